This design comes from an exercise in tuning for small area and a short achievable clock period on the open sky130 flow, not from production work. At most, simulation tests tie the RTL to the original design; equivalence was not proved. Order is by start time. A run may have started before the one above it ended, and the first run may already hold edits. Not every run is shown, and edits may drop behaviour that the tests do not exercise. The RTL of runs 5 to 8, 13, 20 and 26 was laid out without a check of its function. Power is estimated from default activity; no workload was simulated.

$ cat flow/design.v
`default_nettype none
package prog_mem_ctrl_pkg;
    localparam int c_INST_W = 16;
    typedef enum logic [1:0] {
        ST_IDLE = 2'd0,
        ST_LOAD = 2'd1,
        ST_RESP = 2'd2
    } prog_state_e;
endpackage
`default_nettype wire
`default_nettype none
module prog_byte_ram #(
    parameter int DEPTH_BYTES = 256,
    parameter int ADDR_W      = 8
) (
    input  logic              clk,
    input  logic              we,
    input  logic [ADDR_W-1:0] waddr,
    input  logic [7:0]        wdata,
    input  logic [ADDR_W-1:0] raddr_a,
    output logic [7:0]        rdata_a,
    input  logic [ADDR_W-1:0] raddr_b,
    output logic [7:0]        rdata_b
);
    logic [7:0] r_mem [DEPTH_BYTES];
    always_ff @(posedge clk) begin
        if (we) begin
            r_mem[waddr] <= wdata;
        end
    end
    assign rdata_a = r_mem[raddr_a];
    assign rdata_b = r_mem[raddr_b];
endmodule
`default_nettype wire
`default_nettype none
module prog_mem_ctrl #(
    parameter int DEPTH_BYTES = 256,
    parameter int ADDR_W      = 8
) (
    input  logic                clk,
    input  logic                rst,
    input  logic                load_start,
    input  logic                load_valid,
    input  logic [7:0]          load_byte,
    output logic                load_ready,
    input  logic                load_end,
    output logic [ADDR_W:0]     load_count,
    input  logic                fetch_req,
    input  logic [15:0]         fetch_addr,
    output logic                fetch_ready,
    output logic                fetch_valid,
    output logic [prog_mem_ctrl_pkg::c_INST_W-1:0] fetch_inst,
    output logic                fetch_err
);
    localparam logic [1:0]      c_IDLE   = prog_mem_ctrl_pkg::ST_IDLE;
    localparam logic [1:0]      c_LOAD   = prog_mem_ctrl_pkg::ST_LOAD;
    localparam logic [1:0]      c_RESP   = prog_mem_ctrl_pkg::ST_RESP;
    localparam logic [ADDR_W:0] c_LAST   = (ADDR_W+1)'(DEPTH_BYTES - 1);
    localparam logic [16:0]     c_DEPTH  = 17'(DEPTH_BYTES);
    logic [1:0]          r_state;
    logic [ADDR_W:0]     r_wptr;
    logic [ADDR_W:0]     r_load_count;
    logic [15:0]         r_addr;
    logic [prog_mem_ctrl_pkg::c_INST_W-1:0] r_inst_hold;
    logic                r_err_hold;
    logic                w_wr_en;
    logic                w_last;
    logic [ADDR_W:0]     w_wptr_next;
    logic                w_resp;
    logic [ADDR_W-1:0]   w_raddr_a;
    logic [ADDR_W-1:0]   w_raddr_b;
    logic [7:0]          w_rdata_a;
    logic [7:0]          w_rdata_b;
    logic                w_err;
    logic [prog_mem_ctrl_pkg::c_INST_W-1:0] w_inst;
    assign w_wr_en     = (r_state == c_LOAD) && load_valid;
    assign w_last      = w_wr_en && (r_wptr == c_LAST);
    assign w_wptr_next = r_wptr + {{ADDR_W{1'b0}}, w_wr_en};
    assign w_raddr_a = r_addr[ADDR_W-1:0];
    assign w_raddr_b = w_raddr_a + {{(ADDR_W-1){1'b0}}, 1'b1};
    prog_byte_ram #(
        .DEPTH_BYTES (DEPTH_BYTES),
        .ADDR_W      (ADDR_W)
    ) u_ram (
        .clk     (clk),
        .we      (w_wr_en),
        .waddr   (r_wptr[ADDR_W-1:0]),
        .wdata   (load_byte),
        .raddr_a (w_raddr_a),
        .rdata_a (w_rdata_a),
        .raddr_b (w_raddr_b),
        .rdata_b (w_rdata_b)
    );
    logic [16:0] w_a17;
    logic [16:0] w_a17_next;
    assign w_a17      = {1'b0, r_addr};
    assign w_a17_next = w_a17 + 17'd1;
    assign w_err  = r_addr[0] || (w_a17_next >= 17'(r_load_count)) || (w_a17 >= c_DEPTH);
    assign w_inst = w_err ? '0 : {w_rdata_b, w_rdata_a};
    assign w_resp = (r_state == c_RESP) && !rst;
    assign load_ready  = (r_state == c_LOAD);
    assign fetch_ready = (r_state == c_IDLE);
    assign fetch_valid = w_resp;
    assign fetch_inst  = w_resp ? w_inst : r_inst_hold;
    assign fetch_err   = w_resp ? w_err  : r_err_hold;
    assign load_count  = r_load_count;
    always_ff @(posedge clk) begin
        if (rst) begin
            r_state      <= c_IDLE;
            r_wptr       <= '0;
            r_load_count <= '0;
            r_addr       <= '0;
            r_inst_hold  <= '0;
            r_err_hold   <= 1'b0;
        end else begin
            case (r_state)
                c_IDLE: begin
                    if (load_start) begin
                        r_state <= c_LOAD;
                        r_wptr  <= '0;
                    end else if (fetch_req) begin
                        r_addr  <= fetch_addr;
                        r_state <= c_RESP;
                    end
                end
                c_LOAD: begin
                    r_wptr <= w_wptr_next;
                    if (load_end || w_last) begin
                        r_load_count <= w_wptr_next;
                        r_state      <= c_IDLE;
                    end
                end
                c_RESP: begin
                    r_inst_hold <= w_inst;
                    r_err_hold  <= w_err;
                    r_state     <= c_IDLE;
                end
                default: begin
                    r_state <= c_IDLE;
                end
            endcase
        end
    end
endmodule
`default_nettype wire
$ cat flow/run.sh
#!/bin/bash
# synth_recipe.tcl (not shown) runs the flow's synth.tcl, then flattens the netlist and writes it again
# the make line also repeats each setting of config.mk as NAME=value (left out here)
make -C /OpenROAD-flow-scripts/flow DESIGN_CONFIG=/design/flow/config.mk WORK_HOME=/design/flow/orfs CLKGATE_MAP_FILE= SYNTH_SCRIPT=/design/flow/synth_recipe.tcl finish
$ cat flow/config.mk
export PLATFORM = sky130hd
export DESIGN_NAME = prog_mem_ctrl
export DESIGN_NICKNAME = prog_mem_ctrl
export VERILOG_FILES = /design/flow/design.v
export SDC_FILE = /design/flow/constraint.sdc
export NUM_CORES = 4
export LEC_CHECK = 0
export CAP_MARGIN = 20
export CORE_MARGIN = 2
export CORE_UTILIZATION = 40
export SETUP_SLACK_MARGIN = 0.4
export SLEW_MARGIN = 20
$ cat flow/constraint.sdc
create_clock -name core_clock -period 7.0 [get_ports {clk}]
set_input_delay 1.4000 -clock core_clock [delete_from_list [all_inputs] [get_ports {clk}]]
set_output_delay 1.4000 -clock core_clock [all_outputs]
set_load 0.01 [all_outputs]
==> summary.md, run 1 <==
| Metric | Value |
|---|---|
| Commonest non-fill, non-tap cells in the layout | `edfxtp_1, mux4_2, nand2_1` |
| Hold_buf cts | `0` |
| Sw power | `6.61 mW` |
| Cell variety after synth | `77` |
| PwrDens | `between 200 and 250 nW/um^2` |
| Compound-Gate Fraction of Synth Area | `4.63%` |
| Final worst setup slack | `~0.32 ns` |
| Total grt overflow | `0` |
| Pleak | `around 34 nW` |
| Tightest Pin Transition | `around 1.2 ns` |
| RSZ-0062 raised after global routing | `true` |
| Power share of the clock group | `42.1%` |
| Clock latency on the worst-skew pair | `0.89 ns` |
| Final Setup Violations | `0` |
| Length of the first detailed-routing pass in iterations | `6` |
| Area of the die | `252000 sq um` |
| CTS Root Cell | `clkbuf_16` |
| Post-Syn Instances | `5499` |
| H-tree levels | `4` |
| Post-synthesis mux area share | `~25%` |
| Met2 routed WL | `157000 microns` |
| Hold Crit Class | `reg2reg` |
| Fin Setup TNS | `0 ns` |
| Largest net degree at the start of global routing | `174` |
| Post-route DRC | `0` |
| Register area share after synthesis | `a little over three fifths` |
| CP max-delay cell | `clkdlybuf4s50_1` |
| Largest family of logic cells by synthesized area | `multiplexers` |
| Combinational Power Share | `under 10%` |
| Synthesized-area fraction occupied by and/or/nand/nor cells | `between 4 and 5%` |
| Maxcap violations | `0` |
| Total GRT Usage | `26.1%` |
| Vias in the first global route | `59300` |
| Die Wd | `between 500 and 600 microns` |
| Outcome | `no timing/DRC/antenna violations` |
| Adder-Cell Fraction of Synth Area | `less than 1%` |
| Peak VDD IR | `0.335 mV` |
| First-pass GRT wire length | `464000 microns` |
| Layout area overhead | `13.8%` |
| Fin crit period | `6.68 ns` |
| Clock sinks | `2109` |
| DPL Wire Length | `214000 microns` |
| Port Buf Inserts | `58` |
| Gp weighted congestion | `roughly 0.95` |
| Pint | `21.5 mW` |
| Routed WL | `332000 microns` |
| Largest delay share family, worst path | `compound AO/OA/AOI/OAI gates` |
| Commonest non-fill, non-tap cell in the layout | `edfxtp_1` |
| Total CTS buffers | `between 200 and 250` |
| Die height | `between 500 and 600 microns` |
| Relative slew slack | `16.6%` |
| CTS Buffer Depth | `3` |
| Core box area | `246000 sq um` |
| CTS tree | `done` |
| Cell breakdown of the critical path | `buf_4, nand3b_1, a211o_1, buf_4, nand2_4, buf_12, a22oi_1, a32o_1, o41ai_1, buf_4, o41ai_1, o21ai_1, clkdlybuf4s50_1` |
| CP arrival | `approximately 5.3 ns` |
| Critical path launch point type | `register` |
| Most common cell on crit path | `buf_4` |
| Drt initial violations | `8867` |
| CTS clock-pin slew for the worst setup and hold paths | `0.06 ns` |
| Skew final | `between 0.06 and 0.07 ns` |
| Syn_area_per_cell | `18.1 sq um` |
| Power share of the sequential group | `49.3%` |
| Yosys reg bits | `2109` |
| Layout Cells excl Fill | `9181` |
| Per-cell routed wire length | `36.2 microns` |
| Cells after DPL | `8735` |
| Main synth FF type | `edfxtp_1` |
| Worst-path maximum fanout | `24` |
| Met3 routed WL | `34200 microns` |
| Crit share post-route | `95.4%` |
| Nets | `5727` |
| CP Buf/Inv Count | `5` |
| Initial Util | `40.3%` |
| Switch share | `between 20% and 30%` |
| Final Hold Fails | `0` |
| Via density per instance | `6.55` |
| CP required | `5.60 ns` |
| Xor/xnor cell area share of the yosys netlist | `0.0881%` |
| DRT met1 WL | `124000 microns` |
| Syn nets | `5542` |
| Fin. max-slew vios | `0` |
| WS Path Type | `reg2out` |
| Share of layout cells above drive strength 1 | `a little under a third` |
| Post-synthesis async set-or-reset flop share | `0%` |
| Initial antenna violation count | `13` |
| Io pins | `59` |
| DRT antenna net count | `0` |
| Fmax achieved | `150 MHz` |
| Top layer in use | `met5` |
| Post-Place Worst Slack | `0.334 ns` |
| Number of synthesized flops with an enable pin | `2048` |
| Synthesis Warnings | `2` |
| Vias | `60100` |
| CP max stage delay | `0.66 ns` |
| Synth Cell Area | `99400 sq um` |
| Crit end category | `output port` |
| Row cnt | `about 180` |
==> layer usage <==
metal	up-vias	GRT usage (%)
li1	23500	-
met1	32100	34.5
met2	3766	41.0
met3	693	6.11
met4	16	11.9
met5	-	0
==> kinds of logic (layout without fill, tap and decap cells) <==
family	after synthesis	in the layout
AND/OR/NAND/NOR	1029	1029
XOR/XNOR	10	10
multiplexers	1248	1248
flip-flops	2109	2109
other	0	3
AO/OA/AOI/OAI	618	618
buffers and inverters	472	839
adder cells (fa/ha/maj)	13	13
==> flip-flops by register name (all words and copies together) (netlist names), named ones only <==
signal and count:
r_state 2, r_err_hold 1, r_load_count 9, u_ram.r_mem 2048, r_inst_hold 16, r_wptr 9
r_addr 16
==> cells in the mapped netlist (16+ instances only) <==
library cell / instances / area share (%)
a2111oi_0: 16 / 0.14
a211oi_1: 45 / 0.34
a21boi_0: 30 / 0.23
a21oi_1: 88 / 0.44
a221oi_1: 60 / 0.53
a22o_1: 16 / 0.14
a22oi_1: 110 / 0.83
a32o_1: 32 / 0.32
and2_1: 21 / 0.13
buf_1: 16 / 0.060
buf_2: 146 / 0.74
buf_4: 68 / 0.51
buf_6: 23 / 0.26
clkbuf_1: 189 / 0.71
dfxtp_1: 61 / 1.2
edfxtp_1: 2048 / 62
inv_1: 22 / 0.083
mux2_2: 20 / 0.23
mux2i_1: 235 / 2.4
mux4_2: 985 / 22
nand2_1: 463 / 1.7
nand3_1: 99 / 0.50
nand4_1: 16 / 0.10
nor2_1: 309 / 1.2
nor2b_1: 35 / 0.22
nor3_1: 31 / 0.16
o21ai_0: 54 / 0.27
o221ai_1: 18 / 0.16
o22ai_1: 16 / 0.10
==> power groups by stage <==
stage | clock network (mW) | registers, mW | logic (mW)
2_1_floorplan | 0 | 14.1 | 1.32
3_3_place_gp | 0 | 14.2 | 2.30
3_5_place_dp | 0 | 14.2 | 2.31
4_1_cts | 12.0 | 13.9 | 2.38
5_1_grt | 12.4 | 13.9 | 2.50
6_report | 11.8 | 13.9 | 2.42
==> metrics by stage <==
stage,power [mW],utilization [%],cell area (sq um),hold WS (ns)
2_1_floorplan,15.4,-,99400,0.423
3_3_place_gp,16.5,42.6,105000,0.430
3_5_place_dp,16.5,42.6,105000,0.435
4_1_cts,28.2,45.8,113000,0.444
5_1_grt,28.8,45.9,113000,0.471
6_report,28.1,45.9,113000,0.442
==> tightest hold or removal path, cell delays in order (launching register included) <==
cell     delay (ns)
dfxtp_1        0.31
nand2_1        0.05
nand2_1        0.04
==> worst paths after layout <==
path,from,endpoint,slack [ns],cells past startpoint
worst max-delay path,r_addr[3],fetch_inst[9],0.32,13
worst min-delay path,r_inst_hold[4],r_inst_hold[4],0.44,2
worst max register to register,r_state[0],u_ram.r_mem[203][0],2.85,7
worst min register to register,r_inst_hold[4],r_inst_hold[4],0.44,2
==> cell type report <==
class	instances	area, sq um
Fill cell	20900	133000
Sequential cell	2109	62700
Multi-Input combinational cell	2918	34600
Clock buffer	279	5850
Timing Repair Buffer	409	4190
Tap cell	3312	4140
Clock inverter	123	1370
Inverter	26	133
Timing Repair inverter	2	17.5
Antenna cell	3	7.51
==> repair_timing <==
item	in CTS	in global routing
setup buffers	29	4
hold endpoints to repair	0	0
cloned	2	2
pin swaps	6	4
resized for setup	44	28
setup endpoints to repair	17	17
==> inputs of run 2 (changes only) <==
==> flow/design.v (replaced) <==
`default_nettype none
package prog_mem_ctrl_pkg;
    localparam int c_INST_W = 16;
endpackage
`default_nettype wire
`default_nettype none
module prog_byte_ram (
    input  logic        clk,
    input  logic        we,
    input  logic [7:0]  waddr,
    input  logic [7:0]  wdata,
    input  logic [6:0]  raddr,
    output logic [15:0] rdata
);
    logic [7:0] r_lo [128];
    logic [7:0] r_hi [128];
    always_ff @(posedge clk) begin
        if (we && !waddr[0]) r_lo[waddr[7:1]] <= wdata;
        if (we &&  waddr[0]) r_hi[waddr[7:1]] <= wdata;
    end
    assign rdata = {r_hi[raddr], r_lo[raddr]};
endmodule
`default_nettype wire
`default_nettype none
module prog_mem_ctrl (
    input  logic        clk,
    input  logic        rst,
    input  logic        load_start,
    input  logic        load_valid,
    input  logic [7:0]  load_byte,
    output logic        load_ready,
    input  logic        load_end,
    output logic [8:0]  load_count,
    input  logic        fetch_req,
    input  logic [15:0] fetch_addr,
    output logic        fetch_ready,
    output logic        fetch_valid,
    output logic [15:0] fetch_inst,
    output logic        fetch_err
);
    logic        r_idle;
    logic        r_load;
    logic        r_resp;
    logic [7:0]  r_wptr;
    logic [8:0]  r_load_count;
    logic [15:0] r_rd;         
    logic        r_rd_err;     
    logic [15:0] r_inst_hold;
    logic        r_err_hold;
    logic        w_wr_en;
    logic        w_last;
    logic [15:0] w_rdata;
    logic        w_err;
    logic        w_resp;
    logic [15:0] w_inst;
    assign w_wr_en = r_load && load_valid;
    assign w_last  = w_wr_en && (r_wptr == 8'hff);
    prog_byte_ram u_ram (
        .clk   (clk),
        .we    (w_wr_en),
        .waddr (r_wptr),
        .wdata (load_byte),
        .raddr (fetch_addr[7:1]),
        .rdata (w_rdata)
    );
    assign w_err = fetch_addr[0] || (|fetch_addr[15:8]) ||
                   ({1'b0, fetch_addr[7:1]} >= r_load_count[8:1]);
    assign w_resp = r_resp && !rst;
    assign w_inst = r_rd_err ? 16'h0000 : r_rd;
    assign load_ready  = r_load;
    assign fetch_ready = r_idle;
    assign fetch_valid = w_resp;
    assign fetch_inst  = w_resp ? w_inst   : r_inst_hold;
    assign fetch_err   = w_resp ? r_rd_err : r_err_hold;
    assign load_count  = r_load_count;
    always_ff @(posedge clk) begin
        r_rd     <= w_rdata;
        r_rd_err <= w_err;
    end
    always_ff @(posedge clk) begin
        if (rst) begin
            r_idle       <= 1'b1;
            r_load       <= 1'b0;
            r_resp       <= 1'b0;
            r_wptr       <= '0;
            r_load_count <= '0;
            r_inst_hold  <= '0;
            r_err_hold   <= 1'b0;
        end else begin
            r_idle <= (r_idle && !load_start && !fetch_req) || r_resp ||
                      (r_load && (load_end || w_last));
            r_load <= (r_idle && load_start) || (r_load && !load_end && !w_last);
            r_resp <= r_idle && !load_start && fetch_req;
            if (r_idle && load_start) begin
                r_wptr <= '0;
            end else if (w_wr_en) begin
                r_wptr <= r_wptr + 8'd1;
            end
            if (r_load && (load_end || w_last)) begin
                r_load_count <= {1'b0, r_wptr} + {8'd0, w_wr_en};
            end
            if (r_resp) begin
                r_inst_hold <= w_inst;
                r_err_hold  <= r_rd_err;
            end
        end
    end
endmodule
`default_nettype wire
==> run 2 against run 1 <==
Power is 9.7% lower. Critical endpoint is now fetch_inst[2]. Largest power group unchanged. Clock-buffer cell count is 15 lower. Synthesized area is 19% lower. Cell area is 20% lower. Sequential cell count is 7 lower. Routed wire length is 43% lower. Maximum frequency is 23% higher. Worst setup slack better by 1.3 ns. Combinational power is 57% lower. Sequential power hardly changed. Synthesized cell count is 28% lower.
==> summary.md, run 2 <==
| Metric | Value |
|---|---|
| Synthesized-area fraction occupied by and/or/nand/nor cells | `2.60% (-1.8 points)` |
| Io pins | `59 (unchanged)` |
| Port Buf Inserts | `58 (unchanged)` |
| Die height | `453 microns (-9.7%)` |
| CP max-delay cell | `nor2_2` |
| Tightest Pin Transition | `1.25 ns (+0.00307 ns)` |
| DPL Wire Length | `110000 microns (-49%)` |
| Total CTS buffers | `195 (-11%)` |
| Syn nets | `4026 (-27%)` |
| Dominant cell type by area after synthesis | `edfxtp_1` |
| Core box area | `200000 sq um (-19%)` |
| Compound-Gate Fraction of Synth Area | `4.09% (-0.53 points)` |
| Vias | `38500 (-36%)` |
| Fin. max-slew vios | `0 (unchanged)` |
| WS Path Type | `in2out` |
| Post-CTS setup buffers | `0 (-100%)` |
| Drt initial violations | `3915 (-56%)` |
| Initial Util | `40.4% (about the same)` |
| Fmax achieved | `185 MHz (+23%)` |
| Post-Syn Instances | `3985 (-28%)` |
| Final Hold Fails | `0 (unchanged)` |
| Length of the first detailed-routing pass in iterations | `5 (-1)` |
| Register area share after synthesis | `77.4% (+14 points)` |
| Per-cell routed wire length | `27.6 microns (-24%)` |
| Crit share post-route | `77.3% (-18 points)` |
| CTS Root Cell | `clkbuf_16` |
| Gp weighted congestion | `0.819 (-14%)` |
| Post-synthesis async set-or-reset flop share | `0% (unchanged)` |
| Post-Place Worst Slack | `1.60 ns (+1.27 ns)` |
| Crit end category | `output port` |
| Post-route DRC | `0 (unchanged)` |
| Post-synth top area share | `76.1% (+14 points)` |
| Worst-path maximum fanout | `17 (-29%)` |
| Fin Setup TNS | `0 ns (unchanged)` |
| Nets | `4101 (-28%)` |
| Final Setup Violations | `0 (unchanged)` |
| CP arrival | `4.01 ns (-1.27 ns)` |
| Final worst setup slack | `1.59 ns (+1.27 ns)` |
| PwrDens | `280 nW/um^2 (+13%)` |
| Syn_area_per_cell | `20.3 sq um (+12%)` |
| Hold_buf cts | `0 (unchanged)` |
| Cell variety after synth | `42 (-45%)` |
| Reg area | `62600 sq um (-0.26%)` |
| CTS tree | `done` |
| Die Wd | `453 microns (-9.7%)` |
| FF-to-FF End | `u_ram.r_hi[78][4]` |
| Critical Path Sink | `fetch_inst[2]` |
| Area of the die | `206000 sq um (-19%)` |
| Cell count of the worst reg-to-reg path | `3 (-4)` |
| Largest family of logic cells by synthesized area | `multiplexers` |
| Commonest non-fill, non-tap cells in the layout | `edfxtp_1, mux4_2, nor2_1` |
| Post-CTS sizing | `0 (-100%)` |
| Hold Crit Class | `reg2reg` |
| Main synth FF type | `edfxtp_1` |
| Via density per instance | `5.60 (-14%)` |
| Skew final | `0.0305 ns (-0.0342 ns)` |
| DRT antenna net count | `0 (unchanged)` |
| RSZ-0062 raised after global routing | `false` |
| Vias in the first global route | `39200 (-34%)` |
| Initial antenna violation count | `2 (-11)` |
| Cell breakdown of the critical path | `clkdlybuf4s50_1, buf_4, nand2b_1, nor2_2, a22o_1, clkdlybuf4s50_1` |
| Worst R2R Start | `r_wptr[2]` |
| Synthesis Warnings | `2 (unchanged)` |
| Clock sinks | `2102 (-0.33%)` |
| Multi-input gate area | `17000 sq um (-51%)` |
| Flop2flop setup slack | `3.49 ns (+0.64 ns)` |
| Yosys reg bits | `2102 (-0.33%)` |
| First-pass GRT wire length | `276000 microns (-41%)` |
| CP max stage delay | `0.68 ns (+0.02 ns)` |
| Fin crit period | `5.41 ns (-1.27 ns)` |
| Worst Hold Slack | `0.485 ns (+0.0426 ns)` |
| Number of synthesized flops with an enable pin | `2048 (unchanged)` |
| Commonest non-fill, non-tap cell in the layout | `edfxtp_1` |
| CP Buf/Inv Count | `3 (-2)` |
| Layout area overhead | `12.1%` |
| CTS clock-pin slew for the worst setup and hold paths | `0.06 ns (about the same)` |
| CP required | `5.60 ns (about the same)` |
| Outcome | `no timing/DRC/antenna violations` |
| Maxcap violations | `0 (unchanged)` |
| Total grt overflow | `0 (unchanged)` |
| Xor/xnor cell area share of the yosys netlist | `0.130% (+0.042 points)` |
| Post-synthesis mux area share | `13.9% (-11 points)` |
| Peak VDD IR | `0.262 mV (-22%)` |
| Share of layout cells above drive strength 1 | `17.9% (-12 points)` |
| Clock latency on the worst-skew pair | `0.84 ns (-0.05 ns)` |
| Relative slew slack | `16.7% (+0.10 points)` |
| Routed WL | `190000 microns (-43%)` |
| Fin util | `45.2% (-0.67 points)` |
| CTS Buffer Depth | `3 (unchanged)` |
| Critical path launch point type | `primary input` |
| Top cells by area, synth | `edfxtp_1, mux4_2, mux2i_1` |
| Total GRT Usage | `18.4% (-7.7 points)` |
| Most frequent cell after synthesis | `edfxtp_1` |
| Pleak | `28.0 nW (-17%)` |
| Critical Path Stages | `6 (-7)` |
| Setup crit start | `rst` |
| H-tree levels | `4 (unchanged)` |
| Synth top cells by count | `edfxtp_1, mux4_2, nor2_1, mux2i_1, a22oi_1` |
| Adder-Cell Fraction of Synth Area | `0.170% (+0.0066 points)` |
| Largest delay share family, worst path | `simple AND/OR/NAND/NOR gates` |
| Fillcell total | `16900 (-19%)` |
| Row cnt | `164 (-9.9%)` |
| Synth Cell Area | `80800 sq um (-19%)` |
| Largest net degree at the start of global routing | `176 (+1.1%)` |
| Most common cell on crit path | `clkdlybuf4s50_1` |
## run 2: cell count changes after synthesis, sizes merged, moves of 32 or more
cell | previous run | this run
a211oi | 45 | 134
a21oi | 88 | 1
a221oi | 60 | 0
a22oi | 110 | 144
a32o | 32 | 0
buf | 257 | 133
clkbuf | 189 | 115
mux4 | 993 | 384
nand2 | 463 | 122
nand3 | 99 | 33
o21ai | 60 | 0
o22ai | 16 | 128
## run 2: layer usage
metal	routed length [microns]	GRT usage, %	vias to the layer above
met5	0	0	-
met4	5440	5.58	0
met1	80500	25.1	20500
met2	94500	30.4	1086
met3	9650	2.90	256
li1	-	-	16600
## run 2: logic make-up after synthesis
group,Yosys count
DFF,2102
and+or+nand+nor,509
muxes,645
AOI/OAI and AO/OA,448
xor gates and xnor gates,12
buffers and inverters,258
adders and majority gates,11
## run 2: worst min path at each step
stage                                from              end  slack (ns)  cells after the start
final                      r_inst_hold[9]   r_inst_hold[9]        0.48                      1
after global routing      r_inst_hold[14]  r_inst_hold[14]        0.50                      1
after CTS                 r_inst_hold[14]  r_inst_hold[14]        0.48                      1
after detailed placement  r_inst_hold[14]  r_inst_hold[14]        0.46                      1
after global placement     r_inst_hold[0]   r_inst_hold[0]        0.48                      1
after floorplan            r_inst_hold[0]   r_inst_hold[0]        0.44                      1
## run 2: where the power goes
| group | internal [mW] | switching (mW) |
|---|---|---|
| logic | 0.361 | 0.673 |
| registers | 13.8 | 0.0516 |
| clock network | 5.94 | 4.56 |
| total | 20.1 | 5.29 |
## run 2: stage by stage
stage,instances,area (sq um),total power [mW]
finish,6878,90600,25.4
global route,6878,90600,26.1
CTS,6876,90500,25.6
detailed placement,6518,84300,15.2
global placement,6518,84300,15.2
floorplan,3985,80800,14.7
## run 2: final cells by class
class | instances | share of cell area [%]
multi-input cells | 1625 | 18.7
clock buffers | 264 | 5.95
diodes | 1 | 0.00276
flip-flops and latches | 2102 | 69.1
clock inverters | 94 | 0.978
inverters | 10 | 0.0414
repair buffers | 126 | 1.56
well taps | 2656 | 3.67
## run 2: worst register-to-register path: cells and delay by family, from the launching register on
family	cells	cell delay, ns
and+or+nand+nor	3	2.64
DFF	1	0.50
==> inputs of run 3 (changes only) <==
--- a/flow/config.mk
+++ b/flow/config.mk
@@ -8,5 +8,5 @@
 export CAP_MARGIN = 20
 export CORE_MARGIN = 2
 export CORE_UTILIZATION = 40
-export SETUP_SLACK_MARGIN = 0.4
+export SETUP_SLACK_MARGIN = 3.8
 export SLEW_MARGIN = 20
==> run 3 against run 2 <==
Cell area up 2.5%. Worst hold slack got worse by 0.0067 ns. Sequential power is essentially flat. Sequential share of layout area down 1.7 points. Register-to-register slack gained 0.36 ns. Non-clock buffer count grew 44. Clock power about the same. Clock skew grew 0.0051 ns. Core utilization increased by 1.1 points. Synthesized area is the same. Highest routed layer unchanged.
==> summary.md, run 3 <==
| Metric | Value |
|---|---|
| Post-Syn Instances | `3985 (unchanged)` |
| Synthesis Warnings | `2 (unchanged)` |
| Length of the first detailed-routing pass in iterations | `5 (unchanged)` |
| Initial Util | `40.4% (unchanged)` |
| Commonest non-fill, non-tap cells in the layout | `edfxtp_1, mux4_2, mux2i_1` |
| DRT antenna net count | `0 (unchanged)` |
| Skew final | `0.0356 ns (+0.00513 ns)` |
| Total power | `25.5 mW (+0.41%)` |
| Number of synthesized flops with an enable pin | `2048 (unchanged)` |
| Clock sinks | `2102 (unchanged)` |
| Fin Setup TNS | `0 ns (unchanged)` |
| Maxcap violations | `0 (unchanged)` |
| Initial antenna violation count | `1 (-1)` |
| Hold Crit Class | `reg2reg` |
| CTS Root Cell | `clkbuf_16` |
| Io pins | `59 (unchanged)` |
| Synth Cell Area | `80800 sq um (unchanged)` |
| Vias in the first global route | `39800 (+1.5%)` |
| CP arrival | `2.41 ns (-1.60 ns)` |
| CP max stage delay | `0.16 ns (-0.52 ns)` |
| Die Wd | `453 microns (unchanged)` |
| Routed WL | `197000 microns (+3.8%)` |
| Fin crit period | `3.81 ns (-1.60 ns)` |
| CTS clock-pin slew for the worst setup and hold paths | `0.06 ns (about the same)` |
| PwrDens | `275 nW/um^2 (-2.0%)` |
| Relative slew slack | `32.8% (+16 points)` |
| Layout area overhead | `14.9%` |
| Crit end category | `output port` |
| Register area share after synthesis | `77.4% (unchanged)` |
| Hold_buf cts | `0 (unchanged)` |
| Tightest Pin Transition | `1.01 ns (-0.242 ns)` |
| Clock latency on the worst-skew pair | `0.85 ns (about the same)` |
| Final Hold Fails | `0 (unchanged)` |
| Syn_area_per_cell | `20.3 sq um (unchanged)` |
| Share of layout cells above drive strength 1 | `25.0% (+7.1 points)` |
| Cell breakdown of the critical path | `buf_16, nand2b_4, nor2_4, buf_12, buf_16, a22o_1, buf_2` |
| Peak VDD IR | `0.262 mV (about the same)` |
| Most common cell on crit path | `buf_16` |
| Cell variety after synth | `42 (unchanged)` |
| Post-synthesis async set-or-reset flop share | `0% (unchanged)` |
| Pleak | `28.6 nW (+2.1%)` |
| First-pass GRT wire length | `284000 microns (+2.7%)` |
| Dominant cell type by area after synthesis | `edfxtp_1` |
| RSZ-0062 raised after global routing | `true` |
| Row cnt | `164 (unchanged)` |
| Syn nets | `4026 (unchanged)` |
| Port Buf Inserts | `58 (unchanged)` |
| Post-route DRC | `0 (unchanged)` |
| Total CTS buffers | `205 (+5.1%)` |
| Nets | `4159 (+1.4%)` |
| Reg area | `62600 sq um (about the same)` |
| Vias | `39200 (+1.7%)` |
| Crit share post-route | `54.5% (-23 points)` |
| CTS tree | `done` |
| Main synth FF type | `edfxtp_1` |
| Synth top cells by count | `edfxtp_1, mux4_2, nor2_1, mux2i_1, a22oi_1` |
| Fillcell total | `16600 (-1.7%)` |
| Top cells by area, synth | `edfxtp_1, mux4_2, mux2i_1` |
| Total grt overflow | `0 (unchanged)` |
| Total GRT Usage | `19.0% (+0.61 points)` |
| Die height | `453 microns (unchanged)` |
| WS Path Type | `in2out` |
| Gp weighted congestion | `0.810 (-1.1%)` |
| Fin. max-slew vios | `0 (unchanged)` |
| Commonest non-fill, non-tap cell in the layout | `edfxtp_1` |
| H-tree levels | `4 (unchanged)` |
| Outcome | `no timing/DRC/antenna violations` |
| CP max-delay cell | `nand2b_4` |
| CP required | `5.60 ns (about the same)` |
| Core box area | `200000 sq um (unchanged)` |
| Post-synth top area share | `76.1% (unchanged)` |
| Per-cell routed wire length | `28.4 microns (+2.9%)` |
| CTS Buffer Depth | `3 (unchanged)` |
| Final Setup Violations | `0 (unchanged)` |
| Worst-path maximum fanout | `7 (-10)` |
| Multi-input gate area | `18400 sq um (+8.8%)` |
| Largest net degree at the start of global routing | `213 (+21%)` |
| Critical path launch point type | `primary input` |
| Drt initial violations | `4254 (+8.7%)` |
| Fmax achieved | `262 MHz (+42%)` |
| Most frequent cell after synthesis | `edfxtp_1` |
| Yosys reg bits | `2102 (unchanged)` |
| Via density per instance | `5.64 (+0.79%)` |
| DPL Wire Length | `111000 microns (+0.95%)` |
| Area of the die | `206000 sq um (unchanged)` |
[run 3: cell count changes in the layout (fill, tap and decap cells not counted), moves of 11 or more]
cell	change
clkdlybuf4s50_1	-30
buf_4	+14
nor2_4	+152
buf_6	+11
nor2_1	-221
buf_2	+16
nor2_2	+70
clkbuf_16	+11
clkinv_1	+13
[run 3: area by class of cell]
| cell class | count | area share, % |
|---|---|---|
| clock buffers | 265 | 5.92 |
| diodes | 1 | 0.00270 |
| multi-input cells | 1629 | 19.9 |
| repair buffers | 170 | 2.23 |
| inverters | 10 | 0.0431 |
| well taps | 2656 | 3.58 |
| clock inverters | 109 | 0.942 |
| flip-flops and latches | 2102 | 67.4 |
[run 3: worst max-delay path: cells and delay by family]
kind | cells | cell delay (ns)
simple gates | 2 | 0.30
buf+inv | 4 | 0.55
compound gates | 1 | 0.14
[run 3: cell families after synthesis]
group                    Yosys count  share of synthesized area (%)
flip-flops                      2102                           77.4
multiplexers                     645                           13.9
AND/OR/NAND/NOR                  509                           2.60
AO/OA/AOI/OAI                    448                           4.09
buffers and inverters            258                           1.64
XOR/XNOR                          12                          0.130
adder cells (fa/ha/maj)           11                          0.170
[run 3: final timing paths]
kind,startpoint,to,slack (ns),depth (start not counted)
max reg2reg,r_wptr[4],u_ram.r_lo[52][3],3.85,3
max,rst,fetch_inst[7],3.19,7
min,r_inst_hold[2],r_inst_hold[2],0.48,1
min reg2reg,r_inst_hold[2],r_inst_hold[2],0.48,1
[run 3: metrics by stage]
| stage | cell area (sq um) | hold WS (ns) | instances | utilization (%) | setup slack (ns) |
|---|---|---|---|---|---|
| floorplan | 81500 | 0.443 | 3985 | - | 3.45 |
| global placement | 84900 | 0.463 | 6522 | 42.4 | 1.38 |
| detailed placement | 84900 | 0.461 | 6523 | 42.4 | 1.33 |
| CTS | 92300 | 0.477 | 6934 | 46.1 | 3.21 |
| global route | 92800 | 0.498 | 6941 | 46.4 | 3.15 |
| finish | 92800 | 0.478 | 6942 | 46.4 | 3.19 |
[run 3: power by group]
part           internal, mW  switching [mW]
registers              13.8          0.0514
logic                 0.381           0.701
clock network          5.93            4.62
total                  20.1            5.38
[run 3: metal layers]
metal / vias up / part of all wire, % / track usage [%]
met5: - / 0 / 0
met4: 0 / 3.4 / 6.32
met3: 277 / 5.1 / 3.05
met2: 1233 / 50 / 31.7
met1: 20900 / 42 / 25.4
li1: 16800 / - / -
[run 3: repair_timing]
| action | CTS | global route |
|---|---|---|
| setup buffers | 29 | 4 |
| cloned | 8 | 2 |
| pin swaps | 24 | 8 |
| resized for setup | 281 | 88 |
| endpoints found under the setup margin | 1657 | 936 |
==> inputs of run 4 (changes only) <==
--- a/flow/config.mk
+++ b/flow/config.mk
@@ -8,5 +8,5 @@
 export CAP_MARGIN = 20
 export CORE_MARGIN = 2
 export CORE_UTILIZATION = 40
-export SETUP_SLACK_MARGIN = 3.8
+export SETUP_SLACK_MARGIN = 3.0
 export SLEW_MARGIN = 20
==> run 4 against run 3 <==
Clock skew down 0.0063 ns. Non-clock buffer count down 31. Die area unchanged. Cell area down 2.2%. Sequential power about the same. Critical endpoint is now fetch_inst[15].
==> summary.md, run 4 <==
| Metric | Value |
|---|---|
| Gp weighted congestion | `0.819 (+1.1%)` |
| Cell count of the worst reg-to-reg path | `3 (unchanged)` |
| Post-route DRC | `0 (unchanged)` |
| Yosys reg bits | `2102 (unchanged)` |
| Total GRT Usage | `18.4% (-0.57 points)` |
| Fin crit period | `4.07 ns (+0.262 ns)` |
| Combinational Power Share | `4.1% (about the same)` |
| Worst Min Path Start | `r_inst_hold[9]` |
| CP max-delay cell | `buf_12` |
| Critical path launch point type | `primary input` |
| Nets | `4115 (-1.1%)` |
| Setup crit start | `rst` |
| Synth top cells by count | `edfxtp_1, mux4_2, nor2_1, mux2i_1, a22oi_1` |
| Skew final | `0.0293 ns (-0.00628 ns)` |
| Number of synthesized flops with an enable pin | `2048 (unchanged)` |
| First-pass GRT wire length | `277000 microns (-2.4%)` |
| WS Path Type | `in2out` |
| Most common cell on crit path | `buf_6` |
| Critical Path Stages | `10 (+3)` |
| Worst Hold Slack | `0.484 ns (+0.00612 ns)` |
| Post-Syn Instances | `3985 (unchanged)` |
| Final worst setup slack | `2.93 ns (-0.262 ns)` |
| Hold Path Depth | `1 (unchanged)` |
| Area of the die | `206000 sq um (unchanged)` |
| Flop2flop setup slack | `3.46 ns (-0.39 ns)` |
| Port Buf Inserts | `58 (unchanged)` |
| Fmax achieved | `245 MHz (-6.4%)` |
| Main synth FF type | `edfxtp_1` |
| CTS Root Cell | `clkbuf_16` |
| Die Wd | `453 microns (unchanged)` |
| Pint | `20.1 mW (about the same)` |
| Largest net degree at the start of global routing | `176 (-17%)` |
| PwrDens | `280 nW/um^2 (+1.9%)` |
| CP max stage delay | `0.15 ns (about the same)` |
| Register area share after synthesis | `77.4% (unchanged)` |
| Crit end category | `output port` |
| Syn nets | `4026 (unchanged)` |
| Row cnt | `164 (unchanged)` |
| Via density per instance | `5.60 (-0.76%)` |
| Synthesis Warnings | `2 (unchanged)` |
| Largest delay share family, worst path | `buffers and inverters` |
| Total CTS buffers | `195 (-4.9%)` |
| Hold Crit Class | `reg2reg` |
| Vias in the first global route | `39300 (-1.3%)` |
| Length of the first detailed-routing pass in iterations | `6 (+1)` |
| DRT antenna net count | `0 (unchanged)` |
| CP arrival | `2.67 ns (+0.26 ns)` |
| Share of layout cells above drive strength 1 | `19.0% (-6.0 points)` |
| Switch share | `20.9% (-0.23 points)` |
| Top cells by area, synth | `edfxtp_1, mux4_2, mux2i_1` |
| Final Setup Violations | `0 (unchanged)` |
| Fin Setup TNS | `0 ns (unchanged)` |
| Clock sinks | `2102 (unchanged)` |
| Fillcell total | `16900 (+1.5%)` |
| Total grt overflow | `0 (unchanged)` |
| Post-synth top area share | `76.1% (unchanged)` |
| Sw power | `5.30 mW (-1.4%)` |
| Relative slew slack | `16.0% (-17 points)` |
| Initial Util | `40.4% (unchanged)` |
| Syn_area_per_cell | `20.3 sq um (unchanged)` |
| Tightest Pin Transition | `1.26 ns (+0.253 ns)` |
| Synth Cell Area | `80800 sq um (unchanged)` |
| Die height | `453 microns (unchanged)` |
| Cell breakdown of the critical path | `buf_6, buf_6, nand2b_4, buf_12, buf_6, nor2_4, buf_6, buf_16, a22o_1, buf_2` |
| Layout area overhead | `12.3%` |
| Routed WL | `191000 microns (-3.0%)` |
| Pleak | `28.2 nW (-1.5%)` |
| Worst-path maximum fanout | `8 (+1)` |
| DPL Wire Length | `110000 microns (-0.94%)` |
| H-tree levels | `4 (unchanged)` |
| Final Hold Fails | `0 (unchanged)` |
| Vias | `38600 (-1.5%)` |
| Fin. max-slew vios | `0 (unchanged)` |
| CTS Buffer Depth | `3 (unchanged)` |
| Post-Place Worst Slack | `1.60 ns (+0.275 ns)` |
| CTS tree | `done` |
| Outcome | `no timing/DRC/antenna violations` |
| Crit share post-route | `58.2% (+3.7 points)` |
| Per-cell routed wire length | `27.8 microns (-2.3%)` |
| RSZ-0062 raised after global routing | `true` |
| Io pins | `59 (unchanged)` |
| Hold_buf cts | `0 (unchanged)` |
| CP Buf/Inv Count | `7 (+3)` |
| Power share of the clock group | `41.3% (about the same)` |
| CTS clock-pin slew for the worst setup and hold paths | `0.06 ns (about the same)` |
| Core box area | `200000 sq um (unchanged)` |
| Worst R2R Start | `r_wptr[2]` |
| Commonest non-fill, non-tap cell in the layout | `edfxtp_1` |
| Cell variety after synth | `42 (unchanged)` |
| CP required | `5.60 ns (about the same)` |
| Maxcap violations | `0 (unchanged)` |
| Dominant cell type by area after synthesis | `edfxtp_1` |
| Power share of the sequential group | `54.6% (+0.2 points)` |
| Peak VDD IR | `0.263 mV (+0.19%)` |
| Most frequent cell after synthesis | `edfxtp_1` |
| Initial antenna violation count | `3 (+2)` |
| Clock latency on the worst-skew pair | `0.84 ns (about the same)` |
| Commonest non-fill, non-tap cells in the layout | `edfxtp_1, mux4_2, nor2_1` |
| Drt initial violations | `3915 (-8.0%)` |
| Post-synthesis async set-or-reset flop share | `0% (unchanged)` |
run 4: cell count changes in the layout (fill, tap and decap cells not counted), sizes merged, moves of 2 or more:
cell,before,now
buf,136,107
bufbuf,3,1
bufinv,11,15
clkbuf,267,264
clkdlybuf4s50,18,29
clkinv,90,65
clkinvlp,1,5
dlygate4sd2,9,1
inv,17,19
run 4: final timing paths:
path                            end
setup / recovery     fetch_inst[15]
hold reg to reg      r_inst_hold[9]
hold / removal       r_inst_hold[9]
setup reg to reg  u_ram.r_hi[78][4]
run 4: area by class of cell:
| cell class | count | area, sq um | area share, % |
|---|---|---|---|
| well taps | 2656 | 3320 | 3.66 |
| clock buffers | 264 | 5390 | 5.93 |
| multi-input cells | 1626 | 17000 | 18.7 |
| diodes | 2 | 5.00 | 0.00551 |
| repair buffers | 139 | 1550 | 1.71 |
| flip-flops and latches | 2102 | 62600 | 68.9 |
| clock inverters | 94 | 886 | 0.976 |
| inverters | 10 | 37.5 | 0.0413 |
run 4: repair_timing:
item / in CTS / in global routing
endpoints found under the setup margin: 18 / 350
gates resized for setup: 84 / 18
gates cloned: 3 / 1
setup buffers: 10 / 0
pin swaps: 2 / 1
endpoints found under the hold margin: 0 / 0
run 4: logic make-up (layout without fill, tap and decap cells):
logic type / after synthesis / count (layout) / synth area share [%]
AOI/OAI and AO/OA: 448 / 448 / 4.09
xor gates and xnor gates: 12 / 12 / 0.130
adders and majority gates: 11 / 11 / 0.170
buffers and inverters: 258 / 507 / 1.64
DFF: 2102 / 2102 / 77.4
muxes: 645 / 645 / 13.9
other: 0 / 2 / 0
and+or+nand+nor: 509 / 510 / 2.60
run 4: per-stage QoR:
stage               std cells  utilization (%)  power (mW)  instance area (sq um)
global route             6893             45.3        26.1                  90800
global placement         6518             42.1        15.2                  84300
floorplan                3985                -        14.7                  80800
detailed placement       6518             42.1        15.2                  84300
CTS                      6889             45.3        25.6                  90700
finish                   6893             45.3        25.4                  90800
run 4: layer usage:
layer,vias to the layer above,part of all wire [%],track usage (%),wire length (microns)
met5,-,0,0,0
li1,16700,-,-,-
met1,20600,42,25.2,80800
met3,249,5.2,2.92,10000
met4,0,2.6,5.30,5030
met2,1130,50,30.6,95600
run 4: power groups by stage:
stage | combinational (mW) | clock, mW | sequential (mW)
finish | 1.04 | 10.5 | 13.9
CTS | 1.05 | 10.7 | 13.9
floorplan | 0.575 | 0 | 14.1
global placement | 1.04 | 0 | 14.1
detailed placement | 1.05 | 0 | 14.1
global route | 1.11 | 11.1 | 13.9
==> inputs of run 5 (changes only) <==
--- a/flow/design.v
+++ b/flow/design.v
@@ -43,16 +43,15 @@
     logic        r_resp;
     logic [7:0]  r_wptr;
     logic [8:0]  r_load_count;
-    logic [15:0] r_rd;         
-    logic        r_rd_err;     
+    logic [15:0] r_inst_pre;   
+    logic        r_err_pre;    
     logic [15:0] r_inst_hold;
     logic        r_err_hold;
     logic        w_wr_en;
     logic        w_last;
     logic [15:0] w_rdata;
     logic        w_err;
-    logic        w_resp;
-    logic [15:0] w_inst;
+    logic        w_take_fetch;
     assign w_wr_en = r_load && load_valid;
     assign w_last  = w_wr_en && (r_wptr == 8'hff);
     prog_byte_ram u_ram (
@@ -65,18 +64,13 @@
     );
     assign w_err = fetch_addr[0] || (|fetch_addr[15:8]) ||
                    ({1'b0, fetch_addr[7:1]} >= r_load_count[8:1]);
-    assign w_resp = r_resp && !rst;
-    assign w_inst = r_rd_err ? 16'h0000 : r_rd;
+    assign w_take_fetch = r_idle && !load_start && fetch_req;
     assign load_ready  = r_load;
     assign fetch_ready = r_idle;
-    assign fetch_valid = w_resp;
-    assign fetch_inst  = w_resp ? w_inst   : r_inst_hold;
-    assign fetch_err   = w_resp ? r_rd_err : r_err_hold;
+    assign fetch_valid = r_resp && !rst;
+    assign fetch_inst  = rst ? r_inst_hold : r_inst_pre;
+    assign fetch_err   = rst ? r_err_hold  : r_err_pre;
     assign load_count  = r_load_count;
-    always_ff @(posedge clk) begin
-        r_rd     <= w_rdata;
-        r_rd_err <= w_err;
-    end
     always_ff @(posedge clk) begin
         if (rst) begin
             r_idle       <= 1'b1;
@@ -84,13 +78,15 @@
             r_resp       <= 1'b0;
             r_wptr       <= '0;
             r_load_count <= '0;
+            r_inst_pre   <= '0;
+            r_err_pre    <= 1'b0;
             r_inst_hold  <= '0;
             r_err_hold   <= 1'b0;
         end else begin
             r_idle <= (r_idle && !load_start && !fetch_req) || r_resp ||
                       (r_load && (load_end || w_last));
             r_load <= (r_idle && load_start) || (r_load && !load_end && !w_last);
-            r_resp <= r_idle && !load_start && fetch_req;
+            r_resp <= w_take_fetch;
             if (r_idle && load_start) begin
                 r_wptr <= '0;
             end else if (w_wr_en) begin
@@ -99,9 +95,11 @@
             if (r_load && (load_end || w_last)) begin
                 r_load_count <= {1'b0, r_wptr} + {8'd0, w_wr_en};
             end
-            if (r_resp) begin
-                r_inst_hold <= w_inst;
-                r_err_hold  <= r_rd_err;
+            r_inst_hold <= r_inst_pre;
+            r_err_hold  <= r_err_pre;
+            if (w_take_fetch) begin
+                r_inst_pre <= w_err ? 16'h0000 : w_rdata;
+                r_err_pre  <= w_err;
             end
         end
     end
--- a/flow/config.mk
+++ b/flow/config.mk
@@ -8,5 +8,5 @@
 export CAP_MARGIN = 20
 export CORE_MARGIN = 2
 export CORE_UTILIZATION = 40
-export SETUP_SLACK_MARGIN = 3.0
+export SETUP_SLACK_MARGIN = 4.0
 export SLEW_MARGIN = 20
==> run 5 against run 4 <==
Still clean. Sequential power is essentially flat. Final cell count is 6.9% higher. Die area grew 2.0%. Cell area up 9.4%. Via count grew 16%. Synthesized area increased by 2.0%. Sequential cell count stayed put. Critical path depth decreased by 5. Routed wire length grew 32%. Synthesized cell count is 4.2% higher. Core utilization up 3.2 points. Critical path type unchanged. Critical endpoint is now fetch_inst[5]. Largest cell class unchanged.
==> summary.md, run 5 <==
| Metric | Value |
|---|---|
| Gp weighted congestion | `0.852 (+4.0%)` |
| Row cnt | `166 (+1.2%)` |
| Area of the die | `210000 sq um (+2.0%)` |
| RSZ-0062 raised after global routing | `true` |
| CTS Root Cell | `clkbuf_16` |
| Post-synth top area share | `74.6% (-1.5 points)` |
| Skew final | `0.0775 ns (+0.0482 ns)` |
| Synth top cells by count | `edfxtp_1, mux4_2, nor2_1, mux2i_1, nand2_1` |
| CP required | `5.60 ns (about the same)` |
| Post-Syn Instances | `4154 (+4.2%)` |
| CTS tree | `done` |
| Power share of the sequential group | `51.8% (-2.8 points)` |
| Yosys reg bits | `2102 (unchanged)` |
| Peak VDD IR | `0.281 mV (+6.8%)` |
| Pleak | `31.5 nW (+12%)` |
| CP max-delay cell | `a21o_1` |
| Synthesis Warnings | `2 (unchanged)` |
| Switch share | `22.2% (+1.4 points)` |
| Critical path launch point type | `primary input` |
| Hold Path Depth | `1 (unchanged)` |
| Fin Setup TNS | `0 ns (unchanged)` |
| Syn nets | `4195 (+4.2%)` |
| Drt initial violations | `6393 (+63%)` |
| Combinational Power Share | `6.3% (+2.2 points)` |
| CP arrival | `2.27 ns (-0.40 ns)` |
| CP Buf/Inv Count | `3 (-4)` |
| Layout area overhead | `20.5%` |
| Length of the first detailed-routing pass in iterations | `6 (unchanged)` |
| Initial Util | `40.3% (-0.10 points)` |
| Main synth FF type | `edfxtp_1` |
| Hold Crit Class | `reg2reg` |
| Total grt overflow | `0 (unchanged)` |
| Hold_buf cts | `0 (unchanged)` |
| Share of layout cells above drive strength 1 | `32.9% (+14 points)` |
| CTS clock-pin slew for the worst setup and hold paths | `0.06 ns (about the same)` |
| Crit share post-route | `52.4% (-5.8 points)` |
| WS Path Type | `in2out` |
| Vias in the first global route | `43100 (+9.8%)` |
| Routed WL | `252000 microns (+32%)` |
| Tightest Pin Transition | `1.15 ns (-0.111 ns)` |
| Die height | `458 microns (+0.99%)` |
| Synth Cell Area | `82400 sq um (+2.0%)` |
| Cell breakdown of the critical path | `buf_16, buf_16, nor2b_4, a21o_1, buf_2` |
| Maxcap violations | `0 (unchanged)` |
| Most common cell on crit path | `buf_16` |
| Syn_area_per_cell | `19.8 sq um (-2.1%)` |
| Outcome | `no timing/DRC/antenna violations` |
| Final Setup Violations | `0 (unchanged)` |
| H-tree levels | `4 (unchanged)` |
| Fmax achieved | `273 MHz (+11%)` |
| Flop2flop setup slack | `4.11 ns (+0.65 ns)` |
| Crit end category | `output port` |
| Die Wd | `458 microns (+0.99%)` |
| Io pins | `59 (unchanged)` |
| Post-route DRC | `0 (unchanged)` |
| Core box area | `205000 sq um (+2.3%)` |
| Critical Path Stages | `5 (-5)` |
| Number of synthesized flops with an enable pin | `2048 (unchanged)` |
| FF-to-FF End | `u_ram.r_hi[26][1]` |
| Fin. max-slew vios | `0 (unchanged)` |
| Worst Hold Slack | `0.474 ns (-0.00956 ns)` |
| Nets | `4542 (+10%)` |
| Initial antenna violation count | `6 (+3)` |
| CTS Buffer Depth | `3 (unchanged)` |
| Per-cell routed wire length | `34.2 microns (+23%)` |
| Worst-path maximum fanout | `6 (-2)` |
| Via density per instance | `6.07 (+8.4%)` |
| CP max stage delay | `0.22 ns (+0.07 ns)` |
| Largest net degree at the start of global routing | `169 (-4.0%)` |
| Vias | `44700 (+16%)` |
| Port Buf Inserts | `58 (unchanged)` |
| Most frequent cell after synthesis | `edfxtp_1` |
| Register area share after synthesis | `75.9% (-1.5 points)` |
| Relative slew slack | `23.3% (+7.4 points)` |
| Commonest non-fill, non-tap cells in the layout | `edfxtp_1, mux4_2, mux2i_1` |
| Total GRT Usage | `23.2% (+4.8 points)` |
| DRT antenna net count | `0 (unchanged)` |
| Worst R2R Start | `r_wptr[4]` |
| Clock latency on the worst-skew pair | `0.86 ns (+0.02 ns)` |
| Worst Min Path Start | `r_err_pre` |
| Dominant cell type by area after synthesis | `edfxtp_1` |
| DPL Wire Length | `139000 microns (+27%)` |
| Fin crit period | `3.67 ns (-0.406 ns)` |
| Post-synthesis async set-or-reset flop share | `0% (unchanged)` |
| Cell variety after synth | `71 (+69%)` |
| Commonest non-fill, non-tap cell in the layout | `edfxtp_1` |
| Pint | `20.7 mW (+3.1%)` |
| Total power | `26.7 mW (+4.9%)` |
| First-pass GRT wire length | `344000 microns (+24%)` |
| Power share of the clock group | `41.9% (+0.6 points)` |
| Fillcell total | `16600 (-1.4%)` |
| Clock sinks | `2102 (unchanged)` |
| PwrDens | `268 nW/um^2 (-4.2%)` |
| Largest delay share family, worst path | `buffers and inverters` |
| Top cells by area, synth | `edfxtp_1, mux4_2, mux2i_1` |
| WHS Endpoint | `r_err_hold` |
| Cell count of the worst reg-to-reg path | `4 (+1)` |
| Sw power | `5.92 mW (+12%)` |
| Total CTS buffers | `206 (+5.6%)` |
| Final Hold Fails | `0 (unchanged)` |
==> run 5: cell count changes after synthesis, sizes merged, moves of 21 or more <==
cell	change
a22oi	-103
a221oi	+86
nor3	+27
nor2b	+29
o22ai	-116
o21ai	+79
a21oi	+53
nand3	+21
a221o	+26
a22o	-28
a211oi	-107
==> run 5: layout make-up <==
| class | instances | area, sq um | share of cell area, % |
|---|---|---|---|
| clock inverters | 139 | 1380 | 1.39 |
| multi-input cells | 1785 | 21000 | 21.2 |
| flip-flops and latches | 2102 | 62600 | 63.0 |
| inverters | 14 | 98.8 | 0.0995 |
| repair buffers | 392 | 5500 | 5.53 |
| diodes | 1 | 2.50 | 0.00252 |
| clock buffers | 247 | 5390 | 5.43 |
| well taps | 2688 | 3360 | 3.39 |
==> run 5: per-layer routing <==
metal / routed length (microns) / part of all wire (%) / track usage (%)
met2: 117000 / 47 / 36.1
met4: 9330 / 3.7 / 7.98
met1: 102000 / 40 / 33.1
met3: 23700 / 9.4 / 3.89
met5: 10 / 0.0040 / 0
==> run 5: worst register-to-register path, delay by kind of cell, from the launching register on <==
| kind | cells | cell delay [ns] |
|---|---|---|
| flops | 1 | 0.74 |
| buf+inv | 1 | 0.50 |
| simple gates | 3 | 1.30 |
==> run 5: how the worst max path moves through the flow <==
stage                              from        endpoint
final                               rst   fetch_inst[5]
after global routing                rst  fetch_inst[15]
after CTS                           rst  fetch_inst[15]
after detailed placement  fetch_addr[1]   r_inst_pre[4]
after global placement    fetch_addr[1]   r_inst_pre[4]
after floorplan           fetch_addr[1]   r_inst_pre[8]
==> run 5: kinds of logic after synthesis <==
family,Yosys count,share of synthesized area (%)
AO/OA/AOI/OAI,436,3.88
XOR/XNOR,10,0.106
adder cells (fa/ha/maj),11,0.167
buffers and inverters,268,1.99
flip-flops,2102,75.9
multiplexers,700,14.7
AND/OR/NAND/NOR,627,3.28
==> run 5: what timing repair did <==
| item | 4_1_cts | 5_1_grt |
|---|---|---|
| endpoints found under the setup margin | 1972 | 351 |
| pin swaps | 41 | 52 |
| setup buffers | 116 | 62 |
| gates cloned | 31 | 16 |
| gates resized for setup | 466 | 145 |
==> run 5: power groups by stage <==
stage          sequential (mW)  combinational, mW  clock [mW]
5_1_grt                   13.8               1.71        11.8
3_5_place_dp              14.1               1.32           0
4_1_cts                   13.8               1.53        11.3
6_report                  13.8               1.67        11.2
2_1_floorplan             14.1              0.699           0
3_3_place_gp              14.1               1.31           0
==> run 5: stage by stage <==
step / instances / area, sq um / setup WS [ns] / utilization, %
floorplan: 4154 / 83800 / 3.22 / -
global placement: 6752 / 87100 / 1.54 / 42.5
detailed placement: 6753 / 87100 / 1.74 / 42.6
CTS: 7286 / 97600 / 3.36 / 47.7
global route: 7368 / 99300 / 3.34 / 48.5
finish: 7368 / 99300 / 3.33 / 48.5
==> inputs of run 6 (changes only) <==
--- a/flow/config.mk
+++ b/flow/config.mk
@@ -7,6 +7,7 @@
 export LEC_CHECK = 0
 export CAP_MARGIN = 20
 export CORE_MARGIN = 2
-export CORE_UTILIZATION = 40
+export CORE_UTILIZATION = 65
+export CTS_BUF_LIST = sky130_fd_sc_hd__clkbuf_4 sky130_fd_sc_hd__clkbuf_8
 export SETUP_SLACK_MARGIN = 4.0
 export SLEW_MARGIN = 20
==> run 6 against run 5 <==
Power shrank 5.2%. Die area fell by 38%. First-iteration DRC count is 12% higher. Cell area is 5.1% lower. Largest cell class unchanged.
==> summary.md, run 6 <==
| Metric | Value |
|---|---|
| Length of the first detailed-routing pass in iterations | `6 (unchanged)` |
| Vias in the first global route | `44300 (+2.7%)` |
| Critical Path Sink | `fetch_inst[7]` |
| Largest delay share family, worst path | `buffers and inverters` |
| Fin crit period | `3.48 ns (-0.188 ns)` |
| CTS Buffer Depth | `4 (+1)` |
| CP required | `5.60 ns (about the same)` |
| Critical path launch point type | `primary input` |
| DRT antenna net count | `0 (unchanged)` |
| Port Buf Inserts | `58 (unchanged)` |
| CTS Root Cell | `clkbuf_8` |
| Critical Path Stages | `4 (-1)` |
| Largest net degree at the start of global routing | `181 (+7.1%)` |
| Clock sinks | `2102 (unchanged)` |
| Layout Cells excl Fill | `6365 (-14%)` |
| Post-synth top area share | `74.6% (unchanged)` |
| WS Path Type | `in2out` |
| Setup crit start | `rst` |
| Layout area overhead | `14.4%` |
| CTS tree | `done` |
| Via density per instance | `7.03 (+16%)` |
| Register area share after synthesis | `75.9% (unchanged)` |
| Cell breakdown of the critical path | `buf_16, nor2b_4, a21o_1, buf_2` |
| Peak VDD IR | `0.278 mV (-1.0%)` |
| Top cells by area, synth | `edfxtp_1, mux4_2, mux2i_1` |
| DPL Wire Length | `128000 microns (-8.1%)` |
| Gp weighted congestion | `0.877 (+2.9%)` |
| H-tree levels | `5 (+1)` |
| Core box area | `126000 sq um (-39%)` |
| Crit share post-route | `49.7% (-2.7 points)` |
| Yosys reg bits | `2102 (unchanged)` |
| Cells after DPL | `5713 (-15%)` |
| Number of synthesized flops with an enable pin | `2048 (unchanged)` |
| Dominant cell type by area after synthesis | `edfxtp_1` |
| Synthesis Warnings | `2 (unchanged)` |
| Fin Setup TNS | `0 ns (unchanged)` |
| Final Cell Area | `94300 sq um (-5.1%)` |
| Fillcell total | `7020 (-58%)` |
| Total GRT Usage | `35.3% (+12 points)` |
| Pleak | `30.3 nW (-3.9%)` |
| Relative slew slack | `23.0% (-0.37 points)` |
| Flop2flop setup slack | `4.10 ns (about the same)` |
| Most frequent cell after synthesis | `edfxtp_1` |
| Crit end category | `output port` |
| Total CTS buffers | `334 (+62%)` |
| Vias | `44700 (unchanged)` |
| Fin. max-slew vios | `0 (unchanged)` |
| Die Wd | `360 microns (-21%)` |
| Outcome | `no timing/DRC/antenna violations` |
| Initial antenna violation count | `10 (+4)` |
| Post-route DRC | `0 (unchanged)` |
| Cell count of the worst reg-to-reg path | `3 (-1)` |
| Cell variety after synth | `71 (unchanged)` |
| FF-to-FF End | `u_ram.r_lo[13][2]` |
| Clock latency on the worst-skew pair | `1.02 ns (+0.16 ns)` |
| Syn nets | `4195 (unchanged)` |
| CP max stage delay | `0.19 ns (-0.03 ns)` |
| Maxcap violations | `0 (unchanged)` |
| Fmax achieved | `287 MHz (+5.4%)` |
| Final Hold Fails | `0 (unchanged)` |
| Worst-path maximum fanout | `6 (unchanged)` |
| CP arrival | `2.08 ns (-0.19 ns)` |
| CTS clock-pin slew for the worst setup and hold paths | `0.06 ns (about the same)` |
| Commonest non-fill, non-tap cell in the layout | `edfxtp_1` |
| Routed WL | `229000 microns (-9.2%)` |
| Fin util | `75.0% (+27 points)` |
| CP max-delay cell | `a21o_1` |
| Die height | `360 microns (-21%)` |
| Total grt overflow | `0 (unchanged)` |
| Synth Cell Area | `82400 sq um (unchanged)` |
| Syn_area_per_cell | `19.8 sq um (unchanged)` |
| PwrDens | `268 nW/um^2 (-0.17%)` |
| First-pass GRT wire length | `321000 microns (-6.6%)` |
| Main synth FF type | `edfxtp_1` |
| Total power | `25.3 mW (-5.2%)` |
| Skew final | `0.0272 ns (-0.0503 ns)` |
| Post-Syn Instances | `4154 (unchanged)` |
| Initial Util | `65.6% (+25 points)` |
| Share of layout cells above drive strength 1 | `32.2% (-0.72 points)` |
| Commonest non-fill, non-tap cells in the layout | `edfxtp_1, mux4_2, clkbuf_8` |
| Post-synthesis async set-or-reset flop share | `0% (unchanged)` |
| Synth top cells by count | `edfxtp_1, mux4_2, nor2_1, mux2i_1, nand2_1` |
| Drt initial violations | `7172 (+12%)` |
| Hold Crit Class | `reg2reg` |
| Area of the die | `130000 sq um (-38%)` |
| CP Buf/Inv Count | `2 (-1)` |
| Io pins | `59 (unchanged)` |
| Area after DPL | `85800 sq um (-1.6%)` |
| Worst R2R Start | `r_wptr[4]` |
| Per-cell routed wire length | `36.0 microns (+5.1%)` |
| Row cnt | `130 (-22%)` |
| RSZ-0062 raised after global routing | `true` |
| Nets | `4524 (-0.40%)` |
| Final Setup Violations | `0 (unchanged)` |
| Tightest Pin Transition | `1.16 ns (+0.00556 ns)` |
==> run 6: where the power goes <==
| group | switching, mW | internal [mW] | total, mW |
|---|---|---|---|
| Clock | 4.64 | 5.38 | 10.0 |
| Combinational | 0.932 | 0.502 | 1.43 |
| Sequential | 0.00528 | 13.8 | 13.8 |
| Total | 5.57 | 19.7 | 25.3 |
==> run 6: per-layer routing <==
layer  track usage, %  vias to the layer above  routed length [microns]
li1                 -                    17800                        -
met1             51.2                    23200                    84300
met2             52.9                     3302                   106000
met3             10.1                      441                    31000
met4             11.4                        6                     7310
met5                0                        -                       42
==> run 6: kinds of logic after synthesis <==
family          after synthesis  synth area share (%)
flops                      2102                  75.9
mux                         700                  14.7
simple gates                627                  3.28
compound gates              436                  3.88
buf+inv                     268                  1.99
fa+ha+maj                    11                 0.167
xor+xnor                     10                 0.106
==> run 6: final cells by class <==
cell class | count | area, sq um | area share (%)
Multi-Input combinational cell | 1784 | 20200 | 21.4
Tap cell | 1650 | 2060 | 2.19
Clock inverter | 106 | 613 | 0.650
Inverter | 14 | 86.3 | 0.0915
Timing Repair Buffer | 247 | 3140 | 3.33
Clock buffer | 459 | 5620 | 5.95
Antenna cell | 3 | 7.51 | 0.00796
Sequential cell | 2102 | 62600 | 66.4
==> run 6: per-stage QoR <==
step	setup WS, ns	hold WS (ns)
final	3.52	0.469
after global routing	3.54	0.489
after CTS	3.58	0.465
after detailed placement	1.70	0.452
after global placement	1.77	0.441
after floorplan	3.22	0.421
==> run 6: worst min path at each step <==
stage | cells past startpoint | slack (ns) | endpoint | from
6_report | 1 | 0.47 | r_idle | r_resp
5_1_grt | 1 | 0.49 | r_inst_hold[4] | r_inst_pre[4]
4_1_cts | 1 | 0.47 | r_idle | r_resp
3_5_place_dp | 1 | 0.45 | r_idle | r_resp
3_3_place_gp | 1 | 0.44 | r_idle | r_resp
2_1_floorplan | 1 | 0.42 | r_idle | r_resp
==> run 6: timing repair <==
action                      CTS  global route
cloned                       15             8
resized for setup           343            59
hold buffers                  0             0
setup buffers                40            21
setup endpoints to repair  1908          1084
pin swaps                    22            12
==> inputs of run 7 (changes only) <==
--- a/flow/design.v
+++ b/flow/design.v
@@ -6,19 +6,108 @@
 `default_nettype none
 module prog_byte_ram (
     input  logic        clk,
-    input  logic        we,
-    input  logic [7:0]  waddr,
+    input  logic        load,       
+    input  logic        valid,      
+    input  logic [7:0]  waddr,      
     input  logic [7:0]  wdata,
-    input  logic [6:0]  raddr,
+    input  logic [6:0]  raddr,      
     output logic [15:0] rdata
 );
-    logic [7:0] r_lo [128];
-    logic [7:0] r_hi [128];
+    logic [2047:0] r_bits;      
+    logic [2047:0] w_next;
     always_ff @(posedge clk) begin
-        if (we && !waddr[0]) r_lo[waddr[7:1]] <= wdata;
-        if (we &&  waddr[0]) r_hi[waddr[7:1]] <= wdata;
+        r_bits <= w_next;
     end
-    assign rdata = {r_hi[raddr], r_lo[raddr]};
+    logic [15:0] w_whi;         
+    logic [15:0] w_whi_n;
+    logic [15:0] w_wlo;         
+    logic [15:0] w_wlo_v_n;     
+    logic [255:0] w_we;         
+    logic [255:0] w_keep;       
+    always_comb begin
+        for (int j = 0; j < 16; j++) begin
+            w_whi[j]     = load && (waddr[7:4] == 4'(j));
+            w_whi_n[j]   = !(load && (waddr[7:4] == 4'(j)));
+            w_wlo[j]     = (waddr[3:0] == 4'(j));
+            w_wlo_v_n[j] = !(valid && (waddr[3:0] == 4'(j)));
+        end
+    end
+    for (genvar i = 0; i < 256; i++) begin : g_wrow
+        pmc_nor2  u_we   (.a(w_whi_n[i/16]), .b(w_wlo_v_n[i%16]), .y(w_we[i]));
+        pmc_nand2 u_keep (.a(w_whi[i/16]), .b(w_wlo[i%16]),  .y(w_keep[i]));
+        for (genvar b = 0; b < 8; b++) begin : g_bit
+            pmc_ao22 u_d (.a0(w_we[i]), .b0(wdata[b]), .a1(w_keep[i]), .b1(r_bits[8*i+b]),
+                          .y(w_next[8*i+b]));
+        end
+    end
+    logic [7:0]   w_rhi_n;      
+    logic [15:0]  w_rlo_n;      
+    logic [127:0] w_wl;         
+    always_comb begin
+        for (int j = 0; j < 8; j++)  w_rhi_n[j] = (raddr[6:4] != 3'(j));
+        for (int k = 0; k < 16; k++) w_rlo_n[k] = (raddr[3:0] != 4'(k));
+    end
+    for (genvar w = 0; w < 128; w++) begin : g_wl
+        pmc_nor2 u_wl (.a(w_rhi_n[w/16]), .b(w_rlo_n[w%16]), .y(w_wl[w]));
+    end
+    for (genvar b = 0; b < 16; b++) begin : g_rbit
+        logic [127:0] w_col;
+        for (genvar w = 0; w < 128; w++) begin : g_col
+            assign w_col[w] = r_bits[16*w + b];
+        end
+        pmc_sel128 u_sel (.wl(w_wl), .d(w_col), .y(rdata[b]));
+    end
+endmodule
+module pmc_sel128 (
+    input  logic [127:0] wl,
+    input  logic [127:0] d,
+    output logic         y
+);
+    logic [42:0] w_n;           
+    logic [10:0] w_p;           
+    logic [2:0]  w_q_n;
+    for (genvar g = 0; g < 42; g++) begin : g_aoi
+        pmc_aoi222 u_aoi (.a0(wl[3*g]),   .b0(d[3*g]),
+                          .a1(wl[3*g+1]), .b1(d[3*g+1]),
+                          .a2(wl[3*g+2]), .b2(d[3*g+2]), .y(w_n[g]));
+    end
+    pmc_aoi22 u_aoi_last (.a0(wl[126]), .b0(d[126]), .a1(wl[127]), .b1(d[127]), .y(w_n[42]));
+    for (genvar g = 0; g < 10; g++) begin : g_nand
+        pmc_nand4 u_nand (.a(w_n[4*g]), .b(w_n[4*g+1]), .c(w_n[4*g+2]), .d(w_n[4*g+3]), .y(w_p[g]));
+    end
+    pmc_nand3 u_nand_last (.a(w_n[40]), .b(w_n[41]), .c(w_n[42]), .y(w_p[10]));
+    pmc_nor4 u_nor0 (.a(w_p[0]), .b(w_p[1]), .c(w_p[2]), .d(w_p[3]), .y(w_q_n[0]));
+    pmc_nor4 u_nor1 (.a(w_p[4]), .b(w_p[5]), .c(w_p[6]), .d(w_p[7]), .y(w_q_n[1]));
+    pmc_nor3 u_nor2 (.a(w_p[8]), .b(w_p[9]), .c(w_p[10]), .y(w_q_n[2]));
+    pmc_nand3 u_out (.a(w_q_n[0]), .b(w_q_n[1]), .c(w_q_n[2]), .y(y));
+endmodule
+module pmc_nor2 (input logic a, input logic b, output logic y);
+    assign y = !(a | b);
+endmodule
+module pmc_nand2 (input logic a, input logic b, output logic y);
+    assign y = !(a & b);
+endmodule
+module pmc_nand3 (input logic a, input logic b, input logic c, output logic y);
+    assign y = !(a & b & c);
+endmodule
+module pmc_nand4 (input logic a, input logic b, input logic c, input logic d, output logic y);
+    assign y = !(a & b & c & d);
+endmodule
+module pmc_nor3 (input logic a, input logic b, input logic c, output logic y);
+    assign y = !(a | b | c);
+endmodule
+module pmc_nor4 (input logic a, input logic b, input logic c, input logic d, output logic y);
+    assign y = !(a | b | c | d);
+endmodule
+module pmc_ao22 (input logic a0, input logic b0, input logic a1, input logic b1, output logic y);
+    assign y = (a0 & b0) | (a1 & b1);
+endmodule
+module pmc_aoi22 (input logic a0, input logic b0, input logic a1, input logic b1, output logic y);
+    assign y = !((a0 & b0) | (a1 & b1));
+endmodule
+module pmc_aoi222 (input logic a0, input logic b0, input logic a1, input logic b1,
+                   input logic a2, input logic b2, output logic y);
+    assign y = !((a0 & b0) | (a1 & b1) | (a2 & b2));
 endmodule
 `default_nettype wire
 `default_nettype none
@@ -56,7 +145,8 @@
     assign w_last  = w_wr_en && (r_wptr == 8'hff);
     prog_byte_ram u_ram (
         .clk   (clk),
-        .we    (w_wr_en),
+        .load  (r_load),
+        .valid (load_valid),
         .waddr (r_wptr),
         .wdata (load_byte),
         .raddr (fetch_addr[7:1]),
--- a/flow/config.mk
+++ b/flow/config.mk
@@ -11,3 +11,4 @@
 export CTS_BUF_LIST = sky130_fd_sc_hd__clkbuf_4 sky130_fd_sc_hd__clkbuf_8
 export SETUP_SLACK_MARGIN = 4.0
 export SLEW_MARGIN = 20
+export SYNTH_HIERARCHICAL = 1
==> run 7 against run 6 <==
Power fell by 6.3%. Cell area fell by 6.8%. Register-to-register slack got worse by 0.19 ns. First-iteration DRC count rose by 130%. Clock power rose by about 10%. Critical path depth rose by 2. Sequential power fell by 13%. Synthesized cell count rose by 46%. Final cell count rose by 34%. Critical path type unchanged. Largest cell class unchanged. Highest routed layer unchanged.
==> summary.md, run 7 <==
| Metric | Value |
|---|---|
| Final Setup Violations | `0 (unchanged)` |
| Area of the die | `115000 sq um (-11%)` |
| Peak VDD IR | `0.266 mV (-4.2%)` |
| Main synth FF type | `dfxtp_1` |
| Cell breakdown of the critical path | `buf_16, buf_16, buf_12, nor2b_4, a21o_1, buf_2` |
| Pleak | `32.9 nW (+8.7%)` |
| Commonest non-fill, non-tap cells in the layout | `dfxtp_1, a22o_1, a222oi_1` |
| Fin Setup TNS | `0 ns (unchanged)` |
| RSZ-0062 raised after global routing | `true` |
| Total CTS buffers | `334 (unchanged)` |
| Fin crit period | `3.80 ns (+0.324 ns)` |
| Synthesized-area fraction occupied by and/or/nand/nor cells | `7.28% (+4.0 points)` |
| Syn_area_per_cell | `12.1 sq um (-39%)` |
| Fin. max-slew vios | `0 (unchanged)` |
| Port Buf Inserts | `58 (unchanged)` |
| Final Hold Fails | `0 (unchanged)` |
| Synth Cell Area | `73100 sq um (-11%)` |
| Via density per instance | `8.14 (+16%)` |
| Flop2flop setup slack | `3.91 ns (-0.19 ns)` |
| Crit share post-route | `54.4% (+4.6 points)` |
| Drt initial violations | `16500 (+130%)` |
| Dominant cell type by area after synthesis | `dfxtp_1` |
| Relative slew slack | `8.84% (-14 points)` |
| Initial antenna violation count | `19 (+9)` |
| Critical Path Sink | `fetch_inst[6]` |
| Synth top cells by count | `dfxtp_1, a22o_1, a222oi_1, nor2_1, nand2_1` |
| First-pass GRT wire length | `428000 microns (+33%)` |
| Per-cell routed wire length | `35.7 microns (-0.62%)` |
| Setup crit start | `rst` |
| CP max-delay cell | `nor2b_4` |
| Number of synthesized flops with an enable pin | `0 (-100%)` |
| Worst R2R Start | `r_wptr[4]` |
| CTS Root Cell | `clkbuf_8` |
| Vias | `69400 (+55%)` |
| Initial Util | `65.2% (-0.34 points)` |
| Largest net degree at the start of global routing | `149 (-18%)` |
| CP max stage delay | `0.33 ns (+0.14 ns)` |
| Cell variety after synth | `53 (-25%)` |
| CTS tree | `done` |
| Post-synth top area share | `57.6% (-17 points)` |
| Fmax achieved | `263 MHz (-8.5%)` |
| Syn nets | `6091 (+45%)` |
| Gp weighted congestion | `1.03 (+17%)` |
| Largest delay share family, worst path | `buffers and inverters` |
| Yosys reg bits | `2102 (unchanged)` |
| Post-synthesis async set-or-reset flop share | `0% (unchanged)` |
| Die height | `339 microns (-5.8%)` |
| Share of layout cells above drive strength 1 | `18.8% (-13 points)` |
| Top cells by area, synth | `dfxtp_1, a22o_1, a222oi_1` |
| Critical Path Stages | `6 (+2)` |
| Total grt overflow | `0 (unchanged)` |
| Largest family of logic cells by synthesized area | `compound AO/OA/AOI/OAI gates` |
| Core box area | `112000 sq um (-11%)` |
| Io pins | `59 (unchanged)` |
| Worst-path maximum fanout | `6 (unchanged)` |
| FF-to-FF End | `u_ram.r_bits[1721]` |
| Post-route DRC | `0 (unchanged)` |
| Layout Cells excl Fill | `8519 (+34%)` |
| Adder-Cell Fraction of Synth Area | `0.171% (+0.0043 points)` |
| CTS Buffer Depth | `4 (unchanged)` |
| Routed WL | `304000 microns (+33%)` |
| Post-synthesis mux area share | `0.0548% (-15 points)` |
| GR Util met2 | `65.8% (+13 points)` |
| Tightest Pin Transition | `1.37 ns (+0.212 ns)` |
| Length of the first detailed-routing pass in iterations | `20 (+14)` |
| Cell count of the worst reg-to-reg path | `4 (+1)` |
| Nets | `6813 (+51%)` |
| H-tree levels | `5 (unchanged)` |
| PwrDens | `269 nW/um^2 (+0.55%)` |
| CP arrival | `2.40 ns (+0.32 ns)` |
| Vias in the first global route | `62700 (+42%)` |
| DRT antenna net count | `0 (unchanged)` |
| Max reg flops | `2048` |
| Die Wd | `339 microns (-5.8%)` |
| Compound-Gate Fraction of Synth Area | `34.5% (+31 points)` |
| CP required | `5.60 ns (about the same)` |
| Met3 usage | `21.2% (+11 points)` |
| Skew final | `0.0485 ns (+0.0213 ns)` |
| Xor/xnor cell area share of the yosys netlist | `0.132% (+0.026 points)` |
| Layout area overhead | `20.3%` |
| Critical path launch point type | `primary input` |
| Gr busiest metal | `met2` |
| Hold_buf cts | `0 (unchanged)` |
| Register area share after synthesis | `57.6% (-18 points)` |
| Crit end category | `output port` |
| Clock sinks | `2102 (unchanged)` |
| Commonest non-fill, non-tap cell in the layout | `dfxtp_1` |
| Most common cell on crit path | `buf_16` |
| GR Layer Usage met1 | `64.1% (+13 points)` |
| CTS clock-pin slew for the worst setup and hold paths | `0.06 ns (about the same)` |
| Hold Crit Class | `reg2reg` |
| CP Buf/Inv Count | `4 (+2)` |
| Synthesis Warnings | `8 (+6)` |
| Outcome | `no timing/DRC/antenna violations` |
| Row cnt | `123 (-5.4%)` |
| Total GRT Usage | `49.2% (+14 points)` |
| Cells after DPL | `7697 (+35%)` |
| Post-Syn Instances | `6051 (+46%)` |
| WS Path Type | `in2out` |
| Most frequent cell after synthesis | `dfxtp_1` |
| Biggest register | `u_ram.r_bits` |
| Clock latency on the worst-skew pair | `1.03 ns (about the same)` |
| Maxcap violations | `0 (unchanged)` |
| DPL Wire Length | `178000 microns (+40%)` |
run 7: cell types whose count changed after synthesis, sizes merged, moves of 86 or more:
| cell | previous run | this run |
|---|---|---|
| dfxtp | 54 | 2102 |
| edfxtp | 2048 | 0 |
| a22o | 5 | 2048 |
| a222oi | 1 | 672 |
| mux4 | 404 | 0 |
| mux2i | 278 | 4 |
| nand2 | 138 | 316 |
| nand4 | 5 | 164 |
| buf | 140 | 10 |
| nor2 | 319 | 432 |
| clkbuf | 114 | 13 |
| a221oi | 86 | 0 |
run 7: layout make-up:
cell class	count	area, sq um
well taps	1500	1880
fillers	7077	24100
diodes	19	47.5
clock inverters	51	500
clock buffers	512	6480
repair buffers	404	4210
flip-flops and latches	2102	42100
inverters	8	30.0
multi-input cells	3923	32600
run 7: worst min-delay path by stage:
stage                 startpoint                end  slack [ns]  depth (start not counted)
2_1_floorplan             r_resp             r_idle        0.42                          1
3_3_place_gp              r_resp             r_idle        0.43                          1
3_5_place_dp              r_resp             r_idle        0.44                          1
4_1_cts                   r_resp             r_idle        0.45                          1
5_1_grt        u_ram.r_bits[987]  u_ram.r_bits[987]        0.48                          1
6_report                  r_resp             r_idle        0.46                          1
run 7: Yosys stat by module (local to each module, per instance), a selection:
module	area (sq um)	flip-flops and latches
pmc_ao22	8.76	0
pmc_aoi22	12.5	0
pmc_aoi222	10.0	0
pmc_nand2	3.75	0
pmc_nand3	5.00	0
pmc_nand4	6.26	0
pmc_nor2	3.75	0
pmc_nor3	10.0	0
pmc_nor4	12.5	0
prog_byte_ram	41600	2048
prog_mem_ctrl	2440	54
run 7: layer usage:
metal	vias to the layer above	part of all wire (%)	wire [microns]
li1	27500	-	-
met1	33400	36	109000
met2	6894	39	120000
met3	1508	17	51600
met5	-	0.16	497
met4	38	7.7	23500
run 7: power by group:
part / switching (mW) / total, mW / leakage, nW / internal, mW
sequential: 0.0142 / 12.0 / 16.9 / 12.0
combinational: 0.486 / 0.650 / 12.2 / 0.164
clock: 4.82 / 11.0 / 3.72 / 6.20
run 7: worst reg2reg max path: stages, from the launching register on:
cell and delay [ns]:
dfxtp_1 0.67, nor2b_1 0.39, nand2_1 0.78, nor2_1 0.90
a22o_1 0.27
run 7: cells by family (layout without fill, tap and decap cells):
| family | after synthesis | in the layout |
|---|---|---|
| flops | 2102 | 2102 |
| buf+inv | 31 | 975 |
| mux | 4 | 4 |
| other cells | 0 | 19 |
| compound gates | 2789 | 2789 |
| xor+xnor | 11 | 11 |
| fa+ha+maj | 10 | 10 |
| simple gates | 1104 | 1109 |
run 7: stage by stage:
| stage | util [%] | area (sq um) | power (mW) | worst slack [ns] | hold WS, ns |
|---|---|---|---|---|---|
| 2_1_floorplan | - | 73300 | 12.4 | 3.57 | 0.418 |
| 3_3_place_gp | 68.5 | 76700 | 12.7 | 1.48 | 0.429 |
| 3_5_place_dp | 68.5 | 76700 | 12.7 | 1.57 | 0.439 |
| 4_1_cts | 76.9 | 86200 | 23.5 | 3.25 | 0.453 |
| 5_1_grt | 78.4 | 87900 | 24.1 | 3.20 | 0.476 |
| 6_report | 78.5 | 87900 | 23.7 | 3.20 | 0.458 |
run 7: what timing repair did:
item                        CTS  global route
gates cloned                  9             6
gates resized for setup     482           141
pin swaps                   121           133
setup buffers               114           110
setup endpoints to repair  1118          1357
==> inputs of run 8 (changes only) <==
--- a/flow/config.mk
+++ b/flow/config.mk
@@ -8,7 +8,8 @@
 export CAP_MARGIN = 20
 export CORE_MARGIN = 2
 export CORE_UTILIZATION = 65
-export CTS_BUF_LIST = sky130_fd_sc_hd__clkbuf_4 sky130_fd_sc_hd__clkbuf_8
+export CTS_BUF_LIST = sky130_fd_sc_hd__clkbuf_4
+export CTS_CLUSTER_SIZE = 20
 export SETUP_SLACK_MARGIN = 4.0
 export SLEW_MARGIN = 20
 export SYNTH_HIERARCHICAL = 1
==> run 8 against run 7 <==
Still clean on timing, DRC and antenna. Register-to-register slack is essentially flat. Worst hold slack got worse by 0.0043 ns. Via count is 0.79% lower. Core utilization is 2.4 points lower. Synthesized cell count stayed put. Sequential power barely moved. Highest routed layer unchanged.
==> summary.md, run 8 <==
| Metric | Value |
|---|---|
| Syn_area_per_cell | `12.1 sq um (unchanged)` |
| Relative slew slack | `12.8% (+4.0 points)` |
| Total grt overflow | `0 (unchanged)` |
| Most frequent cell after synthesis | `dfxtp_1` |
| CP arrival | `2.40 ns (about the same)` |
| GR Util met2 | `64.4% (-1.4 points)` |
| Fin crit period | `3.80 ns (-0.00637 ns)` |
| Gr busiest metal | `met2` |
| Synth top cells by count | `dfxtp_1, a22o_1, a222oi_1, nor2_1, nand2_1` |
| Critical Path Sink | `fetch_inst[14]` |
| Drt initial violations | `15500 (-6.3%)` |
| Post-synthesis async set-or-reset flop share | `0% (unchanged)` |
| Initial antenna violation count | `25 (+6)` |
| Row cnt | `123 (unchanged)` |
| Share of layout cells above drive strength 1 | `18.9% (+0.17 points)` |
| Syn nets | `6091 (unchanged)` |
| Outcome | `no timing/DRC/antenna violations` |
| Gp weighted congestion | `1.03 (unchanged)` |
| RSZ-0062 raised after global routing | `true` |
| Reg area | `42100 sq um (about the same)` |
| Skew final | `0.0985 ns (+0.0500 ns)` |
| Synth Cell Area | `73100 sq um (unchanged)` |
| Die height | `339 microns (unchanged)` |
| Clock sinks | `2102 (unchanged)` |
| WS Path Type | `in2out` |
| GR Layer Usage met1 | `63.6% (-0.54 points)` |
| Fmax achieved | `263 MHz (+0.17%)` |
| Top cells by area, synth | `dfxtp_1, a22o_1, a222oi_1` |
| Via density per instance | `7.94 (-2.5%)` |
| DRT antenna net count | `0 (unchanged)` |
| Clock latency on the worst-skew pair | `1.34 ns (+0.31 ns)` |
| Routed WL | `295000 microns (-3.0%)` |
| DPL Wire Length | `178000 microns (unchanged)` |
| Max reg flops | `2048 (unchanged)` |
| Met3 usage | `21.0% (-0.29 points)` |
| First-pass GRT wire length | `423000 microns (-1.2%)` |
| H-tree levels | `6 (+1)` |
| Post-Syn Instances | `6051 (unchanged)` |
| Area of the die | `115000 sq um (unchanged)` |
| Vias | `68800 (-0.79%)` |
| Commonest non-fill, non-tap cells in the layout | `dfxtp_1, a22o_1, clkbuf_4` |
| Pleak | `32.0 nW (-2.9%)` |
| Tightest Pin Transition | `1.31 ns (-0.0596 ns)` |
| Hold_buf cts | `0 (unchanged)` |
| Io pins | `59 (unchanged)` |
| Yosys reg bits | `2102 (unchanged)` |
| Cell count of the worst reg-to-reg path | `5 (+1)` |
| Nets | `6874 (+0.90%)` |
| Per-cell routed wire length | `34.1 microns (-4.7%)` |
| CTS clock-pin slew for the worst setup and hold paths | `0.05 ns (about the same)` |
| Worst R2R Start | `r_wptr[1]` |
| Commonest non-fill, non-tap cell in the layout | `dfxtp_1` |
| Fillcell total | `7674 (+8.4%)` |
| Number of synthesized flops with an enable pin | `0 (unchanged)` |
| Final worst setup slack | `3.20 ns (+0.00637 ns)` |
| Setup crit start | `rst` |
| Core box area | `112000 sq um (unchanged)` |
| Final Setup Violations | `0 (unchanged)` |
| Post-Place Worst Slack | `1.57 ns (unchanged)` |
| Total GRT Usage | `48.5% (-0.70 points)` |
| Post-route DRC | `0 (unchanged)` |
| Final Hold Fails | `0 (unchanged)` |
| Main synth FF type | `dfxtp_1` |
| Layout Cells excl Fill | `8670 (+1.8%)` |
| CTS Root Cell | `clkbuf_4` |
| Largest net degree at the start of global routing | `149 (unchanged)` |
| Initial Util | `65.2% (unchanged)` |
| PwrDens | `266 nW/um^2 (-1.1%)` |
| Total CTS buffers | `536 (+60%)` |
| Peak VDD IR | `0.233 mV (-12%)` |
| CTS Buffer Depth | `4 (unchanged)` |
| Die Wd | `339 microns (unchanged)` |
| Maxcap violations | `0 (unchanged)` |
| Fin Setup TNS | `0 ns (unchanged)` |
| Register area share after synthesis | `57.6% (unchanged)` |
| Hold Crit Class | `reg2reg` |
| FF-to-FF End | `u_ram.r_bits[215]` |
| Cell variety after synth | `53 (unchanged)` |
| Fin. max-slew vios | `0 (unchanged)` |
| Vias in the first global route | `63500 (+1.3%)` |
| Port Buf Inserts | `58 (unchanged)` |
| Synthesis Warnings | `8 (unchanged)` |
| Layout area overhead | `16.6%` |
| Biggest register | `u_ram.r_bits` |
| CTS tree | `done` |
| Flop2flop setup slack | `3.90 ns (about the same)` |
| Fin util | `76.1% (-2.4 points)` |
| Dominant cell type by area after synthesis | `dfxtp_1` |
| Crit share post-route | `54.3% (-0.091 points)` |
| Post-synth top area share | `57.6% (unchanged)` |
| Cells after DPL | `7697 (unchanged)` |
| Length of the first detailed-routing pass in iterations | `17 (-15%)` |
| Worst-path maximum fanout | `7 (+1)` |
| Crit end category | `output port` |
| Worst Hold Slack | `0.453 ns (-0.00426 ns)` |
| Critical path launch point type | `primary input` |
| CP required | `5.60 ns (about the same)` |
| Multi-input gate area | `32200 sq um (-1.3%)` |
-- run 8: cell counts after synthesis --
No cell type changed its count.
-- run 8: power by group --
group | leakage, nW | switching [mW] | total, mW | internal [mW]
Clock | 3.78 | 4.91 | 10.1 | 5.21
Combinational | 11.2 | 0.457 | 0.584 | 0.126
Sequential | 16.9 | 0.0150 | 12.0 | 12.0
-- run 8: worst min path at each step --
stage / slack, ns / depth (start not counted) / start / to
detailed placement: 0.44 / 1 / r_resp / r_idle
global route: 0.45 / 2 / rst / r_resp
global placement: 0.43 / 1 / r_resp / r_idle
finish: 0.45 / 1 / r_resp / r_idle
CTS: 0.43 / 2 / rst / r_resp
floorplan: 0.42 / 1 / r_resp / r_idle
-- run 8: timing repair --
| item | in CTS | in global routing |
|---|---|---|
| setup endpoints to repair | 911 | 959 |
| gates cloned | 3 | 0 |
| gates resized for setup | 368 | 104 |
| setup buffers | 55 | 39 |
| pin swaps | 38 | 51 |
-- run 8: cell type report --
type | instances | share of cell area (%)
antenna | 16 | 0.0470
timing repair buffer | 268 | 3.11
sequential | 2102 | 49.4
inverter | 8 | 0.0352
clock inverter | 114 | 0.808
tap | 1500 | 2.20
multi-input combinational | 3918 | 37.8
clock buffer | 744 | 6.55
-- run 8: critical path, cell delays in order --
cell	delay (ns)
buf_16	0.12
buf_16	0.15
buf_4	0.14
nor2b_4	0.27
a21o_1	0.16
buf_2	0.14
-- run 8: modules after synthesis (local to each module, per instance), a selection --
module,times used,cells inside,cell area [sq um]
pmc_nand4,160,1,6.26
prog_mem_ctrl,1,259,2440
pmc_nor4,32,1,12.5
pmc_ao22,2048,1,8.76
pmc_aoi222,672,1,10.0
pmc_nor3,16,1,10.0
pmc_nand3,32,1,5.00
-- run 8: metrics by stage --
| stage | cell area [sq um] | total power [mW] |
|---|---|---|
| after floorplan | 73300 | 12.4 |
| after global routing | 85200 | 23.3 |
| after global placement | 76700 | 12.7 |
| after CTS | 84300 | 22.6 |
| after detailed placement | 76700 | 12.7 |
| final | 85200 | 22.7 |
-- run 8: logic make-up (layout without fill, tap and decap cells) --
group	after synthesis	after routing	share of synthesized area, %
AO/OA/AOI/OAI	2789	2789	34.5
XOR/XNOR	11	11	0.132
adder cells (fa/ha/maj)	10	10	0.171
buffers and inverters	31	1134	0.226
flip-flops	2102	2102	57.6
multiplexers	4	4	0.0548
other	0	16	0
AND/OR/NAND/NOR	1104	1104	7.28
-- run 8: metal layers --
| layer | wire length (microns) | vias up |
|---|---|---|
| met3 | 47800 | 1358 |
| li1 | - | 27800 |
| met2 | 117000 | 6605 |
| met4 | 21800 | 42 |
| met1 | 108000 | 33000 |
| met5 | 402 | - |
==> inputs of run 9 (changes only) <==
--- a/flow/design.v
+++ b/flow/design.v
@@ -108,6 +108,14 @@
 module pmc_aoi222 (input logic a0, input logic b0, input logic a1, input logic b1,
                    input logic a2, input logic b2, output logic y);
     assign y = !((a0 & b0) | (a1 & b1) | (a2 & b2));
+endmodule
+`default_nettype wire
+`default_nettype none
+module pmc_inv (input logic a, output logic y);
+    assign y = !a;
+endmodule
+module pmc_a21oi (input logic a1, input logic a2, input logic b1, output logic y);
+    assign y = !((a1 & a2) | b1);
 endmodule
 `default_nettype wire
 `default_nettype none
@@ -134,13 +142,14 @@
     logic [8:0]  r_load_count;
     logic [15:0] r_inst_pre;   
     logic        r_err_pre;    
-    logic [15:0] r_inst_hold;
-    logic        r_err_hold;
+    logic [15:0] r_inst_hold_n;   
+    logic        r_err_hold_n;
     logic        w_wr_en;
     logic        w_last;
     logic [15:0] w_rdata;
     logic        w_err;
     logic        w_take_fetch;
+    logic        w_rst_n;      
     assign w_wr_en = r_load && load_valid;
     assign w_last  = w_wr_en && (r_wptr == 8'hff);
     prog_byte_ram u_ram (
@@ -158,35 +167,45 @@
     assign load_ready  = r_load;
     assign fetch_ready = r_idle;
     assign fetch_valid = r_resp && !rst;
-    assign fetch_inst  = rst ? r_inst_hold : r_inst_pre;
-    assign fetch_err   = rst ? r_err_hold  : r_err_pre;
+    logic [16:0] w_pre_sel_n;
+    for (genvar b = 0; b < 17; b++) begin : g_omux
+        if (b < 16) begin : g_inst
+            pmc_nor2  u_nor (.a(rst), .b(r_inst_pre[b]), .y(w_pre_sel_n[b]));
+            pmc_a21oi u_out (.a1(rst), .a2(r_inst_hold_n[b]), .b1(w_pre_sel_n[b]),
+                             .y(fetch_inst[b]));
+        end else begin : g_err
+            pmc_nor2  u_nor (.a(rst), .b(r_err_pre), .y(w_pre_sel_n[b]));
+            pmc_a21oi u_out (.a1(rst), .a2(r_err_hold_n), .b1(w_pre_sel_n[b]),
+                             .y(fetch_err));
+        end
+    end
+    pmc_inv  u_rst_n   (.a(rst), .y(w_rst_n));
     assign load_count  = r_load_count;
     always_ff @(posedge clk) begin
-        if (rst) begin
+        if (load_start && r_idle) begin
+            r_wptr <= '0;
+        end else if (w_wr_en) begin
+            r_wptr <= r_wptr + 8'd1;
+        end
+        if (!w_rst_n) begin
             r_idle       <= 1'b1;
             r_load       <= 1'b0;
             r_resp       <= 1'b0;
-            r_wptr       <= '0;
             r_load_count <= '0;
             r_inst_pre   <= '0;
             r_err_pre    <= 1'b0;
-            r_inst_hold  <= '0;
-            r_err_hold   <= 1'b0;
+            r_inst_hold_n <= '1;
+            r_err_hold_n  <= 1'b1;
         end else begin
             r_idle <= (r_idle && !load_start && !fetch_req) || r_resp ||
                       (r_load && (load_end || w_last));
             r_load <= (r_idle && load_start) || (r_load && !load_end && !w_last);
             r_resp <= w_take_fetch;
-            if (r_idle && load_start) begin
-                r_wptr <= '0;
-            end else if (w_wr_en) begin
-                r_wptr <= r_wptr + 8'd1;
-            end
             if (r_load && (load_end || w_last)) begin
                 r_load_count <= {1'b0, r_wptr} + {8'd0, w_wr_en};
             end
-            r_inst_hold <= r_inst_pre;
-            r_err_hold  <= r_err_pre;
+            r_inst_hold_n <= ~r_inst_pre;
+            r_err_hold_n  <= ~r_err_pre;
             if (w_take_fetch) begin
                 r_inst_pre <= w_err ? 16'h0000 : w_rdata;
                 r_err_pre  <= w_err;
==> flow/flow/run.sh (new file) <==
#!/bin/bash
# Layout flow: the standard ORFS flow, with clock tree synthesis run
# without dummy loads and with larger sink clusters. Each tool's output
# goes to the ORFS logs under orfs/logs/; make's own output to make_finish.log.
set -euo pipefail
cd "$(dirname "$0")/.."
CTS="-sink_clustering_enable -repair_clock_nets -dont_use_dummy_load"
CTS="$CTS -sink_clustering_size 16 -sink_clustering_max_diameter 50"
CTS="$CTS -buf_list sky130_fd_sc_hd__clkbuf_8"
bash standard.sh "CTS_ARGS=$CTS" finish > make_finish.log 2>&1
==> flow/standard.sh (new file) <==
#!/bin/bash
# synth_recipe.tcl (not shown) runs the flow's synth.tcl, then flattens the netlist and writes it again
# the make line also repeats each setting of config.mk as NAME=value (left out here)
make -C /OpenROAD-flow-scripts/flow DESIGN_CONFIG=/design/flow/config.mk WORK_HOME=/design/flow/orfs CLKGATE_MAP_FILE= SYNTH_SCRIPT=/design/flow/synth_recipe.tcl "${@:-finish}"
--- a/flow/config.mk
+++ b/flow/config.mk
@@ -7,9 +7,7 @@
 export LEC_CHECK = 0
 export CAP_MARGIN = 20
 export CORE_MARGIN = 2
-export CORE_UTILIZATION = 65
-export CTS_BUF_LIST = sky130_fd_sc_hd__clkbuf_4
-export CTS_CLUSTER_SIZE = 20
+export CORE_UTILIZATION = 45
 export SETUP_SLACK_MARGIN = 4.0
 export SLEW_MARGIN = 20
 export SYNTH_HIERARCHICAL = 1
removed: flow/run.sh
==> run 9 against run 8 <==
Still clean. Clock skew down 0.0036 ns. Worst setup slack improved by 0.29 ns. Routed wire length grew 3.6%. Critical path type is now in2reg. Largest cell class unchanged.
==> summary.md, run 9 <==
| Metric | Value |
|---|---|
| Outcome | `no timing/DRC/antenna violations` |
| Flop2flop setup slack | `3.97 ns (+0.07 ns)` |
| CTS clock-pin slew for the worst setup and hold paths | `0.08 ns (+0.03 ns)` |
| Commonest non-fill, non-tap cell in the layout | `dfxtp_1` |
| Crit share post-route | `50.1% (-4.1 points)` |
| Die height | `407 microns (+20%)` |
| Core box area | `161000 sq um (+44%)` |
| Synthesized-area fraction occupied by and/or/nand/nor cells | `7.13% (-0.16 points)` |
| WHS Endpoint | `r_inst_hold_n[12]` |
| Io pins | `59 (unchanged)` |
| Skew final | `0.0949 ns (-0.00358 ns)` |
| Synth top cells by count | `dfxtp_1, a22o_1, a222oi_1, nor2_1, nand2_1` |
| Initial Util | `45.4% (-20 points)` |
| Cell breakdown of the critical path | `buf_12, buf_4, nand3_4, buf_12, buf_4, nor2_4, a222oi_1, nand4_1, nor4_4, nand3_1, a31o_1` |
| Vias in the first global route | `59500 (-6.4%)` |
| Port Buf Inserts | `58 (unchanged)` |
| Vias | `64900 (-5.6%)` |
| CP Buf/Inv Count | `4 (unchanged)` |
| Fin crit period | `3.51 ns (-0.289 ns)` |
| Length of the first detailed-routing pass in iterations | `13 (-4)` |
| Row cnt | `147 (+20%)` |
| WS Path Type | `in2reg` |
| Main synth FF type | `dfxtp_1` |
| Syn nets | `6096 (+0.082%)` |
| Drt initial violations | `13500 (-13%)` |
| Hold Crit Class | `reg2reg` |
| Post-route DRC | `0 (unchanged)` |
| Hold Path Depth | `1 (unchanged)` |
| Synthesis Warnings | `8 (unchanged)` |
| Clock sinks | `2102 (unchanged)` |
| Initial antenna violation count | `10 (-60%)` |
| Per-cell routed wire length | `34.8 microns (+2.1%)` |
| CP arrival | `4.34 ns (+1.94 ns)` |
| Die Wd | `407 microns (+20%)` |
| Area of the die | `165000 sq um (+44%)` |
| Worst Hold Slack | `0.417 ns (-0.0361 ns)` |
| Xor/xnor cell area share of the yosys netlist | `0.132% (about the same)` |
| DPL Wire Length | `189000 microns (+6.0%)` |
| CP required | `7.83 ns (+2.23 ns)` |
| Gp weighted congestion | `0.980 (-4.6%)` |
| CTS tree | `done` |
| Syn_area_per_cell | `12.1 sq um (-0.16%)` |
| CP max-delay cell | `nor4_4` |
| Hold_buf cts | `0 (unchanged)` |
| Relative slew slack | `17.0% (+4.2 points)` |
| Nets | `6678 (-2.9%)` |
| RSZ-0062 raised after global routing | `true` |
| FF-to-FF End | `u_ram.r_bits[1192]` |
| DRT antenna net count | `0 (unchanged)` |
| Worst R2R Start | `r_wptr[4]` |
| Layout area overhead | `15.4%` |
| Largest family of logic cells by synthesized area | `compound AO/OA/AOI/OAI gates` |
| Post-Syn Instances | `6056 (+0.083%)` |
| Largest net degree at the start of global routing | `140 (-6.0%)` |
| Post-synthesis mux area share | `0.0274% (-0.027 points)` |
| Peak VDD IR | `0.231 mV (-1.1%)` |
| Pleak | `30.5 nW (-4.7%)` |
| Max reg flops | `2048 (unchanged)` |
| Fmax achieved | `285 MHz (+8.2%)` |
| Commonest non-fill, non-tap cells in the layout | `dfxtp_1, a22o_1, a222oi_1` |
| Clock latency on the worst-skew pair | `0.98 ns (-0.36 ns)` |
| Worst Min Path Start | `r_inst_pre[12]` |
| Biggest register | `u_ram.r_bits` |
| Cell count of the worst reg-to-reg path | `4 (-1)` |
| Total CTS buffers | `182 (-66%)` |
| Adder-Cell Fraction of Synth Area | `0.171% (about the same)` |
| Synth Cell Area | `73000 sq um (about the same)` |
| Yosys reg bits | `2102 (unchanged)` |
| Worst-path maximum fanout | `16 (+9)` |
| CTS Root Cell | `clkbuf_8` |
| Top cells by area, synth | `dfxtp_1, a22o_1, a222oi_1` |
| Final Setup Violations | `0 (unchanged)` |
| Routed WL | `306000 microns (+3.6%)` |
| First-pass GRT wire length | `431000 microns (+2.1%)` |
| Cell variety after synth | `47 (-11%)` |
| Post-synthesis async set-or-reset flop share | `0% (unchanged)` |
| Compound-Gate Fraction of Synth Area | `34.7% (+0.19 points)` |
| Largest delay share family, worst path | `simple AND/OR/NAND/NOR gates` |
| Crit end category | `register` |
| Maxcap violations | `0 (unchanged)` |
| Share of layout cells above drive strength 1 | `15.4% (-3.5 points)` |
| PwrDens | `226 nW/um^2 (-15%)` |
| Critical path launch point type | `primary input` |
| Number of synthesized flops with an enable pin | `0 (unchanged)` |
| Total grt overflow | `0 (unchanged)` |
| Dominant cell type by area after synthesis | `dfxtp_1` |
| H-tree levels | `4 (-2)` |
| Fin. max-slew vios | `0 (unchanged)` |
| CP max stage delay | `0.84 ns (+0.57 ns)` |
| Total GRT Usage | `35.1% (-13 points)` |
| Post-synth top area share | `57.6% (about the same)` |
| Tightest Pin Transition | `1.24 ns (-0.0674 ns)` |
| CTS Buffer Depth | `3 (-1)` |
| Via density per instance | `7.38 (-7.0%)` |
| Fin Setup TNS | `0 ns (unchanged)` |
| Most frequent cell after synthesis | `dfxtp_1` |
| Final Hold Fails | `0 (unchanged)` |
| Register area share after synthesis | `57.6% (about the same)` |
-- run 9: changes by cell type in the layout (fill, tap and decap cells not counted), moves of 16 or more --
cell / previous run / this run
clkbuf_8: 0 / 182
a21oi_4: 1 / 17
buf_6: 27 / 62
clkbuf_4: 745 / 1
clkinv_1: 76 / 1
nor2_1: 284 / 209
nor2_2: 84 / 182
a21o_1: 18 / 0
buf_4: 170 / 263
-- run 9: how the worst max path moves through the flow --
stage,cells past startpoint,from,slack [ns],endpoint
final,11,fetch_addr[4],3.49,r_inst_pre[1]
after global routing,11,fetch_addr[4],3.52,r_inst_pre[1]
after CTS,4,rst,3.58,fetch_inst[12]
after global placement,8,fetch_addr[7],1.46,r_inst_pre[9]
after floorplan,7,fetch_addr[7],3.82,r_inst_pre[2]
after detailed placement,9,fetch_addr[5],1.38,r_inst_pre[9]
-- run 9: repair_timing --
action / 4_1_cts / 5_1_grt
setup buffers: 114 / 89
resized for setup: 538 / 154
cloned: 13 / 3
pin swaps: 174 / 85
endpoints found under the setup margin: 1828 / 1588
-- run 9: logic make-up (layout without fill, tap and decap cells) --
kind of cell | count (synthesis) | after routing
buffers and inverters | 29 | 607
xor gates and xnor gates | 11 | 11
DFF | 2102 | 2102
and+or+nand+nor | 1105 | 1107
AOI/OAI and AO/OA | 2797 | 2797
adders and majority gates | 10 | 10
muxes | 2 | 2
other | 0 | 2
-- run 9: per-layer routing --
metal | part of all wire, % | vias to the layer above | track usage [%] | wire [microns]
met5 | 0.018 | - | 0 | 55
li1 | - | 27000 | - | -
met2 | 41 | 4868 | 49.6 | 127000
met3 | 13 | 853 | 10.2 | 40400
met1 | 40 | 32200 | 48.3 | 122000
met4 | 5.6 | 10 | 18.3 | 17200
-- run 9: power breakdown --
part	internal, mW	total [mW]	switching, mW	leakage [nW]
Clock	2.31	6.27	3.95	1.31
Combinational	0.193	0.760	0.567	12.2
Sequential	12.0	12.0	0.0486	16.9
Total	14.5	19.1	4.57	30.5
-- run 9: Yosys stat by module (local to each module, per instance), a selection --
module         cells inside  copies in the design  flip-flops and latches  cell area, sq um
pmc_a21oi                 1                    17                       0              8.76
pmc_ao22                  1                  2048                       0              8.76
pmc_aoi22                 1                    16                       0              12.5
pmc_aoi222                1                   672                       0              10.0
pmc_inv                   1                     1                       0              3.75
pmc_nand2                 1                   256                       0              3.75
pmc_nand3                 1                    32                       0              5.00
pmc_nand4                 1                   160                       0              6.26
pmc_nor2                  1                   401                       0              3.75
pmc_nor3                  1                    16                       0              10.0
pmc_nor4                  1                    32                       0              12.5
prog_byte_ram          2176                     1                    2048             41600
prog_mem_ctrl           229                     1                      54              2160
-- run 9: final cells by class --
cell class	instances	area, sq um
inverters	11	41.3
repair buffers	414	4110
fillers	13900	76700
multi-input cells	3927	32800
clock buffers	182	2500
well taps	2160	2700
diodes	2	5.00
flip-flops and latches	2102	42100
-- run 9: metrics by stage --
step,total power [mW],cell area [sq um],utilization [%],setup WS (ns),std cells
after floorplan,12.4,73100,-,3.82,6056
after global placement,12.9,77600,48.2,1.46,8391
after detailed placement,12.9,77800,48.3,1.38,8393
after CTS,19.0,82900,51.5,3.58,8702
after global routing,19.5,84200,52.3,3.52,8797
final,19.1,84200,52.3,3.49,8798
==> inputs of run 10 (changes only) <==
==> flow/flow/run.sh (replaced) <==
#!/bin/bash
# Layout flow: the standard ORFS flow (standard.sh) with two changes:
#  - clock tree synthesis without dummy loads, clusters of at most 16 sinks
#    within 50 um, clkbuf_8 buffers;
#  - the reset input and the fetch response outputs placed as one pin group
#    (flow/io.tcl), since reset acts on those outputs within the cycle.
# Each tool's output goes to its ORFS log under orfs/logs/; make's own output
# goes to make_finish.log in the work folder.
set -euo pipefail
cd "$(dirname "$0")/.."
CTS="-sink_clustering_enable -repair_clock_nets -dont_use_dummy_load"
CTS="$CTS -sink_clustering_size 16 -sink_clustering_max_diameter 50"
CTS="$CTS -buf_list sky130_fd_sc_hd__clkbuf_8"
bash standard.sh "CTS_ARGS=$CTS" "IO_CONSTRAINTS=$PWD/flow/io.tcl" finish > make_finish.log 2>&1
==> flow/flow/io.tcl (new file) <==
# Keep the reset input and the fetch response outputs next to each other.
set_io_pin_constraint -group -order -pin_names {rst fetch_valid fetch_err fetch_inst[0] fetch_inst[1] fetch_inst[2] fetch_inst[3] fetch_inst[4] fetch_inst[5] fetch_inst[6] fetch_inst[7] fetch_inst[8] fetch_inst[9] fetch_inst[10] fetch_inst[11] fetch_inst[12] fetch_inst[13] fetch_inst[14] fetch_inst[15]}
==> run 10 against run 9 <==
Final cell count decreased by 0.57%. Routed wire length down 1.5%. Highest routed layer unchanged. Critical endpoint is now fetch_inst[10]. Non-clock buffer count fell by 50. Maximum frequency increased by 1.3%. First-iteration DRC count is 0.84% higher. Clock-buffer cell count shrank 2. Via count fell by 1.1%. Synthesized area stayed put.
==> summary.md, run 10 <==
| Metric | Value |
|---|---|
| WS Path Type | `in2out` |
| Outcome | `no timing/DRC/antenna violations` |
| Dominant cell type by area after synthesis | `dfxtp_1` |
| DPL Wire Length | `190000 microns (+0.31%)` |
| Commonest non-fill, non-tap cells in the layout | `dfxtp_1, a22o_1, a222oi_1` |
| Max reg flops | `2048 (unchanged)` |
| Post-synth top area share | `57.6% (unchanged)` |
| Syn_area_per_cell | `12.1 sq um (unchanged)` |
| RSZ-0062 raised after global routing | `true` |
| Synth Cell Area | `73000 sq um (unchanged)` |
| Maxcap violations | `0 (unchanged)` |
| H-tree levels | `4 (unchanged)` |
| Total power | `19.0 mW (-0.18%)` |
| Initial antenna violation count | `13 (+3)` |
| Total CTS buffers | `180 (-1.1%)` |
| Area of the die | `165000 sq um (unchanged)` |
| Core box area | `161000 sq um (unchanged)` |
| FF-to-FF End | `u_ram.r_bits[309]` |
| Main synth FF type | `dfxtp_1` |
| Cell count of the worst reg-to-reg path | `4 (unchanged)` |
| CTS tree | `done` |
| Critical Path Sink | `fetch_inst[10]` |
| Layout area overhead | `14.9%` |
| Clock latency on the worst-skew pair | `0.99 ns (about the same)` |
| Io pins | `59 (unchanged)` |
| Number of synthesized flops with an enable pin | `0 (unchanged)` |
| Yosys reg bits | `2102 (unchanged)` |
| Final Setup Violations | `0 (unchanged)` |
| Vias in the first global route | `58400 (-1.7%)` |
| Post-synthesis async set-or-reset flop share | `0% (unchanged)` |
| Top cells by area, synth | `dfxtp_1, a22o_1, a222oi_1` |
| Synth top cells by count | `dfxtp_1, a22o_1, a222oi_1, nor2_1, nand2_1` |
| Length of the first detailed-routing pass in iterations | `13 (unchanged)` |
| Fin. max-slew vios | `0 (unchanged)` |
| Per-cell routed wire length | `34.5 microns (-0.89%)` |
| CP arrival | `2.06 ns (-2.28 ns)` |
| Post-Syn Instances | `6056 (unchanged)` |
| Vias | `64200 (-1.1%)` |
| Initial Util | `45.4% (unchanged)` |
| Largest net degree at the start of global routing | `147 (+5.0%)` |
| Setup crit start | `rst` |
| Post-route DRC | `0 (unchanged)` |
| Total GRT Usage | `34.8% (-0.29 points)` |
| First-pass GRT wire length | `427000 microns (-0.97%)` |
| Worst-path maximum fanout | `7 (-9)` |
| Cell variety after synth | `47 (unchanged)` |
| Crit share post-route | `49.5% (-0.65 points)` |
| Commonest non-fill, non-tap cell in the layout | `dfxtp_1` |
| CP required | `5.60 ns (-2.23 ns)` |
| Biggest register | `u_ram.r_bits` |
| Synthesis Warnings | `8 (unchanged)` |
| Worst R2R Start | `r_wptr[6]` |
| Hold_buf cts | `0 (unchanged)` |
| Nets | `6625 (-0.79%)` |
| Most frequent cell after synthesis | `dfxtp_1` |
| Hold Crit Class | `reg2reg` |
| Die height | `407 microns (unchanged)` |
| Share of layout cells above drive strength 1 | `14.5% (-0.97 points)` |
| Fin Setup TNS | `0 ns (unchanged)` |
| Worst Min Path Start | `r_inst_pre[8]` |
| Gp weighted congestion | `0.989 (+0.98%)` |
| Port Buf Inserts | `58 (unchanged)` |
| Final Hold Fails | `0 (unchanged)` |
| CTS Buffer Depth | `3 (unchanged)` |
| Die Wd | `407 microns (unchanged)` |
| Flop2flop setup slack | `3.90 ns (-0.07 ns)` |
| Skew final | `0.110 ns (+0.0149 ns)` |
| PwrDens | `227 nW/um^2 (+0.25%)` |
| Routed WL | `302000 microns (-1.5%)` |
| Syn nets | `6096 (unchanged)` |
| Register area share after synthesis | `57.6% (unchanged)` |
| Critical path launch point type | `primary input` |
| CTS Root Cell | `clkbuf_8` |
| Fmax achieved | `289 MHz (+1.3%)` |
| Crit end category | `output port` |
| Fin crit period | `3.46 ns (-0.0454 ns)` |
| Drt initial violations | `13600 (+0.84%)` |
| Pleak | `30.1 nW (-1.1%)` |
| Via density per instance | `7.34 (-0.53%)` |
| CTS clock-pin slew for the worst setup and hold paths | `0.07 ns (about the same)` |
| Tightest Pin Transition | `1.20 ns (-0.0444 ns)` |
| Row cnt | `147 (unchanged)` |
| Clock sinks | `2102 (unchanged)` |
| Worst Hold Slack | `0.427 ns (+0.00967 ns)` |
| Peak VDD IR | `0.217 mV (-6.1%)` |
| Total grt overflow | `0 (unchanged)` |
| Relative slew slack | `20.1% (+3.1 points)` |
| DRT antenna net count | `0 (unchanged)` |
[run 10: cell types whose count changed in the layout (fill, tap and decap cells not counted), moves of 6 or more]
cell	before	now
buf_2	11	18
nor2_2	182	157
nand3_2	9	2
nand2_1	285	291
buf_4	263	205
buf_12	39	45
nor2_4	66	87
nand3_1	37	44
[run 10: Yosys stat by module (local to each module, per instance), a selection]
module | cell area [sq um] | cells inside | times used
pmc_aoi22 | 12.5 | 1 | 16
prog_byte_ram | 41600 | 2176 | 1
pmc_aoi222 | 10.0 | 1 | 672
pmc_nand3 | 5.00 | 1 | 32
pmc_ao22 | 8.76 | 1 | 2048
pmc_inv | 3.75 | 1 | 1
pmc_nor3 | 10.0 | 1 | 16
pmc_nor4 | 12.5 | 1 | 32
pmc_nand4 | 6.26 | 1 | 160
prog_mem_ctrl | 2160 | 229 | 1
pmc_a21oi | 8.76 | 1 | 17
[run 10: stage by stage]
stage | cells | instance area [sq um] | setup slack, ns | util (%)
5_1_grt | 8745 | 83900 | 3.57 | 52.1
2_1_floorplan | 6056 | 73100 | 3.82 | -
4_1_cts | 8684 | 82700 | 3.56 | 51.4
6_report | 8748 | 83900 | 3.54 | 52.1
3_5_place_dp | 8392 | 77800 | 1.20 | 48.3
3_3_place_gp | 8389 | 77600 | 0.838 | 48.2
[run 10: what timing repair did]
action                                  in CTS  in global routing
endpoints found under the setup margin    1269               1348
setup buffers                               98                 55
pin swaps                                  154                 84
resized for setup                          491                162
cloned                                      14                  3
[run 10: kinds of logic (layout without fill, tap and decap cells)]
logic type      after synthesis  count (layout)  synth area share (%)
compound gates             2797            2797                  34.7
flops                      2102            2102                  57.6
simple gates               1105            1106                  7.13
buf+inv                      29             555                 0.173
xor+xnor                     11              11                 0.132
fa+ha+maj                    10              10                 0.171
mux                           2               2                0.0274
other cells                   0               5                     0
[run 10: where the power goes]
group	switching (mW)	leakage, nW	internal, mW
combinational	0.572	11.9	0.192
clock	3.95	1.29	2.29
sequential	0.0412	16.9	12.0
total	4.56	30.1	14.5
[run 10: worst max-delay path, stage by stage]
cell and delay, ns:
buf_16 0.13, a21oi_4 0.31, buf_2 0.20
[run 10: worst min-delay path by stage]
| stage | end | cells past startpoint |
|---|---|---|
| 2_1_floorplan | r_err_hold_n | 1 |
| 3_3_place_gp | r_inst_hold_n[6] | 1 |
| 3_5_place_dp | r_inst_hold_n[7] | 1 |
| 4_1_cts | r_inst_hold_n[10] | 1 |
| 5_1_grt | r_inst_hold_n[8] | 1 |
| 6_report | r_inst_hold_n[8] | 1 |
[run 10: metal layers]
metal	routed length (microns)	vias up	track usage, %
li1	-	26900	-
met1	125000	32000	49.6
met2	125000	4681	49.5
met3	37300	713	8.78
met4	14400	6	15.4
met5	30	-	0
[run 10: area by class of cell]
type	count	area (sq um)
antenna	5	12.5
fill	13900	77000
timing repair buffer	364	3810
multi-input combinational	3926	32700
inverter	11	45.0
clock buffer	180	2480
tap	2160	2700
sequential	2102	42100
==> inputs of run 11 (changes only) <==
--- a/flow/config.mk
+++ b/flow/config.mk
@@ -8,6 +8,6 @@
 export CAP_MARGIN = 20
 export CORE_MARGIN = 2
 export CORE_UTILIZATION = 45
-export SETUP_SLACK_MARGIN = 4.0
+export SETUP_SLACK_MARGIN = 3.7
 export SLEW_MARGIN = 20
 export SYNTH_HIERARCHICAL = 1
==> run 11 against run 10 <==
Clock skew increased by 0.033 ns. Combinational power decreased by 5.6%. Maximum frequency decreased by 4.2%. Power about the same. Synthesized cell count unchanged. Sequential power about the same. Sequential cell count unchanged. Core utilization decreased by 0.69 points. Critical path depth increased by 2. Worst setup slack got worse by 0.15 ns. Clock-buffer cell count increased by 4.
==> summary.md, run 11 <==
| Metric | Value |
|---|---|
| Initial antenna violation count | `17 (+4)` |
| Final Cell Area | `82800 sq um (-1.3%)` |
| PwrDens | `230 nW/um^2 (+1.4%)` |
| FF-to-FF End | `u_ram.r_bits[1746]` |
| Clock sinks | `2102 (unchanged)` |
| Port Buf Inserts | `58 (unchanged)` |
| Length of the first detailed-routing pass in iterations | `11 (-2)` |
| Worst R2R Start | `r_wptr[4]` |
| Total CTS buffers | `184 (+2.2%)` |
| CP Buf/Inv Count | `3 (+1)` |
| Area of the die | `165000 sq um (unchanged)` |
| DPL Wire Length | `193000 microns (+2.0%)` |
| Largest delay share family, worst path | `buffers and inverters` |
| Cell count of the worst reg-to-reg path | `4 (unchanged)` |
| Hold Path Depth | `1 (unchanged)` |
| Post-synthesis async set-or-reset flop share | `0% (unchanged)` |
| Biggest register | `u_ram.r_bits` |
| Area after DPL | `77700 sq um (about the same)` |
| Post-route DRC | `0 (unchanged)` |
| Main synth FF type | `dfxtp_1` |
| CTS tree | `done` |
| Die height | `407 microns (unchanged)` |
| Relative slew slack | `21.9% (+1.8 points)` |
| Most frequent cell after synthesis | `dfxtp_1` |
| CP max stage delay | `0.28 ns (-0.03 ns)` |
| Largest net degree at the start of global routing | `143 (-2.7%)` |
| Number of synthesized flops with an enable pin | `0 (unchanged)` |
| Commonest non-fill, non-tap cells in the layout | `dfxtp_1, a22o_1, a222oi_1` |
| Core box area | `161000 sq um (unchanged)` |
| CTS Buffer Depth | `3 (unchanged)` |
| Flop2flop setup slack | `3.65 ns (-0.25 ns)` |
| Critical path launch point type | `primary input` |
| Final worst setup slack | `3.38 ns (-0.153 ns)` |
| Cell breakdown of the critical path | `buf_16, clkbuf_16, nor2_4, a21oi_4, buf_6` |
| Routed WL | `306000 microns (+1.4%)` |
| Initial Util | `45.4% (unchanged)` |
| CTS clock-pin slew for the worst setup and hold paths | `0.08 ns (about the same)` |
| CP arrival | `2.22 ns (+0.16 ns)` |
| Crit end category | `output port` |
| CP required | `5.60 ns (about the same)` |
| Yosys reg bits | `2102 (unchanged)` |
| Worst Min Path Start | `r_inst_pre[3]` |
| H-tree levels | `4 (unchanged)` |
| Maxcap violations | `0 (unchanged)` |
| Top cells by area, synth | `dfxtp_1, a22o_1, a222oi_1` |
| Fin crit period | `3.62 ns (+0.153 ns)` |
| Vias in the first global route | `58900 (+0.76%)` |
| Hold Crit Class | `reg2reg` |
| CP max-delay cell | `a21oi_4` |
| Via density per instance | `7.38 (+0.51%)` |
| Row cnt | `147 (unchanged)` |
| Die Wd | `407 microns (unchanged)` |
| Reg area | `42100 sq um (about the same)` |
| Total power | `19.0 mW (about the same)` |
| Gp weighted congestion | `0.993 (+0.33%)` |
| Total GRT Usage | `35.1% (+0.29 points)` |
| Syn_area_per_cell | `12.1 sq um (unchanged)` |
| Pleak | `29.9 nW (-0.89%)` |
| Tightest Pin Transition | `1.17 ns (-0.0270 ns)` |
| Synthesis Warnings | `8 (unchanged)` |
| Clock latency on the worst-skew pair | `0.95 ns (-0.04 ns)` |
| DRT antenna net count | `0 (unchanged)` |
| Fmax achieved | `276 MHz (-4.2%)` |
| Syn nets | `6096 (unchanged)` |
| Commonest non-fill, non-tap cell in the layout | `dfxtp_1` |
| Peak VDD IR | `0.197 mV (-9.3%)` |
| Total grt overflow | `0 (unchanged)` |
| RSZ-0062 raised after global routing | `true` |
| Dominant cell type by area after synthesis | `dfxtp_1` |
| Per-cell routed wire length | `35.1 microns (+1.7%)` |
| Io pins | `59 (unchanged)` |
| Multi-input gate area | `32100 sq um (-1.8%)` |
| Max reg flops | `2048 (unchanged)` |
| Fillcell total | `14100 (+1.0%)` |
| Register area share after synthesis | `57.6% (unchanged)` |
| Skew final | `0.143 ns (+0.0334 ns)` |
| Cell variety after synth | `47 (unchanged)` |
| Synth Cell Area | `73000 sq um (unchanged)` |
| Post-Place Worst Slack | `1.25 ns (+0.0481 ns)` |
| CTS Root Cell | `clkbuf_8` |
| Final Hold Fails | `0 (unchanged)` |
| Fin. max-slew vios | `0 (unchanged)` |
| Post-Syn Instances | `6056 (unchanged)` |
| Worst-path maximum fanout | `7 (unchanged)` |
| Share of layout cells above drive strength 1 | `12.3% (-2.2 points)` |
| First-pass GRT wire length | `431000 microns (+0.85%)` |
| Crit share post-route | `51.7% (+2.2 points)` |
| WS Path Type | `in2out` |
| Outcome | `no timing/DRC/antenna violations` |
| Post-synth top area share | `57.6% (unchanged)` |
| WHS Endpoint | `r_inst_hold_n[3]` |
| Fin Setup TNS | `0 ns (unchanged)` |
| Vias | `64400 (+0.27%)` |
| Layout area overhead | `13.4%` |
| Nets | `6600 (-0.38%)` |
| Synth top cells by count | `dfxtp_1, a22o_1, a222oi_1, nor2_1, nand2_1` |
| Final Setup Violations | `0 (unchanged)` |
| Drt initial violations | `12300 (-9.7%)` |
==> run 11: cell counts after synthesis <==
No cell type changed its count.
==> run 11: power by group <==
group / switching, mW / leakage, nW / internal, mW / total [mW]
registers: 0.0507 / 16.9 / 12.0 / 12.0
clock network: 3.94 / 1.32 / 2.34 / 6.27
logic: 0.552 / 11.6 / 0.167 / 0.720
==> run 11: stage by stage <==
step | hold slack [ns] | instances | utilization [%]
2_1_floorplan | 0.372 | 6056 | -
3_3_place_gp | 0.387 | 8403 | 48.3
3_5_place_dp | 0.388 | 8404 | 48.3
4_1_cts | 0.393 | 8643 | 50.7
5_1_grt | 0.428 | 8720 | 51.4
6_report | 0.404 | 8727 | 51.4
==> run 11: cells by family (layout without fill, tap and decap cells) <==
family	Yosys count	in the layout	synth area share [%]
AOI/OAI and AO/OA	2797	2797	34.7
other	0	9	0
adders and majority gates	10	10	0.171
xor gates and xnor gates	11	11	0.132
muxes	2	2	0.0274
DFF	2102	2102	57.6
and+or+nand+nor	1105	1108	7.13
buffers and inverters	29	528	0.173
==> run 11: final cells by class <==
type                    count  area share [%]
repair buffers            333            3.93
multi-input cells        3928            38.8
diodes                      9          0.0272
flip-flops and latches   2102            50.9
inverters                  11          0.0499
well taps                2160            3.26
clock buffers             184            3.06
==> run 11: per-module statistics from Yosys (local to each module, per instance), excerpt <==
module	flip-flops and latches	times used	cells	cell area (sq um)
pmc_nor2	0	401	1	3.75
pmc_nand3	0	32	1	5.00
prog_mem_ctrl	54	1	229	2160
prog_byte_ram	2048	1	2176	41600
pmc_aoi22	0	16	1	12.5
pmc_inv	0	1	1	3.75
pmc_a21oi	0	17	1	8.76
==> run 11: what timing repair did <==
| item | in CTS | in global routing |
|---|---|---|
| pin swaps | 71 | 53 |
| hold buffers | 0 | 0 |
| cloned | 6 | 8 |
| setup buffers | 49 | 67 |
| resized for setup | 320 | 125 |
| setup endpoints to repair | 240 | 468 |
==> run 11: worst max-delay path by stage <==
stage          depth (start not counted)           from              to
6_report                               5            rst   fetch_inst[7]
2_1_floorplan                          7  fetch_addr[6]   r_inst_pre[2]
5_1_grt                                5            rst   fetch_inst[4]
3_5_place_dp                           9  fetch_addr[7]   r_inst_pre[1]
3_3_place_gp                           9  fetch_addr[2]  r_inst_pre[12]
4_1_cts                                5            rst   fetch_inst[6]
==> run 11: metal layers <==
| metal | GRT usage [%] | routed length (microns) | up-vias |
|---|---|---|---|
| li1 | - | - | 26900 |
| met1 | 48.7 | 124000 | 32100 |
| met2 | 49.6 | 127000 | 4650 |
| met3 | 9.63 | 37700 | 819 |
| met4 | 18.2 | 17200 | 10 |
| met5 | 0 | 84 | - |
==> inputs of run 12 (changes only) <==
--- a/flow/design.v
+++ b/flow/design.v
@@ -11,7 +11,7 @@
     input  logic [7:0]  waddr,      
     input  logic [7:0]  wdata,
     input  logic [6:0]  raddr,      
-    output logic [15:0] rdata
+    output logic [15:0] rdata_n     
 );
     logic [2047:0] r_bits;      
     logic [2047:0] w_next;
@@ -55,31 +55,38 @@
         for (genvar w = 0; w < 128; w++) begin : g_col
             assign w_col[w] = r_bits[16*w + b];
         end
-        pmc_sel128 u_sel (.wl(w_wl), .d(w_col), .y(rdata[b]));
+        pmc_sel128 u_sel (.wl(w_wl), .d(w_col), .y_n(rdata_n[b]));
     end
 endmodule
 module pmc_sel128 (
     input  logic [127:0] wl,
     input  logic [127:0] d,
-    output logic         y
+    output logic         y_n
 );
-    logic [42:0] w_n;           
-    logic [10:0] w_p;           
-    logic [2:0]  w_q_n;
+    logic [42:0] w_n1;          
+    logic [11:0] w_p2;          
+    logic [5:0]  w_n3;          
+    logic [1:0]  w_p4;          
     for (genvar g = 0; g < 42; g++) begin : g_aoi
         pmc_aoi222 u_aoi (.a0(wl[3*g]),   .b0(d[3*g]),
                           .a1(wl[3*g+1]), .b1(d[3*g+1]),
-                          .a2(wl[3*g+2]), .b2(d[3*g+2]), .y(w_n[g]));
-    end
-    pmc_aoi22 u_aoi_last (.a0(wl[126]), .b0(d[126]), .a1(wl[127]), .b1(d[127]), .y(w_n[42]));
-    for (genvar g = 0; g < 10; g++) begin : g_nand
-        pmc_nand4 u_nand (.a(w_n[4*g]), .b(w_n[4*g+1]), .c(w_n[4*g+2]), .d(w_n[4*g+3]), .y(w_p[g]));
-    end
-    pmc_nand3 u_nand_last (.a(w_n[40]), .b(w_n[41]), .c(w_n[42]), .y(w_p[10]));
-    pmc_nor4 u_nor0 (.a(w_p[0]), .b(w_p[1]), .c(w_p[2]), .d(w_p[3]), .y(w_q_n[0]));
-    pmc_nor4 u_nor1 (.a(w_p[4]), .b(w_p[5]), .c(w_p[6]), .d(w_p[7]), .y(w_q_n[1]));
-    pmc_nor3 u_nor2 (.a(w_p[8]), .b(w_p[9]), .c(w_p[10]), .y(w_q_n[2]));
-    pmc_nand3 u_out (.a(w_q_n[0]), .b(w_q_n[1]), .c(w_q_n[2]), .y(y));
+                          .a2(wl[3*g+2]), .b2(d[3*g+2]), .y(w_n1[g]));
+    end
+    pmc_aoi22 u_aoi_last (.a0(wl[126]), .b0(d[126]), .a1(wl[127]), .b1(d[127]), .y(w_n1[42]));
+    for (genvar g = 0; g < 7; g++) begin : g_nand4
+        pmc_nand4 u_nand (.a(w_n1[4*g]), .b(w_n1[4*g+1]), .c(w_n1[4*g+2]), .d(w_n1[4*g+3]),
+                          .y(w_p2[g]));
+    end
+    for (genvar g = 0; g < 5; g++) begin : g_nand3
+        pmc_nand3 u_nand (.a(w_n1[28+3*g]), .b(w_n1[28+3*g+1]), .c(w_n1[28+3*g+2]),
+                          .y(w_p2[7+g]));
+    end
+    for (genvar g = 0; g < 6; g++) begin : g_nor
+        pmc_nor2 u_nor (.a(w_p2[2*g]), .b(w_p2[2*g+1]), .y(w_n3[g]));
+    end
+    pmc_nand3 u_nand_a (.a(w_n3[0]), .b(w_n3[1]), .c(w_n3[2]), .y(w_p4[0]));
+    pmc_nand3 u_nand_b (.a(w_n3[3]), .b(w_n3[4]), .c(w_n3[5]), .y(w_p4[1]));
+    pmc_nor2  u_out    (.a(w_p4[0]), .b(w_p4[1]), .y(y_n));
 endmodule
 module pmc_nor2 (input logic a, input logic b, output logic y);
     assign y = !(a | b);
@@ -92,12 +99,6 @@
 endmodule
 module pmc_nand4 (input logic a, input logic b, input logic c, input logic d, output logic y);
     assign y = !(a & b & c & d);
-endmodule
-module pmc_nor3 (input logic a, input logic b, input logic c, output logic y);
-    assign y = !(a | b | c);
-endmodule
-module pmc_nor4 (input logic a, input logic b, input logic c, input logic d, output logic y);
-    assign y = !(a | b | c | d);
 endmodule
 module pmc_ao22 (input logic a0, input logic b0, input logic a1, input logic b1, output logic y);
     assign y = (a0 & b0) | (a1 & b1);
@@ -146,7 +147,7 @@
     logic        r_err_hold_n;
     logic        w_wr_en;
     logic        w_last;
-    logic [15:0] w_rdata;
+    logic [15:0] w_rdata_n;
     logic        w_err;
     logic        w_take_fetch;
     logic        w_rst_n;      
@@ -159,7 +160,7 @@
         .waddr (r_wptr),
         .wdata (load_byte),
         .raddr (fetch_addr[7:1]),
-        .rdata (w_rdata)
+        .rdata_n (w_rdata_n)
     );
     assign w_err = fetch_addr[0] || (|fetch_addr[15:8]) ||
                    ({1'b0, fetch_addr[7:1]} >= r_load_count[8:1]);
@@ -207,7 +208,7 @@
             r_inst_hold_n <= ~r_inst_pre;
             r_err_hold_n  <= ~r_err_pre;
             if (w_take_fetch) begin
-                r_inst_pre <= w_err ? 16'h0000 : w_rdata;
+                r_inst_pre <= w_err ? 16'h0000 : ~w_rdata_n;
                 r_err_pre  <= w_err;
             end
         end
--- a/flow/config.mk
+++ b/flow/config.mk
@@ -8,6 +8,6 @@
 export CAP_MARGIN = 20
 export CORE_MARGIN = 2
 export CORE_UTILIZATION = 45
-export SETUP_SLACK_MARGIN = 3.7
+export SETUP_SLACK_MARGIN = 4.0
 export SLEW_MARGIN = 20
 export SYNTH_HIERARCHICAL = 1
==> run 12 against run 11 <==
Still clean on timing, DRC and antenna. First-iteration DRC count is 12% higher. Worst hold slack improved by 0.026 ns. Non-clock buffer count down 9. Routed wire length decreased by 0.25%. Register-to-register slack improved by 0.21 ns. Die area hardly changed. Via count increased by 1.3%. Clock-buffer cell count fell by 6.
==> summary.md, run 12 <==
| Metric | Value |
|---|---|
| Outcome | `no timing/DRC/antenna violations` |
| Initial antenna violation count | `14 (-3)` |
| Syn_area_per_cell | `11.9 sq um (-1.5%)` |
| Synth Cell Area | `73100 sq um (about the same)` |
| Die height | `407 microns (about the same)` |
| Cells after DPL | `8489 (+1.0%)` |
| CP arrival | `1.96 ns (-0.26 ns)` |
| PwrDens | `226 nW/um^2 (-1.5%)` |
| Gp weighted congestion | `1.02 (+2.9%)` |
| Critical path launch point type | `primary input` |
| Switch share | `23.7% (-0.12 points)` |
| RSZ-0062 raised after global routing | `true` |
| Fillcell total | `13900 (-1.2%)` |
| FF-to-FF End | `u_ram.r_bits[1648]` |
| Die Wd | `407 microns (about the same)` |
| CTS tree | `done` |
| Relative slew slack | `10.8% (-11 points)` |
| Synth top cells by count | `dfxtp_1, a22o_1, a222oi_1, nor2_1, nand2_1` |
| Fin crit period | `3.36 ns (-0.259 ns)` |
| H-tree levels | `4 (unchanged)` |
| Maxcap violations | `0 (unchanged)` |
| Pint | `14.4 mW (-0.41%)` |
| Sw power | `4.49 mW (-1.0%)` |
| Clock latency on the worst-skew pair | `0.97 ns (+0.02 ns)` |
| Tightest Pin Transition | `1.33 ns (+0.165 ns)` |
| First-pass GRT wire length | `427000 microns (-0.77%)` |
| Post-Place Worst Slack | `1.24 ns (-0.00658 ns)` |
| Peak VDD IR | `0.157 mV (-20%)` |
| Syn nets | `6189 (+1.5%)` |
| Fin. max-slew vios | `0 (unchanged)` |
| Worst R2R Start | `r_wptr[6]` |
| Port Buf Inserts | `58 (unchanged)` |
| Final worst setup slack | `3.64 ns (+0.259 ns)` |
| Fin Setup TNS | `0 ns (unchanged)` |
| Synthesis Warnings | `8 (unchanged)` |
| Via density per instance | `7.40 (+0.27%)` |
| Power share of the sequential group | `63.5% (+0.2 points)` |
| Number of synthesized flops with an enable pin | `0 (unchanged)` |
| Main synth FF type | `dfxtp_1` |
| Clock sinks | `2102 (unchanged)` |
| Vias in the first global route | `58200 (-1.2%)` |
| Critical Path Sink | `fetch_inst[15]` |
| Register area share after synthesis | `57.6% (about the same)` |
| Final Setup Violations | `0 (unchanged)` |
| Cell count of the worst reg-to-reg path | `4 (unchanged)` |
| Dominant cell type by area after synthesis | `dfxtp_1` |
| Crit share post-route | `48.0% (-3.7 points)` |
| CP required | `5.60 ns (about the same)` |
| Worst Min Path Start | `r_inst_pre[8]` |
| Pleak | `30.1 nW (+0.95%)` |
| Nets | `6681 (+1.2%)` |
| Yosys reg bits | `2102 (unchanged)` |
| Initial Util | `45.4% (about the same)` |
| Final Hold Fails | `0 (unchanged)` |
| Drt initial violations | `13800 (+12%)` |
| Combinational Power Share | `3.8% (about the same)` |
| Share of layout cells above drive strength 1 | `13.8% (+1.5 points)` |
| Hold_buf cts | `0 (unchanged)` |
| Cell variety after synth | `54 (+15%)` |
| Row cnt | `147 (unchanged)` |
| Layout Cells excl Fill | `8814 (+1.0%)` |
| Worst Hold Slack | `0.430 ns (+0.0255 ns)` |
| Reg area | `42100 sq um (about the same)` |
| CTS clock-pin slew for the worst setup and hold paths | `0.10 ns (+0.02 ns)` |
| Max reg flops | `2048 (unchanged)` |
| Multi-input gate area | `32800 sq um (+2.3%)` |
| DRT antenna net count | `0 (unchanged)` |
| Total CTS buffers | `178 (-3.3%)` |
| Area of the die | `166000 sq um (about the same)` |
| Biggest register | `u_ram.r_bits` |
| Post-Syn Instances | `6149 (+1.5%)` |
| Skew final | `0.0604 ns (-0.0829 ns)` |
| Largest net degree at the start of global routing | `151 (+5.6%)` |
| Post-synthesis async set-or-reset flop share | `0% (unchanged)` |
| Commonest non-fill, non-tap cell in the layout | `dfxtp_1` |
| Core box area | `161000 sq um (unchanged)` |
| WS Path Type | `in2out` |
| Top cells by area, synth | `dfxtp_1, a22o_1, a222oi_1` |
| CTS Buffer Depth | `3 (unchanged)` |
| Length of the first detailed-routing pass in iterations | `14 (+3)` |
| Post-route DRC | `0 (unchanged)` |
| Fmax achieved | `298 MHz (+7.7%)` |
| Worst-path maximum fanout | `8 (+1)` |
| Io pins | `59 (unchanged)` |
| Per-cell routed wire length | `34.6 microns (-1.2%)` |
| Most frequent cell after synthesis | `dfxtp_1` |
| Power share of the clock group | `32.6% (-0.4 points)` |
| Vias | `65200 (+1.3%)` |
| Total power | `18.9 mW (-0.56%)` |
| Post-synth top area share | `57.6% (about the same)` |
| Commonest non-fill, non-tap cells in the layout | `dfxtp_1, a22o_1, a222oi_1` |
| Crit end category | `output port` |
| Total GRT Usage | `34.9% (-0.24 points)` |
| Routed WL | `305000 microns (-0.25%)` |
| Layout area overhead | `14.4%` |
| DPL Wire Length | `188000 microns (-2.8%)` |
| Flop2flop setup slack | `3.86 ns (+0.21 ns)` |
| Hold Crit Class | `reg2reg` |
| Setup crit start | `rst` |
| CTS Root Cell | `clkbuf_8` |
| Total grt overflow | `0 (unchanged)` |
[run 12: repair_timing]
item / CTS / global route
setup buffers: 66 / 50
gates cloned: 6 / 10
endpoints found under the hold margin: 0 / 0
pin swaps: 126 / 138
endpoints found under the setup margin: 1302 / 554
gates resized for setup: 502 / 171
[run 12: per-stage QoR]
step                      area [sq um]  utilization, %
after floorplan                  73200               -
after global placement           77800            48.3
after detailed placement         77800            48.4
after CTS                        82300            51.2
after global routing             83600            51.9
final                            83600            51.9
[run 12: logic make-up (layout without fill, tap and decap cells)]
group / Yosys count / in the layout / synth area share (%)
and+or+nand+nor: 1197 / 1204 / 7.10
DFF: 2102 / 2102 / 57.6
AOI/OAI and AO/OA: 2798 / 2798 / 34.8
buffers and inverters: 29 / 512 / 0.170
xor gates and xnor gates: 11 / 11 / 0.132
muxes: 2 / 2 / 0.0274
adders and majority gates: 10 / 10 / 0.171
other: 0 / 15 / 0
[run 12: Yosys stat by module (local to each module, per instance), a selection]
module         cells inside  cell area [sq um]
pmc_a21oi                 1               8.76
pmc_nor2                  1               3.75
prog_mem_ctrl           226               2240
pmc_inv                   1               3.75
pmc_aoi222                1               10.0
pmc_nand4                 1               6.26
pmc_ao22                  1               8.76
pmc_aoi22                 1               12.5
[run 12: cell type report]
| class | instances | share of cell area, % |
|---|---|---|
| flip-flops and latches | 2102 | 50.4 |
| multi-input cells | 4025 | 39.3 |
| repair buffers | 324 | 4.08 |
| well taps | 2160 | 3.23 |
| clock buffers | 178 | 2.93 |
| inverters | 10 | 0.0449 |
| diodes | 15 | 0.0449 |
[run 12: worst max-delay path, stage by stage]
cell	delay (ns)
buf_16	0.11
buf_12	0.14
nor2_4	0.04
a21oi_2	0.12
buf_2	0.14
[run 12: power by group through the flow]
stage / combinational [mW] / clock, mW / sequential [mW]
after global routing: 0.736 / 6.65 / 12.0
final: 0.729 / 6.18 / 12.0
after CTS: 0.668 / 6.22 / 12.0
after floorplan: 0.139 / 0 / 12.3
after detailed placement: 0.603 / 0 / 12.3
after global placement: 0.600 / 0 / 12.3
[run 12: worst min path at each step]
| stage | end | depth (start not counted) |
|---|---|---|
| final | r_inst_hold_n[8] | 1 |
| after global routing | r_inst_hold_n[8] | 1 |
| after CTS | r_inst_hold_n[8] | 1 |
| after detailed placement | r_err_hold_n | 1 |
| after global placement | r_err_hold_n | 1 |
| after floorplan | r_err_hold_n | 1 |
[run 12: per-layer routing]
layer	share of wire (%)	wire (microns)	vias to the layer above	GRT usage, %
met1	42	127000	32300	49.9
met2	40	122000	5080	46.9
met3	14	41700	801	11.4
met5	0.025	77	-	0.238
li1	-	-	27000	-
met4	4.9	14900	14	15.9
==> inputs of run 13 (changes only) <==
--- a/flow/design.v
+++ b/flow/design.v
@@ -18,26 +18,33 @@
     always_ff @(posedge clk) begin
         r_bits <= w_next;
     end
-    logic [15:0] w_whi;         
-    logic [15:0] w_whi_n;
-    logic [15:0] w_wlo;         
-    logic [15:0] w_wlo_v_n;     
-    logic [255:0] w_we;         
-    logic [255:0] w_keep;       
+    logic [7:0]   r_stage;      
+    logic [15:0]  w_whi;        
+    logic [15:0]  w_whi_n;
+    logic [7:0]   w_wlo;        
+    logic [7:0]   w_wlo_v_n;    
+    logic [127:0] w_we;         
+    logic [127:0] w_keep;       
+    always_ff @(posedge clk) begin
+        if (!waddr[0]) r_stage <= wdata;
+    end
     always_comb begin
         for (int j = 0; j < 16; j++) begin
-            w_whi[j]     = load && (waddr[7:4] == 4'(j));
-            w_whi_n[j]   = !(load && (waddr[7:4] == 4'(j)));
-            w_wlo[j]     = (waddr[3:0] == 4'(j));
-            w_wlo_v_n[j] = !(valid && (waddr[3:0] == 4'(j)));
-        end
-    end
-    for (genvar i = 0; i < 256; i++) begin : g_wrow
-        pmc_nor2  u_we   (.a(w_whi_n[i/16]), .b(w_wlo_v_n[i%16]), .y(w_we[i]));
-        pmc_nand2 u_keep (.a(w_whi[i/16]), .b(w_wlo[i%16]),  .y(w_keep[i]));
-        for (genvar b = 0; b < 8; b++) begin : g_bit
-            pmc_ao22 u_d (.a0(w_we[i]), .b0(wdata[b]), .a1(w_keep[i]), .b1(r_bits[8*i+b]),
-                          .y(w_next[8*i+b]));
+            w_whi[j]   = load && (waddr[7:4] == 4'(j));
+            w_whi_n[j] = !(load && (waddr[7:4] == 4'(j)));
+        end
+        for (int k = 0; k < 8; k++) begin
+            w_wlo[k]     = (waddr[3:1] == 3'(k));
+            w_wlo_v_n[k] = !(valid && waddr[0] && (waddr[3:1] == 3'(k)));
+        end
+    end
+    for (genvar w = 0; w < 128; w++) begin : g_wrow
+        pmc_nor2  u_we   (.a(w_whi_n[w/8]), .b(w_wlo_v_n[w%8]), .y(w_we[w]));
+        pmc_nand2 u_keep (.a(w_whi[w/8]),   .b(w_wlo[w%8]),     .y(w_keep[w]));
+        for (genvar b = 0; b < 16; b++) begin : g_bit
+            pmc_ao22 u_d (.a0(w_we[w]), .b0(b < 8 ? r_stage[b % 8] : wdata[b % 8]),
+                          .a1(w_keep[w]), .b1(r_bits[16*w+b]),
+                          .y(w_next[16*w+b]));
         end
     end
     logic [7:0]   w_rhi_n;      
@@ -147,12 +154,14 @@
     logic        r_err_hold_n;
     logic        w_wr_en;
     logic        w_last;
+    logic [8:0]  w_wptr_next;
     logic [15:0] w_rdata_n;
     logic        w_err;
     logic        w_take_fetch;
     logic        w_rst_n;      
     assign w_wr_en = r_load && load_valid;
-    assign w_last  = w_wr_en && (r_wptr == 8'hff);
+    assign w_wptr_next = {1'b0, r_wptr} + {8'd0, w_wr_en};
+    assign w_last      = w_wptr_next[8];
     prog_byte_ram u_ram (
         .clk   (clk),
         .load  (r_load),
@@ -185,8 +194,8 @@
     always_ff @(posedge clk) begin
         if (load_start && r_idle) begin
             r_wptr <= '0;
-        end else if (w_wr_en) begin
-            r_wptr <= r_wptr + 8'd1;
+        end else begin
+            r_wptr <= w_wptr_next[7:0];
         end
         if (!w_rst_n) begin
             r_idle       <= 1'b1;
@@ -203,7 +212,7 @@
             r_load <= (r_idle && load_start) || (r_load && !load_end && !w_last);
             r_resp <= w_take_fetch;
             if (r_load && (load_end || w_last)) begin
-                r_load_count <= {1'b0, r_wptr} + {8'd0, w_wr_en};
+                r_load_count <= w_wptr_next;
             end
             r_inst_hold_n <= ~r_inst_pre;
             r_err_hold_n  <= ~r_err_pre;
==> run 13 against run 12 <==
Clock power rose by 1%. Synthesized cell count fell by 4.9%. Die area fell by 1.3%. Largest cell class unchanged. Core utilization rose by 0.70 points. Non-clock buffer count rose by 143. Register-to-register slack improved by 0.05 ns. Critical path depth rose by 7. Clock-buffer cell count rose by 3. Synthesized area fell by 1.3%. Final cell count fell by 2.8%.
==> summary.md, run 13 <==
| Metric | Value |
|---|---|
| Skew final | `0.132 ns (+0.0715 ns)` |
| Area of the die | `163000 sq um (-1.3%)` |
| Biggest register | `u_ram.r_bits` |
| Initial antenna violation count | `5 (-9)` |
| Total grt overflow | `0 (unchanged)` |
| Peak VDD IR | `0.229 mV (+46%)` |
| RSZ-0062 raised after global routing | `true` |
| Length of the first detailed-routing pass in iterations | `11 (-3)` |
| WS Path Type | `in2reg` |
| Fillcell total | `13700 (-1.5%)` |
| Drt initial violations | `12600 (-8.5%)` |
| Nets | `6532 (-2.2%)` |
| Cell count of the worst reg-to-reg path | `6 (+2)` |
| Tightest Pin Transition | `1.24 ns (-0.0910 ns)` |
| Gp weighted congestion | `0.953 (-6.7%)` |
| Max reg flops | `2048 (unchanged)` |
| Clock sinks | `2110 (+0.38%)` |
| Register area share after synthesis | `58.7% (+1.1 points)` |
| Crit share post-route | `47.3% (-0.64 points)` |
| Most frequent cell after synthesis | `dfxtp_1` |
| Total power | `19.1 mW (+1.1%)` |
| Hold Path Depth | `1 (unchanged)` |
| Synth top cells by count | `dfxtp_1, a22o_1, a222oi_1, nor2_1, nand2_1` |
| CP arrival | `4.17 ns (+2.21 ns)` |
| Flop2flop setup slack | `3.91 ns (+0.05 ns)` |
| Outcome | `no timing/DRC/antenna violations` |
| WHS Endpoint | `u_ram.r_bits[2011]` |
| Top cells by area, synth | `dfxtp_1, a22o_1, a222oi_1` |
| Via density per instance | `7.35 (-0.71%)` |
| Post-synthesis async set-or-reset flop share | `0% (unchanged)` |
| Io pins | `59 (unchanged)` |
| Post-route DRC | `0 (unchanged)` |
| Critical path launch point type | `primary input` |
| Routed WL | `298000 microns (-2.2%)` |
| Fmax achieved | `302 MHz (+1.4%)` |
| Dominant cell type by area after synthesis | `dfxtp_1` |
| Total GRT Usage | `34.7% (-0.22 points)` |
| Worst-path maximum fanout | `16 (+8)` |
| CP required | `7.86 ns (+2.26 ns)` |
| Port Buf Inserts | `58 (unchanged)` |
| Total CTS buffers | `181 (+1.7%)` |
| Post-synth top area share | `58.4% (+0.77 points)` |
| Hold_buf cts | `0 (unchanged)` |
| H-tree levels | `4 (unchanged)` |
| Final Cell Area | `83500 sq um (about the same)` |
| FF-to-FF End | `u_ram.r_bits[747]` |
| Fin Setup TNS | `0 ns (unchanged)` |
| Worst Hold Slack | `0.472 ns (+0.0420 ns)` |
| DRT antenna net count | `0 (unchanged)` |
| DPL Wire Length | `181000 microns (-3.9%)` |
| Synthesis Warnings | `8 (unchanged)` |
| Yosys reg bits | `2110 (+0.38%)` |
| Commonest non-fill, non-tap cells in the layout | `dfxtp_1, a22o_1, a222oi_1` |
| Maxcap violations | `0 (unchanged)` |
| Layout area overhead | `15.9%` |
| Worst R2R Start | `r_wptr[4]` |
| Multi-input gate area | `31600 sq um (-3.9%)` |
| Worst Min Path Start | `u_ram.r_bits[2011]` |
| Fin crit period | `3.31 ns (-0.0449 ns)` |
| Main synth FF type | `dfxtp_1` |
| Final Hold Fails | `0 (unchanged)` |
| Vias | `63000 (-3.5%)` |
| Pleak | `30.9 nW (+2.4%)` |
| Fin. max-slew vios | `0 (unchanged)` |
| Hold Crit Class | `reg2reg` |
| Synth Cell Area | `72100 sq um (-1.3%)` |
| Final Setup Violations | `0 (unchanged)` |
| Area after DPL | `77400 sq um (-0.60%)` |
| Per-cell routed wire length | `34.8 microns (+0.62%)` |
| CTS Buffer Depth | `3 (unchanged)` |
| CTS Root Cell | `clkbuf_8` |
| Post-Syn Instances | `5850 (-4.9%)` |
| Number of synthesized flops with an enable pin | `8 (+8)` |
| First-pass GRT wire length | `424000 microns (-0.75%)` |
| Syn nets | `5889 (-4.8%)` |
| Reg area | `42400 sq um (+0.67%)` |
| Core box area | `159000 sq um (-1.4%)` |
| Clock latency on the worst-skew pair | `1.00 ns (+0.03 ns)` |
| Commonest non-fill, non-tap cell in the layout | `dfxtp_1` |
| Vias in the first global route | `58300 (+0.29%)` |
| Die Wd | `404 microns (-0.66%)` |
| Crit end category | `register` |
| CTS tree | `done` |
| Row cnt | `146 (-0.68%)` |
| Syn_area_per_cell | `12.3 sq um (+3.7%)` |
| Relative slew slack | `17.1% (+6.3 points)` |
| Largest net degree at the start of global routing | `129 (-15%)` |
| Share of layout cells above drive strength 1 | `15.9% (+2.1 points)` |
| CTS clock-pin slew for the worst setup and hold paths | `0.10 ns (about the same)` |
| PwrDens | `229 nW/um^2 (+1.2%)` |
| Die height | `404 microns (-0.66%)` |
| Cell variety after synth | `58 (+7.4%)` |
| Initial Util | `45.4% (about the same)` |
## run 13: changes by cell type after synthesis, moves of 5 or more
cell / delta
clkbuf_1: -7
xnor2_1: -5
nand3_1: -6
nand2_1: -136
nor2_1: -132
and2_1: +5
nand2b_1: -5
nor3_1: -11
edfxtp_1: +8
## run 13: modules after synthesis, one instance, submodules excluded, a selection
module / flip-flops and latches / copies in the design / cell area, sq um / cells inside
pmc_aoi222: 0 / 672 / 10.0 / 1
pmc_aoi22: 0 / 16 / 12.5 / 1
pmc_ao22: 0 / 2048 / 8.76 / 1
pmc_nand3: 0 / 112 / 5.00 / 1
prog_byte_ram: 2056 / 1 / 41800 / 2158
pmc_nand2: 0 / 128 / 3.75 / 1
prog_mem_ctrl: 54 / 1 / 2120 / 201
pmc_inv: 0 / 1 / 3.75 / 1
pmc_a21oi: 0 / 17 / 8.76 / 1
pmc_nor2: 0 / 385 / 3.75 / 1
pmc_nand4: 0 / 112 / 6.26 / 1
## run 13: routing by layer
layer | track usage (%) | routed length, microns | vias up
met4 | 18.3 | 17500 | 6
met3 | 7.64 | 32500 | 735
met2 | 50.2 | 127000 | 4271
li1 | - | - | 26300
met1 | 48.1 | 122000 | 31600
met5 | 0 | 38 | -
## run 13: final cells by class
class	count	area share [%]
inverters	11	0.0494
clock buffers	181	2.98
multi-input cells	3722	37.8
flip-flops and latches	2110	50.7
well taps	2072	3.10
repair buffers	467	5.34
diodes	6	0.0180
## run 13: repair_timing
item	4_1_cts	5_1_grt
resized for setup	544	154
setup buffers	94	45
gates cloned	12	6
pin swaps	180	116
setup endpoints to repair	1311	961
## run 13: how the worst max path moves through the flow
stage / slack [ns] / startpoint / endpoint / cells past startpoint
final: 3.69 / fetch_addr[4] / r_inst_pre[13] / 12
after global routing: 3.75 / r_err_pre / fetch_err / 3
after CTS: 3.74 / rst / fetch_err / 4
after detailed placement: 1.07 / fetch_addr[3] / r_inst_pre[13] / 10
after global placement: 0.72 / fetch_addr[4] / r_inst_pre[13] / 10
after floorplan: 3.75 / fetch_addr[7] / r_inst_pre[0] / 8
## run 13: power breakdown
group	switching, mW	internal [mW]	total (mW)
Clock	3.97	2.30	6.27
Combinational	0.657	0.170	0.827
Sequential	0.0265	12.0	12.0
Total	4.65	14.5	19.1
## run 13: logic make-up (layout without fill, tap and decap cells)
kind of cell | after synthesis | in the layout | share of synthesized area (%)
XOR/XNOR | 6 | 6 | 0.0729
flip-flops | 2110 | 2110 | 58.7
AO/OA/AOI/OAI | 2789 | 2789 | 35.2
other | 0 | 6 | 0
AND/OR/NAND/NOR | 911 | 916 | 5.68
buffers and inverters | 23 | 659 | 0.186
multiplexers | 2 | 2 | 0.0278
adder cells (fa/ha/maj) | 9 | 9 | 0.156
## run 13: worst max-delay path, stage by stage
cell and delay (ns):
buf_6 0.14, nor2b_4 0.19, nand2_8 0.16, buf_6 0.24, nor2_1 0.07, buf_4 0.20, a222oi_1 0.44, nand4_1 0.44
nor2_2 0.33, nand3_2 0.21, nor2_1 0.20, o31ai_1 0.10
## run 13: stage by stage
step                      utilization [%]  cells  worst slack [ns]
after floorplan                         -   5850              3.75
after global placement               48.7   8221             0.721
after detailed placement             48.7   8224              1.07
after CTS                            51.9   8511              3.74
after global routing                 52.6   8565              3.75
final                                52.6   8569              3.69
==> inputs of run 14 (changes only) <==
==> flow/design.v (replaced) <==
`default_nettype none
package prog_mem_ctrl_pkg;
    localparam int c_INST_W = 16;
endpackage
`default_nettype wire
`default_nettype none
module prog_byte_ram (
    input  logic        clk,
    input  logic        load,       
    input  logic        valid,      
    input  logic        phase,      
    input  logic [7:0]  waddr,      
    input  logic [7:0]  wdata,
    input  logic [6:0]  raddr,      
    output logic [15:0] rdata,      
    output logic [15:0] rdata_n     
);
    logic [2047:0] r_bits;      
    logic [2047:0] w_next;
    always_ff @(posedge clk) begin
        r_bits <= w_next;
    end
    logic [7:0]   r_stage;      
    logic [15:0]  w_whi;        
    logic [15:0]  w_whi_n;
    logic [7:0]   w_wlo;        
    logic [7:0]   w_wlo_v_n;    
    logic [127:0] w_we;         
    logic [127:0] w_keep;       
    logic [15:0]  w_wdata_x;    
    always_ff @(posedge clk) begin
        if (!waddr[0]) r_stage <= wdata;
    end
    always_comb begin
        for (int j = 0; j < 16; j++) begin
            w_whi[j]   = load && (waddr[7:4] == 4'(j));
            w_whi_n[j] = !(load && (waddr[7:4] == 4'(j)));
        end
        for (int k = 0; k < 8; k++) begin
            w_wlo[k]     = (waddr[3:1] == 3'(k));
            w_wlo_v_n[k] = !(valid && waddr[0] && (waddr[3:1] == 3'(k)));
        end
    end
    assign w_wdata_x = {wdata, r_stage} ^ {16{phase}};
    for (genvar w = 0; w < 128; w++) begin : g_wrow
        pmc_nor2  u_we   (.a(w_whi_n[w/8]), .b(w_wlo_v_n[w%8]), .y(w_we[w]));
        pmc_nand2 u_keep (.a(w_whi[w/8]),   .b(w_wlo[w%8]),     .y(w_keep[w]));
        for (genvar b = 0; b < 16; b++) begin : g_bit
            pmc_oai22 u_d (.a1(r_bits[16*w+b]), .a2(w_we[w]),
                           .b1(w_wdata_x[b]), .b2(w_keep[w]),
                           .y(w_next[16*w+b]));
        end
    end
    logic [7:0]   w_rhi;        
    logic [15:0]  w_rlo;        
    logic [127:0] w_wl_n;       
    always_comb begin
        for (int j = 0; j < 8; j++)  w_rhi[j] = (raddr[6:4] == 3'(j));
        for (int k = 0; k < 16; k++) w_rlo[k] = (raddr[3:0] == 4'(k));
    end
    for (genvar w = 0; w < 128; w++) begin : g_wl
        pmc_nand2 u_wl (.a(w_rhi[w/16]), .b(w_rlo[w%16]), .y(w_wl_n[w]));
    end
    for (genvar b = 0; b < 16; b++) begin : g_rbit
        logic [127:0] w_col;
        for (genvar w = 0; w < 128; w++) begin : g_col
            assign w_col[w] = r_bits[16*w + b];
        end
        pmc_sel128 u_sel (.wl_n(w_wl_n), .d(w_col), .y(rdata[b]), .y_n(rdata_n[b]));
    end
endmodule
module pmc_sel128 (
    input  logic [127:0] wl_n,
    input  logic [127:0] d,
    output logic         y,
    output logic         y_n
);
    logic [63:0] w_p1;          
    logic [31:0] w_n2;          
    logic [7:0]  w_p3;          
    logic [3:0]  w_n4;          
    for (genvar g = 0; g < 64; g++) begin : g_oai
        pmc_oai22 u_oai (.a1(wl_n[2*g]), .a2(d[2*g]), .b1(wl_n[2*g+1]), .b2(d[2*g+1]),
                         .y(w_p1[g]));
    end
    for (genvar g = 0; g < 32; g++) begin : g_nor
        pmc_nor2 u_nor (.a(w_p1[2*g]), .b(w_p1[2*g+1]), .y(w_n2[g]));
    end
    for (genvar g = 0; g < 8; g++) begin : g_nand
        pmc_nand4 u_nand (.a(w_n2[4*g]), .b(w_n2[4*g+1]), .c(w_n2[4*g+2]), .d(w_n2[4*g+3]),
                          .y(w_p3[g]));
    end
    for (genvar g = 0; g < 4; g++) begin : g_nor4
        pmc_nor2 u_nor (.a(w_p3[2*g]), .b(w_p3[2*g+1]), .y(w_n4[g]));
    end
    pmc_nand4 u_out   (.a(w_n4[0]), .b(w_n4[1]), .c(w_n4[2]), .d(w_n4[3]), .y(y_n));
    pmc_and4  u_out_p (.a(w_n4[0]), .b(w_n4[1]), .c(w_n4[2]), .d(w_n4[3]), .y(y));
endmodule
module pmc_nor2 (input logic a, input logic b, output logic y);
    assign y = !(a | b);
endmodule
module pmc_nand2 (input logic a, input logic b, output logic y);
    assign y = !(a & b);
endmodule
module pmc_nand4 (input logic a, input logic b, input logic c, input logic d, output logic y);
    assign y = !(a & b & c & d);
endmodule
module pmc_and4 (input logic a, input logic b, input logic c, input logic d, output logic y);
    assign y = a & b & c & d;
endmodule
module pmc_a221o (input logic a1, input logic a2, input logic b1, input logic b2,
                  input logic c1, output logic y);
    assign y = (a1 & a2) | (b1 & b2) | c1;
endmodule
module pmc_oai22 (input logic a1, input logic a2, input logic b1, input logic b2, output logic y);
    assign y = !((a1 | a2) & (b1 | b2));
endmodule
`default_nettype wire
`default_nettype none
module pmc_inv (input logic a, output logic y);
    assign y = !a;
endmodule
module pmc_a21oi (input logic a1, input logic a2, input logic b1, output logic y);
    assign y = !((a1 & a2) | b1);
endmodule
`default_nettype wire
`default_nettype none
module prog_mem_ctrl (
    input  logic        clk,
    input  logic        rst,
    input  logic        load_start,
    input  logic        load_valid,
    input  logic [7:0]  load_byte,
    output logic        load_ready,
    input  logic        load_end,
    output logic [8:0]  load_count,
    input  logic        fetch_req,
    input  logic [15:0] fetch_addr,
    output logic        fetch_ready,
    output logic        fetch_valid,
    output logic [15:0] fetch_inst,
    output logic        fetch_err
);
    logic        r_idle;
    logic        r_load;
    logic        r_resp;
    logic [7:0]  r_wptr;
    logic [8:0]  r_load_count;
    logic        r_phase;      
    logic [15:0] r_inst_pre;   
    logic        r_err_pre;    
    logic [15:0] r_inst_hold_n;   
    logic        r_err_hold_n;
    logic        w_wr_en;
    logic        w_last;
    logic [8:0]  w_wptr_next;
    logic [15:0] w_rdata;      
    logic [15:0] w_rdata_n;
    logic        w_sel_p0;     
    logic        w_sel_p1;     
    logic [15:0] w_keep_pre;   
    logic [15:0] w_pre_next;
    logic        w_err;
    logic        w_take_fetch;
    logic        w_rst_n;      
    assign w_wr_en = r_load && load_valid;
    assign w_wptr_next = {1'b0, r_wptr} + {8'd0, w_wr_en};
    assign w_last      = w_wptr_next[8];
    prog_byte_ram u_ram (
        .clk   (clk),
        .load  (r_load),
        .valid (load_valid),
        .phase (r_phase),
        .waddr (r_wptr),
        .wdata (load_byte),
        .raddr (fetch_addr[7:1]),
        .rdata   (w_rdata),
        .rdata_n (w_rdata_n)
    );
    assign w_err = fetch_addr[0] || (|fetch_addr[15:8]) ||
                   ({1'b0, fetch_addr[7:1]} >= r_load_count[8:1]);
    assign w_take_fetch = r_idle && !load_start && fetch_req;
    assign w_sel_p0   = w_rst_n && w_take_fetch && !w_err && !r_phase;
    assign w_sel_p1   = w_rst_n && w_take_fetch && !w_err &&  r_phase;
    assign w_keep_pre = {16{w_rst_n && !w_take_fetch}} & r_inst_pre;
    for (genvar b = 0; b < 16; b++) begin : g_pre
        pmc_a221o u_pre (.a1(w_sel_p0), .a2(w_rdata[b]), .b1(w_sel_p1), .b2(w_rdata_n[b]),
                         .c1(w_keep_pre[b]), .y(w_pre_next[b]));
    end
    assign load_ready  = r_load;
    assign fetch_ready = r_idle;
    assign fetch_valid = r_resp && !rst;
    logic [16:0] w_pre_sel_n;
    for (genvar b = 0; b < 17; b++) begin : g_omux
        if (b < 16) begin : g_inst
            pmc_nor2  u_nor (.a(rst), .b(r_inst_pre[b]), .y(w_pre_sel_n[b]));
            pmc_a21oi u_out (.a1(rst), .a2(r_inst_hold_n[b]), .b1(w_pre_sel_n[b]),
                             .y(fetch_inst[b]));
        end else begin : g_err
            pmc_nor2  u_nor (.a(rst), .b(r_err_pre), .y(w_pre_sel_n[b]));
            pmc_a21oi u_out (.a1(rst), .a2(r_err_hold_n), .b1(w_pre_sel_n[b]),
                             .y(fetch_err));
        end
    end
    pmc_inv  u_rst_n   (.a(rst), .y(w_rst_n));
    assign load_count  = r_load_count;
    always_ff @(posedge clk) begin
        r_inst_pre <= w_pre_next;
    end
    always_ff @(posedge clk) begin
        if (load_start && r_idle) begin
            r_wptr <= '0;
        end else begin
            r_wptr <= w_wptr_next[7:0];
        end
        if (!w_rst_n) begin
            r_idle       <= 1'b1;
            r_load       <= 1'b0;
            r_resp       <= 1'b0;
            r_load_count <= '0;
            r_phase      <= 1'b0;
            r_err_pre    <= 1'b0;
            r_inst_hold_n <= '1;
            r_err_hold_n  <= 1'b1;
        end else begin
            r_idle <= (r_idle && !load_start && !fetch_req) || r_resp ||
                      (r_load && (load_end || w_last));
            r_load <= (r_idle && load_start) || (r_load && !load_end && !w_last);
            r_resp <= w_take_fetch;
            r_phase <= !r_phase;
            if (r_load && (load_end || w_last)) begin
                r_load_count <= w_wptr_next;
            end
            r_inst_hold_n <= ~r_inst_pre;
            r_err_hold_n  <= ~r_err_pre;
            if (w_take_fetch) begin
                r_err_pre  <= w_err;
            end
        end
    end
endmodule
`default_nettype wire
==> run 14 against run 13 <==
Global-route usage is 0.10 points lower. Cell area is 4.4% lower. Maximum frequency is 7.7% lower. First-iteration DRC count is 24% lower. Sequential power hardly changed. Sequential share of layout area is 2.3 points higher. Synthesized area is 5.6% lower. Die area is 5.6% lower. Worst setup slack worse by 0.28 ns. Largest power group unchanged.
==> summary.md, run 14 <==
| Metric | Value |
|---|---|
| Fin crit period | `3.59 ns (+0.276 ns)` |
| First-pass GRT wire length | `400000 microns (-5.8%)` |
| Commonest non-fill, non-tap cell in the layout | `o22ai_1` |
| Max reg flops | `2048 (unchanged)` |
| Row cnt | `142 (-2.7%)` |
| Compound-Gate Fraction of Synth Area | `28.9% (-6.2 points)` |
| Biggest register | `u_ram.r_bits` |
| Relative slew slack | `12.7% (-4.4 points)` |
| DRT antenna net count | `0 (unchanged)` |
| DPL Wire Length | `168000 microns (-7.2%)` |
| Outcome | `no timing/DRC/antenna violations` |
| H-tree levels | `4 (unchanged)` |
| CP required | `5.60 ns (-2.26 ns)` |
| Most frequent cell after synthesis | `o22ai_1` |
| Drt initial violations | `9635 (-24%)` |
| Synthesized-area fraction occupied by and/or/nand/nor cells | `8.22% (+2.5 points)` |
| Nets | `7131 (+9.2%)` |
| Routed WL | `280000 microns (-6.2%)` |
| Worst-path maximum fanout | `7 (-9)` |
| Total CTS buffers | `180 (-0.55%)` |
| Skew final | `0.0832 ns (-0.0486 ns)` |
| Number of synthesized flops with an enable pin | `8 (unchanged)` |
| Total grt overflow | `0 (unchanged)` |
| Fmax achieved | `279 MHz (-7.7%)` |
| CTS tree | `done` |
| Largest family of logic cells by synthesized area | `compound AO/OA/AOI/OAI gates` |
| Total power | `20.1 mW (+5.2%)` |
| Share of layout cells above drive strength 1 | `13.6% (-2.3 points)` |
| Io pins | `59 (unchanged)` |
| Critical path launch point type | `primary input` |
| Dominant cell type by area after synthesis | `dfxtp_1` |
| CTS clock-pin slew for the worst setup and hold paths | `0.10 ns (about the same)` |
| Worst Hold Slack | `0.414 ns (-0.0582 ns)` |
| Synth Cell Area | `68000 sq um (-5.6%)` |
| Post-synthesis mux area share | `0% (-0.028 points)` |
| Vias in the first global route | `58300 (-0.12%)` |
| Flop2flop setup slack | `3.83 ns (-0.08 ns)` |
| Cell count of the worst reg-to-reg path | `4 (-2)` |
| FF-to-FF End | `u_ram.r_bits[1013]` |
| Post-route DRC | `0 (unchanged)` |
| Register area share after synthesis | `62.2% (+3.5 points)` |
| Pleak | `29.2 nW (-5.5%)` |
| Main synth FF type | `dfxtp_1` |
| Die Wd | `393 microns (-2.8%)` |
| Xor/xnor cell area share of the yosys netlist | `0.283% (+0.21 points)` |
| Setup crit start | `rst` |
| RSZ-0062 raised after global routing | `true` |
| Syn_area_per_cell | `10.3 sq um (-16%)` |
| Post-synth top area share | `61.9% (+3.5 points)` |
| Fin. max-slew vios | `0 (unchanged)` |
| Maxcap violations | `0 (unchanged)` |
| Crit share post-route | `51.3% (+3.9 points)` |
| PwrDens | `252 nW/um^2 (+10%)` |
| Per-cell routed wire length | `30.7 microns (-12%)` |
| Core box area | `150000 sq um (-5.5%)` |
| Area of the die | `154000 sq um (-5.6%)` |
| Yosys reg bits | `2111 (+0.047%)` |
| Final Setup Violations | `0 (unchanged)` |
| Hold_buf cts | `0 (unchanged)` |
| CTS Root Cell | `clkbuf_8` |
| Cell variety after synth | `49 (-16%)` |
| Total GRT Usage | `34.6% (-0.10 points)` |
| Critical Path Sink | `fetch_inst[0]` |
| Synthesis Warnings | `8 (unchanged)` |
| CP arrival | `2.19 ns (-1.98 ns)` |
| Final Hold Fails | `0 (unchanged)` |
| Crit end category | `output port` |
| Initial Util | `45.4% (-0.051 points)` |
| Final worst setup slack | `3.41 ns (-0.276 ns)` |
| Synth top cells by count | `o22ai_1, dfxtp_1, nor2_1, nand2_1, nand4_1` |
| Tightest Pin Transition | `1.31 ns (+0.0662 ns)` |
| Die height | `393 microns (-2.8%)` |
| Gp weighted congestion | `0.997 (+4.7%)` |
| Commonest non-fill, non-tap cells in the layout | `o22ai_1, dfxtp_1, nor2_1` |
| Largest net degree at the start of global routing | `129 (unchanged)` |
| Port Buf Inserts | `58 (unchanged)` |
| Length of the first detailed-routing pass in iterations | `7 (-4)` |
| Layout area overhead | `17.4%` |
| Clock sinks | `2111 (+0.047%)` |
| Via density per instance | `7.09 (-3.5%)` |
| Syn nets | `6638 (+13%)` |
| Adder-Cell Fraction of Synth Area | `0.166% (+0.0093 points)` |
| Worst R2R Start | `r_wptr[6]` |
| Post-Syn Instances | `6599 (+13%)` |
| Top cells by area, synth | `dfxtp_1, o22ai_1, nor2_1` |
| WS Path Type | `in2out` |
| Hold Crit Class | `reg2reg` |
| CTS Buffer Depth | `3 (unchanged)` |
| Initial antenna violation count | `10 (+5)` |
| Post-synthesis async set-or-reset flop share | `0% (unchanged)` |
| Peak VDD IR | `0.208 mV (-9.1%)` |
| Vias | `64600 (+2.6%)` |
| Fin Setup TNS | `0 ns (unchanged)` |
| Post-Place Worst Slack | `1.42 ns (+0.349 ns)` |
| Cells after DPL | `8752 (+6.4%)` |
| Clock latency on the worst-skew pair | `0.93 ns (-0.07 ns)` |
| Layout Cells excl Fill | `9108 (+6.3%)` |
-- run 14: changes by cell type after synthesis, moves of 122 or more --
cell	before	now
a222oi_1	672	0
nor2_1	417	773
o22ai_1	0	3072
nand2_1	181	303
nand3_1	145	10
a22o_1	2048	2
-- run 14: cell type report --
class	instances	area, sq um
Antenna cell	2	5.00
Clock buffer	180	2480
Fill cell	13500	70100
Inverter	9	33.8
Multi-Input combinational cell	4472	28700
Sequential cell	2111	42400
Tap cell	2016	2520
Timing Repair Buffer	318	3770
-- run 14: worst min-delay path by stage --
stage	end	depth (start not counted)	start
after floorplan	r_err_hold_n	1	r_err_pre
after global placement	r_err_hold_n	1	r_err_pre
after detailed placement	r_err_hold_n	1	r_err_pre
after CTS	r_inst_hold_n[14]	1	r_inst_pre[14]
after global routing	r_inst_hold_n[7]	1	r_inst_pre[7]
final	r_inst_hold_n[12]	1	r_inst_pre[12]
-- run 14: per-layer routing --
metal / vias to the layer above / GRT usage [%] / routed length [microns]
li1: 27800 / - / -
met1: 32000 / 50.3 / 119000
met2: 4018 / 46.2 / 113000
met3: 699 / 10.4 / 34100
met4: 10 / 16.0 / 12900
met5: - / 0 / 86
-- run 14: stage by stage --
| step | util (%) | area, sq um |
|---|---|---|
| floorplan | - | 68400 |
| global route | 53.2 | 79800 |
| detailed placement | 48.3 | 72400 |
| CTS | 51.4 | 77100 |
| global placement | 48.2 | 72300 |
| finish | 53.2 | 79800 |
-- run 14: cells by family after synthesis --
kind of cell | Yosys count
xor gates and xnor gates | 22
adders and majority gates | 9
AOI/OAI and AO/OA | 3123
DFF | 2111
buffers and inverters | 20
and+or+nand+nor | 1314
-- run 14: modules after synthesis (local to each module, per instance), excerpt --
module         flip-flops and latches  cell area [sq um]  copies in the design  cells inside
prog_byte_ram                    2056              41900                     1          2176
pmc_a21oi                           0               8.76                    17             1
pmc_nand2                           0               3.75                   256             1
pmc_nor2                            0               3.75                   721             1
pmc_and4                            0               8.76                    16             1
pmc_a221o                           0               10.0                    16             1
-- run 14: timing repair --
action                                  in CTS  in global routing
pin swaps                                   47                100
endpoints found under the hold margin        0                  0
endpoints found under the setup margin    1786               1278
gates cloned                                 6                  7
resized for setup                          668                280
setup buffers                               19                142
-- run 14: where the power goes --
group	total [mW]	switching (mW)	leakage (nW)	internal, mW
registers	12.1	0.0546	19.3	12.1
logic	1.84	1.37	8.57	0.466
clock network	6.17	3.88	1.29	2.29
total	20.1	5.31	29.2	14.8
-- run 14: worst max-delay path, cell delays in order --
cell	delay (ns)
buf_16	0.15
buf_12	0.17
nor2_4	0.04
a21oi_4	0.26
buf_6	0.15
==> inputs of run 15 (changes only) <==
--- a/flow/design.v
+++ b/flow/design.v
@@ -12,8 +12,8 @@
     input  logic [7:0]  waddr,      
     input  logic [7:0]  wdata,
     input  logic [6:0]  raddr,      
-    output logic [15:0] rdata,      
-    output logic [15:0] rdata_n     
+    output logic [15:0] rdata_a,    
+    output logic [15:0] rdata_b
 );
     logic [2047:0] r_bits;      
     logic [2047:0] w_next;
@@ -51,50 +51,52 @@
                            .y(w_next[16*w+b]));
         end
     end
-    logic [7:0]   w_rhi;        
-    logic [15:0]  w_rlo;        
-    logic [127:0] w_wl_n;       
+    logic [7:0]   w_rhi_n;      
+    logic [15:0]  w_rlo_n;      
+    logic [127:0] w_wl;         
     always_comb begin
-        for (int j = 0; j < 8; j++)  w_rhi[j] = (raddr[6:4] == 3'(j));
-        for (int k = 0; k < 16; k++) w_rlo[k] = (raddr[3:0] == 4'(k));
+        for (int j = 0; j < 8; j++)  w_rhi_n[j] = (raddr[6:4] != 3'(j));
+        for (int k = 0; k < 16; k++) w_rlo_n[k] = (raddr[3:0] != 4'(k));
     end
     for (genvar w = 0; w < 128; w++) begin : g_wl
-        pmc_nand2 u_wl (.a(w_rhi[w/16]), .b(w_rlo[w%16]), .y(w_wl_n[w]));
+        pmc_nor2 u_wl (.a(w_rhi_n[w/16]), .b(w_rlo_n[w%16]), .y(w_wl[w]));
     end
     for (genvar b = 0; b < 16; b++) begin : g_rbit
         logic [127:0] w_col;
         for (genvar w = 0; w < 128; w++) begin : g_col
             assign w_col[w] = r_bits[16*w + b];
         end
-        pmc_sel128 u_sel (.wl_n(w_wl_n), .d(w_col), .y(rdata[b]), .y_n(rdata_n[b]));
+        pmc_sel128 u_sel (.wl(w_wl), .d(w_col), .y_a(rdata_a[b]), .y_b(rdata_b[b]));
     end
 endmodule
 module pmc_sel128 (
-    input  logic [127:0] wl_n,
+    input  logic [127:0] wl,
     input  logic [127:0] d,
-    output logic         y,
-    output logic         y_n
+    output logic         y_a,
+    output logic         y_b
 );
-    logic [63:0] w_p1;          
-    logic [31:0] w_n2;          
-    logic [7:0]  w_p3;          
-    logic [3:0]  w_n4;          
-    for (genvar g = 0; g < 64; g++) begin : g_oai
-        pmc_oai22 u_oai (.a1(wl_n[2*g]), .a2(d[2*g]), .b1(wl_n[2*g+1]), .b2(d[2*g+1]),
-                         .y(w_p1[g]));
-    end
-    for (genvar g = 0; g < 32; g++) begin : g_nor
-        pmc_nor2 u_nor (.a(w_p1[2*g]), .b(w_p1[2*g+1]), .y(w_n2[g]));
-    end
-    for (genvar g = 0; g < 8; g++) begin : g_nand
-        pmc_nand4 u_nand (.a(w_n2[4*g]), .b(w_n2[4*g+1]), .c(w_n2[4*g+2]), .d(w_n2[4*g+3]),
-                          .y(w_p3[g]));
-    end
-    for (genvar g = 0; g < 4; g++) begin : g_nor4
-        pmc_nor2 u_nor (.a(w_p3[2*g]), .b(w_p3[2*g+1]), .y(w_n4[g]));
-    end
-    pmc_nand4 u_out   (.a(w_n4[0]), .b(w_n4[1]), .c(w_n4[2]), .d(w_n4[3]), .y(y_n));
-    pmc_and4  u_out_p (.a(w_n4[0]), .b(w_n4[1]), .c(w_n4[2]), .d(w_n4[3]), .y(y));
+    logic [42:0] w_n1;          
+    logic [11:0] w_p2;          
+    logic [5:0]  w_n3;          
+    for (genvar g = 0; g < 42; g++) begin : g_aoi
+        pmc_aoi222 u_aoi (.a0(wl[3*g]),   .b0(d[3*g]),
+                          .a1(wl[3*g+1]), .b1(d[3*g+1]),
+                          .a2(wl[3*g+2]), .b2(d[3*g+2]), .y(w_n1[g]));
+    end
+    pmc_aoi22 u_aoi_last (.a0(wl[126]), .b0(d[126]), .a1(wl[127]), .b1(d[127]), .y(w_n1[42]));
+    for (genvar g = 0; g < 7; g++) begin : g_nand4
+        pmc_nand4 u_nand (.a(w_n1[4*g]), .b(w_n1[4*g+1]), .c(w_n1[4*g+2]), .d(w_n1[4*g+3]),
+                          .y(w_p2[g]));
+    end
+    for (genvar g = 0; g < 5; g++) begin : g_nand3
+        pmc_nand3 u_nand (.a(w_n1[28+3*g]), .b(w_n1[28+3*g+1]), .c(w_n1[28+3*g+2]),
+                          .y(w_p2[7+g]));
+    end
+    for (genvar g = 0; g < 6; g++) begin : g_nor
+        pmc_nor2 u_nor (.a(w_p2[2*g]), .b(w_p2[2*g+1]), .y(w_n3[g]));
+    end
+    pmc_nand3 u_nand_a (.a(w_n3[0]), .b(w_n3[1]), .c(w_n3[2]), .y(y_a));
+    pmc_nand3 u_nand_b (.a(w_n3[3]), .b(w_n3[4]), .c(w_n3[5]), .y(y_b));
 endmodule
 module pmc_nor2 (input logic a, input logic b, output logic y);
     assign y = !(a | b);
@@ -102,18 +104,21 @@
 module pmc_nand2 (input logic a, input logic b, output logic y);
     assign y = !(a & b);
 endmodule
+module pmc_nand3 (input logic a, input logic b, input logic c, output logic y);
+    assign y = !(a & b & c);
+endmodule
 module pmc_nand4 (input logic a, input logic b, input logic c, input logic d, output logic y);
     assign y = !(a & b & c & d);
 endmodule
-module pmc_and4 (input logic a, input logic b, input logic c, input logic d, output logic y);
-    assign y = a & b & c & d;
-endmodule
-module pmc_a221o (input logic a1, input logic a2, input logic b1, input logic b2,
-                  input logic c1, output logic y);
-    assign y = (a1 & a2) | (b1 & b2) | c1;
-endmodule
 module pmc_oai22 (input logic a1, input logic a2, input logic b1, input logic b2, output logic y);
     assign y = !((a1 | a2) & (b1 | b2));
+endmodule
+module pmc_aoi22 (input logic a0, input logic b0, input logic a1, input logic b1, output logic y);
+    assign y = !((a0 & b0) | (a1 & b1));
+endmodule
+module pmc_aoi222 (input logic a0, input logic b0, input logic a1, input logic b1,
+                   input logic a2, input logic b2, output logic y);
+    assign y = !((a0 & b0) | (a1 & b1) | (a2 & b2));
 endmodule
 `default_nettype wire
 `default_nettype none
@@ -154,12 +159,8 @@
     logic        w_wr_en;
     logic        w_last;
     logic [8:0]  w_wptr_next;
-    logic [15:0] w_rdata;      
-    logic [15:0] w_rdata_n;
-    logic        w_sel_p0;     
-    logic        w_sel_p1;     
-    logic [15:0] w_keep_pre;   
-    logic [15:0] w_pre_next;
+    logic [15:0] w_rdata_a;
+    logic [15:0] w_rdata_b;
     logic        w_err;
     logic        w_take_fetch;
     logic        w_rst_n;      
@@ -174,19 +175,12 @@
         .waddr (r_wptr),
         .wdata (load_byte),
         .raddr (fetch_addr[7:1]),
-        .rdata   (w_rdata),
-        .rdata_n (w_rdata_n)
+        .rdata_a (w_rdata_a),
+        .rdata_b (w_rdata_b)
     );
     assign w_err = fetch_addr[0] || (|fetch_addr[15:8]) ||
                    ({1'b0, fetch_addr[7:1]} >= r_load_count[8:1]);
     assign w_take_fetch = r_idle && !load_start && fetch_req;
-    assign w_sel_p0   = w_rst_n && w_take_fetch && !w_err && !r_phase;
-    assign w_sel_p1   = w_rst_n && w_take_fetch && !w_err &&  r_phase;
-    assign w_keep_pre = {16{w_rst_n && !w_take_fetch}} & r_inst_pre;
-    for (genvar b = 0; b < 16; b++) begin : g_pre
-        pmc_a221o u_pre (.a1(w_sel_p0), .a2(w_rdata[b]), .b1(w_sel_p1), .b2(w_rdata_n[b]),
-                         .c1(w_keep_pre[b]), .y(w_pre_next[b]));
-    end
     assign load_ready  = r_load;
     assign fetch_ready = r_idle;
     assign fetch_valid = r_resp && !rst;
@@ -205,9 +199,6 @@
     pmc_inv  u_rst_n   (.a(rst), .y(w_rst_n));
     assign load_count  = r_load_count;
     always_ff @(posedge clk) begin
-        r_inst_pre <= w_pre_next;
-    end
-    always_ff @(posedge clk) begin
         if (load_start && r_idle) begin
             r_wptr <= '0;
         end else begin
@@ -219,6 +210,7 @@
             r_resp       <= 1'b0;
             r_load_count <= '0;
             r_phase      <= 1'b0;
+            r_inst_pre   <= '0;
             r_err_pre    <= 1'b0;
             r_inst_hold_n <= '1;
             r_err_hold_n  <= 1'b1;
@@ -234,6 +226,7 @@
             r_inst_hold_n <= ~r_inst_pre;
             r_err_hold_n  <= ~r_err_pre;
             if (w_take_fetch) begin
+                r_inst_pre <= w_err ? 16'h0000 : ((w_rdata_a | w_rdata_b) ^ {16{r_phase}});
                 r_err_pre  <= w_err;
             end
         end
==> run 15 against run 14 <==
Cell area down 1.2%. Highest routed layer unchanged. Clock skew up 0.035 ns. Via count down 2.2%. Worst hold slack better by 0.0086 ns. Critical path type is now in2reg. Final cell count down 7.4%. Core utilization up 0.055 points. Largest cell class unchanged. Still clean.
==> summary.md, run 15 <==
| Metric | Value |
|---|---|
| Layout area overhead | `17.3% (about the same)` |
| WS Path Type | `in2reg` |
| Initial Util | `45.4% (+0.068 points)` |
| Pleak | `27.7 nW (-5.1%)` |
| Port Buf Inserts | `58 (unchanged)` |
| Maxcap violations | `0 (unchanged)` |
| Synth Cell Area | `67200 sq um (-1.1%)` |
| Vias | `63200 (-2.2%)` |
| DRT antenna net count | `0 (unchanged)` |
| CP max stage delay | `0.53 ns (+0.27 ns)` |
| Fin Setup TNS | `0 ns (unchanged)` |
| Die Wd | `391 microns (-0.57%)` |
| CP max-delay cell | `a222oi_1` |
| Clock sinks | `2111 (unchanged)` |
| Skew final | `0.118 ns (+0.0349 ns)` |
| CP arrival | `4.24 ns (+2.05 ns)` |
| Initial antenna violation count | `4 (-6)` |
| Nets | `6538 (-8.3%)` |
| Relative slew slack | `15.5% (+2.8 points)` |
| CP required | `7.82 ns (+2.22 ns)` |
| CTS tree | `done` |
| Met2 routed WL | `116000 microns (+2.6%)` |
| Fin util | `53.3% (+0.055 points)` |
| Die height | `391 microns (-0.57%)` |
| Final Hold Fails | `0 (unchanged)` |
| Worst-path maximum fanout | `6 (-1)` |
| Per-cell routed wire length | `32.8 microns (+6.8%)` |
| Biggest register | `u_ram.r_bits` |
| Hold_buf cts | `0 (unchanged)` |
| Vias in the first global route | `57700 (-0.96%)` |
| Tightest Pin Transition | `1.27 ns (-0.0413 ns)` |
| Max reg flops | `2048 (unchanged)` |
| PwrDens | `250 nW/um^2 (-0.87%)` |
| Critical path launch point type | `primary input` |
| Io pins | `59 (unchanged)` |
| Length of the first detailed-routing pass in iterations | `9 (+2)` |
| Share of layout cells above drive strength 1 | `15.8% (+2.2 points)` |
| RSZ-0062 raised after global routing | `true` |
| Clock latency on the worst-skew pair | `0.96 ns (+0.03 ns)` |
| Row cnt | `141 (-0.70%)` |
| Commonest non-fill, non-tap cells in the layout | `dfxtp_1, o22ai_1, a222oi_1` |
| DRT met1 WL | `111000 microns (-6.9%)` |
| Total GRT Usage | `34.5% (about the same)` |
| Fin. max-slew vios | `0 (unchanged)` |
| Commonest non-fill, non-tap cell in the layout | `dfxtp_1` |
| Post-synthesis async set-or-reset flop share | `0% (unchanged)` |
| Most frequent cell after synthesis | `dfxtp_1` |
| Drt initial violations | `12400 (+29%)` |
| Top layer in use | `met5` |
| Gp weighted congestion | `0.923 (-7.5%)` |
| Crit end category | `register` |
| Number of synthesized flops with an enable pin | `8 (unchanged)` |
| CTS Root Cell | `clkbuf_8` |
| Routed WL | `277000 microns (-1.1%)` |
| Total CTS buffers | `177 (-1.7%)` |
| Register area share after synthesis | `63.0% (+0.72 points)` |
| Post-Syn Instances | `5889 (-11%)` |
| Via density per instance | `7.49 (+5.7%)` |
| Syn nets | `5928 (-11%)` |
| Most common cell on crit path | `buf_6` |
| DPL Wire Length | `159000 microns (-5.2%)` |
| Cell breakdown of the critical path | `buf_12, nor2b_4, nand2_4, buf_6, buf_6, buf_6, nor2_4, buf_6, buf_6, a222oi_1, nand4_1, nor2_1, nand3_1, nor2_2, xor2_1, o31ai_2` |
| Crit share post-route | `48.8% (-2.5 points)` |
| Cell variety after synth | `53 (+8.2%)` |
| Total grt overflow | `0 (unchanged)` |
| Top cells by area, synth | `dfxtp_1, o22ai_1, a222oi_1` |
| CTS Buffer Depth | `3 (unchanged)` |
| Yosys reg bits | `2111 (unchanged)` |
| Core box area | `148000 sq um (-1.3%)` |
| Fin crit period | `3.42 ns (-0.174 ns)` |
| Dominant cell type by area after synthesis | `dfxtp_1` |
| Area after DPL | `72400 sq um (about the same)` |
| Peak VDD IR | `0.433 mV (+110%)` |
| Synth top cells by count | `dfxtp_1, o22ai_1, a222oi_1, nor2_1, nand2_1` |
| Post-synth top area share | `62.6% (+0.72 points)` |
| H-tree levels | `4 (unchanged)` |
| Post-route DRC | `0 (unchanged)` |
| Met3 routed WL | `34400 microns (+0.79%)` |
| Setup crit start | `fetch_addr[1]` |
| Outcome | `no timing/DRC/antenna violations` |
| Fmax achieved | `293 MHz (+5.1%)` |
| Worst Min Path Start | `r_err_pre` |
| Largest net degree at the start of global routing | `129 (unchanged)` |
| Synthesis Warnings | `8 (unchanged)` |
| CTS clock-pin slew for the worst setup and hold paths | `0.10 ns (about the same)` |
| Final Setup Violations | `0 (unchanged)` |
| Final Cell Area | `78900 sq um (-1.2%)` |
| Area of the die | `153000 sq um (-1.1%)` |
| Worst R2R Start | `r_wptr[7]` |
| Main synth FF type | `dfxtp_1` |
| Syn_area_per_cell | `11.4 sq um (+11%)` |
| First-pass GRT wire length | `398000 microns (-0.48%)` |
| Hold Crit Class | `reg2reg` |
[run 15: cell count changes in the layout (fill, tap and decap cells not counted), moves of 17 or more]
| cell | before | now |
|---|---|---|
| nand2_8 | 26 | 2 |
| o22ai_1 | 3048 | 2048 |
| a222oi_1 | 0 | 672 |
| and4_1 | 17 | 0 |
| nand2_2 | 70 | 1 |
| nor2_2 | 95 | 147 |
| nand3_1 | 9 | 104 |
| buf_4 | 149 | 271 |
| nand3_2 | 0 | 24 |
| nand4_1 | 144 | 115 |
| o22ai_2 | 19 | 0 |
| nor2_1 | 549 | 153 |
| nand3_4 | 1 | 18 |
| nand2_4 | 56 | 8 |
[run 15: path summary, 6_finish.rpt]
path / slack (ns) / end / cells after the start
worst max-delay path: 3.58 / r_inst_pre[7] / 16
worst min-delay path: 0.42 / r_err_hold_n / 1
worst min register to register: 0.42 / r_err_hold_n / 1
worst max register to register: 3.92 / u_ram.r_bits[2035] / 4
[run 15: timing repair]
item,4_1_cts,5_1_grt
setup endpoints to repair,954,400
resized for setup,579,111
hold endpoints to repair,0,0
pin swaps,222,123
cloned,16,2
setup buffers,124,54
[run 15: where the power goes]
part,switching (mW),internal (mW)
clock network,3.90,2.25
logic,1.07,0.385
registers,0.0456,12.1
total,5.01,14.7
[run 15: metrics by stage]
step                setup WS [ns]  hold slack [ns]  std cells  total power [mW]
floorplan                    3.40            0.366       5889              13.0
global placement             1.13            0.387       8044              13.7
detailed placement           1.10            0.382       8052              13.7
CTS                          3.59            0.422       8369              19.7
global route                 3.59            0.445       8428              20.2
finish                       3.58            0.422       8434              19.7
[run 15: cell families after synthesis]
kind of cell	after synthesis	share of synthesized area, %
AO/OA/AOI/OAI	2788	30.1
flip-flops	2111	63.0
AND/OR/NAND/NOR	915	6.10
XOR/XNOR	38	0.495
buffers and inverters	26	0.177
adder cells (fa/ha/maj)	9	0.167
multiplexers	2	0.0298
[run 15: modules after synthesis, one instance, submodules excluded, a selection]
module         flops+latches  copies in the design  area [sq um]  cells
pmc_aoi22                  0                    16          12.5      1
pmc_a21oi                  0                    17          8.76      1
prog_byte_ram           2056                     1         41900   2176
pmc_inv                    0                     1          3.75      1
pmc_nand4                  0                   112          6.26      1
pmc_nand3                  0                   112          5.00      1
pmc_nor2                   0                   369          3.75      1
pmc_nand2                  0                   128          3.75      1
pmc_aoi222                 0                   672          10.0      1
[run 15: per-layer routing]
| layer | GRT usage [%] | up-vias |
|---|---|---|
| met5 | 0.0638 | - |
| met4 | 17.3 | 6 |
| met3 | 10.2 | 781 |
| met2 | 48.7 | 4393 |
| met1 | 47.9 | 31500 |
| li1 | - | 26500 |
[run 15: cell type report]
cell class	instances	area (sq um)
clock buffers	177	2440
flip-flops and latches	2111	42400
repair buffers	442	4550
multi-input cells	3757	27100
fillers	12900	69100
inverters	10	37.5
diodes	7	17.5
well taps	1930	2410
[run 15: worst max-delay path: cells and delay by family]
family	cells	cell delay, ns
buffers and inverters	6	0.69
AND/OR/NAND/NOR	7	1.32
AO/OA/AOI/OAI	2	0.61
XOR/XNOR	1	0.22
==> inputs of run 16 (changes only) <==
--- a/flow/config.mk
+++ b/flow/config.mk
@@ -7,7 +7,7 @@
 export LEC_CHECK = 0
 export CAP_MARGIN = 20
 export CORE_MARGIN = 2
-export CORE_UTILIZATION = 45
+export CORE_UTILIZATION = 55
 export SETUP_SLACK_MARGIN = 4.0
 export SLEW_MARGIN = 20
 export SYNTH_HIERARCHICAL = 1
==> run 16 against run 15 <==
Largest power group unchanged. Critical path depth is 10 lower. Critical path type is now in2out. Die area down 18%. Global-route usage rose by 8.2 points. Worst hold slack better by 0.0070 ns. Register-to-register slack got worse by 0.11 ns.
==> summary.md, run 16 <==
| Metric | Value |
|---|---|
| Critical Path Stages | `6 (-10)` |
| First-pass GRT wire length | `404000 microns (+1.5%)` |
| Share of layout cells above drive strength 1 | `16.5% (+0.75 points)` |
| Pleak | `27.8 nW (+0.38%)` |
| Fin. max-slew vios | `0 (unchanged)` |
| Commonest non-fill, non-tap cell in the layout | `dfxtp_1` |
| Largest net degree at the start of global routing | `129 (unchanged)` |
| Synthesis Warnings | `8 (unchanged)` |
| Power share of the clock group | `30.9% (-0.3 points)` |
| RSZ-0062 raised after global routing | `true` |
| Synth Cell Area | `67200 sq um (unchanged)` |
| Initial Util | `55.3% (+9.9 points)` |
| CP Buf/Inv Count | `4 (-2)` |
| DPL Wire Length | `162000 microns (+1.7%)` |
| Clock latency on the worst-skew pair | `0.98 ns (+0.02 ns)` |
| Commonest non-fill, non-tap cells in the layout | `dfxtp_1, o22ai_1, a222oi_1` |
| Cell count of the worst reg-to-reg path | `5 (+1)` |
| Cell breakdown of the critical path | `buf_12, buf_12, buf_12, nor2_2, a21oi_4, buf_6` |
| Via density per instance | `7.86 (+4.9%)` |
| Post-route DRC | `0 (unchanged)` |
| Most common cell on crit path | `buf_12` |
| Port Buf Inserts | `58 (unchanged)` |
| Clock sinks | `2111 (unchanged)` |
| Crit share post-route | `50.1% (+1.3 points)` |
| CP max stage delay | `0.13 ns (-0.40 ns)` |
| Final worst setup slack | `3.50 ns (-0.0885 ns)` |
| CP required | `5.60 ns (-2.22 ns)` |
| Syn nets | `5928 (unchanged)` |
| CTS clock-pin slew for the worst setup and hold paths | `0.10 ns (about the same)` |
| Post-synthesis mux area share | `0.0298% (unchanged)` |
| Dominant cell type by area after synthesis | `dfxtp_1` |
| Vias | `64100 (+1.5%)` |
| Nets | `6571 (+0.50%)` |
| Combinational Power Share | `7.5% (about the same)` |
| Skew final | `0.0914 ns (-0.0267 ns)` |
| Peak VDD IR | `0.374 mV (-14%)` |
| Synthesized-area fraction occupied by and/or/nand/nor cells | `6.10% (unchanged)` |
| Sw power | `5.00 mW (-0.21%)` |
| Fmax achieved | `285 MHz (-2.5%)` |
| Largest delay share family, worst path | `buffers and inverters` |
| H-tree levels | `4 (unchanged)` |
| Relative slew slack | `24.1% (+8.6 points)` |
| Post-Place Worst Slack | `1.11 ns (+0.00713 ns)` |
| Tightest Pin Transition | `1.14 ns (-0.129 ns)` |
| Pint | `14.7 mW (about the same)` |
| Vias in the first global route | `58100 (+0.67%)` |
| Routed WL | `282000 microns (+1.7%)` |
| Final Hold Fails | `0 (unchanged)` |
| Yosys reg bits | `2111 (unchanged)` |
| Row cnt | `128 (-9.2%)` |
| Length of the first detailed-routing pass in iterations | `13 (+4)` |
| Top cells by area, synth | `dfxtp_1, o22ai_1, a222oi_1` |
| Die height | `354 microns (-9.4%)` |
| CP max-delay cell | `buf_12` |
| Register area share after synthesis | `63.0% (unchanged)` |
| Total grt overflow | `0 (unchanged)` |
| Biggest register | `u_ram.r_bits` |
| Post-synth top area share | `62.6% (unchanged)` |
| Syn_area_per_cell | `11.4 sq um (unchanged)` |
| WS Path Type | `in2out` |
| Per-cell routed wire length | `34.5 microns (+5.2%)` |
| DRT antenna net count | `0 (unchanged)` |
| CP arrival | `2.10 ns (-2.14 ns)` |
| Number of synthesized flops with an enable pin | `8 (unchanged)` |
| Post-synthesis async set-or-reset flop share | `0% (unchanged)` |
| Largest family of logic cells by synthesized area | `compound AO/OA/AOI/OAI gates` |
| Switch share | `25.4% (-0.030 points)` |
| Total CTS buffers | `175 (-1.1%)` |
| Outcome | `no timing/DRC/antenna violations` |
| Total power | `19.7 mW (about the same)` |
| Compound-Gate Fraction of Synth Area | `30.1% (unchanged)` |
| Cell variety after synth | `53 (unchanged)` |
| Hold Path Depth | `1 (unchanged)` |
| Total GRT Usage | `42.7% (+8.2 points)` |
| Synth top cells by count | `dfxtp_1, o22ai_1, a222oi_1, nor2_1, nand2_1` |
| Hold_buf cts | `0 (unchanged)` |
| Fin Setup TNS | `0 ns (unchanged)` |
| Fin crit period | `3.50 ns (+0.0885 ns)` |
| Worst-path maximum fanout | `5 (-1)` |
| Drt initial violations | `13400 (+7.6%)` |
| Io pins | `59 (unchanged)` |
| Die Wd | `354 microns (-9.4%)` |
| Critical path launch point type | `primary input` |
| Maxcap violations | `0 (unchanged)` |
| CTS Buffer Depth | `3 (unchanged)` |
| Adder-Cell Fraction of Synth Area | `0.167% (unchanged)` |
| Xor/xnor cell area share of the yosys netlist | `0.495% (unchanged)` |
| PwrDens | `249 nW/um^2 (-0.51%)` |
| Gp weighted congestion | `0.962 (+4.2%)` |
| Core box area | `122000 sq um (-18%)` |
| Hold Crit Class | `reg2reg` |
| Most frequent cell after synthesis | `dfxtp_1` |
| CTS Root Cell | `clkbuf_8` |
| Main synth FF type | `dfxtp_1` |
| Max reg flops | `2048 (unchanged)` |
| Final Setup Violations | `0 (unchanged)` |
| Layout area overhead | `17.8%` |
| CTS tree | `done` |
| Crit end category | `output port` |
| Power share of the sequential group | `61.5% (about the same)` |
| Initial antenna violation count | `3 (-1)` |
| Area of the die | `125000 sq um (-18%)` |
| Post-Syn Instances | `5889 (unchanged)` |
-- run 16: changes by cell type in the layout (fill, tap and decap cells not counted), moves of 5 or more --
cell | before | now
buf_4 | 271 | 279
buf_12 | 60 | 65
nor2_4 | 127 | 194
diode_2 | 7 | 1
nor2_2 | 147 | 111
buf_6 | 53 | 66
clkdlybuf4s15_2 | 0 | 5
nor2_1 | 153 | 126
-- run 16: power by group through the flow --
stage / registers, mW / clock network, mW / logic (mW)
6_report: 12.1 / 6.09 / 1.49
5_1_grt: 12.1 / 6.53 / 1.49
4_1_cts: 12.1 / 6.10 / 1.41
3_5_place_dp: 12.4 / 0 / 1.29
3_3_place_gp: 12.4 / 0 / 1.28
2_1_floorplan: 12.4 / 0 / 0.660
-- run 16: stage by stage --
step / hold WS [ns] / instances / cell area, sq um / util, %
global placement: 0.388 / 7721 / 71700 / 59.0
detailed placement: 0.397 / 7726 / 71900 / 59.1
finish: 0.429 / 8156 / 79200 / 65.2
global route: 0.453 / 8156 / 79200 / 65.2
CTS: 0.428 / 8092 / 78100 / 64.2
floorplan: 0.366 / 5889 / 67600 / -
-- run 16: path summary, 6_finish.rpt --
path,startpoint,to,slack (ns)
max,rst,fetch_inst[4],3.50
min,r_inst_pre[11],r_inst_hold_n[11],0.43
min reg2reg,r_inst_pre[11],r_inst_hold_n[11],0.43
max reg2reg,r_wptr[4],u_ram.r_bits[1096],3.81
-- run 16: cell type report --
| cell class | instances | area, sq um |
|---|---|---|
| Antenna cell | 1 | 2.50 |
| Clock buffer | 175 | 2410 |
| Fill cell | 9603 | 42300 |
| Inverter | 10 | 37.5 |
| Multi-Input combinational cell | 3762 | 27500 |
| Sequential cell | 2111 | 42400 |
| Tap cell | 1625 | 2030 |
| Timing Repair Buffer | 472 | 4890 |
-- run 16: cells by family (layout without fill, tap and decap cells) --
logic type               count (synthesis)  in the layout
other                                    0              1
AO/OA/AOI/OAI                         2788           2788
AND/OR/NAND/NOR                        915            925
adder cells (fa/ha/maj)                  9              9
flip-flops                            2111           2111
XOR/XNOR                                38             38
buffers and inverters                   26            657
multiplexers                             2              2
-- run 16: repair_timing --
item,4_1_cts,5_1_grt
resized for setup,661,135
endpoints found under the setup margin,1085,1373
setup buffers,175,59
pin swaps,281,156
gates cloned,16,3
-- run 16: metal layers --
metal	part of all wire (%)	GRT usage [%]	up-vias	wire, microns
met5	0	0	-	0
met4	5.6	21.0	0	15700
met3	14	12.0	865	38300
met2	42	60.7	4820	118000
met1	39	59.6	31800	110000
li1	-	-	26600	-
-- run 16: per-module statistics from Yosys (local to each module, per instance), a selection --
module | area (sq um) | flip-flops and latches | cells inside
prog_byte_ram | 41900 | 2056 | 2176
prog_mem_ctrl | 2300 | 55 | 238
pmc_aoi22 | 12.5 | 0 | 1
pmc_aoi222 | 10.0 | 0 | 1
pmc_a21oi | 8.76 | 0 | 1
pmc_nand4 | 6.26 | 0 | 1
pmc_oai22 | 6.26 | 0 | 1
pmc_nand3 | 5.00 | 0 | 1
pmc_inv | 3.75 | 0 | 1
pmc_nand2 | 3.75 | 0 | 1
pmc_nor2 | 3.75 | 0 | 1
-- run 16: worst reg2reg max path: stages (launching register included) --
cell and delay (ns):
dfxtp_1 0.41, buf_4 0.27, nor2_1 0.65, nand2_1 0.85, nor2_4 0.69, o22ai_1 0.17
==> inputs of run 17 (changes only) <==
==> flow/design.v: back to that of run 14 <==
--- a/flow/config.mk
+++ b/flow/config.mk
@@ -7,7 +7,7 @@
 export LEC_CHECK = 0
 export CAP_MARGIN = 20
 export CORE_MARGIN = 2
-export CORE_UTILIZATION = 55
+export CORE_UTILIZATION = 65
 export SETUP_SLACK_MARGIN = 4.0
 export SLEW_MARGIN = 20
 export SYNTH_HIERARCHICAL = 1
==> run 17 against run 16 <==
Maximum frequency down 1.5%. Worst setup slack got worse by 0.055 ns. First-iteration DRC count decreased by 11%. Die area decreased by 14%. Sequential share of layout area rose by 1.0 points. Sequential power is essentially flat. Via count up 3.5%. Combinational power increased by 22%. Highest routed layer is now met5.
==> summary.md, run 17 <==
| Metric | Value |
|---|---|
| Main synth FF type | `dfxtp_1` |
| Syn_area_per_cell | `10.3 sq um (-9.7%)` |
| Initial Util | `65.6% (+10 points)` |
| Layout Cells excl Fill | `8393 (+2.9%)` |
| Fin util | `75.0% (+9.8 points)` |
| Multi-input gate area | `28500 sq um (+3.8%)` |
| Xor/xnor cell area share of the yosys netlist | `0.283% (-0.21 points)` |
| Hold_buf cts | `0 (unchanged)` |
| Post-synthesis mux area share | `0% (-0.030 points)` |
| Fin crit period | `3.56 ns (+0.0551 ns)` |
| DPL Wire Length | `160000 microns (-1.1%)` |
| Compound-Gate Fraction of Synth Area | `28.9% (-1.1 points)` |
| Die height | `327 microns (-7.4%)` |
| Port Buf Inserts | `58 (unchanged)` |
| Synthesis Warnings | `8 (unchanged)` |
| PwrDens | `255 nW/um^2 (+2.6%)` |
| Peak VDD IR | `0.479 mV (+28%)` |
| Vias | `66300 (+3.5%)` |
| Register area share after synthesis | `62.2% (-0.72 points)` |
| Synth top cells by count | `o22ai_1, dfxtp_1, nor2_1, nand2_1, nand4_1` |
| Reg area | `42400 sq um (about the same)` |
| Clock sinks | `2111 (unchanged)` |
| Total GRT Usage | `46.8% (+4.1 points)` |
| Relative slew slack | `18.4% (-5.7 points)` |
| Nets | `7048 (+7.3%)` |
| Pleak | `28.5 nW (+2.3%)` |
| Crit end category | `output port` |
| Cell count of the worst reg-to-reg path | `5 (unchanged)` |
| Adder-Cell Fraction of Synth Area | `0.166% (-0.0019 points)` |
| Total CTS buffers | `164 (-6.3%)` |
| Tightest Pin Transition | `1.22 ns (+0.0838 ns)` |
| Crit share post-route | `50.9% (+0.79 points)` |
| Commonest non-fill, non-tap cell in the layout | `o22ai_1` |
| Post-Place Worst Slack | `1.41 ns (+0.298 ns)` |
| Maxcap violations | `0 (unchanged)` |
| Drt initial violations | `11900 (-11%)` |
| Hold Crit Class | `reg2reg` |
| Share of layout cells above drive strength 1 | `12.2% (-4.3 points)` |
| Cells after DPL | `8111 (+5.0%)` |
| Commonest non-fill, non-tap cells in the layout | `o22ai_1, dfxtp_1, nor2_1` |
| Yosys reg bits | `2111 (unchanged)` |
| Post-Syn Instances | `6599 (+12%)` |
| RSZ-0062 raised after global routing | `true` |
| CP arrival | `2.16 ns (+0.06 ns)` |
| FF-to-FF End | `u_ram.r_bits[579]` |
| Total grt overflow | `0 (unchanged)` |
| Die Wd | `327 microns (-7.4%)` |
| Largest family of logic cells by synthesized area | `compound AO/OA/AOI/OAI gates` |
| Fin Setup TNS | `0 ns (unchanged)` |
| Via density per instance | `7.90 (+0.57%)` |
| Largest net degree at the start of global routing | `129 (unchanged)` |
| Post-synthesis async set-or-reset flop share | `0% (unchanged)` |
| Layout area overhead | `14.2%` |
| Worst-path maximum fanout | `5 (unchanged)` |
| Skew final | `0.0659 ns (-0.0255 ns)` |
| Fin. max-slew vios | `0 (unchanged)` |
| WHS Endpoint | `r_inst_hold_n[15]` |
| Synth Cell Area | `68000 sq um (+1.2%)` |
| Area of the die | `107000 sq um (-14%)` |
| Final worst setup slack | `3.44 ns (-0.0551 ns)` |
| CTS clock-pin slew for the worst setup and hold paths | `0.10 ns (about the same)` |
| Biggest register | `u_ram.r_bits` |
| Fmax achieved | `281 MHz (-1.5%)` |
| WS Path Type | `in2out` |
| Initial antenna violation count | `9 (+6)` |
| Vias in the first global route | `58700 (+0.96%)` |
| Gp weighted congestion | `1.10 (+14%)` |
| Clock latency on the worst-skew pair | `0.94 ns (-0.04 ns)` |
| Max reg flops | `2048 (unchanged)` |
| Worst Min Path Start | `r_inst_pre[15]` |
| First-pass GRT wire length | `382000 microns (-5.4%)` |
| Post-route DRC | `0 (unchanged)` |
| CTS Buffer Depth | `3 (unchanged)` |
| Length of the first detailed-routing pass in iterations | `9 (-4)` |
| Row cnt | `118 (-7.8%)` |
| Syn nets | `6638 (+12%)` |
| Routed WL | `266000 microns (-5.4%)` |
| Io pins | `59 (unchanged)` |
| Fillcell total | `7391 (-23%)` |
| Final Hold Fails | `0 (unchanged)` |
| H-tree levels | `4 (unchanged)` |
| CTS Root Cell | `clkbuf_8` |
| CTS tree | `done` |
| Dominant cell type by area after synthesis | `dfxtp_1` |
| Top cells by area, synth | `dfxtp_1, o22ai_1, nor2_1` |
| Cell variety after synth | `49 (-7.5%)` |
| Per-cell routed wire length | `31.8 microns (-8.1%)` |
| DRT antenna net count | `0 (unchanged)` |
| Post-synth top area share | `61.9% (-0.72 points)` |
| Flop2flop setup slack | `3.75 ns (-0.06 ns)` |
| Critical path launch point type | `primary input` |
| CP required | `5.60 ns (about the same)` |
| Core box area | `104000 sq um (-15%)` |
| Synthesized-area fraction occupied by and/or/nand/nor cells | `8.22% (+2.1 points)` |
| Hold Path Depth | `1 (unchanged)` |
| Number of synthesized flops with an enable pin | `8 (unchanged)` |
| Worst R2R Start | `r_wptr[4]` |
| Outcome | `no timing/DRC/antenna violations` |
| Final Setup Violations | `0 (unchanged)` |
| Most frequent cell after synthesis | `o22ai_1` |
[run 17: worst max path at each step]
stage	startpoint	to	slack [ns]	depth (start not counted)
3_5_place_dp	fetch_addr[2]	r_inst_pre[8]	1.41	11
5_1_grt	rst	fetch_inst[6]	3.45	5
2_1_floorplan	r_phase	u_ram.r_bits[0]	3.32	3
4_1_cts	rst	fetch_inst[6]	3.50	5
3_3_place_gp	fetch_addr[1]	r_inst_pre[4]	0.27	10
6_report	rst	fetch_inst[6]	3.44	5
[run 17: per-stage QoR]
| step | power, mW | instance area (sq um) | hold slack [ns] |
|---|---|---|---|
| after detailed placement | 13.9 | 71600 | 0.395 |
| after global routing | 20.2 | 77700 | 0.392 |
| final | 19.8 | 77700 | 0.376 |
| after global placement | 13.9 | 71400 | 0.392 |
| after CTS | 19.6 | 75900 | 0.390 |
| after floorplan | 13.2 | 68400 | 0.368 |
[run 17: where the power goes]
part | total [mW] | switching (mW) | internal (mW)
clock | 5.87 | 3.78 | 2.10
sequential | 12.1 | 0.0576 | 12.1
combinational | 1.82 | 1.37 | 0.452
[run 17: critical path, stage by stage]
cell	delay (ns)
buf_16	0.12
buf_12	0.13
buf_6	0.11
a21oi_4	0.21
buf_2	0.18
[run 17: final cells by class]
cell class | count | share of cell area, %
Antenna cell | 6 | 0.0193
Clock buffer | 164 | 2.90
Inverter | 9 | 0.0435
Multi-Input combinational cell | 4472 | 36.7
Sequential cell | 2111 | 54.5
Tap cell | 1380 | 2.22
Timing Repair Buffer | 251 | 3.58
[run 17: what timing repair did]
item                       in CTS  in global routing
gates cloned                    8                  3
setup endpoints to repair    2018               1379
setup buffers                  42                 58
pin swaps                      52                 69
gates resized for setup       616                248
[run 17: modules after synthesis (local to each module, per instance), a selection]
module         times used  flops+latches  cells  area [sq um]
pmc_nand4             144              0      1          6.26
pmc_a21oi              17              0      1          8.76
pmc_nand2             256              0      1          3.75
pmc_a221o              16              0      1          10.0
pmc_nor2              721              0      1          3.75
pmc_inv                 1              0      1          3.75
prog_byte_ram           1           2056   2176         41900
pmc_and4               16              0      1          8.76
pmc_oai22            3072              0      1          6.26
prog_mem_ctrl           1             55    180          1860
[run 17: logic make-up (layout without fill, tap and decap cells)]
| group | count (synthesis) | count (layout) |
|---|---|---|
| compound gates | 3123 | 3123 |
| other cells | 0 | 6 |
| simple gates | 1314 | 1316 |
| flops | 2111 | 2111 |
| buf+inv | 20 | 424 |
| xor+xnor | 22 | 24 |
| fa+ha+maj | 9 | 9 |
[run 17: metal layers]
layer / vias up / global-route usage (%) / wire length [microns]
li1: 27600 / - / -
met1: 32000 / 64.5 / 99200
met2: 5556 / 63.6 / 107000
met3: 1099 / 17.8 / 43100
met4: 12 / 24.0 / 16900
met5: - / 0 / 81
==> inputs of run 18 (changes only) <==
--- a/flow/config.mk
+++ b/flow/config.mk
@@ -7,7 +7,7 @@
 export LEC_CHECK = 0
 export CAP_MARGIN = 20
 export CORE_MARGIN = 2
-export CORE_UTILIZATION = 65
+export CORE_UTILIZATION = 55
 export SETUP_SLACK_MARGIN = 4.0
 export SLEW_MARGIN = 20
 export SYNTH_HIERARCHICAL = 1
==> run 18 against run 17 <==
Power rose by 0.88%. Sequential share of layout area down 0.57 points. Sequential cell count unchanged. Die area is 18% higher. Core utilization decreased by 11 points. Largest cell class unchanged.
==> summary.md, run 18 <==
| Metric | Value |
|---|---|
| CTS tree | `done` |
| H-tree levels | `4 (unchanged)` |
| Syn nets | `6638 (unchanged)` |
| Length of the first detailed-routing pass in iterations | `9 (unchanged)` |
| Fin crit period | `3.42 ns (-0.141 ns)` |
| Synthesized-area fraction occupied by and/or/nand/nor cells | `8.22% (unchanged)` |
| CP required | `5.60 ns (about the same)` |
| Compound-Gate Fraction of Synth Area | `28.9% (unchanged)` |
| Commonest non-fill, non-tap cell in the layout | `o22ai_1` |
| Xor/xnor cell area share of the yosys netlist | `0.283% (unchanged)` |
| Pleak | `28.8 nW (+1.2%)` |
| WHS Endpoint | `r_inst_hold_n[0]` |
| DRT antenna net count | `0 (unchanged)` |
| Vias | `65200 (-1.7%)` |
| Post-synth top area share | `61.9% (unchanged)` |
| Main synth FF type | `dfxtp_1` |
| Critical path launch point type | `primary input` |
| Post-Syn Instances | `6599 (unchanged)` |
| PwrDens | `255 nW/um^2 (-0.21%)` |
| Clock latency on the worst-skew pair | `0.96 ns (+0.02 ns)` |
| Total grt overflow | `0 (unchanged)` |
| Fmax achieved | `293 MHz (+4.1%)` |
| Initial antenna violation count | `4 (-5)` |
| Largest net degree at the start of global routing | `129 (unchanged)` |
| Layout area overhead | `15.5%` |
| Pint | `14.7 mW (+0.66%)` |
| Cells after DPL | `8391 (+3.5%)` |
| Crit share post-route | `48.8% (-2.0 points)` |
| Peak VDD IR | `0.531 mV (+11%)` |
| CP max-delay cell | `a21oi_4` |
| Outcome | `no timing/DRC/antenna violations` |
| Relative slew slack | `25.3% (+6.9 points)` |
| Core box area | `123000 sq um (+19%)` |
| Post-synthesis mux area share | `0% (unchanged)` |
| Die height | `356 microns (+8.6%)` |
| Synth top cells by count | `o22ai_1, dfxtp_1, nor2_1, nand2_1, nand4_1` |
| Commonest non-fill, non-tap cells in the layout | `o22ai_1, dfxtp_1, nor2_1` |
| Fin Setup TNS | `0 ns (unchanged)` |
| Initial Util | `55.2% (-10 points)` |
| Register area share after synthesis | `62.2% (unchanged)` |
| CTS Root Cell | `clkbuf_8` |
| Top cells by area, synth | `dfxtp_1, o22ai_1, nor2_1` |
| Row cnt | `129 (+9.3%)` |
| Biggest register | `u_ram.r_bits` |
| Adder-Cell Fraction of Synth Area | `0.166% (unchanged)` |
| Clock sinks | `2111 (unchanged)` |
| Layout Cells excl Fill | `8698 (+3.6%)` |
| Max reg flops | `2048 (unchanged)` |
| Post-synthesis async set-or-reset flop share | `0% (unchanged)` |
| Syn_area_per_cell | `10.3 sq um (unchanged)` |
| Combinational Power Share | `9.2% (about the same)` |
| RSZ-0062 raised after global routing | `true` |
| Cell breakdown of the critical path | `buf_16, nor2_2, a21oi_4, buf_6` |
| Die Wd | `356 microns (+8.6%)` |
| Port Buf Inserts | `58 (unchanged)` |
| Sw power | `5.28 mW (+1.5%)` |
| Worst R2R Start | `r_wptr[4]` |
| DPL Wire Length | `171000 microns (+6.9%)` |
| Power share of the clock group | `30.1% (+0.5 points)` |
| Number of synthesized flops with an enable pin | `8 (unchanged)` |
| Final Setup Violations | `0 (unchanged)` |
| Area of the die | `126000 sq um (+18%)` |
| Yosys reg bits | `2111 (unchanged)` |
| Vias in the first global route | `57800 (-1.5%)` |
| Gp weighted congestion | `0.962 (-13%)` |
| Worst Min Path Start | `r_inst_pre[0]` |
| FF-to-FF End | `u_ram.r_bits[376]` |
| Largest family of logic cells by synthesized area | `compound AO/OA/AOI/OAI gates` |
| Cell count of the worst reg-to-reg path | `6 (+1)` |
| Hold Crit Class | `reg2reg` |
| Maxcap violations | `0 (unchanged)` |
| Io pins | `59 (unchanged)` |
| CTS clock-pin slew for the worst setup and hold paths | `0.10 ns (about the same)` |
| Via density per instance | `7.49 (-5.2%)` |
| CP max stage delay | `0.27 ns (+0.06 ns)` |
| Synthesis Warnings | `8 (unchanged)` |
| Dominant cell type by area after synthesis | `dfxtp_1` |
| WS Path Type | `in2out` |
| First-pass GRT wire length | `399000 microns (+4.5%)` |
| Crit end category | `output port` |
| Final Hold Fails | `0 (unchanged)` |
| Fillcell total | `10200 (+39%)` |
| Most frequent cell after synthesis | `o22ai_1` |
| Cell variety after synth | `49 (unchanged)` |
| Tightest Pin Transition | `1.12 ns (-0.105 ns)` |
| CP arrival | `2.02 ns (-0.14 ns)` |
| Drt initial violations | `10100 (-16%)` |
| Per-cell routed wire length | `32.4 microns (+2.0%)` |
| CTS Buffer Depth | `3 (unchanged)` |
| Total CTS buffers | `172 (+4.9%)` |
| Total GRT Usage | `42.1% (-4.7 points)` |
| Power share of the sequential group | `60.7% (-0.5 points)` |
| Skew final | `0.0636 ns (-0.00235 ns)` |
| Synth Cell Area | `68000 sq um (unchanged)` |
| Hold Path Depth | `1 (unchanged)` |
| Nets | `7096 (+0.68%)` |
| Routed WL | `282000 microns (+5.7%)` |
| Flop2flop setup slack | `3.78 ns (+0.03 ns)` |
| Switch share | `26.4% (+0.16 points)` |
| Fin. max-slew vios | `0 (unchanged)` |
| Worst-path maximum fanout | `7 (+2)` |
| Post-route DRC | `0 (unchanged)` |
| Share of layout cells above drive strength 1 | `13.0% (+0.84 points)` |
run 18: cell counts after synthesis:
No cell type changed its count.
run 18: per-stage QoR:
stage | power [mW] | util [%] | hold WS, ns | setup slack [ns] | instance area (sq um)
after floorplan | 13.2 | - | 0.368 | 3.32 | 68400
after CTS | 19.9 | 62.0 | 0.411 | 3.63 | 76400
after global routing | 20.4 | 63.8 | 0.439 | 3.58 | 78500
final | 20.0 | 63.8 | 0.417 | 3.58 | 78500
after global placement | 14.0 | 58.5 | 0.379 | 1.28 | 72000
after detailed placement | 14.0 | 58.6 | 0.385 | 1.27 | 72100
run 18: modules after synthesis, one instance, submodules excluded, excerpt:
module         copies in the design  cells inside
pmc_and4                         16             1
pmc_nand2                       256             1
prog_mem_ctrl                     1           180
pmc_inv                           1             1
pmc_nand4                       144             1
pmc_a21oi                        17             1
pmc_nor2                        721             1
pmc_a221o                        16             1
pmc_oai22                      3072             1
prog_byte_ram                     1          2176
run 18: how the worst max path moves through the flow:
stage	start	end	slack (ns)	cells after the start
global placement	fetch_addr[1]	r_inst_pre[7]	1.28	11
floorplan	r_phase	u_ram.r_bits[0]	3.32	3
global route	rst	fetch_inst[14]	3.58	4
detailed placement	fetch_addr[1]	r_inst_pre[7]	1.27	11
CTS	rst	fetch_inst[15]	3.63	4
finish	rst	fetch_inst[14]	3.58	4
run 18: metal layers:
metal,routed length [microns],GRT usage [%],vias to the layer above
li1,-,-,27800
met1,112000,59.1,32100
met2,118000,59.4,4536
met3,37200,12.8,767
met4,14100,19.1,4
met5,129,0.679,-
run 18: logic make-up after synthesis:
kind of cell,Yosys count
buf+inv,20
fa+ha+maj,9
xor+xnor,22
simple gates,1314
flops,2111
compound gates,3123
run 18: cell type report:
class	count	area [sq um]	area share, %
well taps	1637	2050	2.61
multi-input cells	4475	28600	36.4
repair buffers	288	3130	3.98
diodes	6	15.0	0.0191
flip-flops and latches	2111	42400	53.9
clock buffers	172	2370	3.01
inverters	9	33.8	0.0430
run 18: timing repair:
action | 4_1_cts | 5_1_grt
hold endpoints to repair | 0 | 0
setup buffers | 28 | 86
pin swaps | 38 | 79
resized for setup | 613 | 252
setup endpoints to repair | 1689 | 1355
hold buffers | 0 | 0
gates cloned | 6 | 9
run 18: critical path: cells and delay by family:
kind,cells,cell delay (ns)
buf+inv,2,0.29
compound gates,1,0.27
simple gates,1,0.05
run 18: power groups by stage:
stage	Sequential, mW	Combinational, mW	Clock, mW
finish	12.1	1.84	6.02
global route	12.1	1.83	6.47
CTS	12.1	1.70	6.02
detailed placement	12.4	1.62	0
global placement	12.4	1.62	0
floorplan	12.4	0.787	0
==> inputs of run 19 (changes only) <==
--- a/flow/config.mk
+++ b/flow/config.mk
@@ -8,6 +8,6 @@
 export CAP_MARGIN = 20
 export CORE_MARGIN = 2
 export CORE_UTILIZATION = 55
-export SETUP_SLACK_MARGIN = 4.0
+export SETUP_SLACK_MARGIN = 4.2
 export SLEW_MARGIN = 20
 export SYNTH_HIERARCHICAL = 1
==> run 19 against run 18 <==
Die area unchanged. Worst setup slack got worse by 0.17 ns. Sequential cell count unchanged. Synthesized area unchanged. Combinational power increased by 7%. Non-clock buffer count increased by 108. Clock power increased by 1%. Largest cell class unchanged.
==> summary.md, run 19 <==
| Metric | Value |
|---|---|
| Crit end category | `output port` |
| Vias | `66200 (+1.6%)` |
| Post-route DRC | `0 (unchanged)` |
| Critical path launch point type | `primary input` |
| Core box area | `123000 sq um (unchanged)` |
| Worst Min Path Start | `r_inst_pre[1]` |
| Final worst setup slack | `3.42 ns (-0.166 ns)` |
| Worst-path maximum fanout | `7 (unchanged)` |
| Total CTS buffers | `175 (+1.7%)` |
| Commonest non-fill, non-tap cell in the layout | `o22ai_1` |
| Port Buf Inserts | `58 (unchanged)` |
| FF-to-FF End | `u_ram.r_bits[1312]` |
| Tightest Pin Transition | `1.32 ns (+0.202 ns)` |
| DPL Wire Length | `170000 microns (-0.56%)` |
| Area after DPL | `72900 sq um (+1.1%)` |
| Post-synth top area share | `61.9% (unchanged)` |
| Total GRT Usage | `43.0% (+0.84 points)` |
| CTS Buffer Depth | `3 (unchanged)` |
| Largest net degree at the start of global routing | `129 (unchanged)` |
| Syn nets | `6638 (unchanged)` |
| Die Wd | `356 microns (unchanged)` |
| Post-Place Worst Slack | `1.19 ns (-0.0822 ns)` |
| Clock sinks | `2111 (unchanged)` |
| Total power | `20.2 mW (+0.93%)` |
| Skew final | `0.0788 ns (+0.0153 ns)` |
| Cell variety after synth | `49 (unchanged)` |
| Gp weighted congestion | `0.983 (+2.2%)` |
| Hold_buf cts | `0 (unchanged)` |
| Biggest register | `u_ram.r_bits` |
| Commonest non-fill, non-tap cells in the layout | `o22ai_1, dfxtp_1, nor2_1` |
| CP required | `5.60 ns (about the same)` |
| Fin crit period | `3.58 ns (+0.166 ns)` |
| First-pass GRT wire length | `408000 microns (+2.2%)` |
| Final Cell Area | `83300 sq um (+6.1%)` |
| Post-synthesis async set-or-reset flop share | `0% (unchanged)` |
| Largest family of logic cells by synthesized area | `compound AO/OA/AOI/OAI gates` |
| Number of synthesized flops with an enable pin | `8 (unchanged)` |
| Io pins | `59 (unchanged)` |
| Synthesized-area fraction occupied by and/or/nand/nor cells | `8.22% (unchanged)` |
| Max reg flops | `2048 (unchanged)` |
| Crit share post-route | `51.2% (+2.4 points)` |
| Layout area overhead | `22.5%` |
| Routed WL | `288000 microns (+2.2%)` |
| Compound-Gate Fraction of Synth Area | `28.9% (unchanged)` |
| Flop2flop setup slack | `4.09 ns (+0.31 ns)` |
| Main synth FF type | `dfxtp_1` |
| Fin util | `67.7% (+3.9 points)` |
| Total grt overflow | `0 (unchanged)` |
| Via density per instance | `7.51 (+0.26%)` |
| Dominant cell type by area after synthesis | `dfxtp_1` |
| Clock latency on the worst-skew pair | `0.99 ns (+0.03 ns)` |
| Maxcap violations | `0 (unchanged)` |
| Synth top cells by count | `o22ai_1, dfxtp_1, nor2_1, nand2_1, nand4_1` |
| Cell count of the worst reg-to-reg path | `4 (-2)` |
| Fillcell total | `9552 (-6.7%)` |
| Fmax achieved | `279 MHz (-4.6%)` |
| Nets | `7217 (+1.7%)` |
| Area of the die | `126000 sq um (unchanged)` |
| Pleak | `30.9 nW (+7.4%)` |
| Top cells by area, synth | `dfxtp_1, o22ai_1, nor2_1` |
| Hold Path Depth | `1 (unchanged)` |
| Yosys reg bits | `2111 (unchanged)` |
| Share of layout cells above drive strength 1 | `19.0% (+6.0 points)` |
| DRT antenna net count | `0 (unchanged)` |
| Fin. max-slew vios | `0 (unchanged)` |
| Post-synthesis mux area share | `0% (unchanged)` |
| Length of the first detailed-routing pass in iterations | `8 (-1)` |
| RSZ-0062 raised after global routing | `true` |
| Hold Crit Class | `reg2reg` |
| Xor/xnor cell area share of the yosys netlist | `0.283% (unchanged)` |
| CP arrival | `2.18 ns (+0.16 ns)` |
| Syn_area_per_cell | `10.3 sq um (unchanged)` |
| Vias in the first global route | `59200 (+2.4%)` |
| Register area share after synthesis | `62.2% (unchanged)` |
| CTS tree | `done` |
| Adder-Cell Fraction of Synth Area | `0.166% (unchanged)` |
| Fin Setup TNS | `0 ns (unchanged)` |
| Layout Cells excl Fill | `8816 (+1.4%)` |
| CTS Root Cell | `clkbuf_8` |
| Per-cell routed wire length | `32.7 microns (+0.86%)` |
| Relative slew slack | `12.0% (-13 points)` |
| WHS Endpoint | `r_inst_hold_n[1]` |
| Outcome | `no timing/DRC/antenna violations` |
| Cells after DPL | `8356 (-0.42%)` |
| Worst Hold Slack | `0.438 ns (+0.0212 ns)` |
| Synthesis Warnings | `8 (unchanged)` |
| Row cnt | `129 (unchanged)` |
| Final Hold Fails | `0 (unchanged)` |
| Peak VDD IR | `0.537 mV (+0.98%)` |
| Post-Syn Instances | `6599 (unchanged)` |
| Synth Cell Area | `68000 sq um (unchanged)` |
| Drt initial violations | `10100 (+0.60%)` |
| Die height | `356 microns (unchanged)` |
| Final Setup Violations | `0 (unchanged)` |
| Worst R2R Start | `r_wptr[5]` |
| WS Path Type | `in2out` |
| Initial antenna violation count | `9 (+5)` |
| Most frequent cell after synthesis | `o22ai_1` |
| H-tree levels | `4 (unchanged)` |
| CTS clock-pin slew for the worst setup and hold paths | `0.10 ns (about the same)` |
| PwrDens | `242 nW/um^2 (-4.8%)` |
| Initial Util | `55.2% (unchanged)` |
## run 19: changes by cell type in the layout (fill, tap and decap cells not counted), sizes merged
cell and delta:
buf +106, clkbuf +8, nand2 +8, clkdlybuf4s15 -3, diode -3, and3b +1, xor2 +1
## run 19: cell families (layout without fill, tap and decap cells)
| kind of cell | count (synthesis) | count (layout) |
|---|---|---|
| buffers and inverters | 20 | 580 |
| adder cells (fa/ha/maj) | 9 | 9 |
| AND/OR/NAND/NOR | 1314 | 1330 |
| AO/OA/AOI/OAI | 3123 | 3123 |
| other | 0 | 3 |
| flip-flops | 2111 | 2111 |
| XOR/XNOR | 22 | 23 |
## run 19: per-module statistics from Yosys, one instance, submodules excluded, excerpt
module / area, sq um / copies in the design / flops+latches / cells inside
pmc_inv: 3.75 / 1 / 0 / 1
pmc_and4: 8.76 / 16 / 0 / 1
pmc_nor2: 3.75 / 721 / 0 / 1
pmc_nand2: 3.75 / 256 / 0 / 1
prog_mem_ctrl: 1860 / 1 / 55 / 180
prog_byte_ram: 41900 / 1 / 2056 / 2176
pmc_a21oi: 8.76 / 17 / 0 / 1
pmc_oai22: 6.26 / 3072 / 0 / 1
pmc_a221o: 10.0 / 16 / 0 / 1
pmc_nand4: 6.26 / 144 / 0 / 1
## run 19: final cells by class
cell class	instances	area (sq um)	area share, %
tap	1637	2050	2.46
timing repair buffer	396	5120	6.14
antenna	3	7.51	0.00901
clock buffer	175	2410	2.89
multi-input combinational	4485	31300	37.6
inverter	9	33.8	0.0405
sequential	2111	42400	50.8
## run 19: what timing repair did
item	in CTS	in global routing
cloned	10	15
setup buffers	122	135
setup endpoints to repair	1813	1482
resized for setup	801	442
pin swaps	132	192
## run 19: per-layer routing
metal	track usage (%)	vias to the layer above	wire length, microns
li1	-	28000	-
met1	58.7	32700	113000
met2	59.5	4585	118000
met3	14.5	910	38300
met4	23.7	8	18000
met5	0	-	53
## run 19: worst max-delay path, cell delays in order
cell and delay [ns]:
buf_16 0.13, buf_12 0.13, nor2_4 0.04, a21oi_4 0.28
buf_2 0.20
## run 19: worst max-delay path by stage
stage                          to          start  cells after the start
2_1_floorplan  u_ram.r_bits[1000]   load_byte[0]                      2
3_3_place_gp        r_inst_pre[1]  fetch_addr[3]                     10
3_5_place_dp        r_inst_pre[1]  fetch_addr[3]                     10
4_1_cts            fetch_inst[13]            rst                      5
5_1_grt             fetch_inst[2]            rst                      5
6_report           fetch_inst[13]            rst                      5
## run 19: where the power goes
part | internal, mW | leakage [nW] | switching [mW] | total [mW]
clock | 2.23 | 1.26 | 3.87 | 6.10
sequential | 12.1 | 19.3 | 0.0496 | 12.1
combinational | 0.523 | 10.4 | 1.44 | 1.97
==> inputs of run 20 (changes only) <==
--- a/flow/design.v
+++ b/flow/design.v
@@ -120,8 +120,8 @@
 module pmc_inv (input logic a, output logic y);
     assign y = !a;
 endmodule
-module pmc_a21oi (input logic a1, input logic a2, input logic b1, output logic y);
-    assign y = !((a1 & a2) | b1);
+module pmc_nand2b (input logic a_n, input logic b, output logic y);
+    assign y = !(!a_n & b);
 endmodule
 `default_nettype wire
 `default_nettype none
@@ -149,8 +149,8 @@
     logic        r_phase;      
     logic [15:0] r_inst_pre;   
     logic        r_err_pre;    
-    logic [15:0] r_inst_hold_n;   
-    logic        r_err_hold_n;
+    logic [15:0] r_inst_hold;     
+    logic        r_err_hold;
     logic        w_wr_en;
     logic        w_last;
     logic [8:0]  w_wptr_next;
@@ -190,18 +190,20 @@
     assign load_ready  = r_load;
     assign fetch_ready = r_idle;
     assign fetch_valid = r_resp && !rst;
-    logic [16:0] w_pre_sel_n;
+    logic [16:0] w_sel_hold_n;
+    logic [16:0] w_sel_pre_n;
+    logic [16:0] w_hold;
+    logic [16:0] w_pre;
+    logic [16:0] w_out;
+    assign w_hold = {r_err_hold, r_inst_hold};
+    assign w_pre  = {r_err_pre, r_inst_pre};
     for (genvar b = 0; b < 17; b++) begin : g_omux
-        if (b < 16) begin : g_inst
-            pmc_nor2  u_nor (.a(rst), .b(r_inst_pre[b]), .y(w_pre_sel_n[b]));
-            pmc_a21oi u_out (.a1(rst), .a2(r_inst_hold_n[b]), .b1(w_pre_sel_n[b]),
-                             .y(fetch_inst[b]));
-        end else begin : g_err
-            pmc_nor2  u_nor (.a(rst), .b(r_err_pre), .y(w_pre_sel_n[b]));
-            pmc_a21oi u_out (.a1(rst), .a2(r_err_hold_n), .b1(w_pre_sel_n[b]),
-                             .y(fetch_err));
-        end
-    end
+        pmc_nand2  u_hold (.a(rst), .b(w_hold[b]), .y(w_sel_hold_n[b]));
+        pmc_nand2b u_pre  (.a_n(rst), .b(w_pre[b]), .y(w_sel_pre_n[b]));
+        pmc_nand2  u_out  (.a(w_sel_hold_n[b]), .b(w_sel_pre_n[b]), .y(w_out[b]));
+    end
+    assign fetch_inst = w_out[15:0];
+    assign fetch_err  = w_out[16];
     pmc_inv  u_rst_n   (.a(rst), .y(w_rst_n));
     assign load_count  = r_load_count;
     always_ff @(posedge clk) begin
@@ -220,8 +222,8 @@
             r_load_count <= '0;
             r_phase      <= 1'b0;
             r_err_pre    <= 1'b0;
-            r_inst_hold_n <= '1;
-            r_err_hold_n  <= 1'b1;
+            r_inst_hold <= '0;
+            r_err_hold  <= 1'b0;
         end else begin
             r_idle <= (r_idle && !load_start && !fetch_req) || r_resp ||
                       (r_load && (load_end || w_last));
@@ -231,8 +233,8 @@
             if (r_load && (load_end || w_last)) begin
                 r_load_count <= w_wptr_next;
             end
-            r_inst_hold_n <= ~r_inst_pre;
-            r_err_hold_n  <= ~r_err_pre;
+            r_inst_hold <= r_inst_pre;
+            r_err_hold  <= r_err_pre;
             if (w_take_fetch) begin
                 r_err_pre  <= w_err;
             end
--- a/flow/config.mk
+++ b/flow/config.mk
@@ -8,6 +8,6 @@
 export CAP_MARGIN = 20
 export CORE_MARGIN = 2
 export CORE_UTILIZATION = 55
-export SETUP_SLACK_MARGIN = 4.2
+export SETUP_SLACK_MARGIN = 4.0
 export SLEW_MARGIN = 20
 export SYNTH_HIERARCHICAL = 1
==> run 20 against run 19 <==
Still clean. Final cell count grew 0.24%. Worst setup slack gained 0.0087 ns. Register-to-register slack lost 0.30 ns. Sequential power barely moved. Sequential cell count stayed put. Power fell by 0.11%. Synthesized area increased by 0.15%. Largest power group unchanged.
==> summary.md, run 20 <==
| Metric | Value |
|---|---|
| Fin crit period | `3.58 ns (-0.00868 ns)` |
| Commonest non-fill, non-tap cell in the layout | `o22ai_1` |
| RSZ-0062 raised after global routing | `true` |
| Yosys reg bits | `2111 (unchanged)` |
| Final Hold Fails | `0 (unchanged)` |
| Synthesis Warnings | `8 (unchanged)` |
| Vias in the first global route | `59400 (+0.32%)` |
| Synth Cell Area | `68100 sq um (+0.15%)` |
| Via density per instance | `7.54 (+0.40%)` |
| Most frequent cell after synthesis | `o22ai_1` |
| Area after DPL | `72300 sq um (-0.80%)` |
| DPL Wire Length | `173000 microns (+1.5%)` |
| Cells after DPL | `8399 (+0.51%)` |
| Largest net degree at the start of global routing | `129 (unchanged)` |
| Length of the first detailed-routing pass in iterations | `8 (unchanged)` |
| Crit share post-route | `51.1% (-0.12 points)` |
| Worst-path maximum fanout | `8 (+1)` |
| Post-Place Worst Slack | `1.14 ns (-0.0467 ns)` |
| Post-Syn Instances | `6615 (+0.24%)` |
| Total grt overflow | `0 (unchanged)` |
| Clock latency on the worst-skew pair | `0.95 ns (-0.04 ns)` |
| DRT antenna net count | `0 (unchanged)` |
| Final worst setup slack | `3.42 ns (+0.00868 ns)` |
| PwrDens | `246 nW/um^2 (+1.4%)` |
| Clock sinks | `2111 (unchanged)` |
| Peak VDD IR | `0.563 mV (+4.9%)` |
| First-pass GRT wire length | `412000 microns (+1.1%)` |
| Dominant cell type by area after synthesis | `dfxtp_1` |
| Die Wd | `356 microns (about the same)` |
| Critical path launch point type | `primary input` |
| CTS Buffer Depth | `3 (unchanged)` |
| Row cnt | `129 (unchanged)` |
| Gp weighted congestion | `1.03 (+5.0%)` |
| Total GRT Usage | `43.7% (+0.70 points)` |
| Vias | `66700 (+0.64%)` |
| Fillcell total | `9864 (+3.3%)` |
| Area of the die | `127000 sq um (+0.15%)` |
| Worst Hold Slack | `0.444 ns (+0.00579 ns)` |
| WS Path Type | `in2out` |
| Die height | `356 microns (about the same)` |
| Syn nets | `6654 (+0.24%)` |
| Final Setup Violations | `0 (unchanged)` |
| CTS Root Cell | `clkbuf_8` |
| Per-cell routed wire length | `33.6 microns (+2.8%)` |
| Register area share after synthesis | `62.2% (-0.091 points)` |
| Maxcap violations | `0 (unchanged)` |
| Fin util | `66.5% (-1.1 points)` |
| Post-synthesis async set-or-reset flop share | `0% (unchanged)` |
| Number of synthesized flops with an enable pin | `8 (unchanged)` |
| Skew final | `0.0791 ns (+0.000241 ns)` |
| CTS tree | `done` |
| Nets | `7237 (+0.28%)` |
| Port Buf Inserts | `58 (unchanged)` |
| Syn_area_per_cell | `10.3 sq um (about the same)` |
| Tightest Pin Transition | `1.24 ns (-0.0803 ns)` |
| Pleak | `30.2 nW (-2.2%)` |
| Final Cell Area | `82000 sq um (-1.5%)` |
| Post-synth top area share | `61.8% (-0.091 points)` |
| Share of layout cells above drive strength 1 | `16.9% (-2.1 points)` |
| Fin. max-slew vios | `0 (unchanged)` |
| Post-route DRC | `0 (unchanged)` |
| H-tree levels | `4 (unchanged)` |
| Cell variety after synth | `47 (-4.1%)` |
| Initial Util | `55.2% (about the same)` |
| Biggest register | `u_ram.r_bits` |
| Routed WL | `297000 microns (+3.0%)` |
| Main synth FF type | `dfxtp_1` |
| Drt initial violations | `10500 (+3.5%)` |
| CP required | `5.60 ns (about the same)` |
| Core box area | `123000 sq um (+0.13%)` |
| Total power | `20.2 mW (-0.11%)` |
| Layout area overhead | `20.4%` |
| Outcome | `no timing/DRC/antenna violations` |
| Fmax achieved | `280 MHz (+0.24%)` |
| Initial antenna violation count | `7 (-2)` |
| Synth top cells by count | `o22ai_1, dfxtp_1, nor2_1, nand2_1, nand4_1` |
| Crit end category | `output port` |
| CTS clock-pin slew for the worst setup and hold paths | `0.06 ns (-0.04 ns)` |
| CP arrival | `2.18 ns (about the same)` |
| Hold Crit Class | `reg2reg` |
| Top cells by area, synth | `dfxtp_1, o22ai_1, nor2_1` |
| Commonest non-fill, non-tap cells in the layout | `o22ai_1, dfxtp_1, nor2_1` |
| Io pins | `59 (unchanged)` |
| Total CTS buffers | `173 (-1.1%)` |
| Fin Setup TNS | `0 ns (unchanged)` |
| Max reg flops | `2048 (unchanged)` |
| Layout Cells excl Fill | `8837 (+0.24%)` |
| Relative slew slack | `17.3% (+5.3 points)` |
-- run 20: cells by family after synthesis --
family,synth area share [%]
adders and majority gates,0.165
DFF,62.2
and+or+nand+nor,8.58
xor gates and xnor gates,0.283
AOI/OAI and AO/OA,28.7
buffers and inverters,0.129
-- run 20: metal layers --
metal	wire length, microns	part of all wire [%]	track usage [%]	vias up
li1	-	-	-	28000
met1	115000	39	60.2	32900
met2	120000	41	60.0	4822
met3	43700	15	16.2	863
met4	17700	6.0	21.0	8
met5	97	0.033	0.302	-
-- run 20: final cells by class --
class	instances	area (sq um)	area share, %
diodes	4	10.0	0.0122
clock buffers	173	2380	2.90
flip-flops and latches	2111	42400	51.6
repair buffers	401	4690	5.71
well taps	1637	2050	2.50
multi-input cells	4502	30500	37.2
inverters	9	33.8	0.0412
-- run 20: final timing paths --
path / from / cells past startpoint / slack, ns / to
setup reg to reg: r_wptr[6] / 4 / 3.79 / u_ram.r_bits[798]
hold / removal: u_ram.r_bits[240] / 1 / 0.44 / u_ram.r_bits[240]
setup / recovery: rst / 6 / 3.42 / fetch_inst[11]
hold reg to reg: u_ram.r_bits[240] / 1 / 0.44 / u_ram.r_bits[240]
-- run 20: Yosys stat by module (local to each module, per instance), excerpt --
module	cells inside	flip-flops and latches	cell area, sq um
pmc_a221o	1	0	10.0
pmc_and4	1	0	8.76
pmc_inv	1	0	3.75
pmc_nand2	1	0	3.75
pmc_nand2b	1	0	6.26
pmc_nand4	1	0	6.26
pmc_nor2	1	0	3.75
pmc_oai22	1	0	6.26
prog_byte_ram	2176	2056	41900
prog_mem_ctrl	179	55	1940
-- run 20: what timing repair did --
item                        CTS  global route
hold buffers                  0             0
gates cloned                 13            11
setup buffers                76           161
hold endpoints to repair      0             0
resized for setup           798           445
setup endpoints to repair  1498          1425
pin swaps                    92           185
-- run 20: power by group --
group | internal (mW) | total [mW] | switching, mW
Sequential | 12.1 | 12.1 | 0.0555
Combinational | 0.499 | 1.96 | 1.46
Clock | 2.21 | 6.07 | 3.87
-- run 20: critical path, cell delays in order --
cell	delay, ns
buf_16	0.13
buf_12	0.15
buf_6	0.12
nand2b_4	0.15
nand2_8	0.10
buf_6	0.11
==> inputs of run 21 (changes only) <==
==> flow/design.v: back to that of run 14 <==
--- a/flow/config.mk
+++ b/flow/config.mk
@@ -8,6 +8,6 @@
 export CAP_MARGIN = 20
 export CORE_MARGIN = 2
 export CORE_UTILIZATION = 55
-export SETUP_SLACK_MARGIN = 4.0
+export SETUP_SLACK_MARGIN = 3.85
 export SLEW_MARGIN = 20
 export SYNTH_HIERARCHICAL = 1
==> run 21 against run 20 <==
Still clean. Clock power shrank 1%. Maximum frequency shrank 0.50%. First-iteration DRC count shrank 4.8%. Critical path type unchanged. Highest routed layer unchanged.
==> summary.md, run 21 <==
| Metric | Value |
|---|---|
| Largest net degree at the start of global routing | `129 (unchanged)` |
| Crit end category | `output port` |
| GR Layer Usage met1 | `59.8% (-0.44 points)` |
| Fin Setup TNS | `0 ns (unchanged)` |
| Post-synthesis async set-or-reset flop share | `0% (unchanged)` |
| CTS clock-pin slew for the worst setup and hold paths | `0.09 ns (+0.03 ns)` |
| Core box area | `123000 sq um (-0.13%)` |
| Io pins | `59 (unchanged)` |
| Switch share | `26.4% (-0.31 points)` |
| CP Buf/Inv Count | `3 (-1)` |
| Total grt overflow | `0 (unchanged)` |
| Number of synthesized flops with an enable pin | `8 (unchanged)` |
| CP required | `5.60 ns (about the same)` |
| Max reg flops | `2048 (unchanged)` |
| Syn_area_per_cell | `10.3 sq um (about the same)` |
| Die height | `356 microns (about the same)` |
| Crit share post-route | `51.3% (+0.25 points)` |
| Per-cell routed wire length | `32.6 microns (-3.1%)` |
| Fin. max-slew vios | `0 (unchanged)` |
| Most frequent cell after synthesis | `o22ai_1` |
| Fin util | `63.3% (-3.3 points)` |
| Fin crit period | `3.59 ns (+0.0178 ns)` |
| Commonest non-fill, non-tap cells in the layout | `o22ai_1, dfxtp_1, nor2_1` |
| WS Path Type | `in2out` |
| Vias | `65000 (-2.5%)` |
| Synthesis Warnings | `8 (unchanged)` |
| RSZ-0062 raised after global routing | `true` |
| Fillcell total | `10300 (+4.1%)` |
| Layout area overhead | `14.5%` |
| Dominant cell type by area after synthesis | `dfxtp_1` |
| Initial Util | `55.2% (about the same)` |
| Syn nets | `6638 (-0.24%)` |
| CP arrival | `2.19 ns (about the same)` |
| PwrDens | `256 nW/um^2 (+4.1%)` |
| Drt initial violations | `9987 (-4.8%)` |
| Tightest Pin Transition | `1.30 ns (+0.0638 ns)` |
| Power share of the sequential group | `60.9% (+0.8 points)` |
| Vias in the first global route | `57700 (-2.7%)` |
| Pint | `14.7 mW (-0.75%)` |
| Area of the die | `126000 sq um (-0.15%)` |
| Synth top cells by count | `o22ai_1, dfxtp_1, nor2_1, nand2_1, nand4_1` |
| Power share of the clock group | `30.0% (about the same)` |
| GR Util met2 | `58.7% (-1.3 points)` |
| Row cnt | `129 (unchanged)` |
| Initial antenna violation count | `15 (+8)` |
| DRT antenna net count | `0 (unchanged)` |
| Routed WL | `283000 microns (-4.8%)` |
| Post-Syn Instances | `6599 (-0.24%)` |
| Synth Cell Area | `68000 sq um (-0.15%)` |
| Final Setup Violations | `0 (unchanged)` |
| CP max-delay cell | `a21oi_4` |
| Yosys reg bits | `2111 (unchanged)` |
| First-pass GRT wire length | `399000 microns (-3.2%)` |
| Commonest non-fill, non-tap cell in the layout | `o22ai_1` |
| Total CTS buffers | `168 (-2.9%)` |
| Worst-path maximum fanout | `7 (-1)` |
| Die Wd | `356 microns (about the same)` |
| Combinational Power Share | `9.1% (-0.6 points)` |
| Sw power | `5.26 mW (-2.3%)` |
| Clock sinks | `2111 (unchanged)` |
| Largest delay share family, worst path | `buffers and inverters` |
| Cell breakdown of the critical path | `buf_16, clkbuf_16, nor2_2, a21oi_4, buf_6` |
| Top cells by area, synth | `dfxtp_1, o22ai_1, nor2_1` |
| Maxcap violations | `0 (unchanged)` |
| CTS Buffer Depth | `3 (unchanged)` |
| Post-Place Worst Slack | `0.957 ns (-0.185 ns)` |
| Pleak | `28.5 nW (-5.7%)` |
| Register area share after synthesis | `62.2% (+0.091 points)` |
| Skew final | `0.0689 ns (-0.0102 ns)` |
| CTS tree | `done` |
| Biggest register | `u_ram.r_bits` |
| Nets | `7079 (-2.2%)` |
| Critical path launch point type | `primary input` |
| Final Hold Fails | `0 (unchanged)` |
| Share of layout cells above drive strength 1 | `12.0% (-4.8 points)` |
| Gr busiest metal | `met1` |
| H-tree levels | `4 (unchanged)` |
| Final worst setup slack | `3.41 ns (-0.0178 ns)` |
| Peak VDD IR | `0.366 mV (-35%)` |
| Length of the first detailed-routing pass in iterations | `9 (+1)` |
| DPL Wire Length | `169000 microns (-1.9%)` |
| CTS Root Cell | `clkbuf_8` |
| Total GRT Usage | `42.3% (-1.4 points)` |
| Post-route DRC | `0 (unchanged)` |
| Gp weighted congestion | `0.948 (-8.2%)` |
| Main synth FF type | `dfxtp_1` |
| Post-synth top area share | `61.9% (+0.091 points)` |
| Total power | `19.9 mW (-1.2%)` |
| Outcome | `no timing/DRC/antenna violations` |
| Met3 usage | `12.4% (-3.7 points)` |
| Clock latency on the worst-skew pair | `0.94 ns (about the same)` |
| Hold Crit Class | `reg2reg` |
| CP max stage delay | `0.26 ns (+0.11 ns)` |
| Fmax achieved | `278 MHz (-0.50%)` |
| Port Buf Inserts | `58 (unchanged)` |
| Via density per instance | `7.49 (-0.72%)` |
| Relative slew slack | `13.1% (-4.3 points)` |
| Cell variety after synth | `49 (+4.3%)` |
-- run 21: cell types whose count changed after synthesis, sizes merged --
cell,change
a21oi,+17
nor2b,-16
nand2,-17
buf,+1
and2,-17
nor2,+33
nand2b,-17
-- run 21: routing by layer --
layer / wire [microns] / part of all wire [%]
met5: 80 / 0.028
met2: 117000 / 41
met4: 15000 / 5.3
met3: 37100 / 13
met1: 114000 / 40
-- run 21: cell families after synthesis --
family          Yosys count  share of synthesized area (%)
compound gates         3123                           28.9
buf+inv                  20                          0.134
fa+ha+maj                 9                          0.166
simple gates           1314                           8.22
flops                  2111                           62.2
xor+xnor                 22                          0.283
-- run 21: path summary, 6_finish.rpt --
path | from | end | slack (ns) | depth (start not counted)
setup / recovery | rst | fetch_inst[0] | 3.41 | 5
hold reg to reg | r_err_pre | r_err_hold_n | 0.44 | 1
setup reg to reg | r_wptr[1] | u_ram.r_bits[573] | 3.63 | 5
hold / removal | r_err_pre | r_err_hold_n | 0.44 | 1
-- run 21: layout make-up --
| cell class | instances | area (sq um) | share of cell area (%) |
|---|---|---|---|
| clock buffers | 168 | 2310 | 2.97 |
| multi-input cells | 4473 | 28100 | 36.1 |
| flip-flops and latches | 2111 | 42400 | 54.4 |
| inverters | 9 | 33.8 | 0.0434 |
| diodes | 5 | 12.5 | 0.0161 |
| well taps | 1637 | 2050 | 2.63 |
| repair buffers | 277 | 2990 | 3.84 |
-- run 21: per-stage QoR --
stage          std cells  hold slack (ns)  area (sq um)
2_1_floorplan       6599            0.368         68300
3_3_place_gp        8376            0.386         71900
3_5_place_dp        8382            0.377         72100
4_1_cts             8598            0.420         76300
5_1_grt             8677            0.449         77900
6_report            8680            0.437         77900
-- run 21: timing repair --
action                                  4_1_cts  5_1_grt
hold buffers                                  0        0
setup buffers                                43       71
gates cloned                                  5        6
endpoints found under the setup margin     1387     1130
pin swaps                                    50       38
resized for setup                           565      180
-- run 21: worst reg2reg max path, delay by kind of cell, from the launching register on --
| kind | cells | cell delay, ns |
|---|---|---|
| flops | 1 | 0.65 |
| simple gates | 3 | 1.74 |
| compound gates | 1 | 0.37 |
| buf+inv | 1 | 0.51 |
-- run 21: power by group through the flow --
stage	sequential [mW]	combinational, mW	clock, mW
after floorplan	12.4	0.789	0
after detailed placement	12.4	1.61	0
final	12.1	1.82	5.98
after global routing	12.1	1.81	6.42
after CTS	12.1	1.69	5.97
after global placement	12.4	1.61	0
-- run 21: Yosys stat by module, one instance, submodules excluded, excerpt --
module / cells / times used / area, sq um
pmc_nand2: 1 / 256 / 3.75
pmc_nor2: 1 / 721 / 3.75
pmc_nand4: 1 / 144 / 6.26
pmc_a21oi: 1 / 17 / 8.76
pmc_and4: 1 / 16 / 8.76
pmc_a221o: 1 / 16 / 10.0
pmc_inv: 1 / 1 / 3.75
prog_byte_ram: 2176 / 1 / 41900
prog_mem_ctrl: 180 / 1 / 1860
pmc_oai22: 1 / 3072 / 6.26
==> inputs of run 22 (changes only) <==
--- a/flow/config.mk
+++ b/flow/config.mk
@@ -7,7 +7,7 @@
 export LEC_CHECK = 0
 export CAP_MARGIN = 20
 export CORE_MARGIN = 2
-export CORE_UTILIZATION = 55
-export SETUP_SLACK_MARGIN = 3.85
+export CORE_UTILIZATION = 60
+export SETUP_SLACK_MARGIN = 4.0
 export SLEW_MARGIN = 20
 export SYNTH_HIERARCHICAL = 1
==> run 22 against run 21 <==
Core utilization rose by 6.6 points. Synthesized area did not move. Die area fell by 8.2%. Critical path type unchanged. Largest cell class unchanged.
==> summary.md, run 22 <==
| Metric | Value |
|---|---|
| Outcome | `no timing/DRC/antenna violations` |
| Fin Setup TNS | `0 ns (unchanged)` |
| Nets | `7036 (-0.61%)` |
| Register area share after synthesis | `62.2% (unchanged)` |
| Tightest Pin Transition | `1.15 ns (-0.148 ns)` |
| Synth top cells by count | `o22ai_1, dfxtp_1, nor2_1, nand2_1, nand4_1` |
| Final Setup Violations | `0 (unchanged)` |
| Post-Place Worst Slack | `1.43 ns (+0.469 ns)` |
| Via density per instance | `7.79 (+3.9%)` |
| Port Buf Inserts | `58 (unchanged)` |
| Io pins | `59 (unchanged)` |
| Post-synth top area share | `61.9% (unchanged)` |
| CTS Root Cell | `clkbuf_8` |
| Clock latency on the worst-skew pair | `0.92 ns (-0.02 ns)` |
| Gp weighted congestion | `1.00 (+5.9%)` |
| First-pass GRT wire length | `403000 microns (+0.86%)` |
| Fmax achieved | `271 MHz (-2.5%)` |
| Share of layout cells above drive strength 1 | `13.2% (+1.1 points)` |
| Most frequent cell after synthesis | `o22ai_1` |
| WS Path Type | `in2out` |
| Vias in the first global route | `58800 (+1.9%)` |
| CP arrival | `2.29 ns (+0.10 ns)` |
| Worst-path maximum fanout | `7 (unchanged)` |
| Synthesis Warnings | `8 (unchanged)` |
| Routed WL | `283000 microns (about the same)` |
| Area of the die | `116000 sq um (-8.2%)` |
| Commonest non-fill, non-tap cell in the layout | `o22ai_1` |
| Post-route DRC | `0 (unchanged)` |
| Top cells by area, synth | `dfxtp_1, o22ai_1, nor2_1` |
| Synth Cell Area | `68000 sq um (unchanged)` |
| Post-Syn Instances | `6599 (unchanged)` |
| Biggest register | `u_ram.r_bits` |
| Initial antenna violation count | `5 (-10)` |
| Fin. max-slew vios | `0 (unchanged)` |
| Hold Crit Class | `reg2reg` |
| Relative slew slack | `23.0% (+9.9 points)` |
| DPL Wire Length | `168000 microns (-0.65%)` |
| Clock sinks | `2111 (unchanged)` |
| Initial Util | `60.5% (+5.2 points)` |
| Total grt overflow | `0 (unchanged)` |
| FF-to-FF End | `u_ram.r_bits[1056]` |
| Per-cell routed wire length | `33.2 microns (+2.1%)` |
| Crit end category | `output port` |
| Fin crit period | `3.69 ns (+0.0917 ns)` |
| Die Wd | `341 microns (-4.2%)` |
| Pleak | `29.2 nW (+2.6%)` |
| Skew final | `0.0678 ns (-0.00105 ns)` |
| CP required | `5.60 ns (about the same)` |
| DRT antenna net count | `0 (unchanged)` |
| RSZ-0062 raised after global routing | `true` |
| Final worst setup slack | `3.31 ns (-0.0917 ns)` |
| CTS Buffer Depth | `3 (unchanged)` |
| Commonest non-fill, non-tap cells in the layout | `o22ai_1, dfxtp_1, nor2_1` |
| Die height | `341 microns (-4.2%)` |
| Cell variety after synth | `49 (unchanged)` |
| Peak VDD IR | `0.222 mV (-39%)` |
| Critical Path Sink | `fetch_inst[6]` |
| Setup crit start | `rst` |
| Maxcap violations | `0 (unchanged)` |
| Hold_buf cts | `0 (unchanged)` |
| Max reg flops | `2048 (unchanged)` |
| Cell count of the worst reg-to-reg path | `5 (unchanged)` |
| Number of synthesized flops with an enable pin | `8 (unchanged)` |
| Fin util | `69.9% (+6.6 points)` |
| Total CTS buffers | `165 (-1.8%)` |
| Fillcell total | `8830 (-14%)` |
| Drt initial violations | `11000 (+9.7%)` |
| Core box area | `112000 sq um (-8.7%)` |
| Layout area overhead | `15.5%` |
| Crit share post-route | `52.6% (+1.3 points)` |
| Row cnt | `123 (-4.7%)` |
| PwrDens | `254 nW/um^2 (-0.83%)` |
| Syn nets | `6638 (unchanged)` |
| CTS clock-pin slew for the worst setup and hold paths | `0.08 ns (about the same)` |
| Yosys reg bits | `2111 (unchanged)` |
| Final Hold Fails | `0 (unchanged)` |
| Largest net degree at the start of global routing | `129 (unchanged)` |
| H-tree levels | `4 (unchanged)` |
| Syn_area_per_cell | `10.3 sq um (unchanged)` |
| Critical path launch point type | `primary input` |
| Total GRT Usage | `46.2% (+3.9 points)` |
| Flop2flop setup slack | `3.66 ns (+0.03 ns)` |
| Post-synthesis async set-or-reset flop share | `0% (unchanged)` |
| Dominant cell type by area after synthesis | `dfxtp_1` |
| CTS tree | `done` |
| Worst R2R Start | `r_wptr[5]` |
| Vias | `66200 (+1.8%)` |
| Main synth FF type | `dfxtp_1` |
| Length of the first detailed-routing pass in iterations | `9 (unchanged)` |
-- run 22: cell count changes in the layout (fill, tap and decap cells not counted), moves of 5 or more --
cell | previous run | this run
o22ai_2 | 8 | 66
nor2_2 | 93 | 130
nand2_2 | 79 | 22
nor2_4 | 107 | 120
o22ai_4 | 0 | 7
buf_4 | 153 | 101
nand2_8 | 18 | 32
nand2_4 | 39 | 82
o22ai_1 | 3064 | 2999
buf_12 | 34 | 46
nor2_1 | 573 | 523
buf_6 | 32 | 37
-- run 22: metrics by stage --
step                      area, sq um  cells  hold WS, ns  power [mW]
after floorplan                 68400   6599        0.368        13.2
after global placement          71600   8229        0.384        14.0
after detailed placement        71800   8234        0.383        14.0
after CTS                       76900   8458        0.406        19.7
after global routing            78600   8496        0.420        20.3
final                           78600   8501        0.417        19.9
-- run 22: per-module statistics from Yosys, one instance, submodules excluded, excerpt --
module | times used | flip-flops and latches | cells
pmc_a21oi | 17 | 0 | 1
pmc_a221o | 16 | 0 | 1
pmc_and4 | 16 | 0 | 1
pmc_inv | 1 | 0 | 1
pmc_nand2 | 256 | 0 | 1
pmc_nand4 | 144 | 0 | 1
pmc_nor2 | 721 | 0 | 1
pmc_oai22 | 3072 | 0 | 1
prog_byte_ram | 1 | 2056 | 2176
prog_mem_ctrl | 1 | 55 | 180
-- run 22: cell type report --
| cell class | count | area (sq um) | share of cell area, % |
|---|---|---|---|
| Sequential cell | 2111 | 42400 | 53.9 |
| Multi-Input combinational cell | 4475 | 29300 | 37.2 |
| Timing Repair Buffer | 235 | 2770 | 3.53 |
| Clock buffer | 165 | 2270 | 2.89 |
| Tap cell | 1500 | 1880 | 2.39 |
| Inverter | 9 | 33.8 | 0.0430 |
| Antenna cell | 6 | 15.0 | 0.0191 |
-- run 22: cells by family after synthesis --
kind of cell               Yosys count  synth area share, %
AOI/OAI and AO/OA                 3123                 28.9
xor gates and xnor gates            22                0.283
adders and majority gates            9                0.166
buffers and inverters               20                0.134
DFF                               2111                 62.2
and+or+nand+nor                   1314                 8.22
-- run 22: worst min path at each step --
stage | startpoint | end | cells past startpoint
2_1_floorplan | r_err_pre | r_err_hold_n | 1
3_3_place_gp | r_err_pre | r_err_hold_n | 1
3_5_place_dp | r_err_pre | r_err_hold_n | 1
4_1_cts | r_inst_pre[4] | r_inst_hold_n[4] | 1
5_1_grt | r_inst_pre[4] | r_inst_hold_n[4] | 1
6_report | r_inst_pre[4] | r_inst_hold_n[4] | 1
-- run 22: timing repair --
item | 4_1_cts | 5_1_grt
setup endpoints to repair | 1935 | 970
gates resized for setup | 722 | 274
cloned | 8 | 5
setup buffers | 51 | 32
pin swaps | 58 | 70
-- run 22: metal layers --
| layer | GRT usage [%] | vias up | share of wire, % |
|---|---|---|---|
| met3 | 14.6 | 905 | 14 |
| met4 | 25.9 | 4 | 6.4 |
| met2 | 63.6 | 5260 | 41 |
| li1 | - | 27600 | - |
| met5 | 0 | - | 0.0081 |
| met1 | 64.1 | 32400 | 38 |
-- run 22: critical path: stages --
cell	delay (ns)
buf_12	0.13
buf_16	0.17
buf_12	0.13
a21oi_4	0.25
buf_2	0.19
-- run 22: where the power goes --
part           switching (mW)  internal [mW]  total [mW]
registers              0.0632           12.1        12.1
clock network            3.80           2.11        5.91
logic                    1.42          0.473        1.90
==> inputs of run 23 (changes only) <==
--- a/flow/flow/run.sh
+++ b/flow/flow/run.sh
@@ -11,4 +11,4 @@
 CTS="-sink_clustering_enable -repair_clock_nets -dont_use_dummy_load"
 CTS="$CTS -sink_clustering_size 16 -sink_clustering_max_diameter 50"
 CTS="$CTS -buf_list sky130_fd_sc_hd__clkbuf_8"
-bash standard.sh "CTS_ARGS=$CTS" "IO_CONSTRAINTS=$PWD/flow/io.tcl" finish > make_finish.log 2>&1
+bash standard.sh "CTS_ARGS=$CTS" finish > make_finish.log 2>&1
--- a/flow/config.mk
+++ b/flow/config.mk
@@ -7,7 +7,7 @@
 export LEC_CHECK = 0
 export CAP_MARGIN = 20
 export CORE_MARGIN = 2
-export CORE_UTILIZATION = 60
+export CORE_UTILIZATION = 55
 export SETUP_SLACK_MARGIN = 4.0
 export SLEW_MARGIN = 20
 export SYNTH_HIERARCHICAL = 1
removed: flow/flow/io.tcl
==> run 23 against run 22 <==
Clock-buffer cell count is 13 higher. Largest power group unchanged. First-iteration DRC count is 5.1% lower. Critical path type unchanged. Critical path depth is 1 lower. Clock power is 4.1% higher. Highest routed layer unchanged.
==> summary.md, run 23 <==
| Metric | Value |
|---|---|
| CTS clock-pin slew for the worst setup and hold paths | `0.09 ns (about the same)` |
| Critical path launch point type | `primary input` |
| Hold Crit Class | `reg2reg` |
| Post-synthesis async set-or-reset flop share | `0% (unchanged)` |
| Total CTS buffers | `178 (+7.9%)` |
| Per-cell routed wire length | `33.0 microns (-0.87%)` |
| CP max stage delay | `0.30 ns (+0.05 ns)` |
| RSZ-0062 raised after global routing | `true` |
| Drt initial violations | `10400 (-5.1%)` |
| Dominant cell type by area after synthesis | `dfxtp_1` |
| Vias | `65000 (-1.8%)` |
| DRT antenna net count | `0 (unchanged)` |
| Largest delay share family, worst path | `buffers and inverters` |
| Post-synth top area share | `61.9% (unchanged)` |
| Skew final | `0.0745 ns (+0.00664 ns)` |
| Top cells by area, synth | `dfxtp_1, o22ai_1, nor2_1` |
| Via density per instance | `7.49 (-3.8%)` |
| Max reg flops | `2048 (unchanged)` |
| Relative slew slack | `17.8% (-5.1 points)` |
| Total power | `20.2 mW (+1.1%)` |
| Commonest non-fill, non-tap cells in the layout | `o22ai_1, dfxtp_1, nor2_1` |
| Crit end category | `output port` |
| Initial Util | `55.2% (-5.2 points)` |
| Hold_buf cts | `0 (unchanged)` |
| Row cnt | `129 (+4.9%)` |
| Syn nets | `6638 (unchanged)` |
| Worst Hold Slack | `0.416 ns (-0.00141 ns)` |
| Nets | `7080 (+0.63%)` |
| Cell variety after synth | `49 (unchanged)` |
| Tightest Pin Transition | `1.23 ns (+0.0761 ns)` |
| Port Buf Inserts | `58 (unchanged)` |
| Hold Path Depth | `1 (unchanged)` |
| Main synth FF type | `dfxtp_1` |
| Critical Path Stages | `4 (-1)` |
| Die height | `356 microns (+4.4%)` |
| Commonest non-fill, non-tap cell in the layout | `o22ai_1` |
| CP arrival | `2.06 ns (-0.23 ns)` |
| Peak VDD IR | `0.630 mV (+180%)` |
| Clock latency on the worst-skew pair | `0.95 ns (+0.03 ns)` |
| Clock sinks | `2111 (unchanged)` |
| Syn_area_per_cell | `10.3 sq um (unchanged)` |
| First-pass GRT wire length | `405000 microns (+0.49%)` |
| Gp weighted congestion | `0.954 (-4.9%)` |
| Post-route DRC | `0 (unchanged)` |
| CTS tree | `done` |
| Total grt overflow | `0 (unchanged)` |
| Layout area overhead | `16.4%` |
| Routed WL | `286000 microns (+1.2%)` |
| Worst-path maximum fanout | `7 (unchanged)` |
| Largest net degree at the start of global routing | `129 (unchanged)` |
| Pleak | `29.3 nW (+0.21%)` |
| Yosys reg bits | `2111 (unchanged)` |
| Final Hold Fails | `0 (unchanged)` |
| Fin crit period | `3.46 ns (-0.221 ns)` |
| Initial antenna violation count | `9 (+4)` |
| Most frequent cell after synthesis | `o22ai_1` |
| Length of the first detailed-routing pass in iterations | `8 (-1)` |
| Final Setup Violations | `0 (unchanged)` |
| CP required | `5.60 ns (about the same)` |
| Fmax achieved | `289 MHz (+6.4%)` |
| CTS Root Cell | `clkbuf_8` |
| Number of synthesized flops with an enable pin | `8 (unchanged)` |
| CTS Buffer Depth | `3 (unchanged)` |
| CP Buf/Inv Count | `2 (-2)` |
| Io pins | `59 (unchanged)` |
| Area of the die | `126000 sq um (+9.0%)` |
| Register area share after synthesis | `62.2% (unchanged)` |
| Synth Cell Area | `68000 sq um (unchanged)` |
| Post-Syn Instances | `6599 (unchanged)` |
| Crit share post-route | `49.5% (-3.2 points)` |
| Vias in the first global route | `58400 (-0.82%)` |
| Cell count of the worst reg-to-reg path | `5 (unchanged)` |
| DPL Wire Length | `170000 microns (+1.3%)` |
| Outcome | `no timing/DRC/antenna violations` |
| Fin Setup TNS | `0 ns (unchanged)` |
| Die Wd | `356 microns (+4.4%)` |
| H-tree levels | `4 (unchanged)` |
| CP max-delay cell | `a21oi_4` |
| Fin. max-slew vios | `0 (unchanged)` |
| Synthesis Warnings | `8 (unchanged)` |
| Final worst setup slack | `3.54 ns (+0.221 ns)` |
| Share of layout cells above drive strength 1 | `13.5% (+0.34 points)` |
| Biggest register | `u_ram.r_bits` |
| Post-Place Worst Slack | `1.23 ns (-0.193 ns)` |
| Core box area | `123000 sq um (+9.5%)` |
| Maxcap violations | `0 (unchanged)` |
| Fin util | `64.3% (-5.5 points)` |
| Total GRT Usage | `42.9% (-3.3 points)` |
| WS Path Type | `in2out` |
| Synth top cells by count | `o22ai_1, dfxtp_1, nor2_1, nand2_1, nand4_1` |
| Cell breakdown of the critical path | `buf_16, nor2_4, a21oi_4, buf_6` |
| PwrDens | `255 nW/um^2 (+0.35%)` |
[run 23: cells by family (layout without fill, tap and decap cells)]
logic type / count (synthesis) / after routing / synth area share (%)
other: 0 / 4 / 0
and+or+nand+nor: 1314 / 1319 / 8.22
buffers and inverters: 20 / 455 / 0.134
DFF: 2111 / 2111 / 62.2
adders and majority gates: 9 / 9 / 0.166
xor gates and xnor gates: 22 / 22 / 0.283
AOI/OAI and AO/OA: 3123 / 3123 / 28.9
[run 23: final timing paths]
check                 from  slack [ns]                  to
max                    rst        3.54      fetch_inst[15]
min          r_inst_pre[2]        0.42    r_inst_hold_n[2]
max reg2reg      r_wptr[5]        3.89  u_ram.r_bits[1703]
min reg2reg  r_inst_pre[2]        0.42    r_inst_hold_n[2]
[run 23: timing repair]
action,4_1_cts,5_1_grt
cloned,7,5
setup endpoints to repair,1775,1051
resized for setup,728,266
pin swaps,57,96
setup buffers,51,62
[run 23: stage by stage]
stage | instances | cell area (sq um)
floorplan | 6599 | 68400
detailed placement | 8373 | 72000
CTS | 8609 | 77100
global route | 8677 | 79200
global placement | 8368 | 71900
finish | 8680 | 79200
[run 23: cell type report]
| class | count | area (sq um) |
|---|---|---|
| diodes | 4 | 10.0 |
| clock buffers | 178 | 2450 |
| fillers | 10200 | 44000 |
| inverters | 9 | 33.8 |
| multi-input cells | 4473 | 29200 |
| flip-flops and latches | 2111 | 42400 |
| well taps | 1637 | 2050 |
| repair buffers | 268 | 3090 |
[run 23: layer usage]
metal  GRT usage, %  wire (microns)
met1           59.7          115000
met2           60.1          119000
met3           13.9           37000
met4           20.5           15100
met5              0             254
[run 23: power by group]
part	internal, mW	switching (mW)	total [mW]
clock	2.27	3.88	6.15
sequential	12.1	0.0438	12.1
combinational	0.467	1.43	1.90
[run 23: worst reg2reg max path, cell delays in order (launching register included)]
cell	delay, ns
dfxtp_1	0.31
buf_4	0.21
nor2b_1	0.65
nand2_1	0.75
nor2_2	0.83
o22ai_1	0.19
[run 23: modules after synthesis (local to each module, per instance), a selection]
module	cells inside	flops+latches
pmc_nand2	1	0
pmc_and4	1	0
pmc_a221o	1	0
pmc_oai22	1	0
pmc_nand4	1	0
prog_mem_ctrl	180	55
pmc_a21oi	1	0
prog_byte_ram	2176	2056
pmc_inv	1	0
pmc_nor2	1	0
==> inputs of run 24 (changes only) <==
--- a/flow/flow/run.sh
+++ b/flow/flow/run.sh
@@ -11,4 +11,4 @@
 CTS="-sink_clustering_enable -repair_clock_nets -dont_use_dummy_load"
 CTS="$CTS -sink_clustering_size 16 -sink_clustering_max_diameter 50"
 CTS="$CTS -buf_list sky130_fd_sc_hd__clkbuf_8"
-bash standard.sh "CTS_ARGS=$CTS" finish > make_finish.log 2>&1
+bash standard.sh "CTS_ARGS=$CTS" "IO_CONSTRAINTS=$PWD/flow/io.tcl" finish > make_finish.log 2>&1
==> flow/flow/io.tcl (new file) <==
# Keep the reset input and the fetch response outputs next to each other.
set_io_pin_constraint -group -order -pin_names {rst fetch_valid fetch_err fetch_inst[0] fetch_inst[1] fetch_inst[2] fetch_inst[3] fetch_inst[4] fetch_inst[5] fetch_inst[6] fetch_inst[7] fetch_inst[8] fetch_inst[9] fetch_inst[10] fetch_inst[11] fetch_inst[12] fetch_inst[13] fetch_inst[14] fetch_inst[15]}
--- a/flow/config.mk
+++ b/flow/config.mk
@@ -6,6 +6,7 @@
 export NUM_CORES = 4
 export LEC_CHECK = 0
 export CAP_MARGIN = 20
+export CORE_ASPECT_RATIO = 0.5
 export CORE_MARGIN = 2
 export CORE_UTILIZATION = 55
 export SETUP_SLACK_MARGIN = 4.0
==> run 24 against run 23 <==
Maximum frequency shrank 3.6%. Sequential cell count is the same. Clock-buffer cell count shrank 27. Largest cell class unchanged. Die area grew 0.14%. Power shrank 1.9%. Critical path depth grew 9. Synthesized area is the same. Routed wire length grew 0.66%. Critical path type is now in2reg. Core utilization shrank 0.069 points. Clock skew grew 0.031 ns. Via count grew 1.6%. Synthesized cell count is the same.
==> summary.md, run 24 <==
| Metric | Value |
|---|---|
| Outcome | `no timing/DRC/antenna violations` |
| Nets | `7067 (-0.18%)` |
| Yosys reg bits | `2111 (unchanged)` |
| Worst R2R Start | `r_wptr[7]` |
| Port Buf Inserts | `58 (unchanged)` |
| Syn_area_per_cell | `10.3 sq um (unchanged)` |
| WHS Endpoint | `r_inst_hold_n[7]` |
| Vias | `66100 (+1.6%)` |
| Drt initial violations | `11200 (+7.9%)` |
| Top cells by area, synth | `dfxtp_1, o22ai_1, nor2_1` |
| Post-route DRC | `0 (unchanged)` |
| Skew final | `0.105 ns (+0.0308 ns)` |
| Largest family of logic cells by synthesized area | `compound AO/OA/AOI/OAI gates` |
| Largest delay share family, worst path | `simple AND/OR/NAND/NOR gates` |
| Post-Syn Instances | `6599 (unchanged)` |
| Final Setup Violations | `0 (unchanged)` |
| Compound-Gate Fraction of Synth Area | `28.9% (unchanged)` |
| Length of the first detailed-routing pass in iterations | `11 (+3)` |
| Die height | `253 microns (-29%)` |
| Crit end category | `register` |
| DPL Wire Length | `180000 microns (+5.4%)` |
| CTS Buffer Depth | `3 (unchanged)` |
| CTS clock-pin slew for the worst setup and hold paths | `0.11 ns (+0.02 ns)` |
| CTS Root Cell | `clkbuf_8` |
| First-pass GRT wire length | `407000 microns (+0.60%)` |
| Main synth FF type | `dfxtp_1` |
| Commonest non-fill, non-tap cell in the layout | `o22ai_1` |
| Relative slew slack | `15.4% (-2.4 points)` |
| CTS tree | `done` |
| CP Buf/Inv Count | `5 (+3)` |
| Adder-Cell Fraction of Synth Area | `0.166% (unchanged)` |
| Post-synthesis async set-or-reset flop share | `0% (unchanged)` |
| Final Hold Fails | `0 (unchanged)` |
| Peak VDD IR | `0.234 mV (-63%)` |
| Pleak | `28.8 nW (-1.6%)` |
| Post-synth top area share | `61.9% (unchanged)` |
| Gp weighted congestion | `1.05 (+9.6%)` |
| Critical path launch point type | `primary input` |
| Tightest Pin Transition | `1.26 ns (+0.0309 ns)` |
| Multi-input gate area | `29000 sq um (-0.50%)` |
| Total grt overflow | `0 (unchanged)` |
| Core box area | `123000 sq um (-0.15%)` |
| H-tree levels | `4 (unchanged)` |
| Synthesis Warnings | `8 (unchanged)` |
| Initial antenna violation count | `13 (+4)` |
| Largest net degree at the start of global routing | `129 (unchanged)` |
| FF-to-FF End | `u_ram.r_bits[1120]` |
| Total power | `19.8 mW (-1.9%)` |
| Vias in the first global route | `58700 (+0.55%)` |
| Cell variety after synth | `49 (unchanged)` |
| Area of the die | `127000 sq um (+0.14%)` |
| Via density per instance | `7.63 (+1.9%)` |
| CP arrival | `4.40 ns (+2.34 ns)` |
| PwrDens | `250 nW/um^2 (-1.7%)` |
| RSZ-0062 raised after global routing | `true` |
| Biggest register | `u_ram.r_bits` |
| Share of layout cells above drive strength 1 | `13.4% (-0.089 points)` |
| Most frequent cell after synthesis | `o22ai_1` |
| Xor/xnor cell area share of the yosys netlist | `0.283% (unchanged)` |
| Worst Min Path Start | `r_inst_pre[7]` |
| Maxcap violations | `0 (unchanged)` |
| DRT antenna net count | `0 (unchanged)` |
| Total GRT Usage | `43.2% (+0.26 points)` |
| Total CTS buffers | `151 (-15%)` |
| Io pins | `59 (unchanged)` |
| Max reg flops | `2048 (unchanged)` |
| CP required | `7.80 ns (+2.20 ns)` |
| Routed WL | `288000 microns (+0.66%)` |
| Crit share post-route | `51.3% (+1.8 points)` |
| Reg area | `42400 sq um (about the same)` |
| Syn nets | `6638 (unchanged)` |
| Cell breakdown of the critical path | `buf_12, nor3b_4, buf_12, buf_16, buf_12, buf_4, nand2_4, o22ai_1, nor2_2, nand4_1, nor2_4, nand4_1, a221o_1` |
| Initial Util | `55.3% (+0.083 points)` |
| Most common cell on crit path | `buf_12` |
| Synth top cells by count | `o22ai_1, dfxtp_1, nor2_1, nand2_1, nand4_1` |
| Worst-path maximum fanout | `5 (-2)` |
| Dominant cell type by area after synthesis | `dfxtp_1` |
| Clock sinks | `2111 (unchanged)` |
| Hold Crit Class | `reg2reg` |
| Register area share after synthesis | `62.2% (unchanged)` |
| CP max stage delay | `0.83 ns (+0.53 ns)` |
| Fillcell total | `9919 (-2.7%)` |
| Per-cell routed wire length | `33.3 microns (+0.90%)` |
| Synthesized-area fraction occupied by and/or/nand/nor cells | `8.22% (unchanged)` |
| Number of synthesized flops with an enable pin | `8 (unchanged)` |
| Fmax achieved | `278 MHz (-3.6%)` |
| CP max-delay cell | `nand4_1` |
| Flop2flop setup slack | `3.84 ns (-0.05 ns)` |
| Hold Path Depth | `1 (unchanged)` |
| Synth Cell Area | `68000 sq um (unchanged)` |
| WS Path Type | `in2reg` |
| Clock latency on the worst-skew pair | `0.91 ns (-0.04 ns)` |
| Cell count of the worst reg-to-reg path | `4 (-1)` |
| Fin. max-slew vios | `0 (unchanged)` |
| Commonest non-fill, non-tap cells in the layout | `o22ai_1, dfxtp_1, nor2_1` |
| Layout area overhead | `16.1%` |
| Fin Setup TNS | `0 ns (unchanged)` |
| Fin crit period | `3.59 ns (+0.128 ns)` |
| Post-synthesis mux area share | `0% (unchanged)` |
| Row cnt | `91 (-29%)` |
| Die Wd | `501 microns (+41%)` |
## run 24: cell counts after synthesis
Identical to the previous run, type by type.
## run 24: worst max-delay path by stage
stage	startpoint	end	slack (ns)	cells past startpoint
after floorplan	r_phase	u_ram.r_bits[0]	3.32	3
after global placement	fetch_addr[2]	r_inst_pre[0]	0.43	10
after detailed placement	fetch_addr[2]	r_inst_pre[0]	0.54	10
after CTS	rst	fetch_inst[4]	3.44	6
after global routing	rst	fetch_inst[1]	3.44	5
final	fetch_addr[7]	r_inst_pre[3]	3.41	13
## run 24: repair_timing
item,in CTS,in global routing
gates cloned,7,1
hold buffers,0,0
setup endpoints to repair,2055,1686
resized for setup,807,200
pin swaps,134,116
setup buffers,70,77
## run 24: per-stage QoR
stage	worst slack, ns	area [sq um]	hold slack (ns)	utilization, %	std cells
3_3_place_gp	0.435	71700	0.379	58.3	8344
3_5_place_dp	0.539	71800	0.392	58.4	8347
2_1_floorplan	3.32	68400	0.368	-	6599
4_1_cts	3.44	77200	0.424	62.8	8575
6_report	3.41	79000	0.432	64.2	8659
5_1_grt	3.44	79000	0.429	64.2	8655
## run 24: cell type report
type,instances,share of cell area [%]
flip-flops and latches,2111,53.7
multi-input cells,4472,36.7
repair buffers,283,4.33
clock buffers,151,2.63
well taps,1627,2.58
inverters,9,0.0428
diodes,6,0.0190
## run 24: routing by layer
metal / routed length, microns / track usage, % / vias up
met4: 12800 / 16.4 / 8
met3: 44600 / 18.0 / 869
li1: - / - / 27700
met2: 115000 / 58.7 / 4939
met5: 303 / 0.0761 / -
met1: 115000 / 60.5 / 32600
## run 24: logic make-up (layout without fill, tap and decap cells)
kind of cell | Yosys count | after routing
buffers and inverters | 20 | 443
and+or+nand+nor | 1314 | 1317
other | 0 | 6
DFF | 2111 | 2111
AOI/OAI and AO/OA | 3123 | 3123
adders and majority gates | 9 | 9
xor gates and xnor gates | 22 | 23
## run 24: worst register-to-register path: stages (launching register included)
cell      delay [ns]
dfxtp_1         0.55
nand3b_1        0.37
nor3_2          1.05
nand2_1         0.79
o22ai_1         0.35
## run 24: power breakdown
part / internal, mW / total (mW) / switching (mW)
sequential: 12.1 / 12.1 / 0.0501
clock: 1.94 / 5.75 / 3.81
combinational: 0.466 / 1.91 / 1.44
total: 14.5 / 19.8 / 5.30
## run 24: modules after synthesis (local to each module, per instance), a selection
module,times used,cells inside
pmc_nand2,256,1
pmc_and4,16,1
pmc_inv,1,1
pmc_a221o,16,1
pmc_a21oi,17,1
prog_byte_ram,1,2176
prog_mem_ctrl,1,180
pmc_nor2,721,1
pmc_nand4,144,1
pmc_oai22,3072,1
==> inputs of run 25 (changes only) <==
==> flow/flow/io.tcl (replaced) <==
# Keep the fetch address inputs, the reset input and the fetch response
# outputs next to each other.
set_io_pin_constraint -group -order -pin_names {fetch_addr[0] fetch_addr[1] fetch_addr[2] fetch_addr[3] fetch_addr[4] fetch_addr[5] fetch_addr[6] fetch_addr[7] fetch_addr[8] fetch_addr[9] fetch_addr[10] fetch_addr[11] fetch_addr[12] fetch_addr[13] fetch_addr[14] fetch_addr[15] rst fetch_valid fetch_err fetch_inst[0] fetch_inst[1] fetch_inst[2] fetch_inst[3] fetch_inst[4] fetch_inst[5] fetch_inst[6] fetch_inst[7] fetch_inst[8] fetch_inst[9] fetch_inst[10] fetch_inst[11] fetch_inst[12] fetch_inst[13] fetch_inst[14] fetch_inst[15]}
--- a/flow/config.mk
+++ b/flow/config.mk
@@ -6,7 +6,6 @@
 export NUM_CORES = 4
 export LEC_CHECK = 0
 export CAP_MARGIN = 20
-export CORE_ASPECT_RATIO = 0.5
 export CORE_MARGIN = 2
 export CORE_UTILIZATION = 55
 export SETUP_SLACK_MARGIN = 4.0
==> run 25 against run 24 <==
Maximum frequency decreased by 3.3%. Critical path depth decreased by 8. Non-clock buffer count decreased by 25. Core utilization decreased by 0.67 points. Combinational power decreased by 3%. First-iteration DRC count decreased by 0.16%. Power increased by 1.1%. Synthesized cell count unchanged. Final cell count increased by 0.10%. Via count decreased by 2.0%. Clock power increased by 4.5%. Clock skew decreased by 0.048 ns. Largest power group unchanged.
==> summary.md, run 25 <==
| Metric | Value |
|---|---|
| Length of the first detailed-routing pass in iterations | `13 (+2)` |
| Initial antenna violation count | `11 (-2)` |
| Total GRT Usage | `42.3% (-0.87 points)` |
| Area after DPL | `72100 sq um (+0.41%)` |
| Max reg flops | `2048 (unchanged)` |
| Die Wd | `356 microns (-29%)` |
| WS Path Type | `in2out` |
| Multi-input gate area | `28500 sq um (-1.7%)` |
| Post-synthesis async set-or-reset flop share | `0% (unchanged)` |
| Final Cell Area | `78300 sq um (-0.89%)` |
| H-tree levels | `4 (unchanged)` |
| Vias in the first global route | `57800 (-1.5%)` |
| Per-cell routed wire length | `32.4 microns (-2.7%)` |
| Number of synthesized flops with an enable pin | `8 (unchanged)` |
| Reg area | `42400 sq um (about the same)` |
| Outcome | `no timing/DRC/antenna violations` |
| Post-Syn Instances | `6599 (unchanged)` |
| Vias | `64800 (-2.0%)` |
| First-pass GRT wire length | `401000 microns (-1.6%)` |
| Hold_buf cts | `0 (unchanged)` |
| Crit share post-route | `53.1% (+1.7 points)` |
| Initial Util | `55.2% (-0.083 points)` |
| Nets | `7063 (-0.057%)` |
| Final Setup Violations | `0 (unchanged)` |
| Worst-path maximum fanout | `7 (+2)` |
| Synth top cells by count | `o22ai_1, dfxtp_1, nor2_1, nand2_1, nand4_1` |
| Synth Cell Area | `68000 sq um (unchanged)` |
| Cell variety after synth | `49 (unchanged)` |
| Most frequent cell after synthesis | `o22ai_1` |
| Peak VDD IR | `0.429 mV (+83%)` |
| Fin. max-slew vios | `0 (unchanged)` |
| Skew final | `0.0576 ns (-0.0477 ns)` |
| Share of layout cells above drive strength 1 | `12.4% (-1.1 points)` |
| Syn_area_per_cell | `10.3 sq um (unchanged)` |
| Total grt overflow | `0 (unchanged)` |
| Maxcap violations | `0 (unchanged)` |
| CTS tree | `done` |
| CP required | `5.60 ns (-2.20 ns)` |
| Crit end category | `output port` |
| Cell breakdown of the critical path | `buf_16, buf_12, nor2_1, a21oi_4, buf_6` |
| Largest delay share family, worst path | `buffers and inverters` |
| Final Hold Fails | `0 (unchanged)` |
| Pleak | `29.1 nW (+1.0%)` |
| Fin crit period | `3.71 ns (+0.121 ns)` |
| CTS Buffer Depth | `3 (unchanged)` |
| Routed WL | `280000 microns (-2.6%)` |
| CTS Root Cell | `clkbuf_8` |
| CP arrival | `2.31 ns (-2.09 ns)` |
| Dominant cell type by area after synthesis | `dfxtp_1` |
| RSZ-0062 raised after global routing | `true` |
| Row cnt | `129 (+42%)` |
| Largest net degree at the start of global routing | `129 (unchanged)` |
| Clock latency on the worst-skew pair | `0.93 ns (+0.02 ns)` |
| Io pins | `59 (unchanged)` |
| PwrDens | `255 nW/um^2 (+2.0%)` |
| Syn nets | `6638 (unchanged)` |
| Fillcell total | `10300 (+3.8%)` |
| Commonest non-fill, non-tap cell in the layout | `o22ai_1` |
| Fin Setup TNS | `0 ns (unchanged)` |
| Synthesis Warnings | `8 (unchanged)` |
| Post-route DRC | `0 (unchanged)` |
| Drt initial violations | `11200 (-0.16%)` |
| Fmax achieved | `269 MHz (-3.3%)` |
| Relative slew slack | `8.65% (-6.8 points)` |
| Gp weighted congestion | `0.964 (-7.9%)` |
| Main synth FF type | `dfxtp_1` |
| CTS clock-pin slew for the worst setup and hold paths | `0.09 ns (-0.02 ns)` |
| Port Buf Inserts | `58 (unchanged)` |
| Total CTS buffers | `172 (+14%)` |
| Register area share after synthesis | `62.2% (unchanged)` |
| Layout area overhead | `15.1%` |
| Core box area | `123000 sq um (+0.15%)` |
| Commonest non-fill, non-tap cells in the layout | `o22ai_1, dfxtp_1, nor2_1` |
| Top cells by area, synth | `dfxtp_1, o22ai_1, nor2_1` |
| Die height | `356 microns (+41%)` |
| Hold Crit Class | `reg2reg` |
| DRT antenna net count | `0 (unchanged)` |
| Critical path launch point type | `primary input` |
| Tightest Pin Transition | `1.37 ns (+0.109 ns)` |
| Fin util | `63.6% (-0.67 points)` |
| Via density per instance | `7.47 (-2.1%)` |
| CP max stage delay | `0.32 ns (-0.51 ns)` |
| Biggest register | `u_ram.r_bits` |
| Clock sinks | `2111 (unchanged)` |
| Post-synth top area share | `61.9% (unchanged)` |
| CP Buf/Inv Count | `3 (-2)` |
| CP max-delay cell | `a21oi_4` |
| Yosys reg bits | `2111 (unchanged)` |
| DPL Wire Length | `169000 microns (-6.1%)` |
| Area of the die | `126000 sq um (-0.13%)` |
-- run 25: changes by cell type in the layout (fill, tap and decap cells not counted), sizes merged --
cell           change
nand2              -3
and3b              +2
clkdlybuf4s15      -9
buf               -17
diode              +3
and3               +1
clkbuf            +22
-- run 25: cells by family after synthesis --
logic type / after synthesis / synth area share, %
compound gates: 3123 / 28.9
flops: 2111 / 62.2
simple gates: 1314 / 8.22
xor+xnor: 22 / 0.283
buf+inv: 20 / 0.134
fa+ha+maj: 9 / 0.166
-- run 25: final cells by class --
type | instances | area share [%]
sequential | 2111 | 54.1
multi-input combinational | 4472 | 36.4
timing repair buffer | 258 | 3.71
clock buffer | 172 | 3.02
tap | 1637 | 2.62
inverter | 9 | 0.0432
antenna | 9 | 0.0288
-- run 25: modules after synthesis (local to each module, per instance), a selection --
module | flip-flops and latches | area (sq um) | cells inside
prog_byte_ram | 2056 | 41900 | 2176
prog_mem_ctrl | 55 | 1860 | 180
pmc_a221o | 0 | 10.0 | 1
pmc_a21oi | 0 | 8.76 | 1
pmc_and4 | 0 | 8.76 | 1
pmc_nand4 | 0 | 6.26 | 1
pmc_oai22 | 0 | 6.26 | 1
pmc_inv | 0 | 3.75 | 1
pmc_nand2 | 0 | 3.75 | 1
pmc_nor2 | 0 | 3.75 | 1
-- run 25: metrics by stage --
step	power (mW)	cells	hold slack, ns	setup WS (ns)
after floorplan	13.2	6599	0.368	3.32
after global placement	14.0	8383	0.395	1.20
after detailed placement	14.0	8385	0.387	1.10
after CTS	19.9	8624	0.402	3.36
after global routing	20.4	8662	0.419	3.32
final	20.0	8668	0.416	3.29
-- run 25: power breakdown --
group          internal [mW]  leakage [nW]  switching [mW]
clock network           2.20          1.24            3.81
registers               12.1          19.3          0.0545
logic                  0.460          8.56            1.40
-- run 25: path summary, 6_finish.rpt --
kind            startpoint                 to  slack, ns  cells after the start
max reg2reg      r_wptr[5]  u_ram.r_bits[615]       3.79                      5
max                    rst      fetch_inst[7]       3.29                      5
min reg2reg  r_inst_pre[8]   r_inst_hold_n[8]       0.42                      1
min          r_inst_pre[8]   r_inst_hold_n[8]       0.42                      1
-- run 25: what timing repair did --
action / CTS / global route
pin swaps: 49 / 54
setup buffers: 59 / 33
setup endpoints to repair: 1776 / 957
gates resized for setup: 689 / 189
cloned: 8 / 2
-- run 25: layer usage --
layer	up-vias	share of wire (%)	GRT usage, %
met2	4321	41	58.4
met4	14	4.3	18.1
met3	693	13	15.0
met1	32000	41	59.5
met5	-	0.097	0
li1	27700	-	-
==> inputs of run 26 (changes only) <==
--- a/flow/design.v
+++ b/flow/design.v
@@ -108,9 +108,9 @@
 module pmc_and4 (input logic a, input logic b, input logic c, input logic d, output logic y);
     assign y = a & b & c & d;
 endmodule
-module pmc_a221o (input logic a1, input logic a2, input logic b1, input logic b2,
-                  input logic c1, output logic y);
-    assign y = (a1 & a2) | (b1 & b2) | c1;
+module pmc_a221oi (input logic a1, input logic a2, input logic b1, input logic b2,
+                   input logic c1, output logic y);
+    assign y = !((a1 & a2) | (b1 & b2) | c1);
 endmodule
 module pmc_oai22 (input logic a1, input logic a2, input logic b1, input logic b2, output logic y);
     assign y = !((a1 | a2) & (b1 | b2));
@@ -120,8 +120,8 @@
 module pmc_inv (input logic a, output logic y);
     assign y = !a;
 endmodule
-module pmc_a21oi (input logic a1, input logic a2, input logic b1, output logic y);
-    assign y = !((a1 & a2) | b1);
+module pmc_a21o (input logic a1, input logic a2, input logic b1, output logic y);
+    assign y = (a1 & a2) | b1;
 endmodule
 `default_nettype wire
 `default_nettype none
@@ -147,10 +147,10 @@
     logic [7:0]  r_wptr;
     logic [8:0]  r_load_count;
     logic        r_phase;      
-    logic [15:0] r_inst_pre;   
-    logic        r_err_pre;    
-    logic [15:0] r_inst_hold_n;   
-    logic        r_err_hold_n;
+    logic [15:0] r_inst_pre_n;   
+    logic        r_err_pre_n;    
+    logic [15:0] r_inst_hold;    
+    logic        r_err_hold;
     logic        w_wr_en;
     logic        w_last;
     logic [8:0]  w_wptr_next;
@@ -159,7 +159,7 @@
     logic        w_sel_p0;     
     logic        w_sel_p1;     
     logic [15:0] w_keep_pre;   
-    logic [15:0] w_pre_next;
+    logic [15:0] w_pre_next_n;
     logic        w_err;
     logic        w_take_fetch;
     logic        w_rst_n;      
@@ -182,30 +182,30 @@
     assign w_take_fetch = r_idle && !load_start && fetch_req;
     assign w_sel_p0   = w_rst_n && w_take_fetch && !w_err && !r_phase;
     assign w_sel_p1   = w_rst_n && w_take_fetch && !w_err &&  r_phase;
-    assign w_keep_pre = {16{w_rst_n && !w_take_fetch}} & r_inst_pre;
+    assign w_keep_pre = {16{w_rst_n && !w_take_fetch}} & ~r_inst_pre_n;
     for (genvar b = 0; b < 16; b++) begin : g_pre
-        pmc_a221o u_pre (.a1(w_sel_p0), .a2(w_rdata[b]), .b1(w_sel_p1), .b2(w_rdata_n[b]),
-                         .c1(w_keep_pre[b]), .y(w_pre_next[b]));
+        pmc_a221oi u_pre (.a1(w_sel_p0), .a2(w_rdata[b]), .b1(w_sel_p1), .b2(w_rdata_n[b]),
+                          .c1(w_keep_pre[b]), .y(w_pre_next_n[b]));
     end
     assign load_ready  = r_load;
     assign fetch_ready = r_idle;
     assign fetch_valid = r_resp && !rst;
-    logic [16:0] w_pre_sel_n;
+    logic [16:0] w_pre_sel;
     for (genvar b = 0; b < 17; b++) begin : g_omux
         if (b < 16) begin : g_inst
-            pmc_nor2  u_nor (.a(rst), .b(r_inst_pre[b]), .y(w_pre_sel_n[b]));
-            pmc_a21oi u_out (.a1(rst), .a2(r_inst_hold_n[b]), .b1(w_pre_sel_n[b]),
-                             .y(fetch_inst[b]));
+            pmc_nor2 u_nor (.a(rst), .b(r_inst_pre_n[b]), .y(w_pre_sel[b]));
+            pmc_a21o u_out (.a1(rst), .a2(r_inst_hold[b]), .b1(w_pre_sel[b]),
+                            .y(fetch_inst[b]));
         end else begin : g_err
-            pmc_nor2  u_nor (.a(rst), .b(r_err_pre), .y(w_pre_sel_n[b]));
-            pmc_a21oi u_out (.a1(rst), .a2(r_err_hold_n), .b1(w_pre_sel_n[b]),
-                             .y(fetch_err));
+            pmc_nor2 u_nor (.a(rst), .b(r_err_pre_n), .y(w_pre_sel[b]));
+            pmc_a21o u_out (.a1(rst), .a2(r_err_hold), .b1(w_pre_sel[b]),
+                            .y(fetch_err));
         end
     end
     pmc_inv  u_rst_n   (.a(rst), .y(w_rst_n));
     assign load_count  = r_load_count;
     always_ff @(posedge clk) begin
-        r_inst_pre <= w_pre_next;
+        r_inst_pre_n <= w_pre_next_n;
     end
     always_ff @(posedge clk) begin
         if (load_start && r_idle) begin
@@ -219,9 +219,9 @@
             r_resp       <= 1'b0;
             r_load_count <= '0;
             r_phase      <= 1'b0;
-            r_err_pre    <= 1'b0;
-            r_inst_hold_n <= '1;
-            r_err_hold_n  <= 1'b1;
+            r_err_pre_n  <= 1'b1;
+            r_inst_hold  <= '0;
+            r_err_hold   <= 1'b0;
         end else begin
             r_idle <= (r_idle && !load_start && !fetch_req) || r_resp ||
                       (r_load && (load_end || w_last));
@@ -231,10 +231,10 @@
             if (r_load && (load_end || w_last)) begin
                 r_load_count <= w_wptr_next;
             end
-            r_inst_hold_n <= ~r_inst_pre;
-            r_err_hold_n  <= ~r_err_pre;
+            r_inst_hold <= ~r_inst_pre_n;
+            r_err_hold  <= ~r_err_pre_n;
             if (w_take_fetch) begin
-                r_err_pre  <= w_err;
+                r_err_pre_n <= !w_err;
             end
         end
     end
==> flow/flow/io.tcl (replaced) <==
# Keep the reset input and the fetch response outputs next to each other.
set_io_pin_constraint -group -order -pin_names {rst fetch_valid fetch_err fetch_inst[0] fetch_inst[1] fetch_inst[2] fetch_inst[3] fetch_inst[4] fetch_inst[5] fetch_inst[6] fetch_inst[7] fetch_inst[8] fetch_inst[9] fetch_inst[10] fetch_inst[11] fetch_inst[12] fetch_inst[13] fetch_inst[14] fetch_inst[15]}
==> run 26 against run 25 <==
Combinational power shrank 6%. Sequential cell count did not move. Sequential power hardly changed. Non-clock buffer count down 54. Die area increased by 0.19%. Clock power barely moved. Critical path depth stayed put. Via count decreased by 0.55%. Clock-buffer cell count up 1. Routed wire length down 2.2%. Critical path type unchanged. Critical endpoint is now fetch_inst[2].
==> summary.md, run 26 <==
| Metric | Value |
|---|---|
| Skew final | `0.0790 ns (+0.0214 ns)` |
| Area of the die | `127000 sq um (+0.19%)` |
| Vias | `64400 (-0.55%)` |
| Top cells by area, synth | `dfxtp_1, o22ai_1, nor2_1` |
| Post-synthesis async set-or-reset flop share | `0% (unchanged)` |
| Tightest Pin Transition | `1.35 ns (-0.0211 ns)` |
| Pleak | `28.7 nW (-1.3%)` |
| DRT antenna net count | `0 (unchanged)` |
| Number of synthesized flops with an enable pin | `8 (unchanged)` |
| Synth Cell Area | `68100 sq um (+0.19%)` |
| Cell count of the worst reg-to-reg path | `5 (unchanged)` |
| Synthesis Warnings | `8 (unchanged)` |
| FF-to-FF End | `u_ram.r_bits[396]` |
| Hold Path Depth | `1 (unchanged)` |
| RSZ-0062 raised after global routing | `true` |
| Commonest non-fill, non-tap cells in the layout | `o22ai_1, dfxtp_1, nor2_1` |
| Fmax achieved | `281 MHz (+4.2%)` |
| Total CTS buffers | `173 (+0.58%)` |
| CP required | `5.60 ns (about the same)` |
| Die height | `356 microns (about the same)` |
| Multi-input gate area | `28500 sq um (-0.16%)` |
| Nets | `7014 (-0.69%)` |
| Cell variety after synth | `43 (-12%)` |
| Total GRT Usage | `41.6% (-0.71 points)` |
| DPL Wire Length | `165000 microns (-2.2%)` |
| Fillcell total | `10300 (+0.12%)` |
| Max reg flops | `2048 (unchanged)` |
| Fin. max-slew vios | `0 (unchanged)` |
| Row cnt | `129 (unchanged)` |
| CTS Root Cell | `clkbuf_8` |
| Hold Crit Class | `reg2reg` |
| Io pins | `59 (unchanged)` |
| Routed WL | `274000 microns (-2.2%)` |
| Final Setup Violations | `0 (unchanged)` |
| Peak VDD IR | `0.498 mV (+16%)` |
| Dominant cell type by area after synthesis | `dfxtp_1` |
| Fin Setup TNS | `0 ns (unchanged)` |
| Layout area overhead | `13.9%` |
| Hold_buf cts | `0 (unchanged)` |
| Fin crit period | `3.56 ns (-0.151 ns)` |
| Relative slew slack | `10.1% (+1.4 points)` |
| Core box area | `123000 sq um (+0.13%)` |
| Post-Syn Instances | `6605 (+0.091%)` |
| Vias in the first global route | `58900 (+2.0%)` |
| WS Path Type | `in2out` |
| Syn_area_per_cell | `10.3 sq um (about the same)` |
| Flop2flop setup slack | `3.90 ns (+0.11 ns)` |
| Register area share after synthesis | `62.1% (-0.12 points)` |
| Post-synth top area share | `61.8% (-0.12 points)` |
| Post-route DRC | `0 (unchanged)` |
| Per-cell routed wire length | `31.8 microns (-1.6%)` |
| Worst R2R Start | `r_load` |
| Maxcap violations | `0 (unchanged)` |
| CP arrival | `2.16 ns (-0.15 ns)` |
| Via density per instance | `7.47 (about the same)` |
| First-pass GRT wire length | `397000 microns (-0.91%)` |
| Outcome | `no timing/DRC/antenna violations` |
| Clock sinks | `2111 (unchanged)` |
| Worst-path maximum fanout | `7 (unchanged)` |
| Gp weighted congestion | `0.968 (+0.46%)` |
| Initial antenna violation count | `4 (-7)` |
| Commonest non-fill, non-tap cell in the layout | `o22ai_1` |
| Initial Util | `55.3% (about the same)` |
| CTS Buffer Depth | `3 (unchanged)` |
| Main synth FF type | `dfxtp_1` |
| H-tree levels | `4 (unchanged)` |
| Reg area | `42400 sq um (about the same)` |
| Critical path launch point type | `primary input` |
| Largest net degree at the start of global routing | `129 (unchanged)` |
| PwrDens | `256 nW/um^2 (+0.41%)` |
| Clock latency on the worst-skew pair | `0.97 ns (+0.04 ns)` |
| Final Hold Fails | `0 (unchanged)` |
| Total power | `19.9 mW (-0.42%)` |
| Syn nets | `6644 (+0.090%)` |
| Synth top cells by count | `o22ai_1, dfxtp_1, nor2_1, nand2_1, nand4_1` |
| CTS clock-pin slew for the worst setup and hold paths | `0.08 ns (about the same)` |
| Biggest register | `u_ram.r_bits` |
| Share of layout cells above drive strength 1 | `11.7% (-0.69 points)` |
| WHS Endpoint | `u_ram.r_bits[605]` |
| Drt initial violations | `10100 (-10%)` |
| Crit share post-route | `50.9% (-2.2 points)` |
| Most frequent cell after synthesis | `o22ai_1` |
| Worst Min Path Start | `u_ram.r_bits[605]` |
| Port Buf Inserts | `58 (unchanged)` |
| Yosys reg bits | `2111 (unchanged)` |
| Die Wd | `356 microns (about the same)` |
| Crit end category | `output port` |
| CTS tree | `done` |
| Total grt overflow | `0 (unchanged)` |
| Length of the first detailed-routing pass in iterations | `8 (-5)` |
## run 26: cell types whose count changed after synthesis, sizes merged, moves of 4 or more
cell / before / now
a21o: 1 / 18
a21oi: 18 / 2
a221o: 16 / 0
a221oi: 0 / 16
and2: 10 / 6
nand2: 305 / 293
nor2: 773 / 760
nor2b: 10 / 42
o21ai: 2 / 9
o2bb2ai: 6 / 0
## run 26: how the worst max path moves through the flow
stage	startpoint	to	slack (ns)
4_1_cts	rst	fetch_inst[0]	3.47
2_1_floorplan	load_byte[0]	u_ram.r_bits[1000]	3.69
5_1_grt	rst	fetch_inst[5]	3.44
3_5_place_dp	fetch_addr[7]	r_inst_pre_n[12]	1.66
3_3_place_gp	fetch_addr[1]	r_inst_pre_n[14]	1.51
6_report	rst	fetch_inst[2]	3.44
## run 26: where the power goes
part | switching (mW) | internal (mW) | leakage [nW]
registers | 0.0487 | 12.1 | 19.3
logic | 1.32 | 0.426 | 8.18
clock network | 3.83 | 2.21 | 1.24
## run 26: logic make-up after synthesis
logic type                 share of synthesized area, %
and+or+nand+nor                                    8.36
adders and majority gates                         0.165
DFF                                                62.1
xor gates and xnor gates                          0.283
buffers and inverters                             0.129
AOI/OAI and AO/OA                                  28.9
## run 26: layout make-up
class	instances	share of cell area [%]
Tap cell	1637	2.64
Antenna cell	6	0.0193
Timing Repair Buffer	204	2.99
Inverter	11	0.0532
Clock buffer	173	3.07
Sequential cell	2111	54.5
Multi-Input combinational cell	4474	36.7
## run 26: metal layers
metal / routed length, microns / up-vias / global-route usage [%] / part of all wire [%]
li1: - / 27600 / - / -
met1: 113000 / 32000 / 58.8 / 41
met2: 112000 / 4128 / 56.8 / 41
met3: 36600 / 638 / 14.5 / 13
met4: 12300 / 4 / 18.5 / 4.5
met5: 28 / - / 2.15 / 0.010
## run 26: per-stage QoR
| step | setup WS (ns) | hold WS (ns) | util [%] | std cells | cell area (sq um) |
|---|---|---|---|---|---|
| detailed placement | 1.66 | 0.421 | 58.5 | 8383 | 72200 |
| finish | 3.44 | 0.445 | 63.0 | 8616 | 77600 |
| CTS | 3.47 | 0.431 | 62.2 | 8584 | 76700 |
| global placement | 1.51 | 0.417 | 58.4 | 8372 | 72000 |
| global route | 3.44 | 0.454 | 63.0 | 8611 | 77600 |
| floorplan | 3.69 | 0.400 | - | 6605 | 68500 |
## run 26: per-module statistics from Yosys, one instance, submodules excluded, a selection
module         flops+latches  copies in the design
pmc_oai22                  0                  3072
pmc_and4                   0                    16
pmc_a221oi                 0                    16
pmc_inv                    0                     1
pmc_nor2                   0                   721
pmc_nand4                  0                   144
pmc_nand2                  0                   256
pmc_a21o                   0                    17
prog_mem_ctrl             55                     1
prog_byte_ram           2056                     1
## run 26: critical path, cell delays in order
cell and delay [ns]:
buf_16 0.16, buf_12 0.17, nor2_2 0.05, a21o_4 0.24, buf_6 0.14
## run 26: what timing repair did
action	4_1_cts	5_1_grt
setup buffers	21	24
gates resized for setup	624	175
endpoints found under the setup margin	1210	766
cloned	7	0
pin swaps	47	41

## afterwards: timing with drivers on the ports
The flow's constraints put no driver on any port. The routed layouts listed below were extracted and timed again, unchanged, in two steps.
Step 1: set_driving_cell puts a clkbuf_16 on clk and a buf_2 on each other input, an assumption about the parent block.
Step 2 moves the port delays by t, midway between the first and last clock arrival at a register: inputs arrive t later, outputs are due t later. That takes back most of the time a late clock gives input paths.
Slacks: ideal ports / drivers / drivers and shift; pairs: ideal ports / drivers.
run	t (ns)	slack for setup (ns)	worst setup path after step 2	worst register clock-pin slew, ns	pins driven straight from the clock port
run 1	0.958	0.321 / 0.227 / 1.185	register to output	0.07 / 0.07	1
run 2	0.901	1.590 / 1.565 / 1.565	input to output	0.07 / 0.07	1
run 3	0.919	3.187 / 3.127 / 2.888	input to register	0.07 / 0.07	1
run 4	0.902	2.925 / 2.891 / 2.090	input to register	0.07 / 0.07	1
run 5	0.906	3.331 / 3.201 / 2.626	input to register	0.07 / 0.07	1
run 6	1.072	3.519 / 3.132 / 2.658	input to register	0.07 / 0.07	1
run 7	1.087	3.195 / 3.113 / 2.451	input to register	0.08 / 0.08	1
run 8	1.365	3.202 / 3.116 / 2.426	input to register	0.08 / 0.08	1
run 9	1.022	3.490 / 2.994 / 2.470	input to register	0.12 / 0.12	1
run 10	1.030	3.536 / 2.956 / 2.601	input to register	0.11 / 0.11	1
run 11	0.982	3.382 / 3.296 / 2.494	input to register	0.11 / 0.11	1
run 12	1.017	3.641 / 3.394 / 2.590	input to register	0.11 / 0.11	1
run 13	1.026	3.686 / 3.257 / 2.667	input to register	0.11 / 0.11	1
run 14	0.983	3.410 / 3.315 / 2.886	input to register	0.11 / 0.11	1
run 15	1.009	3.584 / 3.509 / 2.526	input to register	0.11 / 0.11	1
run 16	1.008	3.495 / 3.436 / 2.557	input to register	0.11 / 0.11	1
run 17	0.978	3.440 / 3.205 / 2.844	input to register	0.10 / 0.10	1
run 18	0.998	3.582 / 3.034 / 2.849	input to register	0.10 / 0.10	1
run 19	1.026	3.415 / 3.056 / 2.827	input to register	0.11 / 0.11	1
run 20	0.994	3.424 / 3.363 / 2.774	input to register	0.11 / 0.11	1
run 21	0.989	3.406 / 3.149 / 2.609	input to register	0.11 / 0.11	1
run 22	0.957	3.315 / 3.269 / 2.923	input to register	0.11 / 0.11	1
run 23	0.987	3.535 / 2.940 / 2.766	input to register	0.11 / 0.11	1
run 24	0.949	3.407 / 3.348 / 2.496	input to register	0.11 / 0.11	1
run 25	0.996	3.286 / 3.200 / 2.845	input to register	0.11 / 0.11	1
run 26	0.996	3.437 / 3.351 / 2.968	input to register	0.11 / 0.11	1
After both steps setup and hold are still met in every run listed. For run 15, which loses most, drivers alone change the setup slack by -0.075 ns; drivers and shift together by -1.058 ns.
